This is an optimization exercise on Yosys and OpenROAD, whose aim is small area, a short achievable clock period and few clock cycles per item, not a production implementation.
Only simulation tests tie the RTL to the original design; equivalence was not proved.
The runs stand in the order in which they began. Some may have run side by side, so a run need not build on the results above it, and the first need not be the original design.
Some runs may be left out. An edit can pass the tests and still lose a function that they never use.
Power is estimated from default activity; no workload was simulated.

**flow/design.v**
```verilog
module aes_key_sched_iter #(
  parameter logic [2:0] MODES_EN = 3'b111,
  parameter int         IDX_W    = 6
) (
  input  logic             clk,
  input  logic             rst_n,
  input  logic             start,
  input  logic [1:0]       mode,
  input  logic [255:0]     key_in,
  output logic             busy,
  output logic             word_valid,
  input  logic             word_ready,
  output logic [31:0]      word_out,
  output logic [IDX_W-1:0] word_idx,
  output logic             done,
  output logic             err
);
  typedef enum logic {S_IDLE, S_RUN} state_t;
  localparam logic [2047:0] SBOX_TBL = {
    128'h637c777bf26b6fc53001672bfed7ab76, 128'hca82c97dfa5947f0add4a2af9ca472c0,
    128'hb7fd9326363ff7cc34a5e5f171d83115, 128'h04c723c31896059a071280e2eb27b275,
    128'h09832c1a1b6e5aa0523bd6b329e32f84, 128'h53d100ed20fcb15b6acbbe394a4c58cf,
    128'hd0efaafb434d338545f9027f503c9fa8, 128'h51a3408f929d38f5bcb6da2110fff3d2,
    128'hcd0c13ec5f974417c4a77e3d645d1973, 128'h60814fdc222a908846eeb814de5e0bdb,
    128'he0323a0a4906245cc2d3ac629195e479, 128'he7c8376d8dd54ea96c56f4ea657aae08,
    128'hba78252e1ca6b4c6e8dd741f4bbd8b8a, 128'h703eb5664803f60e613557b986c11d9e,
    128'he1f8981169d98e949b1e87e9ce5528df, 128'h8ca1890dbfe6426841992d0fb054bb16
  };
  function automatic logic [7:0] sbox(input logic [7:0] a);
    sbox = SBOX_TBL[(11'd2047 - {a, 3'b000}) -: 8];
  endfunction
  state_t           state_q, state_d;
  logic             busy_q, busy_d;
  logic             valid_q, valid_d;
  logic             done_q, done_d;
  logic             err_q, err_d;
  logic [31:0]      word_out_q, word_out_d;
  logic [IDX_W-1:0] word_idx_q, word_idx_d;
  logic [7:0]       rcon_q, rcon_d;
  logic [2:0]       phase_q, phase_d;    
  logic [2:0]       nkm1_q, nkm1_d;      
  logic [IDX_W-1:0] nwm1_q, nwm1_d;      
  logic [31:0]      win_q [8];
  logic [31:0]      win_d [8];
  logic             mode_ok;
  logic [2:0]       mode_nkm1;
  logic [IDX_W-1:0] mode_nwm1;
  logic [IDX_W-1:0] idx_nx;
  logic [2:0]       phase_nx;
  logic             in_key;
  logic [31:0]      sub_in, sub_out, temp, new_word;
  always_comb begin
    mode_ok   = 1'b0;
    mode_nkm1 = 3'd3;
    mode_nwm1 = IDX_W'(43);
    case (mode)
      2'd0: begin mode_ok = MODES_EN[0]; mode_nkm1 = 3'd3; mode_nwm1 = IDX_W'(43); end
      2'd1: begin mode_ok = MODES_EN[1]; mode_nkm1 = 3'd5; mode_nwm1 = IDX_W'(51); end
      2'd2: begin mode_ok = MODES_EN[2]; mode_nkm1 = 3'd7; mode_nwm1 = IDX_W'(59); end
      default: mode_ok = 1'b0;
    endcase
  end
  always_comb begin
    idx_nx   = word_idx_q + {{(IDX_W-1){1'b0}}, 1'b1};
    phase_nx = (phase_q == nkm1_q) ? 3'd0 : phase_q + 3'd1;
    in_key   = (idx_nx <= {{(IDX_W-3){1'b0}}, nkm1_q});
    sub_in   = (phase_nx == 3'd0) ? {word_out_q[23:0], word_out_q[31:24]} : word_out_q;
    sub_out  = {sbox(sub_in[31:24]), sbox(sub_in[23:16]), sbox(sub_in[15:8]), sbox(sub_in[7:0])};
    if (phase_nx == 3'd0)
      temp = sub_out ^ {rcon_q, 24'h0};
    else if (nkm1_q == 3'd7 && phase_nx == 3'd4)
      temp = sub_out;
    else
      temp = word_out_q;
    new_word = win_q[0] ^ temp;
  end
  always_comb begin
    state_d    = state_q;
    busy_d     = busy_q;
    valid_d    = valid_q;
    done_d     = 1'b0;
    err_d      = 1'b0;
    word_out_d = word_out_q;
    word_idx_d = word_idx_q;
    rcon_d     = rcon_q;
    phase_d    = phase_q;
    nkm1_d     = nkm1_q;
    nwm1_d     = nwm1_q;
    for (int k = 0; k < 8; k++) win_d[k] = win_q[k];
    case (state_q)
      S_IDLE: begin
        if (start) begin
          if (mode_ok) begin
            state_d = S_RUN;
            for (int k = 0; k < 8; k++) win_d[k] = key_in[255 - 32*k -: 32];
            nkm1_d     = mode_nkm1;
            nwm1_d     = mode_nwm1;
            word_out_d = key_in[255:224];
            word_idx_d = '0;
            phase_d    = 3'd0;
            valid_d    = 1'b1;
            busy_d     = 1'b1;
            rcon_d     = 8'h01;
          end else begin
            err_d = 1'b1;
          end
        end
      end
      S_RUN: begin
        if (valid_q && word_ready) begin
          if (word_idx_q == nwm1_q) begin
            state_d = S_IDLE;
            valid_d = 1'b0;
            busy_d  = 1'b0;
            done_d  = 1'b1;
          end else begin
            word_idx_d = idx_nx;
            phase_d    = phase_nx;
            if (in_key) begin
              word_out_d = win_q[idx_nx[2:0]];
            end else begin
              word_out_d = new_word;
              for (int k = 0; k < 7; k++) win_d[k] = win_q[k+1];
              win_d[nkm1_q] = new_word;
              if (phase_nx == 3'd0)
                rcon_d = {rcon_q[6:0], 1'b0} ^ (rcon_q[7] ? 8'h1b : 8'h00);
            end
          end
        end
      end
      default: state_d = S_IDLE;
    endcase
  end
  always_ff @(posedge clk) begin
    if (!rst_n) begin
      state_q    <= S_IDLE;
      busy_q     <= 1'b0;
      valid_q    <= 1'b0;
      done_q     <= 1'b0;
      err_q      <= 1'b0;
      word_out_q <= '0;
      word_idx_q <= '0;
      rcon_q     <= 8'h01;
      phase_q    <= 3'd0;
      nkm1_q     <= 3'd3;
      nwm1_q     <= IDX_W'(43);
      for (int k = 0; k < 8; k++) win_q[k] <= '0;
    end else begin
      state_q    <= state_d;
      busy_q     <= busy_d;
      valid_q    <= valid_d;
      done_q     <= done_d;
      err_q      <= err_d;
      word_out_q <= word_out_d;
      word_idx_q <= word_idx_d;
      rcon_q     <= rcon_d;
      phase_q    <= phase_d;
      nkm1_q     <= nkm1_d;
      nwm1_q     <= nwm1_d;
      for (int k = 0; k < 8; k++) win_q[k] <= win_d[k];
    end
  end
  assign busy       = busy_q;
  assign word_valid = valid_q;
  assign done       = done_q;
  assign err        = err_q;
  assign word_out   = word_out_q;
  assign word_idx   = word_idx_q;
endmodule
```
**flow/run.sh**
```bash
#!/bin/bash
# synth_recipe.tcl (not shown) runs the flow's synth.tcl, then flattens the netlist and writes it again
# the make line also repeats each setting of config.mk as NAME=value (left out here)
make -C /OpenROAD-flow-scripts/flow DESIGN_CONFIG=/design/flow/config.mk WORK_HOME=/design/flow/orfs CLKGATE_MAP_FILE= SYNTH_SCRIPT=/design/flow/synth_recipe.tcl finish
```
**flow/config.mk**
```make
export PLATFORM = sky130hd
export DESIGN_NAME = aes_key_sched_iter
export DESIGN_NICKNAME = aes_key_sched_iter
export VERILOG_FILES = /design/flow/design.v
export SDC_FILE = /design/flow/constraint.sdc
export NUM_CORES = 4
export LEC_CHECK = 0
export CAP_MARGIN = 20
export CORE_MARGIN = 2
export CORE_UTILIZATION = 40
export SLEW_MARGIN = 20
```
**flow/constraint.sdc**
```tcl
create_clock -name core_clock -period 6.0 [get_ports {clk}]
set_input_delay 1.2000 -clock core_clock [delete_from_list [all_inputs] [get_ports {clk}]]
set_output_delay 1.2000 -clock core_clock [all_outputs]
set_load 0.01 [all_outputs]
```
==> reports/qor.yml, run 1 <==
cts:
  tritoncts: "built"
  cts_root_buf: "clkbuf_16"
  cts-buffers-inserted: 31
  cts.repair.resized: 0
  cts_setup_buffers: 0
  path_clk_slew_ns: 0.07
  htree_levels: 1
  worstSkewPairLatency_ns: 0.59
  cts_buffer_depth: 3
  cts_hold_buf: 0
  clock-sinks: 311
drt:
  drc: 0
  drt_iter0_drc: 8112
  via_per_inst: 7.320
  first_pass_iters: 13
  wire_per_inst_microns: 31.43
  dr_total_vias: 42810
  wirelength_microns: 183900
  drtAntennaViolNets: 0
grt:
  grt_remaining_overflow: 0
  grtUsageTotal_pct: 42.14
  first_global_vias: 39210
  grt_max_degree: 172
  grt_first_pass_wirelength_microns: 267100
  antenna_found_initial: 8
pwr:
  switchingPower_uw: 3822
  seqPwrFrac_pct: 28.8
  worst_ir_drop_vdd_v: 0.0001891
  intPower_uw: 4802
  swShare_pct: 44.32
  pwr-share-clk_pct: 23.1
  power_frac_comb_pct: 48.1
  p_leak_uw: 0.01330
  power.density_nw_per_um2: 225.7
  p_total_uw: 8624
min_path:
  hold_depth: 2
  hp-class: "reg -> reg"
yosys:
  synth_flop_cell: "dfxtp_1"
  postSynthAreaPerCell_sq_um: 6.961
  syn_nets: 4940
  synthCells: 4637
  syn-cell-area_sq_um: 32280
  ys_seq_area_share_pct: 19.29
  synth_edf_count: 0
  synth_warnings: 3
  synth.distinct_cells: 98
  synth_seq_cells: 311
  async_flop_share_pct: 0
timing:
  hold_viol_final: 0
  finalMaxSlewViolations: 0
  fmax_ghz: 0.1737
  min_period_ns: 5.756
  finalCritPeriodShare_pct: 95.93
  relSlewSlack_pct: 10.60
  setup_violations: 0
  tns_ns: 0
  timing.hold.ws_ns: 0.4720
  worstMarginPinSlew_ns: 1.330
  rsz0062_at_grt: "no"
  setup_ws_ns: 0.2443
  fin_skew_ns: 0.02601
die:
  die_w_microns: 288.1
  initial_core_util_pct: 40.27
  dieArea_sq_um: 82990
  pin_count: 304
  die_height_microns: 288.1
  core-area_sq_um: 80160
  num_rows: 104
worst_setup_path:
  rr_worst_depth: 17
  endpoint_kind: "register"
  worstPathArrival_ns: 6.25
  r2r_slack_ns: 0.24
  crit_type: "reg -> reg"
  reg2reg_from: "phase_q[1]"
  startpoint_type: "register"
  critPathRequiredTime_ns: 6.49
  cp-endpoint: "word_out_q[18]"
  worstPathMaxFanout: 16
  r2r-end: "word_out_q[18]"
  startpoint: "phase_q[1]"
layout:
  mostFrequentLayoutCell: "nor2_1"
  drive_gt1_share_pct: 11.78
  syn_to_final_growth_pct: 18.35
  finish.net_count: 5068
  final_core_util_pct: 47.66
  final_cell_mix: "498 x nor2_1, 465 x a21oi_1, 339 x o21ai_0"
placed_design:
  hpwlAfterDp_microns: 127800
  portBuffers: 303
  gp_congestion: 1.152
  dp_slack_ns: 0.6410
run:
  drv_cap: 0
outcome:
  status: "timing/DRC/antenna clean"
==> logic make-up (layout without fill, tap and decap cells) <==
family                     count (synthesis)  count (layout)  synth area share (%)
AOI/OAI and AO/OA                       1954            1954                 40.97
xor gates and xnor gates                  61              61                 1.760
adders and majority gates                 41              41                 1.589
buffers and inverters                    588             737                 7.717
DFF                                      311             311                 19.29
muxes                                    254             254                 8.287
other                                      0               3                     0
and+or+nand+nor                         1428            1428                 20.38
==> state kept, by name (all words and copies together) (netlist names) <==
register / cells
win_q: 256
nwm1_q: 2
state_q: 1
done_q: 1
word_idx_q: 6
err_q: 1
word_out_q: 32
valid_q: 1
phase_q: 3
rcon_q: 8
==> metrics by stage <==
stage                     area, sq um  cells
final                           38200   5849
after global routing            38200   5846
after CTS                       38200   5846
after detailed placement        37200   5792
after global placement          37200   5792
after floorplan                 32280   4637
==> routing by layer <==
metal / global-route usage, % / up-vias / wire length [microns]
met5: 0 / - / 43
met4: 20.49 / 8 / 11570
met3: 12.23 / 919 / 25560
met2: 62.94 / 3780 / 76310
met1: 55.27 / 19930 / 70360
li1: - / 18180 / -
==> critical path, cell delays in order, from the launching register on <==
cell	delay, ns
dfxtp_1	0.43
ha_1	0.32
xor2_4	0.33
a2bb2oi_4	0.45
o21ai_0	0.21
nand2_1	0.19
inv_1	0.26
ha_1	0.43
inv_1	0.21
nand3_1	0.41
a311oi_1	0.85
a311oi_1	0.10
o21ai_0	0.20
o211ai_1	0.17
buf_4	0.23
xnor2_1	0.50
nor2_1	0.09
a211oi_1	0.26
==> cells in the mapped netlist (43+ instances only) <==
master	instances	area share (%)
and3_1	43	0.83
dfxtp_1	311	19
mux2_2	96	3.3
o221ai_1	50	1.4
o21ai_0	340	5.3
buf_2	119	1.8
nand3_1	190	2.9
or3_1	54	1.0
a221oi_1	61	1.7
o22ai_1	56	1.1
mux2i_1	157	4.9
nor3_1	122	1.9
a211oi_1	207	4.8
nand2_1	326	3.8
a21oi_1	469	7.3
clkbuf_1	353	4.1
nor2_1	506	5.9
a22oi_1	65	1.5
a31oi_1	94	1.8
o211ai_1	109	2.5
o311ai_0	85	2.3
==> power groups by stage <==
stage | clock network [uW] | logic [uW] | registers (uW)
global placement | 0 | 3940 | 2510
finish | 1990 | 4150 | 2480
floorplan | 0 | 2340 | 2420
global route | 2070 | 4300 | 2500
detailed placement | 0 | 3880 | 2510
CTS | 2000 | 3900 | 2470
==> how the worst min path moves through the flow <==
stage / from / to
3_3_place_gp: win_q[3][10] / win_q[3][10]
4_1_cts: win_q[1][10] / win_q[1][10]
6_report: win_q[1][10] / win_q[1][10]
3_5_place_dp: win_q[3][10] / win_q[3][10]
2_1_floorplan: win_q[5][10] / win_q[5][10]
5_1_grt: win_q[1][10] / win_q[1][10]
==> layout make-up <==
type                    instances  area [sq um]
diodes                          3         7.507
clock buffers                  46         902.1
clock inverters                 8         93.84
fillers                      8202         41950
inverters                      52         200.2
multi-input cells            3738         23770
flip-flops and latches        311          6231
well taps                    1060          1326
repair buffers                631          5672
Testbench counts, summed over its fixed seeds: cycles 27,072, words 26,552.
==> run 2: changes to the inputs <==
==> flow/design.v (replaced) <==
module aes_key_sched_iter #(
  parameter logic [2:0] MODES_EN = 3'b111,
  parameter int         IDX_W    = 6
) (
  input  logic             clk,
  input  logic             rst_n,
  input  logic             start,
  input  logic [1:0]       mode,
  input  logic [255:0]     key_in,
  output logic             busy,
  output logic             word_valid,
  input  logic             word_ready,
  output logic [31:0]      word_out,
  output logic [IDX_W-1:0] word_idx,
  output logic             done,
  output logic             err
);
  function automatic logic [7:0] sbox(input logic [7:0] a);
    logic U0, U1, U2, U3, U4, U5, U6, U7;
    logic T1, T2, T3, T4, T5, T6, T7, T8, T9, T10, T11, T12, T13, T14, T15, T16;
    logic T17, T18, T19, T20, T21, T22, T23, T24, T25, T26, T27;
    logic M1, M2, M3, M4, M5, M6, M7, M8, M9, M10, M11, M12, M13, M14, M15, M16;
    logic M17, M18, M19, M20, M21, M22, M23, M24, M25, M26, M27, M28, M29, M30;
    logic M31, M32, M33, M34, M35, M36, M37, M38, M39, M40, M41, M42, M43, M44;
    logic M45, M46, M47, M48, M49, M50, M51, M52, M53, M54, M55, M56, M57, M58;
    logic M59, M60, M61, M62, M63;
    logic L0, L1, L2, L3, L4, L5, L6, L7, L8, L9, L10, L11, L12, L13, L14, L15;
    logic L16, L17, L18, L19, L20, L21, L22, L23, L24, L25, L26, L27, L28, L29;
    {U0, U1, U2, U3, U4, U5, U6, U7} = a;
    T1 = U0 ^ U3;   T2 = U0 ^ U5;   T3 = U0 ^ U6;   T4 = U3 ^ U5;
    T5 = U4 ^ U6;   T6 = T1 ^ T5;   T7 = U1 ^ U2;   T8 = U7 ^ T6;
    T9 = U7 ^ T7;   T10 = T6 ^ T7;  T11 = U1 ^ U5;  T12 = U2 ^ U5;
    T13 = T3 ^ T4;  T14 = T6 ^ T11; T15 = T5 ^ T11; T16 = T5 ^ T12;
    T17 = T9 ^ T16; T18 = U3 ^ U7;  T19 = T7 ^ T18; T20 = T1 ^ T19;
    T21 = U6 ^ U7;  T22 = T7 ^ T21; T23 = T2 ^ T22; T24 = T2 ^ T10;
    T25 = T20 ^ T17; T26 = T3 ^ T16; T27 = T1 ^ T12;
    M1 = T13 & T6;  M2 = T23 & T8;  M3 = T14 ^ M1;  M4 = T19 & U7;
    M5 = M4 ^ M1;   M6 = T3 & T16;  M7 = T22 & T9;  M8 = T26 ^ M6;
    M9 = T20 & T17; M10 = M9 ^ M6;  M11 = T1 & T15; M12 = T4 & T27;
    M13 = M12 ^ M11; M14 = T2 & T10; M15 = M14 ^ M11; M16 = M3 ^ M2;
    M17 = M5 ^ T24; M18 = M8 ^ M7;  M19 = M10 ^ M15; M20 = M16 ^ M13;
    M21 = M17 ^ M15; M22 = M18 ^ M13; M23 = M19 ^ T25; M24 = M22 ^ M23;
    M25 = M22 & M20; M26 = M21 ^ M25; M27 = M20 ^ M21; M28 = M23 ^ M25;
    M29 = M28 & M27; M30 = M26 & M24; M31 = M20 & M23; M32 = M27 & M31;
    M33 = M27 ^ M25; M34 = M21 & M22; M35 = M24 & M34; M36 = M24 ^ M25;
    M37 = M21 ^ M29; M38 = M32 ^ M33; M39 = M23 ^ M30; M40 = M35 ^ M36;
    M41 = M38 ^ M40; M42 = M37 ^ M39; M43 = M37 ^ M38; M44 = M39 ^ M40;
    M45 = M42 ^ M41;
    M46 = M44 & T6;  M47 = M40 & T8;  M48 = M39 & U7;  M49 = M43 & T16;
    M50 = M38 & T9;  M51 = M37 & T17; M52 = M42 & T15; M53 = M45 & T27;
    M54 = M41 & T10; M55 = M44 & T13; M56 = M40 & T23; M57 = M39 & T19;
    M58 = M43 & T3;  M59 = M38 & T22; M60 = M37 & T20; M61 = M42 & T1;
    M62 = M45 & T4;  M63 = M41 & T2;
    L0 = M61 ^ M62;  L1 = M50 ^ M56;  L2 = M46 ^ M48;  L3 = M47 ^ M55;
    L4 = M54 ^ M58;  L5 = M49 ^ M61;  L6 = M62 ^ L5;   L7 = M46 ^ L3;
    L8 = M51 ^ M59;  L9 = M52 ^ M53;  L10 = M53 ^ L4;  L11 = M60 ^ L2;
    L12 = M48 ^ M51; L13 = M50 ^ L0;  L14 = M52 ^ M61; L15 = M55 ^ L1;
    L16 = M56 ^ L0;  L17 = M57 ^ L1;  L18 = M58 ^ L8;  L19 = M63 ^ L4;
    L20 = L0 ^ L1;   L21 = L1 ^ L7;   L22 = L3 ^ L12;  L23 = L18 ^ L2;
    L24 = L15 ^ L9;  L25 = L6 ^ L10;  L26 = L7 ^ L9;   L27 = L8 ^ L10;
    L28 = L11 ^ L14; L29 = L11 ^ L17;
    sbox = {L6 ^ L24, ~(L16 ^ L26), ~(L19 ^ L28), L6 ^ L21,
            L20 ^ L22, L25 ^ L29, ~(L13 ^ L27), ~(L6 ^ L23)};
  endfunction
  logic             busy_q, done_q, err_q;
  logic [IDX_W-1:0] idx_q;
  logic [2:0]       q_q;         
  logic [1:0]       md_q;        
  logic [7:0]       rcon_q;
  logic [7:0]       sb0_q, sb1_q, sb2_q;   
  logic [31:0]      s_q [8];
  logic             mode_ok, take, adv, last, kp;
  logic             nk4, nk6, nk8;
  logic             d3, d2, d1, rot, nrot, plain;
  logic [2:0]       q_nx;
  logic [31:0]      a_w, b_w, c_w, oldest, temp, new_word;
  logic [7:0]       sin, sout;
  always_comb begin
    case (mode)
      2'd0:    mode_ok = MODES_EN[0];
      2'd1:    mode_ok = MODES_EN[1];
      2'd2:    mode_ok = MODES_EN[2];
      default: mode_ok = 1'b0;
    endcase
  end
  assign nk4  = (md_q == 2'd0);
  assign nk6  = (md_q == 2'd1);
  assign nk8  = md_q[1];
  assign take = start && !busy_q && mode_ok;
  assign adv  = busy_q && word_ready;
  assign last = (idx_q[IDX_W-1:4] == (nk4 ? 2'b10 : nk6 ? 2'b11 : 2'b11))
             && (idx_q[3:0] == (nk4 ? 4'b1011 : nk6 ? 4'b0011 : 4'b1011));
  assign kp   = (idx_q[IDX_W-1:3] == '0) &&
                (nk4 ? (idx_q[2:0] < 3'd3) : nk6 ? (idx_q[2:0] < 3'd5) : (idx_q[2:0] < 3'd7));
  always_comb begin
    d3 = 1'b0; d2 = 1'b0; d1 = 1'b0; rot = 1'b0; nrot = 1'b0;
    case (1'b1)
      nk4: begin d3 = (q_q == 3'd0); d2 = (q_q == 3'd1); d1 = (q_q == 3'd2); rot = (q_q == 3'd3); end
      nk6: begin d3 = (q_q == 3'd2); d2 = (q_q == 3'd3); d1 = (q_q == 3'd4); rot = (q_q == 3'd5); end
      default: begin
        d3 = (q_q[1:0] == 2'd0); d2 = (q_q[1:0] == 2'd1); d1 = (q_q[1:0] == 2'd2);
        rot = (q_q == 3'd7); nrot = (q_q == 3'd3) && !kp;
      end
    endcase
    plain = !rot && !nrot && !kp;
    q_nx  = rot ? 3'd0 : q_q + 3'd1;
  end
  always_comb begin
    if (nk4)      begin a_w = s_q[4]; b_w = s_q[5]; c_w = s_q[6]; end
    else if (nk6) begin a_w = s_q[2]; b_w = s_q[3]; c_w = s_q[4]; end
    else          begin a_w = s_q[0]; b_w = s_q[1]; c_w = s_q[2]; end
    oldest = kp ? s_q[0] : a_w;
  end
  always_comb begin
    if (d3)      sin = kp ? s_q[2][31:24] : (s_q[7][31:24] ^ a_w[31:24] ^ b_w[31:24] ^ c_w[31:24]);
    else if (d2) sin = kp ? s_q[1][23:16] : (s_q[7][23:16] ^ a_w[23:16] ^ b_w[23:16]);
    else if (d1) sin = kp ? s_q[0][15:8]  : (s_q[7][15:8] ^ a_w[15:8]);
    else         sin = s_q[7][7:0];
    sout = sbox(sin);
    temp = ({32{rot}}   & {sb1_q ^ rcon_q, sb2_q, sout, sb0_q})
         | ({32{nrot}}  & {sb0_q, sb1_q, sb2_q, sout})
         | ({32{plain}} & s_q[7]);
    new_word = oldest ^ temp;
  end
  always_ff @(posedge clk) begin
    if (!rst_n) begin
      busy_q <= 1'b0;
      done_q <= 1'b0;
      err_q  <= 1'b0;
    end else begin
      done_q <= adv && last;
      err_q  <= start && !busy_q && !mode_ok;
      if (take)             busy_q <= 1'b1;
      else if (adv && last) busy_q <= 1'b0;
    end
  end
  always_ff @(posedge clk) begin
    if (take) begin
      idx_q  <= '0;
      q_q    <= 3'd0;
      md_q   <= mode;
      rcon_q <= 8'h01;
      for (int k = 0; k < 7; k++) s_q[k] <= key_in[223 - 32*k -: 32];
      s_q[7] <= key_in[255:224];
    end else if (adv) begin
      idx_q <= idx_q + 1'b1;
      q_q   <= q_nx;
      if (rot) rcon_q <= {rcon_q[6:0], 1'b0} ^ (rcon_q[7] ? 8'h1b : 8'h00);
      if (d3) sb0_q <= sout;
      if (d2) sb1_q <= sout;
      if (d1) sb2_q <= sout;
      for (int k = 0; k < 7; k++) s_q[k] <= s_q[k+1];
      s_q[7] <= new_word;
    end
  end
  assign busy       = busy_q;
  assign word_valid = busy_q;
  assign done       = done_q;
  assign err        = err_q;
  assign word_out   = s_q[7];
  assign word_idx   = idx_q;
endmodule
==> reports/qor.yml, run 2 <==
cts:
  cts_buffer_depth: 3  # unchanged
  cts_hold_buf: 0  # unchanged
  worstSkewPairLatency_ns: 0.56  # -0.03 ns
  htree_levels: 2  # +1
  cts-buffers-inserted: 37  # +19%
  tritoncts: "built"
  cts_root_buf: "clkbuf_16"
  clock-sinks: 302  # -2.9%
  path_clk_slew_ns: 0.06  # about the same
yosys:
  async_flop_share_pct: 0  # unchanged
  synth_warnings: 2  # -1
  ys_seq_area_share_pct: 48.44  # +29 points
  syn_nets: 2234  # -55%
  synthCells: 1964  # -58%
  syn-cell-area_sq_um: 18310  # -43%
  synth_area_leaders: "edfxtp_1 46%, nand2_1 15%, xnor2_1 4.2%, mux2i_1 3.3%, dfxtp_1 2.2%"
  synth.distinct_cells: 95  # -3.1%
  yosys.area.top_type: "edfxtp_1"
  yosys.area.top_type_share_pct: 46.25  # +27 points
  synth_seq_cells: 302  # -2.9%
  synth_commonest_cells: "736 x nand2_1, 282 x edfxtp_1, 98 x nor2_1"
  synth_edf_count: 282  # +282
  synthMostInstantiatedCell: "nand2_1"
  synth_flop_cell: "edfxtp_1"
  postSynthAreaPerCell_sq_um: 9.322  # +34%
grt:
  grt_max_degree: 149  # -13%
  grt_remaining_overflow: 0  # unchanged
  first_global_vias: 16800  # -57%
  grt_first_pass_wirelength_microns: 98590  # -63%
  antenna_found_initial: 2  # -6
  grtUsageTotal_pct: 27.05  # -15 points
layout:
  n_antenna_cell: 0  # -3
  mostFrequentLayoutCell: "nand2_1"
  largest_reg_flops: 256  # unchanged
  finish.net_count: 2763  # -45%
  top_register: "s_q"
  final_core_util_pct: 58.33  # +11 points
  final_cells: 3118  # -47%
  fillCellCount: 3996  # -51%
  syn_to_final_growth_pct: 44.29
  drive_gt1_share_pct: 21.01  # +9.2 points
  final_cell_mix: "733 x nand2_1, 303 x clkdlybuf4s50_1, 282 x edfxtp_1"
die:
  num_rows: 78  # -25%
  pin_count: 304  # unchanged
  die_w_microns: 217.9  # -24%
  die_height_microns: 217.9  # -24%
  dieArea_sq_um: 47500  # -43%
  initial_core_util_pct: 40.43  # +0.16 points
  core-area_sq_um: 45280  # -44%
timing:
  relSlewSlack_pct: 26.68  # +16 points
  setup_ws_ns: -0.3314  # -0.5758 ns
  setup_violations: 24  # +24
  fmax_ghz: 0.1579  # -9.1%
  hold_viol_final: 0  # unchanged
  worstMarginPinSlew_ns: 1.100  # -0.2299 ns
  min_period_ns: 6.331  # +0.5758 ns
  finalCritPeriodShare_pct: 105.5  # +9.6 points
  fin_skew_ns: 0.01952  # -0.006491 ns
  finalMaxSlewViolations: 0  # unchanged
  rsz0062_at_grt: "yes"
  timing.hold.ws_ns: 0.4867  # +0.01469 ns
drt:
  drt_iter0_drc: 1514  # -81%
  via_per_inst: 5.380  # -26%
  first_pass_iters: 6  # -7
  drc: 0  # unchanged
  dr_total_vias: 16780  # -61%
  drtAntennaViolNets: 0  # unchanged
  wire_per_inst_microns: 21.06  # -33%
  wirelength_microns: 65670  # -64%
run:
  drv_cap: 0  # unchanged
worst_setup_path:
  crit_type: "reg -> reg"
  worstPathMaxFanout: 5  # -11
  startpoint_type: "register"
  crit_top_cell: "buf_6"
  endpoint_kind: "register"
  worstPathArrival_ns: 6.60  # +0.35 ns
  cp_slowest_cell: "edfxtp_1"
  critPathRequiredTime_ns: 6.27  # -0.22 ns
  slowest_delay_ns: 0.50  # -0.35 ns
outcome:
  so_faults: "setup timing"
  status: "finished with violations"
min_path:
  hp-class: "reg -> reg"
placed_design:
  gp_congestion: 0.9356  # -19%
  hpwlAfterDp_microns: 48180  # -62%
  portBuffers: 303  # unchanged
  dp_slack_ns: -0.5968  # -1.238 ns
  placedCellCount: 2985  # -48%
-- run 2: kinds of logic (layout without fill, tap and decap cells) --
logic type | after synthesis | count (layout) | share of synthesized area, %
AND/OR/NAND/NOR | 950 | 950 | 21.15
buffers and inverters | 159 | 713 | 3.861
multiplexers | 75 | 75 | 4.292
adder cells (fa/ha/maj) | 8 | 8 | 0.5468
XOR/XNOR | 150 | 150 | 9.076
AO/OA/AOI/OAI | 320 | 320 | 12.64
flip-flops | 302 | 302 | 48.44
-- run 2: path summary, 6_finish.rpt --
check,startpoint,endpoint,slack [ns],cells past startpoint
min reg2reg,rcon_q[1],rcon_q[2],0.49,2
min,rcon_q[1],rcon_q[2],0.49,2
max,md_q[0],s_q[7][7],-0.33,28
max reg2reg,md_q[0],s_q[7][7],-0.33,28
-- run 2: metal layers --
| layer | GRT usage (%) | vias up | routed length (microns) |
|---|---|---|---|
| met2 | 44.02 | 641 | 30890 |
| met3 | 4.463 | 136 | 4376 |
| met4 | 9.819 | 4 | 2401 |
| met1 | 36.33 | 8088 | 27980 |
| li1 | - | 7907 | - |
| met5 | 0 | - | 27 |
-- run 2: worst max-delay path: cells and delay by family (launching register included) --
family / cells / cell delay, ns
DFF: 1 / 0.50
adders and majority gates: 1 / 0.25
muxes: 2 / 0.47
AOI/OAI and AO/OA: 7 / 1.52
xor gates and xnor gates: 10 / 2.26
and+or+nand+nor: 1 / 0.06
buffers and inverters: 7 / 0.99
-- run 2: repair_timing --
item / 4_1_cts / 5_1_grt
endpoints found under the setup margin: 34 / 40
gates cloned: 2 / 0
gates resized for setup: 102 / 72
pin swaps: 53 / 55
setup buffers: 39 / 34
endpoints found under the hold margin: 0 / 0
-- run 2: metrics by stage --
| step | instance area, sq um | setup TNS [ns] |
|---|---|---|
| after CTS | 25780 | -4.116 |
| final | 26420 | -4.931 |
| after floorplan | 18510 | -0.02589 |
| after global routing | 26420 | -10.93 |
| after global placement | 23750 | -10.56 |
| after detailed placement | 23750 | -10.02 |
-- run 2: layout make-up --
class | count | area, sq um | area share, %
clock inverters | 14 | 177.7 | 0.6726
inverters | 37 | 148.9 | 0.5637
well taps | 600 | 750.7 | 2.842
multi-input cells | 1503 | 9746 | 36.89
repair buffers | 612 | 5728 | 21.68
flip-flops and latches | 302 | 8869 | 33.57
clock buffers | 50 | 996.0 | 3.770
Testbench counts for the RTL of run 2, summed over its fixed seeds: cycles 27,072, words 26,552.
Power of run 2 is not shown: default switching activity piles up to over one toggle a cycle in this logic, so the estimate is an artifact.
==> run 3: changes to the inputs <==
==> flow/design.v (replaced) <==
module aes_key_sched_iter #(
  parameter logic [2:0] MODES_EN = 3'b111,
  parameter int         IDX_W    = 6
) (
  input  logic             clk,
  input  logic             rst_n,
  input  logic             start,
  input  logic [1:0]       mode,
  input  logic [255:0]     key_in,
  output logic             busy,
  output logic             word_valid,
  input  logic             word_ready,
  output logic [31:0]      word_out,
  output logic [IDX_W-1:0] word_idx,
  output logic             done,
  output logic             err
);
  function automatic logic [3:0] sbox_s1(input logic [7:0] a);
    logic U0, U1, U2, U3, U4, U5, U6, U7;
    logic T1, T2, T3, T4, T5, T6, T7, T8, T9, T10, T11, T12, T13, T14, T15, T16;
    logic T17, T18, T19, T20, T21, T22, T23, T24, T25, T26, T27;
    logic M1, M2, M3, M4, M5, M6, M7, M8, M9, M10, M11, M12, M13, M14, M15, M16;
    logic M17, M18, M19, M20, M21, M22, M23;
    {U0, U1, U2, U3, U4, U5, U6, U7} = a;
    T1 = U0 ^ U3;   T2 = U0 ^ U5;   T3 = U0 ^ U6;   T4 = U3 ^ U5;
    T5 = U4 ^ U6;   T6 = T1 ^ T5;   T7 = U1 ^ U2;   T8 = U7 ^ T6;
    T9 = U7 ^ T7;   T10 = T6 ^ T7;  T11 = U1 ^ U5;  T12 = U2 ^ U5;
    T13 = T3 ^ T4;  T14 = T6 ^ T11; T15 = T5 ^ T11; T16 = T5 ^ T12;
    T17 = T9 ^ T16; T18 = U3 ^ U7;  T19 = T7 ^ T18; T20 = T1 ^ T19;
    T21 = U6 ^ U7;  T22 = T7 ^ T21; T23 = T2 ^ T22; T24 = T2 ^ T10;
    T25 = T20 ^ T17; T26 = T3 ^ T16; T27 = T1 ^ T12;
    M1 = T13 & T6;  M2 = T23 & T8;  M3 = T14 ^ M1;  M4 = T19 & U7;
    M5 = M4 ^ M1;   M6 = T3 & T16;  M7 = T22 & T9;  M8 = T26 ^ M6;
    M9 = T20 & T17; M10 = M9 ^ M6;  M11 = T1 & T15; M12 = T4 & T27;
    M13 = M12 ^ M11; M14 = T2 & T10; M15 = M14 ^ M11; M16 = M3 ^ M2;
    M17 = M5 ^ T24; M18 = M8 ^ M7;  M19 = M10 ^ M15; M20 = M16 ^ M13;
    M21 = M17 ^ M15; M22 = M18 ^ M13; M23 = M19 ^ T25;
    sbox_s1 = {M20, M21, M22, M23};
  endfunction
  function automatic logic [7:0] sbox_s2(input logic [7:0] a, input logic [3:0] m);
    logic U0, U1, U2, U3, U4, U5, U6, U7;
    logic T1, T2, T3, T4, T5, T6, T7, T8, T9, T10, T11, T12, T13, T15, T16;
    logic T17, T18, T19, T20, T21, T22, T23, T27;
    logic M20, M21, M22, M23, M24, M25, M26, M27, M28, M29, M30;
    logic M31, M32, M33, M34, M35, M36, M37, M38, M39, M40, M41, M42, M43, M44;
    logic M45, M46, M47, M48, M49, M50, M51, M52, M53, M54, M55, M56, M57, M58;
    logic M59, M60, M61, M62, M63;
    logic L0, L1, L2, L3, L4, L5, L6, L7, L8, L9, L10, L11, L12, L13, L14, L15;
    logic L16, L17, L18, L19, L20, L21, L22, L23, L24, L25, L26, L27, L28, L29;
    {U0, U1, U2, U3, U4, U5, U6, U7} = a;
    {M20, M21, M22, M23} = m;
    T1 = U0 ^ U3;   T2 = U0 ^ U5;   T3 = U0 ^ U6;   T4 = U3 ^ U5;
    T5 = U4 ^ U6;   T6 = T1 ^ T5;   T7 = U1 ^ U2;   T8 = U7 ^ T6;
    T9 = U7 ^ T7;   T10 = T6 ^ T7;  T11 = U1 ^ U5;  T12 = U2 ^ U5;
    T13 = T3 ^ T4;  T15 = T5 ^ T11; T16 = T5 ^ T12;
    T17 = T9 ^ T16; T18 = U3 ^ U7;  T19 = T7 ^ T18; T20 = T1 ^ T19;
    T21 = U6 ^ U7;  T22 = T7 ^ T21; T23 = T2 ^ T22; T27 = T1 ^ T12;
    M24 = M22 ^ M23;
    M25 = M22 & M20; M26 = M21 ^ M25; M27 = M20 ^ M21; M28 = M23 ^ M25;
    M29 = M28 & M27; M30 = M26 & M24; M31 = M20 & M23; M32 = M27 & M31;
    M33 = M27 ^ M25; M34 = M21 & M22; M35 = M24 & M34; M36 = M24 ^ M25;
    M37 = M21 ^ M29; M38 = M32 ^ M33; M39 = M23 ^ M30; M40 = M35 ^ M36;
    M41 = M38 ^ M40; M42 = M37 ^ M39; M43 = M37 ^ M38; M44 = M39 ^ M40;
    M45 = M42 ^ M41;
    M46 = M44 & T6;  M47 = M40 & T8;  M48 = M39 & U7;  M49 = M43 & T16;
    M50 = M38 & T9;  M51 = M37 & T17; M52 = M42 & T15; M53 = M45 & T27;
    M54 = M41 & T10; M55 = M44 & T13; M56 = M40 & T23; M57 = M39 & T19;
    M58 = M43 & T3;  M59 = M38 & T22; M60 = M37 & T20; M61 = M42 & T1;
    M62 = M45 & T4;  M63 = M41 & T2;
    L0 = M61 ^ M62;  L1 = M50 ^ M56;  L2 = M46 ^ M48;  L3 = M47 ^ M55;
    L4 = M54 ^ M58;  L5 = M49 ^ M61;  L6 = M62 ^ L5;   L7 = M46 ^ L3;
    L8 = M51 ^ M59;  L9 = M52 ^ M53;  L10 = M53 ^ L4;  L11 = M60 ^ L2;
    L12 = M48 ^ M51; L13 = M50 ^ L0;  L14 = M52 ^ M61; L15 = M55 ^ L1;
    L16 = M56 ^ L0;  L17 = M57 ^ L1;  L18 = M58 ^ L8;  L19 = M63 ^ L4;
    L20 = L0 ^ L1;   L21 = L1 ^ L7;   L22 = L3 ^ L12;  L23 = L18 ^ L2;
    L24 = L15 ^ L9;  L25 = L6 ^ L10;  L26 = L7 ^ L9;   L27 = L8 ^ L10;
    L28 = L11 ^ L14; L29 = L11 ^ L17;
    sbox_s2 = {L6 ^ L24, ~(L16 ^ L26), ~(L19 ^ L28), L6 ^ L21,
               L20 ^ L22, L25 ^ L29, ~(L13 ^ L27), ~(L6 ^ L23)};
  endfunction
  function automatic logic [6:0] decode(input logic [IDX_W-1:0] i, input logic [2:0] q,
                                        input logic [1:0] md);
    logic kp, d3, d2, d1, rot, nrot, last;
    kp = 1'b0; d3 = 1'b0; d2 = 1'b0; d1 = 1'b0; rot = 1'b0; nrot = 1'b0; last = 1'b0;
    case (md)
      2'd0: begin
        kp   = (i < IDX_W'(3));
        d3   = (q == 3'd0); d2 = (q == 3'd1); d1 = (q == 3'd2);
        rot  = (q == 3'd3);
        last = (i == IDX_W'(43));
      end
      2'd1: begin
        kp   = (i < IDX_W'(5));
        d3   = (q == 3'd2); d2 = (q == 3'd3); d1 = (q == 3'd4);
        rot  = (q == 3'd5);
        last = (i == IDX_W'(51));
      end
      default: begin
        kp   = (i < IDX_W'(7));
        d3   = (q[1:0] == 2'd0); d2 = (q[1:0] == 2'd1); d1 = (q[1:0] == 2'd2);
        rot  = (q == 3'd7);
        nrot = (q == 3'd3) && (i > IDX_W'(7));
        last = (i == IDX_W'(59));
      end
    endcase
    decode = {kp, d3, d2, d1, rot, nrot, last};
  endfunction
  logic             busy_q, done_q, err_q;
  logic [IDX_W-1:0] idx_q, idx_n;
  logic [2:0]       q_q, q_n;       
  logic [1:0]       md_q, md_n;     
  logic [6:0]       c_q;            
  logic             c_kp, c_d3, c_d2, c_d1, c_rot, c_nrot, c_last;
  logic [7:0]       rcon_q;
  logic [7:0]       xu_q, yu_q;     
  logic [3:0]       xm_q, ym_q;     
  logic [7:0]       sb0_q, sb1_q, sb2_q, sb3_q;   
  logic [31:0]      s_q [8];
  logic             mode_ok, take, adv;
  logic [31:0]      a_w, b_w, c_w, oldest, temp, new_word, e3, e2;
  logic [7:0]       xin, yin, xout, yout;
  always_comb begin
    case (mode)
      2'd0:    mode_ok = MODES_EN[0];
      2'd1:    mode_ok = MODES_EN[1];
      2'd2:    mode_ok = MODES_EN[2];
      default: mode_ok = 1'b0;
    endcase
  end
  assign {c_kp, c_d3, c_d2, c_d1, c_rot, c_nrot, c_last} = c_q;
  assign take = start && !busy_q && mode_ok;
  assign adv  = busy_q && word_ready;
  always_comb begin
    idx_n = idx_q;
    q_n   = q_q;
    md_n  = md_q;
    if (take) begin
      idx_n = '0;
      q_n   = 3'd0;
      md_n  = mode;
    end else if (adv) begin
      idx_n = idx_q + 1'b1;
      q_n   = c_rot ? 3'd0 : q_q + 3'd1;
    end
  end
  always_comb begin
    case (md_q)
      2'd0:    begin a_w = s_q[4]; b_w = s_q[5]; c_w = s_q[6]; end
      2'd1:    begin a_w = s_q[2]; b_w = s_q[3]; c_w = s_q[4]; end
      default: begin a_w = s_q[0]; b_w = s_q[1]; c_w = s_q[2]; end
    endcase
    oldest = c_kp ? s_q[0] : a_w;
    e3 = c_kp ? s_q[2] : (s_q[7] ^ a_w ^ b_w ^ c_w);
    e2 = c_kp ? s_q[1] : (s_q[7] ^ a_w ^ b_w);
  end
  always_comb begin
    xin  = c_d3 ? e3[31:24] : e2[23:16];
    yin  = c_d3 ? e3[15:8]  : e2[7:0];
    xout = sbox_s2(xu_q, xm_q);
    yout = sbox_s2(yu_q, ym_q);
    temp = ({32{c_rot}}  & {sb1_q ^ rcon_q, sb2_q, sb3_q, sb0_q})
         | ({32{c_nrot}} & {sb0_q, sb1_q, sb2_q, sb3_q})
         | ({32{!c_rot && !c_nrot && !c_kp}} & s_q[7]);
    new_word = oldest ^ temp;
  end
  always_ff @(posedge clk) begin
    if (!rst_n) begin
      busy_q <= 1'b0;
      done_q <= 1'b0;
      err_q  <= 1'b0;
    end else begin
      done_q <= adv && c_last;
      err_q  <= start && !busy_q && !mode_ok;
      if (take)                 busy_q <= 1'b1;
      else if (adv && c_last) busy_q <= 1'b0;
    end
  end
  always_ff @(posedge clk) begin
    idx_q <= idx_n;
    q_q   <= q_n;
    md_q  <= md_n;
    c_q   <= decode(idx_n, q_n, md_n);
    if (take) begin
      rcon_q <= 8'h01;
      for (int k = 0; k < 7; k++) s_q[k] <= key_in[223 - 32*k -: 32];
      s_q[7] <= key_in[255:224];
    end else if (adv) begin
      if (c_rot) rcon_q <= {rcon_q[6:0], 1'b0} ^ (rcon_q[7] ? 8'h1b : 8'h00);
      if (c_d3 || c_d2) begin
        xu_q <= xin; xm_q <= sbox_s1(xin);
        yu_q <= yin; ym_q <= sbox_s1(yin);
      end
      if (c_d2) begin sb0_q <= xout; sb2_q <= yout; end
      if (c_d1) begin sb1_q <= xout; sb3_q <= yout; end
      for (int k = 0; k < 7; k++) s_q[k] <= s_q[k+1];
      s_q[7] <= new_word;
    end
  end
  assign busy       = busy_q;
  assign word_valid = busy_q;
  assign done       = done_q;
  assign err        = err_q;
  assign word_out   = s_q[7];
  assign word_idx   = idx_q;
endmodule
==> reports/qor.yml, run 3 <==
drt:
  drt_iter0_drc: 1607  # +6.1%
  drtAntennaViolNets: 0  # unchanged
  drc: 0  # unchanged
  wirelength_microns: 69560  # +5.9%
  first_pass_iters: 9  # +3
  dr_total_vias: 17710  # +5.6%
  via_per_inst: 5.402  # +0.41%
  wire_per_inst_microns: 21.21  # +0.72%
timing:
  setup_ws_ns: 1.392  # +1.724 ns
  timing.hold.ws_ns: 0.4768  # -0.009843 ns
  worstMarginPinSlew_ns: 1.036  # -0.06377 ns
  rsz0062_at_grt: "no"
  relSlewSlack_pct: 30.94  # +4.3 points
  finalMaxSlewViolations: 0  # unchanged
  fin_skew_ns: 0.02515  # +0.005629 ns
  setup_violations: 0  # -100%
  finalCritPeriodShare_pct: 76.79  # -29 points
  tns_ns: 0  # +4.931 ns
  min_period_ns: 4.608  # -1.724 ns
  hold_viol_final: 0  # unchanged
  fmax_ghz: 0.2170  # +37%
worst_setup_path:
  endpoint_kind: "register"
  crit_top_cell: "xnor2_1"
  slowest_delay_ns: 1.00  # +0.50 ns
  worstPathArrival_ns: 4.92  # -1.68 ns
  r2r_slack_ns: 1.39  # +1.72 ns
  crit_type: "reg -> reg"
  path_cells: "buf_12, nor2b_1, a22oi_1, a221o_1, o211ai_1, o21ba_2, inv_2, xnor2_2, xnor2_1, xnor2_1, ha_1, xnor3_1, xor2_1"
  worstPathMaxFanout: 65  # +60
  reg2reg_from: "md_q[0]"
  critPathRequiredTime_ns: 6.32  # +0.05 ns
  cp_slowest_cell: "dfxtp_4"
  rr_worst_depth: 13  # -54%
  r2r-end: "xm_q[2]"
  startpoint_type: "register"
pwr:
  swShare_pct: 36.64
  power.density_nw_per_um2: 418.9
  switchingPower_uw: 4018
  p_leak_uw: 0.01011
  intPower_uw: 6949
  power_frac_comb_pct: 43.8
  seqPwrFrac_pct: 34.1
  worst_ir_drop_vdd_v: 0.0003300
  pwr-share-clk_pct: 22.2
cts:
  clock-sinks: 341  # +13%
  htree_levels: 2  # unchanged
  cts_hold_buf: 0  # unchanged
  cts_root_buf: "clkbuf_16"
  path_clk_slew_ns: 0.06  # about the same
  cts_setup_buffers: 0  # -100%
  cts.repair.resized: 0  # -100%
  cts_buffer_depth: 3  # unchanged
  tritoncts: "built"
  cts-buffers-inserted: 42  # +14%
  worstSkewPairLatency_ns: 0.57  # about the same
grt:
  grt_max_degree: 154  # +3.4%
  grtUsageTotal_pct: 24.94  # -2.1 points
  first_global_vias: 16860  # +0.38%
  grt_first_pass_wirelength_microns: 102700  # +4.2%
  antenna_found_initial: 1  # -1
  grt_remaining_overflow: 0  # unchanged
yosys:
  async_flop_share_pct: 0  # unchanged
  ys_seq_area_share_pct: 46.82  # -1.6 points
  syn-cell-area_sq_um: 21250  # +16%
  synthMostInstantiatedCell: "nand2_1"
  synth_flop_cell: "edfxtp_1"
  synth.distinct_cells: 100  # +5.3%
  synth_area_leaders: "edfxtp_1 44%, nand2_1 14%, xnor2_1 8.6%, mux2i_1 4.3%, xor2_1 3.9%"
  yosys.area.top_type_share_pct: 44.09  # -2.2 points
  synth_warnings: 2  # unchanged
  syn_nets: 2588  # +16%
  synth_edf_count: 312  # +11%
  synth_commonest_cells: "789 x nand2_1, 312 x edfxtp_1, 209 x xnor2_1"
  yosys.area.top_type: "edfxtp_1"
  postSynthAreaPerCell_sq_um: 9.160  # -1.7%
  synth_seq_cells: 341  # +13%
  synthCells: 2320  # +18%
min_path:
  worstHoldStart: "c_q[0]"
  hold_depth: 1  # -1
  min_to: "done_q"
  hp-class: "reg -> reg"
layout:
  drive_gt1_share_pct: 5.789  # -15 points
  final_core_util_pct: 49.81  # -8.5 points
  syn_to_final_growth_pct: 23.17
  top_register: "s_q"
  largest_reg_flops: 256  # unchanged
  finish.net_count: 2830  # +2.4%
  final_cell_mix: "788 x nand2_1, 312 x edfxtp_1, 303 x clkdlybuf4s50_1"
  mostFrequentLayoutCell: "nand2_1"
  n_antenna_cell: 0  # unchanged
die:
  die_height_microns: 234.5  # +7.6%
  die_w_microns: 234.5  # +7.6%
  num_rows: 84  # +7.7%
  initial_core_util_pct: 40.44  # about the same
  pin_count: 304  # unchanged
  dieArea_sq_um: 54990  # +16%
  core-area_sq_um: 52550  # +16%
outcome:
  status: "timing/DRC/antenna clean"
run:
  drv_cap: 0  # unchanged
placed_design:
  portBuffers: 303  # unchanged
  gp_congestion: 0.9089  # -2.9%
  hpwlAfterDp_microns: 50290  # +4.4%
  dp_slack_ns: 1.409  # +2.005 ns
[run 3: cell types whose count changed after synthesis, moves of 12 or more]
cell,delta
o21ai_0,+20
clkbuf_1,+21
xor2_1,+59
a21oi_1,+28
edfxtp_1,+30
nand2_1,+53
a221oi_1,-12
nor2_1,+35
xnor2_1,+121
mux2i_1,+32
[run 3: worst max-delay path, delay by kind of cell, from the launching register on]
| kind | cells | cell delay (ns) |
|---|---|---|
| fa+ha+maj | 1 | 0.30 |
| flops | 1 | 1.00 |
| simple gates | 1 | 0.28 |
| xor+xnor | 5 | 1.41 |
| compound gates | 4 | 0.83 |
| buf+inv | 2 | 0.48 |
[run 3: through the flow]
stage,power (uW),std cells,area (sq um)
2_1_floorplan,7357,2320,21250
3_3_place_gp,8488,3206,24900
3_5_place_dp,8532,3206,24900
4_1_cts,11020,3279,26180
5_1_grt,11600,3279,26180
6_report,10970,3279,26180
[run 3: how the worst max path moves through the flow]
stage                     end  cells past startpoint  slack, ns    start
detailed placement    xm_q[2]                     13       1.41  md_q[0]
finish                xm_q[2]                     13       1.39  md_q[0]
CTS                   xm_q[2]                     13       1.38  md_q[0]
global placement      ym_q[2]                     13       1.53  md_q[0]
global route          xm_q[2]                     13       1.09  md_q[0]
floorplan           s_q[0][0]                      6       0.21    start
[run 3: cells by family (layout without fill, tap and decap cells)]
group,Yosys count,after routing,share of synthesized area (%)
simple gates,1049,1049,20.22
flops,341,341,46.82
compound gates,334,334,10.56
xor+xnor,313,313,13.42
buf+inv,172,443,3.556
mux,105,105,5.075
fa+ha+maj,6,6,0.3532
[run 3: power groups by stage]
stage / clock [uW] / sequential, uW / combinational (uW)
global placement: 0 / 3760 / 4720
CTS: 2480 / 3730 / 4810
floorplan: 0 / 3580 / 3780
finish: 2430 / 3740 / 4800
global route: 2560 / 3770 / 5260
detailed placement: 0 / 3770 / 4760
[run 3: area by class of cell]
cell class | instances | area (sq um)
clock buffer | 49 | 1099
sequential | 341 | 9961
tap | 688 | 860.8
timing repair buffer | 337 | 3351
fill | 4893 | 26370
clock inverter | 24 | 182.7
multi-input combinational | 1807 | 10600
inverter | 33 | 123.9
[run 3: metal layers]
metal / track usage, % / part of all wire [%] / vias up
li1: - / - / 8430
met1: 35.63 / 45 / 8537
met2: 38.58 / 45 / 649
met3: 4.772 / 8.0 / 98
met4: 6.997 / 2.4 / 0
met5: 0 / 0 / -
Testbench counts for the RTL of run 3, summed over its fixed seeds: cycles 27,072, words 26,552.
==> run 4: changes to the inputs <==
--- a/flow/design.v
+++ b/flow/design.v
@@ -109,6 +109,7 @@
   logic [IDX_W-1:0] idx_q, idx_n;
   logic [2:0]       q_q, q_n;       
   logic [1:0]       md_q, md_n;     
+  logic [2:0]       nk_q;           
   logic [6:0]       c_q;            
   logic             c_kp, c_d3, c_d2, c_d1, c_rot, c_nrot, c_last;
   logic [7:0]       rcon_q;
@@ -116,7 +117,7 @@
   logic [3:0]       xm_q, ym_q;     
   logic [7:0]       sb0_q, sb1_q, sb2_q, sb3_q;   
   logic [31:0]      s_q [8];
-  logic             mode_ok, take, adv;
+  logic             mode_ok, take, adv, hold;
   logic [31:0]      a_w, b_w, c_w, oldest, temp, new_word, e3, e2;
   logic [7:0]       xin, yin, xout, yout;
   always_comb begin
@@ -130,6 +131,7 @@
   assign {c_kp, c_d3, c_d2, c_d1, c_rot, c_nrot, c_last} = c_q;
   assign take = start && !busy_q && mode_ok;
   assign adv  = busy_q && word_ready;
+  assign hold = !take && !adv;
   always_comb begin
     idx_n = idx_q;
     q_n   = q_q;
@@ -144,11 +146,9 @@
     end
   end
   always_comb begin
-    case (md_q)
-      2'd0:    begin a_w = s_q[4]; b_w = s_q[5]; c_w = s_q[6]; end
-      2'd1:    begin a_w = s_q[2]; b_w = s_q[3]; c_w = s_q[4]; end
-      default: begin a_w = s_q[0]; b_w = s_q[1]; c_w = s_q[2]; end
-    endcase
+    a_w = ({32{nk_q[0]}} & s_q[4]) | ({32{nk_q[1]}} & s_q[2]) | ({32{nk_q[2]}} & s_q[0]);
+    b_w = ({32{nk_q[0]}} & s_q[5]) | ({32{nk_q[1]}} & s_q[3]) | ({32{nk_q[2]}} & s_q[1]);
+    c_w = ({32{nk_q[0]}} & s_q[6]) | ({32{nk_q[1]}} & s_q[4]) | ({32{nk_q[2]}} & s_q[2]);
     oldest = c_kp ? s_q[0] : a_w;
     e3 = c_kp ? s_q[2] : (s_q[7] ^ a_w ^ b_w ^ c_w);
     e2 = c_kp ? s_q[1] : (s_q[7] ^ a_w ^ b_w);
@@ -179,11 +179,14 @@
     idx_q <= idx_n;
     q_q   <= q_n;
     md_q  <= md_n;
+    nk_q  <= {md_n == 2'd2, md_n == 2'd1, md_n == 2'd0};
     c_q   <= decode(idx_n, q_n, md_n);
+    for (int k = 0; k < 7; k++)
+      s_q[k] <= ({32{take}} & key_in[223 - 32*k -: 32]) | ({32{adv}} & s_q[k+1])
+              | ({32{hold}} & s_q[k]);
+    s_q[7] <= ({32{take}} & key_in[255:224]) | ({32{adv}} & new_word) | ({32{hold}} & s_q[7]);
     if (take) begin
       rcon_q <= 8'h01;
-      for (int k = 0; k < 7; k++) s_q[k] <= key_in[223 - 32*k -: 32];
-      s_q[7] <= key_in[255:224];
     end else if (adv) begin
       if (c_rot) rcon_q <= {rcon_q[6:0], 1'b0} ^ (rcon_q[7] ? 8'h1b : 8'h00);
       if (c_d3 || c_d2) begin
@@ -192,8 +195,6 @@
       end
       if (c_d2) begin sb0_q <= xout; sb2_q <= yout; end
       if (c_d1) begin sb1_q <= xout; sb3_q <= yout; end
-      for (int k = 0; k < 7; k++) s_q[k] <= s_q[k+1];
-      s_q[7] <= new_word;
     end
   end
   assign busy       = busy_q;
--- a/flow/config.mk
+++ b/flow/config.mk
@@ -5,6 +5,7 @@
 export SDC_FILE = /design/flow/constraint.sdc
 export NUM_CORES = 4
 export LEC_CHECK = 0
+export ABC_AREA = 1
 export CAP_MARGIN = 20
 export CORE_MARGIN = 2
 export CORE_UTILIZATION = 40
==> reports/qor.yml, run 4 <==
timing:
  min_period_ns: 4.079  # -0.5291 ns
  setup_violations: 0  # unchanged
  finalCritPeriodShare_pct: 67.98  # -8.8 points
  fmax_ghz: 0.2452  # +13%
  fin_skew_ns: 0.02615  # +0.0009963 ns
  finalMaxSlewViolations: 0  # unchanged
  tns_ns: 0  # unchanged
  relSlewSlack_pct: 25.53  # -5.4 points
  hold_viol_final: 0  # unchanged
  rsz0062_at_grt: "no"
  worstMarginPinSlew_ns: 1.117  # +0.08116 ns
cts:
  cts_setup_buffers: 0  # unchanged
  worstSkewPairLatency_ns: 0.58  # about the same
  cts.repair.resized: 0  # unchanged
  clock-sinks: 344  # +0.88%
  htree_levels: 2  # unchanged
  tritoncts: "built"
  cts_root_buf: "clkbuf_16"
  cts_buffer_depth: 3  # unchanged
  path_clk_slew_ns: 0.06  # about the same
  cts-buffers-inserted: 42  # unchanged
  cts_hold_buf: 0  # unchanged
layout:
  stdcell_area_sq_um: 25130  # -4.0%
  largest_reg_flops: 256  # unchanged
  top_register: "s_q"
  finish.net_count: 3401  # +20%
  mostFrequentLayoutCell: "nand2_1"
  syn_to_final_growth_pct: 23.73
  drive_gt1_share_pct: 4.959  # -0.83 points
  final_cell_mix: "1081 x nand2_1, 375 x inv_1, 303 x clkdlybuf4s50_1"
die:
  die_w_microns: 229.4  # -2.2%
  dieArea_sq_um: 52600  # -4.3%
  core-area_sq_um: 50170  # -4.5%
  num_rows: 82  # -2.4%
  initial_core_util_pct: 40.49  # +0.048 points
  die_height_microns: 229.4  # -2.2%
  pin_count: 304  # unchanged
placed_design:
  gp_congestion: 0.8778  # -3.4%
  portBuffers: 303  # unchanged
  placedInstanceArea_sq_um: 23730  # -4.7%
  hpwlAfterDp_microns: 49350  # -1.9%
yosys:
  postSynthAreaPerCell_sq_um: 6.985  # -24%
  synth_compound_area_share_pct: 15.73  # +5.2 points
  synthSimpleGateAreaFrac_pct: 28.65  # +8.4 points
  synth_flop_cell: "dfxtp_1"
  synthMostInstantiatedCell: "nand2_1"
  synth_area_leaders: "dfxtp_1 28%, nand2_1 20%, o221ai_1 10%, edfxtp_1 8.3%, inv_1 7.0%"
  synth_warnings: 2  # unchanged
  syn_nets: 3176  # +23%
  muxShareOfSynthArea_pct: 0  # -5.1 points
  synthCells: 2908  # +25%
  async_flop_share_pct: 0  # unchanged
  synth-adder-area-share_pct: 0.3696  # +0.016 points
  synth.distinct_cells: 42  # -58%
  synth-xor-area-share_pct: 8.118  # -5.3 points
  ys_seq_area_share_pct: 36.66  # -10 points
  synth_comb_area_leader: "simple AND/OR/NAND/NOR gates"
  yosys.area.top_type_share_pct: 28.38  # -16 points
  synth_edf_count: 56  # -82%
  yosys.area.top_type: "dfxtp_1"
  synth_commonest_cells: "1082 x nand2_1, 377 x inv_1, 288 x dfxtp_1"
  syn-cell-area_sq_um: 20310  # -4.4%
  synth_seq_cells: 344  # +0.88%
pwr:
  power.density_nw_per_um2: 474.4  # +13%
  p_leak_uw: 0.01107  # +9.5%
  worst_ir_drop_vdd_v: 0.0005390  # +63%
worst_setup_path:
  startpoint_type: "register"
  critPathRequiredTime_ns: 6.33  # about the same
  worstPathMaxFanout: 62  # -4.6%
  r2r_slack_ns: 1.92  # +0.53 ns
  endpoint_kind: "register"
  crit_type: "reg -> reg"
  worstPathArrival_ns: 4.40  # -0.52 ns
grt:
  grt_remaining_overflow: 0  # unchanged
  first_global_vias: 19640  # +16%
  grt_max_degree: 116  # -25%
  antenna_found_initial: 3  # +2
  grtUsageTotal_pct: 25.48  # +0.54 points
  grt_first_pass_wirelength_microns: 106900  # +4.1%
drt:
  drc: 0  # unchanged
  first_pass_iters: 8  # -1
  via_per_inst: 5.312  # -1.7%
  dr_total_vias: 20400  # +15%
  drt_iter0_drc: 1727  # +7.5%
  drtAntennaViolNets: 0  # unchanged
  wire_per_inst_microns: 17.84  # -16%
  wirelength_microns: 68500  # -1.5%
run:
  drv_cap: 0  # unchanged
outcome:
  status: "timing/DRC/antenna clean"
min_path:
  hp-class: "reg -> reg"
-- run 4: cell count changes after synthesis, moves of 92 or more --
| cell | before | now |
|---|---|---|
| nand2_1 | 789 | 1082 |
| dfxtp_1 | 29 | 288 |
| nand3_1 | 15 | 181 |
| inv_1 | 31 | 377 |
| mux2i_1 | 92 | 0 |
| edfxtp_1 | 312 | 56 |
| o221ai_1 | 1 | 232 |
| xnor2_1 | 209 | 63 |
-- run 4: cell type report --
class	count	area [sq um]
Clock buffer	55	1197
Fill cell	4898	25040
Antenna cell	2	5.005
Clock inverter	22	203.9
Multi-Input combinational cell	2033	10760
Sequential cell	344	7460
Tap cell	672	840.8
Timing Repair Buffer	323	3196
Inverter	389	1473
-- run 4: where the power goes --
group	leakage (uW)	switching, uW	internal [uW]
Combinational	0.00745	3520	2180
Sequential	0.00292	404	3240
Clock	0.000699	1040	1540
-- run 4: cells by family (layout without fill, tap and decap cells) --
group,count (synthesis),in the layout
compound gates,432,432
xor+xnor,166,166
fa+ha+maj,6,6
buf+inv,531,789
flops,344,344
other cells,0,2
simple gates,1429,1429
-- run 4: path summary, 6_finish.rpt --
check / end / from / cells after the start
max reg2reg: xm_q[0] / nk_q[1] / 21
max: xm_q[0] / nk_q[1] / 21
min reg2reg: done_q / c_q[0] / 2
min: done_q / c_q[0] / 2
-- run 4: per-layer routing --
metal / GRT usage (%) / part of all wire (%)
met4: 9.375 / 3.5
met1: 34.16 / 45
met3: 4.507 / 6.6
met2: 41.00 / 45
met5: 0 / 0.019
-- run 4: critical path: stages, from the launching register on --
cell and delay, ns:
dfxtp_4 0.91, buf_4 0.42, nand2_1 0.14, nand3_1 0.15, nand2_1 0.06, nand2_1 0.07
nand3_1 0.07, nand3_1 0.07, nand2_1 0.12, nand2_2 0.19, inv_1 0.08, nand2_1 0.07
nand2_1 0.12, or2_2 0.34, nand2_1 0.08, xor2_1 0.17, ha_1 0.26, xnor2_1 0.20
inv_1 0.06, nand2_1 0.06, nand2_1 0.05, xor2_1 0.13
-- run 4: through the flow --
stage                     instances  util, %  worst slack, ns  total power [uW]  hold slack (ns)
after floorplan                2908        -            2.599              7895           0.4185
after global placement         3761    47.29            1.815              9201           0.4624
after detailed placement       3761    47.29            1.757              9353           0.4604
after CTS                      3838    50.09            1.932             11960           0.4684
after global routing           3839    50.09            1.627             12890           0.5063
final                          3840    50.10            1.921             11920           0.4662
Testbench counts for the RTL of run 4, summed over its fixed seeds: cycles 27,072, words 26,552.
==> run 5: changes to the inputs <==
--- a/flow/config.mk
+++ b/flow/config.mk
@@ -5,7 +5,6 @@
 export SDC_FILE = /design/flow/constraint.sdc
 export NUM_CORES = 4
 export LEC_CHECK = 0
-export ABC_AREA = 1
 export CAP_MARGIN = 20
 export CORE_MARGIN = 2
 export CORE_UTILIZATION = 40
==> reports/qor.yml, run 5 <==
min_path:
  hp-class: "reg -> reg"
worst_setup_path:
  worstPathMaxFanout: 80  # +29%
  startpoint_type: "register"
  worstPathArrival_ns: 4.82  # +0.42 ns
  crit_type: "reg -> reg"
  r2r_slack_ns: 1.49  # -0.43 ns
  critPathRequiredTime_ns: 6.31  # -0.02 ns
  endpoint_kind: "register"
cts:
  cts_setup_buffers: 0  # unchanged
  clock-sinks: 344  # unchanged
  cts-buffers-inserted: 39  # -7.1%
  htree_levels: 2  # unchanged
  cts.repair.resized: 0  # unchanged
  cts_root_buf: "clkbuf_16"
  cts_buffer_depth: 3  # unchanged
  cts_hold_buf: 0  # unchanged
  tritoncts: "built"
  worstSkewPairLatency_ns: 0.57  # about the same
  path_clk_slew_ns: 0.06  # about the same
die:
  core-area_sq_um: 46560  # -7.2%
  die_w_microns: 221.2  # -3.5%
  initial_core_util_pct: 40.54  # +0.050 points
  num_rows: 79  # -3.7%
  dieArea_sq_um: 48940  # -7.0%
  pin_count: 304  # unchanged
  die_height_microns: 221.2  # -3.5%
drt:
  wirelength_microns: 70800  # +3.3%
  first_pass_iters: 10  # +2
  wire_per_inst_microns: 23.25  # +30%
  dr_total_vias: 17980  # -12%
  drc: 0  # unchanged
  via_per_inst: 5.905  # +11%
  drtAntennaViolNets: 0  # unchanged
  drt_iter0_drc: 2495  # +44%
yosys:
  synth_area_leaders: "dfxtp_1 31%, a22oi_1 12%, nand2_1 10%, edfxtp_1 8.9%, xnor2_1 7.2%"
  postSynthAreaPerCell_sq_um: 8.579  # +23%
  syn_nets: 2468  # -22%
  synthCells: 2200  # -24%
  synth_warnings: 2  # unchanged
  yosys.area.top_type: "dfxtp_1"
  syn-cell-area_sq_um: 18870  # -7.1%
  synth_seq_cells: 344  # unchanged
  synth_commonest_cells: "527 x nand2_1, 295 x a22oi_1, 288 x dfxtp_1"
  synth_flop_cell: "dfxtp_1"
  ys_seq_area_share_pct: 39.46  # +2.8 points
  async_flop_share_pct: 0  # unchanged
  synth_edf_count: 56  # unchanged
  synth.distinct_cells: 76  # +81%
  synthMostInstantiatedCell: "nand2_1"
  yosys.area.top_type_share_pct: 30.55  # +2.2 points
run:
  drv_cap: 0  # unchanged
layout:
  largest_reg_flops: 256  # unchanged
  finish.net_count: 2678  # -21%
  drive_gt1_share_pct: 5.906  # +0.95 points
  syn_to_final_growth_pct: 24.60
  final_cell_mix: "527 x nand2_1, 303 x clkdlybuf4s50_1, 295 x a22oi_1"
  top_register: "s_q"
  n_antenna_cell: 0  # -2
  mostFrequentLayoutCell: "nand2_1"
timing:
  hold_viol_final: 0  # unchanged
  tns_ns: 0  # unchanged
  min_period_ns: 4.505  # +0.4268 ns
  fmax_ghz: 0.2220  # -9.5%
  finalMaxSlewViolations: 0  # unchanged
  setup_violations: 0  # unchanged
  relSlewSlack_pct: 24.06  # -1.5 points
  fin_skew_ns: 0.02340  # -0.002745 ns
  finalCritPeriodShare_pct: 75.09  # +7.1 points
  worstMarginPinSlew_ns: 1.139  # +0.02192 ns
  rsz0062_at_grt: "no"
  setup_ws_ns: 1.495  # -0.4268 ns
grt:
  first_global_vias: 16600  # -15%
  antenna_found_initial: 1  # -2
  grt_max_degree: 152  # +31%
  grt_first_pass_wirelength_microns: 105800  # -1.1%
  grtUsageTotal_pct: 27.95  # +2.5 points
  grt_remaining_overflow: 0  # unchanged
placed_design:
  hpwlAfterDp_microns: 51650  # +4.7%
  dp_slack_ns: 1.613  # -0.1434 ns
  portBuffers: 303  # unchanged
  gp_congestion: 0.8911  # +1.5%
pwr:
  worst_ir_drop_vdd_v: 0.0002800  # -48%
  p_total_uw: 11760  # -1.4%
  p_leak_uw: 0.009317  # -16%
  power.density_nw_per_um2: 500.2  # +5.4%
outcome:
  status: "timing/DRC/antenna clean"
==> run 5: logic make-up (layout without fill, tap and decap cells) <==
kind of cell | after synthesis | count (layout) | synth area share, %
XOR/XNOR | 258 | 258 | 12.82
multiplexers | 35 | 35 | 1.949
AND/OR/NAND/NOR | 739 | 739 | 16.41
buffers and inverters | 198 | 436 | 4.475
AO/OA/AOI/OAI | 620 | 620 | 24.48
flip-flops | 344 | 344 | 39.46
adder cells (fa/ha/maj) | 6 | 6 | 0.3978
==> run 5: area by class of cell <==
type / instances / area (sq um)
clock buffers: 64 / 1225
clock inverters: 5 / 26.28
fillers: 4309 / 23040
inverters: 32 / 120.1
multi-input cells: 1658 / 10620
flip-flops and latches: 344 / 7456
well taps: 607 / 759.5
repair buffers: 335 / 3311
==> run 5: final timing paths <==
path / startpoint / endpoint / depth (start not counted)
hold reg to reg: s_q[6][4] / s_q[6][4] / 2
hold / removal: s_q[6][4] / s_q[6][4] / 2
setup / recovery: nk_q[1] / ym_q[3] / 12
setup reg to reg: nk_q[1] / ym_q[3] / 12
==> run 5: routing by layer <==
layer  global-route usage [%]  routed length (microns)  part of all wire (%)
met1                    40.66                    31900                    45
met2                    41.94                    30640                    43
met3                    4.780                     6301                   8.9
met4                    8.898                     1949                   2.8
met5                        0                        0                     0
==> run 5: worst max-delay path: stages (launching register included) <==
cell and delay [ns]:
dfxtp_4 0.90, buf_4 0.39, a222oi_1 0.15, or2_2 0.31, and4_1 0.22, nor3_2 0.44, inv_1 0.26, xnor2_1 0.60
nor2b_1 0.10, a22o_1 0.21, a22o_1 0.24, a211oi_2 0.24, xnor2_1 0.10
==> run 5: metrics by stage <==
| step | hold slack [ns] | instances | area, sq um | utilization, % |
|---|---|---|---|---|
| after floorplan | 0.4222 | 2200 | 18870 | - |
| after global placement | 0.4300 | 2976 | 22260 | 47.82 |
| after detailed placement | 0.4337 | 2976 | 22260 | 47.82 |
| after CTS | 0.4435 | 3045 | 23510 | 50.50 |
| after global routing | 0.4603 | 3045 | 23520 | 50.51 |
| final | 0.4400 | 3045 | 23520 | 50.51 |
==> run 5: where the power goes <==
group	switching, uW	internal (uW)	leakage [uW]	total, uW
Sequential	699	3210	0.00292	3910
Clock	989	1390	0.000617	2380
Combinational	2910	2570	0.00578	5470
==> run 6: changes to the inputs <==
--- a/flow/config.mk
+++ b/flow/config.mk
@@ -5,7 +5,9 @@
 export SDC_FILE = /design/flow/constraint.sdc
 export NUM_CORES = 4
 export LEC_CHECK = 0
+export ABC_AREA = 1
 export CAP_MARGIN = 20
 export CORE_MARGIN = 2
 export CORE_UTILIZATION = 40
+export SETUP_SLACK_MARGIN = 2.0
 export SLEW_MARGIN = 20
==> reports/qor.yml, run 6 <==
outcome:
  status: "timing/DRC/antenna clean"
placed_design:
  gp_congestion: 0.8778  # -1.5%
  portBuffers: 303  # unchanged
  placedInstanceArea_sq_um: 23730  # +6.6%
  hpwlAfterDp_microns: 49350  # -4.5%
  placedCellCount: 3761  # +26%
die:
  core-area_sq_um: 50170  # +7.8%
  die_w_microns: 229.4  # +3.7%
  initial_core_util_pct: 40.49  # -0.050 points
  num_rows: 82  # +3.8%
  die_height_microns: 229.4  # +3.7%
  pin_count: 304  # unchanged
  dieArea_sq_um: 52600  # +7.5%
worst_setup_path:
  rr_worst_depth: 16  # +4
  cp-endpoint: "s_q[2][13]"
  startpoint: "start"
  worstPathMaxFanout: 115  # +44%
  endpoint_kind: "register"
  r2r-end: "ym_q[0]"
  startpoint_type: "input port"
  r2r_slack_ns: 2.28  # +0.79 ns
  crit_type: "in -> reg"
  critPathRequiredTime_ns: 6.41  # +0.10 ns
  reg2reg_from: "c_q[6]"
  worstPathArrival_ns: 4.14  # -0.68 ns
cts:
  clock-sinks: 344  # unchanged
  cts_hold_buf: 0  # unchanged
  path_clk_slew_ns: 0.06  # about the same
  cts_buffer_depth: 3  # unchanged
  htree_levels: 2  # unchanged
  cts_root_buf: "clkbuf_16"
  tritoncts: "built"
  cts-buffers-inserted: 42  # +7.7%
  worstSkewPairLatency_ns: 0.58  # about the same
yosys:
  ys_seq_area_share_pct: 36.66  # -2.8 points
  yosys.area.top_type_share_pct: 28.38  # -2.2 points
  synthCells: 2908  # +32%
  synthMostInstantiatedCell: "nand2_1"
  synth_edf_count: 56  # unchanged
  yosys.area.top_type: "dfxtp_1"
  syn-cell-area_sq_um: 20310  # +7.6%
  async_flop_share_pct: 0  # unchanged
  synth_seq_cells: 344  # unchanged
  postSynthAreaPerCell_sq_um: 6.985  # -19%
  synth_commonest_cells: "1082 x nand2_1, 377 x inv_1, 288 x dfxtp_1"
  synth.distinct_cells: 42  # -45%
  synth_warnings: 2  # unchanged
  syn_nets: 3176  # +29%
  synth_flop_cell: "dfxtp_1"
  synth_area_leaders: "dfxtp_1 28%, nand2_1 20%, o221ai_1 10%, edfxtp_1 8.3%, inv_1 7.0%"
pwr:
  p_leak_uw: 0.01114  # +20%
  worst_ir_drop_vdd_v: 0.0005394  # +93%
  power.density_nw_per_um2: 474.4  # -5.1%
timing:
  min_period_ns: 3.726  # -0.7792 ns
  tns_ns: 0  # unchanged
  relSlewSlack_pct: 24.29  # +0.23 points
  rsz0062_at_grt: "no"
  setup_violations: 0  # unchanged
  fmax_ghz: 0.2684  # +21%
  finalMaxSlewViolations: 0  # unchanged
  worstMarginPinSlew_ns: 1.136  # -0.003401 ns
  finalCritPeriodShare_pct: 62.10  # -13 points
  timing.hold.ws_ns: 0.4606  # +0.02055 ns
  hold_viol_final: 0  # unchanged
  fin_skew_ns: 0.02246  # -0.0009426 ns
drt:
  drtAntennaViolNets: 0  # unchanged
  first_pass_iters: 6  # -4
  wirelength_microns: 70920  # +0.18%
  wire_per_inst_microns: 18.43  # -21%
  drt_iter0_drc: 1931  # -23%
  dr_total_vias: 20530  # +14%
  drc: 0  # unchanged
  via_per_inst: 5.334  # -9.7%
layout:
  mostFrequentLayoutCell: "nand2_1"
  top_register: "s_q"
  largest_reg_flops: 256  # unchanged
  syn_to_final_growth_pct: 24.53  # about the same
  drive_gt1_share_pct: 5.230  # -0.68 points
  finish.net_count: 3409  # +27%
  final_core_util_pct: 50.42  # -0.088 points
  final_cell_mix: "1081 x nand2_1, 375 x inv_1, 303 x clkdlybuf4s50_1"
  fillCellCount: 4873  # +13%
  final_cells: 3849  # +26%
  stdcell_area_sq_um: 25300  # +7.6%
grt:
  first_global_vias: 19750  # +19%
  grtUsageTotal_pct: 25.95  # -2.0 points
  grt_max_degree: 116  # -24%
  grt_first_pass_wirelength_microns: 108300  # +2.3%
  antenna_found_initial: 4  # +3
  grt_remaining_overflow: 0  # unchanged
min_path:
  worstHoldStart: "c_q[0]"
  hp-class: "reg -> reg"
run:
  drv_cap: 0  # unchanged
[run 6: changes by cell type in the layout (fill, tap and decap cells not counted), moves of 48 or more]
cell and change:
xnor2_1 -92, inv_1 +345, o211ai_1 +48, nand3_1 +159, nand2_1 +554, a222oi_1 -92
o221ai_1 +228, a22oi_1 -295
[run 6: cell families after synthesis]
family,count (synthesis),synth area share (%)
flip-flops,344,36.66
adder cells (fa/ha/maj),6,0.3696
AO/OA/AOI/OAI,432,15.73
buffers and inverters,531,10.47
AND/OR/NAND/NOR,1429,28.65
XOR/XNOR,166,8.118
[run 6: layout make-up]
class | instances | area (sq um) | share of cell area, %
flip-flops and latches | 344 | 7460 | 29.49
inverters | 389 | 1478 | 5.841
clock inverters | 22 | 203.9 | 0.8062
diodes | 3 | 7.507 | 0.02968
multi-input cells | 2033 | 10760 | 42.53
well taps | 672 | 840.8 | 3.324
repair buffers | 331 | 3351 | 13.25
clock buffers | 55 | 1197 | 4.733
[run 6: stage by stage]
| step | total power (uW) | setup slack (ns) |
|---|---|---|
| finish | 12000 | 2.274 |
| global route | 12960 | 2.008 |
| CTS | 11990 | 2.085 |
| detailed placement | 9353 | 1.757 |
| global placement | 9201 | 1.815 |
| floorplan | 7895 | 2.599 |
[run 6: per-layer routing]
metal  routed length [microns]  global-route usage, %  up-vias  share of wire [%]
met5                        13                      0        -              0.018
met4                      2556                  10.63        2                3.6
met3                      5178                  4.868      147                7.3
met2                     31780                  41.34      724                 45
met1                     31390                  34.55     9613                 44
li1                          -                      -    10050                  -
[run 6: worst min path at each step]
stage / endpoint / slack, ns / cells after the start
floorplan: done_q / 0.42 / 2
global placement: done_q / 0.46 / 2
detailed placement: done_q / 0.46 / 2
CTS: done_q / 0.47 / 2
global route: done_q / 0.50 / 2
finish: done_q / 0.46 / 2
[run 6: repair_timing]
item	4_1_cts	5_1_grt
setup endpoints to repair	2	4
resized for setup	0	2
setup buffers	3	5
gates cloned	0	0
[run 6: critical path, stage by stage]
cell and delay [ns]:
clkdlybuf4s50_1 0.46, inv_1 0.04, nor2_1 0.11, nand2_1 0.39, inv_8 0.49, nor2_4 0.08
inv_6 0.61, buf_12 0.38, o221ai_1 0.18
[run 6: power by group]
| part | leakage (uW) | switching, uW | internal [uW] | total (uW) |
|---|---|---|---|---|
| logic | 0.00752 | 3620 | 2210 | 5830 |
| registers | 0.00292 | 353 | 3240 | 3590 |
| clock network | 0.000699 | 1040 | 1540 | 2580 |
| total | 0.0111 | 5010 | 6990 | 12000 |
==> run 7: changes to the inputs <==
--- a/flow/config.mk
+++ b/flow/config.mk
@@ -5,7 +5,6 @@
 export SDC_FILE = /design/flow/constraint.sdc
 export NUM_CORES = 4
 export LEC_CHECK = 0
-export ABC_AREA = 1
 export CAP_MARGIN = 20
 export CORE_MARGIN = 2
 export CORE_UTILIZATION = 40
==> reports/qor.yml, run 7 <==
outcome:
  status: "timing/DRC/antenna clean"
cts:
  cts_buffer_depth: 3  # unchanged
  cts_root_buf: "clkbuf_16"
  tritoncts: "built"
  worstSkewPairLatency_ns: 0.57  # about the same
  htree_levels: 2  # unchanged
  cts-buffers-inserted: 39  # -7.1%
  cts_hold_buf: 0  # unchanged
  path_clk_slew_ns: 0.06  # about the same
  clock-sinks: 344  # unchanged
yosys:
  synthCells: 2200  # -24%
  synthMostInstantiatedCell: "nand2_1"
  postSynthAreaPerCell_sq_um: 8.579  # +23%
  syn-cell-area_sq_um: 18870  # -7.1%
  yosys.area.top_type: "dfxtp_1"
  synth_commonest_cells: "527 x nand2_1, 295 x a22oi_1, 288 x dfxtp_1"
  synth_area_leaders: "dfxtp_1 31%, a22oi_1 12%, nand2_1 10%, edfxtp_1 8.9%, xnor2_1 7.2%"
  synth.distinct_cells: 76  # +81%
  synth_seq_cells: 344  # unchanged
  synth_flop_cell: "dfxtp_1"
  synth_edf_count: 56  # unchanged
  ys_seq_area_share_pct: 39.46  # +2.8 points
  syn_nets: 2468  # -22%
  synth_warnings: 2  # unchanged
  yosys.area.top_type_share_pct: 30.55  # +2.2 points
  async_flop_share_pct: 0  # unchanged
drt:
  drt-met1-wl_microns: 32660  # +4.1%
  drc: 0  # unchanged
  wirelength_microns: 72460  # +2.2%
  wire_per_inst_microns: 23.73  # +29%
  routed.top_layer: "met4"
  wl_met2_microns: 31180  # -1.9%
  first_pass_iters: 13  # +7
  drtAntennaViolNets: 0  # unchanged
  drt_iter0_drc: 2505  # +30%
  dr_total_vias: 18160  # -12%
  via_per_inst: 5.945  # +11%
  wl_met3_microns: 6361  # +23%
timing:
  fin_skew_ns: 0.02334  # +0.0008847 ns
  tns_ns: 0  # unchanged
  finalMaxSlewViolations: 0  # unchanged
  hold_viol_final: 0  # unchanged
  setup_ws_ns: 2.133  # -0.1413 ns
  setup_violations: 0  # unchanged
  relSlewSlack_pct: 24.50  # +0.21 points
  fmax_ghz: 0.2586  # -3.7%
  rsz0062_at_grt: "yes"
  worstMarginPinSlew_ns: 1.133  # -0.003130 ns
  finalCritPeriodShare_pct: 64.46  # +2.4 points
  min_period_ns: 3.867  # +0.1413 ns
layout:
  largest_reg_flops: 256  # unchanged
  finish.net_count: 2687  # -21%
  stdcell_area_sq_um: 23760  # -6.1%
  final_cell_mix: "527 x nand2_1, 303 x clkdlybuf4s50_1, 295 x a22oi_1"
  drive_gt1_share_pct: 6.620  # +1.4 points
  n_antenna_cell: 0  # -3
  top_register: "s_q"
  syn_to_final_growth_pct: 25.87
  mostFrequentLayoutCell: "nand2_1"
die:
  die_height_microns: 221.2  # -3.5%
  pin_count: 304  # unchanged
  core-area_sq_um: 46560  # -7.2%
  num_rows: 79  # -3.7%
  initial_core_util_pct: 40.54  # +0.050 points
  dieArea_sq_um: 48940  # -7.0%
  die_w_microns: 221.2  # -3.5%
worst_setup_path:
  cp_slowest_cell: "dfxtp_4"
  path_delay_family: "compound AO/OA/AOI/OAI gates"
  endpoint_kind: "register"
  reg2reg_from: "nk_q[0]"
  critPathRequiredTime_ns: 6.31  # -0.10 ns
  r2r_slack_ns: 2.13  # -0.15 ns
  worstPathArrival_ns: 4.18  # +0.04 ns
  path_cells: "buf_4, a222oi_1, buf_4, xnor3_1, o31ai_1, nor3_2, xnor2_2, mux2_1, a22o_1, a22o_1, a211oi_2, xnor2_1"
  worstPathMaxFanout: 29  # -75%
  startpoint_type: "register"
  crit_type: "reg -> reg"
  r2r-end: "ym_q[3]"
  rr_worst_depth: 12  # -4
  crit_buf_inv: 2  # -3
  slowest_delay_ns: 0.58  # -0.03 ns
min_path:
  hp-class: "reg -> reg"
  worstHoldStart: "s_q[6][4]"
  hold_depth: 2  # unchanged
  min_to: "s_q[6][4]"
pwr:
  worst_ir_drop_vdd_v: 0.0002811  # -48%
  p_total_uw: 11920  # -0.69%
  power.density_nw_per_um2: 501.7  # +5.8%
  p_leak_uw: 0.009424  # -15%
grt:
  grt_first_pass_wirelength_microns: 106500  # -1.6%
  grtUsageTotal_pct: 28.17  # +2.2 points
  antenna_found_initial: 0  # -4
  first_global_vias: 16670  # -16%
  grt_max_degree: 152  # +31%
  grt_remaining_overflow: 0  # unchanged
placed_design:
  portBuffers: 303  # unchanged
  gp_congestion: 0.8911  # +1.5%
  hpwlAfterDp_microns: 51650  # +4.7%
  dp_slack_ns: 1.613  # -0.1434 ns
  placedInstanceArea_sq_um: 22260  # -6.2%
run:
  drv_cap: 0  # unchanged
## run 7: worst max path at each step
stage                     startpoint       to  slack, ns  cells past startpoint
final                        nk_q[0]  ym_q[3]       2.13                     12
after global routing         nk_q[0]  ym_q[0]       1.95                     13
after CTS                    nk_q[0]  ym_q[0]       1.98                     12
after detailed placement     nk_q[0]  xm_q[2]       1.61                     12
after global placement       nk_q[1]  ym_q[3]       1.76                     12
after floorplan              nk_q[2]  xm_q[0]       2.32                     17
## run 7: report_power, final
part | switching (uW) | internal (uW)
Clock | 988 | 1390
Combinational | 3010 | 2650
Sequential | 671 | 3210
Total | 4670 | 7250
## run 7: logic make-up after synthesis
kind of cell             share of synthesized area [%]
multiplexers                                     1.949
XOR/XNOR                                         12.82
AND/OR/NAND/NOR                                  16.41
AO/OA/AOI/OAI                                    24.48
buffers and inverters                            4.475
flip-flops                                       39.46
adder cells (fa/ha/maj)                         0.3978
## run 7: worst register-to-register path, cell delays in order, from the launching register on
cell and delay, ns:
dfxtp_4 0.58, buf_4 0.39, a222oi_1 0.17, buf_4 0.16, xnor3_1 0.32, o31ai_1 0.38, nor3_2 0.17, xnor2_2 0.29
mux2_1 0.35, a22o_1 0.24, a22o_1 0.24, a211oi_2 0.24, xnor2_1 0.10
## run 7: layout make-up
| class | instances | area [sq um] |
|---|---|---|
| fillers | 4275 | 22800 |
| multi-input cells | 1658 | 10730 |
| repair buffers | 344 | 3441 |
| flip-flops and latches | 344 | 7458 |
| well taps | 607 | 759.5 |
| clock buffers | 64 | 1225 |
| inverters | 32 | 120.1 |
| clock inverters | 5 | 26.28 |
## run 7: through the flow
step / hold slack (ns) / std cells / utilization [%]
2_1_floorplan: 0.4222 / 2200 / -
3_3_place_gp: 0.4300 / 2976 / 47.82
3_5_place_dp: 0.4337 / 2976 / 47.82
4_1_cts: 0.4435 / 3047 / 50.69
5_1_grt: 0.4603 / 3054 / 51.03
6_report: 0.4401 / 3054 / 51.03
## run 7: what timing repair did
action | in CTS | in global routing
resized for setup | 8 | 8
endpoints found under the setup margin | 8 | 5
cloned | 0 | 0
setup buffers | 2 | 7
pin swaps | 0 | 5
## run 7: layer usage
layer	global-route usage [%]	vias up
li1	-	8415
met1	41.21	8720
met2	42.00	900
met3	4.727	122
met4	9.158	0
met5	0	-
==> run 8: changes to the inputs <==
--- a/flow/design.v
+++ b/flow/design.v
@@ -118,7 +118,8 @@
   logic [7:0]       sb0_q, sb1_q, sb2_q, sb3_q;   
   logic [31:0]      s_q [8];
   logic             mode_ok, take, adv, hold;
-  logic [31:0]      a_w, b_w, c_w, oldest, temp, new_word, e3, e2;
+  logic [31:0]      sh [8];         
+  logic [31:0]      temp, new_word, e3, e2;
   logic [7:0]       xin, yin, xout, yout;
   always_comb begin
     case (mode)
@@ -146,12 +147,8 @@
     end
   end
   always_comb begin
-    a_w = ({32{nk_q[0]}} & s_q[4]) | ({32{nk_q[1]}} & s_q[2]) | ({32{nk_q[2]}} & s_q[0]);
-    b_w = ({32{nk_q[0]}} & s_q[5]) | ({32{nk_q[1]}} & s_q[3]) | ({32{nk_q[2]}} & s_q[1]);
-    c_w = ({32{nk_q[0]}} & s_q[6]) | ({32{nk_q[1]}} & s_q[4]) | ({32{nk_q[2]}} & s_q[2]);
-    oldest = c_kp ? s_q[0] : a_w;
-    e3 = c_kp ? s_q[2] : (s_q[7] ^ a_w ^ b_w ^ c_w);
-    e2 = c_kp ? s_q[1] : (s_q[7] ^ a_w ^ b_w);
+    e3 = c_kp ? s_q[2] : (s_q[7] ^ s_q[0] ^ s_q[1] ^ s_q[2]);
+    e2 = c_kp ? s_q[1] : (s_q[7] ^ s_q[0] ^ s_q[1]);
   end
   always_comb begin
     xin  = c_d3 ? e3[31:24] : e2[23:16];
@@ -161,7 +158,11 @@
     temp = ({32{c_rot}}  & {sb1_q ^ rcon_q, sb2_q, sb3_q, sb0_q})
          | ({32{c_nrot}} & {sb0_q, sb1_q, sb2_q, sb3_q})
          | ({32{!c_rot && !c_nrot && !c_kp}} & s_q[7]);
-    new_word = oldest ^ temp;
+    new_word = s_q[0] ^ temp;
+    for (int k = 0; k < 7; k++) sh[k] = s_q[k+1];
+    if (nk_q[0]) sh[2] = s_q[7];
+    if (nk_q[1]) sh[4] = s_q[7];
+    sh[7] = new_word;
   end
   always_ff @(posedge clk) begin
     if (!rst_n) begin
@@ -182,9 +183,9 @@
     nk_q  <= {md_n == 2'd2, md_n == 2'd1, md_n == 2'd0};
     c_q   <= decode(idx_n, q_n, md_n);
     for (int k = 0; k < 7; k++)
-      s_q[k] <= ({32{take}} & key_in[223 - 32*k -: 32]) | ({32{adv}} & s_q[k+1])
+      s_q[k] <= ({32{take}} & key_in[223 - 32*k -: 32]) | ({32{adv}} & sh[k])
               | ({32{hold}} & s_q[k]);
-    s_q[7] <= ({32{take}} & key_in[255:224]) | ({32{adv}} & new_word) | ({32{hold}} & s_q[7]);
+    s_q[7] <= ({32{take}} & key_in[255:224]) | ({32{adv}} & sh[7]) | ({32{hold}} & s_q[7]);
     if (take) begin
       rcon_q <= 8'h01;
     end else if (adv) begin
--- a/flow/config.mk
+++ b/flow/config.mk
@@ -5,8 +5,9 @@
 export SDC_FILE = /design/flow/constraint.sdc
 export NUM_CORES = 4
 export LEC_CHECK = 0
+export ABC_AREA = 1
 export CAP_MARGIN = 20
 export CORE_MARGIN = 2
 export CORE_UTILIZATION = 40
-export SETUP_SLACK_MARGIN = 2.0
+export SETUP_SLACK_MARGIN = 2.5
 export SLEW_MARGIN = 20
==> reports/qor.yml, run 8 <==
timing:
  fin_skew_ns: 0.01721  # -0.006133 ns
  finalMaxSlewViolations: 0  # unchanged
  rsz0062_at_grt: "no"
  tns_ns: 0  # unchanged
  hold_viol_final: 0  # unchanged
  worstMarginPinSlew_ns: 1.060  # -0.07277 ns
  fmax_ghz: 0.2992  # +16%
  finalCritPeriodShare_pct: 55.70  # -8.8 points
  setup_violations: 0  # unchanged
  relSlewSlack_pct: 29.35  # +4.9 points
  min_period_ns: 3.342  # -0.5252 ns
run:
  drv_cap: 0  # unchanged
die:
  pin_count: 304  # unchanged
  die_height_microns: 219.0  # -1.0%
  die_w_microns: 219.0  # -1.0%
  dieArea_sq_um: 47950  # -2.0%
  initial_core_util_pct: 40.64  # +0.10 points
  num_rows: 78  # -1.3%
  core-area_sq_um: 45480  # -2.3%
drt:
  first_pass_iters: 6  # -7
  dr_total_vias: 18130  # -0.15%
  wire_per_inst_microns: 19.27  # -19%
  drc: 0  # unchanged
  drt_iter0_drc: 1847  # -26%
  drtAntennaViolNets: 0  # unchanged
  via_per_inst: 5.354  # -9.9%
  wirelength_microns: 65260  # -9.9%
pwr:
  worst_ir_drop_vdd_v: 0.0006694  # +140%
  p_leak_uw: 0.009948  # +5.6%
  power.density_nw_per_um2: 485.6  # -3.2%
  p_total_uw: 11380  # -4.5%
yosys:
  yosys.area.top_type: "dfxtp_1"
  synth_warnings: 3  # +1
  postSynthAreaPerCell_sq_um: 7.358  # -14%
  synth_commonest_cells: "736 x nand2_1, 358 x inv_1, 287 x dfxtp_1"
  synth_edf_count: 56  # unchanged
  syn_nets: 2780  # +13%
  synth_area_leaders: "dfxtp_1 31%, nand2_1 15%, edfxtp_1 9.1%, o221ai_1 8.3%, inv_1 7.3%"
  async_flop_share_pct: 0  # unchanged
  synthMostInstantiatedCell: "nand2_1"
  synth_flop_cell: "dfxtp_1"
  synth.distinct_cells: 44  # -42%
  yosys.area.top_type_share_pct: 31.08  # +0.53 points
  ys_seq_area_share_pct: 40.18  # +0.72 points
  synth_seq_cells: 343  # -0.29%
  synthCells: 2512  # +14%
  syn-cell-area_sq_um: 18480  # -2.1%
worst_setup_path:
  worstPathMaxFanout: 100  # +240%
  critPathRequiredTime_ns: 6.39  # +0.08 ns
  crit_type: "in -> reg"
  cp_slowest_cell: "clkdlybuf4s50_1"
  path_delay_family: "buffers and inverters"
  crit_buf_inv: 5  # +3
  path_cells: "clkdlybuf4s50_1, inv_1, nor2_1, nand2_2, bufinv_16, nor2_4, inv_12, buf_12, o221ai_1"
  reg2reg_from: "c_q[5]"
  slowest_delay_ns: 0.46  # -0.12 ns
  startpoint_type: "input port"
  worstPathArrival_ns: 3.73  # -0.45 ns
  endpoint_kind: "register"
  startpoint: "start"
placed_design:
  placedCellCount: 3312  # +11%
  hpwlAfterDp_microns: 47750  # -7.6%
  gp_congestion: 0.8971  # +0.67%
  portBuffers: 303  # unchanged
layout:
  mostFrequentLayoutCell: "nand2_1"
  finish.net_count: 3025  # +13%
  final_cells: 3386  # +11%
  fillCellCount: 4405  # +3.0%
  top_register: "s_q"
  syn_to_final_growth_pct: 26.74
  largest_reg_flops: 256  # unchanged
  final_cell_mix: "729 x nand2_1, 356 x inv_1, 303 x clkdlybuf4s50_1"
  drive_gt1_share_pct: 6.427  # -0.19 points
grt:
  grt_first_pass_wirelength_microns: 96740  # -9.2%
  first_global_vias: 16840  # +1.0%
  grt_max_degree: 193  # +27%
  antenna_found_initial: 1  # +1
  grtUsageTotal_pct: 26.26  # -1.9 points
  grt_remaining_overflow: 0  # unchanged
outcome:
  status: "timing/DRC/antenna clean"
cts:
  htree_levels: 2  # unchanged
  cts_hold_buf: 0  # unchanged
  clock-sinks: 343  # -0.29%
  tritoncts: "built"
  worstSkewPairLatency_ns: 0.56  # about the same
  cts-buffers-inserted: 39  # unchanged
  cts_buffer_depth: 3  # unchanged
  cts_root_buf: "clkbuf_16"
  path_clk_slew_ns: 0.06  # about the same
min_path:
  worstHoldStart: "c_q[0]"
  hp-class: "reg -> reg"
-- run 8: changes by cell type after synthesis, moves of 23 or more --
cell and change:
xor2_1 -23, o21ai_0 +28, nand2_1 +209, a22oi_1 -295, o211ai_1 +102, xnor2_1 -105, a222oi_1 -92, a21oi_1 +31
nand3_1 +113, o221ai_1 +172, inv_1 +328
-- run 8: routing by layer --
layer	track usage [%]	share of wire [%]	up-vias
met5	0	0	-
met4	8.649	2.7	0
met3	4.047	8.2	85
met2	38.87	42	699
met1	38.78	47	8490
li1	-	-	8855
-- run 8: logic make-up (layout without fill, tap and decap cells) --
logic type	after synthesis	count (layout)	synth area share, %
simple gates	1037	1037	23.04
fa+ha+maj	6	6	0.4061
mux	1	1	0.05416
compound gates	498	498	18.79
xor+xnor	139	139	7.541
buf+inv	488	761	9.991
other cells	0	1	0
flops	343	343	40.18
-- run 8: final timing paths --
check	slack (ns)	to	cells past startpoint
worst max-delay path	2.66	s_q[1][28]	9
worst min-delay path	0.45	done_q	2
worst max register to register	2.74	xm_q[0]	14
worst min register to register	0.45	done_q	2
-- run 8: cell type report --
type / instances / area, sq um / area share (%)
clock buffers: 59 / 1215 / 5.186
well taps: 600 / 750.7 / 3.204
flip-flops and latches: 343 / 7441 / 31.76
multi-input cells: 1681 / 9271 / 39.57
inverters: 371 / 1451 / 6.195
clock inverters: 10 / 71.32 / 0.3044
repair inverters: 2 / 17.52 / 0.07477
diodes: 1 / 2.502 / 0.01068
repair buffers: 319 / 3207 / 13.69
-- run 8: power breakdown --
| group | leakage (uW) | total (uW) | internal (uW) | switching, uW |
|---|---|---|---|---|
| clock network | 0.000640 | 2390 | 1430 | 958 |
| registers | 0.00291 | 3470 | 3140 | 332 |
| logic | 0.00639 | 5510 | 1990 | 3530 |
| total | 0.00995 | 11400 | 6560 | 4820 |
-- run 8: metrics by stage --
step	util [%]	setup slack [ns]	instance area (sq um)	hold slack, ns
final	51.51	2.658	23430	0.4474
after global routing	51.51	2.500	23430	0.4964
after CTS	51.29	2.429	23320	0.4522
after detailed placement	48.37	1.533	22000	0.4449
after global placement	48.37	1.586	22000	0.4480
after floorplan	-	2.580	18480	0.4185
-- run 8: what timing repair did --
action                                 4_1_cts  5_1_grt
setup endpoints to repair                  164      145
cloned                                       0        2
setup buffers                                0        2
endpoints found under the hold margin        0        0
resized for setup                           13       20
-- run 8: tightest hold or removal path: cells and delay by family (launching register included) --
family                 cells  cell delay, ns
buffers and inverters      1            0.06
and+or+nand+nor            1            0.05
DFF                        1            0.29
Testbench counts for the RTL of run 8, summed over its fixed seeds: cycles 27,072, words 26,552.
==> run 9: changes to the inputs <==
==> flow/flow/run.sh (new file) <==
#!/bin/bash
# Standard layout, but the port buffers that global placement inserts are
# sky130_fd_sc_hd__buf_1 instead of the resizer's default pick; later repair
# steps may still resize them.
set -euo pipefail
cd "$(dirname "$0")/.."
export BUFFER_PORTS_ARGS="-buffer_cell sky130_fd_sc_hd__buf_1"
bash standard.sh > standard.log 2>&1
==> flow/standard.sh (new file) <==
#!/bin/bash
# synth_recipe.tcl (not shown) runs the flow's synth.tcl, then flattens the netlist and writes it again
# the make line also repeats each setting of config.mk as NAME=value (left out here)
make -C /OpenROAD-flow-scripts/flow DESIGN_CONFIG=/design/flow/config.mk WORK_HOME=/design/flow/orfs CLKGATE_MAP_FILE= SYNTH_SCRIPT=/design/flow/synth_recipe.tcl "${@:-finish}"
--- a/flow/config.mk
+++ b/flow/config.mk
@@ -5,7 +5,6 @@
 export SDC_FILE = /design/flow/constraint.sdc
 export NUM_CORES = 4
 export LEC_CHECK = 0
-export ABC_AREA = 1
 export CAP_MARGIN = 20
 export CORE_MARGIN = 2
 export CORE_UTILIZATION = 40
removed: flow/run.sh
==> reports/qor.yml, run 9 <==
outcome:
  status: "timing/DRC/antenna clean"
die:
  dieArea_sq_um: 47450  # -1.0%
  num_rows: 78  # unchanged
  die_w_microns: 217.8  # -0.51%
  pin_count: 304  # unchanged
  core-area_sq_um: 45280  # -0.43%
  initial_core_util_pct: 40.39  # -0.25 points
  die_height_microns: 217.8  # -0.51%
cts:
  tritoncts: "built"
  cts_buffer_depth: 3  # unchanged
  htree_levels: 2  # unchanged
  cts_root_buf: "clkbuf_16"
  cts_hold_buf: 0  # unchanged
  clock-sinks: 343  # unchanged
  worstSkewPairLatency_ns: 0.54  # -0.02 ns
  path_clk_slew_ns: 0.06  # about the same
  cts-buffers-inserted: 38  # -2.6%
worst_setup_path:
  path_cells: "xnor3_1, nor3_1, o211ai_1, and3_1, nor2_2, xnor2_2, xnor2_1, ha_1, xnor3_1, xnor2_1"
  crit_type: "reg -> reg"
  r2r-end: "xm_q[2]"
  slowest_delay_ns: 0.52  # +0.06 ns
  endpoint_kind: "register"
  worstPathArrival_ns: 3.66  # -0.07 ns
  reg2reg_from: "s_q[1][31]"
  rr_worst_depth: 10  # -4
  crit_buf_inv: 0  # -5
  r2r_slack_ns: 2.61  # -0.13 ns
  worstPathMaxFanout: 6  # -94%
  startpoint_type: "register"
  critPathRequiredTime_ns: 6.27  # -0.12 ns
  path_delay_family: "XOR/XNOR gates"
  cp_slowest_cell: "xnor3_1"
layout:
  syn_to_final_growth_pct: 15.52
  top_register: "s_q"
  mostFrequentLayoutCell: "nand2_1"
  drive_gt1_share_pct: 5.733  # -0.69 points
  final_cells: 2887  # -15%
  final_cell_mix: "387 x nand2_1, 303 x buf_1, 278 x dfxtp_1"
  final_core_util_pct: 46.66  # -4.9 points
  finish.net_count: 2525  # -17%
  largest_reg_flops: 256  # unchanged
drt:
  wire_per_inst_microns: 21.61  # +12%
  dr_total_vias: 16500  # -9.0%
  drtAntennaViolNets: 0  # unchanged
  drt_iter0_drc: 1739  # -5.8%
  drc: 0  # unchanged
  first_pass_iters: 6  # unchanged
  wirelength_microns: 62400  # -4.4%
  via_per_inst: 5.715  # +6.7%
timing:
  timing.hold.ws_ns: 0.4418  # -0.005608 ns
  tns_ns: 0  # unchanged
  hold_viol_final: 0  # unchanged
  setup_violations: 0  # unchanged
  finalMaxSlewViolations: 0  # unchanged
  relSlewSlack_pct: 25.26  # -4.1 points
  min_period_ns: 3.389  # +0.04649 ns
  rsz0062_at_grt: "yes"
  fin_skew_ns: 0.01707  # -0.0001409 ns
  fmax_ghz: 0.2951  # -1.4%
  worstMarginPinSlew_ns: 1.121  # +0.06130 ns
  finalCritPeriodShare_pct: 56.48  # +0.77 points
yosys:
  synthCells: 2042  # -19%
  synth_flop_cell: "dfxtp_1"
  syn_nets: 2310  # -17%
  yosys.area.top_type_share_pct: 31.41  # +0.33 points
  synth_seq_cells: 343  # unchanged
  syn-cell-area_sq_um: 18290  # -1.0%
  postSynthAreaPerCell_sq_um: 8.958  # +22%
  synth_area_leaders: "dfxtp_1 31%, edfxtp_1 9.2%, a22oi_1 8.6%, nand2_1 8.0%, xnor2_1 7.6%"
  yosys.area.top_type: "dfxtp_1"
  synth_edf_count: 56  # unchanged
  synth_warnings: 3  # unchanged
  async_flop_share_pct: 0  # unchanged
  synthMostInstantiatedCell: "nand2_1"
  synth_commonest_cells: "388 x nand2_1, 287 x dfxtp_1, 209 x a22oi_1"
  synth.distinct_cells: 73  # +66%
  ys_seq_area_share_pct: 40.60  # +0.42 points
pwr:
  p_leak_uw: 0.008129  # -18%
  worst_ir_drop_vdd_v: 0.0002766  # -59%
  power.density_nw_per_um2: 512.2  # +5.5%
min_path:
  hold_depth: 2  # unchanged
  worstHoldStart: "s_q[5][2]"
  hp-class: "reg -> reg"
  min_to: "s_q[5][2]"
grt:
  grt_first_pass_wirelength_microns: 93180  # -3.7%
  grtUsageTotal_pct: 25.28  # -0.98 points
  first_global_vias: 15340  # -8.9%
  grt_remaining_overflow: 0  # unchanged
  antenna_found_initial: 2  # +1
  grt_max_degree: 172  # -11%
placed_design:
  placedCellCount: 2816  # -15%
  hpwlAfterDp_microns: 44910  # -5.9%
  portBuffers: 303  # unchanged
  gp_congestion: 0.8717  # -2.8%
run:
  drv_cap: 0  # unchanged
run 9: cell types whose count changed after synthesis, moves of 57 or more:
cell / change
a22oi_1: +209
nand2_1: -348
inv_1: -338
nor2_1: +57
o221ai_1: -176
a221o_1: +59
mux2i_1: +77
xnor2_1: +108
o211ai_1: -85
nand3_1: -117
run 9: layout make-up:
| class | instances | area, sq um |
|---|---|---|
| multi-input combinational | 1531 | 10310 |
| timing repair buffer | 322 | 1313 |
| clock inverter | 11 | 107.6 |
| antenna | 2 | 5.005 |
| fill | 4324 | 24150 |
| sequential | 343 | 7438 |
| inverter | 21 | 78.83 |
| tap | 600 | 750.7 |
| clock buffer | 57 | 1125 |
run 9: kinds of logic after synthesis:
| logic type | share of synthesized area, % |
|---|---|
| DFF | 40.60 |
| AOI/OAI and AO/OA | 21.74 |
| buffers and inverters | 3.543 |
| muxes | 4.898 |
| adders and majority gates | 0.4104 |
| xor gates and xnor gates | 13.79 |
| and+or+nand+nor | 15.01 |
run 9: per-stage QoR:
stage / setup slack [ns] / total power (uW) / instance area [sq um]
2_1_floorplan: 2.836 / 7232 / 18290
3_3_place_gp: 2.392 / 8259 / 19810
3_5_place_dp: 2.351 / 8352 / 19810
4_1_cts: 2.466 / 10760 / 21050
5_1_grt: 2.466 / 11450 / 21130
6_report: 2.611 / 10820 / 21130
run 9: report_power, final:
group / switching (uW) / internal [uW]
Clock: 969 / 1380
Sequential: 530 / 3140
Combinational: 2590 / 2220
run 9: worst min-delay path, delay by kind of cell, from the launching register on:
kind / cells / cell delay (ns)
simple gates: 2 / 0.09
flops: 1 / 0.31
run 9: repair_timing:
action / in CTS / in global routing
pin swaps: 0 / 0
setup buffers: 0 / 1
hold endpoints to repair: 0 / 0
gates cloned: 0 / 0
resized for setup: 2 / 17
endpoints found under the setup margin: 3 / 9
run 9: worst max path at each step:
stage                          start       to  cells past startpoint
final                     s_q[1][31]  xm_q[2]                     10
after CTS                 s_q[7][29]  xm_q[0]                     11
after floorplan           s_q[7][25]  xm_q[2]                     10
after detailed placement  word_ready   c_q[6]                      8
after global placement    word_ready   c_q[6]                      8
after global routing      s_q[7][29]  xm_q[0]                     11
run 9: per-layer routing:
layer	track usage [%]	up-vias	share of wire [%]
li1	-	7790	-
met1	36.78	7929	46
met2	39.26	687	44
met3	3.152	93	7.3
met4	7.052	0	2.5
met5	0	-	0
==> run 10: changes to the inputs <==
--- a/flow/config.mk
+++ b/flow/config.mk
@@ -8,5 +8,5 @@
 export CAP_MARGIN = 20
 export CORE_MARGIN = 2
 export CORE_UTILIZATION = 40
-export SETUP_SLACK_MARGIN = 2.5
+export SETUP_SLACK_MARGIN = 3.0
 export SLEW_MARGIN = 20
==> reports/qor.yml, run 10 <==
timing:
  finalCritPeriodShare_pct: 52.76  # -3.7 points
  rsz0062_at_grt: "yes"
  worstMarginPinSlew_ns: 1.040  # -0.08058 ns
  min_period_ns: 3.165  # -0.2233 ns
  timing.hold.ws_ns: 0.4405  # -0.001346 ns
  fin_skew_ns: 0.01948  # +0.002410 ns
  fmax_ghz: 0.3159  # +7.1%
  setup_violations: 0  # unchanged
  finalMaxSlewViolations: 0  # unchanged
  relSlewSlack_pct: 30.64  # +5.4 points
  tns_ns: 0  # unchanged
  hold_viol_final: 0  # unchanged
worst_setup_path:
  startpoint: "s_q[7][23]"
  worstPathArrival_ns: 3.46  # -0.20 ns
  critPathRequiredTime_ns: 6.29  # +0.02 ns
  endpoint_kind: "register"
  worstPathMaxFanout: 7  # +1
  reg2reg_from: "s_q[7][23]"
  startpoint_type: "register"
  crit_type: "reg -> reg"
yosys:
  synth.distinct_cells: 73  # unchanged
  synthMostInstantiatedCell: "nand2_1"
  syn-cell-area_sq_um: 18290  # unchanged
  synth_edf_count: 56  # unchanged
  synth_warnings: 3  # unchanged
  postSynthAreaPerCell_sq_um: 8.958  # unchanged
  async_flop_share_pct: 0  # unchanged
  synth-xor-area-share_pct: 13.79  # unchanged
  syn_nets: 2310  # unchanged
  ys_seq_area_share_pct: 40.60  # unchanged
  synth-adder-area-share_pct: 0.4104  # unchanged
  synthSimpleGateAreaFrac_pct: 15.01  # unchanged
  synth_compound_area_share_pct: 21.74  # unchanged
  synth_area_leaders: "dfxtp_1 31%, edfxtp_1 9.2%, a22oi_1 8.6%, nand2_1 8.0%, xnor2_1 7.6%"
  synth_comb_area_leader: "compound AO/OA/AOI/OAI gates"
  synth_commonest_cells: "388 x nand2_1, 287 x dfxtp_1, 209 x a22oi_1"
  muxShareOfSynthArea_pct: 4.898  # unchanged
  synthCells: 2042  # unchanged
  synth_seq_cells: 343  # unchanged
  yosys.area.top_type: "dfxtp_1"
  synth_flop_cell: "dfxtp_1"
  yosys.area.top_type_share_pct: 31.41  # unchanged
die:
  initial_core_util_pct: 40.39  # unchanged
  die_height_microns: 217.8  # unchanged
  core-area_sq_um: 45280  # unchanged
  dieArea_sq_um: 47450  # unchanged
  num_rows: 78  # unchanged
  die_w_microns: 217.8  # unchanged
  pin_count: 304  # unchanged
layout:
  final_cell_mix: "387 x nand2_1, 302 x buf_1, 257 x dfxtp_1"
  final_cells: 2943  # +1.9%
  largest_reg_flops: 256  # unchanged
  final_core_util_pct: 48.65  # +2.0 points
  finish.net_count: 2581  # +2.2%
  stdcell_area_sq_um: 22030  # +4.3%
  drive_gt1_share_pct: 11.54  # +5.8 points
  mostFrequentLayoutCell: "nand2_1"
  syn_to_final_growth_pct: 20.43
  top_register: "s_q"
pwr:
  power.density_nw_per_um2: 514.1  # +0.37%
  p_leak_uw: 0.008513  # +4.7%
  worst_ir_drop_vdd_v: 0.0002730  # -1.3%
placed_design:
  placedCellCount: 2814  # -0.071%
  hpwlAfterDp_microns: 43270  # -3.6%
  placedInstanceArea_sq_um: 19850  # +0.18%
  gp_congestion: 0.8810  # +1.1%
  portBuffers: 303  # unchanged
grt:
  gr-usage-met2_pct: 39.00  # -0.25 points
  grtUsageMet3_pct: 3.794  # +0.64 points
  grt_first_pass_wirelength_microns: 91580  # -1.7%
  use_met1_pct: 35.95  # -0.83 points
  grt_remaining_overflow: 0  # unchanged
  first_global_vias: 15100  # -1.5%
  grtUsageTotal_pct: 25.00  # -0.28 points
  antenna_found_initial: 4  # +2
  busiest_layer: "met2"
  grt_max_degree: 199  # +16%
cts:
  worstSkewPairLatency_ns: 0.57  # +0.03 ns
  cts-buffers-inserted: 38  # unchanged
  path_clk_slew_ns: 0.06  # about the same
  clock-sinks: 343  # unchanged
  htree_levels: 2  # unchanged
  cts_root_buf: "clkbuf_16"
  cts_buffer_depth: 3  # unchanged
  tritoncts: "built"
  cts_hold_buf: 0  # unchanged
drt:
  drtAntennaViolNets: 0  # unchanged
  wirelength_microns: 62870  # +0.74%
  via_per_inst: 5.676  # -0.69%
  dr_total_vias: 16700  # +1.2%
  wire_per_inst_microns: 21.36  # -1.2%
  first_pass_iters: 7  # +1
  drt_iter0_drc: 1719  # -1.2%
  drc: 0  # unchanged
run:
  drv_cap: 0  # unchanged
outcome:
  status: "timing/DRC/antenna clean"
min_path:
  worstHoldStart: "s_q[3][21]"
  hp-class: "reg -> reg"
[run 10: cell types whose count changed in the layout (fill, tap and decap cells not counted), moves of 6 or more]
cell / before / now
xor2_2: 1 / 7
buf_4: 15 / 63
xnor2_2: 6 / 21
dfxtp_2: 9 / 19
nor3_1: 38 / 32
dfxtp_1: 278 / 257
xor2_1: 75 / 69
dfxtp_4: 0 / 11
xnor2_1: 154 / 134
[run 10: path summary, 6_finish.rpt]
check	endpoint	slack (ns)	cells past startpoint
max	xm_q[2]	2.83	10
max reg2reg	xm_q[2]	2.83	10
min reg2reg	s_q[3][21]	0.44	2
min	s_q[3][21]	0.44	2
[run 10: cell families after synthesis]
logic type,after synthesis
fa+ha+maj,6
flops,343
xor+xnor,255
mux,87
compound gates,529
simple gates,654
buf+inv,168
[run 10: routing by layer]
layer	part of all wire, %	wire length [microns]	vias to the layer above
met5	0.022	14	-
met4	2.4	1499	2
met3	6.6	4165	85
met2	45	28030	621
met1	46	29150	8099
li1	-	-	7896
[run 10: repair_timing]
item                                    in CTS  in global routing
gates resized for setup                     65                 59
setup buffers                               16                 40
pin swaps                                   28                 15
endpoints found under the setup margin      17                 64
gates cloned                                 1                  1
[run 10: power by group]
| group | switching (uW) | internal [uW] |
|---|---|---|
| clock network | 983 | 1280 |
| registers | 518 | 3150 |
| logic | 2790 | 2600 |
[run 10: stage by stage]
stage                     total power [uW]  setup slack (ns)
final                                11320             2.835
after global routing                 11960             2.734
after CTS                            10850             2.784
after detailed placement              8369             2.257
after global placement                8282             2.342
after floorplan                       7262             2.883
[run 10: area by class of cell]
cell class,instances,area [sq um]
clock buffer,56,1101
antenna,3,7.507
clock inverter,11,78.83
sequential,343,7492
timing repair buffer,376,1754
fill,4329,23250
inverter,21,85.08
multi-input combinational,1533,10760
tap,600,750.7
[run 10: critical path, cell delays in order (launching register included)]
cell and delay, ns:
dfxtp_1 0.57, xnor2_1 0.25, o21a_1 0.29, a211o_1 0.29, and3_1 0.23, nor2_4 0.22, xnor2_4 0.16, xnor2_1 0.15
ha_1 0.25, xnor3_1 0.36, xnor2_1 0.13
==> run 11: changes to the inputs <==
--- a/flow/config.mk
+++ b/flow/config.mk
@@ -8,5 +8,7 @@
 export CAP_MARGIN = 20
 export CORE_MARGIN = 2
 export CORE_UTILIZATION = 40
-export SETUP_SLACK_MARGIN = 3.0
+export CTS_CLUSTER_DIAMETER = 100
+export CTS_CLUSTER_SIZE = 30
+export SETUP_SLACK_MARGIN = 2.5
 export SLEW_MARGIN = 20
==> reports/qor.yml, run 11 <==
timing:
  rsz0062_at_grt: "yes"
  relSlewSlack_pct: 26.80  # -3.8 points
  finalCritPeriodShare_pct: 56.48  # +3.7 points
  tns_ns: 0  # unchanged
  setup_violations: 0  # unchanged
  finalMaxSlewViolations: 0  # unchanged
  timing.hold.ws_ns: 0.4490  # +0.008483 ns
  min_period_ns: 3.389  # +0.2231 ns
  fin_skew_ns: 0.02701  # +0.007535 ns
  worstMarginPinSlew_ns: 1.098  # +0.05757 ns
  fmax_ghz: 0.2951  # -6.6%
  hold_viol_final: 0  # unchanged
worst_setup_path:
  path_delay_family: "XOR/XNOR gates"
  path_cells: "xnor3_1, or3_4, o311ai_4, a211oi_1, nor4b_4, xor2_2, xnor2_1, ha_1, xnor2_1, xnor2_1, xnor2_1"
  startpoint_type: "register"
  critPathRequiredTime_ns: 6.27  # -0.02 ns
  crit_buf_inv: 0  # unchanged
  slowest_delay_ns: 0.49  # -0.08 ns
  endpoint_kind: "register"
  cp_slowest_cell: "xnor3_1"
  crit_type: "reg -> reg"
  worstPathArrival_ns: 3.66  # +0.20 ns
  crit_top_cell: "xnor2_1"
  worstPathMaxFanout: 7  # unchanged
layout:
  finish.net_count: 2504  # -3.0%
  final_cell_mix: "387 x nand2_1, 303 x buf_1, 276 x dfxtp_1"
  drive_gt1_share_pct: 4.501  # -7.0 points
  top_register: "s_q"
  largest_reg_flops: 256  # unchanged
  syn_to_final_growth_pct: 11.73
  mostFrequentLayoutCell: "nand2_1"
  final_core_util_pct: 45.13  # -3.5 points
drt:
  wire_per_inst_microns: 21.63  # +1.2%
  drt_iter0_drc: 1710  # -0.52%
  drtAntennaViolNets: 0  # unchanged
  drc: 0  # unchanged
  via_per_inst: 5.751  # +1.3%
  wirelength_microns: 61570  # -2.1%
  dr_total_vias: 16370  # -2.0%
  first_pass_iters: 8  # +1
outcome:
  status: "timing/DRC/antenna clean"
min_path:
  hp-class: "reg -> reg"
placed_design:
  portBuffers: 303  # unchanged
  hpwlAfterDp_microns: 44910  # +3.8%
  gp_congestion: 0.8717  # -1.1%
yosys:
  synth_area_leaders: "dfxtp_1 31%, edfxtp_1 9.2%, a22oi_1 8.6%, nand2_1 8.0%, xnor2_1 7.6%"
  synthMostInstantiatedCell: "nand2_1"
  syn_nets: 2310  # unchanged
  yosys.area.top_type_share_pct: 31.41  # unchanged
  ys_seq_area_share_pct: 40.60  # unchanged
  synthCells: 2042  # unchanged
  synth_flop_cell: "dfxtp_1"
  async_flop_share_pct: 0  # unchanged
  synth_seq_cells: 343  # unchanged
  postSynthAreaPerCell_sq_um: 8.958  # unchanged
  syn-cell-area_sq_um: 18290  # unchanged
  synth_edf_count: 56  # unchanged
  synth.distinct_cells: 73  # unchanged
  yosys.area.top_type: "dfxtp_1"
  synth_commonest_cells: "388 x nand2_1, 287 x dfxtp_1, 209 x a22oi_1"
  synth_warnings: 3  # unchanged
cts:
  cts_buffer_depth: 3  # unchanged
  tritoncts: "built"
  clock-sinks: 343  # unchanged
  path_clk_slew_ns: 0.11  # +0.05 ns
  cts-buffers-inserted: 16  # -58%
  worstSkewPairLatency_ns: 0.54  # -0.03 ns
  cts_root_buf: "clkbuf_16"
  cts_hold_buf: 0  # unchanged
  htree_levels: 1  # -1
run:
  drv_cap: 0  # unchanged
grt:
  grtUsageTotal_pct: 24.93  # -0.065 points
  antenna_found_initial: 3  # -1
  grt_first_pass_wirelength_microns: 92270  # +0.75%
  grt_remaining_overflow: 0  # unchanged
  grt_max_degree: 172  # -14%
  first_global_vias: 15140  # +0.28%
die:
  die_w_microns: 217.8  # unchanged
  initial_core_util_pct: 40.39  # unchanged
  pin_count: 304  # unchanged
  num_rows: 78  # unchanged
  dieArea_sq_um: 47450  # unchanged
  core-area_sq_um: 45280  # unchanged
  die_height_microns: 217.8  # unchanged
pwr:
  worst_ir_drop_vdd_v: 0.0002579  # -5.5%
  p_leak_uw: 0.007766  # -8.8%
  power.density_nw_per_um2: 479.5  # -6.7%
-- run 11: cells by family after synthesis --
| family | after synthesis | share of synthesized area, % |
|---|---|---|
| DFF | 343 | 40.60 |
| AOI/OAI and AO/OA | 529 | 21.74 |
| adders and majority gates | 6 | 0.4104 |
| xor gates and xnor gates | 255 | 13.79 |
| muxes | 87 | 4.898 |
| buffers and inverters | 168 | 3.543 |
| and+or+nand+nor | 654 | 15.01 |
-- run 11: layout make-up --
type / count / area [sq um]
diodes: 3 / 7.507
clock buffers: 21 / 440.4
clock inverters: 5 / 63.81
fillers: 4379 / 24850
inverters: 21 / 78.83
multi-input cells: 1531 / 10310
flip-flops and latches: 343 / 7446
well taps: 600 / 750.7
repair buffers: 323 / 1336
-- run 11: power by group --
group / total, uW / leakage [uW] / switching (uW) / internal [uW]
sequential: 3660 / 0.00291 / 531 / 3130
clock: 1350 / 0.000236 / 800 / 546
combinational: 4790 / 0.00462 / 2570 / 2220
-- run 11: worst register-to-register path, cell delays in order, from the launching register on --
cell and delay [ns]:
dfxtp_2 0.47, xnor3_1 0.49, or3_4 0.41, o311ai_4 0.12
a211oi_1 0.14, nor4b_4 0.41, xor2_2 0.25, xnor2_1 0.15
ha_1 0.26, xnor2_1 0.19, xnor2_1 0.16, xnor2_1 0.09
-- run 11: routing by layer --
metal	track usage [%]	routed length, microns	up-vias	part of all wire (%)
met1	36.51	28430	7954	46
li1	-	-	7737	-
met2	38.77	27310	602	44
met5	0	0	-	0
met3	2.608	4196	81	6.8
met4	7.052	1628	0	2.6
-- run 11: worst paths after layout --
check                           startpoint         end  slack, ns  cells after the start
worst max-delay path            s_q[7][10]     ym_q[0]       2.61                     11
worst min-delay path            s_q[6][27]  s_q[6][27]       0.45                      2
worst max register to register  s_q[7][10]     ym_q[0]       2.61                     11
worst min register to register  s_q[6][27]  s_q[6][27]       0.45                      2
-- run 11: repair_timing --
action                     4_1_cts  5_1_grt
setup endpoints to repair        3        8
pin swaps                        0        1
resized for setup                3       21
setup buffers                    0        1
hold endpoints to repair         0        0
-- run 11: metrics by stage --
| stage | power (uW) | cells | worst slack, ns | instance area (sq um) |
|---|---|---|---|---|
| 6_report | 9800 | 2847 | 2.611 | 20440 |
| 5_1_grt | 10420 | 2847 | 2.443 | 20440 |
| 4_1_cts | 9745 | 2842 | 2.467 | 20330 |
| 3_5_place_dp | 8352 | 2816 | 2.351 | 19810 |
| 3_3_place_gp | 8259 | 2816 | 2.392 | 19810 |
| 2_1_floorplan | 7232 | 2042 | 2.836 | 18290 |
==> run 12: changes to the inputs <==
==> flow/design.v (replaced) <==
module aes_key_sched_iter #(
  parameter logic [2:0] MODES_EN = 3'b111,
  parameter int         IDX_W    = 6
) (
  input  logic             clk,
  input  logic             rst_n,
  input  logic             start,
  input  logic [1:0]       mode,
  input  logic [255:0]     key_in,
  output logic             busy,
  output logic             word_valid,
  input  logic             word_ready,
  output logic [31:0]      word_out,
  output logic [IDX_W-1:0] word_idx,
  output logic             done,
  output logic             err
);
  function automatic logic [3:0] sbox_mid(input logic [7:0] a);
    logic U0, U1, U2, U3, U4, U5, U6, U7;
    logic T1, T2, T3, T4, T5, T6, T7, T8, T9, T10, T11, T12, T13, T14, T15, T16;
    logic T17, T18, T19, T20, T21, T22, T23, T24, T25, T26, T27;
    logic M1, M2, M3, M4, M5, M6, M7, M8, M9, M10, M11, M12, M13, M14, M15, M16;
    logic M17, M18, M19, M20, M21, M22, M23, M24, M25, M26, M27, M28, M29, M30;
    logic M31, M32, M33, M34, M35, M36, M37, M38, M39, M40;
    {U0, U1, U2, U3, U4, U5, U6, U7} = a;
    T1 = U0 ^ U3;   T2 = U0 ^ U5;   T3 = U0 ^ U6;   T4 = U3 ^ U5;
    T5 = U4 ^ U6;   T6 = T1 ^ T5;   T7 = U1 ^ U2;   T8 = U7 ^ T6;
    T9 = U7 ^ T7;   T10 = T6 ^ T7;  T11 = U1 ^ U5;  T12 = U2 ^ U5;
    T13 = T3 ^ T4;  T14 = T6 ^ T11; T15 = T5 ^ T11; T16 = T5 ^ T12;
    T17 = T9 ^ T16; T18 = U3 ^ U7;  T19 = T7 ^ T18; T20 = T1 ^ T19;
    T21 = U6 ^ U7;  T22 = T7 ^ T21; T23 = T2 ^ T22; T24 = T2 ^ T10;
    T25 = T20 ^ T17; T26 = T3 ^ T16; T27 = T1 ^ T12;
    M1 = T13 & T6;  M2 = T23 & T8;  M3 = T14 ^ M1;  M4 = T19 & U7;
    M5 = M4 ^ M1;   M6 = T3 & T16;  M7 = T22 & T9;  M8 = T26 ^ M6;
    M9 = T20 & T17; M10 = M9 ^ M6;  M11 = T1 & T15; M12 = T4 & T27;
    M13 = M12 ^ M11; M14 = T2 & T10; M15 = M14 ^ M11; M16 = M3 ^ M2;
    M17 = M5 ^ T24; M18 = M8 ^ M7;  M19 = M10 ^ M15; M20 = M16 ^ M13;
    M21 = M17 ^ M15; M22 = M18 ^ M13; M23 = M19 ^ T25;
    M24 = M22 ^ M23;
    M25 = M22 & M20; M26 = M21 ^ M25; M27 = M20 ^ M21; M28 = M23 ^ M25;
    M29 = M28 & M27; M30 = M26 & M24; M31 = M20 & M23; M32 = M27 & M31;
    M33 = M27 ^ M25; M34 = M21 & M22; M35 = M24 & M34; M36 = M24 ^ M25;
    M37 = M21 ^ M29; M38 = M32 ^ M33; M39 = M23 ^ M30; M40 = M35 ^ M36;
    sbox_mid = {M37, M38, M39, M40};
  endfunction
  function automatic logic [7:0] sbox_out(input logic [7:0] a, input logic [3:0] m);
    logic U0, U1, U2, U3, U4, U5, U6, U7;
    logic T1, T2, T3, T4, T5, T6, T7, T8, T9, T10, T11, T12, T13, T15, T16;
    logic T17, T18, T19, T20, T21, T22, T23, T27;
    logic M37, M38, M39, M40, M41, M42, M43, M44;
    logic M45, M46, M47, M48, M49, M50, M51, M52, M53, M54, M55, M56, M57, M58;
    logic M59, M60, M61, M62, M63;
    logic L0, L1, L2, L3, L4, L5, L6, L7, L8, L9, L10, L11, L12, L13, L14, L15;
    logic L16, L17, L18, L19, L20, L21, L22, L23, L24, L25, L26, L27, L28, L29;
    {U0, U1, U2, U3, U4, U5, U6, U7} = a;
    {M37, M38, M39, M40} = m;
    T1 = U0 ^ U3;   T2 = U0 ^ U5;   T3 = U0 ^ U6;   T4 = U3 ^ U5;
    T5 = U4 ^ U6;   T6 = T1 ^ T5;   T7 = U1 ^ U2;   T8 = U7 ^ T6;
    T9 = U7 ^ T7;   T10 = T6 ^ T7;  T11 = U1 ^ U5;  T12 = U2 ^ U5;
    T13 = T3 ^ T4;  T15 = T5 ^ T11; T16 = T5 ^ T12;
    T17 = T9 ^ T16; T18 = U3 ^ U7;  T19 = T7 ^ T18; T20 = T1 ^ T19;
    T21 = U6 ^ U7;  T22 = T7 ^ T21; T23 = T2 ^ T22; T27 = T1 ^ T12;
    M41 = M38 ^ M40; M42 = M37 ^ M39; M43 = M37 ^ M38; M44 = M39 ^ M40;
    M45 = M42 ^ M41;
    M46 = M44 & T6;  M47 = M40 & T8;  M48 = M39 & U7;  M49 = M43 & T16;
    M50 = M38 & T9;  M51 = M37 & T17; M52 = M42 & T15; M53 = M45 & T27;
    M54 = M41 & T10; M55 = M44 & T13; M56 = M40 & T23; M57 = M39 & T19;
    M58 = M43 & T3;  M59 = M38 & T22; M60 = M37 & T20; M61 = M42 & T1;
    M62 = M45 & T4;  M63 = M41 & T2;
    L0 = M61 ^ M62;  L1 = M50 ^ M56;  L2 = M46 ^ M48;  L3 = M47 ^ M55;
    L4 = M54 ^ M58;  L5 = M49 ^ M61;  L6 = M62 ^ L5;   L7 = M46 ^ L3;
    L8 = M51 ^ M59;  L9 = M52 ^ M53;  L10 = M53 ^ L4;  L11 = M60 ^ L2;
    L12 = M48 ^ M51; L13 = M50 ^ L0;  L14 = M52 ^ M61; L15 = M55 ^ L1;
    L16 = M56 ^ L0;  L17 = M57 ^ L1;  L18 = M58 ^ L8;  L19 = M63 ^ L4;
    L20 = L0 ^ L1;   L21 = L1 ^ L7;   L22 = L3 ^ L12;  L23 = L18 ^ L2;
    L24 = L15 ^ L9;  L25 = L6 ^ L10;  L26 = L7 ^ L9;   L27 = L8 ^ L10;
    L28 = L11 ^ L14; L29 = L11 ^ L17;
    sbox_out = {L6 ^ L24, ~(L16 ^ L26), ~(L19 ^ L28), L6 ^ L21,
               L20 ^ L22, L25 ^ L29, ~(L13 ^ L27), ~(L6 ^ L23)};
  endfunction
  function automatic logic [7:0] decode(input logic [IDX_W-1:0] i, input logic [2:0] q,
                                        input logic [1:0] md, input logic pre);
    logic kp, d4, d3, d2, d1, rot, nrot, last;
    kp = 1'b0; d4 = 1'b0; d3 = 1'b0; d2 = 1'b0; d1 = 1'b0;
    rot = 1'b0; nrot = 1'b0; last = 1'b0;
    case (md)
      2'd0: begin
        kp   = (i < IDX_W'(3));
        d4   = (q == 3'd3); d3 = (q == 3'd0); d2 = (q == 3'd1); d1 = (q == 3'd2);
        rot  = (q == 3'd3);
        last = (i == IDX_W'(43));
      end
      2'd1: begin
        kp   = (i < IDX_W'(5));
        d4   = (q == 3'd1); d3 = (q == 3'd2); d2 = (q == 3'd3); d1 = (q == 3'd4);
        rot  = (q == 3'd5);
        last = (i == IDX_W'(51));
      end
      default: begin
        kp   = (i < IDX_W'(7));
        d4   = (q[1:0] == 2'd3); d3 = (q[1:0] == 2'd0);
        d2   = (q[1:0] == 2'd1); d1 = (q[1:0] == 2'd2);
        rot  = (q == 3'd7);
        nrot = (q == 3'd3) && (i > IDX_W'(7));
        last = (i == IDX_W'(59));
      end
    endcase
    if (pre) begin
      kp = 1'b1; d4 = 1'b1; d3 = 1'b0; d2 = 1'b0; d1 = 1'b0;
      rot = 1'b0; nrot = 1'b0; last = 1'b0;
    end
    decode = {kp, d4, d3, d2, d1, rot, nrot, last};
  endfunction
  logic             busy_q, pre_q, done_q, err_q;
  logic [IDX_W-1:0] idx_q, idx_n;
  logic [2:0]       q_q, q_n;       
  logic [1:0]       md_q, md_n;     
  logic [2:0]       nk_q;           
  logic [7:0]       c_q;            
  logic             c_kp, c_d4, c_d3, c_d2, c_d1, c_rot, c_nrot, c_last;
  logic [7:0]       rcon_q;
  logic [7:0]       xa_q, ya_q;     
  logic [7:0]       xb_q, yb_q;     
  logic [3:0]       xm_q, ym_q;     
  logic [7:0]       sb0_q, sb1_q, sb2_q, sb3_q;   
  logic [31:0]      s_q [8];
  logic             mode_ok, take, pre_n, ld, adv, hold, step;
  logic [31:0]      sh [8];         
  logic [31:0]      temp, new_word, e4, e3;
  logic [7:0]       xin, yin, xout, yout;
  always_comb begin
    case (mode)
      2'd0:    mode_ok = MODES_EN[0];
      2'd1:    mode_ok = MODES_EN[1];
      2'd2:    mode_ok = MODES_EN[2];
      default: mode_ok = 1'b0;
    endcase
  end
  assign {c_kp, c_d4, c_d3, c_d2, c_d1, c_rot, c_nrot, c_last} = c_q;
  assign take  = start && !busy_q && mode_ok;
  assign pre_n = take && (mode == 2'd0);
  assign ld    = !busy_q;
  assign adv   = busy_q && !pre_q && word_ready;
  assign hold  = busy_q && (pre_q || !word_ready);
  assign step  = adv || pre_q;      
  always_comb begin
    idx_n = idx_q;
    q_n   = q_q;
    md_n  = md_q;
    if (ld) begin
      idx_n = '0;
      q_n   = 3'd0;
      md_n  = mode;
    end else if (adv) begin
      idx_n = idx_q + 1'b1;
      q_n   = c_rot ? 3'd0 : q_q + 3'd1;
    end
  end
  always_comb begin
    temp = ({32{c_rot}}  & {sb1_q ^ rcon_q, sb2_q, sb3_q, sb0_q})
         | ({32{c_nrot}} & {sb0_q, sb1_q, sb2_q, sb3_q})
         | ({32{!c_rot && !c_nrot && !c_kp}} & s_q[7]);
    new_word = s_q[0] ^ temp;
    for (int k = 0; k < 7; k++) sh[k] = s_q[k+1];
    if (nk_q[0]) sh[2] = s_q[7];
    if (nk_q[1]) sh[4] = s_q[7];
    sh[7] = new_word;
    if (c_kp) e4 = nk_q[0] ? s_q[2] : s_q[3];
    else      e4 = new_word ^ s_q[1] ^ s_q[2] ^ (nk_q[0] ? s_q[7] : s_q[3]);
    e3 = c_kp ? s_q[2] : (s_q[7] ^ s_q[0] ^ s_q[1] ^ s_q[2]);
    xin  = c_d4 ? e4[31:24] : e3[23:16];
    yin  = c_d4 ? e4[15:8]  : e3[7:0];
    xout = sbox_out(xb_q, xm_q);
    yout = sbox_out(yb_q, ym_q);
  end
  always_ff @(posedge clk) begin
    if (!rst_n) begin
      busy_q <= 1'b0;
      pre_q  <= 1'b0;
      done_q <= 1'b0;
      err_q  <= 1'b0;
    end else begin
      pre_q  <= pre_n;
      done_q <= adv && c_last;
      err_q  <= start && !busy_q && !mode_ok;
      if (take)               busy_q <= 1'b1;
      else if (adv && c_last) busy_q <= 1'b0;
    end
  end
  always_ff @(posedge clk) begin
    idx_q <= idx_n;
    q_q   <= q_n;
    md_q  <= md_n;
    nk_q  <= {md_n == 2'd2, md_n == 2'd1, md_n == 2'd0};
    c_q   <= decode(idx_n, q_n, md_n, pre_n);
    for (int k = 0; k < 7; k++)
      s_q[k] <= ({32{ld}} & key_in[223 - 32*k -: 32]) | ({32{adv}} & sh[k])
              | ({32{hold}} & s_q[k]);
    s_q[7] <= ({32{ld}} & key_in[255:224]) | ({32{adv}} & sh[7]) | ({32{hold}} & s_q[7]);
    if (ld) begin
      rcon_q <= 8'h01;
    end else if (adv && c_rot) begin
      rcon_q <= {rcon_q[6:0], 1'b0} ^ (rcon_q[7] ? 8'h1b : 8'h00);
    end
    if (step) begin
      if (c_d4 || c_d3) begin xa_q <= xin; ya_q <= yin; end
      if (c_d3 || c_d2) begin
        xb_q <= xa_q; xm_q <= sbox_mid(xa_q);
        yb_q <= ya_q; ym_q <= sbox_mid(ya_q);
      end
      if (c_d2) begin sb0_q <= xout; sb2_q <= yout; end
      if (c_d1) begin sb1_q <= xout; sb3_q <= yout; end
    end
  end
  assign busy       = busy_q;
  assign word_valid = busy_q && !pre_q;
  assign done       = done_q;
  assign err        = err_q;
  assign word_out   = s_q[7];
  assign word_idx   = idx_q;
endmodule
--- a/flow/config.mk
+++ b/flow/config.mk
@@ -9,6 +9,6 @@
 export CORE_MARGIN = 2
 export CORE_UTILIZATION = 40
 export CTS_CLUSTER_DIAMETER = 100
-export CTS_CLUSTER_SIZE = 30
-export SETUP_SLACK_MARGIN = 2.5
+export CTS_CLUSTER_SIZE = 24
+export SETUP_SLACK_MARGIN = 3.2
 export SLEW_MARGIN = 20
==> reports/qor.yml, run 12 <==
grt:
  grt_max_degree: 220  # +28%
  grt_first_pass_wirelength_microns: 92310  # about the same
  antenna_found_initial: 12  # +9
  grtUsageTotal_pct: 23.33  # -1.6 points
  grt_remaining_overflow: 0  # unchanged
  first_global_vias: 15990  # +5.6%
drt:
  drt_iter0_drc: 1367  # -20%
  drc: 0  # unchanged
  dr_total_vias: 17390  # +6.2%
  drtAntennaViolNets: 0  # unchanged
  wirelength_microns: 61850  # +0.45%
  first_pass_iters: 6  # -2
  via_per_inst: 5.364  # -6.7%
  wire_per_inst_microns: 19.08  # -12%
die:
  num_rows: 81  # +3.8%
  initial_core_util_pct: 40.31  # -0.083 points
  pin_count: 304  # unchanged
  core-area_sq_um: 48750  # +7.7%
  dieArea_sq_um: 50910  # +7.3%
  die_w_microns: 225.6  # +3.6%
  die_height_microns: 225.6  # +3.6%
cts:
  path_clk_slew_ns: 0.10  # about the same
  cts_buffer_depth: 3  # unchanged
  cts-buffers-inserted: 19  # +3
  clock-sinks: 361  # +5.2%
  htree_levels: 1  # unchanged
  tritoncts: "built"
  worstSkewPairLatency_ns: 0.55  # about the same
  cts_root_buf: "clkbuf_16"
layout:
  drive_gt1_share_pct: 9.713  # +5.2 points
  multi_input_area_sq_um: 11350  # +10%
  finish.net_count: 2836  # +13%
  final_cell_mix: "493 x nand2_1, 303 x buf_1, 282 x dfxtp_1"
  syn_to_final_growth_pct: 14.73
  seq_area_sq_um: 7959  # +6.9%
  largest_reg_flops: 256  # unchanged
  top_register: "s_q"
  fillCellCount: 4856  # +11%
  mostFrequentLayoutCell: "nand2_1"
yosys:
  synth_edf_count: 72  # +29%
  yosys.area.top_type_share_pct: 29.44  # -2.0 points
  synth_warnings: 3  # unchanged
  synth_seq_cells: 361  # +5.2%
  synth-adder-area-share_pct: 0.4330  # +0.023 points
  syn_nets: 2598  # +12%
  synth_comb_area_leader: "simple AND/OR/NAND/NOR gates"
  synth-xor-area-share_pct: 15.87  # +2.1 points
  synthCells: 2330  # +14%
  synth_area_leaders: "dfxtp_1 29%, edfxtp_1 11%, nand2_1 9.4%, xnor2_1 9.1%, a31oi_1 5.6%"
  synth_commonest_cells: "493 x nand2_1, 289 x dfxtp_1, 276 x nor2_1"
  muxShareOfSynthArea_pct: 7.838  # +2.9 points
  synth_compound_area_share_pct: 14.16  # -7.6 points
  async_flop_share_pct: 0  # unchanged
  synth.distinct_cells: 65  # -11%
  yosys.area.top_type: "dfxtp_1"
  synth_flop_cell: "dfxtp_1"
  ys_seq_area_share_pct: 40.45  # -0.16 points
  syn-cell-area_sq_um: 19650  # +7.4%
  postSynthAreaPerCell_sq_um: 8.434  # -5.9%
  synthMostInstantiatedCell: "nand2_1"
  synthSimpleGateAreaFrac_pct: 17.70  # +2.7 points
timing:
  relSlewSlack_pct: 31.76  # +5.0 points
  min_period_ns: 2.800  # -0.5883 ns
  worstMarginPinSlew_ns: 1.024  # -0.07446 ns
  fmax_ghz: 0.3571  # +21%
  timing.hold.ws_ns: 0.4423  # -0.006691 ns
  finalMaxSlewViolations: 0  # unchanged
  rsz0062_at_grt: "yes"
  hold_viol_final: 0  # unchanged
  fin_skew_ns: 0.03013  # +0.003122 ns
  tns_ns: 0  # unchanged
  setup_ws_ns: 3.200  # +0.5883 ns
  finalCritPeriodShare_pct: 46.67  # -9.8 points
  setup_violations: 0  # unchanged
worst_setup_path:
  endpoint_kind: "register"
  crit_buf_inv: 0  # unchanged
  critPathRequiredTime_ns: 6.42  # +0.15 ns
  slowest_delay_ns: 0.46  # -0.03 ns
  path_delay_family: "XOR/XNOR gates"
  worstPathArrival_ns: 3.22  # -0.44 ns
  worstPathMaxFanout: 5  # -2
  path_cells: "xnor3_2, xor2_4, xnor2_1, ha_1, xor2_1, xnor3_2, xor2_4, or3_4, nand3_2"
  crit_type: "reg -> reg"
  cp_slowest_cell: "xnor3_2"
  startpoint_type: "register"
placed_design:
  portBuffers: 303  # unchanged
  hpwlAfterDp_microns: 44050  # -1.9%
  gp_congestion: 0.8490  # -2.6%
  dp_slack_ns: 2.602  # +0.2509 ns
pwr:
  p_leak_uw: 0.008566  # +10%
  worst_ir_drop_vdd_v: 0.0002158  # -16%
  p_total_uw: 7401  # -24%
  power.density_nw_per_um2: 328.3  # -32%
outcome:
  status: "timing/DRC/antenna clean"
run:
  drv_cap: 0  # unchanged
min_path:
  hp-class: "reg -> reg"
run 12: worst paths after layout:
kind | cells past startpoint | end | start | slack (ns)
setup / recovery | 9 | xm_q[1] | xa_q[4] | 3.20
hold / removal | 2 | s_q[5][25] | s_q[6][25] | 0.44
setup reg to reg | 9 | xm_q[1] | xa_q[4] | 3.20
hold reg to reg | 2 | s_q[5][25] | s_q[6][25] | 0.44
run 12: per-stage QoR:
stage / instance area [sq um] / cells / utilization [%]
global placement: 21210 / 3152 / 43.51
finish: 22550 / 3241 / 46.25
CTS: 22110 / 3208 / 45.36
floorplan: 19660 / 2330 / -
global route: 22540 / 3239 / 46.24
detailed placement: 21210 / 3152 / 43.51
run 12: timing repair:
item | CTS | global route
setup buffers | 29 | 30
pin swaps | 9 | 20
hold buffers | 0 | 0
resized for setup | 24 | 39
setup endpoints to repair | 59 | 46
endpoints found under the hold margin | 0 | 0
run 12: worst register-to-register path, cell delays in order (launching register included):
cell and delay (ns):
edfxtp_1 0.43, xnor3_2 0.46, xor2_4 0.18, xnor2_1 0.13
ha_1 0.28, xor2_1 0.16, xnor3_2 0.33, xor2_4 0.22
or3_4 0.39, nand3_2 0.09
run 12: cells by family (layout without fill, tap and decap cells):
kind of cell             Yosys count  in the layout
AND/OR/NAND/NOR                  865            865
AO/OA/AOI/OAI                    453            453
flip-flops                       361            361
XOR/XNOR                         324            324
buffers and inverters            176            420
multiplexers                     144            144
adder cells (fa/ha/maj)            7              7
other                              0              3
run 12: routing by layer:
| metal | part of all wire [%] | wire, microns | global-route usage [%] | up-vias |
|---|---|---|---|---|
| li1 | - | - | - | 8398 |
| met2 | 43 | 26900 | 35.51 | 558 |
| met4 | 2.9 | 1780 | 7.093 | 18 |
| met3 | 7.9 | 4877 | 5.517 | 108 |
| met5 | 0.21 | 131 | 0 | - |
| met1 | 46 | 28150 | 32.71 | 8304 |
run 12: report_power, final:
group	internal [uW]	switching [uW]	total, uW
registers	2890	287	3180
logic	1270	1510	2780
clock network	601	843	1440
run 12: final cells by class:
| type | instances | area share (%) |
|---|---|---|
| diodes | 3 | 0.03330 |
| inverters | 8 | 0.1332 |
| repair buffers | 385 | 8.130 |
| clock buffers | 26 | 2.231 |
| clock inverters | 1 | 0.1332 |
| multi-input cells | 1793 | 50.35 |
| well taps | 664 | 3.685 |
| flip-flops and latches | 361 | 35.30 |
Testbench counts for the RTL of run 12, summed over its fixed seeds: cycles 27,251, words 26,552.
==> run 13: changes to the inputs <==
--- a/flow/design.v
+++ b/flow/design.v
@@ -192,7 +192,7 @@
     q_q   <= q_n;
     md_q  <= md_n;
     nk_q  <= {md_n == 2'd2, md_n == 2'd1, md_n == 2'd0};
-    c_q   <= decode(idx_n, q_n, md_n, pre_n);
+    c_q   <= decode(idx_n, q_n, md_n, ld && (mode == 2'd0));
     for (int k = 0; k < 7; k++)
       s_q[k] <= ({32{ld}} & key_in[223 - 32*k -: 32]) | ({32{adv}} & sh[k])
               | ({32{hold}} & s_q[k]);
--- a/flow/config.mk
+++ b/flow/config.mk
@@ -10,5 +10,5 @@
 export CORE_UTILIZATION = 40
 export CTS_CLUSTER_DIAMETER = 100
 export CTS_CLUSTER_SIZE = 24
-export SETUP_SLACK_MARGIN = 3.2
+export SETUP_SLACK_MARGIN = 4.0
 export SLEW_MARGIN = 20
==> reports/qor.yml, run 13 <==
drt:
  drc: 0  # unchanged
  first_pass_iters: 9  # +3
  drtAntennaViolNets: 0  # unchanged
  wirelength_microns: 79680  # +29%
  wire_per_inst_microns: 22.75  # +19%
  drt_iter0_drc: 1825  # +34%
  via_per_inst: 5.600  # +4.4%
  dr_total_vias: 19620  # +13%
pwr:
  p_leak_uw: 0.01079  # +26%
  worst_ir_drop_vdd_v: 0.0001719  # -20%
  power.density_nw_per_um2: 292.9  # -11%
yosys:
  synthMostInstantiatedCell: "nand2_1"
  yosys.area.top_type: "dfxtp_1"
  synth.distinct_cells: 64  # -1.5%
  synth_warnings: 3  # unchanged
  synth_edf_count: 72  # unchanged
  synth_commonest_cells: "499 x nand2_1, 289 x dfxtp_1, 268 x nor2_1"
  syn-cell-area_sq_um: 19940  # +1.5%
  synthCells: 2411  # +3.5%
  async_flop_share_pct: 0  # unchanged
  ys_seq_area_share_pct: 39.86  # -0.58 points
  synth_area_leaders: "dfxtp_1 29%, edfxtp_1 11%, xnor2_1 10%, nand2_1 9.4%, a31oi_1 5.7%"
  synth_seq_cells: 361  # unchanged
  postSynthAreaPerCell_sq_um: 8.270  # -1.9%
  syn_nets: 2679  # +3.1%
  yosys.area.top_type_share_pct: 29.02  # -0.42 points
  synth_flop_cell: "dfxtp_1"
cts:
  htree_levels: 1  # unchanged
  path_clk_slew_ns: 0.10  # about the same
  cts_hold_buf: 0  # unchanged
  cts_root_buf: "clkbuf_16"
  cts-buffers-inserted: 19  # unchanged
  cts_buffer_depth: 3  # unchanged
  tritoncts: "built"
  worstSkewPairLatency_ns: 0.56  # about the same
  clock-sinks: 361  # unchanged
die:
  num_rows: 81  # unchanged
  dieArea_sq_um: 51650  # +1.4%
  initial_core_util_pct: 40.65  # +0.34 points
  die_w_microns: 227.3  # +0.72%
  pin_count: 304  # unchanged
  die_height_microns: 227.3  # +0.72%
  core-area_sq_um: 49050  # +0.62%
worst_setup_path:
  critPathRequiredTime_ns: 6.27  # -0.15 ns
  r2r_slack_ns: 3.06  # -0.14 ns
  startpoint_type: "register"
  crit_type: "reg -> reg"
  worstPathArrival_ns: 3.21  # about the same
  endpoint_kind: "register"
  worstPathMaxFanout: 4  # -1
timing:
  worstMarginPinSlew_ns: 0.7261  # -0.2975 ns
  finalMaxSlewViolations: 0  # unchanged
  hold_viol_final: 0  # unchanged
  fmax_ghz: 0.3405  # -4.6%
  timing.hold.ws_ns: 0.4691  # +0.02683 ns
  finalCritPeriodShare_pct: 48.95  # +2.3 points
  min_period_ns: 2.937  # +0.1365 ns
  rsz0062_at_grt: "yes"
  fin_skew_ns: 0.01988  # -0.01026 ns
  setup_violations: 0  # unchanged
  relSlewSlack_pct: 51.48  # +20 points
  tns_ns: 0  # unchanged
grt:
  grt_remaining_overflow: 0  # unchanged
  grt_max_degree: 103  # -53%
  grt_first_pass_wirelength_microns: 115000  # +25%
  antenna_found_initial: 13  # +1
  grtUsageTotal_pct: 29.67  # +6.3 points
  first_global_vias: 18520  # +16%
placed_design:
  hpwlAfterDp_microns: 47850  # +8.6%
  gp_congestion: 0.8814  # +3.8%
  portBuffers: 303  # unchanged
layout:
  final_cell_mix: "304 x nand2_1, 260 x buf_1, 252 x nor2_1"
  finish.net_count: 3094  # +9.1%
  drive_gt1_share_pct: 30.42  # +21 points
  top_register: "s_q"
  mostFrequentLayoutCell: "nand2_1"
  largest_reg_flops: 256  # unchanged
  syn_to_final_growth_pct: 38.75
  fillCellCount: 4301  # -11%
run:
  drv_cap: 0  # unchanged
min_path:
  hp-class: "reg -> reg"
outcome:
  status: "timing/DRC/antenna clean"
==> run 13: layer usage <==
layer / share of wire (%) / track usage, % / up-vias
met5: 0.11 / 0 / -
met4: 3.2 / 8.581 / 14
met3: 9.7 / 6.363 / 139
met2: 45 / 47.10 / 862
met1: 42 / 40.64 / 9541
li1: - / - / 9062
==> run 13: worst max-delay path, stage by stage (launching register included) <==
cell	delay (ns)
edfxtp_1	0.46
xor3_2	0.49
xnor2_2	0.18
ha_1	0.31
xnor2_2	0.20
xnor2_2	0.12
buf_4	0.18
xor2_4	0.23
nor2_1	0.09
o211ai_1	0.23
nand4_1	0.15
==> run 13: cell type report <==
type | instances | area [sq um] | share of cell area (%)
Inverter | 10 | 37.54 | 0.1357
Multi-Input combinational cell | 1865 | 13890 | 50.22
Tap cell | 664 | 830.8 | 3.003
Antenna cell | 5 | 12.51 | 0.04523
Clock inverter | 2 | 27.53 | 0.09950
Timing Repair Buffer | 569 | 4265 | 15.42
Clock buffer | 27 | 505.5 | 1.827
Sequential cell | 361 | 8093 | 29.25
==> run 13: power by group <==
group / switching [uW] / internal [uW]
sequential: 242 / 2810
combinational: 1880 / 1710
clock: 869 / 604
total: 2990 / 5120
==> run 13: path summary, 6_finish.rpt <==
| kind | start | to | cells past startpoint |
|---|---|---|---|
| worst max-delay path | ya_q[3] | ym_q[3] | 10 |
| worst min-delay path | s_q[4][27] | s_q[3][27] | 2 |
| worst max register to register | ya_q[3] | ym_q[3] | 10 |
| worst min register to register | s_q[4][27] | s_q[3][27] | 2 |
==> run 13: kinds of logic after synthesis <==
family	share of synthesized area (%)
buffers and inverters	3.765
multiplexers	7.367
flip-flops	39.86
AO/OA/AOI/OAI	15.59
adder cells (fa/ha/maj)	0.4895
AND/OR/NAND/NOR	18.31
XOR/XNOR	14.62
==> run 13: what timing repair did <==
| action | CTS | global route |
|---|---|---|
| endpoints found under the setup margin | 449 | 230 |
| setup buffers | 170 | 59 |
| resized for setup | 353 | 134 |
| pin swaps | 107 | 120 |
| endpoints found under the hold margin | 0 | 0 |
| gates cloned | 17 | 0 |
==> run 13: per-stage QoR <==
stage | cells | setup WS [ns] | total power, uW | util, % | instance area, sq um
floorplan | 2411 | 3.282 | 4887 | - | 21890
global placement | 3223 | 2.581 | 5409 | 46.11 | 22620
detailed placement | 3223 | 2.470 | 5462 | 46.11 | 22620
CTS | 3439 | 3.190 | 7670 | 54.03 | 26500
global route | 3499 | 2.957 | 8420 | 56.38 | 27650
finish | 3503 | 3.063 | 8104 | 56.40 | 27660
Testbench counts for the RTL of run 13, summed over its fixed seeds: cycles 27,251, words 26,552.
==> run 14: changes to the inputs <==
--- a/flow/config.mk
+++ b/flow/config.mk
@@ -10,5 +10,5 @@
 export CORE_UTILIZATION = 40
 export CTS_CLUSTER_DIAMETER = 100
 export CTS_CLUSTER_SIZE = 24
-export SETUP_SLACK_MARGIN = 4.0
+export SETUP_SLACK_MARGIN = 3.6
 export SLEW_MARGIN = 20
==> reports/qor.yml, run 14 <==
yosys:
  synth_commonest_cells: "499 x nand2_1, 289 x dfxtp_1, 268 x nor2_1"
  ys_seq_area_share_pct: 39.86  # unchanged
  syn-cell-area_sq_um: 19940  # unchanged
  synthMostInstantiatedCell: "nand2_1"
  synth_flop_cell: "dfxtp_1"
  syn_nets: 2679  # unchanged
  synthCells: 2411  # unchanged
  postSynthAreaPerCell_sq_um: 8.270  # unchanged
  yosys.area.top_type: "dfxtp_1"
  synth_seq_cells: 361  # unchanged
  async_flop_share_pct: 0  # unchanged
  synth_edf_count: 72  # unchanged
  synth.distinct_cells: 64  # unchanged
  synth_area_leaders: "dfxtp_1 29%, edfxtp_1 11%, xnor2_1 10%, nand2_1 9.4%, a31oi_1 5.7%"
  synth_warnings: 3  # unchanged
  yosys.area.top_type_share_pct: 29.02  # unchanged
grt:
  grt_max_degree: 232  # +130%
  grt_remaining_overflow: 0  # unchanged
  busiest_layer: "met2"
  use_met1_pct: 35.81  # -4.8 points
  grtUsageMet3_pct: 6.982  # +0.62 points
  antenna_found_initial: 18  # +5
  grt_first_pass_wirelength_microns: 102900  # -11%
  gr-usage-met2_pct: 40.08  # -7.0 points
  first_global_vias: 17360  # -6.3%
  grtUsageTotal_pct: 26.09  # -3.6 points
layout:
  mostFrequentLayoutCell: "nand2_1"
  largest_reg_flops: 256  # unchanged
  finish.net_count: 3031  # -2.0%
  final_core_util_pct: 51.52  # -4.9 points
  top_register: "s_q"
  final_cell_mix: "499 x nand2_1, 288 x buf_1, 260 x nor2_1"
  syn_to_final_growth_pct: 26.74
  drive_gt1_share_pct: 18.24  # -12 points
pwr:
  worst_ir_drop_vdd_v: 0.0001894  # +10%
  power_frac_comb_pct: 40.4  # -3.8 points
  seqPwrFrac_pct: 40.2  # +2.6 points
  p_leak_uw: 0.009722  # -9.9%
  pwr-share-clk_pct: 19.5  # +1.3 points
  swShare_pct: 35.22  # -1.6 points
  intPower_uw: 4889  # -4.4%
  power.density_nw_per_um2: 298.7  # +2.0%
  switchingPower_uw: 2658  # -11%
drt:
  via_per_inst: 5.463  # -2.4%
  drc: 0  # unchanged
  drtAntennaViolNets: 0  # unchanged
  first_pass_iters: 7  # -2
  drt_iter0_drc: 1621  # -11%
  dr_total_vias: 18770  # -4.3%
  wirelength_microns: 70800  # -11%
  wire_per_inst_microns: 20.61  # -9.4%
worst_setup_path:
  cp-endpoint: "ym_q[1]"
  startpoint: "ya_q[1]"
  endpoint_kind: "register"
  rr_worst_depth: 10  # unchanged
  worstPathMaxFanout: 5  # +1
  r2r_slack_ns: 3.20  # +0.14 ns
  crit_type: "reg -> reg"
  worstPathArrival_ns: 3.09  # -0.12 ns
  reg2reg_from: "ya_q[1]"
  critPathRequiredTime_ns: 6.30  # +0.03 ns
  r2r-end: "ym_q[1]"
  startpoint_type: "register"
die:
  die_w_microns: 227.3  # unchanged
  die_height_microns: 227.3  # unchanged
  dieArea_sq_um: 51650  # unchanged
  pin_count: 304  # unchanged
  initial_core_util_pct: 40.65  # unchanged
  core-area_sq_um: 49050  # unchanged
  num_rows: 81  # unchanged
timing:
  finalCritPeriodShare_pct: 46.59  # -2.4 points
  fmax_ghz: 0.3577  # +5.0%
  setup_violations: 0  # unchanged
  worstMarginPinSlew_ns: 1.087  # +0.3606 ns
  setup_ws_ns: 3.204  # +0.1411 ns
  finalMaxSlewViolations: 0  # unchanged
  relSlewSlack_pct: 27.55  # -24 points
  fin_skew_ns: 0.02161  # +0.001733 ns
  tns_ns: 0  # unchanged
  rsz0062_at_grt: "yes"
  hold_viol_final: 0  # unchanged
  min_period_ns: 2.796  # -0.1411 ns
cts:
  cts-buffers-inserted: 19  # unchanged
  htree_levels: 1  # unchanged
  worstSkewPairLatency_ns: 0.55  # about the same
  cts_root_buf: "clkbuf_16"
  cts_buffer_depth: 3  # unchanged
  tritoncts: "built"
  path_clk_slew_ns: 0.11  # about the same
  clock-sinks: 361  # unchanged
  cts_hold_buf: 0  # unchanged
run:
  drv_cap: 0  # unchanged
placed_design:
  hpwlAfterDp_microns: 44540  # -6.9%
  dp_slack_ns: 2.532  # +0.06215 ns
  portBuffers: 303  # unchanged
  gp_congestion: 0.8607  # -2.3%
min_path:
  hp-class: "reg -> reg"
outcome:
  status: "timing/DRC/antenna clean"
run 14: worst min path at each step:
stage / endpoint / cells past startpoint / slack, ns / from
floorplan: xb_q[0] / 0 / 0.42 / xa_q[0]
global placement: md_q[0] / 2 / 0.45 / md_q[0]
detailed placement: s_q[3][13] / 2 / 0.46 / s_q[4][13]
CTS: s_q[3][20] / 2 / 0.46 / s_q[4][20]
global route: s_q[5][24] / 2 / 0.49 / s_q[6][24]
finish: s_q[3][20] / 2 / 0.46 / s_q[4][20]
run 14: per-layer routing:
metal / vias up / share of wire (%)
li1: 8922 / -
met1: 8918 / 43
met2: 767 / 44
met3: 133 / 9.4
met4: 26 / 3.2
met5: - / 0.24
run 14: worst max-delay path, stage by stage, from the launching register on:
cell	delay (ns)
edfxtp_1	0.44
xor3_2	0.46
xnor2_1	0.20
ha_1	0.27
xor2_1	0.17
xnor2_1	0.23
xnor2_2	0.14
buf_4	0.17
nor2_4	0.13
a221oi_1	0.06
a221o_1	0.27
run 14: power groups by stage:
stage	Sequential, uW	Clock, uW	Combinational, uW
after global routing	3060	1570	3280
after global placement	3100	0	2070
after detailed placement	3110	0	2120
after floorplan	3010	0	1670
final	3030	1470	3050
after CTS	3030	1490	2650
run 14: per-stage QoR:
stage	hold slack (ns)	total power (uW)	cells	cell area, sq um
after detailed placement	0.4615	5228	3223	21610
after global routing	0.4858	7910	3433	25260
after CTS	0.4624	7162	3369	24180
after global placement	0.4499	5174	3223	21610
after floorplan	0.4206	4677	2411	20200
final	0.4630	7547	3435	25270
run 14: logic make-up (layout without fill, tap and decap cells):
| group | after synthesis | after routing | share of synthesized area (%) |
|---|---|---|---|
| other cells | 0 | 2 | 0 |
| xor+xnor | 317 | 318 | 14.62 |
| simple gates | 892 | 894 | 18.31 |
| mux | 137 | 137 | 7.367 |
| compound gates | 508 | 508 | 15.59 |
| fa+ha+maj | 8 | 8 | 0.4895 |
| flops | 361 | 361 | 39.86 |
| buf+inv | 188 | 543 | 3.765 |
run 14: cell type report:
cell class | instances | area, sq um
fill | 4610 | 23780
multi-input combinational | 1865 | 12590
sequential | 361 | 8058
timing repair buffer | 506 | 3203
tap | 664 | 830.8
clock buffer | 25 | 519.2
inverter | 10 | 37.54
clock inverter | 2 | 25.02
antenna | 2 | 5.005
run 14: timing repair:
| item | CTS | global route |
|---|---|---|
| setup buffers | 108 | 63 |
| pin swaps | 53 | 62 |
| gates resized for setup | 175 | 103 |
| setup endpoints to repair | 305 | 119 |
| gates cloned | 11 | 1 |
==> run 15: changes to the inputs <==
--- a/flow/design.v
+++ b/flow/design.v
@@ -79,7 +79,7 @@
                L20 ^ L22, L25 ^ L29, ~(L13 ^ L27), ~(L6 ^ L23)};
   endfunction
   function automatic logic [7:0] decode(input logic [IDX_W-1:0] i, input logic [2:0] q,
-                                        input logic [1:0] md, input logic pre);
+                                        input logic [1:0] md);
     logic kp, d4, d3, d2, d1, rot, nrot, last;
     kp = 1'b0; d4 = 1'b0; d3 = 1'b0; d2 = 1'b0; d1 = 1'b0;
     rot = 1'b0; nrot = 1'b0; last = 1'b0;
@@ -105,13 +105,9 @@
         last = (i == IDX_W'(59));
       end
     endcase
-    if (pre) begin
-      kp = 1'b1; d4 = 1'b1; d3 = 1'b0; d2 = 1'b0; d1 = 1'b0;
-      rot = 1'b0; nrot = 1'b0; last = 1'b0;
-    end
     decode = {kp, d4, d3, d2, d1, rot, nrot, last};
   endfunction
-  logic             busy_q, pre_q, done_q, err_q;
+  logic             busy_q, done_q, err_q;
   logic [IDX_W-1:0] idx_q, idx_n;
   logic [2:0]       q_q, q_n;       
   logic [1:0]       md_q, md_n;     
@@ -124,7 +120,7 @@
   logic [3:0]       xm_q, ym_q;     
   logic [7:0]       sb0_q, sb1_q, sb2_q, sb3_q;   
   logic [31:0]      s_q [8];
-  logic             mode_ok, take, pre_n, ld, adv, hold, step;
+  logic             mode_ok, take, ld, adv, hold;
   logic [31:0]      sh [8];         
   logic [31:0]      temp, new_word, e4, e3;
   logic [7:0]       xin, yin, xout, yout;
@@ -138,11 +134,9 @@
   end
   assign {c_kp, c_d4, c_d3, c_d2, c_d1, c_rot, c_nrot, c_last} = c_q;
   assign take  = start && !busy_q && mode_ok;
-  assign pre_n = take && (mode == 2'd0);
   assign ld    = !busy_q;
-  assign adv   = busy_q && !pre_q && word_ready;
-  assign hold  = busy_q && (pre_q || !word_ready);
-  assign step  = adv || pre_q;      
+  assign adv   = busy_q && word_ready;
+  assign hold  = busy_q && !word_ready;
   always_comb begin
     idx_n = idx_q;
     q_n   = q_q;
@@ -165,8 +159,7 @@
     if (nk_q[0]) sh[2] = s_q[7];
     if (nk_q[1]) sh[4] = s_q[7];
     sh[7] = new_word;
-    if (c_kp) e4 = nk_q[0] ? s_q[2] : s_q[3];
-    else      e4 = new_word ^ s_q[1] ^ s_q[2] ^ (nk_q[0] ? s_q[7] : s_q[3]);
+    e4 = c_kp ? s_q[3] : (new_word ^ s_q[1] ^ s_q[2] ^ (nk_q[0] ? s_q[7] : s_q[3]));
     e3 = c_kp ? s_q[2] : (s_q[7] ^ s_q[0] ^ s_q[1] ^ s_q[2]);
     xin  = c_d4 ? e4[31:24] : e3[23:16];
     yin  = c_d4 ? e4[15:8]  : e3[7:0];
@@ -176,11 +169,9 @@
   always_ff @(posedge clk) begin
     if (!rst_n) begin
       busy_q <= 1'b0;
-      pre_q  <= 1'b0;
       done_q <= 1'b0;
       err_q  <= 1'b0;
     end else begin
-      pre_q  <= pre_n;
       done_q <= adv && c_last;
       err_q  <= start && !busy_q && !mode_ok;
       if (take)               busy_q <= 1'b1;
@@ -192,7 +183,7 @@
     q_q   <= q_n;
     md_q  <= md_n;
     nk_q  <= {md_n == 2'd2, md_n == 2'd1, md_n == 2'd0};
-    c_q   <= decode(idx_n, q_n, md_n, ld && (mode == 2'd0));
+    c_q   <= decode(idx_n, q_n, md_n);
     for (int k = 0; k < 7; k++)
       s_q[k] <= ({32{ld}} & key_in[223 - 32*k -: 32]) | ({32{adv}} & sh[k])
               | ({32{hold}} & s_q[k]);
@@ -202,7 +193,10 @@
     end else if (adv && c_rot) begin
       rcon_q <= {rcon_q[6:0], 1'b0} ^ (rcon_q[7] ? 8'h1b : 8'h00);
     end
-    if (step) begin
+    if (ld) begin
+      xa_q <= key_in[159:152];
+      ya_q <= key_in[143:136];
+    end else if (adv) begin
       if (c_d4 || c_d3) begin xa_q <= xin; ya_q <= yin; end
       if (c_d3 || c_d2) begin
         xb_q <= xa_q; xm_q <= sbox_mid(xa_q);
@@ -213,7 +207,7 @@
     end
   end
   assign busy       = busy_q;
-  assign word_valid = busy_q && !pre_q;
+  assign word_valid = busy_q;
   assign done       = done_q;
   assign err        = err_q;
   assign word_out   = s_q[7];
--- a/flow/config.mk
+++ b/flow/config.mk
@@ -7,8 +7,8 @@
 export LEC_CHECK = 0
 export CAP_MARGIN = 20
 export CORE_MARGIN = 2
-export CORE_UTILIZATION = 40
+export CORE_UTILIZATION = 55
 export CTS_CLUSTER_DIAMETER = 100
 export CTS_CLUSTER_SIZE = 24
-export SETUP_SLACK_MARGIN = 3.6
+export SETUP_SLACK_MARGIN = 3.2
 export SLEW_MARGIN = 20
==> reports/qor.yml, run 15 <==
outcome:
  status: "timing/DRC/antenna clean"
layout:
  largest_reg_flops: 256  # unchanged
  top_register: "s_q"
  drive_gt1_share_pct: 8.710  # -9.5 points
  mostFrequentLayoutCell: "nor2_1"
  final_cells: 2883  # -16%
  fillCellCount: 3224  # -30%
  syn_to_final_growth_pct: 12.77
  finish.net_count: 2672  # -12%
  stdcell_area_sq_um: 22700  # -10%
  final_cell_mix: "308 x nor2_1, 302 x buf_1, 282 x dfxtp_1"
worst_setup_path:
  startpoint: "xa_q[3]"
  cp_slowest_cell: "edfxtp_1"
  worstPathMaxFanout: 8  # +3
  path_delay_family: "XOR/XNOR gates"
  crit_top_cell: "xnor2_2"
  reg2reg_from: "xa_q[3]"
  crit_buf_inv: 1  # unchanged
  critPathRequiredTime_ns: 6.27  # -0.03 ns
  worstPathArrival_ns: 3.10  # about the same
  crit_type: "reg -> reg"
  slowest_delay_ns: 0.54  # +0.08 ns
  startpoint_type: "register"
  endpoint_kind: "register"
  path_cells: "xnor3_2, xnor2_2, xnor2_1, ha_1, xnor2_2, xnor2_2, xnor2_2, buf_6, xor2_1, a22oi_1"
grt:
  antenna_found_initial: 12  # -6
  grt_max_degree: 229  # -1.3%
  grt_first_pass_wirelength_microns: 84990  # -17%
  grtUsageTotal_pct: 28.14  # +2.1 points
  first_global_vias: 15130  # -13%
  grt_remaining_overflow: 0  # unchanged
placed_design:
  gp_congestion: 0.8757  # +1.7%
  placedInstanceArea_sq_um: 21370  # -1.1%
  portBuffers: 303  # unchanged
  hpwlAfterDp_microns: 39880  # -10%
  placedCellCount: 2791  # -13%
cts:
  htree_levels: 1  # unchanged
  cts-buffers-inserted: 18  # -1
  tritoncts: "built"
  clock-sinks: 360  # -0.28%
  cts_root_buf: "clkbuf_16"
  path_clk_slew_ns: 0.10  # about the same
  cts_buffer_depth: 3  # unchanged
  cts_hold_buf: 0  # unchanged
  worstSkewPairLatency_ns: 0.53  # -0.02 ns
drt:
  drtAntennaViolNets: 0  # unchanged
  dr_total_vias: 16160  # -14%
  drc: 0  # unchanged
  drt_iter0_drc: 1063  # -34%
  via_per_inst: 5.606  # +2.6%
  first_pass_iters: 8  # +1
  wire_per_inst_microns: 19.27  # -6.5%
  wirelength_microns: 55550  # -22%
run:
  drv_cap: 0  # unchanged
timing:
  tns_ns: 0  # unchanged
  rsz0062_at_grt: "yes"
  relSlewSlack_pct: 34.74  # +7.2 points
  fmax_ghz: 0.3541  # -1.0%
  finalCritPeriodShare_pct: 47.07  # +0.48 points
  setup_violations: 0  # unchanged
  hold_viol_final: 0  # unchanged
  worstMarginPinSlew_ns: 0.9788  # -0.1078 ns
  min_period_ns: 2.824  # +0.02861 ns
  fin_skew_ns: 0.01248  # -0.009130 ns
  finalMaxSlewViolations: 0  # unchanged
yosys:
  synthMostInstantiatedCell: "nor2_1"
  synth_seq_cells: 360  # -0.28%
  syn-cell-area_sq_um: 20130  # +0.94%
  yosys.area.top_type: "dfxtp_1"
  synth.distinct_cells: 73  # +14%
  synthCells: 2168  # -10%
  synth_flop_cell: "dfxtp_1"
  synth_edf_count: 72  # unchanged
  synth_area_leaders: "dfxtp_1 29%, mux2i_1 13%, edfxtp_1 11%, xnor2_1 8.7%, a21oi_1 6.7%"
  synth_warnings: 3  # unchanged
  async_flop_share_pct: 0  # unchanged
  synth_commonest_cells: "310 x nor2_1, 288 x dfxtp_1, 270 x mux2i_1"
  syn_nets: 2436  # -9.1%
  postSynthAreaPerCell_sq_um: 9.283  # +12%
  ys_seq_area_share_pct: 39.39  # -0.47 points
  yosys.area.top_type_share_pct: 28.65  # -0.37 points
pwr:
  worst_ir_drop_vdd_v: 0.0002539  # +34%
  p_leak_uw: 0.008974  # -7.7%
  swShare_pct: 37.29  # +2.1 points
  seqPwrFrac_pct: 36.9  # -3.3 points
  intPower_uw: 5602  # +15%
  power_frac_comb_pct: 47.6  # +7.2 points
  switchingPower_uw: 3331  # +25%
  power.density_nw_per_um2: 393.6  # +32%
  pwr-share-clk_pct: 15.5  # -4.0 points
die:
  initial_core_util_pct: 55.37  # +15 points
  die_w_microns: 195.3  # -14%
  num_rows: 70  # -14%
  die_height_microns: 195.3  # -14%
  pin_count: 304  # unchanged
  core-area_sq_um: 36350  # -26%
  dieArea_sq_um: 38140  # -26%
min_path:
  hp-class: "reg -> reg"
  worstHoldStart: "rcon_q[1]"
[run 15: changes by cell type after synthesis, moves of 20 or more]
cell | previous run | this run
a21oi_1 | 109 | 268
a31oi_1 | 181 | 4
buf_1 | 17 | 40
clkbuf_1 | 138 | 94
mux2_2 | 73 | 52
mux2i_1 | 62 | 270
nand2_1 | 499 | 102
nor2_1 | 268 | 310
nor2b_1 | 34 | 14
o211ai_1 | 2 | 35
o21ai_0 | 119 | 48
xnor2_1 | 229 | 199
xor2_1 | 75 | 104
[run 15: area by class of cell]
cell class	instances	area, sq um	area share, %
clock buffers	27	505.5	2.227
inverters	24	90.09	0.3969
multi-input cells	1625	11770	51.84
diodes	4	10.01	0.04410
flip-flops and latches	360	7943	35.00
well taps	468	585.6	2.580
repair buffers	375	1795	7.911
[run 15: power groups by stage]
stage / sequential, uW / combinational, uW / clock, uW
floorplan: 3220 / 2900 / 0
finish: 3300 / 4250 / 1380
CTS: 3330 / 3780 / 1420
global placement: 3430 / 3400 / 0
global route: 3330 / 4620 / 1490
detailed placement: 3440 / 3470 / 0
[run 15: metrics by stage]
stage	power, uW	worst slack [ns]	hold WS (ns)	utilization (%)
3_3_place_gp	6830	2.834	0.4983	58.79
2_1_floorplan	6117	3.270	0.4206	-
5_1_grt	9439	3.028	0.5461	62.42
6_report	8933	3.176	0.5184	62.44
4_1_cts	8530	3.159	0.5261	61.07
3_5_place_dp	6903	2.796	0.5071	58.79
[run 15: path summary, 6_finish.rpt]
kind / endpoint / slack [ns] / depth (start not counted)
worst min-delay path: rcon_q[2] / 0.52 / 2
worst max register to register: xm_q[3] / 3.18 / 10
worst max-delay path: xm_q[3] / 3.18 / 10
worst min register to register: rcon_q[2] / 0.52 / 2
[run 15: cell families after synthesis]
logic type	Yosys count	share of synthesized area [%]
xor+xnor	326	15.54
compound gates	456	13.63
mux	323	16.39
buf+inv	183	3.761
flops	360	39.39
fa+ha+maj	9	0.5222
simple gates	511	10.77
[run 15: per-layer routing]
| layer | part of all wire [%] | global-route usage (%) | wire, microns |
|---|---|---|---|
| met5 | 0.19 | 0 | 106 |
| met4 | 1.3 | 4.269 | 704 |
| met3 | 6.1 | 4.715 | 3383 |
| met2 | 45 | 44.25 | 24830 |
| met1 | 48 | 41.46 | 26530 |
[run 15: what timing repair did]
action	CTS	global route
setup buffers	26	35
endpoints found under the setup margin	37	39
resized for setup	20	33
pin swaps	8	20
[run 15: worst min-delay path, cell delays in order, from the launching register on]
cell	delay, ns
dfxtp_1	0.35
nand2_1	0.06
a21boi_0	0.07
Testbench counts for the RTL of run 15, summed over its fixed seeds: cycles 27,072, words 26,552.
==> run 16: changes to the inputs <==
--- a/flow/config.mk
+++ b/flow/config.mk
@@ -7,7 +7,7 @@
 export LEC_CHECK = 0
 export CAP_MARGIN = 20
 export CORE_MARGIN = 2
-export CORE_UTILIZATION = 55
+export CORE_UTILIZATION = 40
 export CTS_CLUSTER_DIAMETER = 100
 export CTS_CLUSTER_SIZE = 24
 export SETUP_SLACK_MARGIN = 3.2
==> reports/qor.yml, run 16 <==
yosys:
  synth_seq_cells: 360  # unchanged
  synth_area_leaders: "dfxtp_1 29%, mux2i_1 13%, edfxtp_1 11%, xnor2_1 8.7%, a21oi_1 6.7%"
  yosys.area.top_type: "dfxtp_1"
  synth_compound_area_share_pct: 13.63  # unchanged
  synth_edf_count: 72  # unchanged
  ys_seq_area_share_pct: 39.39  # unchanged
  syn_nets: 2436  # unchanged
  synth_commonest_cells: "310 x nor2_1, 288 x dfxtp_1, 270 x mux2i_1"
  synth_warnings: 3  # unchanged
  synth_comb_area_leader: "multiplexers"
  synthMostInstantiatedCell: "nor2_1"
  synthCells: 2168  # unchanged
  yosys.area.top_type_share_pct: 28.65  # unchanged
  postSynthAreaPerCell_sq_um: 9.283  # unchanged
  async_flop_share_pct: 0  # unchanged
  synth-adder-area-share_pct: 0.5222  # unchanged
  synthSimpleGateAreaFrac_pct: 10.77  # unchanged
  synth.distinct_cells: 73  # unchanged
  syn-cell-area_sq_um: 20130  # unchanged
  synth-xor-area-share_pct: 15.54  # unchanged
  synth_flop_cell: "dfxtp_1"
  muxShareOfSynthArea_pct: 16.39  # unchanged
pwr:
  worst_ir_drop_vdd_v: 0.0002738  # +7.9%
  p_leak_uw: 0.008949  # -0.27%
  power.density_nw_per_um2: 388.6  # -1.3%
run:
  drv_cap: 0  # unchanged
drt:
  via_per_inst: 5.290  # -5.6%
  dr_total_vias: 16330  # +1.0%
  wirelength_microns: 57590  # +3.7%
  drc: 0  # unchanged
  first_pass_iters: 8  # unchanged
  drtAntennaViolNets: 0  # unchanged
  wire_per_inst_microns: 18.65  # -3.2%
  drt_iter0_drc: 1158  # +8.9%
placed_design:
  gp_congestion: 0.8490  # -3.0%
  hpwlAfterDp_microns: 41140  # +3.2%
  placedCellCount: 2996  # +7.3%
  portBuffers: 303  # unchanged
  dp_slack_ns: 2.539  # -0.2566 ns
die:
  initial_core_util_pct: 40.36  # -15 points
  die_height_microns: 228.3  # +17%
  dieArea_sq_um: 52120  # +37%
  num_rows: 82  # +17%
  pin_count: 304  # unchanged
  die_w_microns: 228.3  # +17%
  core-area_sq_um: 49860  # +37%
cts:
  path_clk_slew_ns: 0.10  # about the same
  cts_root_buf: "clkbuf_16"
  cts-buffers-inserted: 18  # unchanged
  cts_buffer_depth: 3  # unchanged
  worstSkewPairLatency_ns: 0.55  # +0.02 ns
  clock-sinks: 360  # unchanged
  htree_levels: 1  # unchanged
  cts_hold_buf: 0  # unchanged
  tritoncts: "built"
worst_setup_path:
  worstPathMaxFanout: 5  # -3
  r2r-end: "ym_q[3]"
  r2r_slack_ns: 3.16  # about the same
  cp-endpoint: "ym_q[3]"
  critPathRequiredTime_ns: 6.29  # +0.02 ns
  endpoint_kind: "register"
  startpoint_type: "register"
  worstPathArrival_ns: 3.13  # +0.03 ns
  rr_worst_depth: 10  # unchanged
  reg2reg_from: "ya_q[6]"
  path_cells: "xor3_2, nor2_2, nor2_2, ha_1, xor2_2, xnor2_2, xnor2_2, buf_4, xor2_1, o22ai_1"
  startpoint: "ya_q[6]"
  cp_slowest_cell: "edfxtp_1"
  slowest_delay_ns: 0.54  # about the same
  crit_type: "reg -> reg"
timing:
  min_period_ns: 2.837  # +0.01256 ns
  rsz0062_at_grt: "yes"
  finalCritPeriodShare_pct: 47.28  # +0.21 points
  finalMaxSlewViolations: 0  # unchanged
  hold_viol_final: 0  # unchanged
  setup_ws_ns: 3.163  # -0.01256 ns
  setup_violations: 0  # unchanged
  timing.hold.ws_ns: 0.5056  # -0.01280 ns
  fin_skew_ns: 0.01670  # +0.004215 ns
  worstMarginPinSlew_ns: 1.081  # +0.1019 ns
  relSlewSlack_pct: 27.95  # -6.8 points
  fmax_ghz: 0.3525  # -0.44%
  tns_ns: 0  # unchanged
layout:
  largest_reg_flops: 256  # unchanged
  finish.net_count: 2675  # +0.11%
  final_cells: 3087  # +7.1%
  drive_gt1_share_pct: 8.699  # -0.011 points
  syn_to_final_growth_pct: 13.69
  mostFrequentLayoutCell: "nor2_1"
  fillCellCount: 4919  # +53%
  final_cell_mix: "308 x nor2_1, 302 x buf_1, 282 x dfxtp_1"
  top_register: "s_q"
grt:
  gr-usage-met2_pct: 33.93  # -10 points
  first_global_vias: 15220  # +0.59%
  grt_first_pass_wirelength_microns: 86390  # +1.6%
  grtUsageTotal_pct: 20.82  # -7.3 points
  grt_remaining_overflow: 0  # unchanged
  use_met1_pct: 28.86  # -13 points
  antenna_found_initial: 9  # -3
  busiest_layer: "met2"
  grtUsageMet3_pct: 3.580  # -1.1 points
  grt_max_degree: 228  # -0.44%
min_path:
  hp-class: "reg -> reg"
outcome:
  status: "timing/DRC/antenna clean"
[run 16: cell counts after synthesis]
No cell type changed its count.
[run 16: per-layer routing]
metal	part of all wire (%)	wire length [microns]
met1	46	26520
met2	46	26470
met3	5.8	3341
met4	2.0	1158
met5	0.17	96
[run 16: repair_timing]
| action | in CTS | in global routing |
|---|---|---|
| setup buffers | 24 | 39 |
| pin swaps | 12 | 11 |
| gates resized for setup | 23 | 23 |
| setup endpoints to repair | 108 | 32 |
[run 16: critical path: cells and delay by family (launching register included)]
family | cells | cell delay [ns]
AOI/OAI and AO/OA | 1 | 0.10
xor gates and xnor gates | 5 | 1.23
adders and majority gates | 1 | 0.33
buffers and inverters | 1 | 0.17
DFF | 1 | 0.54
and+or+nand+nor | 2 | 0.21
[run 16: through the flow]
step | area [sq um] | util, % | power [uW]
after floorplan | 20170 | - | 6117
after global placement | 21610 | 43.33 | 6861
after detailed placement | 21610 | 43.33 | 6966
after CTS | 22430 | 44.98 | 8652
after global routing | 22880 | 45.88 | 9416
final | 22880 | 45.89 | 8892
[run 16: how the worst min path moves through the flow]
stage                          from        end  slack, ns  cells past startpoint
after floorplan             xa_q[2]    xb_q[2]       0.42                      0
after global placement    rcon_q[5]  rcon_q[5]       0.49                      2
after detailed placement  rcon_q[6]  rcon_q[6]       0.50                      2
after CTS                 rcon_q[4]  rcon_q[5]       0.51                      2
after global routing      rcon_q[6]  rcon_q[7]       0.53                      2
final                     rcon_q[6]  rcon_q[6]       0.51                      2
[run 16: area by class of cell]
| cell class | count | area, sq um | area share, % |
|---|---|---|---|
| sequential | 360 | 7943 | 34.71 |
| tap | 672 | 840.8 | 3.675 |
| multi-input combinational | 1625 | 11720 | 51.24 |
| inverter | 24 | 90.09 | 0.3937 |
| antenna | 1 | 2.502 | 0.01094 |
| clock buffer | 27 | 505.5 | 2.209 |
| timing repair buffer | 378 | 1775 | 7.760 |
[run 16: report_power, final]
| part | total, uW | switching, uW | internal, uW |
|---|---|---|---|
| sequential | 3300 | 298 | 3000 |
| clock | 1400 | 807 | 590 |
| combinational | 4190 | 2250 | 1940 |
[run 16: cell families after synthesis]
logic type               count (synthesis)
AND/OR/NAND/NOR                        511
AO/OA/AOI/OAI                          456
flip-flops                             360
XOR/XNOR                               326
multiplexers                           323
buffers and inverters                  183
adder cells (fa/ha/maj)                  9
==> run 17: changes to the inputs <==
--- a/flow/config.mk
+++ b/flow/config.mk
@@ -5,9 +5,10 @@
 export SDC_FILE = /design/flow/constraint.sdc
 export NUM_CORES = 4
 export LEC_CHECK = 0
+export ABC_CLOCK_PERIOD_IN_PS = 2500
 export CAP_MARGIN = 20
 export CORE_MARGIN = 2
-export CORE_UTILIZATION = 40
+export CORE_UTILIZATION = 55
 export CTS_CLUSTER_DIAMETER = 100
 export CTS_CLUSTER_SIZE = 24
 export SETUP_SLACK_MARGIN = 3.2
==> reports/qor.yml, run 17 <==
layout:
  final_cells: 2883  # -6.6%
  mostFrequentLayoutCell: "nor2_1"
  finish.net_count: 2672  # -0.11%
  syn_to_final_growth_pct: 12.77
  final_cell_mix: "308 x nor2_1, 302 x buf_1, 282 x dfxtp_1"
  drive_gt1_share_pct: 8.710  # +0.011 points
  fillCellCount: 3224  # -34%
  top_register: "s_q"
  largest_reg_flops: 256  # unchanged
cts:
  cts_buffer_depth: 3  # unchanged
  tritoncts: "built"
  cts_root_buf: "clkbuf_16"
  htree_levels: 1  # unchanged
  path_clk_slew_ns: 0.10  # about the same
  cts_hold_buf: 0  # unchanged
  cts-buffers-inserted: 18  # unchanged
  worstSkewPairLatency_ns: 0.53  # -0.02 ns
  clock-sinks: 360  # unchanged
die:
  pin_count: 304  # unchanged
  initial_core_util_pct: 55.37  # +15 points
  dieArea_sq_um: 38140  # -27%
  num_rows: 70  # -15%
  die_height_microns: 195.3  # -14%
  core-area_sq_um: 36350  # -27%
  die_w_microns: 195.3  # -14%
placed_design:
  placedCellCount: 2791  # -6.8%
  portBuffers: 303  # unchanged
  gp_congestion: 0.8757  # +3.1%
  dp_slack_ns: 2.796  # +0.2566 ns
  hpwlAfterDp_microns: 39880  # -3.1%
yosys:
  synthMostInstantiatedCell: "nor2_1"
  synth.distinct_cells: 73  # unchanged
  synth_area_leaders: "dfxtp_1 29%, mux2i_1 13%, edfxtp_1 11%, xnor2_1 8.7%, a21oi_1 6.7%"
  syn_nets: 2436  # unchanged
  yosys.area.top_type: "dfxtp_1"
  postSynthAreaPerCell_sq_um: 9.283  # unchanged
  synth_commonest_cells: "310 x nor2_1, 288 x dfxtp_1, 270 x mux2i_1"
  ys_seq_area_share_pct: 39.39  # unchanged
  synth_flop_cell: "dfxtp_1"
  async_flop_share_pct: 0  # unchanged
  synth_edf_count: 72  # unchanged
  synthCells: 2168  # unchanged
  synth_warnings: 3  # unchanged
  yosys.area.top_type_share_pct: 28.65  # unchanged
  synth_seq_cells: 360  # unchanged
  syn-cell-area_sq_um: 20130  # unchanged
pwr:
  worst_ir_drop_vdd_v: 0.0002539  # -7.3%
  p_leak_uw: 0.008974  # +0.27%
  power.density_nw_per_um2: 393.6  # +1.3%
  p_total_uw: 8933  # +0.46%
timing:
  fin_skew_ns: 0.01248  # -0.004215 ns
  finalCritPeriodShare_pct: 47.07  # -0.21 points
  hold_viol_final: 0  # unchanged
  fmax_ghz: 0.3541  # +0.44%
  setup_ws_ns: 3.176  # +0.01256 ns
  finalMaxSlewViolations: 0  # unchanged
  setup_violations: 0  # unchanged
  timing.hold.ws_ns: 0.5184  # +0.01280 ns
  tns_ns: 0  # unchanged
  min_period_ns: 2.824  # -0.01256 ns
  rsz0062_at_grt: "yes"
  relSlewSlack_pct: 34.74  # +6.8 points
  worstMarginPinSlew_ns: 0.9788  # -0.1019 ns
worst_setup_path:
  path_delay_family: "XOR/XNOR gates"
  startpoint_type: "register"
  worstPathMaxFanout: 8  # +3
  path_cells: "xnor3_2, xnor2_2, xnor2_1, ha_1, xnor2_2, xnor2_2, xnor2_2, buf_6, xor2_1, a22oi_1"
  slowest_delay_ns: 0.54  # about the same
  worstPathArrival_ns: 3.10  # -0.03 ns
  crit_buf_inv: 1  # unchanged
  crit_type: "reg -> reg"
  rr_worst_depth: 10  # unchanged
  cp_slowest_cell: "edfxtp_1"
  critPathRequiredTime_ns: 6.27  # -0.02 ns
  cp.depth: 10  # unchanged
  crit_top_cell: "xnor2_2"
  endpoint_kind: "register"
grt:
  grt_max_degree: 229  # +0.44%
  grtUsageTotal_pct: 28.14  # +7.3 points
  first_global_vias: 15130  # -0.58%
  grt_first_pass_wirelength_microns: 84990  # -1.6%
  grt_remaining_overflow: 0  # unchanged
  antenna_found_initial: 12  # +3
drt:
  wirelength_microns: 55550  # -3.5%
  drtAntennaViolNets: 0  # unchanged
  first_pass_iters: 8  # unchanged
  wire_per_inst_microns: 19.27  # +3.3%
  drt_iter0_drc: 1063  # -8.2%
  dr_total_vias: 16160  # -1.0%
  via_per_inst: 5.606  # +6.0%
  drc: 0  # unchanged
run:
  drv_cap: 0  # unchanged
min_path:
  hp-class: "reg -> reg"
  hold_depth: 2  # unchanged
outcome:
  status: "timing/DRC/antenna clean"
run 17: path summary, 6_finish.rpt:
path	from	endpoint	slack (ns)
worst max register to register	xa_q[3]	xm_q[3]	3.18
worst max-delay path	xa_q[3]	xm_q[3]	3.18
worst min-delay path	rcon_q[1]	rcon_q[2]	0.52
worst min register to register	rcon_q[1]	rcon_q[2]	0.52
run 17: kinds of logic (layout without fill, tap and decap cells):
group | count (synthesis) | in the layout | synth area share [%]
AO/OA/AOI/OAI | 456 | 456 | 13.63
XOR/XNOR | 326 | 326 | 15.54
adder cells (fa/ha/maj) | 9 | 9 | 0.5222
buffers and inverters | 183 | 426 | 3.761
flip-flops | 360 | 360 | 39.39
multiplexers | 323 | 323 | 16.39
other | 0 | 4 | 0
AND/OR/NAND/NOR | 511 | 511 | 10.77
run 17: per-layer routing:
layer  up-vias  global-route usage, %  wire, microns  part of all wire [%]
met5         -                      0            106                  0.19
met4        16                  4.269            704                   1.3
met3        50                  4.715           3383                   6.1
met2       375                  44.25          24830                    45
met1      7694                  41.46          26530                    48
li1       8028                      -              -                     -
run 17: worst reg2reg max path: stages, from the launching register on:
cell and delay [ns]:
edfxtp_1 0.54, xnor3_2 0.53, xnor2_2 0.16, xnor2_1 0.13
ha_1 0.33, xnor2_2 0.21, xnor2_2 0.15, xnor2_2 0.14
buf_6 0.14, xor2_1 0.13, a22oi_1 0.10
run 17: through the flow:
step                      utilization [%]  area, sq um
after global placement              58.79        21370
after CTS                           61.07        22200
final                               62.44        22700
after global routing                62.42        22690
after floorplan                         -        20170
after detailed placement            58.79        21370
run 17: area by class of cell:
type | instances | area, sq um | share of cell area (%)
diodes | 4 | 10.01 | 0.04410
clock buffers | 27 | 505.5 | 2.227
inverters | 24 | 90.09 | 0.3969
multi-input cells | 1625 | 11770 | 51.84
flip-flops and latches | 360 | 7943 | 35.00
well taps | 468 | 585.6 | 2.580
repair buffers | 375 | 1795 | 7.911
run 17: power by group:
group / total, uW / leakage [uW] / switching, uW / internal, uW
clock network: 1380 / 0.000244 / 792 / 589
registers: 3300 / 0.00310 / 294 / 3000
logic: 4250 / 0.00563 / 2250 / 2010
total: 8930 / 0.00897 / 3330 / 5600
run 17: what timing repair did:
| item | CTS | global route |
|---|---|---|
| setup endpoints to repair | 37 | 39 |
| pin swaps | 8 | 20 |
| setup buffers | 26 | 35 |
| cloned | 0 | 0 |
| resized for setup | 20 | 33 |
==> run 18: changes to the inputs <==
--- a/flow/config.mk
+++ b/flow/config.mk
@@ -5,11 +5,10 @@
 export SDC_FILE = /design/flow/constraint.sdc
 export NUM_CORES = 4
 export LEC_CHECK = 0
-export ABC_CLOCK_PERIOD_IN_PS = 2500
 export CAP_MARGIN = 20
 export CORE_MARGIN = 2
 export CORE_UTILIZATION = 55
 export CTS_CLUSTER_DIAMETER = 100
 export CTS_CLUSTER_SIZE = 24
-export SETUP_SLACK_MARGIN = 3.2
+export SETUP_SLACK_MARGIN = 2.9
 export SLEW_MARGIN = 20
==> reports/qor.yml, run 18 <==
pwr:
  power_frac_comb_pct: 43.9  # -3.7 points
  p_leak_uw: 0.008682  # -3.2%
  switchingPower_uw: 3182  # -4.5%
  pwr-share-clk_pct: 16.7  # +1.2 points
  intPower_uw: 5315  # -5.1%
  power.density_nw_per_um2: 384.0  # -2.4%
  swShare_pct: 37.45  # +0.15 points
  worst_ir_drop_vdd_v: 0.0002596  # +2.2%
  seqPwrFrac_pct: 39.5  # +2.6 points
cts:
  cts_buffer_depth: 3  # unchanged
  clock-sinks: 360  # unchanged
  worstSkewPairLatency_ns: 0.54  # about the same
  cts_root_buf: "clkbuf_16"
  path_clk_slew_ns: 0.10  # about the same
  cts_hold_buf: 0  # unchanged
  htree_levels: 1  # unchanged
  cts-buffers-inserted: 19  # +1
  tritoncts: "built"
yosys:
  ys_seq_area_share_pct: 39.39  # unchanged
  synth_flop_cell: "dfxtp_1"
  yosys.area.top_type_share_pct: 28.65  # unchanged
  synth_area_leaders: "dfxtp_1 29%, mux2i_1 13%, edfxtp_1 11%, xnor2_1 8.7%, a21oi_1 6.7%"
  yosys.area.top_type: "dfxtp_1"
  synth.distinct_cells: 73  # unchanged
  synthCells: 2168  # unchanged
  synth_warnings: 3  # unchanged
  synth_commonest_cells: "310 x nor2_1, 288 x dfxtp_1, 270 x mux2i_1"
  postSynthAreaPerCell_sq_um: 9.283  # unchanged
  synth_seq_cells: 360  # unchanged
  async_flop_share_pct: 0  # unchanged
  synth_edf_count: 72  # unchanged
  syn_nets: 2436  # unchanged
  synthMostInstantiatedCell: "nor2_1"
  syn-cell-area_sq_um: 20130  # unchanged
grt:
  grt_max_degree: 238  # +3.9%
  antenna_found_initial: 10  # -2
  grt_first_pass_wirelength_microns: 83610  # -1.6%
  grt_remaining_overflow: 0  # unchanged
  first_global_vias: 14950  # -1.2%
  grtUsageTotal_pct: 27.62  # -0.52 points
die:
  core-area_sq_um: 36350  # unchanged
  die_height_microns: 195.3  # unchanged
  die_w_microns: 195.3  # unchanged
  pin_count: 304  # unchanged
  initial_core_util_pct: 55.37  # unchanged
  num_rows: 70  # unchanged
  dieArea_sq_um: 38140  # unchanged
timing:
  worstMarginPinSlew_ns: 1.162  # +0.1834 ns
  timing.hold.ws_ns: 0.5232  # +0.004876 ns
  relSlewSlack_pct: 22.52  # -12 points
  tns_ns: 0  # unchanged
  rsz0062_at_grt: "yes"
  setup_violations: 0  # unchanged
  finalMaxSlewViolations: 0  # unchanged
  hold_viol_final: 0  # unchanged
  min_period_ns: 2.943  # +0.1185 ns
  finalCritPeriodShare_pct: 49.05  # +2.0 points
  fin_skew_ns: 0.02710  # +0.01462 ns
  fmax_ghz: 0.3398  # -4.0%
layout:
  multi_input_area_sq_um: 11490  # -2.4%
  fillCellCount: 3326  # +3.2%
  mostFrequentLayoutCell: "nor2_1"
  final_cell_mix: "310 x nor2_1, 302 x buf_1, 282 x dfxtp_1"
  final_core_util_pct: 60.88  # -1.6 points
  syn_to_final_growth_pct: 9.953
  finish.net_count: 2643  # -1.1%
  largest_reg_flops: 256  # unchanged
  stdcell_area_sq_um: 22130  # -2.5%
  drive_gt1_share_pct: 6.171  # -2.5 points
  seq_area_sq_um: 7943  # unchanged
  top_register: "s_q"
worst_setup_path:
  endpoint_kind: "register"
  startpoint_type: "register"
  critPathRequiredTime_ns: 6.32  # +0.05 ns
  startpoint: "yb_q[7]"
  worstPathMaxFanout: 7  # -1
  reg2reg_from: "yb_q[7]"
  crit_type: "reg -> reg"
  worstPathArrival_ns: 3.26  # +0.16 ns
outcome:
  status: "timing/DRC/antenna clean"
drt:
  first_pass_iters: 7  # -1
  via_per_inst: 5.592  # -0.26%
  wirelength_microns: 54360  # -2.1%
  drc: 0  # unchanged
  drtAntennaViolNets: 0  # unchanged
  drt_iter0_drc: 1060  # -0.28%
  wire_per_inst_microns: 19.04  # -1.2%
  dr_total_vias: 15960  # -1.2%
min_path:
  hp-class: "reg -> reg"
  worstHoldStart: "rcon_q[6]"
placed_design:
  placedInstanceArea_sq_um: 21340  # -0.13%
  gp_congestion: 0.8647  # -1.3%
  hpwlAfterDp_microns: 39910  # about the same
  portBuffers: 303  # unchanged
run:
  drv_cap: 0  # unchanged
## run 18: cell counts after synthesis
No cell type changed its count.
## run 18: final cells by class
type,count,area share (%)
tap,468,2.646
multi-input combinational,1625,51.91
clock inverter,2,0.1300
antenna,5,0.05654
inverter,24,0.4071
timing repair buffer,345,6.695
sequential,360,35.89
clock buffer,26,2.267
## run 18: worst paths after layout
check / slack, ns / endpoint / cells past startpoint
worst max register to register: 3.06 / sb3_q[5] / 7
worst max-delay path: 3.06 / sb3_q[5] / 7
worst min register to register: 0.52 / rcon_q[6] / 2
worst min-delay path: 0.52 / rcon_q[6] / 2
## run 18: what timing repair did
| action | CTS | global route |
|---|---|---|
| setup buffers | 0 | 28 |
| resized for setup | 2 | 4 |
| setup endpoints to repair | 2 | 10 |
| pin swaps | 0 | 3 |
## run 18: power groups by stage
stage | combinational, uW | clock, uW | sequential [uW]
final | 3730 | 1420 | 3350
after global placement | 3390 | 0 | 3420
after floorplan | 2880 | 0 | 3220
after CTS | 3540 | 1450 | 3370
after global routing | 4070 | 1520 | 3390
after detailed placement | 3440 | 0 | 3430
## run 18: metal layers
layer / track usage (%) / vias up / share of wire, % / routed length [microns]
li1: - / 7976 / - / -
met1: 39.96 / 7533 / 48 / 26080
met2: 44.10 / 372 / 45 / 24340
met3: 4.542 / 69 / 5.5 / 3004
met4: 4.693 / 14 / 1.6 / 843
met5: 0 / - / 0.17 / 90
## run 18: critical path: stages, from the launching register on
cell      delay [ns]
edfxtp_1        0.59
xnor2_4         0.32
xor2_1          0.43
mux2_1          0.37
a22o_1          0.22
xnor2_1         0.30
xnor2_1         0.14
xnor2_1         0.36
## run 18: per-stage QoR
step / setup slack [ns] / std cells / power, uW
3_5_place_dp: 2.707 / 2794 / 6868
5_1_grt: 2.870 / 2851 / 8984
3_3_place_gp: 2.741 / 2794 / 6805
4_1_cts: 3.022 / 2822 / 8362
6_report: 3.057 / 2855 / 8497
2_1_floorplan: 2.905 / 2168 / 6097
## run 18: kinds of logic (layout without fill, tap and decap cells)
| group | after synthesis | in the layout | share of synthesized area, % |
|---|---|---|---|
| simple gates | 511 | 511 | 10.77 |
| compound gates | 456 | 456 | 13.63 |
| flops | 360 | 360 | 39.39 |
| xor+xnor | 326 | 326 | 15.54 |
| mux | 323 | 323 | 16.39 |
| buf+inv | 183 | 397 | 3.761 |
| fa+ha+maj | 9 | 9 | 0.5222 |
| other cells | 0 | 5 | 0 |
==> run 19: changes to the inputs <==
==> flow/flow/run.sh (replaced) <==
#!/bin/bash
# Standard layout with two changes:
#  - the combinational logic is mapped with an area-oriented ABC script
#    (flow/abc_map.script) instead of ORFS's speed script; the resizer's
#    timing repair later sizes what needs it. Registers are mapped by the
#    standard dfflibmap step before ABC runs, so they are unchanged.
#  - the port buffers that global placement inserts are
#    sky130_fd_sc_hd__buf_1; later repair steps may still resize them.
set -euo pipefail
cd "$(dirname "$0")/.."
rm -rf scripts_copy
cp -r "$FLOW_HOME/scripts" scripts_copy
cp flow/abc_map.script scripts_copy/abc_speed.script
export SCRIPTS_DIR="$PWD/scripts_copy"
export BUFFER_PORTS_ARGS="-buffer_cell sky130_fd_sc_hd__buf_1"
bash standard.sh > standard.log 2>&1
==> flow/flow/abc_map.script (new file) <==
strash
&get -n
&st
&dch
&nf
&put
topo
stime -c
--- a/flow/config.mk
+++ b/flow/config.mk
@@ -10,5 +10,5 @@
 export CORE_UTILIZATION = 55
 export CTS_CLUSTER_DIAMETER = 100
 export CTS_CLUSTER_SIZE = 24
-export SETUP_SLACK_MARGIN = 2.9
+export SETUP_SLACK_MARGIN = 3.2
 export SLEW_MARGIN = 20
==> reports/qor.yml, run 19 <==
pwr:
  swShare_pct: 37.60  # +0.15 points
  switchingPower_uw: 3460  # +8.7%
  power_frac_comb_pct: 47.5  # +3.6 points
  intPower_uw: 5742  # +8.0%
  power.density_nw_per_um2: 451.9  # +18%
  p_leak_uw: 0.007132  # -18%
  worst_ir_drop_vdd_v: 0.0003496  # +35%
  pwr-share-clk_pct: 15.0  # -1.7 points
  seqPwrFrac_pct: 37.6  # -1.9 points
cts:
  htree_levels: 1  # unchanged
  cts_hold_buf: 0  # unchanged
  cts_root_buf: "clkbuf_16"
  cts-buffers-inserted: 18  # -1
  path_clk_slew_ns: 0.10  # about the same
  cts_buffer_depth: 3  # unchanged
  tritoncts: "built"
  clock-sinks: 360  # unchanged
  worstSkewPairLatency_ns: 0.53  # about the same
yosys:
  syn-cell-area_sq_um: 17490  # -13%
  async_flop_share_pct: 0  # unchanged
  synthMostInstantiatedCell: "o21ai_0"
  synth_commonest_cells: "297 x o21ai_0, 288 x dfxtp_1, 197 x xnor2_1"
  synthCells: 1836  # -15%
  syn_nets: 2104  # -14%
  synth_seq_cells: 360  # unchanged
  synth.distinct_cells: 38  # -48%
  synth_area_leaders: "dfxtp_1 33%, edfxtp_1 12%, xnor2_1 9.9%, o21ai_0 8.5%, a22oi_1 7.6%"
  synth_edf_count: 72  # unchanged
  synth_warnings: 3  # unchanged
  ys_seq_area_share_pct: 45.32  # +5.9 points
  synth-adder-area-share_pct: 0.4292  # -0.093 points
  postSynthAreaPerCell_sq_um: 9.527  # +2.6%
  muxShareOfSynthArea_pct: 3.841  # -13 points
  yosys.area.top_type_share_pct: 32.96  # +4.3 points
  synth_comb_area_leader: "compound AO/OA/AOI/OAI gates"
  synth_compound_area_share_pct: 22.27  # +8.6 points
  synth-xor-area-share_pct: 17.10  # +1.6 points
  synthSimpleGateAreaFrac_pct: 7.074  # -3.7 points
  synth_flop_cell: "dfxtp_1"
  yosys.area.top_type: "dfxtp_1"
timing:
  finalMaxSlewViolations: 0  # unchanged
  fmax_ghz: 0.3666  # +7.9%
  timing.hold.ws_ns: 0.4773  # -0.04599 ns
  finalCritPeriodShare_pct: 45.46  # -3.6 points
  setup_violations: 0  # unchanged
  fin_skew_ns: 0.01982  # -0.007279 ns
  min_period_ns: 2.728  # -0.2149 ns
  worstMarginPinSlew_ns: 1.094  # -0.06778 ns
  relSlewSlack_pct: 27.04  # +4.5 points
  hold_viol_final: 0  # unchanged
  setup_ws_ns: 3.272  # +0.2149 ns
  rsz0062_at_grt: "yes"
layout:
  mostFrequentLayoutCell: "buf_1"
  syn_to_final_growth_pct: 16.42
  n_antenna_cell: 0  # -5
  fillCellCount: 2747  # -17%
  final_cell_mix: "303 x buf_1, 295 x o21ai_0, 282 x dfxtp_1"
  finish.net_count: 2469  # -6.6%
  drive_gt1_share_pct: 4.885  # -1.3 points
  largest_reg_flops: 256  # unchanged
  top_register: "s_q"
worst_setup_path:
  critPathRequiredTime_ns: 6.25  # -0.07 ns
  r2r-end: "sb0_q[2]"
  r2r_slack_ns: 3.27  # +0.21 ns
  worstPathMaxFanout: 5  # -2
  crit_type: "reg -> reg"
  startpoint_type: "register"
  worstPathArrival_ns: 2.98  # -0.28 ns
  endpoint_kind: "register"
  startpoint: "xb_q[7]"
  reg2reg_from: "xb_q[7]"
  rr_worst_depth: 7  # unchanged
min_path:
  hold_depth: 2  # unchanged
  min_to: "s_q[4][3]"
  hp-class: "reg -> reg"
  worstHoldStart: "s_q[4][3]"
die:
  initial_core_util_pct: 55.58  # +0.21 points
  num_rows: 65  # -7.1%
  dieArea_sq_um: 33250  # -13%
  core-area_sq_um: 31470  # -13%
  pin_count: 304  # unchanged
  die_height_microns: 182.3  # -6.6%
  die_w_microns: 182.3  # -6.6%
placed_design:
  hpwlAfterDp_microns: 30060  # -25%
  dp_slack_ns: 2.479  # -0.2283 ns
  portBuffers: 303  # unchanged
  gp_congestion: 0.8880  # +2.7%
grt:
  grt_first_pass_wirelength_microns: 73770  # -12%
  grt_remaining_overflow: 0  # unchanged
  antenna_found_initial: 1  # -9
  grt_max_degree: 115  # -52%
  grtUsageTotal_pct: 27.51  # -0.11 points
  first_global_vias: 14210  # -5.0%
drt:
  drtAntennaViolNets: 0  # unchanged
  wirelength_microns: 47540  # -13%
  wire_per_inst_microns: 18.19  # -4.4%
  drt_iter0_drc: 1002  # -5.5%
  drc: 0  # unchanged
  via_per_inst: 5.602  # +0.19%
  first_pass_iters: 9  # +2
  dr_total_vias: 14640  # -8.3%
run:
  drv_cap: 0  # unchanged
outcome:
  status: "timing/DRC/antenna clean"
[run 19: cell count changes in the layout (fill, tap and decap cells not counted), moves of 17 or more]
cell,delta
nor2_1,-277
o21ai_0,+247
mux2i_1,-204
clkinv_1,+183
a22oi_1,+161
a21oi_1,-146
nor2b_1,+67
mux2_2,-52
o211ai_1,-35
inv_1,-24
nand2_1,-23
nand2b_1,-19
xnor2_1,-17
[run 19: kinds of logic after synthesis]
family          after synthesis
mux                          67
flops                       360
xor+xnor                    324
fa+ha+maj                     6
compound gates              648
buf+inv                     184
simple gates                247
[run 19: worst max-delay path by stage]
stage and end:
5_1_grt s_q[5][10], 3_3_place_gp c_q[6], 3_5_place_dp c_q[6], 4_1_cts word_valid, 2_1_floorplan xa_q[0], 6_report sb0_q[2]
[run 19: per-layer routing]
metal  track usage (%)  up-vias  part of all wire (%)  wire length, microns
met5                 0        -                 0.019                     9
met2             48.14      383                    49                 23140
met4             6.161        2                   1.9                   921
li1                  -     7233                     -                     -
met3             2.854       47                   5.2                  2472
met1             36.93     6973                    44                 20990
[run 19: metrics by stage]
stage | total power, uW | utilization, % | setup TNS, ns | instances | area, sq um
global route | 9750 | 64.70 | 0 | 2613 | 20360
detailed placement | 7423 | 61.41 | 0 | 2555 | 19330
floorplan | 6476 | - | -315.08 | 1836 | 17530
global placement | 7364 | 61.41 | 0 | 2555 | 19330
CTS | 8923 | 63.62 | 0 | 2591 | 20020
finish | 9202 | 64.70 | 0 | 2613 | 20360
[run 19: power by group through the flow]
stage	Clock, uW	Combinational [uW]	Sequential, uW
detailed placement	0	3910	3520
floorplan	0	2990	3480
finish	1380	4370	3460
global placement	0	3850	3510
CTS	1410	4050	3460
global route	1490	4770	3490
[run 19: repair_timing]
action	in CTS	in global routing
setup buffers	5	20
gates cloned	1	2
endpoints found under the setup margin	27	94
resized for setup	14	25
pin swaps	3	1
[run 19: final cells by class]
class	instances	area (sq um)	area share, %
inverters	183	686.9	3.373
repair buffers	345	1548	7.600
well taps	402	503.0	2.470
clock buffers	30	516.7	2.537
flip-flops and latches	360	7938	38.98
multi-input cells	1293	9173	45.04
[run 19: critical path, cell delays in order, from the launching register on]
cell,delay [ns]
edfxtp_1,0.53
xnor2_4,0.31
xnor3_1,0.36
nor2_1,0.19
xor2_2,0.26
xor2_2,0.23
xnor3_1,0.38
xnor2_2,0.19
==> run 20: changes to the inputs <==
--- a/flow/design.v
+++ b/flow/design.v
@@ -107,7 +107,7 @@
     endcase
     decode = {kp, d4, d3, d2, d1, rot, nrot, last};
   endfunction
-  logic             busy_q, done_q, err_q;
+  logic             busy_q, idle_q, done_q, err_q;   
   logic [IDX_W-1:0] idx_q, idx_n;
   logic [2:0]       q_q, q_n;       
   logic [1:0]       md_q, md_n;     
@@ -120,7 +120,8 @@
   logic [3:0]       xm_q, ym_q;     
   logic [7:0]       sb0_q, sb1_q, sb2_q, sb3_q;   
   logic [31:0]      s_q [8];
-  logic             mode_ok, take, ld, adv, hold;
+  logic             mode_ok, take, ld, adv, hold, busy_n;
+  logic [7:0]       c_ld, c_adv;
   logic [31:0]      sh [8];         
   logic [31:0]      temp, new_word, e4, e3;
   logic [7:0]       xin, yin, xout, yout;
@@ -133,10 +134,10 @@
     endcase
   end
   assign {c_kp, c_d4, c_d3, c_d2, c_d1, c_rot, c_nrot, c_last} = c_q;
-  assign take  = start && !busy_q && mode_ok;
-  assign ld    = !busy_q;
-  assign adv   = busy_q && word_ready;
-  assign hold  = busy_q && !word_ready;
+  assign take  = start && idle_q && mode_ok;
+  assign ld    = idle_q;
+  assign adv   = !idle_q && word_ready;
+  assign hold  = !idle_q && !word_ready;
   always_comb begin
     idx_n = idx_q;
     q_n   = q_q;
@@ -149,6 +150,9 @@
       idx_n = idx_q + 1'b1;
       q_n   = c_rot ? 3'd0 : q_q + 3'd1;
     end
+    c_ld  = decode('0, 3'd0, mode);
+    c_adv = decode(idx_q + 1'b1, c_rot ? 3'd0 : q_q + 3'd1, md_q);
+    busy_n = take || (!idle_q && !(adv && c_last));
   end
   always_comb begin
     temp = ({32{c_rot}}  & {sb1_q ^ rcon_q, sb2_q, sb3_q, sb0_q})
@@ -169,13 +173,14 @@
   always_ff @(posedge clk) begin
     if (!rst_n) begin
       busy_q <= 1'b0;
+      idle_q <= 1'b1;
       done_q <= 1'b0;
       err_q  <= 1'b0;
     end else begin
       done_q <= adv && c_last;
-      err_q  <= start && !busy_q && !mode_ok;
-      if (take)               busy_q <= 1'b1;
-      else if (adv && c_last) busy_q <= 1'b0;
+      err_q  <= start && idle_q && !mode_ok;
+      busy_q <= busy_n;
+      idle_q <= !busy_n;
     end
   end
   always_ff @(posedge clk) begin
@@ -183,7 +188,8 @@
     q_q   <= q_n;
     md_q  <= md_n;
     nk_q  <= {md_n == 2'd2, md_n == 2'd1, md_n == 2'd0};
-    c_q   <= decode(idx_n, q_n, md_n);
+    if (ld)       c_q <= c_ld;
+    else if (adv) c_q <= c_adv;
     for (int k = 0; k < 7; k++)
       s_q[k] <= ({32{ld}} & key_in[223 - 32*k -: 32]) | ({32{adv}} & sh[k])
               | ({32{hold}} & s_q[k]);
==> reports/qor.yml, run 20 <==
outcome:
  status: "timing/DRC/antenna clean"
worst_setup_path:
  crit_buf_inv: 0  # unchanged
  path_delay_family: "XOR/XNOR gates"
  r2r-end: "sb3_q[2]"
  reg2reg_from: "yb_q[3]"
  path_cells: "xnor2_2, xor3_1, nand2b_1, xnor2_1, xnor2_1, xnor2_1, xnor3_1"
  endpoint_kind: "register"
  worstPathArrival_ns: 2.96  # -0.02 ns
  cp.depth: 7  # unchanged
  r2r_slack_ns: 3.30  # +0.03 ns
  crit_type: "reg -> reg"
  cp_slowest_cell: "xor3_1"
  critPathRequiredTime_ns: 6.27  # +0.02 ns
  rr_worst_depth: 7  # unchanged
  worstPathMaxFanout: 4  # -1
  slowest_delay_ns: 0.48  # -0.05 ns
  startpoint_type: "register"
  crit_top_cell: "xnor2_1"
yosys:
  synth_flop_cell: "dfxtp_1"
  yosys.area.top_type: "dfxtp_1"
  syn-cell-area_sq_um: 17020  # -2.7%
  syn_nets: 1947  # -7.5%
  synth_edf_count: 73  # +1.4%
  synth_area_leaders: "dfxtp_1 34%, edfxtp_1 13%, xnor2_1 9.3%, a222oi_1 7.4%, xor2_1 6.7%"
  synthCells: 1678  # -8.6%
  synth_warnings: 3  # unchanged
  postSynthAreaPerCell_sq_um: 10.14  # +6.5%
  synth_seq_cells: 361  # +0.28%
  synthMostInstantiatedCell: "dfxtp_1"
  synth_commonest_cells: "288 x dfxtp_1, 247 x nand2_1, 180 x xnor2_1"
  ys_seq_area_share_pct: 46.75  # +1.4 points
  async_flop_share_pct: 0  # unchanged
  synth.distinct_cells: 40  # +5.3%
  yosys.area.top_type_share_pct: 33.87  # +0.91 points
grt:
  grt_max_degree: 149  # +30%
  grt_remaining_overflow: 0  # unchanged
  grt_first_pass_wirelength_microns: 73100  # -0.91%
  grtUsageTotal_pct: 27.46  # -0.057 points
  busiest_layer: "met2"
  use_met1_pct: 37.62  # +0.69 points
  first_global_vias: 13530  # -4.8%
  grtUsageMet3_pct: 4.801  # +1.9 points
  gr-usage-met2_pct: 45.26  # -2.9 points
  antenna_found_initial: 5  # +4
timing:
  fin_skew_ns: 0.02519  # +0.005367 ns
  relSlewSlack_pct: 35.79  # +8.8 points
  finalMaxSlewViolations: 0  # unchanged
  min_period_ns: 2.700  # -0.02818 ns
  tns_ns: 0  # unchanged
  fmax_ghz: 0.3704  # +1.0%
  setup_violations: 0  # unchanged
  finalCritPeriodShare_pct: 44.99  # -0.47 points
  hold_viol_final: 0  # unchanged
  rsz0062_at_grt: "no"
  timing.hold.ws_ns: 0.4455  # -0.03174 ns
  worstMarginPinSlew_ns: 0.9632  # -0.1313 ns
die:
  core-area_sq_um: 30510  # -3.1%
  initial_core_util_pct: 55.79  # +0.21 points
  die_w_microns: 179.9  # -1.3%
  dieArea_sq_um: 32370  # -2.6%
  num_rows: 64  # -1.5%
  pin_count: 304  # unchanged
  die_height_microns: 179.9  # -1.3%
cts:
  worstSkewPairLatency_ns: 0.53  # about the same
  clock-sinks: 361  # +0.28%
  cts-buffers-inserted: 19  # +1
  cts_root_buf: "clkbuf_16"
  cts_buffer_depth: 3  # unchanged
  htree_levels: 1  # unchanged
  tritoncts: "built"
  path_clk_slew_ns: 0.09  # about the same
drt:
  drc: 0  # unchanged
  first_pass_iters: 8  # -1
  wire_per_inst_microns: 19.05  # +4.7%
  via_per_inst: 5.890  # +5.1%
  dr_total_vias: 14360  # -1.9%
  wirelength_microns: 46440  # -2.3%
  drt_iter0_drc: 1495  # +49%
  drtAntennaViolNets: 0  # unchanged
pwr:
  swShare_pct: 35.92  # -1.7 points
  worst_ir_drop_vdd_v: 0.0004007  # +15%
  p_total_uw: 8743  # -5.0%
  switchingPower_uw: 3140  # -9.2%
  power.density_nw_per_um2: 443.1  # -1.9%
  p_leak_uw: 0.007090  # -0.58%
  intPower_uw: 5603  # -2.4%
  pwr-share-clk_pct: 16.1  # +1.1 points
  power_frac_comb_pct: 44.5  # -3.0 points
  seqPwrFrac_pct: 39.4  # +1.8 points
min_path:
  hold_depth: 2  # unchanged
  min_to: "s_q[3][5]"
  hp-class: "reg -> reg"
  worstHoldStart: "s_q[4][5]"
run:
  drv_cap: 0  # unchanged
layout:
  top_register: "s_q"
  finish.net_count: 2299  # -6.9%
  syn_to_final_growth_pct: 15.93
  fillCellCount: 2676  # -2.6%
  largest_reg_flops: 256  # unchanged
  drive_gt1_share_pct: 4.169  # -0.72 points
  final_cell_mix: "303 x buf_1, 282 x dfxtp_1, 247 x nand2_1"
  mostFrequentLayoutCell: "buf_1"
placed_design:
  hpwlAfterDp_microns: 30840  # +2.6%
  portBuffers: 303  # unchanged
  gp_congestion: 0.8724  # -1.8%
-- run 20: cell count changes after synthesis, sizes merged, moves of 21 or more --
cell,change
o21ai,-176
nand2,+168
o221ai,+21
nor2b,-74
a222oi,+101
clkinv,-72
a21oi,-88
a22oi,-39
-- run 20: power groups by stage --
stage                     Clock (uW)  Combinational [uW]  Sequential [uW]
after floorplan                    0                2880             3450
after global placement             0                3570             3490
after detailed placement           0                3630             3500
after CTS                       1440                3700             3450
after global routing            1530                4230             3490
final                           1410                3890             3450
-- run 20: layout make-up --
class	count	area (sq um)	area share, %
Antenna cell	3	7.507	0.03805
Clock buffer	29	513.0	2.600
Clock inverter	1	30.03	0.1522
Inverter	111	416.7	2.112
Multi-Input combinational cell	1206	8904	45.12
Sequential cell	361	7973	40.41
Tap cell	396	495.5	2.511
Timing Repair Buffer	331	1393	7.058
-- run 20: how the worst max path moves through the flow --
stage	endpoint	from	slack, ns
2_1_floorplan	xa_q[0]	idle_q	-6.39
3_3_place_gp	s_q[7][26]	word_ready	2.68
3_5_place_dp	rcon_q[1]	word_ready	2.61
4_1_cts	sb0_q[2]	xb_q[1]	3.21
5_1_grt	ym_q[1]	ya_q[5]	3.15
6_report	sb3_q[2]	yb_q[3]	3.30
-- run 20: repair_timing --
action / CTS / global route
resized for setup: 11 / 21
pin swaps: 0 / 3
hold buffers: 0 / 0
cloned: 1 / 0
setup buffers: 1 / 11
setup endpoints to repair: 45 / 58
-- run 20: tightest hold or removal path: stages, from the launching register on --
cell and delay, ns:
dfxtp_1 0.32, nand2_1 0.05, nand2_1 0.04
-- run 20: metrics by stage --
stage / setup slack, ns / utilization [%] / area [sq um] / instances
after floorplan: -6.387 / - / 17050 / 1678
after global placement: 2.677 / 61.77 / 18840 / 2392
after detailed placement: 2.613 / 61.77 / 18840 / 2392
after CTS: 3.212 / 63.84 / 19480 / 2424
after global routing: 3.151 / 64.66 / 19730 / 2436
final: 3.300 / 64.67 / 19730 / 2438
-- run 20: kinds of logic (layout without fill, tap and decap cells) --
family,after synthesis,count (layout),share of synthesized area [%]
buffers and inverters,112,472,2.492
adders and majority gates,7,7,0.5146
AOI/OAI and AO/OA,481,481,21.01
other,0,3,0
DFF,361,361,46.75
and+or+nand+nor,329,330,7.866
muxes,66,66,3.889
xor gates and xnor gates,322,322,17.47
-- run 20: per-layer routing --
metal	wire length [microns]	up-vias
li1	-	6937
met1	20060	6861
met3	3350	68
met5	27	-
met2	21770	491
met4	1232	4
Testbench counts for the RTL of run 20, summed over its fixed seeds: cycles 27,072, words 26,552.
==> run 21: changes to the inputs <==
--- a/flow/config.mk
+++ b/flow/config.mk
@@ -10,5 +10,5 @@
 export CORE_UTILIZATION = 55
 export CTS_CLUSTER_DIAMETER = 100
 export CTS_CLUSTER_SIZE = 24
-export SETUP_SLACK_MARGIN = 3.2
+export SETUP_SLACK_MARGIN = 3.45
 export SLEW_MARGIN = 20
==> reports/qor.yml, run 21 <==
outcome:
  status: "timing/DRC/antenna clean"
placed_design:
  placedCellCount: 2393  # +0.042%
  portBuffers: 303  # unchanged
  placedInstanceArea_sq_um: 18870  # +0.16%
  dp_slack_ns: 2.611  # -0.001140 ns
  gp_congestion: 0.8697  # -0.31%
  hpwlAfterDp_microns: 31540  # +2.2%
worst_setup_path:
  slowest_delay_ns: 0.52  # +0.04 ns
  worstPathArrival_ns: 2.88  # -0.08 ns
  r2r_slack_ns: 3.40  # +0.10 ns
  startpoint_type: "register"
  endpoint_kind: "register"
  cp_slowest_cell: "edfxtp_1"
  critPathRequiredTime_ns: 6.29  # +0.02 ns
  worstPathMaxFanout: 5  # +1
  reg2reg_from: "ya_q[1]"
  rr_worst_depth: 9  # +2
  path_delay_family: "XOR/XNOR gates"
  r2r-end: "ym_q[2]"
  path_cells: "xor2_4, xnor2_2, xnor2_1, ha_1, xor2_2, xnor2_2, xnor2_2, a21oi_2, xor2_1"
  crit_top_cell: "xnor2_2"
  crit_buf_inv: 0  # unchanged
  crit_type: "reg -> reg"
  cp.depth: 9  # +2
layout:
  multi_input_area_sq_um: 9206  # +3.4%
  drive_gt1_share_pct: 7.967  # +3.8 points
  largest_reg_flops: 256  # unchanged
  top_register: "s_q"
  mostFrequentLayoutCell: "buf_1"
  syn_to_final_growth_pct: 19.25
  final_core_util_pct: 66.53  # +1.9 points
  final_cell_mix: "302 x buf_1, 280 x dfxtp_1, 247 x nand2_1"
  finish.net_count: 2331  # +1.4%
  fillCellCount: 2568  # -4.0%
  final_cells: 2469  # +1.3%
  seq_area_sq_um: 7973  # unchanged
  stdcell_area_sq_um: 20300  # +2.9%
yosys:
  ys_seq_area_share_pct: 46.75  # unchanged
  synthMostInstantiatedCell: "dfxtp_1"
  postSynthAreaPerCell_sq_um: 10.14  # unchanged
  yosys.area.top_type: "dfxtp_1"
  syn_nets: 1947  # unchanged
  synth_warnings: 3  # unchanged
  synth_commonest_cells: "288 x dfxtp_1, 247 x nand2_1, 180 x xnor2_1"
  async_flop_share_pct: 0  # unchanged
  syn-cell-area_sq_um: 17020  # unchanged
  synthCells: 1678  # unchanged
  synth_edf_count: 73  # unchanged
  synth.distinct_cells: 40  # unchanged
  synth_area_leaders: "dfxtp_1 34%, edfxtp_1 13%, xnor2_1 9.3%, a222oi_1 7.4%, xor2_1 6.7%"
  synth_seq_cells: 361  # unchanged
  yosys.area.top_type_share_pct: 33.87  # unchanged
  synth_flop_cell: "dfxtp_1"
pwr:
  worst_ir_drop_vdd_v: 0.0003405  # -15%
  power.density_nw_per_um2: 450.6  # +1.7%
  p_leak_uw: 0.007402  # +4.4%
  p_total_uw: 9145  # +4.6%
cts:
  htree_levels: 1  # unchanged
  cts-buffers-inserted: 19  # unchanged
  worstSkewPairLatency_ns: 0.52  # about the same
  cts_hold_buf: 0  # unchanged
  path_clk_slew_ns: 0.10  # about the same
  tritoncts: "built"
  clock-sinks: 361  # unchanged
  cts_buffer_depth: 3  # unchanged
  cts_root_buf: "clkbuf_16"
drt:
  first_pass_iters: 13  # +5
  wire_per_inst_microns: 19.78  # +3.8%
  drtAntennaViolNets: 0  # unchanged
  drt_iter0_drc: 1534  # +2.6%
  via_per_inst: 5.914  # +0.39%
  wirelength_microns: 48840  # +5.2%
  drc: 0  # unchanged
  dr_total_vias: 14600  # +1.7%
timing:
  min_period_ns: 2.597  # -0.1028 ns
  relSlewSlack_pct: 31.12  # -4.7 points
  setup_ws_ns: 3.403  # +0.1028 ns
  hold_viol_final: 0  # unchanged
  finalMaxSlewViolations: 0  # unchanged
  finalCritPeriodShare_pct: 43.28  # -1.7 points
  fin_skew_ns: 0.02130  # -0.003889 ns
  worstMarginPinSlew_ns: 1.033  # +0.07007 ns
  fmax_ghz: 0.3851  # +4.0%
  rsz0062_at_grt: "yes"
  setup_violations: 0  # unchanged
min_path:
  hold_depth: 2  # unchanged
  hp-class: "reg -> reg"
  min_to: "s_q[5][8]"
  worstHoldStart: "s_q[6][8]"
grt:
  grt_remaining_overflow: 0  # unchanged
  grt_first_pass_wirelength_microns: 75530  # +3.3%
  antenna_found_initial: 6  # +1
  use_met1_pct: 37.52  # -0.10 points
  first_global_vias: 13940  # +3.0%
  grtUsageMet3_pct: 5.754  # +0.95 points
  grtUsageTotal_pct: 28.54  # +1.1 points
  busiest_layer: "met2"
  grt_max_degree: 199  # +34%
  gr-usage-met2_pct: 48.34  # +3.1 points
die:
  pin_count: 304  # unchanged
  die_w_microns: 179.9  # unchanged
  dieArea_sq_um: 32370  # unchanged
  die_height_microns: 179.9  # unchanged
  initial_core_util_pct: 55.79  # unchanged
  num_rows: 64  # unchanged
  core-area_sq_um: 30510  # unchanged
run:
  drv_cap: 0  # unchanged
[run 21: logic make-up after synthesis]
logic type,share of synthesized area [%]
mux,3.889
simple gates,7.866
xor+xnor,17.47
compound gates,21.01
buf+inv,2.492
fa+ha+maj,0.5146
flops,46.75
[run 21: cell type report]
class,instances,area share [%]
multi-input combinational,1206,45.36
timing repair buffer,363,8.106
tap,396,2.441
clock inverter,1,0.09863
antenna,2,0.02466
clock buffer,29,2.632
inverter,111,2.059
sequential,361,39.28
[run 21: metrics by stage]
step                      TNS (ns)  hold WS (ns)
after floorplan           -1212.79        0.4201
after global placement           0        0.4257
after detailed placement         0        0.4303
after CTS                        0        0.4237
after global routing             0        0.4429
final                            0        0.4212
[run 21: worst max path at each step]
stage	startpoint	end	slack (ns)
after CTS	idle_q	c_q[1]	3.29
after detailed placement	word_ready	sb3_q[0]	2.61
final	ya_q[1]	ym_q[2]	3.40
after floorplan	idle_q	xa_q[0]	-6.39
after global routing	ya_q[1]	ym_q[2]	3.30
after global placement	word_ready	sb1_q[5]	2.64
[run 21: what timing repair did]
item / in CTS / in global routing
setup endpoints to repair: 69 / 100
cloned: 0 / 1
resized for setup: 51 / 32
setup buffers: 29 / 14
pin swaps: 26 / 23
[run 21: metal layers]
metal / wire [microns] / up-vias
met5: 42 / -
met4: 1036 / 6
met3: 3752 / 69
met2: 23580 / 500
met1: 20430 / 7023
li1: - / 7003
[run 21: worst min-delay path, stage by stage, from the launching register on]
cell	delay [ns]
dfxtp_1	0.32
nand2_1	0.05
nand2_1	0.04
[run 21: power by group]
part | switching [uW] | internal [uW]
sequential | 309 | 3140
clock | 802 | 630
combinational | 2180 | 2080
total | 3290 | 5860
==> run 22: changes to the inputs <==
--- a/flow/config.mk
+++ b/flow/config.mk
@@ -10,5 +10,5 @@
 export CORE_UTILIZATION = 55
 export CTS_CLUSTER_DIAMETER = 100
 export CTS_CLUSTER_SIZE = 24
-export SETUP_SLACK_MARGIN = 3.45
+export SETUP_SLACK_MARGIN = 3.7
 export SLEW_MARGIN = 20
==> reports/qor.yml, run 22 <==
outcome:
  status: "timing/DRC/antenna clean"
grt:
  grtUsageTotal_pct: 28.68  # +0.15 points
  first_global_vias: 14010  # +0.53%
  busiest_layer: "met2"
  grt_max_degree: 158  # -21%
  use_met1_pct: 39.42  # +1.9 points
  gr-usage-met2_pct: 47.03  # -1.3 points
  grt_first_pass_wirelength_microns: 75710  # +0.25%
  grt_remaining_overflow: 0  # unchanged
  antenna_found_initial: 3  # -3
  grtUsageMet3_pct: 5.328  # -0.43 points
die:
  pin_count: 304  # unchanged
  core-area_sq_um: 30510  # unchanged
  num_rows: 64  # unchanged
  die_height_microns: 179.9  # unchanged
  initial_core_util_pct: 55.79  # unchanged
  dieArea_sq_um: 32370  # unchanged
  die_w_microns: 179.9  # unchanged
worst_setup_path:
  startpoint: "xa_q[6]"
  reg2reg_from: "xa_q[6]"
  slowest_delay_ns: 0.49  # -0.03 ns
  r2r_slack_ns: 3.31  # -0.09 ns
  startpoint_type: "register"
  critPathRequiredTime_ns: 6.27  # -0.02 ns
  crit_type: "reg -> reg"
  path_cells: "xnor3_2, buf_4, xnor2_1, nand2_1, xnor3_1, xnor2_2, o21ai_0, a21oi_1"
  endpoint_kind: "register"
  cp_slowest_cell: "xnor3_2"
  worstPathMaxFanout: 5  # unchanged
  worstPathArrival_ns: 2.96  # +0.08 ns
drt:
  wirelength_microns: 52740  # +8.0%
  first_pass_iters: 10  # -3
  wire_per_inst_microns: 20.61  # +4.2%
  drtAntennaViolNets: 0  # unchanged
  drt_iter0_drc: 1804  # +18%
  drc: 0  # unchanged
  dr_total_vias: 15240  # +4.3%
  via_per_inst: 5.953  # +0.67%
yosys:
  synth_warnings: 3  # unchanged
  synth_seq_cells: 361  # unchanged
  ys_seq_area_share_pct: 46.75  # unchanged
  synth_area_leaders: "dfxtp_1 34%, edfxtp_1 13%, xnor2_1 9.3%, a222oi_1 7.4%, xor2_1 6.7%"
  yosys.area.top_type_share_pct: 33.87  # unchanged
  synth.distinct_cells: 40  # unchanged
  synthMostInstantiatedCell: "dfxtp_1"
  yosys.area.top_type: "dfxtp_1"
  postSynthAreaPerCell_sq_um: 10.14  # unchanged
  synth_flop_cell: "dfxtp_1"
  async_flop_share_pct: 0  # unchanged
  synth_commonest_cells: "288 x dfxtp_1, 247 x nand2_1, 180 x xnor2_1"
  synth_edf_count: 73  # unchanged
  synthCells: 1678  # unchanged
  syn-cell-area_sq_um: 17020  # unchanged
  syn_nets: 1947  # unchanged
pwr:
  intPower_uw: 6531  # +12%
  power.density_nw_per_um2: 473.8  # +5.2%
  p_leak_uw: 0.008243  # +11%
  worst_ir_drop_vdd_v: 0.0003775  # +11%
  power_frac_comb_pct: 53.0  # +6.4 points
  swShare_pct: 36.95  # +0.98 points
  seqPwrFrac_pct: 33.3  # -4.5 points
  switchingPower_uw: 3827  # +16%
  pwr-share-clk_pct: 13.7  # -2.0 points
min_path:
  hp-class: "reg -> reg"
  worstHoldStart: "s_q[6][24]"
layout:
  mostFrequentLayoutCell: "buf_1"
  multi_input_area_sq_um: 9779  # +6.2%
  finish.net_count: 2422  # +3.9%
  stdcell_area_sq_um: 21860  # +7.7%
  top_register: "s_q"
  seq_area_sq_um: 8104  # +1.6%
  final_cell_mix: "267 x buf_1, 243 x nand2_1, 243 x dfxtp_1"
  syn_to_final_growth_pct: 28.43
  final_core_util_pct: 71.65  # +5.1 points
  fillCellCount: 2386  # -7.1%
  largest_reg_flops: 256  # unchanged
  drive_gt1_share_pct: 17.58  # +9.6 points
timing:
  finalMaxSlewViolations: 0  # unchanged
  min_period_ns: 2.691  # +0.09389 ns
  relSlewSlack_pct: 50.27  # +19 points
  timing.hold.ws_ns: 0.4426  # +0.02138 ns
  hold_viol_final: 0  # unchanged
  setup_ws_ns: 3.309  # -0.09389 ns
  rsz0062_at_grt: "yes"
  setup_violations: 0  # unchanged
  fmax_ghz: 0.3716  # -3.5%
  worstMarginPinSlew_ns: 0.7381  # -0.2951 ns
  finalCritPeriodShare_pct: 44.85  # +1.6 points
  fin_skew_ns: 0.03066  # +0.009362 ns
placed_design:
  gp_congestion: 0.8623  # -0.85%
  hpwlAfterDp_microns: 30030  # -4.8%
  portBuffers: 303  # unchanged
  placedInstanceArea_sq_um: 19000  # +0.69%
  dp_slack_ns: 2.645  # +0.03339 ns
cts:
  clock-sinks: 361  # unchanged
  htree_levels: 1  # unchanged
  path_clk_slew_ns: 0.10  # about the same
  cts_root_buf: "clkbuf_16"
  cts-buffers-inserted: 19  # unchanged
  worstSkewPairLatency_ns: 0.53  # about the same
  tritoncts: "built"
  cts_buffer_depth: 3  # unchanged
run:
  drv_cap: 0  # unchanged
==> run 22: layout make-up <==
| class | count | share of cell area (%) |
|---|---|---|
| Tap cell | 396 | 2.267 |
| Clock buffer | 28 | 2.330 |
| Inverter | 111 | 1.912 |
| Sequential cell | 361 | 37.07 |
| Timing Repair Buffer | 451 | 11.55 |
| Antenna cell | 1 | 0.01145 |
| Clock inverter | 2 | 0.1145 |
| Multi-Input combinational cell | 1209 | 44.74 |
==> run 22: stage by stage <==
| stage | total power, uW | TNS (ns) | instances |
|---|---|---|---|
| 5_1_grt | 10840 | 0 | 2559 |
| 4_1_cts | 9093 | 0 | 2476 |
| 6_report | 10360 | 0 | 2559 |
| 3_5_place_dp | 7149 | 0 | 2389 |
| 3_3_place_gp | 7076 | 0 | 2389 |
| 2_1_floorplan | 6420 | -1212.79 | 1678 |
==> run 22: final timing paths <==
kind	to	cells past startpoint
max	xm_q[3]	8
min	s_q[5][24]	2
max reg2reg	xm_q[3]	8
min reg2reg	s_q[5][24]	2
==> run 22: timing repair <==
action | in CTS | in global routing
hold buffers | 0 | 0
pin swaps | 32 | 63
setup buffers | 54 | 79
gates resized for setup | 145 | 117
setup endpoints to repair | 403 | 184
gates cloned | 3 | 3
==> run 22: power by group through the flow <==
stage | Sequential, uW | Combinational [uW] | Clock, uW
2_1_floorplan | 3460 | 2960 | 0
3_3_place_gp | 3510 | 3570 | 0
3_5_place_dp | 3510 | 3640 | 0
4_1_cts | 3450 | 4200 | 1440
5_1_grt | 3480 | 5830 | 1530
6_report | 3450 | 5490 | 1420
==> run 22: kinds of logic (layout without fill, tap and decap cells) <==
| group | Yosys count | count (layout) | synth area share [%] |
|---|---|---|---|
| adder cells (fa/ha/maj) | 7 | 7 | 0.5146 |
| flip-flops | 361 | 361 | 46.75 |
| XOR/XNOR | 322 | 322 | 17.47 |
| AND/OR/NAND/NOR | 329 | 333 | 7.866 |
| other | 0 | 1 | 0 |
| buffers and inverters | 112 | 592 | 2.492 |
| AO/OA/AOI/OAI | 481 | 481 | 21.01 |
| multiplexers | 66 | 66 | 3.889 |
==> run 22: critical path, delay by kind of cell, from the launching register on <==
family	cells	cell delay (ns)
flip-flops	1	0.46
buffers and inverters	1	0.18
AO/OA/AOI/OAI	2	0.48
XOR/XNOR	4	1.24
AND/OR/NAND/NOR	1	0.07
==> run 22: routing by layer <==
layer	share of wire, %	vias up
met4	1.8	2
li1	-	7175
met5	0.025	-
met3	7.4	57
met1	42	7445
met2	49	556
==> run 23: changes to the inputs <==
--- a/flow/config.mk
+++ b/flow/config.mk
@@ -7,8 +7,8 @@
 export LEC_CHECK = 0
 export CAP_MARGIN = 20
 export CORE_MARGIN = 2
-export CORE_UTILIZATION = 55
+export CORE_UTILIZATION = 65
 export CTS_CLUSTER_DIAMETER = 100
 export CTS_CLUSTER_SIZE = 24
-export SETUP_SLACK_MARGIN = 3.7
+export SETUP_SLACK_MARGIN = 3.45
 export SLEW_MARGIN = 20
==> reports/qor.yml, run 23 <==
cts:
  tritoncts: "built"
  htree_levels: 1  # unchanged
  cts_buffer_depth: 3  # unchanged
  cts_root_buf: "clkbuf_16"
  cts-buffers-inserted: 19  # unchanged
  path_clk_slew_ns: 0.11  # about the same
  cts_hold_buf: 0  # unchanged
  clock-sinks: 361  # unchanged
  worstSkewPairLatency_ns: 0.54  # about the same
layout:
  final_core_util_pct: 78.97  # +7.3 points
  stdcell_area_sq_um: 20460  # -6.4%
  mostFrequentLayoutCell: "buf_1"
  largest_reg_flops: 256  # unchanged
  drive_gt1_share_pct: 8.900  # -8.7 points
  finish.net_count: 2348  # -3.1%
  final_cell_mix: "303 x buf_1, 282 x dfxtp_1, 246 x nand2_1"
  syn_to_final_growth_pct: 20.22
  top_register: "s_q"
worst_setup_path:
  crit_type: "reg -> reg"
  endpoint_kind: "register"
  critPathRequiredTime_ns: 6.29  # +0.02 ns
  worstPathArrival_ns: 2.96  # about the same
  crit_top_cell: "xnor2_1"
  startpoint_type: "register"
  slowest_delay_ns: 0.55  # +0.06 ns
  crit_buf_inv: 1  # unchanged
  cp_slowest_cell: "xnor3_2"
  path_delay_family: "XOR/XNOR gates"
  path_cells: "buf_4, xor2_2, xnor2_1, nor2_1, xnor2_1, xnor3_2, a211oi_4, a21oi_2"
  worstPathMaxFanout: 4  # -1
placed_design:
  portBuffers: 303  # unchanged
  hpwlAfterDp_microns: 30770  # +2.5%
  placedInstanceArea_sq_um: 18810  # -1.0%
  gp_congestion: 0.8752  # +1.5%
drt:
  wirelength_microns: 49340  # -6.4%
  dr_total_vias: 15150  # -0.56%
  via_per_inst: 6.240  # +4.8%
  drc: 0  # unchanged
  wire_per_inst_microns: 20.32  # -1.4%
  first_pass_iters: 13  # +3
  drtAntennaViolNets: 0  # unchanged
  drt_iter0_drc: 2106  # +17%
pwr:
  p_total_uw: 9502  # -8.3%
  swShare_pct: 36.84  # -0.11 points
  pwr-share-clk_pct: 15.0  # +1.3 points
  power.density_nw_per_um2: 464.4  # -2.0%
  worst_ir_drop_vdd_v: 0.0007761  # +110%
  intPower_uw: 6002  # -8.1%
  switchingPower_uw: 3500  # -8.5%
  seqPwrFrac_pct: 36.4  # +3.1 points
  p_leak_uw: 0.007513  # -8.9%
  power_frac_comb_pct: 48.6  # -4.4 points
grt:
  grt_max_degree: 179  # +13%
  use_met1_pct: 43.79  # +4.4 points
  busiest_layer: "met2"
  grtUsageMet3_pct: 6.411  # +1.1 points
  first_global_vias: 14130  # +0.84%
  grt_first_pass_wirelength_microns: 74600  # -1.5%
  grtUsageTotal_pct: 33.25  # +4.6 points
  antenna_found_initial: 3  # unchanged
  grt_remaining_overflow: 0  # unchanged
  gr-usage-met2_pct: 54.84  # +7.8 points
timing:
  min_period_ns: 2.667  # -0.02391 ns
  setup_violations: 0  # unchanged
  fin_skew_ns: 0.02485  # -0.005813 ns
  worstMarginPinSlew_ns: 0.8760  # +0.1378 ns
  relSlewSlack_pct: 41.60  # -8.7 points
  fmax_ghz: 0.3750  # +0.90%
  finalCritPeriodShare_pct: 44.45  # -0.40 points
  timing.hold.ws_ns: 0.4494  # +0.006866 ns
  hold_viol_final: 0  # unchanged
  finalMaxSlewViolations: 0  # unchanged
  rsz0062_at_grt: "yes"
  tns_ns: 0  # unchanged
die:
  die_w_microns: 165.8  # -7.8%
  initial_core_util_pct: 65.69  # +9.9 points
  num_rows: 59  # -7.8%
  dieArea_sq_um: 27490  # -15%
  core-area_sq_um: 25910  # -15%
  die_height_microns: 165.8  # -7.8%
  pin_count: 304  # unchanged
yosys:
  async_flop_share_pct: 0  # unchanged
  synth.distinct_cells: 40  # unchanged
  synth_warnings: 3  # unchanged
  synth_commonest_cells: "288 x dfxtp_1, 247 x nand2_1, 180 x xnor2_1"
  yosys.area.top_type_share_pct: 33.87  # unchanged
  syn_nets: 1947  # unchanged
  yosys.area.top_type: "dfxtp_1"
  syn-cell-area_sq_um: 17020  # unchanged
  synth_seq_cells: 361  # unchanged
  ys_seq_area_share_pct: 46.75  # unchanged
  synthMostInstantiatedCell: "dfxtp_1"
  synthCells: 1678  # unchanged
  postSynthAreaPerCell_sq_um: 10.14  # unchanged
  synth_flop_cell: "dfxtp_1"
  synth_area_leaders: "dfxtp_1 34%, edfxtp_1 13%, xnor2_1 9.3%, a222oi_1 7.4%, xor2_1 6.7%"
  synth_edf_count: 73  # unchanged
min_path:
  hp-class: "reg -> reg"
run:
  drv_cap: 0  # unchanged
outcome:
  status: "timing/DRC/antenna clean"
-- run 23: cell counts after synthesis --
Identical to the previous run, type by type.
-- run 23: power by group through the flow --
stage	Sequential, uW	Combinational (uW)	Clock [uW]
2_1_floorplan	3460	2890	0
3_3_place_gp	3490	3490	0
3_5_place_dp	3500	3580	0
4_1_cts	3450	3950	1430
5_1_grt	3490	4960	1510
6_report	3460	4610	1430
-- run 23: cell families after synthesis --
group                    share of synthesized area [%]
XOR/XNOR                                         17.47
AO/OA/AOI/OAI                                    21.01
multiplexers                                     3.889
flip-flops                                       46.75
buffers and inverters                            2.492
AND/OR/NAND/NOR                                  7.866
adder cells (fa/ha/maj)                         0.5146
-- run 23: metal layers --
metal  wire [microns]  share of wire, %  vias to the layer above
li1                 -                 -                     7028
met1            19430                39                     7298
met2            23960                49                      726
met3             4222               8.6                       98
met4             1733               3.5                        0
met5                0                 0                        -
-- run 23: final timing paths --
check	start	end	slack [ns]	cells past startpoint
worst max-delay path	xa_q[1]	xm_q[1]	3.33	8
worst min-delay path	s_q[6][24]	s_q[5][24]	0.45	2
worst max register to register	xa_q[1]	xm_q[1]	3.33	8
worst min register to register	s_q[6][24]	s_q[5][24]	0.45	2
-- run 23: metrics by stage --
step | worst slack, ns | std cells
floorplan | -6.387 | 1678
finish | 3.333 | 2428
CTS | 3.452 | 2390
global route | 3.295 | 2427
detailed placement | 2.619 | 2332
global placement | 2.672 | 2331
-- run 23: worst reg2reg max path: cells and delay by family, from the launching register on --
family          cells  cell delay [ns]
flops               1             0.50
xor+xnor            4             1.26
compound gates      2             0.35
simple gates        1             0.09
buf+inv             1             0.21
-- run 23: timing repair --
action / CTS / global route
resized for setup: 47 / 48
gates cloned: 1 / 0
endpoints found under the setup margin: 254 / 187
pin swaps: 15 / 33
setup buffers: 25 / 35
-- run 23: layout make-up --
class | count | area (sq um)
Timing Repair Buffer | 381 | 1839
Multi-Input combinational cell | 1205 | 9251
Sequential cell | 361 | 7970
Antenna cell | 3 | 7.507
Fill cell | 1783 | 5450
Tap cell | 335 | 419.2
Clock inverter | 2 | 38.79
Inverter | 111 | 417.9
Clock buffer | 30 | 516.7
==> run 24: changes to the inputs <==
--- a/flow/design.v
+++ b/flow/design.v
@@ -15,21 +15,46 @@
   output logic             done,
   output logic             err
 );
-  function automatic logic [3:0] sbox_mid(input logic [7:0] a);
-    logic U0, U1, U2, U3, U4, U5, U6, U7;
-    logic T1, T2, T3, T4, T5, T6, T7, T8, T9, T10, T11, T12, T13, T14, T15, T16;
-    logic T17, T18, T19, T20, T21, T22, T23, T24, T25, T26, T27;
+  function automatic logic [7:0] vmap(input logic [7:0] u);
+    vmap[7] = ^(u & 8'b00101110);
+    vmap[6] = ^(u & 8'b10000010);
+    vmap[5] = ^(u & 8'b00010100);
+    vmap[4] = ^(u & 8'b01001110);
+    vmap[3] = ^(u & 8'b01001111);
+    vmap[2] = ^(u & 8'b10110100);
+    vmap[1] = ^(u & 8'b11100001);
+    vmap[0] = ^(u & 8'b10010000);
+  endfunction
+  function automatic logic [3:0] sbox_mid(input logic [7:0] v);
+    logic V0, V1, V2, V3, V4, V5, V6, V7, U7;
+    logic T1, T2, T3, T4, T6, T8, T9, T10, T13, T14, T15, T16;
+    logic T17, T19, T20, T22, T23, T24, T25, T26, T27;
     logic M1, M2, M3, M4, M5, M6, M7, M8, M9, M10, M11, M12, M13, M14, M15, M16;
     logic M17, M18, M19, M20, M21, M22, M23, M24, M25, M26, M27, M28, M29, M30;
     logic M31, M32, M33, M34, M35, M36, M37, M38, M39, M40;
-    {U0, U1, U2, U3, U4, U5, U6, U7} = a;
-    T1 = U0 ^ U3;   T2 = U0 ^ U5;   T3 = U0 ^ U6;   T4 = U3 ^ U5;
-    T5 = U4 ^ U6;   T6 = T1 ^ T5;   T7 = U1 ^ U2;   T8 = U7 ^ T6;
-    T9 = U7 ^ T7;   T10 = T6 ^ T7;  T11 = U1 ^ U5;  T12 = U2 ^ U5;
-    T13 = T3 ^ T4;  T14 = T6 ^ T11; T15 = T5 ^ T11; T16 = T5 ^ T12;
-    T17 = T9 ^ T16; T18 = U3 ^ U7;  T19 = T7 ^ T18; T20 = T1 ^ T19;
-    T21 = U6 ^ U7;  T22 = T7 ^ T21; T23 = T2 ^ T22; T24 = T2 ^ T10;
-    T25 = T20 ^ T17; T26 = T3 ^ T16; T27 = T1 ^ T12;
+    {V0, V1, V2, V3, V4, V5, V6, V7} = v;
+    T1 = V7;
+    T2 = V2 ^ V7;
+    T3 = V1;
+    T4 = V2;
+    T6 = V0 ^ V5;
+    T8 = V0 ^ V3 ^ V4 ^ V5;
+    T9 = V0 ^ V4;
+    T10 = V3 ^ V5;
+    T13 = V1 ^ V2;
+    T14 = V3 ^ V7;
+    T15 = V3;
+    T16 = V0;
+    T17 = V4;
+    T19 = V6 ^ V7;
+    T20 = V6;
+    T22 = V1 ^ V6;
+    T23 = V1 ^ V2 ^ V6 ^ V7;
+    T24 = V2 ^ V3 ^ V5 ^ V7;
+    T25 = V4 ^ V6;
+    T26 = V0 ^ V1;
+    T27 = V5;
+    U7 = V3 ^ V4;
     M1 = T13 & T6;  M2 = T23 & T8;  M3 = T14 ^ M1;  M4 = T19 & U7;
     M5 = M4 ^ M1;   M6 = T3 & T16;  M7 = T22 & T9;  M8 = T26 ^ M6;
     M9 = T20 & T17; M10 = M9 ^ M6;  M11 = T1 & T15; M12 = T4 & T27;
@@ -43,23 +68,35 @@
     M37 = M21 ^ M29; M38 = M32 ^ M33; M39 = M23 ^ M30; M40 = M35 ^ M36;
     sbox_mid = {M37, M38, M39, M40};
   endfunction
-  function automatic logic [7:0] sbox_out(input logic [7:0] a, input logic [3:0] m);
-    logic U0, U1, U2, U3, U4, U5, U6, U7;
-    logic T1, T2, T3, T4, T5, T6, T7, T8, T9, T10, T11, T12, T13, T15, T16;
-    logic T17, T18, T19, T20, T21, T22, T23, T27;
+  function automatic logic [7:0] sbox_out(input logic [7:0] v, input logic [3:0] m);
+    logic V0, V1, V2, V3, V4, V5, V6, V7, U7;
+    logic T1, T2, T3, T4, T6, T8, T9, T10, T13, T15, T16;
+    logic T17, T19, T20, T22, T23, T27;
     logic M37, M38, M39, M40, M41, M42, M43, M44;
     logic M45, M46, M47, M48, M49, M50, M51, M52, M53, M54, M55, M56, M57, M58;
     logic M59, M60, M61, M62, M63;
     logic L0, L1, L2, L3, L4, L5, L6, L7, L8, L9, L10, L11, L12, L13, L14, L15;
     logic L16, L17, L18, L19, L20, L21, L22, L23, L24, L25, L26, L27, L28, L29;
-    {U0, U1, U2, U3, U4, U5, U6, U7} = a;
+    {V0, V1, V2, V3, V4, V5, V6, V7} = v;
+    T1 = V7;
+    T2 = V2 ^ V7;
+    T3 = V1;
+    T4 = V2;
+    T6 = V0 ^ V5;
+    T8 = V0 ^ V3 ^ V4 ^ V5;
+    T9 = V0 ^ V4;
+    T10 = V3 ^ V5;
+    T13 = V1 ^ V2;
+    T15 = V3;
+    T16 = V0;
+    T17 = V4;
+    T19 = V6 ^ V7;
+    T20 = V6;
+    T22 = V1 ^ V6;
+    T23 = V1 ^ V2 ^ V6 ^ V7;
+    T27 = V5;
+    U7 = V3 ^ V4;
     {M37, M38, M39, M40} = m;
-    T1 = U0 ^ U3;   T2 = U0 ^ U5;   T3 = U0 ^ U6;   T4 = U3 ^ U5;
-    T5 = U4 ^ U6;   T6 = T1 ^ T5;   T7 = U1 ^ U2;   T8 = U7 ^ T6;
-    T9 = U7 ^ T7;   T10 = T6 ^ T7;  T11 = U1 ^ U5;  T12 = U2 ^ U5;
-    T13 = T3 ^ T4;  T15 = T5 ^ T11; T16 = T5 ^ T12;
-    T17 = T9 ^ T16; T18 = U3 ^ U7;  T19 = T7 ^ T18; T20 = T1 ^ T19;
-    T21 = U6 ^ U7;  T22 = T7 ^ T21; T23 = T2 ^ T22; T27 = T1 ^ T12;
     M41 = M38 ^ M40; M42 = M37 ^ M39; M43 = M37 ^ M38; M44 = M39 ^ M40;
     M45 = M42 ^ M41;
     M46 = M44 & T6;  M47 = M40 & T8;  M48 = M39 & U7;  M49 = M43 & T16;
@@ -200,10 +237,10 @@
       rcon_q <= {rcon_q[6:0], 1'b0} ^ (rcon_q[7] ? 8'h1b : 8'h00);
     end
     if (ld) begin
-      xa_q <= key_in[159:152];
-      ya_q <= key_in[143:136];
+      xa_q <= vmap(key_in[159:152]);
+      ya_q <= vmap(key_in[143:136]);
     end else if (adv) begin
-      if (c_d4 || c_d3) begin xa_q <= xin; ya_q <= yin; end
+      if (c_d4 || c_d3) begin xa_q <= vmap(xin); ya_q <= vmap(yin); end
       if (c_d3 || c_d2) begin
         xb_q <= xa_q; xm_q <= sbox_mid(xa_q);
         yb_q <= ya_q; ym_q <= sbox_mid(ya_q);
--- a/flow/config.mk
+++ b/flow/config.mk
@@ -7,8 +7,8 @@
 export LEC_CHECK = 0
 export CAP_MARGIN = 20
 export CORE_MARGIN = 2
-export CORE_UTILIZATION = 65
+export CORE_UTILIZATION = 55
 export CTS_CLUSTER_DIAMETER = 100
 export CTS_CLUSTER_SIZE = 24
-export SETUP_SLACK_MARGIN = 3.45
+export SETUP_SLACK_MARGIN = 3.65
 export SLEW_MARGIN = 20
==> reports/qor.yml, run 24 <==
layout:
  finish.net_count: 2334  # -0.60%
  fillCellCount: 2435  # +37%
  drive_gt1_share_pct: 12.49  # +3.6 points
  final_cell_mix: "294 x buf_1, 245 x dfxtp_1, 207 x nand2_1"
  seq_area_sq_um: 8094  # +1.6%
  largest_reg_flops: 256  # unchanged
  stdcell_area_sq_um: 21140  # +3.3%
  multi_input_area_sq_um: 9490  # +2.6%
  final_core_util_pct: 68.91  # -10 points
  mostFrequentLayoutCell: "buf_1"
  syn_to_final_growth_pct: 22.90
  top_register: "s_q"
die:
  pin_count: 304  # unchanged
  initial_core_util_pct: 56.07  # -9.6 points
  dieArea_sq_um: 32700  # +19%
  die_height_microns: 180.8  # +9.0%
  die_w_microns: 180.8  # +9.0%
  num_rows: 64  # +8.5%
  core-area_sq_um: 30670  # +18%
yosys:
  yosys.area.top_type_share_pct: 33.53  # -0.35 points
  syn-cell-area_sq_um: 17200  # +1.0%
  postSynthAreaPerCell_sq_um: 10.47  # +3.2%
  synthCells: 1643  # -2.1%
  synth_warnings: 3  # unchanged
  synth_area_leaders: "dfxtp_1 34%, edfxtp_1 13%, xnor2_1 9.9%, a222oi_1 7.1%, xor2_1 6.9%"
  synth.distinct_cells: 39  # -2.5%
  syn_nets: 1913  # -1.7%
  async_flop_share_pct: 0  # unchanged
  yosys.area.top_type: "dfxtp_1"
  synthMostInstantiatedCell: "dfxtp_1"
  synth_seq_cells: 361  # unchanged
  synth_commonest_cells: "288 x dfxtp_1, 207 x nand2_1, 195 x xnor2_1"
  synth_flop_cell: "dfxtp_1"
  synth_edf_count: 73  # unchanged
  ys_seq_area_share_pct: 46.27  # -0.48 points
min_path:
  hp-class: "reg -> reg"
  min_to: "s_q[3][29]"
  hold_depth: 2  # unchanged
  worstHoldStart: "s_q[4][29]"
drt:
  drtAntennaViolNets: 0  # unchanged
  first_pass_iters: 13  # unchanged
  drc: 0  # unchanged
  drt_iter0_drc: 1682  # -20%
  wirelength_microns: 52270  # +5.9%
  wire_per_inst_microns: 21.14  # +4.0%
  via_per_inst: 5.994  # -3.9%
  dr_total_vias: 14820  # -2.2%
cts:
  cts_root_buf: "clkbuf_16"
  cts_buffer_depth: 3  # unchanged
  cts_hold_buf: 0  # unchanged
  htree_levels: 1  # unchanged
  cts-buffers-inserted: 19  # unchanged
  worstSkewPairLatency_ns: 0.54  # about the same
  clock-sinks: 361  # unchanged
  tritoncts: "built"
  path_clk_slew_ns: 0.10  # about the same
timing:
  min_period_ns: 2.794  # +0.1267 ns
  setup_ws_ns: 3.206  # -0.1267 ns
  hold_viol_final: 0  # unchanged
  fin_skew_ns: 0.02850  # +0.003657 ns
  rsz0062_at_grt: "yes"
  fmax_ghz: 0.3580  # -4.5%
  tns_ns: 0  # unchanged
  finalMaxSlewViolations: 0  # unchanged
  finalCritPeriodShare_pct: 46.56  # +2.1 points
  worstMarginPinSlew_ns: 1.030  # +0.1541 ns
  relSlewSlack_pct: 31.33  # -10 points
  setup_violations: 0  # unchanged
pwr:
  worst_ir_drop_vdd_v: 0.0003455  # -55%
  p_leak_uw: 0.007792  # +3.7%
  power.density_nw_per_um2: 384.1  # -17%
  p_total_uw: 8119  # -15%
worst_setup_path:
  r2r-end: "xa_q[7]"
  critPathRequiredTime_ns: 6.26  # -0.03 ns
  rr_worst_depth: 9  # +1
  worstPathArrival_ns: 3.05  # +0.09 ns
  endpoint_kind: "register"
  reg2reg_from: "nk_q[0]"
  startpoint_type: "register"
  r2r_slack_ns: 3.21  # -0.13 ns
  worstPathMaxFanout: 6  # +2
  crit_type: "reg -> reg"
grt:
  grt_first_pass_wirelength_microns: 78920  # +5.8%
  antenna_found_initial: 3  # unchanged
  grt_max_degree: 171  # -4.5%
  grt_remaining_overflow: 0  # unchanged
  grtUsageTotal_pct: 30.27  # -3.0 points
  first_global_vias: 14150  # +0.15%
placed_design:
  gp_congestion: 0.8474  # -3.2%
  placedInstanceArea_sq_um: 19120  # +1.6%
  portBuffers: 303  # unchanged
  hpwlAfterDp_microns: 32170  # +4.6%
  dp_slack_ns: 2.325  # -0.2943 ns
outcome:
  status: "timing/DRC/antenna clean"
run:
  drv_cap: 0  # unchanged
## run 24: cell count changes after synthesis, sizes merged, moves of 5 or more
cell	change
xor2	+5
nor3	+6
nand2	-40
o221ai	-21
mux4	+14
a22oi	+17
o211ai	-7
a21oi	-15
clkinv	-6
nand2b	-5
xnor2	+15
mux2i	+6
## run 24: what timing repair did
item	4_1_cts	5_1_grt
gates cloned	5	1
pin swaps	22	24
gates resized for setup	113	52
setup buffers	60	20
endpoints found under the setup margin	388	132
## run 24: kinds of logic after synthesis
| logic type | Yosys count | synth area share (%) |
|---|---|---|
| AOI/OAI and AO/OA | 450 | 19.48 |
| xor gates and xnor gates | 343 | 18.43 |
| DFF | 361 | 46.27 |
| and+or+nand+nor | 288 | 6.803 |
| muxes | 87 | 6.097 |
| buffers and inverters | 106 | 2.336 |
| adders and majority gates | 8 | 0.5821 |
## run 24: power by group
| part | switching (uW) | internal, uW |
|---|---|---|
| clock | 805 | 608 |
| sequential | 326 | 3010 |
| combinational | 1660 | 1710 |
| total | 2790 | 5330 |
## run 24: worst max-delay path by stage
stage / slack, ns / depth (start not counted) / endpoint / from
6_report: 3.21 / 9 / xa_q[7] / nk_q[0]
3_3_place_gp: 2.43 / 9 / xa_q[3] / c_q[2]
2_1_floorplan: -6.70 / 2 / xa_q[0] / idle_q
3_5_place_dp: 2.33 / 9 / xa_q[4] / c_q[2]
4_1_cts: 3.23 / 9 / xa_q[4] / nk_q[0]
5_1_grt: 3.13 / 11 / ya_q[7] / c_q[2]
## run 24: through the flow
step,hold WS [ns],instances
3_5_place_dp,0.4342,2353
5_1_grt,0.4620,2472
2_1_floorplan,0.4220,1643
3_3_place_gp,0.4288,2353
6_report,0.4484,2472
4_1_cts,0.4492,2449
## run 24: final cells by class
cell class	instances	share of cell area [%]
inverter	105	1.865
sequential	361	38.30
clock inverter	1	0.1421
clock buffer	30	2.445
timing repair buffer	397	9.981
multi-input combinational	1180	44.90
antenna	2	0.02368
tap	396	2.344
## run 24: critical path, cell delays in order, from the launching register on
cell	delay, ns
dfxtp_4	0.40
buf_12	0.16
mux2i_4	0.24
xnor2_1	0.18
xnor3_1	0.33
mux4_2	0.55
xnor2_4	0.25
xnor2_2	0.16
xnor2_1	0.15
o21ai_0	0.09
## run 24: routing by layer
| metal | GRT usage (%) | vias up | routed length, microns |
|---|---|---|---|
| li1 | - | 6983 | - |
| met1 | 39.83 | 7165 | 21470 |
| met2 | 50.42 | 571 | 24970 |
| met3 | 5.221 | 97 | 3977 |
| met4 | 10.55 | 2 | 1829 |
| met5 | 0 | - | 14 |
Testbench counts for the RTL of run 24, summed over its fixed seeds: cycles 27,072, words 26,552.
==> run 25: changes to the inputs <==
--- a/flow/config.mk
+++ b/flow/config.mk
@@ -10,5 +10,5 @@
 export CORE_UTILIZATION = 55
 export CTS_CLUSTER_DIAMETER = 100
 export CTS_CLUSTER_SIZE = 24
-export SETUP_SLACK_MARGIN = 3.65
+export SETUP_SLACK_MARGIN = 3.45
 export SLEW_MARGIN = 20
==> reports/qor.yml, run 25 <==
outcome:
  status: "timing/DRC/antenna clean"
yosys:
  synth_comb_area_leader: "compound AO/OA/AOI/OAI gates"
  synth_edf_count: 73  # unchanged
  synth_flop_cell: "dfxtp_1"
  synth_warnings: 3  # unchanged
  synth-xor-area-share_pct: 18.43  # unchanged
  muxShareOfSynthArea_pct: 6.097  # unchanged
  ys_seq_area_share_pct: 46.27  # unchanged
  synthSimpleGateAreaFrac_pct: 6.803  # unchanged
  yosys.area.top_type_share_pct: 33.53  # unchanged
  yosys.area.top_type: "dfxtp_1"
  synth_commonest_cells: "288 x dfxtp_1, 207 x nand2_1, 195 x xnor2_1"
  synth_area_leaders: "dfxtp_1 34%, edfxtp_1 13%, xnor2_1 9.9%, a222oi_1 7.1%, xor2_1 6.9%"
  synth-adder-area-share_pct: 0.5821  # unchanged
  syn-cell-area_sq_um: 17200  # unchanged
  synth_compound_area_share_pct: 19.48  # unchanged
  async_flop_share_pct: 0  # unchanged
  synthCells: 1643  # unchanged
  syn_nets: 1913  # unchanged
  synth.distinct_cells: 39  # unchanged
  synthMostInstantiatedCell: "dfxtp_1"
  synth_seq_cells: 361  # unchanged
  postSynthAreaPerCell_sq_um: 10.47  # unchanged
drt:
  dr_total_vias: 14550  # -1.8%
  drc: 0  # unchanged
  wl_met3_microns: 3396  # -15%
  routed.top_layer: "met5"
  wire_per_inst_microns: 20.35  # -3.7%
  via_per_inst: 5.965  # -0.49%
  drt_iter0_drc: 1545  # -8.1%
  drt-met1-wl_microns: 20900  # -2.7%
  wl_met2_microns: 23950  # -4.1%
  first_pass_iters: 15  # +2
  drtAntennaViolNets: 0  # unchanged
  wirelength_microns: 49640  # -5.0%
pwr:
  power_frac_comb_pct: 38.4  # -3.1 points
  pwr-share-clk_pct: 18.4  # +1.0 points
  worst_ir_drop_vdd_v: 0.0003398  # -1.7%
  p_leak_uw: 0.007482  # -4.0%
  intPower_uw: 5053  # -5.3%
  seqPwrFrac_pct: 43.2  # +2.1 points
  swShare_pct: 34.45  # +0.13 points
  power.density_nw_per_um2: 375.6  # -2.2%
  switchingPower_uw: 2656  # -4.7%
placed_design:
  hpwlAfterDp_microns: 32170  # unchanged
  placedInstanceArea_sq_um: 19120  # unchanged
  gp_congestion: 0.8474  # unchanged
  portBuffers: 303  # unchanged
  placedCellCount: 2353  # unchanged
worst_setup_path:
  r2r_slack_ns: 3.20  # about the same
  r2r-end: "xa_q[4]"
  crit_type: "reg -> reg"
  worstPathArrival_ns: 3.06  # about the same
  endpoint_kind: "register"
  worstPathMaxFanout: 15  # +9
  startpoint_type: "register"
  critPathRequiredTime_ns: 6.25  # about the same
  reg2reg_from: "c_q[2]"
  rr_worst_depth: 10  # +1
die:
  pin_count: 304  # unchanged
  num_rows: 64  # unchanged
  core-area_sq_um: 30670  # unchanged
  initial_core_util_pct: 56.07  # unchanged
  die_height_microns: 180.8  # unchanged
  dieArea_sq_um: 32700  # unchanged
  die_w_microns: 180.8  # unchanged
min_path:
  hold_depth: 2  # unchanged
  hp-class: "reg -> reg"
  min_to: "s_q[3][29]"
  worstHoldStart: "s_q[4][29]"
cts:
  htree_levels: 1  # unchanged
  cts_buffer_depth: 3  # unchanged
  cts_root_buf: "clkbuf_16"
  cts_hold_buf: 0  # unchanged
  worstSkewPairLatency_ns: 0.54  # about the same
  clock-sinks: 361  # unchanged
  cts-buffers-inserted: 19  # unchanged
  path_clk_slew_ns: 0.10  # about the same
  tritoncts: "built"
grt:
  first_global_vias: 13740  # -2.9%
  grt_max_degree: 171  # unchanged
  grt_first_pass_wirelength_microns: 76090  # -3.6%
  grtUsageTotal_pct: 28.92  # -1.4 points
  grt_remaining_overflow: 0  # unchanged
  antenna_found_initial: 3  # unchanged
timing:
  fmax_ghz: 0.3570  # -0.28%
  relSlewSlack_pct: 32.25  # +0.92 points
  finalMaxSlewViolations: 0  # unchanged
  hold_viol_final: 0  # unchanged
  fin_skew_ns: 0.03356  # +0.005053 ns
  rsz0062_at_grt: "yes"
  worstMarginPinSlew_ns: 1.016  # -0.01379 ns
  min_period_ns: 2.802  # +0.007880 ns
  setup_violations: 0  # unchanged
  timing.hold.ws_ns: 0.4470  # -0.001446 ns
  finalCritPeriodShare_pct: 46.69  # +0.13 points
layout:
  multi_input_area_sq_um: 9319  # -1.8%
  stdcell_area_sq_um: 20520  # -2.9%
  final_cell_mix: "303 x buf_1, 280 x dfxtp_1, 207 x nand2_1"
  largest_reg_flops: 256  # unchanged
  syn_to_final_growth_pct: 19.35
  drive_gt1_share_pct: 7.937  # -4.6 points
  final_cells: 2439  # -1.3%
  final_core_util_pct: 66.92  # -2.0 points
  finish.net_count: 2301  # -1.4%
  fillCellCount: 2534  # +4.1%
  top_register: "s_q"
  mostFrequentLayoutCell: "buf_1"
  seq_area_sq_um: 7978  # -1.4%
run:
  drv_cap: 0  # unchanged
==> run 25: worst max-delay path by stage <==
stage	from	endpoint	slack (ns)	depth (start not counted)
2_1_floorplan	idle_q	xa_q[0]	-6.70	2
3_3_place_gp	c_q[2]	xa_q[3]	2.43	9
3_5_place_dp	c_q[2]	xa_q[4]	2.33	9
4_1_cts	nk_q[0]	xa_q[4]	3.23	9
5_1_grt	nk_q[0]	xa_q[3]	3.11	9
6_report	c_q[2]	xa_q[4]	3.20	10
==> run 25: timing repair <==
item                       4_1_cts  5_1_grt
hold endpoints to repair         0        0
setup endpoints to repair       86      225
setup buffers                   36       15
gates cloned                     1        1
pin swaps                       17       12
gates resized for setup         35       26
==> run 25: cell families (layout without fill, tap and decap cells) <==
family | Yosys count | count (layout)
buffers and inverters | 106 | 502
and+or+nand+nor | 288 | 290
muxes | 87 | 87
xor gates and xnor gates | 343 | 343
adders and majority gates | 8 | 8
DFF | 361 | 361
AOI/OAI and AO/OA | 450 | 450
other | 0 | 2
==> run 25: worst max-delay path: stages (launching register included) <==
cell and delay, ns:
dfxtp_4 0.38, nor3_4 0.05, buf_12 0.13, buf_6 0.17
a221oi_4 0.33, xnor3_1 0.25, mux4_2 0.55, xnor2_4 0.27
xnor2_2 0.16, xnor2_1 0.14, o21ai_0 0.08
==> run 25: routing by layer <==
metal  GRT usage (%)  up-vias
met2           48.49      499
met1           38.65     7080
li1                -     6900
met4           8.581        2
met5               0        -
met3           4.515       67
==> run 25: area by class of cell <==
cell class	instances	area share, %
flip-flops and latches	361	38.87
inverters	105	1.920
multi-input cells	1178	45.41
diodes	2	0.02439
clock buffers	30	2.518
clock inverters	1	0.1463
repair buffers	366	8.700
well taps	396	2.414
==> run 25: per-stage QoR <==
step            TNS, ns  total power (uW)  worst slack [ns]
5_1_grt               0              8138             3.110
6_report              0              7708             3.199
3_3_place_gp          0              6062             2.426
4_1_cts               0              7617             3.226
2_1_floorplan  -1260.63              5505            -6.697
3_5_place_dp          0              6118             2.325
==> run 25: power groups by stage <==
stage	Clock [uW]	Sequential [uW]	Combinational (uW)
finish	1420	3330	2960
global placement	0	3380	2680
detailed placement	0	3390	2730
floorplan	0	3320	2180
global route	1530	3370	3240
CTS	1450	3320	2840
==> run 26: changes to the inputs <==
--- a/flow/design.v
+++ b/flow/design.v
@@ -16,13 +16,13 @@
   output logic             err
 );
   function automatic logic [7:0] vmap(input logic [7:0] u);
-    vmap[7] = ^(u & 8'b00101110);
-    vmap[6] = ^(u & 8'b10000010);
-    vmap[5] = ^(u & 8'b00010100);
-    vmap[4] = ^(u & 8'b01001110);
-    vmap[3] = ^(u & 8'b01001111);
-    vmap[2] = ^(u & 8'b10110100);
-    vmap[1] = ^(u & 8'b11100001);
+    vmap[7] = ^(u & 8'b10000100);
+    vmap[6] = ^(u & 8'b00100010);
+    vmap[5] = ^(u & 8'b00000001);
+    vmap[4] = ^(u & 8'b01100000);
+    vmap[3] = ^(u & 8'b01000100);
+    vmap[2] = ^(u & 8'b00001010);
+    vmap[1] = ^(u & 8'b00100001);
     vmap[0] = ^(u & 8'b10010000);
   endfunction
   function automatic logic [3:0] sbox_mid(input logic [7:0] v);
@@ -34,27 +34,27 @@
     logic M31, M32, M33, M34, M35, M36, M37, M38, M39, M40;
     {V0, V1, V2, V3, V4, V5, V6, V7} = v;
     T1 = V7;
-    T2 = V2 ^ V7;
-    T3 = V1;
-    T4 = V2;
-    T6 = V0 ^ V5;
-    T8 = V0 ^ V3 ^ V4 ^ V5;
-    T9 = V0 ^ V4;
-    T10 = V3 ^ V5;
-    T13 = V1 ^ V2;
-    T14 = V3 ^ V7;
-    T15 = V3;
-    T16 = V0;
-    T17 = V4;
-    T19 = V6 ^ V7;
-    T20 = V6;
-    T22 = V1 ^ V6;
-    T23 = V1 ^ V2 ^ V6 ^ V7;
-    T24 = V2 ^ V3 ^ V5 ^ V7;
-    T25 = V4 ^ V6;
-    T26 = V0 ^ V1;
-    T27 = V5;
-    U7 = V3 ^ V4;
+    T2 = V0;
+    T3 = V0 ^ V1 ^ V3 ^ V4;
+    T4 = V0 ^ V7;
+    T6 = V5 ^ V7;
+    T8 = V2 ^ V5 ^ V7;
+    T9 = V2 ^ V3;
+    T10 = V3 ^ V5 ^ V7;
+    T13 = V1 ^ V3 ^ V4 ^ V7;
+    T14 = V4 ^ V5 ^ V7;
+    T15 = V4 ^ V5;
+    T16 = V3 ^ V4 ^ V5;
+    T17 = V2 ^ V4 ^ V5;
+    T19 = V0 ^ V4 ^ V6 ^ V7;
+    T20 = V0 ^ V4 ^ V6;
+    T22 = V1 ^ V3 ^ V6;
+    T23 = V0 ^ V1 ^ V3 ^ V6;
+    T24 = V0 ^ V3 ^ V5 ^ V7;
+    T25 = V0 ^ V2 ^ V5 ^ V6;
+    T26 = V0 ^ V1 ^ V5;
+    T27 = V3 ^ V4 ^ V7;
+    U7 = V2;
     M1 = T13 & T6;  M2 = T23 & T8;  M3 = T14 ^ M1;  M4 = T19 & U7;
     M5 = M4 ^ M1;   M6 = T3 & T16;  M7 = T22 & T9;  M8 = T26 ^ M6;
     M9 = T20 & T17; M10 = M9 ^ M6;  M11 = T1 & T15; M12 = T4 & T27;
@@ -79,23 +79,23 @@
     logic L16, L17, L18, L19, L20, L21, L22, L23, L24, L25, L26, L27, L28, L29;
     {V0, V1, V2, V3, V4, V5, V6, V7} = v;
     T1 = V7;
-    T2 = V2 ^ V7;
-    T3 = V1;
-    T4 = V2;
-    T6 = V0 ^ V5;
-    T8 = V0 ^ V3 ^ V4 ^ V5;
-    T9 = V0 ^ V4;
-    T10 = V3 ^ V5;
-    T13 = V1 ^ V2;
-    T15 = V3;
-    T16 = V0;
-    T17 = V4;
-    T19 = V6 ^ V7;
-    T20 = V6;
-    T22 = V1 ^ V6;
-    T23 = V1 ^ V2 ^ V6 ^ V7;
-    T27 = V5;
-    U7 = V3 ^ V4;
+    T2 = V0;
+    T3 = V0 ^ V1 ^ V3 ^ V4;
+    T4 = V0 ^ V7;
+    T6 = V5 ^ V7;
+    T8 = V2 ^ V5 ^ V7;
+    T9 = V2 ^ V3;
+    T10 = V3 ^ V5 ^ V7;
+    T13 = V1 ^ V3 ^ V4 ^ V7;
+    T15 = V4 ^ V5;
+    T16 = V3 ^ V4 ^ V5;
+    T17 = V2 ^ V4 ^ V5;
+    T19 = V0 ^ V4 ^ V6 ^ V7;
+    T20 = V0 ^ V4 ^ V6;
+    T22 = V1 ^ V3 ^ V6;
+    T23 = V0 ^ V1 ^ V3 ^ V6;
+    T27 = V3 ^ V4 ^ V7;
+    U7 = V2;
     {M37, M38, M39, M40} = m;
     M41 = M38 ^ M40; M42 = M37 ^ M39; M43 = M37 ^ M38; M44 = M39 ^ M40;
     M45 = M42 ^ M41;
==> reports/qor.yml, run 26 <==
die:
  pin_count: 304  # unchanged
  dieArea_sq_um: 33000  # +0.94%
  initial_core_util_pct: 55.44  # -0.63 points
  core-area_sq_um: 31310  # +2.1%
  num_rows: 65  # +1.6%
  die_w_microns: 181.7  # +0.47%
  die_height_microns: 181.7  # +0.47%
pwr:
  power.density_nw_per_um2: 393.8  # +4.8%
  p_leak_uw: 0.007337  # -1.9%
  worst_ir_drop_vdd_v: 0.0002479  # -27%
  p_total_uw: 7996  # +3.7%
placed_design:
  dp_slack_ns: 2.686  # +0.3612 ns
  hpwlAfterDp_microns: 31040  # -3.5%
  gp_congestion: 0.8347  # -1.5%
  portBuffers: 303  # unchanged
timing:
  tns_ns: 0  # unchanged
  relSlewSlack_pct: 35.49  # +3.2 points
  finalCritPeriodShare_pct: 41.75  # -4.9 points
  hold_viol_final: 0  # unchanged
  setup_violations: 0  # unchanged
  setup_ws_ns: 3.495  # +0.2966 ns
  worstMarginPinSlew_ns: 0.9676  # -0.04871 ns
  finalMaxSlewViolations: 0  # unchanged
  rsz0062_at_grt: "yes"
  fmax_ghz: 0.3992  # +12%
  min_period_ns: 2.505  # -0.2966 ns
  fin_skew_ns: 0.02622  # -0.007338 ns
drt:
  drc: 0  # unchanged
  first_pass_iters: 9  # -6
  drt_iter0_drc: 1659  # +7.4%
  dr_total_vias: 14690  # +0.94%
  wirelength_microns: 50060  # +0.84%
  wire_per_inst_microns: 20.31  # -0.22%
  via_per_inst: 5.957  # -0.12%
  drtAntennaViolNets: 0  # unchanged
worst_setup_path:
  path_cells: "buf_4, xor2_2, mux2i_1, xnor2_2, xnor3_1, xnor2_1, a21oi_1, a22oi_1"
  startpoint: "xa_q[3]"
  worstPathMaxFanout: 6  # -9
  reg2reg_from: "xa_q[3]"
  crit_type: "reg -> reg"
  crit_buf_inv: 1  # -1
  slowest_delay_ns: 0.39  # -0.16 ns
  worstPathArrival_ns: 2.77  # -0.29 ns
  path_delay_family: "XOR/XNOR gates"
  cp_slowest_cell: "mux2i_1"
  endpoint_kind: "register"
  critPathRequiredTime_ns: 6.26  # about the same
  startpoint_type: "register"
layout:
  finish.net_count: 2316  # +0.65%
  mostFrequentLayoutCell: "buf_1"
  drive_gt1_share_pct: 5.534  # -2.4 points
  largest_reg_flops: 256  # unchanged
  fillCellCount: 2705  # +6.7%
  top_register: "s_q"
  final_cell_mix: "302 x buf_1, 280 x dfxtp_1, 181 x nand2_1"
  syn_to_final_growth_pct: 16.97
  final_core_util_pct: 64.86  # -2.1 points
cts:
  cts_hold_buf: 0  # unchanged
  cts_buffer_depth: 3  # unchanged
  cts-buffers-inserted: 19  # unchanged
  cts_root_buf: "clkbuf_16"
  clock-sinks: 361  # unchanged
  htree_levels: 1  # unchanged
  tritoncts: "built"
  path_clk_slew_ns: 0.10  # about the same
  worstSkewPairLatency_ns: 0.52  # -0.02 ns
yosys:
  synth_flop_cell: "dfxtp_1"
  syn-cell-area_sq_um: 17360  # +0.95%
  yosys.area.top_type_share_pct: 33.21  # -0.32 points
  synth_seq_cells: 361  # unchanged
  ys_seq_area_share_pct: 45.84  # -0.44 points
  async_flop_share_pct: 0  # unchanged
  synthCells: 1684  # +2.5%
  synthMostInstantiatedCell: "dfxtp_1"
  yosys.area.top_type: "dfxtp_1"
  synth.distinct_cells: 36  # -7.7%
  synth_edf_count: 73  # unchanged
  syn_nets: 1951  # +2.0%
  synth_warnings: 3  # unchanged
  synth_commonest_cells: "288 x dfxtp_1, 181 x nand2_1, 167 x xnor2_1"
  postSynthAreaPerCell_sq_um: 10.31  # -1.5%
  synth_area_leaders: "dfxtp_1 33%, edfxtp_1 13%, xnor2_1 8.4%, a222oi_1 7.7%, xor2_1 7.5%"
grt:
  grt_first_pass_wirelength_microns: 76270  # +0.24%
  antenna_found_initial: 2  # -1
  first_global_vias: 13860  # +0.85%
  grt_remaining_overflow: 0  # unchanged
  grtUsageTotal_pct: 28.94  # about the same
  grt_max_degree: 107  # -37%
run:
  drv_cap: 0  # unchanged
outcome:
  status: "timing/DRC/antenna clean"
min_path:
  worstHoldStart: "s_q[6][9]"
  hp-class: "reg -> reg"
## run 26: changes by cell type after synthesis, moves of 9 or more
cell / delta
a21oi_1: +21
a222oi_1: +11
a22oi_1: -9
clkinv_1: +13
mux4_2: -10
nand2_1: -26
o211ai_1: +10
o21ai_0: +35
xnor2_1: -28
xor2_1: +13
## run 26: layout make-up
| class | instances | area (sq um) | share of cell area [%] |
|---|---|---|---|
| sequential | 361 | 7980 | 39.30 |
| clock buffer | 31 | 520.5 | 2.563 |
| tap | 402 | 503.0 | 2.477 |
| timing repair buffer | 344 | 1628 | 8.016 |
| inverter | 118 | 442.9 | 2.181 |
| multi-input combinational | 1205 | 9195 | 45.28 |
| antenna | 3 | 7.507 | 0.03697 |
| clock inverter | 1 | 30.03 | 0.1479 |
## run 26: metal layers
layer  up-vias  GRT usage, %  part of all wire (%)
met2       471         49.24                    48
met5         -             0                     0
li1       7028             -                     -
met3        67         4.432                   7.4
met4         0         6.472                   2.1
met1      7119         39.05                    43
## run 26: timing repair
action,in CTS,in global routing
gates cloned,1,1
resized for setup,12,39
setup buffers,11,17
pin swaps,2,9
setup endpoints to repair,183,208
## run 26: where the power goes
group          internal (uW)  leakage [uW]  total (uW)  switching [uW]
clock                    611      0.000260        1410             802
combinational           1530       0.00397        3220            1690
sequential              3050       0.00311        3360             318
## run 26: worst min-delay path, cell delays in order, from the launching register on
cell	delay (ns)
dfxtp_1	0.32
nand2_1	0.05
nand2_1	0.04
## run 26: path summary, 6_finish.rpt
check | slack, ns | to | cells after the start
worst max-delay path | 3.50 | xm_q[1] | 8
worst min-delay path | 0.45 | s_q[5][9] | 2
worst max register to register | 3.50 | xm_q[1] | 8
worst min register to register | 0.45 | s_q[5][9] | 2
## run 26: cell families after synthesis
family                     share of synthesized area (%)
AOI/OAI and AO/OA                                  21.59
xor gates and xnor gates                           18.43
and+or+nand+nor                                    6.494
muxes                                              4.692
buffers and inverters                              2.595
DFF                                                45.84
adders and majority gates                         0.3604
## run 26: through the flow
| stage | cell area [sq um] | std cells | hold WS (ns) |
|---|---|---|---|
| global placement | 19210 | 2400 | 0.4266 |
| CTS | 19990 | 2444 | 0.4503 |
| detailed placement | 19210 | 2400 | 0.4364 |
| global route | 20300 | 2462 | 0.4586 |
| finish | 20310 | 2465 | 0.4494 |
| floorplan | 17450 | 1684 | 0.4201 |
Testbench counts for the RTL of run 26, summed over its fixed seeds: cycles 27,072, words 26,552.
==> run 27: changes to the inputs <==
--- a/flow/design.v
+++ b/flow/design.v
@@ -200,7 +200,7 @@
     if (nk_q[0]) sh[2] = s_q[7];
     if (nk_q[1]) sh[4] = s_q[7];
     sh[7] = new_word;
-    e4 = c_kp ? s_q[3] : (new_word ^ s_q[1] ^ s_q[2] ^ (nk_q[0] ? s_q[7] : s_q[3]));
+    e4 = c_kp ? s_q[3] : (temp ^ (s_q[0] ^ s_q[1] ^ s_q[2] ^ (nk_q[0] ? s_q[7] : s_q[3])));
     e3 = c_kp ? s_q[2] : (s_q[7] ^ s_q[0] ^ s_q[1] ^ s_q[2]);
     xin  = c_d4 ? e4[31:24] : e3[23:16];
     yin  = c_d4 ? e4[15:8]  : e3[7:0];
==> reports/qor.yml, run 27 <==
worst_setup_path:
  startpoint: "xa_q[4]"
  crit_type: "reg -> reg"
  worstPathArrival_ns: 2.87  # +0.10 ns
  slowest_delay_ns: 0.49  # +0.10 ns
  cp_slowest_cell: "edfxtp_1"
  crit_top_cell: "xor2_1"
  endpoint_kind: "register"
  path_cells: "buf_4, xnor3_1, nor2b_1, xnor2_1, xor2_1, xnor2_2, xor2_1, mux2i_1"
  critPathRequiredTime_ns: 6.36  # +0.10 ns
  worstPathMaxFanout: 5  # -1
  startpoint_type: "register"
  reg2reg_from: "xa_q[4]"
  rr_worst_depth: 8  # unchanged
grt:
  antenna_found_initial: 1  # -1
  grt_first_pass_wirelength_microns: 74930  # -1.8%
  grt_max_degree: 186  # +74%
  grt_remaining_overflow: 0  # unchanged
  first_global_vias: 13640  # -1.6%
  grtUsageTotal_pct: 27.99  # -0.94 points
die:
  die_w_microns: 182.0  # +0.21%
  core-area_sq_um: 31390  # +0.26%
  pin_count: 304  # unchanged
  initial_core_util_pct: 55.54  # +0.092 points
  num_rows: 65  # unchanged
  die_height_microns: 182.0  # +0.21%
  dieArea_sq_um: 33140  # +0.41%
layout:
  finish.net_count: 2321  # +0.22%
  largest_reg_flops: 256  # unchanged
  top_register: "s_q"
  n_antenna_cell: 0  # -3
  syn_to_final_growth_pct: 17.35
  mostFrequentLayoutCell: "buf_1"
  drive_gt1_share_pct: 6.395  # +0.86 points
  final_core_util_pct: 65.17  # +0.31 points
  fillCellCount: 2689  # -0.59%
  final_cell_mix: "303 x buf_1, 280 x dfxtp_1, 172 x xnor2_1"
  final_cells: 2466  # +0.041%
drt:
  wl_met3_microns: 4128  # +12%
  first_pass_iters: 10  # +1
  wire_per_inst_microns: 19.98  # -1.6%
  via_per_inst: 5.966  # +0.15%
  drc: 0  # unchanged
  dr_total_vias: 14710  # +0.19%
  drtAntennaViolNets: 0  # unchanged
  routed.top_layer: "met4"
  wirelength_microns: 49260  # -1.6%
  drt_iter0_drc: 1600  # -3.6%
  drt-met1-wl_microns: 21610  # +0.50%
  wl_met2_microns: 22930  # -3.8%
pwr:
  switchingPower_uw: 2859  # +1.7%
  pwr-share-clk_pct: 17.4  # -0.3 points
  p_total_uw: 8171  # +2.2%
  intPower_uw: 5312  # +2.5%
  power_frac_comb_pct: 41.4  # +1.2 points
  worst_ir_drop_vdd_v: 0.0002871  # +16%
  seqPwrFrac_pct: 41.2  # -0.9 points
  p_leak_uw: 0.007398  # +0.84%
  power.density_nw_per_um2: 399.4  # +1.4%
  swShare_pct: 34.99  # -0.18 points
cts:
  cts_hold_buf: 0  # unchanged
  cts_root_buf: "clkbuf_16"
  cts-buffers-inserted: 19  # unchanged
  tritoncts: "built"
  cts_buffer_depth: 3  # unchanged
  htree_levels: 1  # unchanged
  clock-sinks: 361  # unchanged
  path_clk_slew_ns: 0.11  # about the same
  worstSkewPairLatency_ns: 0.54  # +0.02 ns
yosys:
  synth_seq_cells: 361  # unchanged
  yosys.area.top_type_share_pct: 33.07  # -0.14 points
  ys_seq_area_share_pct: 45.64  # -0.19 points
  synth_edf_count: 73  # unchanged
  yosys.area.top_type: "dfxtp_1"
  synth.distinct_cells: 36  # unchanged
  synth_warnings: 3  # unchanged
  postSynthAreaPerCell_sq_um: 10.41  # +1.0%
  synthMostInstantiatedCell: "dfxtp_1"
  syn-cell-area_sq_um: 17430  # +0.43%
  synth_commonest_cells: "288 x dfxtp_1, 183 x xnor2_1, 168 x nand2_1"
  async_flop_share_pct: 0  # unchanged
  synth_flop_cell: "dfxtp_1"
  syn_nets: 1941  # -0.51%
  synthCells: 1674  # -0.59%
  synth_area_leaders: "dfxtp_1 33%, edfxtp_1 13%, xnor2_1 9.2%, a222oi_1 7.7%, xor2_1 7.4%"
timing:
  finalMaxSlewViolations: 0  # unchanged
  rsz0062_at_grt: "yes"
  setup_violations: 0  # unchanged
  fin_skew_ns: 0.02034  # -0.005876 ns
  fmax_ghz: 0.3983  # -0.23%
  hold_viol_final: 0  # unchanged
  finalCritPeriodShare_pct: 41.85  # +0.098 points
  relSlewSlack_pct: 38.94  # +3.4 points
  worstMarginPinSlew_ns: 0.9159  # -0.05170 ns
  min_period_ns: 2.511  # +0.005860 ns
min_path:
  worstHoldStart: "s_q[6][13]"
  hold_depth: 2  # unchanged
  hp-class: "reg -> reg"
placed_design:
  hpwlAfterDp_microns: 30870  # -0.53%
  placedCellCount: 2390  # -0.42%
  gp_congestion: 0.8841  # +5.9%
  portBuffers: 303  # unchanged
outcome:
  status: "timing/DRC/antenna clean"
run:
  drv_cap: 0  # unchanged
-- run 27: cell types whose count changed after synthesis, sizes merged, moves of 3 or more --
cell,delta
o211ai,-4
a21oi,-4
nor2b,+4
o21ai,-4
mux4,+4
nand2,-13
xnor2,+16
and2,-3
-- run 27: per-stage QoR --
step                setup slack, ns  hold WS, ns   TNS, ns  instance area [sq um]
floorplan                    -6.600       0.4201  -1233.78                  17510
detailed placement            2.575       0.4319         0                  19270
global route                  3.412       0.4672         0                  20460
global placement              2.622       0.4271         0                  19270
CTS                           3.453       0.4488         0                  20150
finish                        3.489       0.4509         0                  20460
-- run 27: path summary, 6_finish.rpt --
path	endpoint	slack, ns
min	s_q[5][13]	0.45
max reg2reg	xm_q[1]	3.49
max	xm_q[1]	3.49
min reg2reg	s_q[5][13]	0.45
-- run 27: kinds of logic (layout without fill, tap and decap cells) --
family                   Yosys count  after routing  share of synthesized area, %
AO/OA/AOI/OAI                    505            505                         21.03
XOR/XNOR                         349            349                         19.06
adder cells (fa/ha/maj)            5              5                        0.3588
buffers and inverters            117            506                         2.541
flip-flops                       361            361                         45.64
multiplexers                      79             79                         5.117
AND/OR/NAND/NOR                  258            259                         6.244
-- run 27: layout make-up --
type	count	area, sq um	share of cell area (%)
Tap cell	402	503.0	2.459
Sequential cell	361	7980	39.01
Multi-Input combinational cell	1197	9276	45.34
Clock buffer	30	516.7	2.526
Inverter	116	435.4	2.128
Timing Repair Buffer	359	1717	8.391
Clock inverter	1	30.03	0.1468
-- run 27: power groups by stage --
stage,registers [uW],logic [uW],clock network [uW]
6_report,3360,3390,1420
5_1_grt,3400,3720,1530
4_1_cts,3360,3160,1450
3_5_place_dp,3440,3060,0
3_3_place_gp,3430,2980,0
2_1_floorplan,3380,2470,0
-- run 27: metal layers --
layer | vias to the layer above | global-route usage [%]
met5 | - | 0.2963
met4 | 0 | 5.839
met3 | 45 | 5.475
met2 | 514 | 45.74
met1 | 7115 | 38.74
li1 | 7039 | -
-- run 27: repair_timing --
item                                    in CTS  in global routing
setup buffers                               23                 20
gates resized for setup                     19                 28
pin swaps                                    4                 11
gates cloned                                 0                  2
endpoints found under the setup margin     264                186
-- run 27: critical path, delay by kind of cell (launching register included) --
kind,cells,cell delay (ns)
buf+inv,1,0.20
mux,1,0.24
simple gates,1,0.16
flops,1,0.49
xor+xnor,5,1.24
Testbench counts for the RTL of run 27, summed over its fixed seeds: cycles 27,072, words 26,552.
==> run 28: changes to the inputs <==
--- a/flow/design.v
+++ b/flow/design.v
@@ -200,7 +200,7 @@
     if (nk_q[0]) sh[2] = s_q[7];
     if (nk_q[1]) sh[4] = s_q[7];
     sh[7] = new_word;
-    e4 = c_kp ? s_q[3] : (temp ^ (s_q[0] ^ s_q[1] ^ s_q[2] ^ (nk_q[0] ? s_q[7] : s_q[3])));
+    e4 = c_kp ? s_q[3] : (new_word ^ s_q[1] ^ s_q[2] ^ (nk_q[0] ? s_q[7] : s_q[3]));
     e3 = c_kp ? s_q[2] : (s_q[7] ^ s_q[0] ^ s_q[1] ^ s_q[2]);
     xin  = c_d4 ? e4[31:24] : e3[23:16];
     yin  = c_d4 ? e4[15:8]  : e3[7:0];
--- a/flow/config.mk
+++ b/flow/config.mk
@@ -10,5 +10,5 @@
 export CORE_UTILIZATION = 55
 export CTS_CLUSTER_DIAMETER = 100
 export CTS_CLUSTER_SIZE = 24
-export SETUP_SLACK_MARGIN = 3.45
+export SETUP_SLACK_MARGIN = 3.65
 export SLEW_MARGIN = 20
==> reports/qor.yml, run 28 <==
timing:
  hold_viol_final: 0  # unchanged
  fmax_ghz: 0.4070  # +2.2%
  timing.hold.ws_ns: 0.4460  # -0.004898 ns
  min_period_ns: 2.457  # -0.05403 ns
  finalMaxSlewViolations: 0  # unchanged
  fin_skew_ns: 0.02222  # +0.001880 ns
  relSlewSlack_pct: 33.19  # -5.7 points
  worstMarginPinSlew_ns: 1.002  # +0.08621 ns
  rsz0062_at_grt: "yes"
  finalCritPeriodShare_pct: 40.95  # -0.90 points
  setup_violations: 0  # unchanged
layout:
  fillCellCount: 2535  # -5.7%
  seq_area_sq_um: 8080  # +1.3%
  finish.net_count: 2374  # +2.3%
  drive_gt1_share_pct: 12.90  # +6.5 points
  final_cell_mix: "300 x buf_1, 246 x dfxtp_1, 180 x nand2_1"
  syn_to_final_growth_pct: 23.75
  largest_reg_flops: 256  # unchanged
  mostFrequentLayoutCell: "buf_1"
  top_register: "s_q"
  multi_input_area_sq_um: 9727  # +4.9%
drt:
  drtAntennaViolNets: 0  # unchanged
  drt-met1-wl_microns: 22850  # +5.7%
  drc: 0  # unchanged
  wl_met2_microns: 25850  # +13%
  wl_met3_microns: 4038  # -2.2%
  first_pass_iters: 12  # +2
  wirelength_microns: 54190  # +10%
  routed.top_layer: "met4"
  via_per_inst: 6.073  # +1.8%
  drt_iter0_drc: 1861  # +16%
  wire_per_inst_microns: 21.49  # +7.6%
  dr_total_vias: 15320  # +4.1%
cts:
  cts-buffers-inserted: 19  # unchanged
  htree_levels: 1  # unchanged
  cts_buffer_depth: 3  # unchanged
  path_clk_slew_ns: 0.10  # about the same
  cts_root_buf: "clkbuf_16"
  clock-sinks: 361  # unchanged
  tritoncts: "built"
  cts_hold_buf: 0  # unchanged
  worstSkewPairLatency_ns: 0.53  # about the same
yosys:
  syn_nets: 1951  # +0.52%
  postSynthAreaPerCell_sq_um: 10.31  # -1.0%
  synth_seq_cells: 361  # unchanged
  ys_seq_area_share_pct: 45.84  # +0.19 points
  synth_flop_cell: "dfxtp_1"
  yosys.area.top_type: "dfxtp_1"
  synth.distinct_cells: 36  # unchanged
  synth_edf_count: 73  # unchanged
  synth_warnings: 3  # unchanged
  synthCells: 1684  # +0.60%
  yosys.area.top_type_share_pct: 33.21  # +0.14 points
  synthMostInstantiatedCell: "dfxtp_1"
  async_flop_share_pct: 0  # unchanged
  syn-cell-area_sq_um: 17360  # -0.42%
  synth_area_leaders: "dfxtp_1 33%, edfxtp_1 13%, xnor2_1 8.4%, a222oi_1 7.7%, xor2_1 7.5%"
  synth_commonest_cells: "288 x dfxtp_1, 181 x nand2_1, 167 x xnor2_1"
grt:
  grt_max_degree: 99  # -47%
  grt_remaining_overflow: 0  # unchanged
  grtUsageTotal_pct: 30.46  # +2.5 points
  grt_first_pass_wirelength_microns: 79490  # +6.1%
  antenna_found_initial: 3  # +2
  first_global_vias: 14410  # +5.6%
worst_setup_path:
  rr_worst_depth: 7  # -1
  startpoint_type: "register"
  reg2reg_from: "ya_q[3]"
  worstPathArrival_ns: 2.73  # -0.14 ns
  crit_type: "reg -> reg"
  startpoint: "ya_q[3]"
  cp-endpoint: "ym_q[1]"
  r2r_slack_ns: 3.54  # +0.05 ns
  endpoint_kind: "register"
  worstPathMaxFanout: 4  # -1
  critPathRequiredTime_ns: 6.28  # -0.08 ns
  r2r-end: "ym_q[1]"
min_path:
  hp-class: "reg -> reg"
die:
  pin_count: 304  # unchanged
  die_w_microns: 181.7  # -0.21%
  initial_core_util_pct: 55.44  # -0.092 points
  num_rows: 65  # unchanged
  die_height_microns: 181.7  # -0.21%
  core-area_sq_um: 31310  # -0.26%
  dieArea_sq_um: 33000  # -0.41%
pwr:
  p_total_uw: 8575  # +5.0%
  worst_ir_drop_vdd_v: 0.0002774  # -3.4%
  p_leak_uw: 0.007831  # +5.8%
  power.density_nw_per_um2: 399.2  # about the same
placed_design:
  portBuffers: 303  # unchanged
  hpwlAfterDp_microns: 31720  # +2.8%
  gp_congestion: 0.8954  # +1.3%
outcome:
  status: "timing/DRC/antenna clean"
run:
  drv_cap: 0  # unchanged
[run 28: cell types whose count changed after synthesis, sizes merged, moves of 3 or more]
cell,delta
o21ai,+4
and2,+3
o211ai,+4
xnor2,-16
nor2b,-4
mux4,-4
nand2,+13
a21oi,+4
[run 28: report_power, final]
part           switching [uW]  internal, uW  total (uW)
combinational            1910          1860        3780
clock                     807           607        1410
sequential                331          3050        3380
[run 28: what timing repair did]
item	CTS	global route
pin swaps	21	44
gates resized for setup	90	115
setup buffers	42	41
setup endpoints to repair	400	130
cloned	3	4
[run 28: logic make-up after synthesis]
family	share of synthesized area [%]
compound gates	21.59
flops	45.84
xor+xnor	18.43
simple gates	6.494
buf+inv	2.595
mux	4.692
fa+ha+maj	0.3604
[run 28: metal layers]
layer	track usage [%]	up-vias
met3	4.653	70
li1	-	7153
met1	40.80	7500
met4	9.203	0
met2	51.11	593
met5	0	-
[run 28: critical path, stage by stage, from the launching register on]
cell and delay (ns):
edfxtp_1 0.55, buf_6 0.19, xor2_1 0.17, ha_2 0.35, xnor3_2 0.48, xnor2_4 0.17
a21oi_2 0.19, a22oi_2 0.11
[run 28: worst min-delay path by stage]
stage               startpoint    endpoint  slack, ns  depth (start not counted)
CTS                 s_q[6][29]  s_q[5][29]       0.45                          2
global route        s_q[6][25]  s_q[5][25]       0.46                          2
global placement     s_q[6][9]   s_q[5][9]       0.43                          2
floorplan               c_q[3]      c_q[3]       0.42                          2
detailed placement  s_q[6][15]  s_q[5][15]       0.44                          2
finish              s_q[6][29]  s_q[5][29]       0.45                          2
[run 28: final cells by class]
class                           count  share of cell area [%]
Multi-Input combinational cell   1207                   45.28
Sequential cell                   361                   37.61
Antenna cell                        3                 0.03494
Clock buffer                       29                   2.388
Tap cell                          402                   2.341
Inverter                          118                   2.062
Clock inverter                      2                  0.1223
Timing Repair Buffer              400                   10.16
[run 28: per-stage QoR]
step           cell area [sq um]  instances  setup TNS [ns]  utilization, %  setup slack, ns
2_1_floorplan              17460       1684        -1233.96               -           -6.601
3_5_place_dp               19210       2398               0           61.36            2.791
3_3_place_gp               19210       2398               0           61.36            2.846
4_1_cts                    20550       2474               0           65.65            3.569
5_1_grt                    21480       2522               0           68.61            3.458
6_report                   21480       2522               0           68.61            3.543
Testbench counts for the RTL of run 28, summed over its fixed seeds: cycles 27,072, words 26,552.
==> run 29: changes to the inputs <==
--- a/flow/config.mk
+++ b/flow/config.mk
@@ -9,6 +9,6 @@
 export CORE_MARGIN = 2
 export CORE_UTILIZATION = 55
 export CTS_CLUSTER_DIAMETER = 100
-export CTS_CLUSTER_SIZE = 24
-export SETUP_SLACK_MARGIN = 3.65
+export CTS_CLUSTER_SIZE = 32
+export SETUP_SLACK_MARGIN = 3.45
 export SLEW_MARGIN = 20
==> reports/qor.yml, run 29 <==
outcome:
  status: "timing/DRC/antenna clean"
drt:
  drtAntennaViolNets: 0  # unchanged
  wire_per_inst_microns: 20.33  # -5.4%
  dr_total_vias: 14740  # -3.8%
  drt_iter0_drc: 1755  # -5.7%
  wirelength_microns: 50030  # -7.7%
  via_per_inst: 5.990  # -1.4%
  first_pass_iters: 11  # -1
  drc: 0  # unchanged
timing:
  tns_ns: 0  # unchanged
  min_period_ns: 2.490  # +0.03294 ns
  finalCritPeriodShare_pct: 41.49  # +0.55 points
  worstMarginPinSlew_ns: 0.9611  # -0.04097 ns
  rsz0062_at_grt: "no"
  fin_skew_ns: 0.01888  # -0.003342 ns
  finalMaxSlewViolations: 0  # unchanged
  relSlewSlack_pct: 35.93  # +2.7 points
  setup_violations: 0  # unchanged
  fmax_ghz: 0.4017  # -1.3%
  setup_ws_ns: 3.510  # -0.03294 ns
  hold_viol_final: 0  # unchanged
layout:
  final_cells: 2461  # -2.4%
  top_register: "s_q"
  mostFrequentLayoutCell: "buf_1"
  final_cell_mix: "302 x buf_1, 280 x dfxtp_1, 181 x nand2_1"
  final_core_util_pct: 64.53  # -4.1 points
  stdcell_area_sq_um: 20210  # -5.9%
  finish.net_count: 2314  # -2.5%
  drive_gt1_share_pct: 5.450  # -7.4 points
  syn_to_final_growth_pct: 16.39
  largest_reg_flops: 256  # unchanged
worst_setup_path:
  cp_slowest_cell: "edfxtp_1"
  slowest_delay_ns: 0.39  # -0.16 ns
  crit_buf_inv: 1  # unchanged
  r2r_slack_ns: 3.51  # -0.03 ns
  path_delay_family: "XOR/XNOR gates"
  endpoint_kind: "register"
  startpoint_type: "register"
  worstPathMaxFanout: 6  # +2
  crit_type: "reg -> reg"
  worstPathArrival_ns: 2.76  # +0.03 ns
  path_cells: "buf_4, xor2_2, mux2i_1, xnor2_2, xnor3_1, xnor2_1, a21oi_1, a22oi_1"
  critPathRequiredTime_ns: 6.27  # about the same
cts:
  cts_buffer_depth: 3  # unchanged
  clock-sinks: 361  # unchanged
  cts_root_buf: "clkbuf_16"
  worstSkewPairLatency_ns: 0.52  # about the same
  tritoncts: "built"
  cts-buffers-inserted: 15  # -4
  path_clk_slew_ns: 0.12  # +0.02 ns
  htree_levels: 1  # unchanged
yosys:
  async_flop_share_pct: 0  # unchanged
  synth_commonest_cells: "288 x dfxtp_1, 181 x nand2_1, 167 x xnor2_1"
  synth_warnings: 3  # unchanged
  yosys.area.top_type: "dfxtp_1"
  yosys.area.top_type_share_pct: 33.21  # unchanged
  ys_seq_area_share_pct: 45.84  # unchanged
  postSynthAreaPerCell_sq_um: 10.31  # unchanged
  synth_flop_cell: "dfxtp_1"
  synth_area_leaders: "dfxtp_1 33%, edfxtp_1 13%, xnor2_1 8.4%, a222oi_1 7.7%, xor2_1 7.5%"
  syn_nets: 1951  # unchanged
  synthMostInstantiatedCell: "dfxtp_1"
  synth.distinct_cells: 36  # unchanged
  syn-cell-area_sq_um: 17360  # unchanged
  synth_seq_cells: 361  # unchanged
  synth_edf_count: 73  # unchanged
  synthCells: 1684  # unchanged
grt:
  grtUsageTotal_pct: 28.86  # -1.6 points
  grt_remaining_overflow: 0  # unchanged
  first_global_vias: 13800  # -4.2%
  grt_max_degree: 107  # +8.1%
  antenna_found_initial: 1  # -2
  grt_first_pass_wirelength_microns: 76180  # -4.2%
die:
  die_w_microns: 181.7  # unchanged
  die_height_microns: 181.7  # unchanged
  core-area_sq_um: 31310  # unchanged
  num_rows: 65  # unchanged
  pin_count: 304  # unchanged
  dieArea_sq_um: 33000  # unchanged
  initial_core_util_pct: 55.44  # unchanged
placed_design:
  hpwlAfterDp_microns: 31040  # -2.2%
  placedCellCount: 2400  # +0.083%
  placedInstanceArea_sq_um: 19210  # unchanged
  dp_slack_ns: 2.686  # -0.1047 ns
  gp_congestion: 0.8347  # -6.8%
  portBuffers: 303  # unchanged
pwr:
  p_leak_uw: 0.007302  # -6.8%
  power.density_nw_per_um2: 389.0  # -2.5%
  worst_ir_drop_vdd_v: 0.0002809  # +1.3%
min_path:
  hp-class: "reg -> reg"
run:
  drv_cap: 0  # unchanged
[run 29: cell types whose count changed in the layout (fill, tap and decap cells not counted), moves of 6 or more]
cell / before / now
buf_4: 69 / 27
dfxtp_1: 246 / 280
dfxtp_4: 28 / 5
xnor2_1: 142 / 160
xnor2_2: 24 / 7
xor2_1: 128 / 145
xor2_2: 20 / 4
dfxtp_2: 14 / 3
mux2i_1: 56 / 65
mux2i_4: 9 / 0
clkbuf_16: 21 / 15
o21ai_0: 137 / 143
[run 29: worst paths after layout]
| check | to | cells after the start | from |
|---|---|---|---|
| max | xm_q[1] | 8 | xa_q[3] |
| min | s_q[3][11] | 2 | s_q[4][11] |
| max reg2reg | xm_q[1] | 8 | xa_q[3] |
| min reg2reg | s_q[3][11] | 2 | s_q[4][11] |
[run 29: where the power goes]
group          internal [uW]  switching (uW)
registers               3050             317
clock network            496             769
logic                   1530            1700
[run 29: worst min-delay path: cells and delay by family, from the launching register on]
family / cells / cell delay, ns
AND/OR/NAND/NOR: 2 / 0.09
flip-flops: 1 / 0.33
[run 29: cells by family (layout without fill, tap and decap cells)]
group / count (synthesis) / in the layout / share of synthesized area [%]
DFF: 361 / 361 / 45.84
buffers and inverters: 119 / 489 / 2.595
xor gates and xnor gates: 335 / 335 / 18.43
muxes: 76 / 76 / 4.692
AOI/OAI and AO/OA: 519 / 519 / 21.59
adders and majority gates: 5 / 5 / 0.3604
other: 0 / 4 / 0
and+or+nand+nor: 269 / 270 / 6.494
[run 29: what timing repair did]
item / CTS / global route
gates resized for setup: 10 / 38
hold buffers: 0 / 0
pin swaps: 2 / 8
endpoints found under the setup margin: 192 / 210
gates cloned: 1 / 1
setup buffers: 12 / 18
hold endpoints to repair: 0 / 0
[run 29: per-stage QoR]
stage / hold WS, ns / power [uW]
detailed placement: 0.4364 / 6431
floorplan: 0.4201 / 5775
finish: 0.4508 / 7861
CTS: 0.4527 / 7714
global route: 0.4702 / 8299
global placement: 0.4266 / 6344
[run 29: final cells by class]
type                       count  area (sq um)
clock inverter                 3         28.78
timing repair buffer         346          1650
inverter                     118         442.9
antenna                        4         10.01
multi-input combinational   1205          9179
tap                          402         503.0
clock buffer                  22         411.6
fill                        2721         11110
sequential                   361          7980
[run 29: routing by layer]
metal / vias up / GRT usage (%) / wire length (microns)
met5: - / 0 / 0
met4: 0 / 6.146 / 938
met3: 56 / 4.713 / 3557
met2: 485 / 48.90 / 23790
met1: 7164 / 39.07 / 21740
li1: 7036 / - / -
==> run 30: changes to the inputs <==
==> flow/flow/abc_map.script (replaced) <==
strash
&get -n
&st
&syn2
&dch -f
&nf -R 1000
&put
topo
stime -c
--- a/flow/config.mk
+++ b/flow/config.mk
@@ -9,6 +9,6 @@
 export CORE_MARGIN = 2
 export CORE_UTILIZATION = 55
 export CTS_CLUSTER_DIAMETER = 100
-export CTS_CLUSTER_SIZE = 32
+export CTS_CLUSTER_SIZE = 28
 export SETUP_SLACK_MARGIN = 3.45
 export SLEW_MARGIN = 20
==> reports/qor.yml, run 30 <==
timing:
  finalCritPeriodShare_pct: 42.57  # +1.1 points
  hold_viol_final: 0  # unchanged
  relSlewSlack_pct: 38.52  # +2.6 points
  min_period_ns: 2.554  # +0.06475 ns
  fmax_ghz: 0.3915  # -2.5%
  finalMaxSlewViolations: 0  # unchanged
  setup_violations: 0  # unchanged
  timing.hold.ws_ns: 0.4745  # +0.02366 ns
  tns_ns: 0  # unchanged
  worstMarginPinSlew_ns: 0.9221  # -0.03899 ns
  fin_skew_ns: 0.01211  # -0.006772 ns
  rsz0062_at_grt: "yes"
yosys:
  synth_commonest_cells: "429 x nor2_1, 288 x dfxtp_1, 195 x o22ai_1"
  async_flop_share_pct: 0  # unchanged
  synth_seq_cells: 361  # unchanged
  synth_area_leaders: "dfxtp_1 34%, edfxtp_1 13%, xnor2_1 10%, nor2_1 9.5%, o22ai_1 7.2%"
  yosys.area.top_type_share_pct: 33.84  # +0.63 points
  synthCells: 1840  # +9.3%
  yosys.area.top_type: "dfxtp_1"
  postSynthAreaPerCell_sq_um: 9.260  # -10%
  syn_nets: 2107  # +8.0%
  ys_seq_area_share_pct: 46.70  # +0.87 points
  synth_flop_cell: "dfxtp_1"
  synth.distinct_cells: 36  # unchanged
  synth_warnings: 3  # unchanged
  synthMostInstantiatedCell: "nor2_1"
  syn-cell-area_sq_um: 17040  # -1.9%
  synth_edf_count: 73  # unchanged
cts:
  clock-sinks: 361  # unchanged
  cts_buffer_depth: 3  # unchanged
  path_clk_slew_ns: 0.11  # about the same
  cts_root_buf: "clkbuf_16"
  cts-buffers-inserted: 16  # +1
  cts_hold_buf: 0  # unchanged
  tritoncts: "built"
  worstSkewPairLatency_ns: 0.53  # about the same
  htree_levels: 1  # unchanged
worst_setup_path:
  worstPathMaxFanout: 32  # +26
  slowest_delay_ns: 0.54  # +0.15 ns
  rr_worst_depth: 12  # +4
  cp_slowest_cell: "and2_2"
  critPathRequiredTime_ns: 6.18  # -0.09 ns
  endpoint_kind: "register"
  r2r_slack_ns: 3.49  # -0.02 ns
  path_cells: "buf_2, nor2b_4, buf_4, and2_2"
  startpoint_type: "input port"
  worstPathArrival_ns: 2.74  # -0.02 ns
  crit_type: "in -> reg"
  reg2reg_from: "c_q[1]"
  r2r-end: "xa_q[6]"
  startpoint: "word_ready"
layout:
  multi_input_area_sq_um: 9336  # +1.7%
  final_cells: 2616  # +6.3%
  n_antenna_cell: 0  # -4
  drive_gt1_share_pct: 5.450  # about the same
  finish.net_count: 2479  # +7.1%
  seq_area_sq_um: 7975  # about the same
  mostFrequentLayoutCell: "nor2_1"
  largest_reg_flops: 256  # unchanged
  final_cell_mix: "426 x nor2_1, 302 x buf_1, 280 x dfxtp_1"
  fillCellCount: 2708  # -0.48%
  top_register: "s_q"
  syn_to_final_growth_pct: 17.48
drt:
  drc: 0  # unchanged
  via_per_inst: 5.830  # -2.7%
  dr_total_vias: 15250  # +3.5%
  drt_iter0_drc: 1263  # -28%
  first_pass_iters: 6  # -5
  wirelength_microns: 49980  # about the same
  drtAntennaViolNets: 0  # unchanged
  wire_per_inst_microns: 19.11  # -6.0%
min_path:
  hp-class: "reg -> reg"
  hold_depth: 2  # unchanged
  min_to: "q_q[1]"
  worstHoldStart: "q_q[1]"
grt:
  grt_remaining_overflow: 0  # unchanged
  antenna_found_initial: 0  # -1
  grt_max_degree: 195  # +82%
  first_global_vias: 14330  # +3.8%
  grt_first_pass_wirelength_microns: 77330  # +1.5%
  grtUsageTotal_pct: 29.27  # +0.41 points
placed_design:
  hpwlAfterDp_microns: 30940  # -0.31%
  gp_congestion: 0.8931  # +7.0%
  portBuffers: 303  # unchanged
  placedCellCount: 2550  # +6.3%
die:
  core-area_sq_um: 30510  # -2.6%
  die_w_microns: 180.0  # -0.91%
  die_height_microns: 180.0  # -0.91%
  initial_core_util_pct: 55.85  # +0.40 points
  num_rows: 64  # -1.5%
  dieArea_sq_um: 32400  # -1.8%
  pin_count: 304  # unchanged
outcome:
  status: "timing/DRC/antenna clean"
run:
  drv_cap: 0  # unchanged
pwr:
  p_leak_uw: 0.007304  # about the same
  power.density_nw_per_um2: 385.7  # -0.86%
  worst_ir_drop_vdd_v: 0.0002543  # -9.5%
## run 30: repair_timing
action / in CTS / in global routing
pin swaps: 6 / 20
gates cloned: 3 / 1
endpoints found under the setup margin: 206 / 153
setup buffers: 11 / 25
resized for setup: 25 / 43
## run 30: cells by family (layout without fill, tap and decap cells)
group	count (synthesis)	count (layout)	synth area share (%)
AO/OA/AOI/OAI	515	515	18.88
XOR/XNOR	330	330	16.96
adder cells (fa/ha/maj)	7	7	0.4847
buffers and inverters	12	390	0.2864
flip-flops	361	361	46.70
multiplexers	71	71	4.178
AND/OR/NAND/NOR	544	546	12.51
## run 30: worst max path at each step
stage | to | slack [ns] | cells after the start
2_1_floorplan | s_q[7][0] | 2.76 | 4
3_3_place_gp | xb_q[5] | 2.34 | 3
3_5_place_dp | xb_q[5] | 2.25 | 3
4_1_cts | xa_q[1] | 3.46 | 11
5_1_grt | xa_q[6] | 3.35 | 12
6_report | sb0_q[4] | 3.45 | 4
## run 30: metal layers
layer | global-route usage, % | vias to the layer above | routed length (microns)
met5 | 0 | - | 0
met4 | 9.194 | 0 | 1404
met3 | 3.719 | 78 | 3574
met2 | 46.99 | 535 | 22780
met1 | 41.34 | 7263 | 22220
li1 | - | 7374 | -
## run 30: per-stage QoR
stage	area (sq um)	total power, uW	utilization [%]	setup slack (ns)
3_5_place_dp	18870	6215	61.84	2.248
2_1_floorplan	17140	5549	-	2.755
3_3_place_gp	18870	6146	61.84	2.344
5_1_grt	20020	8186	65.61	3.353
4_1_cts	19580	7559	64.16	3.465
6_report	20020	7721	65.61	3.446
## run 30: power by group
part | internal (uW) | switching (uW) | total (uW) | leakage (uW)
Combinational | 1360 | 1730 | 3090 | 0.00398
Clock | 534 | 772 | 1310 | 0.000223
Sequential | 3030 | 298 | 3330 | 0.00310
Total | 4920 | 2800 | 7720 | 0.00730
## run 30: worst max-delay path, delay by kind of cell
family / cells / cell delay [ns]
simple gates: 2 / 0.76
buf+inv: 2 / 0.74
## run 30: final cells by class
class	instances	area share, %
clock buffer	25	2.275
clock inverter	1	0.02500
inverter	11	0.4688
multi-input combinational	1469	46.64
sequential	361	39.84
tap	396	2.475
timing repair buffer	353	8.276
==> run 31: changes to the inputs <==
==> flow/flow/abc_map.script (replaced) <==
strash
&get -n
&st
&dch
&nf
&put
topo
stime -c
==> reports/qor.yml, run 31 <==
timing:
  setup_violations: 0  # unchanged
  rsz0062_at_grt: "no"
  min_period_ns: 2.496  # -0.05796 ns
  timing.hold.ws_ns: 0.4515  # -0.02299 ns
  relSlewSlack_pct: 35.85  # -2.7 points
  fmax_ghz: 0.4006  # +2.3%
  hold_viol_final: 0  # unchanged
  fin_skew_ns: 0.01320  # +0.001091 ns
  finalCritPeriodShare_pct: 41.61  # -0.97 points
  finalMaxSlewViolations: 0  # unchanged
  tns_ns: 0  # unchanged
  setup_ws_ns: 3.504  # +0.05796 ns
  worstMarginPinSlew_ns: 0.9622  # +0.04012 ns
grt:
  antenna_found_initial: 1  # +1
  grt_remaining_overflow: 0  # unchanged
  grt_first_pass_wirelength_microns: 76130  # -1.5%
  grt_max_degree: 107  # -45%
  first_global_vias: 13830  # -3.5%
  grtUsageTotal_pct: 28.89  # -0.37 points
worst_setup_path:
  crit_type: "reg -> reg"
  worstPathArrival_ns: 2.76  # +0.02 ns
  endpoint_kind: "register"
  r2r_slack_ns: 3.50  # about the same
  critPathRequiredTime_ns: 6.27  # +0.09 ns
  startpoint_type: "register"
  r2r-end: "xm_q[1]"
  worstPathMaxFanout: 6  # -81%
  rr_worst_depth: 8  # -4
  reg2reg_from: "xa_q[3]"
  path_cells: "buf_4, xor2_2, mux2i_1, xnor2_2, xnor3_1, xnor2_1, a21oi_1, a22oi_1"
  cp_slowest_cell: "edfxtp_1"
  slowest_delay_ns: 0.39  # -0.15 ns
min_path:
  worstHoldStart: "s_q[6][25]"
  min_to: "s_q[5][25]"
  hp-class: "reg -> reg"
  hold_depth: 2  # unchanged
yosys:
  syn_nets: 1951  # -7.4%
  syn-cell-area_sq_um: 17360  # +1.9%
  synth_commonest_cells: "288 x dfxtp_1, 181 x nand2_1, 167 x xnor2_1"
  synth_warnings: 3  # unchanged
  synth_flop_cell: "dfxtp_1"
  synth.distinct_cells: 36  # unchanged
  synth_edf_count: 73  # unchanged
  ys_seq_area_share_pct: 45.84  # -0.87 points
  synthCells: 1684  # -8.5%
  yosys.area.top_type: "dfxtp_1"
  async_flop_share_pct: 0  # unchanged
  synth_seq_cells: 361  # unchanged
  yosys.area.top_type_share_pct: 33.21  # -0.63 points
  synth_area_leaders: "dfxtp_1 33%, edfxtp_1 13%, xnor2_1 8.4%, a222oi_1 7.7%, xor2_1 7.5%"
  postSynthAreaPerCell_sq_um: 10.31  # +11%
  synthMostInstantiatedCell: "dfxtp_1"
drt:
  wire_per_inst_microns: 20.29  # +6.2%
  drt-met1-wl_microns: 21720  # -2.3%
  via_per_inst: 5.998  # +2.9%
  drt_iter0_drc: 1640  # +30%
  drc: 0  # unchanged
  wirelength_microns: 49990  # about the same
  dr_total_vias: 14780  # -3.1%
  routed.top_layer: "met4"
  drtAntennaViolNets: 0  # unchanged
  first_pass_iters: 14  # +8
  wl_met3_microns: 3421  # -4.3%
  wl_met2_microns: 23810  # +4.5%
cts:
  htree_levels: 1  # unchanged
  cts-buffers-inserted: 16  # unchanged
  clock-sinks: 361  # unchanged
  cts_hold_buf: 0  # unchanged
  tritoncts: "built"
  cts_root_buf: "clkbuf_16"
  path_clk_slew_ns: 0.11  # about the same
  worstSkewPairLatency_ns: 0.53  # about the same
  cts_buffer_depth: 3  # unchanged
layout:
  fillCellCount: 2721  # +0.48%
  mostFrequentLayoutCell: "buf_1"
  stdcell_area_sq_um: 20210  # +0.98%
  drive_gt1_share_pct: 5.396  # -0.054 points
  finish.net_count: 2314  # -6.7%
  multi_input_area_sq_um: 9183  # -1.6%
  syn_to_final_growth_pct: 16.44
  final_cell_mix: "302 x buf_1, 280 x dfxtp_1, 181 x nand2_1"
  seq_area_sq_um: 7980  # about the same
  top_register: "s_q"
  largest_reg_flops: 256  # unchanged
placed_design:
  dp_slack_ns: 2.686  # +0.4387 ns
  placedInstanceArea_sq_um: 19210  # +1.8%
  gp_congestion: 0.8347  # -6.5%
  portBuffers: 303  # unchanged
  hpwlAfterDp_microns: 31040  # +0.31%
pwr:
  power.density_nw_per_um2: 391.2  # +1.4%
  p_leak_uw: 0.007304  # about the same
  worst_ir_drop_vdd_v: 0.0002688  # +5.7%
die:
  die_height_microns: 181.7  # +0.92%
  pin_count: 304  # unchanged
  die_w_microns: 181.7  # +0.92%
  core-area_sq_um: 31310  # +2.6%
  num_rows: 65  # +1.6%
  initial_core_util_pct: 55.44  # -0.40 points
  dieArea_sq_um: 33000  # +1.8%
outcome:
  status: "timing/DRC/antenna clean"
run:
  drv_cap: 0  # unchanged
[run 31: cell count changes after synthesis, sizes merged, moves of 5 or more]
cell    delta
a21oi     -39
nand2    +105
nand2b     -6
nor2     -395
clkinv   +107
a222oi   +109
xor2      +13
o22ai    -191
a22oi     +85
nor2b      +5
xnor2     -27
xnor3     +16
o21ai     +41
and2      +12
[run 31: cells by family after synthesis]
group,after synthesis,share of synthesized area (%)
AO/OA/AOI/OAI,519,21.59
adder cells (fa/ha/maj),5,0.3604
multiplexers,76,4.692
XOR/XNOR,335,18.43
flip-flops,361,45.84
buffers and inverters,119,2.595
AND/OR/NAND/NOR,269,6.494
[run 31: stage by stage]
| step | total power [uW] | util [%] | std cells |
|---|---|---|---|
| after floorplan | 5775 | - | 1684 |
| after global placement | 6344 | 61.36 | 2400 |
| after detailed placement | 6431 | 61.36 | 2400 |
| after CTS | 7763 | 63.56 | 2441 |
| after global routing | 8361 | 64.52 | 2459 |
| final | 7909 | 64.56 | 2464 |
[run 31: power by group]
| group | switching (uW) | internal (uW) |
|---|---|---|
| Clock | 775 | 540 |
| Sequential | 318 | 3050 |
| Combinational | 1700 | 1530 |
| Total | 2790 | 5120 |
[run 31: worst max-delay path by stage]
stage                     cells after the start       start         to  slack [ns]
after global placement                        6  word_ready  rcon_q[1]        2.71
after floorplan                               2      idle_q    xa_q[0]       -6.60
final                                         8     xa_q[3]    xm_q[1]        3.50
after global routing                          8     xa_q[3]    xm_q[0]        3.39
after CTS                                     3  word_ready   sb1_q[5]        3.44
after detailed placement                      6  word_ready  rcon_q[3]        2.69
[run 31: timing repair]
item,in CTS,in global routing
hold endpoints to repair,0,0
setup buffers,12,17
resized for setup,10,37
cloned,1,1
setup endpoints to repair,183,194
pin swaps,2,8
[run 31: cell type report]
type | instances | share of cell area [%]
Antenna cell | 5 | 0.06190
Multi-Input combinational cell | 1205 | 45.43
Timing Repair Buffer | 345 | 8.040
Clock inverter | 1 | 0.02476
Inverter | 118 | 2.191
Sequential cell | 361 | 39.48
Clock buffer | 27 | 2.290
Tap cell | 402 | 2.488
[run 31: routing by layer]
layer,global-route usage (%),vias to the layer above
li1,-,7036
met1,38.89,7225
met2,49.04,461
met3,4.473,58
met4,6.927,0
met5,0,-
[run 31: worst max-delay path, delay by kind of cell, from the launching register on]
family / cells / cell delay (ns)
xor+xnor: 4 / 0.93
flops: 1 / 0.39
mux: 1 / 0.37
compound gates: 2 / 0.34
buf+inv: 1 / 0.19
==> run 32: changes to the inputs <==
--- a/flow/config.mk
+++ b/flow/config.mk
@@ -10,5 +10,6 @@
 export CORE_UTILIZATION = 55
 export CTS_CLUSTER_DIAMETER = 100
 export CTS_CLUSTER_SIZE = 28
-export SETUP_SLACK_MARGIN = 3.45
+export SETUP_SLACK_MARGIN = 3.6
 export SLEW_MARGIN = 20
+export TNS_END_PERCENT = 10
==> reports/qor.yml, run 32 <==
grt:
  grtUsageTotal_pct: 28.37  # -0.52 points
  grt_remaining_overflow: 0  # unchanged
  antenna_found_initial: 0  # -1
  first_global_vias: 13770  # -0.38%
  grt_max_degree: 149  # +39%
  grt_first_pass_wirelength_microns: 75530  # -0.79%
placed_design:
  gp_congestion: 0.8544  # +2.4%
  placedCellCount: 2402  # +0.083%
  portBuffers: 303  # unchanged
  hpwlAfterDp_microns: 32330  # +4.2%
  placedInstanceArea_sq_um: 19150  # -0.31%
yosys:
  synth_warnings: 3  # unchanged
  synth.distinct_cells: 36  # unchanged
  synthSimpleGateAreaFrac_pct: 6.494  # unchanged
  synth-xor-area-share_pct: 18.43  # unchanged
  synth_comb_area_leader: "compound AO/OA/AOI/OAI gates"
  synth_compound_area_share_pct: 21.59  # unchanged
  syn-cell-area_sq_um: 17360  # unchanged
  synth_area_leaders: "dfxtp_1 33%, edfxtp_1 13%, xnor2_1 8.4%, a222oi_1 7.7%, xor2_1 7.5%"
  yosys.area.top_type_share_pct: 33.21  # unchanged
  synth-adder-area-share_pct: 0.3604  # unchanged
  async_flop_share_pct: 0  # unchanged
  synth_edf_count: 73  # unchanged
  yosys.area.top_type: "dfxtp_1"
  synthMostInstantiatedCell: "dfxtp_1"
  synthCells: 1684  # unchanged
  synth_seq_cells: 361  # unchanged
  postSynthAreaPerCell_sq_um: 10.31  # unchanged
  syn_nets: 1951  # unchanged
  muxShareOfSynthArea_pct: 4.692  # unchanged
  synth_flop_cell: "dfxtp_1"
  ys_seq_area_share_pct: 45.84  # unchanged
  synth_commonest_cells: "288 x dfxtp_1, 181 x nand2_1, 167 x xnor2_1"
drt:
  first_pass_iters: 9  # -5
  drc: 0  # unchanged
  wirelength_microns: 49100  # -1.8%
  drtAntennaViolNets: 0  # unchanged
  wire_per_inst_microns: 19.86  # -2.1%
  routed.top_layer: "met4"
  drt-met1-wl_microns: 21670  # -0.23%
  wl_met2_microns: 23360  # -1.9%
  via_per_inst: 5.972  # -0.44%
  dr_total_vias: 14770  # -0.081%
  drt_iter0_drc: 1659  # +1.2%
  wl_met3_microns: 3144  # -8.1%
min_path:
  hp-class: "reg -> reg"
  hold_depth: 2  # unchanged
worst_setup_path:
  path_cells: "xor2_2, mux2i_2, xnor2_2, xnor3_2, xnor2_4, a21oi_1, xnor2_1"
  slowest_delay_ns: 0.57  # +0.18 ns
  crit_type: "reg -> reg"
  critPathRequiredTime_ns: 6.29  # +0.02 ns
  cp_slowest_cell: "edfxtp_1"
  worstPathMaxFanout: 5  # -1
  rr_worst_depth: 7  # -1
  startpoint_type: "register"
  worstPathArrival_ns: 2.78  # +0.02 ns
  endpoint_kind: "register"
cts:
  cts_buffer_depth: 3  # unchanged
  tritoncts: "built"
  htree_levels: 1  # unchanged
  worstSkewPairLatency_ns: 0.52  # about the same
  cts_root_buf: "clkbuf_16"
  clock-sinks: 361  # unchanged
  cts-buffers-inserted: 16  # unchanged
  path_clk_slew_ns: 0.11  # about the same
  cts_hold_buf: 0  # unchanged
timing:
  setup_violations: 0  # unchanged
  fin_skew_ns: 0.01145  # -0.001753 ns
  finalMaxSlewViolations: 0  # unchanged
  fmax_ghz: 0.4013  # +0.17%
  worstMarginPinSlew_ns: 1.128  # +0.1654 ns
  rsz0062_at_grt: "yes"
  finalCritPeriodShare_pct: 41.54  # -0.072 points
  hold_viol_final: 0  # unchanged
  min_period_ns: 2.492  # -0.004320 ns
  relSlewSlack_pct: 24.74  # -11 points
pwr:
  worst_ir_drop_vdd_v: 0.0002436  # -9.4%
  power.density_nw_per_um2: 390.0  # -0.32%
  p_leak_uw: 0.007442  # +1.9%
layout:
  final_cell_mix: "302 x buf_1, 281 x dfxtp_1, 181 x nand2_1"
  mostFrequentLayoutCell: "buf_1"
  final_cells: 2473  # +0.37%
  drive_gt1_share_pct: 6.618  # +1.2 points
  largest_reg_flops: 256  # unchanged
  finish.net_count: 2329  # +0.65%
  stdcell_area_sq_um: 20440  # +1.1%
  syn_to_final_growth_pct: 17.74
  top_register: "s_q"
die:
  initial_core_util_pct: 55.44  # unchanged
  core-area_sq_um: 31310  # unchanged
  dieArea_sq_um: 33000  # unchanged
  die_w_microns: 181.7  # unchanged
  pin_count: 304  # unchanged
  die_height_microns: 181.7  # unchanged
  num_rows: 65  # unchanged
run:
  drv_cap: 0  # unchanged
outcome:
  status: "timing/DRC/antenna clean"
run 32: cell counts after synthesis:
No cell type changed its count.
run 32: cell families after synthesis:
kind of cell               after synthesis
AOI/OAI and AO/OA                      519
DFF                                    361
xor gates and xnor gates               335
and+or+nand+nor                        269
buffers and inverters                  119
muxes                                   76
adders and majority gates                5
run 32: report_power, final:
group / internal, uW / total (uW) / switching [uW]
logic: 1570 / 3270 / 1700
clock network: 567 / 1330 / 765
registers: 3050 / 3370 / 328
total: 5180 / 7970 / 2790
run 32: worst paths after layout:
kind	end	startpoint	slack [ns]
worst max-delay path	xm_q[2]	xa_q[4]	3.51
worst min-delay path	s_q[3][17]	s_q[4][17]	0.44
worst max register to register	xm_q[2]	xa_q[4]	3.51
worst min register to register	s_q[3][17]	s_q[4][17]	0.44
run 32: area by class of cell:
class / instances / area (sq um)
fillers: 2632 / 10870
multi-input cells: 1206 / 9339
flip-flops and latches: 361 / 7976
repair buffers: 359 / 1694
well taps: 402 / 503.0
clock buffers: 25 / 465.4
inverters: 118 / 442.9
clock inverters: 1 / 17.52
diodes: 1 / 2.502
run 32: stage by stage:
step | power [uW] | setup slack (ns) | util (%) | setup TNS [ns] | hold slack [ns]
2_1_floorplan | 5730 | -6.818 | - | -1307.31 | 0.4152
3_3_place_gp | 6302 | 2.659 | 61.17 | 0 | 0.4226
3_5_place_dp | 6358 | 2.606 | 61.17 | 0 | 0.4334
4_1_cts | 7706 | 3.346 | 63.91 | 0 | 0.4483
5_1_grt | 8453 | 3.372 | 65.27 | 0 | 0.4639
6_report | 7972 | 3.508 | 65.28 | 0 | 0.4449
run 32: routing by layer:
metal | vias up | global-route usage, %
met5 | - | 0
li1 | 7056 | -
met1 | 7170 | 40.16
met3 | 57 | 3.189
met4 | 0 | 6.016
met2 | 485 | 47.13
run 32: timing repair:
action | in CTS | in global routing
setup buffers | 21 | 20
pin swaps | 10 | 20
resized for setup | 34 | 51
setup endpoints to repair | 241 | 328
hold endpoints to repair | 0 | 0
gates cloned | 1 | 2
run 32: critical path: cells and delay by family (launching register included):
family,cells,cell delay (ns)
xor gates and xnor gates,5,1.24
DFF,1,0.57
muxes,1,0.32
AOI/OAI and AO/OA,1,0.12
==> run 33: changes to the inputs <==
--- a/flow/config.mk
+++ b/flow/config.mk
@@ -10,6 +10,6 @@
 export CORE_UTILIZATION = 55
 export CTS_CLUSTER_DIAMETER = 100
 export CTS_CLUSTER_SIZE = 28
-export SETUP_SLACK_MARGIN = 3.6
+export SETUP_SLACK_MARGIN = 3.45
 export SLEW_MARGIN = 20
 export TNS_END_PERCENT = 10
==> reports/qor.yml, run 33 <==
outcome:
  status: "timing/DRC/antenna clean"
die:
  dieArea_sq_um: 33000  # unchanged
  num_rows: 65  # unchanged
  die_w_microns: 181.7  # unchanged
  initial_core_util_pct: 55.44  # unchanged
  core-area_sq_um: 31310  # unchanged
  pin_count: 304  # unchanged
  die_height_microns: 181.7  # unchanged
cts:
  path_clk_slew_ns: 0.11  # about the same
  htree_levels: 1  # unchanged
  worstSkewPairLatency_ns: 0.52  # about the same
  cts_buffer_depth: 3  # unchanged
  cts-buffers-inserted: 16  # unchanged
  cts_root_buf: "clkbuf_16"
  tritoncts: "built"
  clock-sinks: 361  # unchanged
pwr:
  worst_ir_drop_vdd_v: 0.0002439  # +0.10%
  p_total_uw: 7747  # -2.8%
  p_leak_uw: 0.007306  # -1.8%
  power.density_nw_per_um2: 385.3  # -1.2%
grt:
  grt_remaining_overflow: 0  # unchanged
  grt_first_pass_wirelength_microns: 74930  # -0.79%
  first_global_vias: 13680  # -0.70%
  antenna_found_initial: 0  # unchanged
  grt_max_degree: 149  # unchanged
  grtUsageTotal_pct: 28.08  # -0.30 points
layout:
  finish.net_count: 2315  # -0.60%
  mostFrequentLayoutCell: "buf_1"
  top_register: "s_q"
  final_core_util_pct: 64.22  # -1.1 points
  largest_reg_flops: 256  # unchanged
  syn_to_final_growth_pct: 15.82
  drive_gt1_share_pct: 4.815  # -1.8 points
  stdcell_area_sq_um: 20110  # -1.6%
  final_cell_mix: "303 x buf_1, 281 x dfxtp_1, 181 x nand2_1"
worst_setup_path:
  cp_slowest_cell: "a221oi_1"
  slowest_delay_ns: 0.46  # -0.11 ns
  path_cells: "buf_4, buf_4, a221oi_1, xor2_1, xnor2_1, mux4_2, xor2_1, o21ai_0"
  crit_type: "reg -> reg"
  worstPathMaxFanout: 7  # +2
  worstPathArrival_ns: 2.79  # about the same
  startpoint_type: "register"
  critPathRequiredTime_ns: 6.27  # -0.02 ns
  endpoint_kind: "register"
drt:
  dr_total_vias: 14750  # -0.15%
  drtAntennaViolNets: 0  # unchanged
  via_per_inst: 5.997  # +0.42%
  first_pass_iters: 8  # -1
  drc: 0  # unchanged
  wirelength_microns: 48610  # -1.0%
  wire_per_inst_microns: 19.77  # -0.44%
  drt_iter0_drc: 1718  # +3.6%
yosys:
  syn-cell-area_sq_um: 17360  # unchanged
  synth_warnings: 3  # unchanged
  synthSimpleGateAreaFrac_pct: 6.494  # unchanged
  synth_edf_count: 73  # unchanged
  synth_flop_cell: "dfxtp_1"
  syn_nets: 1951  # unchanged
  synthMostInstantiatedCell: "dfxtp_1"
  postSynthAreaPerCell_sq_um: 10.31  # unchanged
  synth-xor-area-share_pct: 18.43  # unchanged
  muxShareOfSynthArea_pct: 4.692  # unchanged
  synthCells: 1684  # unchanged
  async_flop_share_pct: 0  # unchanged
  synth_seq_cells: 361  # unchanged
  synth.distinct_cells: 36  # unchanged
  yosys.area.top_type_share_pct: 33.21  # unchanged
  ys_seq_area_share_pct: 45.84  # unchanged
  yosys.area.top_type: "dfxtp_1"
  synth-adder-area-share_pct: 0.3604  # unchanged
  synth_commonest_cells: "288 x dfxtp_1, 181 x nand2_1, 167 x xnor2_1"
  synth_comb_area_leader: "compound AO/OA/AOI/OAI gates"
  synth_area_leaders: "dfxtp_1 33%, edfxtp_1 13%, xnor2_1 8.4%, a222oi_1 7.7%, xor2_1 7.5%"
  synth_compound_area_share_pct: 21.59  # unchanged
timing:
  relSlewSlack_pct: 26.36  # +1.6 points
  worstMarginPinSlew_ns: 1.103  # -0.02431 ns
  rsz0062_at_grt: "yes"
  tns_ns: 0  # unchanged
  finalMaxSlewViolations: 0  # unchanged
  hold_viol_final: 0  # unchanged
  finalCritPeriodShare_pct: 42.02  # +0.49 points
  fmax_ghz: 0.3966  # -1.2%
  min_period_ns: 2.521  # +0.02931 ns
  setup_violations: 0  # unchanged
  fin_skew_ns: 0.01163  # +0.0001779 ns
placed_design:
  hpwlAfterDp_microns: 32330  # unchanged
  placedInstanceArea_sq_um: 19150  # unchanged
  gp_congestion: 0.8544  # unchanged
  portBuffers: 303  # unchanged
run:
  drv_cap: 0  # unchanged
min_path:
  hp-class: "reg -> reg"
-- run 33: cell counts after synthesis --
No cell type changed its count.
-- run 33: worst paths after layout --
check / start / to / slack, ns / cells past startpoint
max: c_q[2] / xa_q[2] / 3.48 / 8
min: s_q[4][17] / s_q[3][17] / 0.45 / 2
min reg2reg: s_q[4][17] / s_q[3][17] / 0.45 / 2
max reg2reg: c_q[2] / xa_q[2] / 3.48 / 8
-- run 33: logic make-up after synthesis --
| group | Yosys count |
|---|---|
| simple gates | 269 |
| mux | 76 |
| buf+inv | 119 |
| xor+xnor | 335 |
| fa+ha+maj | 5 |
| compound gates | 519 |
| flops | 361 |
-- run 33: worst max-delay path, delay by kind of cell, from the launching register on --
kind,cells,cell delay (ns)
AO/OA/AOI/OAI,2,0.54
XOR/XNOR,3,0.52
buffers and inverters,2,0.37
flip-flops,1,0.37
multiplexers,1,0.46
-- run 33: per-layer routing --
layer	up-vias	routed length (microns)	track usage, %	share of wire (%)
met5	-	0	0	0
li1	7055	-	-	-
met1	7101	21250	40.08	44
met4	0	933	5.919	1.9
met2	529	23130	46.45	48
met3	61	3299	2.888	6.8
-- run 33: final cells by class --
cell class              count  area [sq um]
fillers                  2682         11200
multi-input cells        1205          9129
flip-flops and latches    361          7976
repair buffers            346          1570
well taps                 402         503.0
clock buffers              25         465.4
inverters                 118         442.9
clock inverters             1         17.52
diodes                      1         2.502
-- run 33: power breakdown --
group	total (uW)	switching, uW	internal [uW]
registers	3370	325	3050
logic	3050	1610	1440
clock network	1330	762	567
-- run 33: timing repair --
item / CTS / global route
endpoints found under the setup margin: 190 / 181
pin swaps: 7 / 9
setup buffers: 15 / 13
gates cloned: 0 / 2
hold endpoints to repair: 0 / 0
hold buffers: 0 / 0
resized for setup: 19 / 31
-- run 33: per-stage QoR --
stage / instances / hold WS [ns] / setup slack [ns]
6_report: 2459 / 0.4460 / 3.479
5_1_grt: 2458 / 0.4639 / 3.364
4_1_cts: 2443 / 0.4483 / 3.346
3_5_place_dp: 2402 / 0.4334 / 2.606
3_3_place_gp: 2402 / 0.4226 / 2.659
2_1_floorplan: 1684 / 0.4152 / -6.818

## static timing again, ports no longer ideal
How much do the figures lean on ideal ports? The routed layouts below were timed once more, with nothing changed but the port constraints.
Step 1 assumes that a clkbuf_16 drives the clock port and a buf_2 every other input.
Step 2 moves the port delays by t, midway between the first and last clock arrival at a register: inputs arrive t later, outputs are due t later. That takes back most of the time a late clock gives input paths.
Three values: ideal, step 1, step 2; two values: the first two.
run | shift t [ns] | slack for setup (ns) | hold slack, ns | latest minus earliest clock arrival (ns)
run 1 | 0.631 | 0.244 / 0.244 / 0.244 | 0.472 / 0.472 / 0.472 | 0.027 / 0.027
run 2 | 0.607 | -0.331 / -0.331 / -0.331 | 0.487 / 0.487 / 0.487 | 0.020 / 0.020
run 3 | 0.624 | 1.392 / 1.392 / 1.392 | 0.477 / 0.477 / 0.477 | 0.026 / 0.026
run 4 | 0.625 | 1.921 / 1.921 / 1.682 | 0.466 / 0.466 / 0.466 | 0.027 / 0.027
run 5 | 0.613 | 1.495 / 1.495 / 1.495 | 0.440 / 0.440 / 0.440 | 0.024 / 0.023
run 6 | 0.625 | 2.274 / 2.280 / 1.684 | 0.461 / 0.461 / 0.461 | 0.023 / 0.024
run 7 | 0.613 | 2.133 / 2.133 / 1.826 | 0.440 / 0.440 / 0.440 | 0.023 / 0.023
run 8 | 0.601 | 2.658 / 2.681 / 2.079 | 0.447 / 0.447 / 0.447 | 0.024 / 0.025
run 9 | 0.587 | 2.611 / 2.611 / 2.284 | 0.442 / 0.442 / 0.442 | 0.019 / 0.019
run 10 | 0.614 | 2.835 / 2.835 / 2.603 | 0.440 / 0.440 / 0.440 | 0.020 / 0.020
run 11 | 0.589 | 2.611 / 2.611 / 2.310 | 0.449 / 0.449 / 0.449 | 0.028 / 0.027
run 12 | 0.586 | 3.200 / 3.200 / 2.796 | 0.442 / 0.442 / 0.442 | 0.030 / 0.030
run 13 | 0.609 | 3.063 / 3.063 / 3.063 | 0.469 / 0.469 / 0.469 | 0.021 / 0.022
run 14 | 0.599 | 3.204 / 3.204 / 3.161 | 0.463 / 0.463 / 0.463 | 0.024 / 0.024
run 15 | 0.579 | 3.176 / 3.176 / 2.885 | 0.518 / 0.518 / 0.518 | 0.014 / 0.014
run 16 | 0.596 | 3.163 / 3.163 / 2.827 | 0.506 / 0.506 / 0.506 | 0.017 / 0.018
run 17 | 0.579 | 3.176 / 3.176 / 2.885 | 0.518 / 0.518 / 0.518 | 0.014 / 0.014
run 18 | 0.579 | 3.057 / 3.057 / 2.671 | 0.523 / 0.523 / 0.523 | 0.029 / 0.029
run 19 | 0.577 | 3.272 / 3.272 / 2.720 | 0.477 / 0.477 / 0.477 | 0.021 / 0.021
run 20 | 0.568 | 3.300 / 3.300 / 2.827 | 0.446 / 0.446 / 0.446 | 0.029 / 0.029
run 21 | 0.565 | 3.403 / 3.403 / 3.047 | 0.421 / 0.421 / 0.421 | 0.026 / 0.026
run 22 | 0.577 | 3.309 / 3.309 / 3.167 | 0.443 / 0.443 / 0.443 | 0.036 / 0.036
run 23 | 0.578 | 3.333 / 3.333 / 2.944 | 0.449 / 0.449 / 0.449 | 0.026 / 0.026
run 24 | 0.576 | 3.206 / 3.206 / 3.107 | 0.448 / 0.448 / 0.448 | 0.028 / 0.028
run 25 | 0.579 | 3.198 / 3.198 / 2.943 | 0.447 / 0.447 / 0.447 | 0.034 / 0.034
run 26 | 0.562 | 3.495 / 3.495 / 3.051 | 0.449 / 0.449 / 0.449 | 0.026 / 0.026
run 27 | 0.567 | 3.489 / 3.469 / 3.014 | 0.451 / 0.451 / 0.451 | 0.036 / 0.036
run 28 | 0.572 | 3.543 / 3.543 / 3.196 | 0.446 / 0.446 / 0.446 | 0.023 / 0.023
run 29 | 0.566 | 3.510 / 3.493 / 3.033 | 0.451 / 0.451 / 0.451 | 0.020 / 0.020
run 30 | 0.575 | 3.446 / 3.467 / 2.904 | 0.474 / 0.474 / 0.474 | 0.015 / 0.015
run 31 | 0.578 | 3.504 / 3.482 / 3.015 | 0.451 / 0.451 / 0.451 | 0.014 / 0.014
run 32 | 0.570 | 3.508 / 3.463 / 3.193 | 0.445 / 0.445 / 0.445 | 0.016 / 0.016
run 33 | 0.570 | 3.479 / 3.468 / 3.007 | 0.446 / 0.446 / 0.446 | 0.017 / 0.017
For run 6, which loses most, drivers alone change the setup slack by +0.006 ns; drivers and shift together by -0.590 ns.
